Background: an optimization exercise with open tools, aiming at small area and a short achievable clock period. Do not read the settings as production practice.
RTL that was checked went through simulation tests only; none was proved equivalent to the original.
Order is by start time. A run may have started before the one above it ended, and the first run may already hold edits.
The series may have gaps, and a smaller design here may also do less where the tests do not look.
Function not checked in runs 9, 10, 20 to 22, 24, 25, 33 and 37: the RTL went through the layout flow alone.

`design/flow/constraint.sdc`:
```
create_clock -name core_clock -period 17.0 [get_ports {i_clk}]
set_input_delay 3.4000 -clock core_clock [delete_from_list [all_inputs] [get_ports {i_clk}]]
set_output_delay 3.4000 -clock core_clock [all_outputs]
set_load 0.01 [all_outputs]
```
`design/flow/design.v`:
```
package fp_format_pkg;
    typedef logic [32-1:0] fp_word_t;
    typedef logic [8-1:0] fp_exp_t;
    typedef logic [23-1:0] fp_frac_t;
    typedef logic [23:0] fp_sig_t;
    typedef logic [23+3:0] fp_sig_grs_t;
    typedef logic signed [8+1:0] fp_exp_wide_t;
endpackage
package fp_op_pkg;
    typedef enum logic [5-1:0] {
        FP_FSUB   = 5'b01010,
        FP_FMUL   = 5'b01011,
        FP_FCLASS = 5'b01111
    } fp_op_e;
    typedef logic [32-1:0] fp_class_t;
endpackage
module fp_round (
    input  logic                         i_norm_sign,
    input  fp_format_pkg::fp_exp_wide_t  i_norm_exp,
    input  fp_format_pkg::fp_sig_grs_t   i_norm_sig,
    input  logic                         i_norm_zero,
    output fp_format_pkg::fp_word_t  o_result,
    output logic                     o_range_invalid
);
    localparam int SIG_W = 23 + 3 + 1;
    fp_format_pkg::fp_frac_t     frac_trunc;
    logic                        guard_bit;
    logic                        round_bit;
    logic                        sticky_bit;
    logic                        round_up;
    logic [23:0]          frac_inc;
    fp_format_pkg::fp_exp_wide_t exp_rnd;
    fp_format_pkg::fp_exp_t      exp_out;
    fp_format_pkg::fp_frac_t     frac_out;
    assign frac_trunc = i_norm_sig[SIG_W-2 -: 23];
    assign guard_bit  = i_norm_sig[2];
    assign round_bit  = i_norm_sig[1];
    assign sticky_bit = i_norm_sig[0];
    assign round_up = guard_bit & (round_bit | sticky_bit | frac_trunc[0]);
    assign frac_inc = {1'b0, frac_trunc} + round_up;
    assign exp_rnd = i_norm_exp + fp_format_pkg::fp_exp_wide_t'(frac_inc[23]);
    always_comb begin
        exp_out         = '0;
        frac_out        = '0;
        o_range_invalid = 1'b0;
        if (i_norm_zero) begin
            exp_out = '0;
        end else if (i_norm_exp >= 255) begin
            exp_out         = '1;
            o_range_invalid = 1'b1;
        end else if (i_norm_exp <= 0) begin
            o_range_invalid = (i_norm_sig != '0);
        end else if (exp_rnd >= 255) begin
            exp_out         = '1;
            o_range_invalid = 1'b1;
        end else begin
            exp_out  = exp_rnd[8-1:0];
            frac_out = frac_inc[23-1:0];
        end
    end
    assign o_result = (exp_out == '0 && frac_out == '0) ? '0 :
                      {i_norm_sign, exp_out, frac_out};
endmodule
module fp_sub (
    input  logic                    i_sign_a,
    input  logic                    i_sign_b,
    input  fp_format_pkg::fp_exp_t  i_exp_a,
    input  fp_format_pkg::fp_exp_t  i_exp_b,
    input  fp_format_pkg::fp_sig_t  i_sig_a,
    input  fp_format_pkg::fp_sig_t  i_sig_b,
    output logic                        o_norm_sign,
    output fp_format_pkg::fp_exp_wide_t o_norm_exp,
    output fp_format_pkg::fp_sig_grs_t  o_norm_sig,
    output logic                        o_norm_zero
);
    localparam int SIG_W = 23 + 3 + 1;
    logic                        sign_b_eff;
    logic                        a_ge_b;
    fp_format_pkg::fp_exp_t      exp_diff;
    fp_format_pkg::fp_exp_wide_t exp_large;
    fp_format_pkg::fp_sig_grs_t  pad_a;
    fp_format_pkg::fp_sig_grs_t  pad_b;
    fp_format_pkg::fp_sig_grs_t  sig_big;
    fp_format_pkg::fp_sig_grs_t  sig_small;
    fp_format_pkg::fp_sig_grs_t  shift_mask;
    fp_format_pkg::fp_sig_grs_t  sig_small_al;
    fp_format_pkg::fp_sig_grs_t  al_a;
    fp_format_pkg::fp_sig_grs_t  al_b;
    logic                        sticky;
    logic [SIG_W:0]              mag_sum;
    logic                        sum_sign;
    logic [4:0]                  lead_pos;
    logic [4:0]                  left_shift;
    assign sign_b_eff = ~i_sign_b;
    assign a_ge_b    = (i_exp_a >= i_exp_b);
    assign exp_diff  = a_ge_b ? (i_exp_a - i_exp_b) : (i_exp_b - i_exp_a);
    assign exp_large = fp_format_pkg::fp_exp_wide_t'({2'b00, (a_ge_b ? i_exp_a : i_exp_b)});
    assign pad_a = {i_sig_a, {3{1'b0}}};
    assign pad_b = {i_sig_b, {3{1'b0}}};
    assign sig_big      = a_ge_b ? pad_a : pad_b;
    assign sig_small    = a_ge_b ? pad_b : pad_a;
    assign shift_mask   = ~({SIG_W{1'b1}} << exp_diff);
    assign sticky       = |(sig_small & shift_mask);
    assign sig_small_al = (sig_small >> exp_diff) | {{(SIG_W-1){1'b0}}, sticky};
    assign al_a = a_ge_b ? sig_big : sig_small_al;
    assign al_b = a_ge_b ? sig_small_al : sig_big;
    always_comb begin
        if (i_sign_a == sign_b_eff) begin
            mag_sum  = al_a + al_b;
            sum_sign = i_sign_a;
        end else if (al_a >= al_b) begin
            mag_sum  = al_a - al_b;
            sum_sign = i_sign_a;
        end else begin
            mag_sum  = al_b - al_a;
            sum_sign = sign_b_eff;
        end
    end
    always_comb begin
        lead_pos = '0;
        for (int i = 0; i < SIG_W; i++) begin
            if (mag_sum[i]) begin
                lead_pos = 5'(i);
            end
        end
    end
    assign left_shift = 5'(SIG_W - 1) - lead_pos;
    always_comb begin
        o_norm_sign = sum_sign;
        o_norm_zero = 1'b0;
        if (mag_sum == '0) begin
            o_norm_exp  = '0;
            o_norm_sig  = '0;
            o_norm_zero = 1'b1;
        end else if (mag_sum[SIG_W]) begin
            o_norm_sig = {mag_sum[SIG_W:2], mag_sum[1] | mag_sum[0]};
            o_norm_exp = exp_large + 1;
        end else begin
            o_norm_sig = mag_sum[SIG_W-1:0] << left_shift;
            o_norm_exp = exp_large - fp_format_pkg::fp_exp_wide_t'({5'b00000, left_shift});
        end
    end
endmodule
module fp_mul (
    input  logic                    i_sign_a,
    input  logic                    i_sign_b,
    input  fp_format_pkg::fp_exp_t  i_exp_a,
    input  fp_format_pkg::fp_exp_t  i_exp_b,
    input  fp_format_pkg::fp_sig_t  i_sig_a,
    input  fp_format_pkg::fp_sig_t  i_sig_b,
    output logic                        o_norm_sign,
    output fp_format_pkg::fp_exp_wide_t o_norm_exp,
    output fp_format_pkg::fp_sig_grs_t  o_norm_sig,
    output logic                        o_norm_zero
);
    localparam int SIG_W  = 23 + 3 + 1;
    localparam int PROD_W = 2 * (23 + 1);
    logic                        zero_op;
    logic [PROD_W-1:0]           product;
    fp_format_pkg::fp_exp_wide_t exp_sum;
    assign zero_op = (i_sig_a == '0) || (i_sig_b == '0);
    assign product = i_sig_a * i_sig_b;
    assign exp_sum = fp_format_pkg::fp_exp_wide_t'({2'b00, i_exp_a})
                   + fp_format_pkg::fp_exp_wide_t'({2'b00, i_exp_b})
                   - fp_format_pkg::fp_exp_wide_t'(127);
    always_comb begin
        o_norm_sign = i_sign_a ^ i_sign_b;
        o_norm_exp  = exp_sum;
        o_norm_zero = 1'b0;
        if (zero_op) begin
            o_norm_sign = 1'b0;
            o_norm_exp  = '0;
            o_norm_sig  = '0;
            o_norm_zero = 1'b1;
        end else if (product[PROD_W-1]) begin
            o_norm_sig = {product[PROD_W-1 -: SIG_W-1], |product[PROD_W-SIG_W:0]};
            o_norm_exp = exp_sum + 1;
        end else begin
            o_norm_sig = {product[PROD_W-2 -: SIG_W-1], |product[PROD_W-SIG_W-1:0]};
        end
    end
endmodule
module fp_class (
    input  logic                     i_sign,
    input  fp_format_pkg::fp_exp_t   i_exp,
    input  fp_format_pkg::fp_frac_t  i_frac,
    output fp_op_pkg::fp_class_t     o_class
);
    logic exp_max;
    logic exp_zero;
    logic frac_zero;
    assign exp_max   = (i_exp == 255);
    assign exp_zero  = (i_exp == '0);
    assign frac_zero = (i_frac == '0);
    always_comb begin
        o_class = '0;
        if (exp_max && !frac_zero) begin
            o_class[9] = i_frac[23-1];
            o_class[8] = ~i_frac[23-1];
        end else if (exp_max) begin
            o_class[7] = ~i_sign;
            o_class[0] = i_sign;
        end else if (exp_zero && frac_zero) begin
            o_class[4] = ~i_sign;
            o_class[3] = i_sign;
        end else if (exp_zero) begin
            o_class[5] = ~i_sign;
            o_class[2] = i_sign;
        end else begin
            o_class[6] = ~i_sign;
            o_class[1] = i_sign;
        end
    end
endmodule
module fp_module (
    input  logic                     i_clk,
    input  logic                     i_rst,
    input  fp_format_pkg::fp_word_t  i_data_r1,
    input  fp_format_pkg::fp_word_t  i_data_r2,
    input  logic [5-1:0]      i_alu_ctrl,
    output fp_format_pkg::fp_word_t  o_data,
    output logic                     o_invalid
);
    logic                     sign_a;
    logic                     sign_b;
    fp_format_pkg::fp_exp_t   exp_a;
    fp_format_pkg::fp_exp_t   exp_b;
    fp_format_pkg::fp_frac_t  frac_a;
    fp_format_pkg::fp_frac_t  frac_b;
    fp_format_pkg::fp_sig_t   sig_a;
    fp_format_pkg::fp_sig_t   sig_b;
    fp_format_pkg::fp_word_t  sub_result;
    fp_format_pkg::fp_word_t  mul_result;
    logic                     sub_range_inv;
    logic                     mul_range_inv;
    fp_op_pkg::fp_class_t     class_code;
    logic                     nan_inf;
    fp_op_pkg::fp_op_e        op;
    fp_format_pkg::fp_word_t  data_next;
    logic                     invalid_next;
    assign sign_a = i_data_r1[32-1];
    assign sign_b = i_data_r2[32-1];
    assign exp_a  = i_data_r1[32-2 -: 8];
    assign exp_b  = i_data_r2[32-2 -: 8];
    assign frac_a = i_data_r1[23-1:0];
    assign frac_b = i_data_r2[23-1:0];
    assign sig_a  = {(exp_a != '0), frac_a};
    assign sig_b  = {(exp_b != '0), frac_b};
    logic                         sub_norm_sign;
    fp_format_pkg::fp_exp_wide_t  sub_norm_exp;
    fp_format_pkg::fp_sig_grs_t   sub_norm_sig;
    logic                         sub_norm_zero;
    logic                         mul_norm_sign;
    fp_format_pkg::fp_exp_wide_t  mul_norm_exp;
    fp_format_pkg::fp_sig_grs_t   mul_norm_sig;
    logic                         mul_norm_zero;
    fp_sub fp_sub_inst (
        .i_sign_a (sign_a),
        .i_sign_b (sign_b),
        .i_exp_a  (exp_a),
        .i_exp_b  (exp_b),
        .i_sig_a  (sig_a),
        .i_sig_b  (sig_b),
        .o_norm_sign (sub_norm_sign),
        .o_norm_exp  (sub_norm_exp),
        .o_norm_sig  (sub_norm_sig),
        .o_norm_zero (sub_norm_zero)
    );
    fp_mul fp_mul_inst (
        .i_sign_a (sign_a),
        .i_sign_b (sign_b),
        .i_exp_a  (exp_a),
        .i_exp_b  (exp_b),
        .i_sig_a  (sig_a),
        .i_sig_b  (sig_b),
        .o_norm_sign (mul_norm_sign),
        .o_norm_exp  (mul_norm_exp),
        .o_norm_sig  (mul_norm_sig),
        .o_norm_zero (mul_norm_zero)
    );
    fp_round fp_round_sub_inst (
        .i_norm_sign     (sub_norm_sign),
        .i_norm_exp      (sub_norm_exp),
        .i_norm_sig      (sub_norm_sig),
        .i_norm_zero     (sub_norm_zero),
        .o_result        (sub_result),
        .o_range_invalid (sub_range_inv)
    );
    fp_round fp_round_mul_inst (
        .i_norm_sign     (mul_norm_sign),
        .i_norm_exp      (mul_norm_exp),
        .i_norm_sig      (mul_norm_sig),
        .i_norm_zero     (mul_norm_zero),
        .o_result        (mul_result),
        .o_range_invalid (mul_range_inv)
    );
    fp_class fp_class_inst (
        .i_sign  (sign_a),
        .i_exp   (exp_a),
        .i_frac  (frac_a),
        .o_class (class_code)
    );
    assign nan_inf = (exp_a == 255) || (exp_b == 255);
    assign op = fp_op_pkg::fp_op_e'(i_alu_ctrl);
    always_comb begin
        case (op)
            fp_op_pkg::FP_FSUB: begin
                data_next    = sub_result;
                invalid_next = sub_range_inv | nan_inf;
            end
            fp_op_pkg::FP_FMUL: begin
                data_next    = mul_result;
                invalid_next = mul_range_inv | nan_inf;
            end
            fp_op_pkg::FP_FCLASS: begin
                data_next    = class_code;
                invalid_next = 1'b0;
            end
            default: begin
                data_next    = '0;
                invalid_next = 1'b0;
            end
        endcase
    end
    always_ff @(posedge i_clk) begin
        if (i_rst) begin
            o_data    <= '0;
            o_invalid <= 1'b0;
        end else begin
            o_data    <= data_next;
            o_invalid <= invalid_next;
        end
    end
endmodule
```
`design/flow/run.sh`:
```
#!/bin/bash
# synth_recipe.tcl (not shown) runs the flow's synth.tcl, then flattens the netlist and writes it again
# the make line also repeats each setting of config.mk as NAME=value (left out here)
make -C /OpenROAD-flow-scripts/flow DESIGN_CONFIG=/design/flow/config.mk WORK_HOME=/design/flow/orfs CLKGATE_MAP_FILE= SYNTH_SCRIPT=/design/flow/synth_recipe.tcl finish
```
`design/flow/config.mk`:
```
export PLATFORM = sky130hd
export DESIGN_NAME = fp_module
export DESIGN_NICKNAME = fp_module
export VERILOG_FILES = /design/flow/design.v
export SDC_FILE = /design/flow/constraint.sdc
export NUM_CORES = 4
export LEC_CHECK = 0
export CAP_MARGIN = 20
export CORE_MARGIN = 2
export CORE_UTILIZATION = 40
export SLEW_MARGIN = 20
```
==> results of run 1 <==
[worst min-delay path, cell delays in order]
cell and delay (ns):
clkdlybuf4s50_1 0.63, nand2_1 0.15, a21oi_1 0.06
[path summary, 6_finish.rpt]
kind	from	end	slack [ns]	cells after the start
max	i_data_r1[26]	o_data[31]$_SDFF_PP0_	0.55	67
min	i_alu_ctrl[0]	o_data[22]$_SDFF_PP0_	4.02	3
[logic make-up (layout without fill, tap and decap cells)]
group	count (synthesis)	in the layout	share of synthesized area
AOI/OAI and AO/OA	1051	1051	0.200
adders and majority gates	775	775	0.366
xor gates and xnor gates	135	135	0.0324
and+or+nand+nor	1793	1793	0.237
other	0	4	0
muxes	118	118	0.0449
buffers and inverters	958	1501	0.102
DFF	33	33	0.0181
[stage by stage]
step / hold slack (ns) / setup WS, ns / cell area [sq um]
after floorplan: 3.58 / 0.140 / 36500
after detailed placement: 4.14 / -0.279 / 43300
after CTS: 3.99 / 0.00612 / 43500
final: 4.02 / 0.548 / 44100
after global placement: 4.14 / -0.153 / 43300
after global routing: 3.98 / -0.114 / 44100
[layer usage]
metal	up-vias	GRT usage
met1	19428	0.451
met5	-	0
li1	17566	-
met3	294	0.0608
met2	1761	0.528
met4	4	0.0974
[repair_timing]
action | in CTS | in global routing
pin swaps | 1 | 26
endpoints found under the setup margin | 1 | 33
setup buffers | 1 | 16
endpoints found under the hold margin | 0 | 0
resized for setup | 6 | 107
[registers in the layout, indices dropped and copies added (netlist names)]
register / count
o_data: 32
o_invalid: 1
[cells in the final DEF (no fill, tap or decap), drive strengths merged, types with 33 or more instances in the layout]
master         instances
fa                   486
dfxtp                 33
nor2                 348
a21o                  60
a31oi                 47
nand2                683
or3                   33
a211oi                43
o21ai                185
ha                   289
o21bai                48
mux2i                 67
nand3                114
xnor2                 91
a21oi                269
mux4                  35
o211ai                48
buf                  736
clkdlybuf4s50         99
and2                 198
nand4                 53
nor3                 119
xor2                  44
nor4                  55
inv                  649
[cells in the mapped netlist (54+ instances only)]
| cell | n |
|---|---|
| nand2_1 | 680 |
| inv_1 | 647 |
| fa_1 | 486 |
| nor2_1 | 343 |
| ha_1 | 289 |
| a21oi_1 | 263 |
| clkbuf_1 | 229 |
| and2_1 | 196 |
| o21ai_0 | 171 |
| nor3_1 | 115 |
| nand3_1 | 111 |
| xnor2_1 | 91 |
| mux2i_1 | 67 |
| a21o_1 | 60 |
| nor4_1 | 54 |
[layout make-up]
class / instances / area share
Antenna cell: 4 / 0.000227
Inverter: 653 / 0.0556
Clock inverter: 3 / 0.00105
Multi-Input combinational cell: 3872 / 0.739
Tap cell: 1176 / 0.0333
Sequential cell: 33 / 0.0150
Timing Repair Buffer: 840 / 0.152
Clock buffer: 5 / 0.00283
==> impl_metrics.json, run 1 <==
{
  "status": "finished clean",
  "drt-met1-wl_microns": 67300,
  "first_pass_iters": 9,
  "critical_path.max_fanout": 9,
  "via_count": 39053,
  "wl_per_cell_microns": 23.8,
  "ys_seq_elements": 33,
  "vias_per_cell": 5.93,
  "cp.buffers_inverters": 16,
  "routed_wirelength_microns": 157000,
  "min_period_over_period": 0.968,
  "finalMaxSlewViolations": 0,
  "synthTopCellsByArea": "fa_1, ha_1, nand2_1, inv_1, a21oi_1",
  "async_reset_ff_frac": 0,
  "wl_met3_microns": 14100,
  "start_util": 0.404,
  "finalSetupViolations": 0,
  "dieArea_sq_um": 93700,
  "drtIter0Drc": 3601,
  "top_layer_used": "met5",
  "nets": 6251,
  "drive_gt1_frac": 0.181,
  "worst_ep_required_time_ns": 17.17,
  "ios": 104,
  "min_path_type": "input port to flop",
  "antenna_found_initial": 7,
  "grt_use_total": 0.329,
  "cts_num_sinks": 33,
  "hpwl_microns": 130000,
  "yosysTopAreaCell": "fa_1",
  "htree_levels": 2,
  "start_kind": "input port",
  "drc": 0,
  "clock-root-buffer": "clkbuf_16",
  "syn2layout_area_growth_pct": 20.9,
  "register_area_sq_um": 661,
  "arrival_ns": 16.62,
  "fin_cells": 6586,
  "clk_pin_slew_ns": 0.06,
  "endpoint_kind": "flop",
  "cp_slowest_stage_delay_ns": 0.58,
  "cts_buffers": 5,
  "die_x_microns": 306,
  "setup-tns-final_ns": 0,
  "die_h_microns": 306,
  "dp.cells": 6556,
  "multi_input_area_sq_um": 32600,
  "ctsLongestPathBuffers": 2,
  "crit_slowest_cell": "clkdlybuf4s50_1",
  "syn_inst": 4863,
  "holdBufCountCts": 0,
  "cp_common_cell": "buf_4",
  "gp_congestion": 1.05,
  "antenna_left": 0,
  "rsz0062_at_grt": "yes",
  "period_needed_ns": 16.45,
  "syn_nets": 5709,
  "syn_area_sq_um": 36500,
  "maxCapViolations": 0,
  "finalCoreUtilization": 0.489,
  "fill_cells": 8983,
  "yosysTopAreaCellShare": 0.267,
  "grt_pass1_wl_microns": 238000,
  "synth-edff-count": 0,
  "yosys_warnings": 5,
  "grt_max_degree": 61,
  "core-area_sq_um": 90300,
  "cts_tree": "done",
  "cp_top_family": "compound AO/OA/AOI/OAI gates",
  "timing.fmax_mhz": 60.8,
  "criticalPathCategory": "input port to flop",
  "grt.overflow.total": 0,
  "worst_pin_slew_ns": 1.09,
  "synth_ff_type": "dfxtp_1",
  "slew_headroom": 0.268,
  "met2RoutedLength_microns": 70000,
  "avgSynthCellArea_sq_um": 7.51,
  "std_cell_rows": 110,
  "grt_pass1_vias": 38780,
  "portBuffers": 103,
  "final_hold_viol_count": 0,
  "ys_types": 124,
  "synth-seq-area-share": 0.0181
}
Power of run 1 is left out: the tool's default activity adds up to more than one toggle a clock period on the data nets, which glitch-free logic cannot reach.
==> run 2: changes to the inputs <==
==> design/flow/design.v (replaced) <==
package fp_format_pkg;
    typedef logic [32-1:0] fp_word_t;
    typedef logic [8-1:0] fp_exp_t;
    typedef logic [23-1:0] fp_frac_t;
    typedef logic [23:0] fp_sig_t;
    typedef logic [23+3:0] fp_sig_grs_t;
    typedef logic signed [8+1:0] fp_exp_wide_t;
endpackage
package fp_op_pkg;
    typedef enum logic [5-1:0] {
        FP_FSUB   = 5'b01010,
        FP_FMUL   = 5'b01011,
        FP_FCLASS = 5'b01111
    } fp_op_e;
    typedef logic [32-1:0] fp_class_t;
endpackage
module fp_round (
    input  logic        i_norm_sign,
    input  logic [9:0]  i_norm_exp,
    input  logic [26:0] i_norm_sig,
    input  logic        i_norm_zero,
    output logic [31:0] o_result,
    output logic        o_range_invalid
);
    logic [22:0] frac;
    logic        round_up;
    logic [23:0] frac_inc;
    logic        carry;
    logic        ovf;
    logic        unf;
    logic        normal;
    logic [7:0]  exp_out;
    assign frac     = i_norm_sig[25:3];
    assign round_up = i_norm_sig[2] & (i_norm_sig[1] | i_norm_sig[0] | frac[0]);
    assign frac_inc = {1'b0, frac} + {23'd0, round_up};
    assign carry    = frac_inc[23];
    assign ovf    = ~i_norm_zero & ~i_norm_exp[9] & (i_norm_exp[8] | (&i_norm_exp[7:0]));
    assign unf    = ~i_norm_zero & (i_norm_exp[9] | (i_norm_exp[8:0] == 9'd0));
    assign normal = ~i_norm_zero & ~ovf & ~unf;
    assign exp_out = i_norm_exp[7:0] + {7'd0, carry};
    assign o_result = normal ? {i_norm_sign, exp_out, frac_inc[22:0]} :
                      ovf    ? {i_norm_sign, 8'hff, 23'd0} : 32'd0;
    assign o_range_invalid = ovf | unf | (normal & carry & (i_norm_exp[7:0] == 8'd254));
endmodule
module fp_sub (
    input  logic [31:0] i_a,
    input  logic [31:0] i_b,
    output logic        o_norm_sign,
    output logic [9:0]  o_norm_exp,
    output logic [26:0] o_norm_sig,
    output logic        o_norm_zero
);
    logic        a_ge;
    logic        eff_sub;
    logic [7:0]  exp_big;
    logic [7:0]  exp_diff;
    logic [23:0] sig_big;
    logic [23:0] sig_small;
    logic [8:0]  ed_ab;
    logic [26:0] sh [0:5];
    logic [5:0]  st;
    logic        far;
    logic [26:0] small_al;
    logic [27:0] mag;
    logic [4:0]  lz;
    logic [27:0] norm;
    assign a_ge    = (i_a[30:0] >= i_b[30:0]);
    assign eff_sub = (i_a[31] == i_b[31]);
    assign ed_ab    = {1'b0, i_a[30:23]} - {1'b0, i_b[30:23]};
    assign exp_diff = ed_ab[8] ? (i_b[30:23] - i_a[30:23]) : ed_ab[7:0];
    assign exp_big   = a_ge ? i_a[30:23] : i_b[30:23];
    assign sig_big   = a_ge ? {(i_a[30:23] != 8'd0), i_a[22:0]} : {(i_b[30:23] != 8'd0), i_b[22:0]};
    assign sig_small = a_ge ? {(i_b[30:23] != 8'd0), i_b[22:0]} : {(i_a[30:23] != 8'd0), i_a[22:0]};
    assign sh[0] = {sig_small, 3'b000};
    assign st[0] = 1'b0;
    genvar k;
    generate
        for (k = 0; k < 5; k++) begin : g_align
            localparam int S = 1 << (4 - k);
            assign sh[k+1] = exp_diff[4-k] ? (sh[k] >> S) : sh[k];
            assign st[k+1] = st[k] | (exp_diff[4-k] & (|sh[k][S-1:0]));
        end
    endgenerate
    assign far      = |exp_diff[7:5];
    assign small_al = far ? {26'd0, |sig_small} : {sh[5][26:1], sh[5][0] | st[5]};
    assign mag = {1'b0, sig_big, 3'b000} + ({1'b0, small_al} ^ {28{eff_sub}}) + {27'd0, eff_sub};
    always_comb begin
        lz = 5'd27;
        for (int i = 0; i < 28; i++) begin
            if (mag[i]) lz = 5'(27 - i);
        end
    end
    assign norm = mag << lz;
    assign o_norm_zero = (mag == 28'd0);
    assign o_norm_sign = a_ge ? i_a[31] : ~i_b[31];
    assign o_norm_sig  = {norm[27:2], norm[1] | norm[0]};
    assign o_norm_exp  = {2'b00, exp_big} + 10'd1 - {5'd0, lz};
endmodule
module fp_mul_array (
    input  logic [23:0] a,
    input  logic [23:0] b,
    output logic [47:0] p
);
    logic [11:0] one, two, neg;
    logic pp1;
    logic pp2;
    logic pp3;
    logic pp4;
    logic pp5;
    logic pp6;
    logic pp7;
    logic pp8;
    logic pp9;
    logic pp10;
    logic pp11;
    logic pp12;
    logic pp13;
    logic pp14;
    logic pp15;
    logic pp16;
    logic pp17;
    logic pp18;
    logic pp19;
    logic pp20;
    logic pp21;
    logic pp22;
    logic pp23;
    logic pp24;
    logic pp25;
    logic pp26;
    logic pp27;
    logic pp28;
    logic pp29;
    logic pp30;
    logic pp31;
    logic pp32;
    logic pp33;
    logic pp34;
    logic pp35;
    logic pp36;
    logic pp37;
    logic pp38;
    logic pp39;
    logic pp40;
    logic pp41;
    logic pp42;
    logic pp43;
    logic pp44;
    logic pp45;
    logic pp46;
    logic pp47;
    logic pp48;
    logic pp49;
    logic pp50;
    logic pp51;
    logic pp52;
    logic pp53;
    logic pp54;
    logic pp55;
    logic pp56;
    logic pp57;
    logic pp58;
    logic pp59;
    logic pp60;
    logic pp61;
    logic pp62;
    logic pp63;
    logic pp64;
    logic pp65;
    logic pp66;
    logic pp67;
    logic pp68;
    logic pp69;
    logic pp70;
    logic pp71;
    logic pp72;
    logic pp73;
    logic pp74;
    logic pp75;
    logic pp76;
    logic pp77;
    logic pp78;
    logic pp79;
    logic pp80;
    logic pp81;
    logic pp82;
    logic pp83;
    logic pp84;
    logic pp85;
    logic pp86;
    logic pp87;
    logic pp88;
    logic pp89;
    logic pp90;
    logic pp91;
    logic pp92;
    logic pp93;
    logic pp94;
    logic pp95;
    logic pp96;
    logic pp97;
    logic pp98;
    logic pp99;
    logic pp100;
    logic pp101;
    logic pp102;
    logic pp103;
    logic pp104;
    logic pp105;
    logic pp106;
    logic pp107;
    logic pp108;
    logic pp109;
    logic pp110;
    logic pp111;
    logic pp112;
    logic pp113;
    logic pp114;
    logic pp115;
    logic pp116;
    logic pp117;
    logic pp118;
    logic pp119;
    logic pp120;
    logic pp121;
    logic pp122;
    logic pp123;
    logic pp124;
    logic pp125;
    logic pp126;
    logic pp127;
    logic pp128;
    logic pp129;
    logic pp130;
    logic pp131;
    logic pp132;
    logic pp133;
    logic pp134;
    logic pp135;
    logic pp136;
    logic pp137;
    logic pp138;
    logic pp139;
    logic pp140;
    logic pp141;
    logic pp142;
    logic pp143;
    logic pp144;
    logic pp145;
    logic pp146;
    logic pp147;
    logic pp148;
    logic pp149;
    logic pp150;
    logic pp151;
    logic pp152;
    logic pp153;
    logic pp154;
    logic pp155;
    logic pp156;
    logic pp157;
    logic pp158;
    logic pp159;
    logic pp160;
    logic pp161;
    logic pp162;
    logic pp163;
    logic pp164;
    logic pp165;
    logic pp166;
    logic pp167;
    logic pp168;
    logic pp169;
    logic pp170;
    logic pp171;
    logic pp172;
    logic pp173;
    logic pp174;
    logic pp175;
    logic pp176;
    logic pp177;
    logic pp178;
    logic pp179;
    logic pp180;
    logic pp181;
    logic pp182;
    logic pp183;
    logic pp184;
    logic pp185;
    logic pp186;
    logic pp187;
    logic pp188;
    logic pp189;
    logic pp190;
    logic pp191;
    logic pp192;
    logic pp193;
    logic pp194;
    logic pp195;
    logic pp196;
    logic pp197;
    logic pp198;
    logic pp199;
    logic pp200;
    logic pp201;
    logic pp202;
    logic pp203;
    logic pp204;
    logic pp205;
    logic pp206;
    logic pp207;
    logic pp208;
    logic pp209;
    logic pp210;
    logic pp211;
    logic pp212;
    logic pp213;
    logic pp214;
    logic pp215;
    logic pp216;
    logic pp217;
    logic pp218;
    logic pp219;
    logic pp220;
    logic pp221;
    logic pp222;
    logic pp223;
    logic pp224;
    logic pp225;
    logic pp226;
    logic pp227;
    logic pp228;
    logic pp229;
    logic pp230;
    logic pp231;
    logic pp232;
    logic pp233;
    logic pp234;
    logic pp235;
    logic pp236;
    logic pp237;
    logic pp238;
    logic pp239;
    logic pp240;
    logic pp241;
    logic pp242;
    logic pp243;
    logic pp244;
    logic pp245;
    logic pp246;
    logic pp247;
    logic pp248;
    logic pp249;
    logic pp250;
    logic pp251;
    logic pp252;
    logic pp253;
    logic pp254;
    logic pp255;
    logic pp256;
    logic pp257;
    logic pp258;
    logic pp259;
    logic pp260;
    logic pp261;
    logic pp262;
    logic pp263;
    logic pp264;
    logic pp265;
    logic pp266;
    logic pp267;
    logic pp268;
    logic pp269;
    logic pp270;
    logic pp271;
    logic pp272;
    logic pp273;
    logic pp274;
    logic pp275;
    logic pp276;
    logic pp277;
    logic pp278;
    logic pp279;
    logic pp280;
    logic pp281;
    logic pp282;
    logic pp283;
    logic pp284;
    logic pp285;
    logic pp286;
    logic pp287;
    logic pp288;
    logic pp289;
    logic pp290;
    logic pp291;
    logic pp292;
    logic pp293;
    logic pp294;
    logic pp295;
    logic pp296;
    logic pp297;
    logic pp298;
    logic pp299;
    logic pp300;
    logic pp301;
    logic pp302;
    logic pp303;
    logic pp304;
    logic pp305;
    logic pp306;
    logic pp307;
    logic pp308;
    logic pp309;
    logic pp310;
    logic pp311;
    logic pp312;
    logic pp313;
    logic pp314;
    logic pp315;
    logic pp316;
    logic pp317;
    logic pp318;
    logic pp319;
    logic pp320;
    logic pp321;
    logic pp322;
    logic pp323;
    logic pp324;
    logic pp325;
    logic pp326;
    logic pp327;
    logic pp328;
    logic pp329;
    logic pp330;
    logic pp331;
    logic pp332;
    logic pp333;
    logic pp334;
    logic pp335;
    logic pp336;
    logic pp337;
    logic pp338;
    logic pp339;
    logic pp340;
    logic pp341;
    logic pp342;
    logic pp343;
    logic pp344;
    logic pp345;
    logic pp346;
    logic pp347;
    logic pp348;
    logic s349;
    logic c350;
    logic s351;
    logic c352;
    logic s353;
    logic c354;
    logic s355;
    logic c356;
    logic s357;
    logic c358;
    logic s359;
    logic c360;
    logic s361;
    logic c362;
    logic s363;
    logic c364;
    logic s365;
    logic c366;
    logic s367;
    logic c368;
    logic s369;
    logic c370;
    logic s371;
    logic c372;
    logic s373;
    logic c374;
    logic s375;
    logic c376;
    logic s377;
    logic c378;
    logic s379;
    logic c380;
    logic s381;
    logic c382;
    logic s383;
    logic c384;
    logic s385;
    logic c386;
    logic s387;
    logic c388;
    logic s389;
    logic c390;
    logic s391;
    logic c392;
    logic s393;
    logic c394;
    logic s395;
    logic c396;
    logic s397;
    logic c398;
    logic s399;
    logic c400;
    logic s401;
    logic c402;
    logic s403;
    logic c404;
    logic s405;
    logic c406;
    logic s407;
    logic c408;
    logic s409;
    logic c410;
    logic s411;
    logic c412;
    logic s413;
    logic c414;
    logic s415;
    logic c416;
    logic s417;
    logic c418;
    logic s419;
    logic c420;
    logic s421;
    logic c422;
    logic s423;
    logic c424;
    logic s425;
    logic c426;
    logic s427;
    logic c428;
    logic s429;
    logic c430;
    logic s431;
    logic c432;
    logic s433;
    logic c434;
    logic s435;
    logic c436;
    logic s437;
    logic c438;
    logic s439;
    logic c440;
    logic s441;
    logic c442;
    logic s443;
    logic c444;
    logic s445;
    logic c446;
    logic s447;
    logic c448;
    logic s449;
    logic c450;
    logic s451;
    logic c452;
    logic s453;
    logic c454;
    logic s455;
    logic c456;
    logic s457;
    logic c458;
    logic s459;
    logic c460;
    logic s461;
    logic c462;
    logic s463;
    logic c464;
    logic s465;
    logic c466;
    logic s467;
    logic c468;
    logic s469;
    logic c470;
    logic s471;
    logic c472;
    logic s473;
    logic c474;
    logic s475;
    logic c476;
    logic s477;
    logic c478;
    logic s479;
    logic c480;
    logic s481;
    logic c482;
    logic s483;
    logic c484;
    logic s485;
    logic c486;
    logic s487;
    logic c488;
    logic s489;
    logic c490;
    logic s491;
    logic c492;
    logic s493;
    logic c494;
    logic s495;
    logic c496;
    logic s497;
    logic c498;
    logic s499;
    logic c500;
    logic s501;
    logic c502;
    logic s503;
    logic c504;
    logic s505;
    logic c506;
    logic s507;
    logic c508;
    logic s509;
    logic c510;
    logic s511;
    logic c512;
    logic s513;
    logic c514;
    logic s515;
    logic c516;
    logic s517;
    logic c518;
    logic s519;
    logic c520;
    logic s521;
    logic c522;
    logic s523;
    logic c524;
    logic s525;
    logic c526;
    logic s527;
    logic c528;
    logic s529;
    logic c530;
    logic s531;
    logic c532;
    logic s533;
    logic c534;
    logic s535;
    logic c536;
    logic s537;
    logic c538;
    logic s539;
    logic c540;
    logic s541;
    logic c542;
    logic s543;
    logic c544;
    logic s545;
    logic c546;
    logic s547;
    logic c548;
    logic s549;
    logic c550;
    logic s551;
    logic c552;
    logic s553;
    logic c554;
    logic s555;
    logic c556;
    logic s557;
    logic c558;
    logic s559;
    logic c560;
    logic s561;
    logic c562;
    logic s563;
    logic c564;
    logic s565;
    logic c566;
    logic s567;
    logic c568;
    logic s569;
    logic c570;
    logic s571;
    logic c572;
    logic s573;
    logic c574;
    logic s575;
    logic c576;
    logic s577;
    logic c578;
    logic s579;
    logic c580;
    logic s581;
    logic c582;
    logic s583;
    logic c584;
    logic s585;
    logic c586;
    logic s587;
    logic c588;
    logic s589;
    logic c590;
    logic s591;
    logic c592;
    logic s593;
    logic c594;
    logic s595;
    logic c596;
    logic s597;
    logic c598;
    logic s599;
    logic c600;
    logic s601;
    logic c602;
    logic s603;
    logic c604;
    logic s605;
    logic c606;
    logic s607;
    logic c608;
    logic s609;
    logic c610;
    logic s611;
    logic c612;
    logic s613;
    logic c614;
    logic s615;
    logic c616;
    logic s617;
    logic c618;
    logic s619;
    logic c620;
    logic s621;
    logic c622;
    logic s623;
    logic c624;
    logic s625;
    logic c626;
    logic s627;
    logic c628;
    logic s629;
    logic c630;
    logic s631;
    logic c632;
    logic s633;
    logic c634;
    logic s635;
    logic c636;
    logic s637;
    logic c638;
    logic s639;
    logic c640;
    logic s641;
    logic c642;
    logic s643;
    logic c644;
    logic s645;
    logic c646;
    logic s647;
    logic c648;
    logic s649;
    logic c650;
    logic s651;
    logic c652;
    logic s653;
    logic c654;
    logic s655;
    logic c656;
    logic s657;
    logic c658;
    logic s659;
    logic c660;
    logic s661;
    logic c662;
    logic s663;
    logic c664;
    logic s665;
    logic c666;
    logic s667;
    logic c668;
    logic s669;
    logic c670;
    logic s671;
    logic c672;
    logic s673;
    logic c674;
    logic s675;
    logic c676;
    logic s677;
    logic c678;
    logic s679;
    logic c680;
    logic s681;
    logic c682;
    logic s683;
    logic c684;
    logic s685;
    logic c686;
    logic s687;
    logic c688;
    logic s689;
    logic c690;
    logic s691;
    logic c692;
    logic s693;
    logic c694;
    logic s695;
    logic c696;
    logic s697;
    logic c698;
    logic s699;
    logic c700;
    logic s701;
    logic c702;
    logic s703;
    logic c704;
    logic s705;
    logic c706;
    logic s707;
    logic c708;
    logic s709;
    logic c710;
    logic s711;
    logic c712;
    logic s713;
    logic c714;
    logic s715;
    logic c716;
    logic s717;
    logic c718;
    logic s719;
    logic c720;
    logic s721;
    logic c722;
    logic s723;
    logic c724;
    logic s725;
    logic c726;
    logic s727;
    logic c728;
    logic s729;
    logic c730;
    logic s731;
    logic c732;
    logic s733;
    logic c734;
    logic s735;
    logic c736;
    logic s737;
    logic c738;
    logic s739;
    logic c740;
    logic s741;
    logic c742;
    logic s743;
    logic c744;
    logic s745;
    logic c746;
    logic s747;
    logic c748;
    logic s749;
    logic c750;
    logic s751;
    logic c752;
    logic s753;
    logic c754;
    logic s755;
    logic c756;
    logic s757;
    logic c758;
    logic s759;
    logic c760;
    logic s761;
    logic c762;
    logic s763;
    logic c764;
    logic s765;
    logic c766;
    logic s767;
    logic c768;
    logic s769;
    logic c770;
    logic s771;
    logic c772;
    logic s773;
    logic c774;
    logic s775;
    logic c776;
    logic s777;
    logic c778;
    logic s779;
    logic c780;
    logic s781;
    logic c782;
    logic s783;
    logic c784;
    logic s785;
    logic c786;
    logic s787;
    logic c788;
    logic s789;
    logic c790;
    logic s791;
    logic c792;
    logic s793;
    logic c794;
    logic s795;
    logic c796;
    logic s797;
    logic c798;
    logic s799;
    logic c800;
    logic s801;
    logic c802;
    logic s803;
    logic c804;
    logic s805;
    logic c806;
    logic s807;
    logic c808;
    logic s809;
    logic c810;
    logic s811;
    logic c812;
    logic s813;
    logic c814;
    logic s815;
    logic c816;
    logic s817;
    logic c818;
    logic s819;
    logic c820;
    logic s821;
    logic c822;
    logic s823;
    logic c824;
    logic s825;
    logic c826;
    logic s827;
    logic c828;
    logic s829;
    logic c830;
    logic s831;
    logic c832;
    logic s833;
    logic c834;
    logic s835;
    logic c836;
    logic s837;
    logic c838;
    logic s839;
    logic c840;
    logic s841;
    logic c842;
    logic s843;
    logic c844;
    logic s845;
    logic c846;
    logic s847;
    logic c848;
    logic s849;
    logic c850;
    logic s851;
    logic c852;
    logic s853;
    logic c854;
    logic s855;
    logic c856;
    logic s857;
    logic c858;
    logic s859;
    logic c860;
    logic s861;
    logic c862;
    logic s863;
    logic c864;
    logic s865;
    logic c866;
    logic s867;
    logic c868;
    logic s869;
    logic c870;
    logic s871;
    logic c872;
    logic s873;
    logic c874;
    logic s875;
    logic c876;
    logic s877;
    logic c878;
    logic s879;
    logic c880;
    logic s881;
    logic c882;
    logic s883;
    logic c884;
    logic s885;
    logic c886;
    logic s887;
    logic c888;
    logic s889;
    logic c890;
    logic s891;
    logic c892;
    logic s893;
    logic c894;
    logic s895;
    logic c896;
    logic s897;
    logic c898;
    logic s899;
    logic c900;
    logic s901;
    logic c902;
    logic s903;
    logic c904;
    logic s905;
    logic c906;
    logic s907;
    logic c908;
    logic s909;
    logic c910;
    logic s911;
    logic c912;
    logic s913;
    logic c914;
    logic s915;
    logic c916;
    logic s917;
    logic c918;
    logic s919;
    logic c920;
    logic s921;
    logic c922;
    logic s923;
    logic c924;
    logic s925;
    logic c926;
    logic s927;
    logic c928;
    logic s929;
    logic c930;
    logic s931;
    logic c932;
    logic s933;
    logic c934;
    logic s935;
    logic c936;
    logic s937;
    logic c938;
    logic s939;
    logic c940;
    logic s941;
    logic c942;
    logic s943;
    logic c944;
    logic [47:0] row_x, row_y;
    assign one[0] = b[0] ^ 1'b0;
    assign two[0] = (b[1] & ~b[0] & ~1'b0) | (~b[1] & b[0] & 1'b0);
    assign neg[0] = b[1];
    assign pp1 = ((a[0] & one[0]) | (1'b0 & two[0])) ^ neg[0];
    assign pp2 = ((a[1] & one[0]) | (a[0] & two[0])) ^ neg[0];
    assign pp3 = ((a[2] & one[0]) | (a[1] & two[0])) ^ neg[0];
    assign pp4 = ((a[3] & one[0]) | (a[2] & two[0])) ^ neg[0];
    assign pp5 = ((a[4] & one[0]) | (a[3] & two[0])) ^ neg[0];
    assign pp6 = ((a[5] & one[0]) | (a[4] & two[0])) ^ neg[0];
    assign pp7 = ((a[6] & one[0]) | (a[5] & two[0])) ^ neg[0];
    assign pp8 = ((a[7] & one[0]) | (a[6] & two[0])) ^ neg[0];
    assign pp9 = ((a[8] & one[0]) | (a[7] & two[0])) ^ neg[0];
    assign pp10 = ((a[9] & one[0]) | (a[8] & two[0])) ^ neg[0];
    assign pp11 = ((a[10] & one[0]) | (a[9] & two[0])) ^ neg[0];
    assign pp12 = ((a[11] & one[0]) | (a[10] & two[0])) ^ neg[0];
    assign pp13 = ((a[12] & one[0]) | (a[11] & two[0])) ^ neg[0];
    assign pp14 = ((a[13] & one[0]) | (a[12] & two[0])) ^ neg[0];
    assign pp15 = ((a[14] & one[0]) | (a[13] & two[0])) ^ neg[0];
    assign pp16 = ((a[15] & one[0]) | (a[14] & two[0])) ^ neg[0];
    assign pp17 = ((a[16] & one[0]) | (a[15] & two[0])) ^ neg[0];
    assign pp18 = ((a[17] & one[0]) | (a[16] & two[0])) ^ neg[0];
    assign pp19 = ((a[18] & one[0]) | (a[17] & two[0])) ^ neg[0];
    assign pp20 = ((a[19] & one[0]) | (a[18] & two[0])) ^ neg[0];
    assign pp21 = ((a[20] & one[0]) | (a[19] & two[0])) ^ neg[0];
    assign pp22 = ((a[21] & one[0]) | (a[20] & two[0])) ^ neg[0];
    assign pp23 = ((a[22] & one[0]) | (a[21] & two[0])) ^ neg[0];
    assign pp24 = ((a[23] & one[0]) | (a[22] & two[0])) ^ neg[0];
    assign pp25 = ((1'b0 & one[0]) | (a[23] & two[0])) ^ neg[0];
    assign pp26 = ~neg[0];
    assign pp27 = neg[0];
    assign one[1] = b[2] ^ b[1];
    assign two[1] = (b[3] & ~b[2] & ~b[1]) | (~b[3] & b[2] & b[1]);
    assign neg[1] = b[3];
    assign pp28 = ((a[0] & one[1]) | (1'b0 & two[1])) ^ neg[1];
    assign pp29 = ((a[1] & one[1]) | (a[0] & two[1])) ^ neg[1];
    assign pp30 = ((a[2] & one[1]) | (a[1] & two[1])) ^ neg[1];
    assign pp31 = ((a[3] & one[1]) | (a[2] & two[1])) ^ neg[1];
    assign pp32 = ((a[4] & one[1]) | (a[3] & two[1])) ^ neg[1];
    assign pp33 = ((a[5] & one[1]) | (a[4] & two[1])) ^ neg[1];
    assign pp34 = ((a[6] & one[1]) | (a[5] & two[1])) ^ neg[1];
    assign pp35 = ((a[7] & one[1]) | (a[6] & two[1])) ^ neg[1];
    assign pp36 = ((a[8] & one[1]) | (a[7] & two[1])) ^ neg[1];
    assign pp37 = ((a[9] & one[1]) | (a[8] & two[1])) ^ neg[1];
    assign pp38 = ((a[10] & one[1]) | (a[9] & two[1])) ^ neg[1];
    assign pp39 = ((a[11] & one[1]) | (a[10] & two[1])) ^ neg[1];
    assign pp40 = ((a[12] & one[1]) | (a[11] & two[1])) ^ neg[1];
    assign pp41 = ((a[13] & one[1]) | (a[12] & two[1])) ^ neg[1];
    assign pp42 = ((a[14] & one[1]) | (a[13] & two[1])) ^ neg[1];
    assign pp43 = ((a[15] & one[1]) | (a[14] & two[1])) ^ neg[1];
    assign pp44 = ((a[16] & one[1]) | (a[15] & two[1])) ^ neg[1];
    assign pp45 = ((a[17] & one[1]) | (a[16] & two[1])) ^ neg[1];
    assign pp46 = ((a[18] & one[1]) | (a[17] & two[1])) ^ neg[1];
    assign pp47 = ((a[19] & one[1]) | (a[18] & two[1])) ^ neg[1];
    assign pp48 = ((a[20] & one[1]) | (a[19] & two[1])) ^ neg[1];
    assign pp49 = ((a[21] & one[1]) | (a[20] & two[1])) ^ neg[1];
    assign pp50 = ((a[22] & one[1]) | (a[21] & two[1])) ^ neg[1];
    assign pp51 = ((a[23] & one[1]) | (a[22] & two[1])) ^ neg[1];
    assign pp52 = ((1'b0 & one[1]) | (a[23] & two[1])) ^ neg[1];
    assign pp53 = ~neg[1];
    assign pp54 = neg[1];
    assign one[2] = b[4] ^ b[3];
    assign two[2] = (b[5] & ~b[4] & ~b[3]) | (~b[5] & b[4] & b[3]);
    assign neg[2] = b[5];
    assign pp55 = ((a[0] & one[2]) | (1'b0 & two[2])) ^ neg[2];
    assign pp56 = ((a[1] & one[2]) | (a[0] & two[2])) ^ neg[2];
    assign pp57 = ((a[2] & one[2]) | (a[1] & two[2])) ^ neg[2];
    assign pp58 = ((a[3] & one[2]) | (a[2] & two[2])) ^ neg[2];
    assign pp59 = ((a[4] & one[2]) | (a[3] & two[2])) ^ neg[2];
    assign pp60 = ((a[5] & one[2]) | (a[4] & two[2])) ^ neg[2];
    assign pp61 = ((a[6] & one[2]) | (a[5] & two[2])) ^ neg[2];
    assign pp62 = ((a[7] & one[2]) | (a[6] & two[2])) ^ neg[2];
    assign pp63 = ((a[8] & one[2]) | (a[7] & two[2])) ^ neg[2];
    assign pp64 = ((a[9] & one[2]) | (a[8] & two[2])) ^ neg[2];
    assign pp65 = ((a[10] & one[2]) | (a[9] & two[2])) ^ neg[2];
    assign pp66 = ((a[11] & one[2]) | (a[10] & two[2])) ^ neg[2];
    assign pp67 = ((a[12] & one[2]) | (a[11] & two[2])) ^ neg[2];
    assign pp68 = ((a[13] & one[2]) | (a[12] & two[2])) ^ neg[2];
    assign pp69 = ((a[14] & one[2]) | (a[13] & two[2])) ^ neg[2];
    assign pp70 = ((a[15] & one[2]) | (a[14] & two[2])) ^ neg[2];
    assign pp71 = ((a[16] & one[2]) | (a[15] & two[2])) ^ neg[2];
    assign pp72 = ((a[17] & one[2]) | (a[16] & two[2])) ^ neg[2];
    assign pp73 = ((a[18] & one[2]) | (a[17] & two[2])) ^ neg[2];
    assign pp74 = ((a[19] & one[2]) | (a[18] & two[2])) ^ neg[2];
    assign pp75 = ((a[20] & one[2]) | (a[19] & two[2])) ^ neg[2];
    assign pp76 = ((a[21] & one[2]) | (a[20] & two[2])) ^ neg[2];
    assign pp77 = ((a[22] & one[2]) | (a[21] & two[2])) ^ neg[2];
    assign pp78 = ((a[23] & one[2]) | (a[22] & two[2])) ^ neg[2];
    assign pp79 = ((1'b0 & one[2]) | (a[23] & two[2])) ^ neg[2];
    assign pp80 = ~neg[2];
    assign pp81 = neg[2];
    assign one[3] = b[6] ^ b[5];
    assign two[3] = (b[7] & ~b[6] & ~b[5]) | (~b[7] & b[6] & b[5]);
    assign neg[3] = b[7];
    assign pp82 = ((a[0] & one[3]) | (1'b0 & two[3])) ^ neg[3];
    assign pp83 = ((a[1] & one[3]) | (a[0] & two[3])) ^ neg[3];
    assign pp84 = ((a[2] & one[3]) | (a[1] & two[3])) ^ neg[3];
    assign pp85 = ((a[3] & one[3]) | (a[2] & two[3])) ^ neg[3];
    assign pp86 = ((a[4] & one[3]) | (a[3] & two[3])) ^ neg[3];
    assign pp87 = ((a[5] & one[3]) | (a[4] & two[3])) ^ neg[3];
    assign pp88 = ((a[6] & one[3]) | (a[5] & two[3])) ^ neg[3];
    assign pp89 = ((a[7] & one[3]) | (a[6] & two[3])) ^ neg[3];
    assign pp90 = ((a[8] & one[3]) | (a[7] & two[3])) ^ neg[3];
    assign pp91 = ((a[9] & one[3]) | (a[8] & two[3])) ^ neg[3];
    assign pp92 = ((a[10] & one[3]) | (a[9] & two[3])) ^ neg[3];
    assign pp93 = ((a[11] & one[3]) | (a[10] & two[3])) ^ neg[3];
    assign pp94 = ((a[12] & one[3]) | (a[11] & two[3])) ^ neg[3];
    assign pp95 = ((a[13] & one[3]) | (a[12] & two[3])) ^ neg[3];
    assign pp96 = ((a[14] & one[3]) | (a[13] & two[3])) ^ neg[3];
    assign pp97 = ((a[15] & one[3]) | (a[14] & two[3])) ^ neg[3];
    assign pp98 = ((a[16] & one[3]) | (a[15] & two[3])) ^ neg[3];
    assign pp99 = ((a[17] & one[3]) | (a[16] & two[3])) ^ neg[3];
    assign pp100 = ((a[18] & one[3]) | (a[17] & two[3])) ^ neg[3];
    assign pp101 = ((a[19] & one[3]) | (a[18] & two[3])) ^ neg[3];
    assign pp102 = ((a[20] & one[3]) | (a[19] & two[3])) ^ neg[3];
    assign pp103 = ((a[21] & one[3]) | (a[20] & two[3])) ^ neg[3];
    assign pp104 = ((a[22] & one[3]) | (a[21] & two[3])) ^ neg[3];
    assign pp105 = ((a[23] & one[3]) | (a[22] & two[3])) ^ neg[3];
    assign pp106 = ((1'b0 & one[3]) | (a[23] & two[3])) ^ neg[3];
    assign pp107 = ~neg[3];
    assign pp108 = neg[3];
    assign one[4] = b[8] ^ b[7];
    assign two[4] = (b[9] & ~b[8] & ~b[7]) | (~b[9] & b[8] & b[7]);
    assign neg[4] = b[9];
    assign pp109 = ((a[0] & one[4]) | (1'b0 & two[4])) ^ neg[4];
    assign pp110 = ((a[1] & one[4]) | (a[0] & two[4])) ^ neg[4];
    assign pp111 = ((a[2] & one[4]) | (a[1] & two[4])) ^ neg[4];
    assign pp112 = ((a[3] & one[4]) | (a[2] & two[4])) ^ neg[4];
    assign pp113 = ((a[4] & one[4]) | (a[3] & two[4])) ^ neg[4];
    assign pp114 = ((a[5] & one[4]) | (a[4] & two[4])) ^ neg[4];
    assign pp115 = ((a[6] & one[4]) | (a[5] & two[4])) ^ neg[4];
    assign pp116 = ((a[7] & one[4]) | (a[6] & two[4])) ^ neg[4];
    assign pp117 = ((a[8] & one[4]) | (a[7] & two[4])) ^ neg[4];
    assign pp118 = ((a[9] & one[4]) | (a[8] & two[4])) ^ neg[4];
    assign pp119 = ((a[10] & one[4]) | (a[9] & two[4])) ^ neg[4];
    assign pp120 = ((a[11] & one[4]) | (a[10] & two[4])) ^ neg[4];
    assign pp121 = ((a[12] & one[4]) | (a[11] & two[4])) ^ neg[4];
    assign pp122 = ((a[13] & one[4]) | (a[12] & two[4])) ^ neg[4];
    assign pp123 = ((a[14] & one[4]) | (a[13] & two[4])) ^ neg[4];
    assign pp124 = ((a[15] & one[4]) | (a[14] & two[4])) ^ neg[4];
    assign pp125 = ((a[16] & one[4]) | (a[15] & two[4])) ^ neg[4];
    assign pp126 = ((a[17] & one[4]) | (a[16] & two[4])) ^ neg[4];
    assign pp127 = ((a[18] & one[4]) | (a[17] & two[4])) ^ neg[4];
    assign pp128 = ((a[19] & one[4]) | (a[18] & two[4])) ^ neg[4];
    assign pp129 = ((a[20] & one[4]) | (a[19] & two[4])) ^ neg[4];
    assign pp130 = ((a[21] & one[4]) | (a[20] & two[4])) ^ neg[4];
    assign pp131 = ((a[22] & one[4]) | (a[21] & two[4])) ^ neg[4];
    assign pp132 = ((a[23] & one[4]) | (a[22] & two[4])) ^ neg[4];
    assign pp133 = ((1'b0 & one[4]) | (a[23] & two[4])) ^ neg[4];
    assign pp134 = ~neg[4];
    assign pp135 = neg[4];
    assign one[5] = b[10] ^ b[9];
    assign two[5] = (b[11] & ~b[10] & ~b[9]) | (~b[11] & b[10] & b[9]);
    assign neg[5] = b[11];
    assign pp136 = ((a[0] & one[5]) | (1'b0 & two[5])) ^ neg[5];
    assign pp137 = ((a[1] & one[5]) | (a[0] & two[5])) ^ neg[5];
    assign pp138 = ((a[2] & one[5]) | (a[1] & two[5])) ^ neg[5];
    assign pp139 = ((a[3] & one[5]) | (a[2] & two[5])) ^ neg[5];
    assign pp140 = ((a[4] & one[5]) | (a[3] & two[5])) ^ neg[5];
    assign pp141 = ((a[5] & one[5]) | (a[4] & two[5])) ^ neg[5];
    assign pp142 = ((a[6] & one[5]) | (a[5] & two[5])) ^ neg[5];
    assign pp143 = ((a[7] & one[5]) | (a[6] & two[5])) ^ neg[5];
    assign pp144 = ((a[8] & one[5]) | (a[7] & two[5])) ^ neg[5];
    assign pp145 = ((a[9] & one[5]) | (a[8] & two[5])) ^ neg[5];
    assign pp146 = ((a[10] & one[5]) | (a[9] & two[5])) ^ neg[5];
    assign pp147 = ((a[11] & one[5]) | (a[10] & two[5])) ^ neg[5];
    assign pp148 = ((a[12] & one[5]) | (a[11] & two[5])) ^ neg[5];
    assign pp149 = ((a[13] & one[5]) | (a[12] & two[5])) ^ neg[5];
    assign pp150 = ((a[14] & one[5]) | (a[13] & two[5])) ^ neg[5];
    assign pp151 = ((a[15] & one[5]) | (a[14] & two[5])) ^ neg[5];
    assign pp152 = ((a[16] & one[5]) | (a[15] & two[5])) ^ neg[5];
    assign pp153 = ((a[17] & one[5]) | (a[16] & two[5])) ^ neg[5];
    assign pp154 = ((a[18] & one[5]) | (a[17] & two[5])) ^ neg[5];
    assign pp155 = ((a[19] & one[5]) | (a[18] & two[5])) ^ neg[5];
    assign pp156 = ((a[20] & one[5]) | (a[19] & two[5])) ^ neg[5];
    assign pp157 = ((a[21] & one[5]) | (a[20] & two[5])) ^ neg[5];
    assign pp158 = ((a[22] & one[5]) | (a[21] & two[5])) ^ neg[5];
    assign pp159 = ((a[23] & one[5]) | (a[22] & two[5])) ^ neg[5];
    assign pp160 = ((1'b0 & one[5]) | (a[23] & two[5])) ^ neg[5];
    assign pp161 = ~neg[5];
    assign pp162 = neg[5];
    assign one[6] = b[12] ^ b[11];
    assign two[6] = (b[13] & ~b[12] & ~b[11]) | (~b[13] & b[12] & b[11]);
    assign neg[6] = b[13];
    assign pp163 = ((a[0] & one[6]) | (1'b0 & two[6])) ^ neg[6];
    assign pp164 = ((a[1] & one[6]) | (a[0] & two[6])) ^ neg[6];
    assign pp165 = ((a[2] & one[6]) | (a[1] & two[6])) ^ neg[6];
    assign pp166 = ((a[3] & one[6]) | (a[2] & two[6])) ^ neg[6];
    assign pp167 = ((a[4] & one[6]) | (a[3] & two[6])) ^ neg[6];
    assign pp168 = ((a[5] & one[6]) | (a[4] & two[6])) ^ neg[6];
    assign pp169 = ((a[6] & one[6]) | (a[5] & two[6])) ^ neg[6];
    assign pp170 = ((a[7] & one[6]) | (a[6] & two[6])) ^ neg[6];
    assign pp171 = ((a[8] & one[6]) | (a[7] & two[6])) ^ neg[6];
    assign pp172 = ((a[9] & one[6]) | (a[8] & two[6])) ^ neg[6];
    assign pp173 = ((a[10] & one[6]) | (a[9] & two[6])) ^ neg[6];
    assign pp174 = ((a[11] & one[6]) | (a[10] & two[6])) ^ neg[6];
    assign pp175 = ((a[12] & one[6]) | (a[11] & two[6])) ^ neg[6];
    assign pp176 = ((a[13] & one[6]) | (a[12] & two[6])) ^ neg[6];
    assign pp177 = ((a[14] & one[6]) | (a[13] & two[6])) ^ neg[6];
    assign pp178 = ((a[15] & one[6]) | (a[14] & two[6])) ^ neg[6];
    assign pp179 = ((a[16] & one[6]) | (a[15] & two[6])) ^ neg[6];
    assign pp180 = ((a[17] & one[6]) | (a[16] & two[6])) ^ neg[6];
    assign pp181 = ((a[18] & one[6]) | (a[17] & two[6])) ^ neg[6];
    assign pp182 = ((a[19] & one[6]) | (a[18] & two[6])) ^ neg[6];
    assign pp183 = ((a[20] & one[6]) | (a[19] & two[6])) ^ neg[6];
    assign pp184 = ((a[21] & one[6]) | (a[20] & two[6])) ^ neg[6];
    assign pp185 = ((a[22] & one[6]) | (a[21] & two[6])) ^ neg[6];
    assign pp186 = ((a[23] & one[6]) | (a[22] & two[6])) ^ neg[6];
    assign pp187 = ((1'b0 & one[6]) | (a[23] & two[6])) ^ neg[6];
    assign pp188 = ~neg[6];
    assign pp189 = neg[6];
    assign one[7] = b[14] ^ b[13];
    assign two[7] = (b[15] & ~b[14] & ~b[13]) | (~b[15] & b[14] & b[13]);
    assign neg[7] = b[15];
    assign pp190 = ((a[0] & one[7]) | (1'b0 & two[7])) ^ neg[7];
    assign pp191 = ((a[1] & one[7]) | (a[0] & two[7])) ^ neg[7];
    assign pp192 = ((a[2] & one[7]) | (a[1] & two[7])) ^ neg[7];
    assign pp193 = ((a[3] & one[7]) | (a[2] & two[7])) ^ neg[7];
    assign pp194 = ((a[4] & one[7]) | (a[3] & two[7])) ^ neg[7];
    assign pp195 = ((a[5] & one[7]) | (a[4] & two[7])) ^ neg[7];
    assign pp196 = ((a[6] & one[7]) | (a[5] & two[7])) ^ neg[7];
    assign pp197 = ((a[7] & one[7]) | (a[6] & two[7])) ^ neg[7];
    assign pp198 = ((a[8] & one[7]) | (a[7] & two[7])) ^ neg[7];
    assign pp199 = ((a[9] & one[7]) | (a[8] & two[7])) ^ neg[7];
    assign pp200 = ((a[10] & one[7]) | (a[9] & two[7])) ^ neg[7];
    assign pp201 = ((a[11] & one[7]) | (a[10] & two[7])) ^ neg[7];
    assign pp202 = ((a[12] & one[7]) | (a[11] & two[7])) ^ neg[7];
    assign pp203 = ((a[13] & one[7]) | (a[12] & two[7])) ^ neg[7];
    assign pp204 = ((a[14] & one[7]) | (a[13] & two[7])) ^ neg[7];
    assign pp205 = ((a[15] & one[7]) | (a[14] & two[7])) ^ neg[7];
    assign pp206 = ((a[16] & one[7]) | (a[15] & two[7])) ^ neg[7];
    assign pp207 = ((a[17] & one[7]) | (a[16] & two[7])) ^ neg[7];
    assign pp208 = ((a[18] & one[7]) | (a[17] & two[7])) ^ neg[7];
    assign pp209 = ((a[19] & one[7]) | (a[18] & two[7])) ^ neg[7];
    assign pp210 = ((a[20] & one[7]) | (a[19] & two[7])) ^ neg[7];
    assign pp211 = ((a[21] & one[7]) | (a[20] & two[7])) ^ neg[7];
    assign pp212 = ((a[22] & one[7]) | (a[21] & two[7])) ^ neg[7];
    assign pp213 = ((a[23] & one[7]) | (a[22] & two[7])) ^ neg[7];
    assign pp214 = ((1'b0 & one[7]) | (a[23] & two[7])) ^ neg[7];
    assign pp215 = ~neg[7];
    assign pp216 = neg[7];
    assign one[8] = b[16] ^ b[15];
    assign two[8] = (b[17] & ~b[16] & ~b[15]) | (~b[17] & b[16] & b[15]);
    assign neg[8] = b[17];
    assign pp217 = ((a[0] & one[8]) | (1'b0 & two[8])) ^ neg[8];
    assign pp218 = ((a[1] & one[8]) | (a[0] & two[8])) ^ neg[8];
    assign pp219 = ((a[2] & one[8]) | (a[1] & two[8])) ^ neg[8];
    assign pp220 = ((a[3] & one[8]) | (a[2] & two[8])) ^ neg[8];
    assign pp221 = ((a[4] & one[8]) | (a[3] & two[8])) ^ neg[8];
    assign pp222 = ((a[5] & one[8]) | (a[4] & two[8])) ^ neg[8];
    assign pp223 = ((a[6] & one[8]) | (a[5] & two[8])) ^ neg[8];
    assign pp224 = ((a[7] & one[8]) | (a[6] & two[8])) ^ neg[8];
    assign pp225 = ((a[8] & one[8]) | (a[7] & two[8])) ^ neg[8];
    assign pp226 = ((a[9] & one[8]) | (a[8] & two[8])) ^ neg[8];
    assign pp227 = ((a[10] & one[8]) | (a[9] & two[8])) ^ neg[8];
    assign pp228 = ((a[11] & one[8]) | (a[10] & two[8])) ^ neg[8];
    assign pp229 = ((a[12] & one[8]) | (a[11] & two[8])) ^ neg[8];
    assign pp230 = ((a[13] & one[8]) | (a[12] & two[8])) ^ neg[8];
    assign pp231 = ((a[14] & one[8]) | (a[13] & two[8])) ^ neg[8];
    assign pp232 = ((a[15] & one[8]) | (a[14] & two[8])) ^ neg[8];
    assign pp233 = ((a[16] & one[8]) | (a[15] & two[8])) ^ neg[8];
    assign pp234 = ((a[17] & one[8]) | (a[16] & two[8])) ^ neg[8];
    assign pp235 = ((a[18] & one[8]) | (a[17] & two[8])) ^ neg[8];
    assign pp236 = ((a[19] & one[8]) | (a[18] & two[8])) ^ neg[8];
    assign pp237 = ((a[20] & one[8]) | (a[19] & two[8])) ^ neg[8];
    assign pp238 = ((a[21] & one[8]) | (a[20] & two[8])) ^ neg[8];
    assign pp239 = ((a[22] & one[8]) | (a[21] & two[8])) ^ neg[8];
    assign pp240 = ((a[23] & one[8]) | (a[22] & two[8])) ^ neg[8];
    assign pp241 = ((1'b0 & one[8]) | (a[23] & two[8])) ^ neg[8];
    assign pp242 = ~neg[8];
    assign pp243 = neg[8];
    assign one[9] = b[18] ^ b[17];
    assign two[9] = (b[19] & ~b[18] & ~b[17]) | (~b[19] & b[18] & b[17]);
    assign neg[9] = b[19];
    assign pp244 = ((a[0] & one[9]) | (1'b0 & two[9])) ^ neg[9];
    assign pp245 = ((a[1] & one[9]) | (a[0] & two[9])) ^ neg[9];
    assign pp246 = ((a[2] & one[9]) | (a[1] & two[9])) ^ neg[9];
    assign pp247 = ((a[3] & one[9]) | (a[2] & two[9])) ^ neg[9];
    assign pp248 = ((a[4] & one[9]) | (a[3] & two[9])) ^ neg[9];
    assign pp249 = ((a[5] & one[9]) | (a[4] & two[9])) ^ neg[9];
    assign pp250 = ((a[6] & one[9]) | (a[5] & two[9])) ^ neg[9];
    assign pp251 = ((a[7] & one[9]) | (a[6] & two[9])) ^ neg[9];
    assign pp252 = ((a[8] & one[9]) | (a[7] & two[9])) ^ neg[9];
    assign pp253 = ((a[9] & one[9]) | (a[8] & two[9])) ^ neg[9];
    assign pp254 = ((a[10] & one[9]) | (a[9] & two[9])) ^ neg[9];
    assign pp255 = ((a[11] & one[9]) | (a[10] & two[9])) ^ neg[9];
    assign pp256 = ((a[12] & one[9]) | (a[11] & two[9])) ^ neg[9];
    assign pp257 = ((a[13] & one[9]) | (a[12] & two[9])) ^ neg[9];
    assign pp258 = ((a[14] & one[9]) | (a[13] & two[9])) ^ neg[9];
    assign pp259 = ((a[15] & one[9]) | (a[14] & two[9])) ^ neg[9];
    assign pp260 = ((a[16] & one[9]) | (a[15] & two[9])) ^ neg[9];
    assign pp261 = ((a[17] & one[9]) | (a[16] & two[9])) ^ neg[9];
    assign pp262 = ((a[18] & one[9]) | (a[17] & two[9])) ^ neg[9];
    assign pp263 = ((a[19] & one[9]) | (a[18] & two[9])) ^ neg[9];
    assign pp264 = ((a[20] & one[9]) | (a[19] & two[9])) ^ neg[9];
    assign pp265 = ((a[21] & one[9]) | (a[20] & two[9])) ^ neg[9];
    assign pp266 = ((a[22] & one[9]) | (a[21] & two[9])) ^ neg[9];
    assign pp267 = ((a[23] & one[9]) | (a[22] & two[9])) ^ neg[9];
    assign pp268 = ((1'b0 & one[9]) | (a[23] & two[9])) ^ neg[9];
    assign pp269 = ~neg[9];
    assign pp270 = neg[9];
    assign one[10] = b[20] ^ b[19];
    assign two[10] = (b[21] & ~b[20] & ~b[19]) | (~b[21] & b[20] & b[19]);
    assign neg[10] = b[21];
    assign pp271 = ((a[0] & one[10]) | (1'b0 & two[10])) ^ neg[10];
    assign pp272 = ((a[1] & one[10]) | (a[0] & two[10])) ^ neg[10];
    assign pp273 = ((a[2] & one[10]) | (a[1] & two[10])) ^ neg[10];
    assign pp274 = ((a[3] & one[10]) | (a[2] & two[10])) ^ neg[10];
    assign pp275 = ((a[4] & one[10]) | (a[3] & two[10])) ^ neg[10];
    assign pp276 = ((a[5] & one[10]) | (a[4] & two[10])) ^ neg[10];
    assign pp277 = ((a[6] & one[10]) | (a[5] & two[10])) ^ neg[10];
    assign pp278 = ((a[7] & one[10]) | (a[6] & two[10])) ^ neg[10];
    assign pp279 = ((a[8] & one[10]) | (a[7] & two[10])) ^ neg[10];
    assign pp280 = ((a[9] & one[10]) | (a[8] & two[10])) ^ neg[10];
    assign pp281 = ((a[10] & one[10]) | (a[9] & two[10])) ^ neg[10];
    assign pp282 = ((a[11] & one[10]) | (a[10] & two[10])) ^ neg[10];
    assign pp283 = ((a[12] & one[10]) | (a[11] & two[10])) ^ neg[10];
    assign pp284 = ((a[13] & one[10]) | (a[12] & two[10])) ^ neg[10];
    assign pp285 = ((a[14] & one[10]) | (a[13] & two[10])) ^ neg[10];
    assign pp286 = ((a[15] & one[10]) | (a[14] & two[10])) ^ neg[10];
    assign pp287 = ((a[16] & one[10]) | (a[15] & two[10])) ^ neg[10];
    assign pp288 = ((a[17] & one[10]) | (a[16] & two[10])) ^ neg[10];
    assign pp289 = ((a[18] & one[10]) | (a[17] & two[10])) ^ neg[10];
    assign pp290 = ((a[19] & one[10]) | (a[18] & two[10])) ^ neg[10];
    assign pp291 = ((a[20] & one[10]) | (a[19] & two[10])) ^ neg[10];
    assign pp292 = ((a[21] & one[10]) | (a[20] & two[10])) ^ neg[10];
    assign pp293 = ((a[22] & one[10]) | (a[21] & two[10])) ^ neg[10];
    assign pp294 = ((a[23] & one[10]) | (a[22] & two[10])) ^ neg[10];
    assign pp295 = ((1'b0 & one[10]) | (a[23] & two[10])) ^ neg[10];
    assign pp296 = ~neg[10];
    assign pp297 = neg[10];
    assign one[11] = b[22] ^ b[21];
    assign two[11] = (b[23] & ~b[22] & ~b[21]) | (~b[23] & b[22] & b[21]);
    assign neg[11] = b[23];
    assign pp298 = ((a[0] & one[11]) | (1'b0 & two[11])) ^ neg[11];
    assign pp299 = ((a[1] & one[11]) | (a[0] & two[11])) ^ neg[11];
    assign pp300 = ((a[2] & one[11]) | (a[1] & two[11])) ^ neg[11];
    assign pp301 = ((a[3] & one[11]) | (a[2] & two[11])) ^ neg[11];
    assign pp302 = ((a[4] & one[11]) | (a[3] & two[11])) ^ neg[11];
    assign pp303 = ((a[5] & one[11]) | (a[4] & two[11])) ^ neg[11];
    assign pp304 = ((a[6] & one[11]) | (a[5] & two[11])) ^ neg[11];
    assign pp305 = ((a[7] & one[11]) | (a[6] & two[11])) ^ neg[11];
    assign pp306 = ((a[8] & one[11]) | (a[7] & two[11])) ^ neg[11];
    assign pp307 = ((a[9] & one[11]) | (a[8] & two[11])) ^ neg[11];
    assign pp308 = ((a[10] & one[11]) | (a[9] & two[11])) ^ neg[11];
    assign pp309 = ((a[11] & one[11]) | (a[10] & two[11])) ^ neg[11];
    assign pp310 = ((a[12] & one[11]) | (a[11] & two[11])) ^ neg[11];
    assign pp311 = ((a[13] & one[11]) | (a[12] & two[11])) ^ neg[11];
    assign pp312 = ((a[14] & one[11]) | (a[13] & two[11])) ^ neg[11];
    assign pp313 = ((a[15] & one[11]) | (a[14] & two[11])) ^ neg[11];
    assign pp314 = ((a[16] & one[11]) | (a[15] & two[11])) ^ neg[11];
    assign pp315 = ((a[17] & one[11]) | (a[16] & two[11])) ^ neg[11];
    assign pp316 = ((a[18] & one[11]) | (a[17] & two[11])) ^ neg[11];
    assign pp317 = ((a[19] & one[11]) | (a[18] & two[11])) ^ neg[11];
    assign pp318 = ((a[20] & one[11]) | (a[19] & two[11])) ^ neg[11];
    assign pp319 = ((a[21] & one[11]) | (a[20] & two[11])) ^ neg[11];
    assign pp320 = ((a[22] & one[11]) | (a[21] & two[11])) ^ neg[11];
    assign pp321 = ((a[23] & one[11]) | (a[22] & two[11])) ^ neg[11];
    assign pp322 = ((1'b0 & one[11]) | (a[23] & two[11])) ^ neg[11];
    assign pp323 = ~neg[11];
    assign pp324 = neg[11];
    assign pp325 = a[0] & b[23];
    assign pp326 = a[1] & b[23];
    assign pp327 = a[2] & b[23];
    assign pp328 = a[3] & b[23];
    assign pp329 = a[4] & b[23];
    assign pp330 = a[5] & b[23];
    assign pp331 = a[6] & b[23];
    assign pp332 = a[7] & b[23];
    assign pp333 = a[8] & b[23];
    assign pp334 = a[9] & b[23];
    assign pp335 = a[10] & b[23];
    assign pp336 = a[11] & b[23];
    assign pp337 = a[12] & b[23];
    assign pp338 = a[13] & b[23];
    assign pp339 = a[14] & b[23];
    assign pp340 = a[15] & b[23];
    assign pp341 = a[16] & b[23];
    assign pp342 = a[17] & b[23];
    assign pp343 = a[18] & b[23];
    assign pp344 = a[19] & b[23];
    assign pp345 = a[20] & b[23];
    assign pp346 = a[21] & b[23];
    assign pp347 = a[22] & b[23];
    assign pp348 = a[23] & b[23];
    assign s349 = pp26 ^ pp51;
    assign c350 = pp26 & pp51;
    assign s351 = pp52 ^ pp77;
    assign c352 = pp52 & pp77;
    assign s353 = pp17 ^ pp42;
    assign c354 = pp17 & pp42;
    assign s355 = pp18 ^ pp43;
    assign c356 = pp18 & pp43;
    assign s357 = pp19 ^ pp44 ^ pp69;
    assign c358 = (pp19 & pp44) | (pp19 & pp69) | (pp44 & pp69);
    assign s359 = pp94 ^ pp119;
    assign c360 = pp94 & pp119;
    assign s361 = pp20 ^ pp45 ^ pp70;
    assign c362 = (pp20 & pp45) | (pp20 & pp70) | (pp45 & pp70);
    assign s363 = pp95 ^ pp120;
    assign c364 = pp95 & pp120;
    assign s365 = pp21 ^ pp46 ^ pp71;
    assign c366 = (pp21 & pp46) | (pp21 & pp71) | (pp46 & pp71);
    assign s367 = pp96 ^ pp121 ^ pp146;
    assign c368 = (pp96 & pp121) | (pp96 & pp146) | (pp121 & pp146);
    assign s369 = pp171 ^ pp196;
    assign c370 = pp171 & pp196;
    assign s371 = pp22 ^ pp47 ^ pp72;
    assign c372 = (pp22 & pp47) | (pp22 & pp72) | (pp47 & pp72);
    assign s373 = pp97 ^ pp122 ^ pp147;
    assign c374 = (pp97 & pp122) | (pp97 & pp147) | (pp122 & pp147);
    assign s375 = pp172 ^ pp197;
    assign c376 = pp172 & pp197;
    assign s377 = pp23 ^ pp48 ^ pp73;
    assign c378 = (pp23 & pp48) | (pp23 & pp73) | (pp48 & pp73);
    assign s379 = pp98 ^ pp123 ^ pp148;
    assign c380 = (pp98 & pp123) | (pp98 & pp148) | (pp123 & pp148);
    assign s381 = pp173 ^ pp198 ^ pp223;
    assign c382 = (pp173 & pp198) | (pp173 & pp223) | (pp198 & pp223);
    assign s383 = pp248 ^ pp273;
    assign c384 = pp248 & pp273;
    assign s385 = pp24 ^ pp49 ^ pp74;
    assign c386 = (pp24 & pp49) | (pp24 & pp74) | (pp49 & pp74);
    assign s387 = pp99 ^ pp124 ^ pp149;
    assign c388 = (pp99 & pp124) | (pp99 & pp149) | (pp124 & pp149);
    assign s389 = pp174 ^ pp199 ^ pp224;
    assign c390 = (pp174 & pp199) | (pp174 & pp224) | (pp199 & pp224);
    assign s391 = pp249 ^ pp274;
    assign c392 = pp249 & pp274;
    assign s393 = pp25 ^ pp50 ^ pp75;
    assign c394 = (pp25 & pp50) | (pp25 & pp75) | (pp50 & pp75);
    assign s395 = pp100 ^ pp125 ^ pp150;
    assign c396 = (pp100 & pp125) | (pp100 & pp150) | (pp125 & pp150);
    assign s397 = pp175 ^ pp200 ^ pp225;
    assign c398 = (pp175 & pp200) | (pp175 & pp225) | (pp200 & pp225);
    assign s399 = pp250 ^ pp275 ^ pp300;
    assign c400 = (pp250 & pp275) | (pp250 & pp300) | (pp275 & pp300);
    assign s401 = pp76 ^ pp101 ^ pp126;
    assign c402 = (pp76 & pp101) | (pp76 & pp126) | (pp101 & pp126);
    assign s403 = pp151 ^ pp176 ^ pp201;
    assign c404 = (pp151 & pp176) | (pp151 & pp201) | (pp176 & pp201);
    assign s405 = pp226 ^ pp251 ^ pp276;
    assign c406 = (pp226 & pp251) | (pp226 & pp276) | (pp251 & pp276);
    assign s407 = pp301 ^ pp326 ^ 1'b1;
    assign c408 = (pp301 & pp326) | (pp301 & 1'b1) | (pp326 & 1'b1);
    assign s409 = pp102 ^ pp127 ^ pp152;
    assign c410 = (pp102 & pp127) | (pp102 & pp152) | (pp127 & pp152);
    assign s411 = pp177 ^ pp202 ^ pp227;
    assign c412 = (pp177 & pp202) | (pp177 & pp227) | (pp202 & pp227);
    assign s413 = pp252 ^ pp277 ^ pp302;
    assign c414 = (pp252 & pp277) | (pp252 & pp302) | (pp277 & pp302);
    assign s415 = pp327 ^ 1'b1 ^ s351;
    assign c416 = (pp327 & 1'b1) | (pp327 & s351) | (1'b1 & s351);
    assign s417 = pp53 ^ pp78 ^ pp103;
    assign c418 = (pp53 & pp78) | (pp53 & pp103) | (pp78 & pp103);
    assign s419 = pp128 ^ pp153 ^ pp178;
    assign c420 = (pp128 & pp153) | (pp128 & pp178) | (pp153 & pp178);
    assign s421 = pp203 ^ pp228 ^ pp253;
    assign c422 = (pp203 & pp228) | (pp203 & pp253) | (pp228 & pp253);
    assign s423 = pp278 ^ pp303 ^ pp328;
    assign c424 = (pp278 & pp303) | (pp278 & pp328) | (pp303 & pp328);
    assign s425 = pp79 ^ pp104 ^ pp129;
    assign c426 = (pp79 & pp104) | (pp79 & pp129) | (pp104 & pp129);
    assign s427 = pp154 ^ pp179 ^ pp204;
    assign c428 = (pp154 & pp179) | (pp154 & pp204) | (pp179 & pp204);
    assign s429 = pp229 ^ pp254 ^ pp279;
    assign c430 = (pp229 & pp254) | (pp229 & pp279) | (pp254 & pp279);
    assign s431 = pp304 ^ pp329;
    assign c432 = pp304 & pp329;
    assign s433 = pp80 ^ pp105 ^ pp130;
    assign c434 = (pp80 & pp105) | (pp80 & pp130) | (pp105 & pp130);
    assign s435 = pp155 ^ pp180 ^ pp205;
    assign c436 = (pp155 & pp180) | (pp155 & pp205) | (pp180 & pp205);
    assign s437 = pp230 ^ pp255 ^ pp280;
    assign c438 = (pp230 & pp255) | (pp230 & pp280) | (pp255 & pp280);
    assign s439 = pp106 ^ pp131 ^ pp156;
    assign c440 = (pp106 & pp131) | (pp106 & pp156) | (pp131 & pp156);
    assign s441 = pp181 ^ pp206 ^ pp231;
    assign c442 = (pp181 & pp206) | (pp181 & pp231) | (pp206 & pp231);
    assign s443 = pp256 ^ pp281;
    assign c444 = pp256 & pp281;
    assign s445 = pp107 ^ pp132 ^ pp157;
    assign c446 = (pp107 & pp132) | (pp107 & pp157) | (pp132 & pp157);
    assign s447 = pp182 ^ pp207 ^ pp232;
    assign c448 = (pp182 & pp207) | (pp182 & pp232) | (pp207 & pp232);
    assign s449 = pp133 ^ pp158 ^ pp183;
    assign c450 = (pp133 & pp158) | (pp133 & pp183) | (pp158 & pp183);
    assign s451 = pp208 ^ pp233;
    assign c452 = pp208 & pp233;
    assign s453 = pp134 ^ pp159 ^ pp184;
    assign c454 = (pp134 & pp159) | (pp134 & pp184) | (pp159 & pp184);
    assign s455 = pp160 ^ pp185;
    assign c456 = pp160 & pp185;
    assign s457 = pp11 ^ pp36;
    assign c458 = pp11 & pp36;
    assign s459 = pp12 ^ pp37;
    assign c460 = pp12 & pp37;
    assign s461 = pp13 ^ pp38 ^ pp63;
    assign c462 = (pp13 & pp38) | (pp13 & pp63) | (pp38 & pp63);
    assign s463 = pp88 ^ pp113;
    assign c464 = pp88 & pp113;
    assign s465 = pp14 ^ pp39 ^ pp64;
    assign c466 = (pp14 & pp39) | (pp14 & pp64) | (pp39 & pp64);
    assign s467 = pp89 ^ pp114;
    assign c468 = pp89 & pp114;
    assign s469 = pp15 ^ pp40 ^ pp65;
    assign c470 = (pp15 & pp40) | (pp15 & pp65) | (pp40 & pp65);
    assign s471 = pp90 ^ pp115 ^ pp140;
    assign c472 = (pp90 & pp115) | (pp90 & pp140) | (pp115 & pp140);
    assign s473 = pp165 ^ pp190;
    assign c474 = pp165 & pp190;
    assign s475 = pp16 ^ pp41 ^ pp66;
    assign c476 = (pp16 & pp41) | (pp16 & pp66) | (pp41 & pp66);
    assign s477 = pp91 ^ pp116 ^ pp141;
    assign c478 = (pp91 & pp116) | (pp91 & pp141) | (pp116 & pp141);
    assign s479 = pp166 ^ pp191;
    assign c480 = pp166 & pp191;
    assign s481 = pp67 ^ pp92 ^ pp117;
    assign c482 = (pp67 & pp92) | (pp67 & pp117) | (pp92 & pp117);
    assign s483 = pp142 ^ pp167 ^ pp192;
    assign c484 = (pp142 & pp167) | (pp142 & pp192) | (pp167 & pp192);
    assign s485 = pp217 ^ pp243 ^ s353;
    assign c486 = (pp217 & pp243) | (pp217 & s353) | (pp243 & s353);
    assign s487 = pp68 ^ pp93 ^ pp118;
    assign c488 = (pp68 & pp93) | (pp68 & pp118) | (pp93 & pp118);
    assign s489 = pp143 ^ pp168 ^ pp193;
    assign c490 = (pp143 & pp168) | (pp143 & pp193) | (pp168 & pp193);
    assign s491 = pp218 ^ s355 ^ c354;
    assign c492 = (pp218 & s355) | (pp218 & c354) | (s355 & c354);
    assign s493 = pp144 ^ pp169 ^ pp194;
    assign c494 = (pp144 & pp169) | (pp144 & pp194) | (pp169 & pp194);
    assign s495 = pp219 ^ pp244 ^ pp270;
    assign c496 = (pp219 & pp244) | (pp219 & pp270) | (pp244 & pp270);
    assign s497 = s357 ^ s359 ^ c356;
    assign c498 = (s357 & s359) | (s357 & c356) | (s359 & c356);
    assign s499 = pp145 ^ pp170 ^ pp195;
    assign c500 = (pp145 & pp170) | (pp145 & pp195) | (pp170 & pp195);
    assign s501 = pp220 ^ pp245 ^ s361;
    assign c502 = (pp220 & pp245) | (pp220 & s361) | (pp245 & s361);
    assign s503 = s363 ^ c358 ^ c360;
    assign c504 = (s363 & c358) | (s363 & c360) | (c358 & c360);
    assign s505 = pp221 ^ pp246 ^ pp271;
    assign c506 = (pp221 & pp246) | (pp221 & pp271) | (pp246 & pp271);
    assign s507 = pp297 ^ s365 ^ s367;
    assign c508 = (pp297 & s365) | (pp297 & s367) | (s365 & s367);
    assign s509 = s369 ^ c362 ^ c364;
    assign c510 = (s369 & c362) | (s369 & c364) | (c362 & c364);
    assign s511 = pp222 ^ pp247 ^ pp272;
    assign c512 = (pp222 & pp247) | (pp222 & pp272) | (pp247 & pp272);
    assign s513 = s371 ^ s373 ^ s375;
    assign c514 = (s371 & s373) | (s371 & s375) | (s373 & s375);
    assign s515 = c366 ^ c368 ^ c370;
    assign c516 = (c366 & c368) | (c366 & c370) | (c368 & c370);
    assign s517 = pp298 ^ pp324 ^ s377;
    assign c518 = (pp298 & pp324) | (pp298 & s377) | (pp324 & s377);
    assign s519 = s379 ^ s381 ^ s383;
    assign c520 = (s379 & s381) | (s379 & s383) | (s381 & s383);
    assign s521 = c372 ^ c374 ^ c376;
    assign c522 = (c372 & c374) | (c372 & c376) | (c374 & c376);
    assign s523 = pp299 ^ s385 ^ s387;
    assign c524 = (pp299 & s385) | (pp299 & s387) | (s385 & s387);
    assign s525 = s389 ^ s391 ^ c378;
    assign c526 = (s389 & s391) | (s389 & c378) | (s391 & c378);
    assign s527 = c380 ^ c382 ^ c384;
    assign c528 = (c380 & c382) | (c380 & c384) | (c382 & c384);
    assign s529 = pp325 ^ s393 ^ s395;
    assign c530 = (pp325 & s393) | (pp325 & s395) | (s393 & s395);
    assign s531 = s397 ^ s399 ^ c386;
    assign c532 = (s397 & s399) | (s397 & c386) | (s399 & c386);
    assign s533 = c388 ^ c390 ^ c392;
    assign c534 = (c388 & c390) | (c388 & c392) | (c390 & c392);
    assign s535 = s349 ^ s401 ^ s403;
    assign c536 = (s349 & s401) | (s349 & s403) | (s401 & s403);
    assign s537 = s405 ^ s407 ^ c394;
    assign c538 = (s405 & s407) | (s405 & c394) | (s407 & c394);
    assign s539 = c396 ^ c398 ^ c400;
    assign c540 = (c396 & c398) | (c396 & c400) | (c398 & c400);
    assign s541 = c350 ^ s409 ^ s411;
    assign c542 = (c350 & s409) | (c350 & s411) | (s409 & s411);
    assign s543 = s413 ^ s415 ^ c402;
    assign c544 = (s413 & s415) | (s413 & c402) | (s415 & c402);
    assign s545 = c404 ^ c406 ^ c408;
    assign c546 = (c404 & c406) | (c404 & c408) | (c406 & c408);
    assign s547 = c352 ^ s417 ^ s419;
    assign c548 = (c352 & s417) | (c352 & s419) | (s417 & s419);
    assign s549 = s421 ^ s423 ^ c410;
    assign c550 = (s421 & s423) | (s421 & c410) | (s423 & c410);
    assign s551 = c412 ^ c414 ^ c416;
    assign c552 = (c412 & c414) | (c412 & c416) | (c414 & c416);
    assign s553 = 1'b1 ^ s425 ^ s427;
    assign c554 = (1'b1 & s425) | (1'b1 & s427) | (s425 & s427);
    assign s555 = s429 ^ s431 ^ c418;
    assign c556 = (s429 & s431) | (s429 & c418) | (s431 & c418);
    assign s557 = c420 ^ c422 ^ c424;
    assign c558 = (c420 & c422) | (c420 & c424) | (c422 & c424);
    assign s559 = pp305 ^ pp330 ^ s433;
    assign c560 = (pp305 & pp330) | (pp305 & s433) | (pp330 & s433);
    assign s561 = s435 ^ s437 ^ c426;
    assign c562 = (s435 & s437) | (s435 & c426) | (s437 & c426);
    assign s563 = c428 ^ c430 ^ c432;
    assign c564 = (c428 & c430) | (c428 & c432) | (c430 & c432);
    assign s565 = pp306 ^ pp331 ^ 1'b1;
    assign c566 = (pp306 & pp331) | (pp306 & 1'b1) | (pp331 & 1'b1);
    assign s567 = s439 ^ s441 ^ s443;
    assign c568 = (s439 & s441) | (s439 & s443) | (s441 & s443);
    assign s569 = c434 ^ c436 ^ c438;
    assign c570 = (c434 & c436) | (c434 & c438) | (c436 & c438);
    assign s571 = pp257 ^ pp282 ^ pp307;
    assign c572 = (pp257 & pp282) | (pp257 & pp307) | (pp282 & pp307);
    assign s573 = pp332 ^ s445 ^ s447;
    assign c574 = (pp332 & s445) | (pp332 & s447) | (s445 & s447);
    assign s575 = c440 ^ c442 ^ c444;
    assign c576 = (c440 & c442) | (c440 & c444) | (c442 & c444);
    assign s577 = pp258 ^ pp283 ^ pp308;
    assign c578 = (pp258 & pp283) | (pp258 & pp308) | (pp283 & pp308);
    assign s579 = pp333 ^ 1'b1 ^ s449;
    assign c580 = (pp333 & 1'b1) | (pp333 & s449) | (1'b1 & s449);
    assign s581 = s451 ^ c446 ^ c448;
    assign c582 = (s451 & c446) | (s451 & c448) | (c446 & c448);
    assign s583 = pp209 ^ pp234 ^ pp259;
    assign c584 = (pp209 & pp234) | (pp209 & pp259) | (pp234 & pp259);
    assign s585 = pp284 ^ pp309 ^ pp334;
    assign c586 = (pp284 & pp309) | (pp284 & pp334) | (pp309 & pp334);
    assign s587 = s453 ^ c450 ^ c452;
    assign c588 = (s453 & c450) | (s453 & c452) | (c450 & c452);
    assign s589 = pp210 ^ pp235 ^ pp260;
    assign c590 = (pp210 & pp235) | (pp210 & pp260) | (pp235 & pp260);
    assign s591 = pp285 ^ pp310 ^ pp335;
    assign c592 = (pp285 & pp310) | (pp285 & pp335) | (pp310 & pp335);
    assign s593 = 1'b1 ^ s455 ^ c454;
    assign c594 = (1'b1 & s455) | (1'b1 & c454) | (s455 & c454);
    assign s595 = pp161 ^ pp186 ^ pp211;
    assign c596 = (pp161 & pp186) | (pp161 & pp211) | (pp186 & pp211);
    assign s597 = pp236 ^ pp261 ^ pp286;
    assign c598 = (pp236 & pp261) | (pp236 & pp286) | (pp261 & pp286);
    assign s599 = pp311 ^ pp336 ^ c456;
    assign c600 = (pp311 & pp336) | (pp311 & c456) | (pp336 & c456);
    assign s601 = pp187 ^ pp212 ^ pp237;
    assign c602 = (pp187 & pp212) | (pp187 & pp237) | (pp212 & pp237);
    assign s603 = pp262 ^ pp287 ^ pp312;
    assign c604 = (pp262 & pp287) | (pp262 & pp312) | (pp287 & pp312);
    assign s605 = pp337 ^ 1'b1;
    assign c606 = pp337 & 1'b1;
    assign s607 = pp188 ^ pp213 ^ pp238;
    assign c608 = (pp188 & pp213) | (pp188 & pp238) | (pp213 & pp238);
    assign s609 = pp263 ^ pp288 ^ pp313;
    assign c610 = (pp263 & pp288) | (pp263 & pp313) | (pp288 & pp313);
    assign s611 = pp214 ^ pp239 ^ pp264;
    assign c612 = (pp214 & pp239) | (pp214 & pp264) | (pp239 & pp264);
    assign s613 = pp289 ^ pp314;
    assign c614 = pp289 & pp314;
    assign s615 = pp215 ^ pp240 ^ pp265;
    assign c616 = (pp215 & pp240) | (pp215 & pp265) | (pp240 & pp265);
    assign s617 = pp241 ^ pp266;
    assign c618 = pp241 & pp266;
    assign s619 = pp7 ^ pp32;
    assign c620 = pp7 & pp32;
    assign s621 = pp8 ^ pp33;
    assign c622 = pp8 & pp33;
    assign s623 = pp9 ^ pp34 ^ pp59;
    assign c624 = (pp9 & pp34) | (pp9 & pp59) | (pp34 & pp59);
    assign s625 = pp84 ^ pp109;
    assign c626 = pp84 & pp109;
    assign s627 = pp10 ^ pp35 ^ pp60;
    assign c628 = (pp10 & pp35) | (pp10 & pp60) | (pp35 & pp60);
    assign s629 = pp85 ^ pp110;
    assign c630 = pp85 & pp110;
    assign s631 = pp61 ^ pp86 ^ pp111;
    assign c632 = (pp61 & pp86) | (pp61 & pp111) | (pp86 & pp111);
    assign s633 = pp136 ^ pp162 ^ s457;
    assign c634 = (pp136 & pp162) | (pp136 & s457) | (pp162 & s457);
    assign s635 = pp62 ^ pp87 ^ pp112;
    assign c636 = (pp62 & pp87) | (pp62 & pp112) | (pp87 & pp112);
    assign s637 = pp137 ^ s459 ^ c458;
    assign c638 = (pp137 & s459) | (pp137 & c458) | (s459 & c458);
    assign s639 = pp138 ^ pp163 ^ pp189;
    assign c640 = (pp138 & pp163) | (pp138 & pp189) | (pp163 & pp189);
    assign s641 = s461 ^ s463 ^ c460;
    assign c642 = (s461 & s463) | (s461 & c460) | (s463 & c460);
    assign s643 = pp139 ^ pp164 ^ s465;
    assign c644 = (pp139 & pp164) | (pp139 & s465) | (pp164 & s465);
    assign s645 = s467 ^ c462 ^ c464;
    assign c646 = (s467 & c462) | (s467 & c464) | (c462 & c464);
    assign s647 = pp216 ^ s469 ^ s471;
    assign c648 = (pp216 & s469) | (pp216 & s471) | (s469 & s471);
    assign s649 = s473 ^ c466 ^ c468;
    assign c650 = (s473 & c466) | (s473 & c468) | (c466 & c468);
    assign s651 = s475 ^ s477 ^ s479;
    assign c652 = (s475 & s477) | (s475 & s479) | (s477 & s479);
    assign s653 = c470 ^ c472 ^ c474;
    assign c654 = (c470 & c472) | (c470 & c474) | (c472 & c474);
    assign s655 = s481 ^ s483 ^ s485;
    assign c656 = (s481 & s483) | (s481 & s485) | (s483 & s485);
    assign s657 = c476 ^ c478 ^ c480;
    assign c658 = (c476 & c478) | (c476 & c480) | (c478 & c480);
    assign s659 = s487 ^ s489 ^ s491;
    assign c660 = (s487 & s489) | (s487 & s491) | (s489 & s491);
    assign s661 = c482 ^ c484 ^ c486;
    assign c662 = (c482 & c484) | (c482 & c486) | (c484 & c486);
    assign s663 = s493 ^ s495 ^ s497;
    assign c664 = (s493 & s495) | (s493 & s497) | (s495 & s497);
    assign s665 = c488 ^ c490 ^ c492;
    assign c666 = (c488 & c490) | (c488 & c492) | (c490 & c492);
    assign s667 = s499 ^ s501 ^ s503;
    assign c668 = (s499 & s501) | (s499 & s503) | (s501 & s503);
    assign s669 = c494 ^ c496 ^ c498;
    assign c670 = (c494 & c496) | (c494 & c498) | (c496 & c498);
    assign s671 = s505 ^ s507 ^ s509;
    assign c672 = (s505 & s507) | (s505 & s509) | (s507 & s509);
    assign s673 = c500 ^ c502 ^ c504;
    assign c674 = (c500 & c502) | (c500 & c504) | (c502 & c504);
    assign s675 = s511 ^ s513 ^ s515;
    assign c676 = (s511 & s513) | (s511 & s515) | (s513 & s515);
    assign s677 = c506 ^ c508 ^ c510;
    assign c678 = (c506 & c508) | (c506 & c510) | (c508 & c510);
    assign s679 = s517 ^ s519 ^ s521;
    assign c680 = (s517 & s519) | (s517 & s521) | (s519 & s521);
    assign s681 = c512 ^ c514 ^ c516;
    assign c682 = (c512 & c514) | (c512 & c516) | (c514 & c516);
    assign s683 = s523 ^ s525 ^ s527;
    assign c684 = (s523 & s525) | (s523 & s527) | (s525 & s527);
    assign s685 = c518 ^ c520 ^ c522;
    assign c686 = (c518 & c520) | (c518 & c522) | (c520 & c522);
    assign s687 = s529 ^ s531 ^ s533;
    assign c688 = (s529 & s531) | (s529 & s533) | (s531 & s533);
    assign s689 = c524 ^ c526 ^ c528;
    assign c690 = (c524 & c526) | (c524 & c528) | (c526 & c528);
    assign s691 = s535 ^ s537 ^ s539;
    assign c692 = (s535 & s537) | (s535 & s539) | (s537 & s539);
    assign s693 = c530 ^ c532 ^ c534;
    assign c694 = (c530 & c532) | (c530 & c534) | (c532 & c534);
    assign s695 = s541 ^ s543 ^ s545;
    assign c696 = (s541 & s543) | (s541 & s545) | (s543 & s545);
    assign s697 = c536 ^ c538 ^ c540;
    assign c698 = (c536 & c538) | (c536 & c540) | (c538 & c540);
    assign s699 = s547 ^ s549 ^ s551;
    assign c700 = (s547 & s549) | (s547 & s551) | (s549 & s551);
    assign s701 = c542 ^ c544 ^ c546;
    assign c702 = (c542 & c544) | (c542 & c546) | (c544 & c546);
    assign s703 = s553 ^ s555 ^ s557;
    assign c704 = (s553 & s555) | (s553 & s557) | (s555 & s557);
    assign s705 = c548 ^ c550 ^ c552;
    assign c706 = (c548 & c550) | (c548 & c552) | (c550 & c552);
    assign s707 = s559 ^ s561 ^ s563;
    assign c708 = (s559 & s561) | (s559 & s563) | (s561 & s563);
    assign s709 = c554 ^ c556 ^ c558;
    assign c710 = (c554 & c556) | (c554 & c558) | (c556 & c558);
    assign s711 = s565 ^ s567 ^ s569;
    assign c712 = (s565 & s567) | (s565 & s569) | (s567 & s569);
    assign s713 = c560 ^ c562 ^ c564;
    assign c714 = (c560 & c562) | (c560 & c564) | (c562 & c564);
    assign s715 = s571 ^ s573 ^ s575;
    assign c716 = (s571 & s573) | (s571 & s575) | (s573 & s575);
    assign s717 = c566 ^ c568 ^ c570;
    assign c718 = (c566 & c568) | (c566 & c570) | (c568 & c570);
    assign s719 = s577 ^ s579 ^ s581;
    assign c720 = (s577 & s579) | (s577 & s581) | (s579 & s581);
    assign s721 = c572 ^ c574 ^ c576;
    assign c722 = (c572 & c574) | (c572 & c576) | (c574 & c576);
    assign s723 = s583 ^ s585 ^ s587;
    assign c724 = (s583 & s585) | (s583 & s587) | (s585 & s587);
    assign s725 = c578 ^ c580 ^ c582;
    assign c726 = (c578 & c580) | (c578 & c582) | (c580 & c582);
    assign s727 = s589 ^ s591 ^ s593;
    assign c728 = (s589 & s591) | (s589 & s593) | (s591 & s593);
    assign s729 = c584 ^ c586 ^ c588;
    assign c730 = (c584 & c586) | (c584 & c588) | (c586 & c588);
    assign s731 = s595 ^ s597 ^ s599;
    assign c732 = (s595 & s597) | (s595 & s599) | (s597 & s599);
    assign s733 = c590 ^ c592 ^ c594;
    assign c734 = (c590 & c592) | (c590 & c594) | (c592 & c594);
    assign s735 = s601 ^ s603 ^ s605;
    assign c736 = (s601 & s603) | (s601 & s605) | (s603 & s605);
    assign s737 = c596 ^ c598 ^ c600;
    assign c738 = (c596 & c598) | (c596 & c600) | (c598 & c600);
    assign s739 = pp338 ^ s607 ^ s609;
    assign c740 = (pp338 & s607) | (pp338 & s609) | (s607 & s609);
    assign s741 = c602 ^ c604 ^ c606;
    assign c742 = (c602 & c604) | (c602 & c606) | (c604 & c606);
    assign s743 = pp339 ^ 1'b1 ^ s611;
    assign c744 = (pp339 & 1'b1) | (pp339 & s611) | (1'b1 & s611);
    assign s745 = s613 ^ c608 ^ c610;
    assign c746 = (s613 & c608) | (s613 & c610) | (c608 & c610);
    assign s747 = pp290 ^ pp315 ^ pp340;
    assign c748 = (pp290 & pp315) | (pp290 & pp340) | (pp315 & pp340);
    assign s749 = s615 ^ c612 ^ c614;
    assign c750 = (s615 & c612) | (s615 & c614) | (c612 & c614);
    assign s751 = pp291 ^ pp316 ^ pp341;
    assign c752 = (pp291 & pp316) | (pp291 & pp341) | (pp316 & pp341);
    assign s753 = 1'b1 ^ s617 ^ c616;
    assign c754 = (1'b1 & s617) | (1'b1 & c616) | (s617 & c616);
    assign s755 = pp242 ^ pp267 ^ pp292;
    assign c756 = (pp242 & pp267) | (pp242 & pp292) | (pp267 & pp292);
    assign s757 = pp317 ^ pp342 ^ c618;
    assign c758 = (pp317 & pp342) | (pp317 & c618) | (pp342 & c618);
    assign s759 = pp268 ^ pp293 ^ pp318;
    assign c760 = (pp268 & pp293) | (pp268 & pp318) | (pp293 & pp318);
    assign s761 = pp343 ^ 1'b1;
    assign c762 = pp343 & 1'b1;
    assign s763 = pp269 ^ pp294 ^ pp319;
    assign c764 = (pp269 & pp294) | (pp269 & pp319) | (pp294 & pp319);
    assign s765 = pp295 ^ pp320;
    assign c766 = pp295 & pp320;
    assign s767 = pp5 ^ pp30;
    assign c768 = pp5 & pp30;
    assign s769 = pp6 ^ pp31;
    assign c770 = pp6 & pp31;
    assign s771 = pp57 ^ pp82 ^ pp108;
    assign c772 = (pp57 & pp82) | (pp57 & pp108) | (pp82 & pp108);
    assign s773 = pp58 ^ pp83 ^ s621;
    assign c774 = (pp58 & pp83) | (pp58 & s621) | (pp83 & s621);
    assign s775 = pp135 ^ s623 ^ s625;
    assign c776 = (pp135 & s623) | (pp135 & s625) | (s623 & s625);
    assign s777 = s627 ^ s629 ^ c624;
    assign c778 = (s627 & s629) | (s627 & c624) | (s629 & c624);
    assign s779 = s631 ^ s633 ^ c628;
    assign c780 = (s631 & s633) | (s631 & c628) | (s633 & c628);
    assign s781 = s635 ^ s637 ^ c632;
    assign c782 = (s635 & s637) | (s635 & c632) | (s637 & c632);
    assign s783 = s639 ^ s641 ^ c636;
    assign c784 = (s639 & s641) | (s639 & c636) | (s641 & c636);
    assign s785 = s643 ^ s645 ^ c640;
    assign c786 = (s643 & s645) | (s643 & c640) | (s645 & c640);
    assign s787 = s647 ^ s649 ^ c644;
    assign c788 = (s647 & s649) | (s647 & c644) | (s649 & c644);
    assign s789 = s651 ^ s653 ^ c648;
    assign c790 = (s651 & s653) | (s651 & c648) | (s653 & c648);
    assign s791 = s655 ^ s657 ^ c652;
    assign c792 = (s655 & s657) | (s655 & c652) | (s657 & c652);
    assign s793 = s659 ^ s661 ^ c656;
    assign c794 = (s659 & s661) | (s659 & c656) | (s661 & c656);
    assign s795 = s663 ^ s665 ^ c660;
    assign c796 = (s663 & s665) | (s663 & c660) | (s665 & c660);
    assign s797 = s667 ^ s669 ^ c664;
    assign c798 = (s667 & s669) | (s667 & c664) | (s669 & c664);
    assign s799 = s671 ^ s673 ^ c668;
    assign c800 = (s671 & s673) | (s671 & c668) | (s673 & c668);
    assign s801 = s675 ^ s677 ^ c672;
    assign c802 = (s675 & s677) | (s675 & c672) | (s677 & c672);
    assign s803 = s679 ^ s681 ^ c676;
    assign c804 = (s679 & s681) | (s679 & c676) | (s681 & c676);
    assign s805 = s683 ^ s685 ^ c680;
    assign c806 = (s683 & s685) | (s683 & c680) | (s685 & c680);
    assign s807 = s687 ^ s689 ^ c684;
    assign c808 = (s687 & s689) | (s687 & c684) | (s689 & c684);
    assign s809 = s691 ^ s693 ^ c688;
    assign c810 = (s691 & s693) | (s691 & c688) | (s693 & c688);
    assign s811 = s695 ^ s697 ^ c692;
    assign c812 = (s695 & s697) | (s695 & c692) | (s697 & c692);
    assign s813 = s699 ^ s701 ^ c696;
    assign c814 = (s699 & s701) | (s699 & c696) | (s701 & c696);
    assign s815 = s703 ^ s705 ^ c700;
    assign c816 = (s703 & s705) | (s703 & c700) | (s705 & c700);
    assign s817 = s707 ^ s709 ^ c704;
    assign c818 = (s707 & s709) | (s707 & c704) | (s709 & c704);
    assign s819 = s711 ^ s713 ^ c708;
    assign c820 = (s711 & s713) | (s711 & c708) | (s713 & c708);
    assign s821 = s715 ^ s717 ^ c712;
    assign c822 = (s715 & s717) | (s715 & c712) | (s717 & c712);
    assign s823 = s719 ^ s721 ^ c716;
    assign c824 = (s719 & s721) | (s719 & c716) | (s721 & c716);
    assign s825 = s723 ^ s725 ^ c720;
    assign c826 = (s723 & s725) | (s723 & c720) | (s725 & c720);
    assign s827 = s727 ^ s729 ^ c724;
    assign c828 = (s727 & s729) | (s727 & c724) | (s729 & c724);
    assign s829 = s731 ^ s733 ^ c728;
    assign c830 = (s731 & s733) | (s731 & c728) | (s733 & c728);
    assign s831 = s735 ^ s737 ^ c732;
    assign c832 = (s735 & s737) | (s735 & c732) | (s737 & c732);
    assign s833 = s739 ^ s741 ^ c736;
    assign c834 = (s739 & s741) | (s739 & c736) | (s741 & c736);
    assign s835 = s743 ^ s745 ^ c740;
    assign c836 = (s743 & s745) | (s743 & c740) | (s745 & c740);
    assign s837 = s747 ^ s749 ^ c744;
    assign c838 = (s747 & s749) | (s747 & c744) | (s749 & c744);
    assign s839 = s751 ^ s753 ^ c748;
    assign c840 = (s751 & s753) | (s751 & c748) | (s753 & c748);
    assign s841 = s755 ^ s757 ^ c752;
    assign c842 = (s755 & s757) | (s755 & c752) | (s757 & c752);
    assign s843 = s759 ^ s761 ^ c756;
    assign c844 = (s759 & s761) | (s759 & c756) | (s761 & c756);
    assign s845 = pp344 ^ s763 ^ c760;
    assign c846 = (pp344 & s763) | (pp344 & c760) | (s763 & c760);
    assign s847 = pp345 ^ 1'b1 ^ s765;
    assign c848 = (pp345 & 1'b1) | (pp345 & s765) | (1'b1 & s765);
    assign s849 = pp296 ^ pp321 ^ pp346;
    assign c850 = (pp296 & pp321) | (pp296 & pp346) | (pp321 & pp346);
    assign s851 = pp322 ^ pp347;
    assign c852 = pp322 & pp347;
    assign s853 = pp3 ^ pp28;
    assign c854 = pp3 & pp28;
    assign s855 = pp4 ^ pp29;
    assign c856 = pp4 & pp29;
    assign s857 = pp55 ^ pp81 ^ s767;
    assign c858 = (pp55 & pp81) | (pp55 & s767) | (pp81 & s767);
    assign s859 = pp56 ^ s769 ^ c768;
    assign c860 = (pp56 & s769) | (pp56 & c768) | (s769 & c768);
    assign s861 = s619 ^ s771 ^ c770;
    assign c862 = (s619 & s771) | (s619 & c770) | (s771 & c770);
    assign s863 = c620 ^ s773 ^ c772;
    assign c864 = (c620 & s773) | (c620 & c772) | (s773 & c772);
    assign s865 = c622 ^ s775 ^ c774;
    assign c866 = (c622 & s775) | (c622 & c774) | (s775 & c774);
    assign s867 = c626 ^ s777 ^ c776;
    assign c868 = (c626 & s777) | (c626 & c776) | (s777 & c776);
    assign s869 = c630 ^ s779 ^ c778;
    assign c870 = (c630 & s779) | (c630 & c778) | (s779 & c778);
    assign s871 = c634 ^ s781 ^ c780;
    assign c872 = (c634 & s781) | (c634 & c780) | (s781 & c780);
    assign s873 = c638 ^ s783 ^ c782;
    assign c874 = (c638 & s783) | (c638 & c782) | (s783 & c782);
    assign s875 = c642 ^ s785 ^ c784;
    assign c876 = (c642 & s785) | (c642 & c784) | (s785 & c784);
    assign s877 = c646 ^ s787 ^ c786;
    assign c878 = (c646 & s787) | (c646 & c786) | (s787 & c786);
    assign s879 = c650 ^ s789 ^ c788;
    assign c880 = (c650 & s789) | (c650 & c788) | (s789 & c788);
    assign s881 = c654 ^ s791 ^ c790;
    assign c882 = (c654 & s791) | (c654 & c790) | (s791 & c790);
    assign s883 = c658 ^ s793 ^ c792;
    assign c884 = (c658 & s793) | (c658 & c792) | (s793 & c792);
    assign s885 = c662 ^ s795 ^ c794;
    assign c886 = (c662 & s795) | (c662 & c794) | (s795 & c794);
    assign s887 = c666 ^ s797 ^ c796;
    assign c888 = (c666 & s797) | (c666 & c796) | (s797 & c796);
    assign s889 = c670 ^ s799 ^ c798;
    assign c890 = (c670 & s799) | (c670 & c798) | (s799 & c798);
    assign s891 = c674 ^ s801 ^ c800;
    assign c892 = (c674 & s801) | (c674 & c800) | (s801 & c800);
    assign s893 = c678 ^ s803 ^ c802;
    assign c894 = (c678 & s803) | (c678 & c802) | (s803 & c802);
    assign s895 = c682 ^ s805 ^ c804;
    assign c896 = (c682 & s805) | (c682 & c804) | (s805 & c804);
    assign s897 = c686 ^ s807 ^ c806;
    assign c898 = (c686 & s807) | (c686 & c806) | (s807 & c806);
    assign s899 = c690 ^ s809 ^ c808;
    assign c900 = (c690 & s809) | (c690 & c808) | (s809 & c808);
    assign s901 = c694 ^ s811 ^ c810;
    assign c902 = (c694 & s811) | (c694 & c810) | (s811 & c810);
    assign s903 = c698 ^ s813 ^ c812;
    assign c904 = (c698 & s813) | (c698 & c812) | (s813 & c812);
    assign s905 = c702 ^ s815 ^ c814;
    assign c906 = (c702 & s815) | (c702 & c814) | (s815 & c814);
    assign s907 = c706 ^ s817 ^ c816;
    assign c908 = (c706 & s817) | (c706 & c816) | (s817 & c816);
    assign s909 = c710 ^ s819 ^ c818;
    assign c910 = (c710 & s819) | (c710 & c818) | (s819 & c818);
    assign s911 = c714 ^ s821 ^ c820;
    assign c912 = (c714 & s821) | (c714 & c820) | (s821 & c820);
    assign s913 = c718 ^ s823 ^ c822;
    assign c914 = (c718 & s823) | (c718 & c822) | (s823 & c822);
    assign s915 = c722 ^ s825 ^ c824;
    assign c916 = (c722 & s825) | (c722 & c824) | (s825 & c824);
    assign s917 = c726 ^ s827 ^ c826;
    assign c918 = (c726 & s827) | (c726 & c826) | (s827 & c826);
    assign s919 = c730 ^ s829 ^ c828;
    assign c920 = (c730 & s829) | (c730 & c828) | (s829 & c828);
    assign s921 = c734 ^ s831 ^ c830;
    assign c922 = (c734 & s831) | (c734 & c830) | (s831 & c830);
    assign s923 = c738 ^ s833 ^ c832;
    assign c924 = (c738 & s833) | (c738 & c832) | (s833 & c832);
    assign s925 = c742 ^ s835 ^ c834;
    assign c926 = (c742 & s835) | (c742 & c834) | (s835 & c834);
    assign s927 = c746 ^ s837 ^ c836;
    assign c928 = (c746 & s837) | (c746 & c836) | (s837 & c836);
    assign s929 = c750 ^ s839 ^ c838;
    assign c930 = (c750 & s839) | (c750 & c838) | (s839 & c838);
    assign s931 = c754 ^ s841 ^ c840;
    assign c932 = (c754 & s841) | (c754 & c840) | (s841 & c840);
    assign s933 = c758 ^ s843 ^ c842;
    assign c934 = (c758 & s843) | (c758 & c842) | (s843 & c842);
    assign s935 = c762 ^ s845 ^ c844;
    assign c936 = (c762 & s845) | (c762 & c844) | (s845 & c844);
    assign s937 = c764 ^ s847 ^ c846;
    assign c938 = (c764 & s847) | (c764 & c846) | (s847 & c846);
    assign s939 = c766 ^ s849 ^ c848;
    assign c940 = (c766 & s849) | (c766 & c848) | (s849 & c848);
    assign s941 = 1'b1 ^ s851 ^ c850;
    assign c942 = (1'b1 & s851) | (1'b1 & c850) | (s851 & c850);
    assign s943 = pp323 ^ pp348 ^ c852;
    assign c944 = (pp323 & pp348) | (pp323 & c852) | (pp348 & c852);
    assign row_x = {s943, s941, s939, s937, s935, s933, s931, s929, s927, s925, s923, s921, s919, s917, s915, s913, s911, s909, s907, s905, s903, s901, s899, s897, s895, s893, s891, s889, s887, s885, s883, s881, s879, s877, s875, s873, s871, s869, s867, s865, s863, s861, s859, s857, s855, pp54, pp2, pp1};
    assign row_y = {c942, c940, c938, c936, c934, c932, c930, c928, c926, c924, c922, c920, c918, c916, c914, c912, c910, c908, c906, c904, c902, c900, c898, c896, c894, c892, c890, c888, c886, c884, c882, c880, c878, c876, c874, c872, c870, c868, c866, c864, c862, c860, c858, c856, c854, s853, 1'b0, pp27};
    assign p = row_x + row_y;
endmodule
module fp_mul (
    input  logic [31:0] i_a,
    input  logic [31:0] i_b,
    output logic        o_norm_sign,
    output logic [9:0]  o_norm_exp,
    output logic [26:0] o_norm_sig,
    output logic        o_norm_zero
);
    logic [23:0] sig_a;
    logic [23:0] sig_b;
    logic [47:0] product;
    logic [9:0]  exp_sum;
    assign sig_a = {(i_a[30:23] != 8'd0), i_a[22:0]};
    assign sig_b = {(i_b[30:23] != 8'd0), i_b[22:0]};
    fp_mul_array u_array (
        .a (sig_a),
        .b (sig_b),
        .p (product)
    );
    assign exp_sum = {2'b00, i_a[30:23]} + {2'b00, i_b[30:23]} - 10'd127;
    assign o_norm_zero = (i_a[30:0] == 31'd0) || (i_b[30:0] == 31'd0);
    assign o_norm_sign = i_a[31] ^ i_b[31];
    assign o_norm_sig  = product[47] ? {product[47:22], |product[21:0]}
                                     : {product[46:21], |product[20:0]};
    assign o_norm_exp  = exp_sum + {9'd0, product[47]};
endmodule
module fp_class (
    input  logic                     i_sign,
    input  fp_format_pkg::fp_exp_t   i_exp,
    input  fp_format_pkg::fp_frac_t  i_frac,
    output fp_op_pkg::fp_class_t     o_class
);
    logic exp_max;
    logic exp_zero;
    logic frac_zero;
    assign exp_max   = (i_exp == 255);
    assign exp_zero  = (i_exp == '0);
    assign frac_zero = (i_frac == '0);
    always_comb begin
        o_class = '0;
        if (exp_max && !frac_zero) begin
            o_class[9] = i_frac[23-1];
            o_class[8] = ~i_frac[23-1];
        end else if (exp_max) begin
            o_class[7] = ~i_sign;
            o_class[0] = i_sign;
        end else if (exp_zero && frac_zero) begin
            o_class[4] = ~i_sign;
            o_class[3] = i_sign;
        end else if (exp_zero) begin
            o_class[5] = ~i_sign;
            o_class[2] = i_sign;
        end else begin
            o_class[6] = ~i_sign;
            o_class[1] = i_sign;
        end
    end
endmodule
module fp_module (
    input  logic                     i_clk,
    input  logic                     i_rst,
    input  fp_format_pkg::fp_word_t  i_data_r1,
    input  fp_format_pkg::fp_word_t  i_data_r2,
    input  logic [5-1:0]      i_alu_ctrl,
    output fp_format_pkg::fp_word_t  o_data,
    output logic                     o_invalid
);
    logic                     sub_sign;
    logic [9:0]               sub_exp;
    logic [26:0]              sub_sig;
    logic                     sub_zero;
    logic                     mul_sign;
    logic [9:0]               mul_exp;
    logic [26:0]              mul_sig;
    logic                     mul_zero;
    logic                     is_mul;
    logic [31:0]              rnd_result;
    logic                     rnd_inv;
    fp_op_pkg::fp_class_t     class_code;
    logic                     nan_inf;
    fp_format_pkg::fp_word_t  data_next;
    logic                     invalid_next;
    fp_sub fp_sub_inst (
        .i_a         (i_data_r1),
        .i_b         (i_data_r2),
        .o_norm_sign (sub_sign),
        .o_norm_exp  (sub_exp),
        .o_norm_sig  (sub_sig),
        .o_norm_zero (sub_zero)
    );
    fp_mul fp_mul_inst (
        .i_a         (i_data_r1),
        .i_b         (i_data_r2),
        .o_norm_sign (mul_sign),
        .o_norm_exp  (mul_exp),
        .o_norm_sig  (mul_sig),
        .o_norm_zero (mul_zero)
    );
    assign is_mul = i_alu_ctrl[0];
    fp_round fp_round_inst (
        .i_norm_sign     (is_mul ? mul_sign : sub_sign),
        .i_norm_exp      (is_mul ? mul_exp  : sub_exp),
        .i_norm_sig      (is_mul ? mul_sig  : sub_sig),
        .i_norm_zero     (is_mul ? mul_zero : sub_zero),
        .o_result        (rnd_result),
        .o_range_invalid (rnd_inv)
    );
    fp_class fp_class_inst (
        .i_sign  (i_data_r1[31]),
        .i_exp   (i_data_r1[30:23]),
        .i_frac  (i_data_r1[22:0]),
        .o_class (class_code)
    );
    assign nan_inf = (&i_data_r1[30:23]) | (&i_data_r2[30:23]);
    always_comb begin
        case (i_alu_ctrl)
            5'b01010, 5'b01011: begin
                data_next    = rnd_result;
                invalid_next = rnd_inv | nan_inf;
            end
            5'b01111: begin
                data_next    = class_code;
                invalid_next = 1'b0;
            end
            default: begin
                data_next    = '0;
                invalid_next = 1'b0;
            end
        endcase
    end
    always_ff @(posedge i_clk) begin
        if (i_rst) begin
            o_data    <= '0;
            o_invalid <= 1'b0;
        end else begin
            o_data    <= data_next;
            o_invalid <= invalid_next;
        end
    end
endmodule
==> run 2 against run 1 <==
Via count down 12%. Wire length down 14%. Synthesized area down 18%. Still clean. Maximum frequency up 2.5%. Worst setup slack better by 0.41 ns. Clock-buffer cell count unchanged. Critical path type unchanged. Critical endpoint is now o_data[29]$_SDFF_PP0_. Hold slack worse by 0.11 ns. Flip-flop and latch count unchanged. First-iteration DRC count up 26%.
==> impl_metrics.json, run 2 <==
{
  "status": "finished clean",
  "cts_buffers": 5,
  "min_period_over_period": 0.944,
  "syn_nets": 4876,
  "hold_slack_ns": 3.90,
  "htree_levels": 2,
  "dieArea_sq_um": 77000,
  "drive_gt1_frac": 0.0678,
  "post-synth-top-count-cell": "nor2_1",
  "clk_pin_slew_ns": 0.06,
  "clock-root-buffer": "clkbuf_16",
  "antenna_found_initial": 6,
  "cp_common_cell": "nor2_1",
  "top_register": "o_data",
  "dp_slack_ns": 0.680,
  "wl_per_cell_microns": 26.0,
  "cp_slowest_stage_delay_ns": 0.68,
  "die_h_microns": 278,
  "ys_seq_elements": 33,
  "endpoint_kind": "flop",
  "finalMaxSlewViolations": 0,
  "grt_use_total": 0.337,
  "yosysTopAreaCellShare": 0.167,
  "min_path_type": "input port to flop",
  "ys_types": 114,
  "grt.overflow.total": 0,
  "async_reset_ff_frac": 0,
  "worst_ep_required_time_ns": 17.22,
  "gp_congestion": 1.01,
  "synthTopCellsByArea": "fa_1, ha_1, o21ai_0, a21oi_1, nor2_1",
  "first_pass_iters": 8,
  "syn_inst": 4381,
  "arrival_ns": 16.27,
  "ios": 104,
  "maxCapViolations": 0,
  "routed_wirelength_microns": 134000,
  "start_util": 0.403,
  "slew_headroom": 0.232,
  "yosys_warnings": 4,
  "core-area_sq_um": 74300,
  "cts_num_sinks": 33,
  "nets": 4682,
  "fill_cells": 7896,
  "finalSetupViolations": 0,
  "cts_setup_buffers": 0,
  "criticalPathCategory": "input port to flop",
  "final_area_sq_um": 31600,
  "timing.fmax_mhz": 62.3,
  "ctsLongestPathBuffers": 2,
  "vias_per_cell": 6.67,
  "finalWorstSetupSlack_ns": 0.954,
  "final_common_cell": "nor2_1",
  "grt_pass1_vias": 31611,
  "crit_slowest_cell": "nor3_1",
  "start_kind": "input port",
  "ctsResizeCount": 0,
  "yosysTopAreaCell": "fa_1",
  "worst_pin_slew_ns": 1.15,
  "grt_pass1_wl_microns": 203000,
  "portBuffers": 103,
  "drtIter0Drc": 4538,
  "syn2layout_area_growth_pct": 5.57,
  "drc": 0,
  "final_hold_viol_count": 0,
  "rsz0062_at_grt": "no",
  "largest_reg_flops": 32,
  "syn_area_sq_um": 29900,
  "post_dp_cell_area_sq_um": 31400,
  "hpwl_microns": 101000,
  "synth_ff_type": "dfxtp_1",
  "reg.largest.list": "o_data x32, o_invalid x1",
  "die_x_microns": 278,
  "std_cell_rows": 100,
  "cts_tree": "done",
  "holdBufCountCts": 0,
  "critical_path.max_fanout": 11,
  "setup-tns-final_ns": 0,
  "synth-seq-area-share": 0.0221,
  "period_needed_ns": 16.05,
  "antenna_left": 0,
  "grt_max_degree": 78,
  "synth-edff-count": 0,
  "avgSynthCellArea_sq_um": 6.83,
  "via_count": 34402,
  "layout_common_cells": "nor2_1, o21ai_0, a21oi_1",
  "ys_top_cells_by_count": "nor2_1, o21ai_0, a21oi_1"
}
[run 2: changes by cell type after synthesis, moves of 142 or more]
cell / delta
nand2_1: -376
inv_1: -323
a22oi_1: +179
fa_1: -236
o21ai_0: +226
and2_1: -156
nor2_1: +145
clkbuf_1: +142
[run 2: per-layer routing]
layer	track usage	wire (microns)	part of all wire
met1	0.447	52500	0.39
met2	0.512	57200	0.43
met3	0.0662	15400	0.11
met4	0.192	9180	0.068
met5	0	12	0.000089
[run 2: logic make-up after synthesis]
| group | share of synthesized area |
|---|---|
| mux | 0.0307 |
| buf+inv | 0.102 |
| flops | 0.0221 |
| xor+xnor | 0.0557 |
| simple gates | 0.180 |
| fa+ha+maj | 0.241 |
| compound gates | 0.369 |
[run 2: stage by stage]
stage / utilization / instances
4_1_cts: 0.425 / 5156
3_3_place_gp: 0.423 / 5148
2_1_floorplan: - / 4381
3_5_place_dp: 0.423 / 5148
5_1_grt: 0.425 / 5158
6_report: 0.425 / 5161
[run 2: layout make-up]
class / instances / area [sq um] / area share
diodes: 4 / 10.0 / 0.000317
clock inverters: 3 / 17.5 / 0.000554
inverters: 340 / 1280 / 0.0405
flip-flops and latches: 33 / 661 / 0.0209
well taps: 969 / 1210 / 0.0384
multi-input cells: 3557 / 26300 / 0.832
clock buffers: 5 / 125 / 0.00396
repair buffers: 250 / 1990 / 0.0631
[run 2: worst max-delay path: cells and delay by family]
kind | cells | cell delay (ns)
buffers and inverters | 4 | 1.22
adder cells (fa/ha/maj) | 4 | 1.28
AND/OR/NAND/NOR | 21 | 6.86
AO/OA/AOI/OAI | 10 | 3.14
multiplexers | 1 | 0.10
XOR/XNOR | 2 | 0.24
[run 2: final timing paths]
path | slack [ns] | end | depth (start not counted) | start
max | 0.95 | o_data[29]$_SDFF_PP0_ | 42 | i_data_r1[28]
min | 3.90 | o_data[1]$_SDFF_PP0_ | 2 | i_rst
Power of run 2 is left out for the same reason.
==> run 3: changes to the inputs <==
--- a/design/flow/design.v
+++ b/design/flow/design.v
@@ -26,4 +26,5 @@
     logic        round_up;
     logic [23:0] frac_inc;
+    logic [23:0] ones_below;
     logic        carry;
     logic        ovf;
@@ -33,6 +34,12 @@
     assign frac     = i_norm_sig[25:3];
     assign round_up = i_norm_sig[2] & (i_norm_sig[1] | i_norm_sig[0] | frac[0]);
-    assign frac_inc = {1'b0, frac} + {23'd0, round_up};
-    assign carry    = frac_inc[23];
+    always_comb begin
+        ones_below[0] = 1'b1;
+        for (int i = 1; i < 24; i++) begin
+            ones_below[i] = ones_below[i-1] & frac[i-1];
+        end
+    end
+    assign frac_inc = {1'b0, frac} ^ ({24{round_up}} & ones_below);
+    assign carry    = round_up & ones_below[23];
     assign ovf    = ~i_norm_zero & ~i_norm_exp[9] & (i_norm_exp[8] | (&i_norm_exp[7:0]));
     assign unf    = ~i_norm_zero & (i_norm_exp[9] | (i_norm_exp[8:0] == 9'd0));
--- a/design/flow/config.mk
+++ b/design/flow/config.mk
@@ -6,4 +6,5 @@
 export NUM_CORES = 4
 export LEC_CHECK = 0
+export ABC_AREA = 1
 export CAP_MARGIN = 20
 export CORE_MARGIN = 2
==> run 3 against run 2 <==
Wire length down 32%. Critical endpoint is now o_data[22]$_SDFF_PP0_. Largest cell class unchanged. Synthesized cell count down 19%. Critical path depth up 19. First-iteration DRC count down 45%. Final cell count down 16%. Synthesized area down 19%. Non-clock buffer count down 75. Global-route usage down 4.7 points.
==> impl_metrics.json, run 3 <==
{
  "ys_seq_elements": 33,
  "cts_num_sinks": 33,
  "synthSimpleGateAreaFrac": 0.214,
  "finalMaxSlewViolations": 0,
  "ys_top_cells_by_count": "nand2_1, inv_1, xor2_1",
  "grt_use_total": 0.291,
  "layout_common_cells": "nand2_1, inv_1, xor2_1",
  "async_reset_ff_frac": 0,
  "reg.largest.list": "o_data x32, o_invalid x1",
  "yosysTopAreaCellShare": 0.207,
  "cp_top_family": "simple AND/OR/NAND/NOR gates",
  "min_path_type": "input port to flop",
  "syn_inst": 3555,
  "start_util": 0.402,
  "min_period_over_period": 0.912,
  "ios": 104,
  "synthMuxAreaShare": 0.00539,
  "final_hold_viol_count": 0,
  "dieArea_sq_um": 62300,
  "drive_gt1_frac": 0.0567,
  "critical_path.max_fanout": 91,
  "routed_wirelength_microns": 91700,
  "die_h_microns": 250,
  "synthTopCellsByArea": "fa_1, xor2_1, ha_1, nand2_1, inv_1",
  "syn_nets": 4050,
  "post-synth-top-count-cell": "nand2_1",
  "final_common_cell": "nand2_1",
  "core-area_sq_um": 60000,
  "via_count": 24830,
  "grt_pass1_wl_microns": 142000,
  "arrival_ns": 15.71,
  "wl_per_cell_microns": 21.3,
  "synth_comb_area_leader": "adder cells",
  "syn_area_sq_um": 24100,
  "period_needed_ns": 15.50,
  "ctsLongestPathBuffers": 2,
  "endpoint_kind": "flop",
  "timing.fmax_mhz": 64.5,
  "drtIter0Drc": 2508,
  "cts_buffers": 5,
  "finalSetupViolations": 0,
  "yosysTopAreaCell": "fa_1",
  "setup-tns-final_ns": 0,
  "htree_levels": 2,
  "cp_common_cell": "nand2_1",
  "top_register": "o_data",
  "ys_types": 64,
  "antenna_left": 0,
  "cts_setup_buffers": 0,
  "portBuffers": 103,
  "std_cell_rows": 90,
  "syn2layout_area_growth_pct": 7.64,
  "crit_slowest_cell": "clkdlybuf4s50_1",
  "vias_per_cell": 5.76,
  "die_x_microns": 250,
  "grt_max_degree": 92,
  "synth-edff-count": 0,
  "antenna_found_initial": 0,
  "slew_headroom": 0.243,
  "criticalPathCategory": "input port to flop",
  "yosys_warnings": 5,
  "clock-root-buffer": "clkbuf_16",
  "cts_tree": "done",
  "synthAdderAreaFrac": 0.298,
  "worst_ep_required_time_ns": 17.22,
  "holdBufCountCts": 0,
  "start_kind": "input port",
  "cp.buffers_inverters": 9,
  "grt.overflow.total": 0,
  "ctsResizeCount": 0,
  "status": "finished clean",
  "hpwl_microns": 70600,
  "synth-compound-area-share": 0.181,
  "first_pass_iters": 8,
  "grt_pass1_vias": 24410,
  "diodes": 0,
  "rsz0062_at_grt": "no",
  "nets": 4024,
  "clk_pin_slew_ns": 0.05,
  "drc": 0,
  "synth-xor-area-share": 0.148,
  "largest_reg_flops": 32,
  "avgSynthCellArea_sq_um": 6.78,
  "synth-seq-area-share": 0.0274,
  "gp_congestion": 0.998,
  "worst_pin_slew_ns": 1.13,
  "cp_slowest_stage_delay_ns": 0.81,
  "synth_ff_type": "dfxtp_1",
  "maxCapViolations": 0
}
-- run 3: area by class of cell --
cell class,instances,area (sq um)
multi-input cells,2746,20500
repair buffers,175,1590
clock inverters,1,7.51
flip-flops and latches,33,661
fillers,6364,34100
well taps,782,978
inverters,568,2130
clock buffers,6,139
-- run 3: per-stage QoR --
stage / setup slack, ns / std cells / area (sq um) / util / hold WS [ns]
after detailed placement: 1.51 / 4303 / 25800 / 0.430 / 4.14
after global placement: 1.66 / 4303 / 25800 / 0.430 / 4.13
after CTS: 1.75 / 4310 / 25900 / 0.432 / 3.95
after global routing: 0.193 / 4311 / 26000 / 0.433 / 4.00
after floorplan: 4.31 / 3555 / 24100 / - / 3.56
final: 1.50 / 4311 / 26000 / 0.433 / 3.96
-- run 3: final timing paths --
| kind | slack, ns | depth (start not counted) | end | start |
|---|---|---|---|---|
| max | 1.50 | 61 | o_data[22]$_SDFF_PP0_ | i_data_r2[1] |
| min | 3.96 | 5 | o_data[7]$_SDFF_PP0_ | i_alu_ctrl[2] |
-- run 3: worst min-delay path, cell delays in order --
cell	delay [ns]
clkdlybuf4s50_1	0.42
nand3_1	0.12
nor2_1	0.08
nand3_1	0.07
a21oi_1	0.08
-- run 3: logic make-up (layout without fill, tap and decap cells) --
family,Yosys count,count (layout)
and+or+nand+nor,1166,1166
buffers and inverters,776,750
AOI/OAI and AO/OA,738,738
adders and majority gates,424,424
xor gates and xnor gates,405,405
DFF,33,33
muxes,13,13
-- run 3: metal layers --
metal | vias to the layer above | wire length, microns | track usage
met4 | 0 | 3940 | 0.104
met3 | 239 | 7440 | 0.0383
li1 | 11592 | - | -
met5 | - | 0 | 0
met1 | 11848 | 37700 | 0.379
met2 | 1151 | 42600 | 0.491
Power of run 3 is left out for the same reason.
==> run 4: changes to the inputs <==
--- a/design/flow/config.mk
+++ b/design/flow/config.mk
@@ -10,3 +10,4 @@
 export CORE_MARGIN = 2
 export CORE_UTILIZATION = 40
+export SETUP_SLACK_MARGIN = 5
 export SLEW_MARGIN = 20
==> run 4 against run 3 <==
Critical path type unchanged. Highest routed layer unchanged. Worst setup slack better by 3.7 ns. Cell area up 22%. Wire length up 12%. Non-clock buffer count up 313. Critical path depth down 8. Via count up 9.8%. Synthesized area unchanged.
==> impl_metrics.json, run 4 <==
{
  "status": "finished clean",
  "top_register": "o_data",
  "critical_path.max_fanout": 7,
  "synth-xor-area-share": 0.148,
  "grt_pass1_wl_microns": 152000,
  "endpoint_kind": "flop",
  "finalMaxSlewViolations": 0,
  "grt_max_degree": 50,
  "syn_area_sq_um": 24100,
  "synthAdderAreaFrac": 0.298,
  "drive_gt1_frac": 0.246,
  "cts_buffers": 5,
  "yosys_warnings": 5,
  "ys_seq_elements": 33,
  "period_needed_ns": 11.77,
  "start_kind": "input port",
  "portBuffers": 103,
  "wl_per_cell_microns": 22.1,
  "synth_comb_area_leader": "adder cells",
  "criticalPathCategory": "input port to flop",
  "hpwl_microns": 70200,
  "first_pass_iters": 7,
  "min_period_over_period": 0.692,
  "setup-tns-final_ns": 0,
  "core-area_sq_um": 60000,
  "synthTopCellsByArea": "fa_1, xor2_1, ha_1, nand2_1, inv_1",
  "gp_congestion": 0.952,
  "maxCapViolations": 0,
  "worst_pin_slew_ns": 0.848,
  "grt_use_total": 0.311,
  "start_util": 0.402,
  "drtIter0Drc": 2896,
  "finalSetupViolations": 0,
  "async_reset_ff_frac": 0,
  "diodes": 0,
  "avgSynthCellArea_sq_um": 6.78,
  "syn_inst": 3555,
  "ys_top_cells_by_count": "nand2_1, inv_1, xor2_1",
  "largest_reg_flops": 32,
  "timing.fmax_mhz": 85.0,
  "final_hold_viol_count": 0,
  "vias_per_cell": 5.87,
  "cts_tree": "done",
  "arrival_ns": 11.90,
  "die_x_microns": 250,
  "drc": 0,
  "worst_ep_required_time_ns": 17.13,
  "cts_num_sinks": 33,
  "cp_slowest_stage_delay_ns": 0.56,
  "synthMuxAreaShare": 0.00539,
  "reg.largest.list": "o_data x32, o_invalid x1",
  "ys_types": 64,
  "synth_ff_type": "dfxtp_1",
  "syn_nets": 4050,
  "cp_common_cell": "buf_4",
  "clock-root-buffer": "clkbuf_16",
  "via_count": 27270,
  "holdBufCountCts": 0,
  "synth-edff-count": 0,
  "routed_wirelength_microns": 103000,
  "clk_pin_slew_ns": 0.05,
  "ctsLongestPathBuffers": 2,
  "synth-compound-area-share": 0.181,
  "fill_cells": 5729,
  "ios": 104,
  "die_h_microns": 250,
  "yosysTopAreaCellShare": 0.207,
  "std_cell_rows": 90,
  "antenna_left": 0,
  "synthSimpleGateAreaFrac": 0.214,
  "dieArea_sq_um": 62300,
  "rsz0062_at_grt": "yes",
  "antenna_found_initial": 0,
  "yosysTopAreaCell": "fa_1",
  "grt_pass1_vias": 26127,
  "final_common_cell": "nand2_1",
  "post-synth-top-count-cell": "nand2_1",
  "crit_slowest_cell": "fa_1",
  "min_path_type": "input port to flop",
  "syn2layout_area_growth_pct": 31.0,
  "grt.overflow.total": 0,
  "htree_levels": 2,
  "slew_headroom": 0.434,
  "layout_common_cells": "nand2_1, inv_1, xor2_1",
  "nets": 4360,
  "synth-seq-area-share": 0.0274
}
## run 4: cell counts after synthesis
Identical to the previous run, type by type.
## run 4: kinds of logic (layout without fill, tap and decap cells)
logic type	Yosys count	after routing
XOR/XNOR	405	405
buffers and inverters	776	1071
multiplexers	13	13
flip-flops	33	33
AND/OR/NAND/NOR	1166	1180
adder cells (fa/ha/maj)	424	424
AO/OA/AOI/OAI	738	740
## run 4: final cells by class
type	instances	area, sq um	share of cell area
multi-input combinational	2762	22900	0.724
timing repair buffer	488	4540	0.144
inverter	568	2320	0.0734
tap	782	978	0.0310
sequential	33	661	0.0209
clock buffer	5	125	0.00396
timing repair inverter	7	48.8	0.00154
clock inverter	3	46.3	0.00146
## run 4: what timing repair did
| item | in CTS | in global routing |
|---|---|---|
| endpoints found under the setup margin | 33 | 33 |
| resized for setup | 410 | 497 |
| cloned | 24 | 11 |
| pin swaps | 96 | 199 |
| setup buffers | 146 | 156 |
## run 4: critical path: cells and delay by family
family	cells	cell delay, ns
buffers and inverters	20	2.29
xor gates and xnor gates	1	0.24
AOI/OAI and AO/OA	14	2.12
and+or+nand+nor	12	1.23
adders and majority gates	6	2.59
## run 4: final timing paths
check | from | to | depth (start not counted)
worst max-delay path | i_data_r1[12] | o_data[9]$_SDFF_PP0_ | 53
worst min-delay path | i_data_r1[22] | o_data[9]$_SDFF_PP0_ | 3
## run 4: metrics by stage
stage	util	hold WS [ns]	std cells	worst slack (ns)	cell area (sq um)
2_1_floorplan	-	3.56	3555	5.01	24200
3_3_place_gp	0.431	4.13	4303	2.30	25800
3_5_place_dp	0.431	4.14	4303	2.20	25800
4_1_cts	0.478	3.96	4481	4.98	28700
5_1_grt	0.526	3.65	4648	4.73	31600
6_report	0.526	3.62	4648	5.23	31600
## run 4: per-layer routing
metal  track usage  wire [microns]  up-vias
met1         0.391           39300    12947
met5             0               0        -
met3        0.0601           10600      403
met4         0.146            5880        0
met2         0.512           46900     1639
li1              -               -    12281
Power of run 4 is left out for the same reason.
==> run 5: changes to the inputs <==
--- a/design/flow/config.mk
+++ b/design/flow/config.mk
@@ -10,4 +10,5 @@
 export CORE_MARGIN = 2
 export CORE_UTILIZATION = 40
+export GPL_TIMING_DRIVEN = 1
 export SETUP_SLACK_MARGIN = 5
 export SLEW_MARGIN = 20
==> run 5 against run 4 <==
Still clean on timing, DRC and antenna. Worst setup slack is the same. Synthesized cell count is the same. Non-clock buffer count is the same. Flip-flop and latch count is the same. Cell area is the same. Die area is the same. Core utilization is the same. Final cell count is the same. Maximum frequency is the same. First-iteration DRC count is the same. Critical path depth is the same. Highest routed layer unchanged.
==> impl_metrics.json, run 5 <==
{
  "status": "finished clean",
  "cp_slowest_stage_delay_ns": 0.56,
  "hold_slack_ns": 3.62,
  "die_h_microns": 250,
  "maxCapViolations": 0,
  "gp_congestion": 0.952,
  "final_area_sq_um": 31600,
  "drtIter0Drc": 2896,
  "ctsLongestPathBuffers": 2,
  "final_common_cell": "nand2_1",
  "dp.cells": 4303,
  "htree_levels": 2,
  "synth_ff_type": "dfxtp_1",
  "cts_num_sinks": 33,
  "ys_types": 64,
  "critPathLaunch": "i_data_r1[12]",
  "timing.fmax_mhz": 85.0,
  "ys_seq_elements": 33,
  "rsz0062_at_grt": "yes",
  "vias_per_cell": 5.87,
  "fill_cells": 5729,
  "reg.largest.list": "o_data x32, o_invalid x1",
  "min_period_over_period": 0.692,
  "setup-tns-final_ns": 0,
  "via_count": 27270,
  "post-synth-top-count-cell": "nand2_1",
  "ios": 104,
  "fin_cells": 4648,
  "arrival_ns": 11.90,
  "die_x_microns": 250,
  "yosysTopAreaCellShare": 0.207,
  "grt_pass1_wl_microns": 152000,
  "yosys_warnings": 5,
  "portBuffers": 103,
  "routed_wirelength_microns": 103000,
  "grt_max_degree": 50,
  "core-area_sq_um": 60000,
  "syn2layout_area_growth_pct": 31.0,
  "synth-edff-count": 0,
  "holdBufCountCts": 0,
  "layout_common_cells": "nand2_1, inv_1, xor2_1",
  "clock-root-buffer": "clkbuf_16",
  "async_reset_ff_frac": 0,
  "finalMaxSlewViolations": 0,
  "syn_inst": 3555,
  "grt_use_total": 0.311,
  "worst_ep_required_time_ns": 17.13,
  "diodes": 0,
  "top_register": "o_data",
  "start_kind": "input port",
  "synthTopCellsByArea": "fa_1, xor2_1, ha_1, nand2_1, inv_1",
  "synth-seq-area-share": 0.0274,
  "cts_tree": "done",
  "clk_pin_slew_ns": 0.05,
  "avgSynthCellArea_sq_um": 6.78,
  "first_pass_iters": 7,
  "ys_top_cells_by_count": "nand2_1, inv_1, xor2_1",
  "min_path_type": "input port to flop",
  "yosysTopAreaCell": "fa_1",
  "wl_per_cell_microns": 22.1,
  "cp_common_cell": "buf_4",
  "finalSetupViolations": 0,
  "grt.overflow.total": 0,
  "dieArea_sq_um": 62300,
  "syn_area_sq_um": 24100,
  "antenna_left": 0,
  "crit_end": "o_data[9]$_SDFF_PP0_",
  "critical_path.max_fanout": 7,
  "endpoint_kind": "flop",
  "final_hold_viol_count": 0,
  "syn_nets": 4050,
  "period_needed_ns": 11.77,
  "crit_slowest_cell": "fa_1",
  "post_dp_cell_area_sq_um": 25800,
  "slew_headroom": 0.434,
  "cts_buffers": 5,
  "worst_pin_slew_ns": 0.848,
  "drc": 0,
  "start_util": 0.402,
  "hpwl_microns": 70200,
  "std_cell_rows": 90,
  "antenna_found_initial": 0,
  "largest_reg_flops": 32,
  "grt_pass1_vias": 26127,
  "drive_gt1_frac": 0.246,
  "criticalPathCategory": "input port to flop",
  "nets": 4360
}
==> run 5: timing repair <==
| action | CTS | global route |
|---|---|---|
| hold endpoints to repair | 0 | 0 |
| setup buffers | 146 | 156 |
| resized for setup | 410 | 497 |
| cloned | 24 | 11 |
| setup endpoints to repair | 33 | 33 |
| pin swaps | 96 | 199 |
==> run 5: worst min-delay path by stage <==
stage,start,depth (start not counted),endpoint
4_1_cts,i_data_r2[27],8,o_invalid$_SDFF_PP0_
2_1_floorplan,i_data_r1[31],2,o_data[0]$_SDFF_PP0_
3_3_place_gp,o_data[27]$_SDFF_PP0_,1,o_data[27]
3_5_place_dp,o_data[29]$_SDFF_PP0_,1,o_data[29]
6_report,i_data_r1[22],3,o_data[9]$_SDFF_PP0_
5_1_grt,i_data_r1[22],3,o_data[9]$_SDFF_PP0_
==> run 5: cells by family after synthesis <==
| kind of cell | Yosys count | synth area share |
|---|---|---|
| AND/OR/NAND/NOR | 1166 | 0.214 |
| buffers and inverters | 776 | 0.126 |
| AO/OA/AOI/OAI | 738 | 0.181 |
| adder cells (fa/ha/maj) | 424 | 0.298 |
| XOR/XNOR | 405 | 0.148 |
| flip-flops | 33 | 0.0274 |
| multiplexers | 13 | 0.00539 |
==> run 5: cell type report <==
| class | count | area [sq um] | area share |
|---|---|---|---|
| repair buffers | 488 | 4540 | 0.144 |
| well taps | 782 | 978 | 0.0310 |
| inverters | 568 | 2320 | 0.0734 |
| clock buffers | 5 | 125 | 0.00396 |
| flip-flops and latches | 33 | 661 | 0.0209 |
| clock inverters | 3 | 46.3 | 0.00146 |
| multi-input cells | 2762 | 22900 | 0.724 |
| repair inverters | 7 | 48.8 | 0.00154 |
==> run 5: stage by stage <==
step                utilization  setup slack, ns
finish                    0.526             5.23
detailed placement        0.431             2.20
CTS                       0.478             4.98
global route              0.526             4.73
global placement          0.431             2.30
floorplan                     -             5.01
==> run 5: worst max-delay path, delay by kind of cell <==
kind                       cells  cell delay [ns]
AOI/OAI and AO/OA             14             2.12
and+or+nand+nor               12             1.23
adders and majority gates      6             2.59
buffers and inverters         20             2.29
xor gates and xnor gates       1             0.24
==> run 5: metal layers <==
metal  up-vias  share of wire  routed length, microns  GRT usage
met3       403           0.10                   10600     0.0601
met2      1639           0.46                   46900      0.512
li1      12281              -                       -          -
met4         0          0.057                    5880      0.146
met5         -              0                       0          0
met1     12947           0.38                   39300      0.391
Power of run 5 is left out for the same reason.
==> run 6: changes to the inputs <==
--- a/design/flow/config.mk
+++ b/design/flow/config.mk
@@ -10,5 +10,4 @@
 export CORE_MARGIN = 2
 export CORE_UTILIZATION = 40
-export GPL_TIMING_DRIVEN = 1
-export SETUP_SLACK_MARGIN = 5
+export SETUP_SLACK_MARGIN = 3.5
 export SLEW_MARGIN = 20
==> run 6 against run 5 <==
Clock-buffer cell count up 1. Maximum frequency down 9.6%. First-iteration DRC count down 11%. Core utilization down 7.5 points. Worst setup slack worse by 1.2 ns. Critical path depth down 4.
==> impl_metrics.json, run 6 <==
{
  "grt_max_degree": 50,
  "clock-root-buffer": "clkbuf_16",
  "ctsLongestPathBuffers": 2,
  "endpoint_kind": "flop",
  "worst_ep_required_time_ns": 17.15,
  "period_needed_ns": 13.01,
  "timing.fmax_mhz": 76.8,
  "via_count": 25388,
  "yosys_warnings": 5,
  "maxCapViolations": 0,
  "arrival_ns": 13.17,
  "die_h_microns": 250,
  "drive_gt1_frac": 0.0953,
  "avgSynthCellArea_sq_um": 6.78,
  "yosysTopAreaCellShare": 0.207,
  "crit_end": "o_data[30]$_SDFF_PP0_",
  "cts_num_sinks": 33,
  "ys_seq_elements": 33,
  "die_x_microns": 250,
  "ys_types": 64,
  "drtIter0Drc": 2569,
  "cp_slowest_stage_delay_ns": 0.86,
  "portBuffers": 103,
  "critPathLaunch": "i_data_r1[11]",
  "synth-edff-count": 0,
  "antenna_found_initial": 1,
  "gp_congestion": 0.998,
  "first_pass_iters": 6,
  "slew_headroom": 0.421,
  "multi_input_area_sq_um": 21000,
  "layout_common_cells": "nand2_1, inv_1, xor2_1",
  "core-area_sq_um": 60000,
  "register_area_sq_um": 661,
  "drc": 0,
  "syn_nets": 4050,
  "wl_per_cell_microns": 21.7,
  "finalSetupViolations": 0,
  "criticalPathCategory": "input port to flop",
  "ios": 104,
  "antenna_left": 0,
  "grt_use_total": 0.294,
  "yosysTopAreaCell": "fa_1",
  "grt.overflow.total": 0,
  "nets": 4083,
  "final_hold_viol_count": 0,
  "synthTopCellsByArea": "fa_1, xor2_1, ha_1, nand2_1, inv_1",
  "cts_buffers": 5,
  "finalMaxSlewViolations": 0,
  "cp_common_cell": "inv_1",
  "start_util": 0.402,
  "final_common_cell": "nand2_1",
  "hpwl_microns": 70600,
  "reg.largest.list": "o_data x32, o_invalid x1",
  "syn_area_sq_um": 24100,
  "clk_pin_slew_ns": 0.05,
  "cts_tree": "done",
  "async_reset_ff_frac": 0,
  "min_period_over_period": 0.766,
  "routed_wirelength_microns": 94900,
  "min_path_type": "input port to flop",
  "htree_levels": 2,
  "fill_cells": 6288,
  "syn2layout_area_growth_pct": 12.2,
  "status": "finished clean",
  "top_register": "o_data",
  "synth_ff_type": "dfxtp_1",
  "grt_pass1_vias": 24719,
  "dieArea_sq_um": 62300,
  "crit_slowest_cell": "clkdlybuf4s50_1",
  "setup-tns-final_ns": 0,
  "critical_path.max_fanout": 25,
  "std_cell_rows": 90,
  "start_kind": "input port",
  "largest_reg_flops": 32,
  "diodes": 0,
  "rsz0062_at_grt": "no",
  "grt_pass1_wl_microns": 144000,
  "post-synth-top-count-cell": "nand2_1",
  "synth-seq-area-share": 0.0274,
  "syn_inst": 3555,
  "worst_pin_slew_ns": 0.865,
  "ys_top_cells_by_count": "nand2_1, inv_1, xor2_1",
  "vias_per_cell": 5.81
}
run 6: cell counts after synthesis:
Identical to the previous run, type by type.
run 6: kinds of logic (layout without fill, tap and decap cells):
family | Yosys count | count (layout) | synth area share
buffers and inverters | 776 | 802 | 0.126
AO/OA/AOI/OAI | 738 | 740 | 0.181
flip-flops | 33 | 33 | 0.0274
AND/OR/NAND/NOR | 1166 | 1171 | 0.214
multiplexers | 13 | 13 | 0.00539
adder cells (fa/ha/maj) | 424 | 424 | 0.298
XOR/XNOR | 405 | 405 | 0.148
run 6: layer usage:
layer / vias up / wire length, microns / global-route usage
li1: 11718 / - / -
met1: 12045 / 38200 / 0.380
met2: 1327 / 43600 / 0.492
met3: 296 / 8410 / 0.0419
met4: 2 / 4750 / 0.119
met5: - / 18 / 0
run 6: how the worst min path moves through the flow:
stage / startpoint / endpoint / cells after the start
final: i_alu_ctrl[2] / o_data[7]$_SDFF_PP0_ / 5
after global routing: i_alu_ctrl[2] / o_data[7]$_SDFF_PP0_ / 5
after CTS: i_alu_ctrl[2] / o_data[7]$_SDFF_PP0_ / 5
after detailed placement: o_data[29]$_SDFF_PP0_ / o_data[29] / 1
after global placement: o_data[27]$_SDFF_PP0_ / o_data[27] / 1
after floorplan: i_data_r1[31] / o_data[0]$_SDFF_PP0_ / 2
run 6: cell type report:
class,count,share of cell area
clock buffers,6,0.00513
flip-flops and latches,33,0.0244
inverters,568,0.0818
well taps,782,0.0361
repair inverters,10,0.00250
clock inverters,1,0.000277
repair buffers,217,0.0748
multi-input cells,2753,0.775
run 6: critical path: cells and delay by family:
family	cells	cell delay, ns
AO/OA/AOI/OAI	13	2.23
adder cells (fa/ha/maj)	6	2.46
buffers and inverters	12	2.38
AND/OR/NAND/NOR	16	2.14
XOR/XNOR	2	0.51
run 6: timing repair:
item                       CTS  global route
hold buffers                 0             0
setup buffers                9            34
pin swaps                    3            10
resized for setup           55           129
gates cloned                 5            12
setup endpoints to repair   33            33
run 6: stage by stage:
stage,util,instance area (sq um),std cells,setup slack (ns),hold slack (ns)
global placement,0.430,25800,4303,1.66,4.13
CTS,0.437,26200,4324,3.49,3.95
finish,0.451,27100,4370,3.99,3.95
detailed placement,0.430,25800,4303,1.51,4.14
floorplan,-,24100,3555,4.31,3.56
global route,0.451,27100,4370,3.36,4.00
Power of run 6 is left out for the same reason.
==> run 7: changes to the inputs <==
--- a/design/flow/config.mk
+++ b/design/flow/config.mk
@@ -10,4 +10,4 @@
 export CORE_MARGIN = 2
 export CORE_UTILIZATION = 40
-export SETUP_SLACK_MARGIN = 3.5
+export SETUP_SLACK_MARGIN = 4.5
 export SLEW_MARGIN = 20
==> run 7 against run 6 <==
Still clean. Maximum frequency increased by 6.1%. Core utilization grew 5.5 points. Cell area rose by 12%. Critical path type unchanged. Highest routed layer unchanged.
==> impl_metrics.json, run 7 <==
{
  "syn_inst": 3555,
  "worst_ep_required_time_ns": 17.17,
  "yosysTopAreaCell": "fa_1",
  "core-area_sq_um": 60000,
  "drtIter0Drc": 2828,
  "drive_gt1_frac": 0.202,
  "diodes": 0,
  "critical_path.max_fanout": 11,
  "vias_per_cell": 5.86,
  "nets": 4286,
  "dp.cells": 4299,
  "endpoint_kind": "flop",
  "syn2layout_area_growth_pct": 25.9,
  "synth_ff_type": "dfxtp_1",
  "ys_seq_elements": 33,
  "yosys_warnings": 5,
  "worst_pin_slew_ns": 0.857,
  "ios": 104,
  "final_hold_viol_count": 0,
  "fin_cells": 4574,
  "post-synth-top-count-cell": "nand2_1",
  "antenna_found_initial": 1,
  "clk_pin_slew_ns": 0.06,
  "die_x_microns": 250,
  "grt_pass1_vias": 25758,
  "criticalPathCategory": "input port to flop",
  "hpwl_microns": 70400,
  "reg.largest.list": "o_data x32, o_invalid x1",
  "cp_common_cell": "buf_4",
  "maxCapViolations": 0,
  "synthTopCellsByArea": "fa_1, xor2_1, ha_1, nand2_1, inv_1",
  "syn_nets": 4050,
  "synth-seq-area-share": 0.0274,
  "hold_end": "o_data[9]$_SDFF_PP0_",
  "dieArea_sq_um": 62300,
  "async_reset_ff_frac": 0,
  "first_pass_iters": 7,
  "htree_levels": 2,
  "finalMaxSlewViolations": 0,
  "drc": 0,
  "start_kind": "input port",
  "die_h_microns": 250,
  "synth-edff-count": 0,
  "holdBufCountCts": 0,
  "syn_area_sq_um": 24100,
  "arrival_ns": 12.44,
  "cts_num_sinks": 33,
  "routed_wirelength_microns": 102000,
  "fill_cells": 5949,
  "grt_max_degree": 50,
  "top_register": "o_data",
  "status": "finished clean",
  "portBuffers": 103,
  "start_util": 0.402,
  "grt_use_total": 0.308,
  "std_cell_rows": 90,
  "wl_per_cell_microns": 22.2,
  "period_needed_ns": 12.27,
  "yosysTopAreaCellShare": 0.207,
  "layout_common_cells": "nand2_1, inv_1, xor2_1",
  "cts_buffers": 5,
  "ys_types": 64,
  "finalSetupViolations": 0,
  "setup-tns-final_ns": 0,
  "crit_slowest_cell": "fa_1",
  "ctsLongestPathBuffers": 2,
  "ys_top_cells_by_count": "nand2_1, inv_1, xor2_1",
  "gp_congestion": 0.956,
  "cts_tree": "done",
  "avgSynthCellArea_sq_um": 6.78,
  "antenna_left": 0,
  "slew_headroom": 0.428,
  "final_common_cell": "nand2_1",
  "largest_reg_flops": 32,
  "min_period_over_period": 0.722,
  "via_count": 26801,
  "worstHoldPathCells": 3,
  "clock-root-buffer": "clkbuf_16",
  "min_path_type": "input port to flop",
  "timing.fmax_mhz": 81.5,
  "rsz0062_at_grt": "no",
  "min_from": "i_data_r1[22]",
  "grt.overflow.total": 0,
  "cp_slowest_stage_delay_ns": 0.62,
  "grt_pass1_wl_microns": 150000
}
-- run 7: critical path: cells and delay by family --
family                   cells  cell delay (ns)
AO/OA/AOI/OAI                7             1.08
AND/OR/NAND/NOR             16             1.71
XOR/XNOR                     1             0.22
adder cells (fa/ha/maj)      6             2.96
buffers and inverters       22             3.04
-- run 7: final cells by class --
cell class | instances | area [sq um] | share of cell area
clock buffers | 6 | 139 | 0.00457
clock inverters | 2 | 37.5 | 0.00124
inverters | 568 | 2290 | 0.0753
multi-input cells | 2764 | 22300 | 0.735
flip-flops and latches | 33 | 661 | 0.0217
well taps | 782 | 978 | 0.0322
repair buffers | 410 | 3890 | 0.128
repair inverters | 9 | 58.8 | 0.00194
-- run 7: worst max path at each step --
stage,startpoint,slack [ns],to
3_5_place_dp,i_data_r2[13],1.70,o_data[22]$_SDFF_PP0_
6_report,i_data_r1[11],4.73,o_data[13]$_SDFF_PP0_
4_1_cts,i_data_r2[27],4.50,o_data[30]$_SDFF_PP0_
5_1_grt,i_data_r1[29],4.33,o_data[2]$_SDFF_PP0_
3_3_place_gp,i_data_r2[13],1.81,o_data[22]$_SDFF_PP0_
2_1_floorplan,i_data_r2[1],4.52,o_data[16]$_SDFF_PP0_
-- run 7: cell families after synthesis --
| logic type | after synthesis | share of synthesized area |
|---|---|---|
| AO/OA/AOI/OAI | 738 | 0.181 |
| XOR/XNOR | 405 | 0.148 |
| adder cells (fa/ha/maj) | 424 | 0.298 |
| buffers and inverters | 776 | 0.126 |
| flip-flops | 33 | 0.0274 |
| multiplexers | 13 | 0.00539 |
| AND/OR/NAND/NOR | 1166 | 0.214 |
-- run 7: timing repair --
item	in CTS	in global routing
cloned	25	14
setup endpoints to repair	33	33
pin swaps	36	139
setup buffers	82	146
resized for setup	263	378
-- run 7: stage by stage --
stage,utilization,hold WS (ns),worst slack (ns),instance area (sq um)
after detailed placement,0.429,4.14,1.70,25800
final,0.506,3.66,4.73,30400
after global placement,0.429,4.13,1.81,25800
after global routing,0.506,3.65,4.33,30400
after CTS,0.461,3.89,4.50,27700
after floorplan,-,3.56,4.52,24100
-- run 7: metal layers --
layer / up-vias / track usage / part of all wire
met5: - / 0 / 0.00013
met4: 2 / 0.145 / 0.064
met3: 391 / 0.0542 / 0.10
li1: 12153 / - / -
met2: 1506 / 0.503 / 0.45
met1: 12749 / 0.393 / 0.38
Power of run 7 is left out for the same reason.
==> run 8: changes to the inputs <==
--- a/design/flow/config.mk
+++ b/design/flow/config.mk
@@ -10,4 +10,4 @@
 export CORE_MARGIN = 2
 export CORE_UTILIZATION = 40
-export SETUP_SLACK_MARGIN = 4.5
+export SETUP_SLACK_MARGIN = 4
 export SLEW_MARGIN = 20
==> run 8 against run 7 <==
Global-route usage fell by 0.73 points. Core utilization fell by 4.0 points. Cell area fell by 7.9%. Synthesized cell count did not move. Sequential share of layout area rose by 0.19 points.
==> impl_metrics.json, run 8 <==
{
  "status": "finished clean",
  "finalSetupViolations": 0,
  "multi_input_area_sq_um": 21400,
  "grt_max_degree": 50,
  "die_h_microns": 250,
  "top_register": "o_data",
  "htree_levels": 2,
  "gp_congestion": 0.998,
  "finalMaxSlewViolations": 0,
  "synthTopCellsByArea": "fa_1, xor2_1, ha_1, nand2_1, inv_1",
  "diodes": 0,
  "yosysTopAreaCellShare": 0.207,
  "yosys_warnings": 5,
  "syn_area_sq_um": 24100,
  "ctsLongestPathBuffers": 2,
  "holdBufCountCts": 0,
  "crit_slowest_cell": "fa_1",
  "hold_end": "o_data[9]$_SDFF_PP0_",
  "grt_pass1_vias": 25047,
  "critPathLaunch": "i_data_r2[30]",
  "finalWorstSetupSlack_ns": 4.41,
  "maxCapViolations": 0,
  "dieArea_sq_um": 62300,
  "min_path_type": "input port to flop",
  "dp_slack_ns": 1.51,
  "fill_cells": 6188,
  "post-synth-top-count-cell": "nand2_1",
  "cts_tree": "done",
  "ios": 104,
  "arrival_ns": 12.74,
  "drc": 0,
  "start_util": 0.402,
  "cts_num_sinks": 33,
  "cp_slowest_stage_delay_ns": 0.57,
  "vias_per_cell": 5.82,
  "final_common_cell": "nand2_1",
  "syn_inst": 3555,
  "synth-xor-area-share": 0.148,
  "worst_ep_required_time_ns": 17.16,
  "ys_types": 64,
  "start_kind": "input port",
  "post_dp_cell_area_sq_um": 25800,
  "synthMuxAreaShare": 0.00539,
  "rsz0062_at_grt": "no",
  "grt.overflow.total": 0,
  "syn_nets": 4050,
  "async_reset_ff_frac": 0,
  "antenna_found_initial": 0,
  "hpwl_microns": 70600,
  "synth-seq-area-share": 0.0274,
  "critical_path.max_fanout": 14,
  "worstHoldPathCells": 3,
  "synth_comb_area_leader": "adder cells",
  "grt_pass1_wl_microns": 147000,
  "synth_ff_type": "dfxtp_1",
  "die_x_microns": 250,
  "ys_seq_elements": 33,
  "grt_use_met1": 0.388,
  "portBuffers": 103,
  "slew_headroom": 0.495,
  "ys_top_cells_by_count": "nand2_1, inv_1, xor2_1",
  "clock-root-buffer": "clkbuf_16",
  "busiest_layer": "met2",
  "timing.fmax_mhz": 79.4,
  "grt_use_met3": 0.0451,
  "syn2layout_area_growth_pct": 16.0,
  "register_area_sq_um": 661,
  "first_pass_iters": 6,
  "routed_wirelength_microns": 96800,
  "clk_pin_slew_ns": 0.05,
  "synthSimpleGateAreaFrac": 0.214,
  "grt_use_total": 0.300,
  "largest_reg_flops": 32,
  "antenna_left": 0,
  "final_hold_viol_count": 0,
  "synth-edff-count": 0,
  "setup-tns-final_ns": 0,
  "yosysTopAreaCell": "fa_1",
  "use_met2": 0.502,
  "core-area_sq_um": 60000,
  "avgSynthCellArea_sq_um": 6.78,
  "drtIter0Drc": 2672,
  "drive_gt1_frac": 0.128,
  "wl_per_cell_microns": 21.9,
  "reg.largest.list": "o_data x32, o_invalid x1",
  "final_area_sq_um": 28000,
  "worst_pin_slew_ns": 0.750,
  "endpoint_kind": "flop",
  "std_cell_rows": 90,
  "layout_common_cells": "nand2_1, inv_1, xor2_1",
  "min_from": "i_data_r1[22]",
  "fin_cells": 4428,
  "criticalPathCategory": "input port to flop",
  "synthAdderAreaFrac": 0.298,
  "min_period_over_period": 0.740,
  "via_count": 25792,
  "nets": 4141,
  "synth-compound-area-share": 0.181,
  "cts_buffers": 5,
  "dp.cells": 4303,
  "period_needed_ns": 12.59
}
==> run 8: area by class of cell <==
cell class | instances | share of cell area
clock buffer | 6 | 0.00496
clock inverter | 1 | 0.000268
inverter | 568 | 0.0797
multi-input combinational | 2758 | 0.763
sequential | 33 | 0.0236
tap | 782 | 0.0350
timing repair buffer | 269 | 0.0911
timing repair inverter | 11 | 0.00264
==> run 8: per-stage QoR <==
stage,utilization,hold slack [ns]
2_1_floorplan,-,3.56
3_3_place_gp,0.430,4.13
3_5_place_dp,0.430,4.14
4_1_cts,0.445,3.95
5_1_grt,0.466,3.75
6_report,0.466,3.74
==> run 8: worst max path at each step <==
stage,endpoint,slack [ns],cells past startpoint
finish,o_data[30]$_SDFF_PP0_,4.41,48
global route,o_data[0]$_SDFF_PP0_,3.92,65
CTS,o_data[30]$_SDFF_PP0_,4.01,51
global placement,o_data[22]$_SDFF_PP0_,1.66,62
detailed placement,o_data[22]$_SDFF_PP0_,1.51,61
floorplan,o_data[16]$_SDFF_PP0_,4.31,61
==> run 8: worst max-delay path, delay by kind of cell <==
kind | cells | cell delay [ns]
adders and majority gates | 7 | 3.09
and+or+nand+nor | 19 | 2.76
buffers and inverters | 10 | 1.59
AOI/OAI and AO/OA | 10 | 1.39
xor gates and xnor gates | 2 | 0.46
==> run 8: cell families after synthesis <==
family / after synthesis
XOR/XNOR: 405
AO/OA/AOI/OAI: 738
buffers and inverters: 776
flip-flops: 33
adder cells (fa/ha/maj): 424
multiplexers: 13
AND/OR/NAND/NOR: 1166
==> run 8: what timing repair did <==
action / CTS / global route
cloned: 15 / 12
endpoints found under the setup margin: 33 / 33
setup buffers: 32 / 59
pin swaps: 10 / 52
resized for setup: 129 / 190
==> run 8: routing by layer <==
metal	routed length, microns	up-vias
li1	-	11847
met1	38200	12243
met5	0	-
met3	9200	314
met2	44600	1388
met4	4860	0
Power of run 8 is left out for the same reason.
==> run 9: changes to the inputs <==
--- a/design/flow/design.v
+++ b/design/flow/design.v
@@ -15,4 +15,27 @@
     typedef logic [32-1:0] fp_class_t;
 endpackage
+module fp_ones_below #(
+    parameter int W = 24
+) (
+    input  logic [W-2:0] i_bits,
+    output logic [W-1:0] o_ones
+);
+    localparam int L = $clog2(W);
+    logic [W-1:0] lv [0:L];
+    assign lv[0] = {i_bits, 1'b1};
+    genvar l, i;
+    generate
+        for (l = 0; l < L; l++) begin : g_lv
+            for (i = 0; i < W; i++) begin : g_bit
+                if (((i >> l) & 1) == 1) begin : g_and
+                    assign lv[l+1][i] = lv[l][i] & lv[l][((i >> l) << l) - 1];
+                end else begin : g_pass
+                    assign lv[l+1][i] = lv[l][i];
+                end
+            end
+        end
+    endgenerate
+    assign o_ones = lv[L];
+endmodule
 module fp_round (
     input  logic        i_norm_sign,
@@ -34,10 +57,5 @@
     assign frac     = i_norm_sig[25:3];
     assign round_up = i_norm_sig[2] & (i_norm_sig[1] | i_norm_sig[0] | frac[0]);
-    always_comb begin
-        ones_below[0] = 1'b1;
-        for (int i = 1; i < 24; i++) begin
-            ones_below[i] = ones_below[i-1] & frac[i-1];
-        end
-    end
+    fp_ones_below #(.W(24)) u_ones (.i_bits(frac), .o_ones(ones_below));
     assign frac_inc = {1'b0, frac} ^ ({24{round_up}} & ones_below);
     assign carry    = round_up & ones_below[23];
@@ -50,4 +68,48 @@
     assign o_range_invalid = ovf | unf | (normal & carry & (i_norm_exp[7:0] == 8'd254));
 endmodule
+module fp_mul_round (
+    input  logic [47:0] i_product,
+    input  logic [9:0]  i_exp,
+    input  logic        i_sign,
+    input  logic        i_zero,
+    output logic [31:0] o_result,
+    output logic        o_range_invalid
+);
+    logic        hi;
+    logic [22:0] frac1, frac0;
+    logic        st0, st1;
+    logic        rup1, rup0;
+    logic [23:0] ones1, ones0;
+    logic [22:0] inc1, inc0;
+    logic        c1, c0;
+    logic [22:0] frac_r;
+    logic        carry;
+    logic [9:0]  exp_n;
+    logic        ovf, unf, normal;
+    logic [7:0]  exp_out;
+    assign hi = i_product[47];
+    assign frac1 = i_product[46:24];
+    assign frac0 = i_product[45:23];
+    assign st0   = |i_product[20:0];
+    assign st1   = st0 | i_product[21];
+    assign rup1  = i_product[23] & (i_product[22] | st1 | frac1[0]);
+    assign rup0  = i_product[22] & (i_product[21] | st0 | frac0[0]);
+    fp_ones_below #(.W(24)) u_ones1 (.i_bits(frac1), .o_ones(ones1));
+    fp_ones_below #(.W(24)) u_ones0 (.i_bits(frac0), .o_ones(ones0));
+    assign inc1 = frac1 ^ ({23{rup1}} & ones1[22:0]);
+    assign inc0 = frac0 ^ ({23{rup0}} & ones0[22:0]);
+    assign c1   = rup1 & ones1[23];
+    assign c0   = rup0 & ones0[23];
+    assign frac_r = hi ? inc1 : inc0;
+    assign carry  = hi ? c1 : c0;
+    assign exp_n  = i_exp + {9'd0, hi};
+    assign ovf     = ~i_zero & ~exp_n[9] & (exp_n[8] | (&exp_n[7:0]));
+    assign unf     = ~i_zero & (exp_n[9] | (exp_n[8:0] == 9'd0));
+    assign normal  = ~i_zero & ~ovf & ~unf;
+    assign exp_out = exp_n[7:0] + {7'd0, carry};
+    assign o_result = normal ? {i_sign, exp_out, frac_r} :
+                      ovf    ? {i_sign, 8'hff, 23'd0} : 32'd0;
+    assign o_range_invalid = ovf | unf | (normal & carry & (exp_n[7:0] == 8'd254));
+endmodule
 module fp_sub (
     input  logic [31:0] i_a,
@@ -92,10 +154,5 @@
     assign small_al = far ? {26'd0, |sig_small} : {sh[5][26:1], sh[5][0] | st[5]};
     assign mag = {1'b0, sig_big, 3'b000} + ({1'b0, small_al} ^ {28{eff_sub}}) + {27'd0, eff_sub};
-    always_comb begin
-        lz = 5'd27;
-        for (int i = 0; i < 28; i++) begin
-            if (mag[i]) lz = 5'(27 - i);
-        end
-    end
+    fp_lzc32 u_lzc (.i_x({mag, 4'd0}), .o_lz(lz));
     assign norm = mag << lz;
     assign o_norm_zero = (mag == 28'd0);
@@ -104,4 +161,39 @@
     assign o_norm_exp  = {2'b00, exp_big} + 10'd1 - {5'd0, lz};
 endmodule
+module fp_lzc32 (
+    input  logic [31:0] i_x,
+    output logic [4:0]  o_lz
+);
+    logic [31:0] v0;
+    logic [15:0] v1;
+    logic [7:0]  v2;
+    logic [3:0]  v3;
+    logic [1:0]  v4;
+    logic [15:0][0:0] c1;
+    logic [7:0][1:0]  c2;
+    logic [3:0][2:0]  c3;
+    logic [1:0][3:0]  c4;
+    assign v0 = i_x;
+    genvar g;
+    generate
+        for (g = 0; g < 16; g++) begin : g_l1
+            assign v1[g] = v0[2*g+1] | v0[2*g];
+            assign c1[g] = ~v0[2*g+1];
+        end
+        for (g = 0; g < 8; g++) begin : g_l2
+            assign v2[g] = v1[2*g+1] | v1[2*g];
+            assign c2[g] = v1[2*g+1] ? {1'b0, c1[2*g+1]} : {1'b1, c1[2*g]};
+        end
+        for (g = 0; g < 4; g++) begin : g_l3
+            assign v3[g] = v2[2*g+1] | v2[2*g];
+            assign c3[g] = v2[2*g+1] ? {1'b0, c2[2*g+1]} : {1'b1, c2[2*g]};
+        end
+        for (g = 0; g < 2; g++) begin : g_l4
+            assign v4[g] = v3[2*g+1] | v3[2*g];
+            assign c4[g] = v3[2*g+1] ? {1'b0, c3[2*g+1]} : {1'b1, c3[2*g]};
+        end
+    endgenerate
+    assign o_lz = v4[1] ? {1'b0, c4[1]} : {1'b1, c4[0]};
+endmodule
 module fp_mul_array (
     input  logic [23:0] a,
@@ -2042,13 +2134,10 @@
     input  logic [31:0] i_a,
     input  logic [31:0] i_b,
-    output logic        o_norm_sign,
-    output logic [9:0]  o_norm_exp,
-    output logic [26:0] o_norm_sig,
-    output logic        o_norm_zero
+    output logic [31:0] o_result,
+    output logic        o_range_invalid
 );
     logic [23:0] sig_a;
     logic [23:0] sig_b;
     logic [47:0] product;
-    logic [9:0]  exp_sum;
     assign sig_a = {(i_a[30:23] != 8'd0), i_a[22:0]};
     assign sig_b = {(i_b[30:23] != 8'd0), i_b[22:0]};
@@ -2058,10 +2147,12 @@
         .p (product)
     );
-    assign exp_sum = {2'b00, i_a[30:23]} + {2'b00, i_b[30:23]} - 10'd127;
-    assign o_norm_zero = (i_a[30:0] == 31'd0) || (i_b[30:0] == 31'd0);
-    assign o_norm_sign = i_a[31] ^ i_b[31];
-    assign o_norm_sig  = product[47] ? {product[47:22], |product[21:0]}
-                                     : {product[46:21], |product[20:0]};
-    assign o_norm_exp  = exp_sum + {9'd0, product[47]};
+    fp_mul_round u_round (
+        .i_product       (product),
+        .i_exp           ({2'b00, i_a[30:23]} + {2'b00, i_b[30:23]} - 10'd127),
+        .i_sign          (i_a[31] ^ i_b[31]),
+        .i_zero          ((i_a[30:0] == 31'd0) || (i_b[30:0] == 31'd0)),
+        .o_result        (o_result),
+        .o_range_invalid (o_range_invalid)
+    );
 endmodule
 module fp_class (
@@ -2110,11 +2201,8 @@
     logic [26:0]              sub_sig;
     logic                     sub_zero;
-    logic                     mul_sign;
-    logic [9:0]               mul_exp;
-    logic [26:0]              mul_sig;
-    logic                     mul_zero;
-    logic                     is_mul;
-    logic [31:0]              rnd_result;
-    logic                     rnd_inv;
+    logic [31:0]              mul_result;
+    logic                     mul_inv;
+    logic [31:0]              sub_result;
+    logic                     sub_inv;
     fp_op_pkg::fp_class_t     class_code;
     logic                     nan_inf;
@@ -2129,20 +2217,17 @@
         .o_norm_zero (sub_zero)
     );
-    fp_mul fp_mul_inst (
-        .i_a         (i_data_r1),
-        .i_b         (i_data_r2),
-        .o_norm_sign (mul_sign),
-        .o_norm_exp  (mul_exp),
-        .o_norm_sig  (mul_sig),
-        .o_norm_zero (mul_zero)
+    fp_round fp_round_sub_inst (
+        .i_norm_sign     (sub_sign),
+        .i_norm_exp      (sub_exp),
+        .i_norm_sig      (sub_sig),
+        .i_norm_zero     (sub_zero),
+        .o_result        (sub_result),
+        .o_range_invalid (sub_inv)
     );
-    assign is_mul = i_alu_ctrl[0];
-    fp_round fp_round_inst (
-        .i_norm_sign     (is_mul ? mul_sign : sub_sign),
-        .i_norm_exp      (is_mul ? mul_exp  : sub_exp),
-        .i_norm_sig      (is_mul ? mul_sig  : sub_sig),
-        .i_norm_zero     (is_mul ? mul_zero : sub_zero),
-        .o_result        (rnd_result),
-        .o_range_invalid (rnd_inv)
+    fp_mul fp_mul_inst (
+        .i_a             (i_data_r1),
+        .i_b             (i_data_r2),
+        .o_result        (mul_result),
+        .o_range_invalid (mul_inv)
     );
     fp_class fp_class_inst (
@@ -2155,7 +2240,11 @@
     always_comb begin
         case (i_alu_ctrl)
-            5'b01010, 5'b01011: begin
-                data_next    = rnd_result;
-                invalid_next = rnd_inv | nan_inf;
+            5'b01010: begin
+                data_next    = sub_result;
+                invalid_next = sub_inv | nan_inf;
+            end
+            5'b01011: begin
+                data_next    = mul_result;
+                invalid_next = mul_inv | nan_inf;
             end
             5'b01111: begin
==> run 9 against run 8 <==
Global-route usage increased by 0.73 points. Maximum frequency decreased by 0.96%. Via count increased by 10%. Die area increased by 6.7%. Sequential share of layout area decreased by 0.17 points. Cell area increased by 7.5%. Core utilization increased by 0.30 points. Synthesized area increased by 6.9%. Critical path type unchanged. Critical endpoint is now o_data[2]$_SDFF_PP0_. Highest routed layer unchanged.
==> impl_metrics.json, run 9 <==
{
  "status": "finished clean",
  "drive_gt1_frac": 0.127,
  "yosys_warnings": 6,
  "syn2layout_area_growth_pct": 16.8,
  "synth-edff-count": 0,
  "reg.largest.list": "o_data x32, o_invalid x1",
  "synth-seq-area-share": 0.0256,
  "grt_use_total": 0.308,
  "endpoint_kind": "flop",
  "cp_slowest_stage_delay_ns": 0.62,
  "setup-tns-final_ns": 0,
  "cts_tree": "done",
  "synthTopCellsByArea": "fa_1, xor2_1, nand2_1, ha_1, inv_1",
  "grt_pass1_wl_microns": 160000,
  "grt_max_degree": 48,
  "hpwl_microns": 78900,
  "top_register": "o_data",
  "drtIter0Drc": 3253,
  "rsz0062_at_grt": "no",
  "routed_wirelength_microns": 107000,
  "crit_slowest_cell": "fa_2",
  "vias_per_cell": 5.83,
  "criticalPathCategory": "input port to flop",
  "yosysTopAreaCell": "fa_1",
  "worst_pin_slew_ns": 1.07,
  "finalMaxSlewViolations": 0,
  "ios": 104,
  "largest_reg_flops": 32,
  "period_needed_ns": 12.71,
  "ys_top_cells_by_count": "nand2_1, inv_1, xor2_1",
  "final_hold_viol_count": 0,
  "ctsLongestPathBuffers": 2,
  "slew_headroom": 0.281,
  "holdBufCountCts": 0,
  "final_common_cell": "nand2_1",
  "worst_ep_required_time_ns": 17.20,
  "dieArea_sq_um": 66500,
  "yosysTopAreaCellShare": 0.194,
  "clock-root-buffer": "clkbuf_16",
  "critical_path.max_fanout": 23,
  "start_kind": "input port",
  "arrival_ns": 12.91,
  "wl_per_cell_microns": 21.9,
  "layout_common_cells": "nand2_1, inv_1, xor2_1",
  "core-area_sq_um": 64100,
  "htree_levels": 2,
  "grt_pass1_vias": 26644,
  "post-synth-top-count-cell": "nand2_1",
  "async_reset_ff_frac": 0,
  "ys_types": 64,
  "drc": 0,
  "antenna_found_initial": 0,
  "min_period_over_period": 0.748,
  "first_pass_iters": 6,
  "diodes": 0,
  "syn_nets": 4411,
  "maxCapViolations": 0,
  "std_cell_rows": 93,
  "die_x_microns": 258,
  "cts_num_sinks": 33,
  "min_path_type": "input port to flop",
  "syn_inst": 3913,
  "synth_ff_type": "dfxtp_1",
  "antenna_left": 0,
  "ys_seq_elements": 33,
  "portBuffers": 103,
  "start_util": 0.402,
  "syn_area_sq_um": 25800,
  "timing.fmax_mhz": 78.7,
  "avgSynthCellArea_sq_um": 6.59,
  "grt.overflow.total": 0,
  "die_h_microns": 258,
  "cts_buffers": 5,
  "cp_common_cell": "inv_1",
  "clk_pin_slew_ns": 0.06,
  "via_count": 28428,
  "gp_congestion": 1.00,
  "finalSetupViolations": 0,
  "nets": 4520
}
## run 9: cells by family after synthesis
| logic type | Yosys count | synth area share |
|---|---|---|
| XOR/XNOR | 415 | 0.141 |
| AND/OR/NAND/NOR | 1468 | 0.256 |
| flip-flops | 33 | 0.0256 |
| buffers and inverters | 801 | 0.121 |
| adder cells (fa/ha/maj) | 427 | 0.280 |
| AO/OA/AOI/OAI | 762 | 0.174 |
| multiplexers | 7 | 0.00272 |
## run 9: final timing paths
| path | from | endpoint | cells after the start | slack, ns |
|---|---|---|---|---|
| max | i_data_r2[21] | o_data[2]$_SDFF_PP0_ | 47 | 4.29 |
| min | i_data_r2[25] | o_invalid$_SDFF_PP0_ | 5 | 3.90 |
## run 9: final cells by class
type | count | area (sq um)
repair buffers | 290 | 2720
flip-flops and latches | 33 | 661
fillers | 6584 | 34000
multi-input cells | 3088 | 23100
inverters | 595 | 2320
clock buffers | 6 | 139
repair inverters | 9 | 62.6
clock inverters | 2 | 37.5
well taps | 855 | 1070
## run 9: stage by stage
step	area, sq um	hold slack (ns)	util	worst slack [ns]	cells
after floorplan	25800	3.47	-	4.68	3913
after global placement	27600	4.14	0.430	1.80	4739
after detailed placement	27600	4.14	0.430	1.96	4739
after CTS	28600	3.94	0.446	3.99	4795
after global routing	30100	3.95	0.469	3.92	4878
final	30100	3.90	0.469	4.29	4878
## run 9: layer usage
metal  part of all wire  GRT usage
met1               0.43      0.435
met4              0.049      0.116
met5                  0          0
met3               0.11     0.0579
met2               0.42      0.463
## run 9: worst max-delay path, delay by kind of cell
kind | cells | cell delay [ns]
AO/OA/AOI/OAI | 10 | 1.55
AND/OR/NAND/NOR | 13 | 1.78
XOR/XNOR | 3 | 0.69
buffers and inverters | 13 | 2.18
adder cells (fa/ha/maj) | 8 | 3.27
## run 9: what timing repair did
item / in CTS / in global routing
setup buffers: 37 / 73
resized for setup: 119 / 206
endpoints found under the setup margin: 33 / 33
cloned: 11 / 10
pin swaps: 9 / 42
Power of run 9 is left out for the same reason.
==> run 10: changes to the inputs <==
--- a/design/flow/design.v
+++ b/design/flow/design.v
@@ -68,48 +68,4 @@
     assign o_range_invalid = ovf | unf | (normal & carry & (i_norm_exp[7:0] == 8'd254));
 endmodule
-module fp_mul_round (
-    input  logic [47:0] i_product,
-    input  logic [9:0]  i_exp,
-    input  logic        i_sign,
-    input  logic        i_zero,
-    output logic [31:0] o_result,
-    output logic        o_range_invalid
-);
-    logic        hi;
-    logic [22:0] frac1, frac0;
-    logic        st0, st1;
-    logic        rup1, rup0;
-    logic [23:0] ones1, ones0;
-    logic [22:0] inc1, inc0;
-    logic        c1, c0;
-    logic [22:0] frac_r;
-    logic        carry;
-    logic [9:0]  exp_n;
-    logic        ovf, unf, normal;
-    logic [7:0]  exp_out;
-    assign hi = i_product[47];
-    assign frac1 = i_product[46:24];
-    assign frac0 = i_product[45:23];
-    assign st0   = |i_product[20:0];
-    assign st1   = st0 | i_product[21];
-    assign rup1  = i_product[23] & (i_product[22] | st1 | frac1[0]);
-    assign rup0  = i_product[22] & (i_product[21] | st0 | frac0[0]);
-    fp_ones_below #(.W(24)) u_ones1 (.i_bits(frac1), .o_ones(ones1));
-    fp_ones_below #(.W(24)) u_ones0 (.i_bits(frac0), .o_ones(ones0));
-    assign inc1 = frac1 ^ ({23{rup1}} & ones1[22:0]);
-    assign inc0 = frac0 ^ ({23{rup0}} & ones0[22:0]);
-    assign c1   = rup1 & ones1[23];
-    assign c0   = rup0 & ones0[23];
-    assign frac_r = hi ? inc1 : inc0;
-    assign carry  = hi ? c1 : c0;
-    assign exp_n  = i_exp + {9'd0, hi};
-    assign ovf     = ~i_zero & ~exp_n[9] & (exp_n[8] | (&exp_n[7:0]));
-    assign unf     = ~i_zero & (exp_n[9] | (exp_n[8:0] == 9'd0));
-    assign normal  = ~i_zero & ~ovf & ~unf;
-    assign exp_out = exp_n[7:0] + {7'd0, carry};
-    assign o_result = normal ? {i_sign, exp_out, frac_r} :
-                      ovf    ? {i_sign, 8'hff, 23'd0} : 32'd0;
-    assign o_range_invalid = ovf | unf | (normal & carry & (exp_n[7:0] == 8'd254));
-endmodule
 module fp_sub (
     input  logic [31:0] i_a,
@@ -2134,10 +2090,13 @@
     input  logic [31:0] i_a,
     input  logic [31:0] i_b,
-    output logic [31:0] o_result,
-    output logic        o_range_invalid
+    output logic        o_norm_sign,
+    output logic [9:0]  o_norm_exp,
+    output logic [26:0] o_norm_sig,
+    output logic        o_norm_zero
 );
     logic [23:0] sig_a;
     logic [23:0] sig_b;
     logic [47:0] product;
+    logic [9:0]  exp_sum;
     assign sig_a = {(i_a[30:23] != 8'd0), i_a[22:0]};
     assign sig_b = {(i_b[30:23] != 8'd0), i_b[22:0]};
@@ -2147,12 +2106,10 @@
         .p (product)
     );
-    fp_mul_round u_round (
-        .i_product       (product),
-        .i_exp           ({2'b00, i_a[30:23]} + {2'b00, i_b[30:23]} - 10'd127),
-        .i_sign          (i_a[31] ^ i_b[31]),
-        .i_zero          ((i_a[30:0] == 31'd0) || (i_b[30:0] == 31'd0)),
-        .o_result        (o_result),
-        .o_range_invalid (o_range_invalid)
-    );
+    assign exp_sum = {2'b00, i_a[30:23]} + {2'b00, i_b[30:23]} - 10'd127;
+    assign o_norm_zero = (i_a[30:0] == 31'd0) || (i_b[30:0] == 31'd0);
+    assign o_norm_sign = i_a[31] ^ i_b[31];
+    assign o_norm_sig  = product[47] ? {product[47:22], |product[21:0]}
+                                     : {product[46:21], |product[20:0]};
+    assign o_norm_exp  = exp_sum + {9'd0, product[47]};
 endmodule
 module fp_class (
@@ -2201,8 +2158,11 @@
     logic [26:0]              sub_sig;
     logic                     sub_zero;
-    logic [31:0]              mul_result;
-    logic                     mul_inv;
-    logic [31:0]              sub_result;
-    logic                     sub_inv;
+    logic                     mul_sign;
+    logic [9:0]               mul_exp;
+    logic [26:0]              mul_sig;
+    logic                     mul_zero;
+    logic                     is_mul;
+    logic [31:0]              rnd_result;
+    logic                     rnd_inv;
     fp_op_pkg::fp_class_t     class_code;
     logic                     nan_inf;
@@ -2217,17 +2177,20 @@
         .o_norm_zero (sub_zero)
     );
-    fp_round fp_round_sub_inst (
-        .i_norm_sign     (sub_sign),
-        .i_norm_exp      (sub_exp),
-        .i_norm_sig      (sub_sig),
-        .i_norm_zero     (sub_zero),
-        .o_result        (sub_result),
-        .o_range_invalid (sub_inv)
-    );
     fp_mul fp_mul_inst (
-        .i_a             (i_data_r1),
-        .i_b             (i_data_r2),
-        .o_result        (mul_result),
-        .o_range_invalid (mul_inv)
+        .i_a         (i_data_r1),
+        .i_b         (i_data_r2),
+        .o_norm_sign (mul_sign),
+        .o_norm_exp  (mul_exp),
+        .o_norm_sig  (mul_sig),
+        .o_norm_zero (mul_zero)
+    );
+    assign is_mul = i_alu_ctrl[0];
+    fp_round fp_round_inst (
+        .i_norm_sign     (is_mul ? mul_sign : sub_sign),
+        .i_norm_exp      (is_mul ? mul_exp  : sub_exp),
+        .i_norm_sig      (is_mul ? mul_sig  : sub_sig),
+        .i_norm_zero     (is_mul ? mul_zero : sub_zero),
+        .o_result        (rnd_result),
+        .o_range_invalid (rnd_inv)
     );
     fp_class fp_class_inst (
@@ -2240,11 +2203,7 @@
     always_comb begin
         case (i_alu_ctrl)
-            5'b01010: begin
-                data_next    = sub_result;
-                invalid_next = sub_inv | nan_inf;
-            end
-            5'b01011: begin
-                data_next    = mul_result;
-                invalid_next = mul_inv | nan_inf;
+            5'b01010, 5'b01011: begin
+                data_next    = rnd_result;
+                invalid_next = rnd_inv | nan_inf;
             end
             5'b01111: begin
==> run 10 against run 9 <==
Sequential share of layout area is 0.12 points higher. Via count is 5.0% lower. Synthesized area is 4.3% lower. First-iteration DRC count is 5.0% lower. Critical path depth is 5 higher. Critical endpoint is now o_data[15]$_SDFF_PP0_. Still clean. Maximum frequency is 1.2% higher. Worst setup slack better by 0.15 ns. Core utilization is 0.54 points lower.
==> impl_metrics.json, run 10 <==
{
  "crit_end": "o_data[15]$_SDFF_PP0_",
  "grt_use_total": 0.311,
  "setup-tns-final_ns": 0,
  "final_common_cell": "nand2_1",
  "ys_types": 61,
  "cts_tree": "done",
  "antenna_left": 0,
  "synth_ff_type": "dfxtp_1",
  "period_needed_ns": 12.55,
  "async_reset_ff_frac": 0,
  "critical_path.max_fanout": 20,
  "cp.buffers_inverters": 15,
  "ys_seq_elements": 33,
  "die_h_microns": 252,
  "clock-root-buffer": "clkbuf_16",
  "cts_buffers": 5,
  "synth-seq-area-share": 0.0268,
  "via_count": 27015,
  "worstHoldPathCells": 5,
  "worst_pin_slew_ns": 0.908,
  "antenna_found_initial": 3,
  "crit_cells": 52,
  "vias_per_cell": 5.94,
  "crit_slowest_cell": "fa_1",
  "worst_ep_required_time_ns": 17.23,
  "wl_per_cell_microns": 22.5,
  "start_util": 0.402,
  "status": "finished clean",
  "drive_gt1_frac": 0.116,
  "start_kind": "input port",
  "min_period_over_period": 0.739,
  "cp_slowest_stage_delay_ns": 0.57,
  "grt.overflow.total": 0,
  "syn_inst": 3680,
  "cp_common_cell": "inv_1",
  "gp_congestion": 0.997,
  "grt_pass1_wl_microns": 152000,
  "drc": 0,
  "fill_cells": 6335,
  "holdBufCountCts": 0,
  "drtIter0Drc": 3091,
  "grt_max_degree": 48,
  "core-area_sq_um": 61400,
  "syn2layout_area_growth_pct": 15.5,
  "first_pass_iters": 7,
  "final_hold_viol_count": 0,
  "syn_nets": 4175,
  "nets": 4251,
  "rsz0062_at_grt": "yes",
  "timing.fmax_mhz": 79.6,
  "grt_pass1_vias": 25525,
  "cp_top_family": "adder cells",
  "maxCapViolations": 0,
  "reg.largest.list": "o_data x32, o_invalid x1",
  "ctsLongestPathBuffers": 2,
  "finalSetupViolations": 0,
  "synthTopCellsByArea": "fa_1, xor2_1, nand2_1, ha_1, inv_1",
  "criticalPathCategory": "input port to flop",
  "largest_reg_flops": 32,
  "htree_levels": 2,
  "ios": 104,
  "arrival_ns": 12.78,
  "hold_slack_ns": 3.89,
  "portBuffers": 103,
  "yosys_warnings": 6,
  "layout_common_cells": "nand2_1, inv_1, xor2_1",
  "clk_pin_slew_ns": 0.06,
  "hpwl_microns": 76200,
  "dieArea_sq_um": 63700,
  "critPathLaunch": "i_data_r2[1]",
  "syn_area_sq_um": 24700,
  "routed_wirelength_microns": 102000,
  "endpoint_kind": "flop",
  "synth-edff-count": 0,
  "yosysTopAreaCell": "fa_1",
  "post-synth-top-count-cell": "nand2_1",
  "avgSynthCellArea_sq_um": 6.70,
  "top_register": "o_data",
  "min_path_type": "input port to flop",
  "yosysTopAreaCellShare": 0.203,
  "ys_top_cells_by_count": "nand2_1, inv_1, xor2_1",
  "finalMaxSlewViolations": 0,
  "std_cell_rows": 91,
  "cts_num_sinks": 33,
  "slew_headroom": 0.395,
  "die_x_microns": 252
}
## run 10: changes by cell type after synthesis, moves of 28 or more
cell     change
nand3_1     -59
nand2_1     -59
inv_1       -28
nor2_1      -30
## run 10: cell families (layout without fill, tap and decap cells)
kind of cell / count (synthesis) / after routing / synth area share
buffers and inverters: 770 / 838 / 0.122
AOI/OAI and AO/OA: 754 / 755 / 0.180
DFF: 33 / 33 / 0.0268
adders and majority gates: 424 / 424 / 0.291
and+or+nand+nor: 1291 / 1299 / 0.234
muxes: 11 / 11 / 0.00446
xor gates and xnor gates: 397 / 397 / 0.141
other: 0 / 1 / 0
## run 10: what timing repair did
action,CTS,global route
pin swaps,8,32
gates resized for setup,94,214
endpoints found under the setup margin,33,33
setup buffers,27,52
cloned,11,8
## run 10: layout make-up
class | count | area (sq um) | share of cell area
sequential | 33 | 661 | 0.0232
clock buffer | 5 | 125 | 0.00439
multi-input combinational | 2886 | 21800 | 0.766
inverter | 562 | 2200 | 0.0773
tap | 790 | 988 | 0.0347
clock inverter | 3 | 68.8 | 0.00242
timing repair buffer | 261 | 2560 | 0.0899
antenna | 1 | 2.50 | 0.0000879
timing repair inverter | 7 | 50.0 | 0.00176
## run 10: through the flow
step	std cells	area [sq um]	setup slack, ns	util
6_report	4548	28500	4.45	0.464
5_1_grt	4547	28500	3.93	0.464
4_1_cts	4487	27200	4.01	0.443
3_5_place_dp	4441	26400	1.58	0.430
3_3_place_gp	4441	26400	1.80	0.430
2_1_floorplan	3680	24700	4.18	-
## run 10: metal layers
metal	part of all wire	vias up	track usage	wire length, microns
li1	-	12307	-	-
met1	0.39	12672	0.400	39800
met2	0.44	1640	0.503	45600
met3	0.11	394	0.0623	11000
met4	0.059	2	0.137	6050
met5	0.00013	-	0	13
## run 10: how the worst min path moves through the flow
stage,startpoint,endpoint,slack (ns)
after global placement,o_invalid$_SDFF_PP0_,o_invalid,4.14
final,i_alu_ctrl[2],o_data[7]$_SDFF_PP0_,3.89
after floorplan,i_rst,o_invalid$_SDFF_PP0_,3.55
after CTS,i_alu_ctrl[2],o_data[0]$_SDFF_PP0_,3.89
after global routing,i_alu_ctrl[2],o_data[7]$_SDFF_PP0_,3.92
after detailed placement,o_invalid$_SDFF_PP0_,o_invalid,4.13
## run 10: worst min-delay path: cells and delay by family
family                 cells  cell delay, ns
buffers and inverters      1            0.43
AO/OA/AOI/OAI              1            0.06
AND/OR/NAND/NOR            3            0.23
Power of run 10 is left out for the same reason.
==> run 11: changes to the inputs <==
==> design/flow/design.v: back to that of run 3 <==
==> design/flow/flow/run.sh (new file) <==
#!/bin/bash
set -euo pipefail
rm -rf scripts_local
cp -r "$FLOW_HOME/scripts" scripts_local
cp flow/abc_area.script scripts_local/abc_area.script
export SCRIPTS_DIR="$PWD/scripts_local"
export BUFFER_PORTS_ARGS="-buffer_cell sky130_fd_sc_hd__buf_1"
bash standard.sh finish > standard_flow.log 2>&1
==> design/flow/flow/abc_area.script (new file) <==
strash
dch
map -a
topo
dnsize -c
==> design/flow/standard.sh (new file) <==
#!/bin/bash
# synth_recipe.tcl (not shown) runs the flow's synth.tcl, then flattens the netlist and writes it again
# the make line also repeats each setting of config.mk as NAME=value (left out here)
make -C /OpenROAD-flow-scripts/flow DESIGN_CONFIG=/design/flow/config.mk WORK_HOME=/design/flow/orfs CLKGATE_MAP_FILE= SYNTH_SCRIPT=/design/flow/synth_recipe.tcl "${@:-finish}"
removed: design/flow/run.sh
==> run 11 against run 10 <==
Maximum frequency is 1.0% lower. Flip-flop and latch count stayed put. Wire length is 11% lower. Via count is 7.2% lower. Die area is 10% lower. Still clean. Non-clock buffer count is 99 higher. Synthesized cell count is 15% lower. Synthesized area is 10% lower.
==> impl_metrics.json, run 11 <==
{
  "finalMaxSlewViolations": 0,
  "cts_buffers": 5,
  "largest_reg_flops": 32,
  "cts_num_sinks": 33,
  "holdBufCountCts": 0,
  "std_cell_rows": 86,
  "ctsLongestPathBuffers": 2,
  "min_path_type": "input port to flop",
  "finalSetupViolations": 0,
  "hpwl_microns": 65500,
  "arrival_ns": 12.88,
  "grt.overflow.total": 0,
  "yosysTopAreaCell": "fa_1",
  "start_kind": "input port",
  "drt-met1-wl_microns": 38400,
  "wl_per_cell_microns": 21.4,
  "wl_met3_microns": 10100,
  "dieArea_sq_um": 57100,
  "syn_area_sq_um": 22100,
  "die_x_microns": 239,
  "ios": 104,
  "synth-edff-count": 0,
  "syn2layout_area_growth_pct": 27.0,
  "layout_common_cells": "clkinv_1, nand2_1, xor2_1",
  "cp_slowest_stage_delay_ns": 0.36,
  "ys_top_cells_by_count": "clkinv_1, nand2_1, xor2_1",
  "async_reset_ff_frac": 0,
  "clock-root-buffer": "clkbuf_16",
  "syn_nets": 3640,
  "yosys_warnings": 5,
  "maxCapViolations": 0,
  "reg.largest.list": "o_data x32, o_invalid x1",
  "antenna_found_initial": 0,
  "grt_pass1_wl_microns": 136000,
  "yosysTopAreaCellShare": 0.227,
  "grt_use_total": 0.305,
  "top_register": "o_data",
  "grt_max_degree": 58,
  "diodes": 0,
  "crit_slowest_cell": "a2111oi_2",
  "drc": 0,
  "post-synth-top-count-cell": "clkinv_1",
  "cp.buffers_inverters": 15,
  "die_h_microns": 239,
  "final_hold_viol_count": 0,
  "rsz0062_at_grt": "yes",
  "worst_ep_required_time_ns": 17.20,
  "synth-seq-area-share": 0.0299,
  "start_util": 0.403,
  "cts_tree": "done",
  "nets": 4029,
  "top_layer_used": "met4",
  "slew_headroom": 0.267,
  "setup-tns-final_ns": 0,
  "cp_top_family": "simple AND/OR/NAND/NOR gates",
  "min_period_over_period": 0.746,
  "ys_types": 45,
  "routed_wirelength_microns": 90800,
  "timing.fmax_mhz": 78.8,
  "ys_seq_elements": 33,
  "antenna_left": 0,
  "critical_path.max_fanout": 7,
  "endpoint_kind": "flop",
  "clk_pin_slew_ns": 0.05,
  "met2RoutedLength_microns": 38400,
  "final_common_cell": "clkinv_1",
  "avgSynthCellArea_sq_um": 7.03,
  "criticalPathCategory": "input port to flop",
  "drtIter0Drc": 2728,
  "synthTopCellsByArea": "fa_1, xor2_1, ha_1, clkinv_1, o22ai_1",
  "core-area_sq_um": 54900,
  "htree_levels": 2,
  "via_count": 25070,
  "cp_common_cell": "nand2_2",
  "vias_per_cell": 5.91,
  "drive_gt1_frac": 0.207,
  "worst_pin_slew_ns": 1.09,
  "syn_inst": 3145,
  "status": "finished clean",
  "grt_pass1_vias": 23336,
  "period_needed_ns": 12.68,
  "synth_ff_type": "dfxtp_1",
  "gp_congestion": 0.966,
  "portBuffers": 103,
  "first_pass_iters": 6
}
## run 11: cell count changes in the layout (fill, tap and decap cells not counted), moves of 43 or more
cell,change
clkinv_1,+426
buf_1,+62
o21ai_2,+43
inv_1,-489
buf_4,+97
nand2_1,-239
clkdlybuf4s50_1,-78
nand3_1,-197
## run 11: stage by stage
step	hold slack (ns)	cells	util	setup slack [ns]	cell area, sq um
floorplan	3.47	3145	-	3.87	22500
detailed placement	3.78	4035	0.445	1.27	24400
CTS	3.50	4129	0.475	3.99	26100
global route	3.55	4239	0.511	3.74	28100
finish	3.52	4239	0.511	4.32	28100
global placement	3.78	4035	0.445	1.16	24400
## run 11: logic make-up after synthesis
family,Yosys count,share of synthesized area
compound gates,838,0.221
mux,11,0.00504
fa+ha+maj,424,0.325
buf+inv,549,0.0933
xor+xnor,410,0.163
flops,33,0.0299
simple gates,880,0.164
## run 11: tightest hold or removal path: cells and delay by family
family | cells | cell delay [ns]
buffers and inverters | 1 | 0.14
and+or+nand+nor | 1 | 0.13
AOI/OAI and AO/OA | 1 | 0.07
## run 11: per-layer routing
metal,vias up,track usage
met3,210,0.0649
met5,-,0
met2,1346,0.455
met1,12012,0.433
li1,11502,-
met4,0,0.109
## run 11: path summary, 6_finish.rpt
kind	start	to	slack, ns	cells past startpoint
hold / removal	i_data_r1[31]	o_data[1]$_SDFF_PP0_	3.52	3
setup / recovery	i_data_r2[18]	o_data[20]$_SDFF_PP0_	4.32	69
## run 11: cell type report
class	count	area [sq um]
fill	5458	26800
multi-input combinational	2581	21400
timing repair buffer	360	2720
inverter	549	2270
tap	704	881
sequential	33	661
clock buffer	6	129
timing repair inverter	4	20.0
clock inverter	2	10.0
## run 11: timing repair
action | CTS | global route
gates cloned | 18 | 9
pin swaps | 56 | 144
resized for setup | 228 | 353
setup endpoints to repair | 33 | 33
setup buffers | 68 | 101
Power of run 11 is left out for the same reason.
==> run 12: changes to the inputs <==
==> design/flow/flow/run.sh (replaced) <==
#!/bin/bash
set -euo pipefail
export BUFFER_PORTS_ARGS="-buffer_cell sky130_fd_sc_hd__buf_1"
bash standard.sh finish > standard_flow.log 2>&1
removed: design/flow/flow/abc_area.script
==> run 12 against run 11 <==
Critical path depth decreased by 26. Die area up 9.0%. Core utilization is 6.4 points lower. Largest cell class unchanged. Worst setup slack better by 0.20 ns. First-iteration DRC count is 4.0% lower. Hold slack gained 0.11 ns. Maximum frequency increased by 1.6%. Synthesized area increased by 9.2%. Clock-buffer cell count unchanged. Still clean.
==> impl_metrics.json, run 12 <==
{
  "antenna_left": 0,
  "final_common_cell": "nand2_1",
  "nets": 4110,
  "syn_area_sq_um": 24100,
  "post-synth-top-count-cell": "nand2_1",
  "endpoint_kind": "flop",
  "vias_per_cell": 5.81,
  "cp_slowest_stage_delay_ns": 0.55,
  "dieArea_sq_um": 62300,
  "worst_pin_slew_ns": 0.839,
  "first_pass_iters": 8,
  "ys_top_cells_by_count": "nand2_1, inv_1, xor2_1",
  "critical_path.max_fanout": 9,
  "die_x_microns": 250,
  "core-area_sq_um": 60000,
  "period_needed_ns": 12.49,
  "setup-tns-final_ns": 0,
  "ys_seq_elements": 33,
  "maxCapViolations": 0,
  "finalMaxSlewViolations": 0,
  "arrival_ns": 12.64,
  "syn_inst": 3555,
  "syn_nets": 4050,
  "grt_use_total": 0.295,
  "htree_levels": 2,
  "status": "finished clean",
  "cp_top_family": "adder cells",
  "start_kind": "input port",
  "diodes": 0,
  "portBuffers": 103,
  "clock-root-buffer": "clkbuf_16",
  "worst_ep_required_time_ns": 17.15,
  "holdBufCountCts": 0,
  "drtIter0Drc": 2618,
  "ys_types": 64,
  "wl_per_cell_microns": 21.6,
  "syn2layout_area_growth_pct": 11.3,
  "async_reset_ff_frac": 0,
  "ios": 104,
  "grt_pass1_wl_microns": 145000,
  "yosys_warnings": 5,
  "grt.overflow.total": 0,
  "cts_num_sinks": 33,
  "min_path_type": "input port to flop",
  "avgSynthCellArea_sq_um": 6.78,
  "synth-edff-count": 0,
  "grt_pass1_vias": 24822,
  "drive_gt1_frac": 0.116,
  "min_period_over_period": 0.735,
  "drc": 0,
  "top_register": "o_data",
  "reg.largest.list": "o_data x32, o_invalid x1",
  "start_util": 0.402,
  "crit_slowest_cell": "fa_1",
  "clk_pin_slew_ns": 0.05,
  "rsz0062_at_grt": "yes",
  "layout_common_cells": "nand2_1, inv_1, xor2_1",
  "grt_max_degree": 50,
  "cts_tree": "done",
  "gp_congestion": 0.980,
  "routed_wirelength_microns": 94900,
  "yosysTopAreaCellShare": 0.207,
  "final_hold_viol_count": 0,
  "yosysTopAreaCell": "fa_1",
  "ctsLongestPathBuffers": 2,
  "hpwl_microns": 70300,
  "synth_ff_type": "dfxtp_1",
  "timing.fmax_mhz": 80.1,
  "cp.buffers_inverters": 5,
  "slew_headroom": 0.440,
  "via_count": 25547,
  "synthTopCellsByArea": "fa_1, xor2_1, ha_1, nand2_1, inv_1",
  "die_h_microns": 250,
  "finalSetupViolations": 0,
  "hold_slack_ns": 3.63,
  "finalCoreUtilization": 0.447,
  "criticalPathCategory": "input port to flop",
  "cts_buffers": 5,
  "largest_reg_flops": 32,
  "synth-seq-area-share": 0.0274,
  "antenna_found_initial": 1,
  "std_cell_rows": 90
}
[run 12: cell types whose count changed in the layout (fill, tap and decap cells not counted), moves of 25 or more]
cell / delta
buf_1: +25
buf_4: -96
clkinv_1: -429
clkinv_2: -33
inv_1: +516
nand2_1: +170
nand3_1: +138
o21ai_2: -36
[run 12: area by class of cell]
cell class,count,area (sq um)
Multi-Input combinational cell,2755,21200
Clock buffer,6,139
Inverter,568,2220
Tap cell,782,978
Fill cell,6319,33200
Sequential cell,33,661
Clock inverter,2,37.5
Timing Repair Buffer,243,1580
Timing Repair inverter,9,50.0
[run 12: worst paths after layout]
kind | from | endpoint | slack [ns] | depth (start not counted)
worst max-delay path | i_data_r1[16] | o_data[30]$_SDFF_PP0_ | 4.51 | 43
worst min-delay path | i_data_r1[22] | o_data[9]$_SDFF_PP0_ | 3.63 | 4
[run 12: cell families (layout without fill, tap and decap cells)]
| family | Yosys count | in the layout | synth area share |
|---|---|---|---|
| and+or+nand+nor | 1166 | 1174 | 0.214 |
| buffers and inverters | 776 | 828 | 0.126 |
| AOI/OAI and AO/OA | 738 | 739 | 0.181 |
| adders and majority gates | 424 | 424 | 0.298 |
| xor gates and xnor gates | 405 | 405 | 0.148 |
| DFF | 33 | 33 | 0.0274 |
| muxes | 13 | 13 | 0.00539 |
[run 12: metrics by stage]
| stage | instances | setup WS, ns | area, sq um |
|---|---|---|---|
| 4_1_cts | 4344 | 4.00 | 25800 |
| 6_report | 4398 | 4.51 | 26900 |
| 3_5_place_dp | 4300 | 1.67 | 25100 |
| 2_1_floorplan | 3555 | 4.31 | 24100 |
| 5_1_grt | 4398 | 3.93 | 26900 |
| 3_3_place_gp | 4300 | 1.80 | 25100 |
[run 12: timing repair]
item / in CTS / in global routing
setup buffers: 28 / 42
pin swaps: 5 / 23
gates cloned: 8 / 12
resized for setup: 69 / 165
setup endpoints to repair: 33 / 33
hold endpoints to repair: 0 / 0
[run 12: routing by layer]
metal  vias up  global-route usage  share of wire
li1      11782                   -              -
met2      1311               0.497           0.46
met1     12180               0.377           0.40
met4         2               0.120          0.047
met5         -                   0        0.00060
met3       272              0.0468          0.088
Power of run 12 is left out for the same reason.
==> run 13: changes to the inputs <==
==> design/flow/flow/run.sh (replaced) <==
#!/bin/bash
set -euo pipefail
rm -rf scripts_local
cp -r "$FLOW_HOME/scripts" scripts_local
cp flow/abc_area.script scripts_local/abc_area.script
export SCRIPTS_DIR="$PWD/scripts_local"
export BUFFER_PORTS_ARGS="-buffer_cell sky130_fd_sc_hd__buf_1"
bash standard.sh finish > standard_flow.log 2>&1
==> design/flow/flow/abc_area.script (new file) <==
strash
dch
map -B 0.9
==> run 13 against run 12 <==
Via count shrank 0.27%. Non-clock buffer count grew 6. Flip-flop and latch count is the same. Cell area is essentially flat. Critical path type unchanged. Critical endpoint unchanged. Largest cell class unchanged. Highest routed layer unchanged.
==> impl_metrics.json, run 13 <==
{
  "status": "finished clean",
  "grt_use_met1": 0.441,
  "crit_slowest_cell": "fa_1",
  "antenna_left": 0,
  "multi_input_area_sq_um": 21100,
  "async_reset_ff_frac": 0,
  "synth-edff-count": 0,
  "register_area_sq_um": 661,
  "routed_wirelength_microns": 96300,
  "cp_top_family": "adder cells",
  "syn_area_sq_um": 22800,
  "synth_ff_type": "dfxtp_1",
  "busiest_layer": "met2",
  "min_period_over_period": 0.743,
  "ys_top_cells_by_count": "nand2_1, clkinv_1, xor2_1",
  "synthTopCellsByArea": "fa_1, xor2_1, nand2_1, ha_1, clkinv_1",
  "die_x_microns": 243,
  "ys_seq_elements": 33,
  "clock-root-buffer": "clkbuf_16",
  "finalSetupViolations": 0,
  "critical_path.max_fanout": 14,
  "slew_headroom": 0.352,
  "endpoint_kind": "flop",
  "start_util": 0.405,
  "drive_gt1_frac": 0.115,
  "layout_common_cells": "nand2_1, clkinv_1, xor2_1",
  "post-synth-top-count-cell": "nand2_1",
  "start_kind": "input port",
  "final_hold_viol_count": 0,
  "finalMaxSlewViolations": 0,
  "nets": 4109,
  "grt.overflow.total": 0,
  "final_common_cell": "nand2_1",
  "syn_nets": 3842,
  "worst_pin_slew_ns": 0.964,
  "ios": 104,
  "cts_num_sinks": 33,
  "antenna_found_initial": 3,
  "cp_slowest_stage_delay_ns": 0.59,
  "grt_max_degree": 50,
  "holdBufCountCts": 0,
  "synth-seq-area-share": 0.0289,
  "ys_types": 39,
  "avgSynthCellArea_sq_um": 6.83,
  "std_cell_rows": 87,
  "yosysTopAreaCellShare": 0.219,
  "grt_use_total": 0.314,
  "period_needed_ns": 12.63,
  "rsz0062_at_grt": "yes",
  "cts_buffers": 5,
  "top_register": "o_data",
  "grt_pass1_wl_microns": 144000,
  "grt_use_met3": 0.0590,
  "drtIter0Drc": 2708,
  "hpwl_microns": 72400,
  "timing.fmax_mhz": 79.2,
  "clk_pin_slew_ns": 0.05,
  "wl_per_cell_microns": 22.0,
  "setup-tns-final_ns": 0,
  "finalCoreUtilization": 0.477,
  "syn2layout_area_growth_pct": 17.6,
  "min_path_type": "input port to flop",
  "core-area_sq_um": 56400,
  "gp_congestion": 0.964,
  "criticalPathCategory": "input port to flop",
  "die_h_microns": 243,
  "dieArea_sq_um": 59000,
  "first_pass_iters": 6,
  "cts_tree": "done",
  "worst_ep_required_time_ns": 17.16,
  "maxCapViolations": 0,
  "drc": 0,
  "syn_inst": 3347,
  "largest_reg_flops": 32,
  "yosysTopAreaCell": "fa_1",
  "ctsLongestPathBuffers": 2,
  "cp.buffers_inverters": 8,
  "use_met2": 0.487,
  "via_count": 25479,
  "htree_levels": 2,
  "yosys_warnings": 5,
  "fill_cells": 6021,
  "grt_pass1_vias": 23899,
  "vias_per_cell": 5.83,
  "arrival_ns": 12.79,
  "portBuffers": 103,
  "reg.largest.list": "o_data x32, o_invalid x1"
}
run 13: cell type report:
type,instances,share of cell area
timing repair buffer,249,0.0637
sequential,33,0.0246
clock buffer,5,0.00466
timing repair inverter,2,0.000652
multi-input combinational,2755,0.786
antenna,3,0.000279
tap,756,0.0352
clock inverter,3,0.000652
inverter,568,0.0846
run 13: layer usage:
layer	share of wire	routed length (microns)	up-vias
met5	0.00013	13	-
met4	0.040	3820	2
met3	0.10	10100	238
met2	0.43	41500	1285
met1	0.42	40900	12147
li1	-	-	11807
run 13: timing repair:
action,CTS,global route
setup buffers,19,49
resized for setup,144,212
gates cloned,4,8
pin swaps,12,34
endpoints found under the setup margin,33,33
run 13: stage by stage:
stage                     instances  worst slack, ns  instance area [sq um]  hold WS, ns
after floorplan                3347             4.08                  22900         3.47
after global placement         4283             1.11                  24900         3.79
after detailed placement       4283             1.28                  24900         3.79
after CTS                      4314             4.00                  25700         3.54
after global routing           4373             3.86                  26900         3.58
final                          4374             4.37                  26900         3.54
run 13: tightest hold or removal path, cell delays in order:
cell	delay, ns
buf_1	0.17
nand3_1	0.13
o21ai_0	0.06
run 13: cells by family (layout without fill, tap and decap cells):
logic type / count (synthesis) / count (layout) / share of synthesized area
AO/OA/AOI/OAI: 738 / 739 / 0.188
XOR/XNOR: 405 / 405 / 0.155
adder cells (fa/ha/maj): 424 / 424 / 0.314
buffers and inverters: 568 / 827 / 0.0933
flip-flops: 33 / 33 / 0.0289
multiplexers: 13 / 13 / 0.00570
other: 0 / 3 / 0
AND/OR/NAND/NOR: 1166 / 1174 / 0.215
run 13: path summary, 6_finish.rpt:
| path | from | depth (start not counted) | slack (ns) | end |
|---|---|---|---|---|
| max | i_data_r1[9] | 43 | 4.37 | o_data[30]$_SDFF_PP0_ |
| min | i_data_r1[31] | 3 | 3.54 | o_data[0]$_SDFF_PP0_ |
Power of run 13 is left out for the same reason.
==> run 14: changes to the inputs <==
==> design/flow/flow/run.sh (replaced) <==
#!/bin/bash
set -euo pipefail
export BUFFER_PORTS_ARGS="-buffer_cell sky130_fd_sc_hd__buf_1"
R=orfs/results/sky130hd/fp_module/base
bash standard.sh synth > standard_synth.log 2>&1
cp $R/1_2_yosys.v yosys_netlist_standard.v
python3 flow/fixpol.py yosys_netlist_standard.v $R/1_2_yosys.v > fixpol.log 2>&1
rm -f $R/1_synth.odb $R/1_synth.sdc
bash standard.sh finish > standard_flow.log 2>&1
==> design/flow/flow/fixpol.py (new file) <==
#!/usr/bin/env python3
"""Remove inverters around full-adder cells in a flat sky130 netlist.

A full adder is self-dual: FA(~a,~b,~c) = (~sum, ~cout). Every inverter is
folded into the polarity of the net it drives, each full adder is then
flipped or not so that as few nets as possible are needed in complemented
form, and one inverter is put back for each net that still is.

usage: fixpol.py IN.v OUT.v
"""
import re, sys

src_text = open(sys.argv[1]).read()

inst_re = re.compile(r'^(\s*)(sky130_fd_sc_hd__\w+)\s+(\S+)\s*\((.*?)\);\n', re.S | re.M)
pin_re = re.compile(r'\.(\w+)\(\s*(.*?)\s*\)(?=\s*[,)]|\s*$)', re.S)

OUT_PINS = {'X', 'Y', 'SUM', 'COUT', 'Q', 'Q_N', 'HI', 'LO'}
def is_inv(t):
    return re.fullmatch(r'sky130_fd_sc_hd__(clk)?inv_\d+', t) is not None
XOR_PAIR = {}
for w in ('2',):
    for d in ('1', '2', '4'):
        XOR_PAIR[f'sky130_fd_sc_hd__xor{w}_{d}'] = f'sky130_fd_sc_hd__xnor{w}_{d}'
        XOR_PAIR[f'sky130_fd_sc_hd__xnor{w}_{d}'] = f'sky130_fd_sc_hd__xor{w}_{d}'
def is_xor(t):
    return t in XOR_PAIR
def is_fa(t):
    return re.fullmatch(r'sky130_fd_sc_hd__fa_\d+', t) is not None

cells = []   # dicts: type, name, pins (list of [pin, net])
pieces = []  # text pieces and cell indices in order
pos = 0
for m in inst_re.finditer(src_text):
    pieces.append(src_text[pos:m.start()])
    body = m.group(4)
    pins = [[p, n.strip()] for p, n in re.findall(r'\.(\w+)\(([^()]*)\)', body)]
    cells.append({'indent': m.group(1), 'type': m.group(2), 'name': m.group(3), 'pins': pins})
    pieces.append(len(cells) - 1)
    pos = m.end()
pieces.append(src_text[pos:])

driver = {}
for i, c in enumerate(cells):
    for p, n in c['pins']:
        if p in OUT_PINS:
            driver[n] = (i, p)

# canonical (source net, complemented) of each net, folding inverter chains
canon_cache = {}
def canon(n):
    if n in canon_cache:
        return canon_cache[n]
    d = driver.get(n)
    if d is not None and is_inv(cells[d[0]]['type']):
        a = [x for p, x in cells[d[0]]['pins'] if p == 'A'][0]
        s, pol = canon(a)
        r = (s, pol ^ 1)
    else:
        r = (n, 0)
    canon_cache[n] = r
    return r

port_nets = set()
hdr = re.findall(r'^\s*(?:output)\s+(?:\[[^\]]*\]\s*)?(\S+);', src_text, re.M)
for h in hdr:
    port_nets.add(h)

fa_ids = [i for i, c in enumerate(cells) if is_fa(c['type'])]
inv_ids = set(i for i, c in enumerate(cells) if is_inv(c['type']))
fa_index = {i: k for k, i in enumerate(fa_ids)}

# consumers: list of (cell index, pin index, source, pol)
consumers = []
for i, c in enumerate(cells):
    if i in inv_ids:
        continue
    for k, (p, n) in enumerate(c['pins']):
        if p in OUT_PINS:
            continue
        s, pol = canon(n)
        consumers.append((i, k, s, pol))

# inverter outputs that are also ports or feed non-cell uses: keep them simple by
# treating any port net driven by an inverter as a consumer of its source
port_consumers = []
for n in port_nets:
    d = driver.get(n)
    if d is not None and d[0] in inv_ids:
        s, pol = canon(n)
        port_consumers.append((n, s, pol))

flip = {i: 0 for i in fa_ids}
def src_flip(s):
    d = driver.get(s)
    if d is not None and d[0] in flip:
        return flip[d[0]]
    return 0

by_src = {}
for ci, (i, k, s, pol) in enumerate(consumers):
    by_src.setdefault(s, []).append(ci)
for (n, s, pol) in port_consumers:
    by_src.setdefault(s, []).append(('port', n, pol))

def need_inv(s):
    f = src_flip(s)
    for ci in by_src.get(s, []):
        if isinstance(ci, tuple):
            if ci[2] ^ f:
                return True
            continue
        i, k, _, pol = consumers[ci]
        if is_xor(cells[i]['type']):
            continue
        cf = flip.get(i, 0)
        if pol ^ cf ^ f:
            return True
    return False

fa_srcs = {}
for i in fa_ids:
    ss = set()
    for p, n in cells[i]['pins']:
        if p in OUT_PINS:
            ss.add(n)
        else:
            ss.add(canon(n)[0])
    fa_srcs[i] = ss

def local_cost(i):
    return sum(need_inv(s) for s in fa_srcs[i])

before = sum(need_inv(s) for s in by_src)
for it in range(20):
    changed = 0
    for i in fa_ids:
        c0 = local_cost(i)
        flip[i] ^= 1
        c1 = local_cost(i)
        if c1 < c0:
            changed += 1
        else:
            flip[i] ^= 1
    if not changed:
        break
after_srcs = [s for s in by_src if need_inv(s)]

def esc(n):
    return n + ' ' if n.startswith('\\') else n

# rewrite
newinv = {}
extra_wires = []
extra_cells = []
def comp_net(s):
    if s not in newinv:
        n = f'_fixpol_n{len(newinv)}_'
        newinv[s] = n
        extra_wires.append(n)
        extra_cells.append(f'  sky130_fd_sc_hd__inv_1 _fixpol_i{len(newinv)}_ (\n    .A({esc(s)}),\n    .Y({n})\n  );\n')
    return newinv[s]

ntoggle = 0
for (i, k, s, pol) in consumers:
    f = src_flip(s) ^ flip.get(i, 0) ^ pol
    if f and is_xor(cells[i]['type']):
        # an XOR absorbs a complemented input by becoming an XNOR, and back
        cells[i]['type'] = XOR_PAIR[cells[i]['type']]
        # xor cells drive X, xnor cells drive Y
        for pn in cells[i]['pins']:
            if pn[0] in ('X', 'Y'):
                pn[0] = 'Y' if 'xnor' in cells[i]['type'] else 'X'
        ntoggle += 1
        cells[i]['pins'][k][1] = s
        continue
    cells[i]['pins'][k][1] = comp_net(s) if f else s
# port nets driven by inverters: drive them with an assign-free buffer via inverter
port_fix = []
for (n, s, pol) in port_consumers:
    f = src_flip(s) ^ pol
    port_fix.append((n, s, f))

out = []
for pc in pieces:
    if isinstance(pc, str):
        out.append(pc)
        continue
    i = pc
    c = cells[i]
    if i in inv_ids:
        continue
    pins = ',\n'.join(f'    .{p}({esc(n)})' for p, n in c['pins'])
    out.append(f"{c['indent']}{c['type']} {c['name']} (\n{pins}\n  );\n")
text = ''.join(out)
add = ''.join(f'  wire {w};\n' for w in extra_wires)
add_cells = ''.join(extra_cells)
for (n, s, f) in port_fix:
    if f:
        add_cells += f'  sky130_fd_sc_hd__inv_1 _fixpol_p{len(add_cells)}_ (\n    .A({s}),\n    .Y({n})\n  );\n'
    else:
        add_cells += f'  sky130_fd_sc_hd__buf_1 _fixpol_p{len(add_cells)}_ (\n    .A({s}),\n    .X({n})\n  );\n'
idx = text.rfind('endmodule')
text = text[:idx] + add + add_cells + text[idx:]
open(sys.argv[2], 'w').write(text)
print(f'xor/xnor swaps {ntoggle}; inverters: {len(inv_ids)} before, {len(newinv)} after; flipped {sum(flip.values())} of {len(fa_ids)} full adders; needed {before} -> {len(after_srcs)}', file=sys.stderr)
removed: design/flow/flow/abc_area.script
==> run 14 against run 13 <==
Still clean on timing, DRC and antenna. Worst setup slack improved by 0.18 ns. Final cell count is 1.4% lower. Hold slack better by 0.014 ns. Core utilization is 2.4 points lower. Synthesized area grew 3.7%. Sequential share of layout area about the same. Synthesized cell count up 2.8%. Maximum frequency grew 1.5%. Critical endpoint unchanged.
==> impl_metrics.json, run 14 <==
{
  "setup-tns-final_ns": 0,
  "antenna_found_initial": 3,
  "clock-root-buffer": "clkbuf_16",
  "layout_common_cells": "nand2_1, inv_1, xor2_1",
  "arrival_ns": 12.59,
  "vias_per_cell": 5.82,
  "min_path_type": "input port to flop",
  "fill_cells": 6143,
  "hpwl_microns": 68300,
  "gp_congestion": 0.989,
  "rsz0062_at_grt": "no",
  "clk_pin_slew_ns": 0.05,
  "nets": 4035,
  "die_x_microns": 247,
  "start_kind": "input port",
  "worst_ep_required_time_ns": 17.14,
  "cts_buffers": 5,
  "min_period_over_period": 0.732,
  "crit_slowest_cell": "fa_1",
  "cts_tree": "done",
  "portBuffers": 103,
  "drc": 0,
  "ios": 104,
  "final_common_cell": "nand2_1",
  "via_count": 25091,
  "antenna_left": 0,
  "wl_per_cell_microns": 21.4,
  "core-area_sq_um": 58800,
  "ctsLongestPathBuffers": 2,
  "worst_pin_slew_ns": 0.765,
  "status": "finished clean",
  "syn2layout_area_growth_pct": 12.4,
  "slew_headroom": 0.486,
  "yosys_warnings": 5,
  "criticalPathCategory": "input port to flop",
  "critical_path.max_fanout": 13,
  "timing.fmax_mhz": 80.4,
  "grt.overflow.total": 0,
  "avgSynthCellArea_sq_um": 6.88,
  "syn_nets": 3937,
  "grt_max_degree": 50,
  "final_hold_viol_count": 0,
  "critPathLaunch": "i_data_r2[19]",
  "dieArea_sq_um": 61200,
  "start_util": 0.403,
  "drtIter0Drc": 2446,
  "endpoint_kind": "flop",
  "syn_inst": 3442,
  "drive_gt1_frac": 0.123,
  "grt_pass1_vias": 24124,
  "maxCapViolations": 0,
  "std_cell_rows": 89,
  "grt_pass1_wl_microns": 140000,
  "min_from": "i_alu_ctrl[2]",
  "top_register": "o_data",
  "period_needed_ns": 12.44,
  "routed_wirelength_microns": 92200,
  "htree_levels": 2,
  "finalSetupViolations": 0,
  "cts_num_sinks": 33,
  "first_pass_iters": 8,
  "cp_slowest_stage_delay_ns": 0.58,
  "syn_area_sq_um": 23700,
  "die_h_microns": 247,
  "largest_reg_flops": 32,
  "grt_use_total": 0.294,
  "reg.largest.list": "o_data x32, o_invalid x1",
  "finalMaxSlewViolations": 0
}
==> run 14: final timing paths <==
check                 slack (ns)                    end  cells past startpoint
worst min-delay path        3.55   o_data[7]$_SDFF_PP0_                      5
worst max-delay path        4.56  o_data[30]$_SDFF_PP0_                     44
==> run 14: critical path: cells and delay by family <==
| kind | cells | cell delay (ns) |
|---|---|---|
| AND/OR/NAND/NOR | 20 | 3.35 |
| XOR/XNOR | 3 | 0.47 |
| buffers and inverters | 6 | 0.86 |
| AO/OA/AOI/OAI | 8 | 1.30 |
| adder cells (fa/ha/maj) | 7 | 3.17 |
==> run 14: per-stage QoR <==
step	instances	setup slack [ns]	util	area (sq um)	hold WS [ns]
after global placement	4179	1.71	0.420	24700	3.79
after CTS	4229	3.98	0.432	25400	3.56
after detailed placement	4179	1.44	0.420	24700	3.79
final	4314	4.56	0.453	26600	3.55
after global routing	4314	3.96	0.453	26600	3.59
after floorplan	3442	4.23	-	23700	3.56
==> run 14: routing by layer <==
layer | share of wire | vias to the layer above | track usage
li1 | - | 11619 | -
met4 | 0.049 | 4 | 0.112
met2 | 0.45 | 1341 | 0.477
met1 | 0.40 | 11835 | 0.378
met3 | 0.10 | 292 | 0.0682
met5 | 0.00039 | - | 0
==> run 14: what timing repair did <==
item | CTS | global route
setup buffers | 31 | 71
endpoints found under the setup margin | 33 | 33
gates cloned | 12 | 13
hold buffers | 0 | 0
resized for setup | 64 | 162
pin swaps | 5 | 38
endpoints found under the hold margin | 0 | 0
==> run 14: final cells by class <==
cell class	count	area [sq um]	area share
Antenna cell	1	2.50	0.0000940
Sequential cell	33	661	0.0248
Inverter	455	1800	0.0677
Clock inverter	1	7.51	0.000282
Timing Repair Buffer	274	1790	0.0673
Clock buffer	6	139	0.00521
Tap cell	773	967	0.0363
Timing Repair inverter	17	108	0.00404
Multi-Input combinational cell	2754	21200	0.794
Power of run 14 is left out for the same reason.
==> run 15: changes to the inputs <==
==> design/flow/flow/run.sh (replaced) <==
#!/bin/bash
set -euo pipefail
export BUFFER_PORTS_ARGS="-buffer_cell sky130_fd_sc_hd__buf_1"
bash standard.sh finish > standard_flow.log 2>&1
--- a/design/flow/config.mk
+++ b/design/flow/config.mk
@@ -12,2 +12,3 @@
 export SETUP_SLACK_MARGIN = 4
 export SLEW_MARGIN = 20
+export TNS_END_PERCENT = 5
removed: design/flow/flow/fixpol.py
==> run 15 against run 14 <==
Hold slack improved by 0.080 ns. Sequential share of layout area is essentially flat. Still clean. First-iteration DRC count grew 6.5%. Die area increased by 1.8%. Synthesized area is 1.8% higher. Wire length up 3.2%. Critical path depth fell by 1. Critical path type unchanged.
==> impl_metrics.json, run 15 <==
{
  "yosysTopAreaCellShare": 0.207,
  "via_count": 25509,
  "die_h_microns": 250,
  "portBuffers": 103,
  "hold_slack_ns": 3.63,
  "worst_pin_slew_ns": 0.821,
  "avgSynthCellArea_sq_um": 6.78,
  "antenna_left": 0,
  "grt.overflow.total": 0,
  "synthTopCellsByArea": "fa_1, xor2_1, ha_1, nand2_1, inv_1",
  "ys_types": 64,
  "finalWorstSetupSlack_ns": 4.46,
  "dieArea_sq_um": 62300,
  "timing.fmax_mhz": 79.7,
  "finalMaxSlewViolations": 0,
  "yosysTopAreaCell": "fa_1",
  "syn_inst": 3555,
  "routed_wirelength_microns": 95100,
  "diodes": 0,
  "syn_nets": 4050,
  "top_register": "o_data",
  "grt_max_degree": 50,
  "fill_cells": 6315,
  "ctsLongestPathBuffers": 2,
  "worst_ep_required_time_ns": 17.15,
  "reg.largest.list": "o_data x32, o_invalid x1",
  "final_area_sq_um": 26900,
  "endpoint_kind": "flop",
  "hold_end": "o_data[9]$_SDFF_PP0_",
  "clock-root-buffer": "clkbuf_16",
  "syn_area_sq_um": 24100,
  "final_hold_viol_count": 0,
  "min_from": "i_data_r1[22]",
  "synth_ff_type": "dfxtp_1",
  "drtIter0Drc": 2606,
  "min_period_over_period": 0.738,
  "start_util": 0.402,
  "gp_congestion": 0.980,
  "synth-seq-area-share": 0.0274,
  "ios": 104,
  "arrival_ns": 12.70,
  "cp_slowest_stage_delay_ns": 0.59,
  "period_needed_ns": 12.54,
  "std_cell_rows": 90,
  "start_kind": "input port",
  "maxCapViolations": 0,
  "htree_levels": 2,
  "grt_pass1_vias": 24836,
  "dp_slack_ns": 1.67,
  "cts_buffers": 5,
  "synth-edff-count": 0,
  "nets": 4113,
  "final_common_cell": "nand2_1",
  "min_path_type": "input port to flop",
  "vias_per_cell": 5.80,
  "grt_use_total": 0.295,
  "syn2layout_area_growth_pct": 11.6,
  "finalSetupViolations": 0,
  "post_dp_cell_area_sq_um": 25100,
  "ys_seq_elements": 33,
  "clk_pin_slew_ns": 0.05,
  "multi_input_area_sq_um": 21200,
  "yosys_warnings": 5,
  "criticalPathCategory": "input port to flop",
  "grt_pass1_wl_microns": 145000,
  "post-synth-top-count-cell": "nand2_1",
  "critical_path.max_fanout": 20,
  "wl_per_cell_microns": 21.6,
  "worstHoldPathCells": 4,
  "drc": 0,
  "antenna_found_initial": 1,
  "largest_reg_flops": 32,
  "critPathLaunch": "i_data_r2[21]",
  "layout_common_cells": "nand2_1, inv_1, xor2_1",
  "core-area_sq_um": 60000,
  "status": "finished clean",
  "slew_headroom": 0.452,
  "die_x_microns": 250,
  "drive_gt1_frac": 0.118,
  "cts_tree": "done",
  "holdBufCountCts": 0,
  "cts_num_sinks": 33,
  "ys_top_cells_by_count": "nand2_1, inv_1, xor2_1",
  "first_pass_iters": 6,
  "crit_slowest_cell": "fa_1",
  "setup-tns-final_ns": 0,
  "hpwl_microns": 70300,
  "async_reset_ff_frac": 0,
  "rsz0062_at_grt": "yes",
  "register_area_sq_um": 661
}
[run 15: cell count changes in the layout (fill, tap and decap cells not counted), sizes merged, moves of 3 or more]
cell / delta
xnor2: -62
clkinvlp: -17
clkinv: +13
buf: -25
xor2: +62
clkbuf: -3
inv: +109
[run 15: per-stage QoR]
stage                     instances  utilization
after floorplan                3555            -
after global placement         4300        0.419
after detailed placement       4300        0.419
after CTS                      4344        0.429
after global routing           4401        0.448
final                          4401        0.448
[run 15: cell families (layout without fill, tap and decap cells)]
group                    Yosys count  in the layout  share of synthesized area
multiplexers                      13             13                    0.00539
adder cells (fa/ha/maj)          424            424                      0.298
AND/OR/NAND/NOR                 1166           1174                      0.214
buffers and inverters            776            831                      0.126
AO/OA/AOI/OAI                    738            739                      0.181
XOR/XNOR                         405            405                      0.148
flip-flops                        33             33                     0.0274
[run 15: cell type report]
class                      count  area share
timing repair inverter         9     0.00186
sequential                    33      0.0245
timing repair buffer         246      0.0603
tap                          782      0.0364
clock buffer                   6     0.00516
inverter                     568      0.0826
multi-input combinational   2755       0.788
clock inverter                 2     0.00139
[run 15: worst max-delay path by stage]
stage and end:
6_report o_data[30]$_SDFF_PP0_, 5_1_grt o_data[30]$_SDFF_PP0_, 4_1_cts o_data[15]$_SDFF_PP0_, 3_5_place_dp o_data[22]$_SDFF_PP0_, 3_3_place_gp o_data[22]$_SDFF_PP0_, 2_1_floorplan o_data[16]$_SDFF_PP0_
[run 15: critical path, delay by kind of cell]
kind / cells / cell delay (ns)
simple gates: 18 / 3.24
xor+xnor: 3 / 0.56
compound gates: 7 / 1.10
buf+inv: 8 / 1.27
fa+ha+maj: 7 / 3.08
[run 15: routing by layer]
layer  up-vias  share of wire  global-route usage  wire, microns
li1      11778              -                   -              -
met1     12198           0.40               0.377          38300
met2      1273           0.46               0.496          44100
met3       258          0.087              0.0474           8310
met4         2          0.046               0.122           4340
met5         -       0.000074                   0              7
[run 15: repair_timing]
item / 4_1_cts / 5_1_grt
hold endpoints to repair: 0 / 0
gates resized for setup: 68 / 172
setup buffers: 28 / 45
pin swaps: 5 / 26
gates cloned: 8 / 12
setup endpoints to repair: 33 / 33
Power of run 15 is left out for the same reason.
==> run 16: changes to the inputs <==
==> design/flow/flow/run.sh (replaced) <==
#!/bin/bash
set -euo pipefail
export BUFFER_PORTS_ARGS="-buffer_cell sky130_fd_sc_hd__buf_1"
R=orfs/results/sky130hd/fp_module/base
bash standard.sh synth > standard_synth.log 2>&1
cp $R/1_2_yosys.v yosys_netlist_standard.v
python3 flow/fixpol.py yosys_netlist_standard.v $R/1_2_yosys.v > fixpol.log 2>&1
rm -f $R/1_synth.odb $R/1_synth.sdc
bash standard.sh finish > standard_flow.log 2>&1
==> design/flow/flow/fixpol.py: back to that of run 14 <==
--- a/design/flow/config.mk
+++ b/design/flow/config.mk
@@ -10,5 +10,4 @@
 export CORE_MARGIN = 2
 export CORE_UTILIZATION = 40
-export SETUP_SLACK_MARGIN = 4
+export SETUP_SLACK_MARGIN = 3.5
 export SLEW_MARGIN = 20
-export TNS_END_PERCENT = 5
==> run 16 against run 15 <==
Global-route usage fell by 0.49 points. Die area fell by 1.7%. Flip-flop and latch count did not move. Cell area fell by 4.1%. Clock-buffer cell count did not move. Non-clock buffer count fell by 20.
==> impl_metrics.json, run 16 <==
{
  "grt_pass1_wl_microns": 138000,
  "drtIter0Drc": 2499,
  "holdBufCountCts": 0,
  "largest_reg_flops": 32,
  "cp_slowest_stage_delay_ns": 0.60,
  "worst_pin_slew_ns": 0.941,
  "core-area_sq_um": 58800,
  "top_register": "o_data",
  "ios": 104,
  "grt_max_degree": 50,
  "min_path_type": "input port to flop",
  "nets": 3981,
  "final_hold_viol_count": 0,
  "worstHoldPathCells": 5,
  "finalCoreUtilization": 0.439,
  "dieArea_sq_um": 61200,
  "routed_wirelength_microns": 90600,
  "reg.largest.list": "o_data x32, o_invalid x1",
  "layout_common_cells": "nand2_1, inv_1, xor2_1",
  "antenna_found_initial": 3,
  "criticalPathCategory": "input port to flop",
  "syn_inst": 3442,
  "syn2layout_area_growth_pct": 8.94,
  "final_common_cell": "nand2_1",
  "min_period_over_period": 0.758,
  "grt_pass1_vias": 23955,
  "worst_ep_required_time_ns": 17.14,
  "drc": 0,
  "arrival_ns": 13.03,
  "vias_per_cell": 5.80,
  "die_x_microns": 247,
  "crit_slowest_cell": "fa_1",
  "portBuffers": 103,
  "maxCapViolations": 0,
  "period_needed_ns": 12.88,
  "endpoint_kind": "flop",
  "wl_per_cell_microns": 21.3,
  "clock-root-buffer": "clkbuf_16",
  "clk_pin_slew_ns": 0.05,
  "rsz0062_at_grt": "no",
  "cp_common_cell": "nand2_1",
  "grt_use_total": 0.290,
  "first_pass_iters": 6,
  "avgSynthCellArea_sq_um": 6.88,
  "via_count": 24708,
  "cts_num_sinks": 33,
  "finalSetupViolations": 0,
  "grt.overflow.total": 0,
  "std_cell_rows": 89,
  "syn_nets": 3937,
  "status": "finished clean",
  "start_kind": "input port",
  "min_from": "i_alu_ctrl[2]",
  "hold_end": "o_data[7]$_SDFF_PP0_",
  "drive_gt1_frac": 0.0918,
  "die_h_microns": 247,
  "cts_tree": "done",
  "cts_buffers": 5,
  "finalMaxSlewViolations": 0,
  "syn_area_sq_um": 23700,
  "yosys_warnings": 5,
  "timing.fmax_mhz": 77.6,
  "ctsLongestPathBuffers": 2,
  "hpwl_microns": 68300,
  "start_util": 0.403,
  "htree_levels": 2,
  "gp_congestion": 0.989,
  "antenna_left": 0,
  "critical_path.max_fanout": 26,
  "setup-tns-final_ns": 0,
  "slew_headroom": 0.372
}
## run 16: worst max path at each step
stage | startpoint | end | slack [ns] | cells after the start
after floorplan | i_data_r2[3] | o_data[16]$_SDFF_PP0_ | 4.23 | 55
after global placement | i_data_r2[7] | o_data[22]$_SDFF_PP0_ | 1.71 | 60
after global routing | i_data_r2[1] | o_data[30]$_SDFF_PP0_ | 3.44 | 51
after detailed placement | i_data_r2[7] | o_data[22]$_SDFF_PP0_ | 1.44 | 60
after CTS | i_data_r1[12] | o_data[22]$_SDFF_PP0_ | 3.51 | 53
final | i_data_r2[1] | o_data[30]$_SDFF_PP0_ | 4.12 | 51
## run 16: layout make-up
| cell class | count | area, sq um |
|---|---|---|
| sequential | 33 | 661 |
| clock inverter | 1 | 7.51 |
| clock buffer | 6 | 139 |
| timing repair inverter | 13 | 80.1 |
| fill | 6193 | 33000 |
| antenna | 1 | 2.50 |
| timing repair buffer | 226 | 1390 |
| inverter | 455 | 1780 |
| multi-input combinational | 2752 | 20800 |
| tap | 773 | 967 |
## run 16: through the flow
stage	cell area, sq um	hold slack (ns)	worst slack, ns	std cells
floorplan	23700	3.56	4.23	3442
global placement	24700	3.79	1.71	4179
detailed placement	24700	3.79	1.44	4179
CTS	25100	3.56	3.51	4201
global route	25800	3.59	3.44	4260
finish	25800	3.55	4.12	4260
## run 16: critical path, delay by kind of cell
| kind | cells | cell delay [ns] |
|---|---|---|
| adders and majority gates | 7 | 3.19 |
| and+or+nand+nor | 22 | 2.79 |
| AOI/OAI and AO/OA | 10 | 1.77 |
| buffers and inverters | 10 | 1.36 |
| xor gates and xnor gates | 2 | 0.44 |
## run 16: repair_timing
item | 4_1_cts | 5_1_grt
pin swaps | 3 | 7
gates cloned | 8 | 11
endpoints found under the setup margin | 33 | 33
resized for setup | 31 | 88
setup buffers | 7 | 47
## run 16: metal layers
metal / share of wire / wire length, microns / GRT usage / up-vias
li1: - / - / - / 11508
met1: 0.41 / 36900 / 0.376 / 11657
met2: 0.45 / 40700 / 0.471 / 1280
met3: 0.10 / 9040 / 0.0652 / 259
met4: 0.044 / 4020 / 0.108 / 4
met5: 0.00030 / 27 / 0 / -
Power of run 16 is left out for the same reason.
==> run 17: changes to the inputs <==
--- a/design/flow/config.mk
+++ b/design/flow/config.mk
@@ -10,4 +10,4 @@
 export CORE_MARGIN = 2
 export CORE_UTILIZATION = 40
-export SETUP_SLACK_MARGIN = 3.5
+export SETUP_SLACK_MARGIN = 4.5
 export SLEW_MARGIN = 20
==> run 17 against run 16 <==
Die area unchanged. Synthesized area unchanged. Cell area up 8.8%. Synthesized cell count unchanged. Largest cell class unchanged.
==> impl_metrics.json, run 17 <==
{
  "status": "finished clean",
  "slew_headroom": 0.266,
  "dp.cells": 4173,
  "core-area_sq_um": 58800,
  "largest_reg_flops": 32,
  "cp_common_cell": "fa_1",
  "endpoint_kind": "flop",
  "grt_max_degree": 50,
  "wl_per_cell_microns": 22.1,
  "worst_ep_required_time_ns": 17.16,
  "avgSynthCellArea_sq_um": 6.88,
  "cp_slowest_stage_delay_ns": 0.53,
  "finalMaxSlewViolations": 0,
  "use_met2": 0.497,
  "grt_pass1_vias": 24496,
  "start_util": 0.403,
  "htree_levels": 2,
  "grt_use_met1": 0.399,
  "ctsLongestPathBuffers": 2,
  "hold_slack_ns": 3.60,
  "criticalPathCategory": "input port to flop",
  "final_common_cell": "nand2_1",
  "maxCapViolations": 0,
  "yosys_warnings": 5,
  "drc": 0,
  "first_pass_iters": 6,
  "dp_slack_ns": 1.76,
  "fill_cells": 5994,
  "reg.largest.list": "o_data x32, o_invalid x1",
  "grt_pass1_wl_microns": 145000,
  "cts_tree": "done",
  "syn_inst": 3442,
  "diodes": 0,
  "hpwl_microns": 68800,
  "grt.overflow.total": 0,
  "drive_gt1_frac": 0.175,
  "std_cell_rows": 89,
  "portBuffers": 103,
  "busiest_layer": "met2",
  "nets": 4090,
  "top_register": "o_data",
  "die_h_microns": 247,
  "holdBufCountCts": 0,
  "syn2layout_area_growth_pct": 18.5,
  "fin_cells": 4369,
  "setup-tns-final_ns": 0,
  "min_period_over_period": 0.721,
  "rsz0062_at_grt": "yes",
  "die_x_microns": 247,
  "period_needed_ns": 12.25,
  "dieArea_sq_um": 61200,
  "crit_slowest_cell": "fa_1",
  "antenna_left": 0,
  "cts_num_sinks": 33,
  "clock-root-buffer": "clkbuf_16",
  "timing.fmax_mhz": 81.6,
  "routed_wirelength_microns": 96500,
  "layout_common_cells": "nand2_1, inv_1, xor2_1",
  "worst_pin_slew_ns": 1.09,
  "start_kind": "input port",
  "final_hold_viol_count": 0,
  "finalSetupViolations": 0,
  "cts_buffers": 5,
  "via_count": 25738,
  "arrival_ns": 12.41,
  "clk_pin_slew_ns": 0.06,
  "vias_per_cell": 5.89,
  "grt_use_met3": 0.0546,
  "finalWorstSetupSlack_ns": 4.75,
  "gp_congestion": 0.965,
  "drtIter0Drc": 2511,
  "antenna_found_initial": 2,
  "syn_area_sq_um": 23700,
  "critical_path.max_fanout": 15,
  "grt_use_total": 0.305,
  "min_path_type": "input port to flop",
  "syn_nets": 3937,
  "ios": 104
}
-- run 17: area by class of cell --
class	instances	area, sq um	area share
clock buffers	5	125	0.00446
clock inverters	3	68.8	0.00245
inverters	455	1820	0.0647
multi-input cells	2756	21900	0.781
flip-flops and latches	33	661	0.0235
well taps	773	967	0.0344
repair buffers	325	2380	0.0847
repair inverters	19	128	0.00455
-- run 17: repair_timing --
item / 4_1_cts / 5_1_grt
setup endpoints to repair: 33 / 33
setup buffers: 57 / 96
pin swaps: 23 / 118
resized for setup: 185 / 261
cloned: 24 / 11
-- run 17: final timing paths --
| kind | depth (start not counted) | endpoint | startpoint |
|---|---|---|---|
| max | 41 | o_data[30]$_SDFF_PP0_ | i_data_r1[5] |
| min | 5 | o_data[7]$_SDFF_PP0_ | i_alu_ctrl[2] |
-- run 17: routing by layer --
layer	vias to the layer above	wire, microns
met5	-	27
met4	4	5090
met3	320	9790
met2	1462	43400
met1	12205	38200
li1	11747	-
-- run 17: worst max-delay path: cells and delay by family --
| family | cells | cell delay [ns] |
|---|---|---|
| xor gates and xnor gates | 3 | 0.50 |
| AOI/OAI and AO/OA | 8 | 1.28 |
| and+or+nand+nor | 17 | 2.70 |
| adders and majority gates | 7 | 3.16 |
| buffers and inverters | 6 | 1.36 |
-- run 17: per-stage QoR --
step                       util  instance area, sq um
after global routing      0.478                 28100
final                     0.478                 28100
after floorplan               -                 23700
after CTS                 0.445                 26100
after global placement    0.419                 24600
after detailed placement  0.419                 24600
Power of run 17 is left out for the same reason.
==> run 18: changes to the inputs <==
--- a/design/flow/flow/run.sh
+++ b/design/flow/flow/run.sh
@@ -1,4 +1,5 @@
 #!/bin/bash
 set -euo pipefail
+export RECOVER_POWER=100
 export BUFFER_PORTS_ARGS="-buffer_cell sky130_fd_sc_hd__buf_1"
 R=orfs/results/sky130hd/fp_module/base
--- a/design/flow/config.mk
+++ b/design/flow/config.mk
@@ -10,4 +10,4 @@
 export CORE_MARGIN = 2
 export CORE_UTILIZATION = 40
-export SETUP_SLACK_MARGIN = 4.5
+export SETUP_SLACK_MARGIN = 4
 export SLEW_MARGIN = 20
==> run 18 against run 17 <==
Critical path type unchanged. Sequential share of layout area rose by 0.13 points. Core utilization fell by 2.6 points. Final cell count fell by 1.3%. Still clean on timing, DRC and antenna. Largest cell class unchanged. Critical endpoint unchanged.
==> impl_metrics.json, run 18 <==
{
  "cts_buffers": 5,
  "finalSetupViolations": 0,
  "holdBufCountCts": 0,
  "htree_levels": 2,
  "maxCapViolations": 0,
  "endpoint_kind": "flop",
  "portBuffers": 103,
  "wl_per_cell_microns": 21.4,
  "worstHoldPathCells": 5,
  "routed_wirelength_microns": 92200,
  "avgSynthCellArea_sq_um": 6.88,
  "crit_slowest_cell": "clkbuf_1",
  "first_pass_iters": 6,
  "final_hold_viol_count": 0,
  "antenna_found_initial": 3,
  "rsz0062_at_grt": "no",
  "clock-root-buffer": "clkbuf_16",
  "worst_ep_required_time_ns": 17.14,
  "syn_nets": 3937,
  "final_area_sq_um": 26600,
  "min_period_over_period": 0.825,
  "arrival_ns": 14.17,
  "via_count": 25037,
  "drive_gt1_frac": 0.121,
  "ios": 104,
  "die_h_microns": 247,
  "grt.overflow.total": 0,
  "layout_common_cells": "nand2_1, inv_1, xor2_1",
  "period_needed_ns": 14.03,
  "ctsLongestPathBuffers": 2,
  "cts_tree": "done",
  "vias_per_cell": 5.80,
  "status": "finished clean",
  "final_common_cell": "nand2_1",
  "hpwl_microns": 68300,
  "std_cell_rows": 89,
  "worst_pin_slew_ns": 1.17,
  "core-area_sq_um": 58800,
  "largest_reg_flops": 32,
  "critical_path.max_fanout": 27,
  "yosys_warnings": 5,
  "hold_slack_ns": 3.55,
  "cp_common_cell": "nand2_1",
  "syn_inst": 3442,
  "fill_cells": 6148,
  "syn_area_sq_um": 23700,
  "start_util": 0.403,
  "grt_pass1_wl_microns": 140000,
  "antenna_left": 0,
  "min_path_type": "input port to flop",
  "cts_num_sinks": 33,
  "drc": 0,
  "post_dp_cell_area_sq_um": 24700,
  "setup-tns-final_ns": 0,
  "criticalPathCategory": "input port to flop",
  "nets": 4035,
  "top_register": "o_data",
  "reg.largest.list": "o_data x32, o_invalid x1",
  "finalMaxSlewViolations": 0,
  "timing.fmax_mhz": 71.3,
  "die_x_microns": 247,
  "drtIter0Drc": 2446,
  "dieArea_sq_um": 61200,
  "slew_headroom": 0.219,
  "clk_pin_slew_ns": 0.05,
  "gp_congestion": 0.989,
  "grt_use_total": 0.294,
  "start_kind": "input port",
  "syn2layout_area_growth_pct": 12.1,
  "grt_pass1_vias": 24124,
  "cp_slowest_stage_delay_ns": 0.86,
  "grt_max_degree": 50
}
## run 18: cell count changes in the layout (fill, tap and decap cells not counted), moves of 17 or more
cell / delta
nand2_2: -18
ha_1: +17
buf_4: -34
buf_1: +18
a21oi_1: +17
nand2_1: +24
## run 18: worst paths after layout
kind | slack (ns) | start | to
hold / removal | 3.55 | i_alu_ctrl[2] | o_data[7]$_SDFF_PP0_
setup / recovery | 2.97 | i_data_r2[11] | o_data[30]$_SDFF_PP0_
## run 18: layer usage
layer | wire length [microns] | up-vias | GRT usage | share of wire
li1 | - | 11617 | - | -
met1 | 37300 | 11826 | 0.378 | 0.40
met2 | 41200 | 1297 | 0.477 | 0.45
met3 | 9180 | 293 | 0.0682 | 0.10
met4 | 4520 | 4 | 0.112 | 0.049
met5 | 22 | - | 0 | 0.00024
## run 18: area by class of cell
class	instances	area (sq um)	area share
Clock inverter	1	7.51	0.000282
Clock buffer	6	139	0.00523
Sequential cell	33	661	0.0249
Tap cell	773	967	0.0364
Inverter	455	1800	0.0678
Multi-Input combinational cell	2754	21100	0.794
Timing Repair inverter	17	108	0.00405
Antenna cell	1	2.50	0.0000942
Timing Repair Buffer	274	1790	0.0672
## run 18: critical path: cells and delay by family
family	cells	cell delay [ns]
AOI/OAI and AO/OA	10	2.15
xor gates and xnor gates	3	0.65
adders and majority gates	3	0.85
buffers and inverters	11	2.13
and+or+nand+nor	31	4.93
## run 18: stage by stage
step,worst slack (ns),util,std cells
6_report,2.97,0.452,4314
4_1_cts,3.98,0.432,4229
2_1_floorplan,4.23,-,3442
5_1_grt,2.00,0.452,4314
3_5_place_dp,1.44,0.420,4179
3_3_place_gp,1.71,0.420,4179
## run 18: repair_timing
item	4_1_cts	5_1_grt
setup buffers	31	71
pin swaps	5	38
setup endpoints to repair	33	33
cloned	12	13
resized for setup	64	162
Power of run 18 is left out for the same reason.
==> run 19: changes to the inputs <==
--- a/design/flow/flow/run.sh
+++ b/design/flow/flow/run.sh
@@ -1,5 +1,4 @@
 #!/bin/bash
 set -euo pipefail
-export RECOVER_POWER=100
 export BUFFER_PORTS_ARGS="-buffer_cell sky130_fd_sc_hd__buf_1"
 R=orfs/results/sky130hd/fp_module/base
--- a/design/flow/config.mk
+++ b/design/flow/config.mk
@@ -9,5 +9,6 @@
 export CAP_MARGIN = 20
 export CORE_MARGIN = 2
-export CORE_UTILIZATION = 40
+export CORE_UTILIZATION = 65
+export PLACE_DENSITY = 0.75
 export SETUP_SLACK_MARGIN = 4
 export SLEW_MARGIN = 20
==> run 19 against run 18 <==
Sequential share of layout area barely moved. Clock-buffer cell count increased by 1. Flip-flop and latch count did not move. Cell area shrank 1.2%. Critical endpoint is now o_invalid$_SDFF_PP0_.
==> impl_metrics.json, run 19 <==
{
  "core-area_sq_um": 35700,
  "htree_levels": 2,
  "portBuffers": 103,
  "avgSynthCellArea_sq_um": 6.88,
  "ctsLongestPathBuffers": 2,
  "cp_common_cell": "inv_1",
  "gp_congestion": 1.02,
  "largest_reg_flops": 32,
  "top_register": "o_data",
  "dieArea_sq_um": 38000,
  "critical_path.max_fanout": 13,
  "syn_inst": 3442,
  "cp_slowest_stage_delay_ns": 0.97,
  "start_kind": "input port",
  "via_count": 26790,
  "die_h_microns": 195,
  "drive_gt1_frac": 0.119,
  "first_pass_iters": 11,
  "wl_per_cell_microns": 23.9,
  "setup-tns-final_ns": 0,
  "min_period_over_period": 0.762,
  "finalSetupViolations": 0,
  "criticalPathCategory": "input port to flop",
  "grt_max_degree": 50,
  "syn2layout_area_growth_pct": 10.8,
  "antenna_found_initial": 4,
  "slew_headroom": 0.227,
  "final_hold_viol_count": 0,
  "antenna_left": 0,
  "dp.cells": 3851,
  "routed_wirelength_microns": 95300,
  "arrival_ns": 13.13,
  "worst_ep_required_time_ns": 17.17,
  "yosys_warnings": 5,
  "final_common_cell": "nand2_1",
  "rsz0062_at_grt": "no",
  "clk_pin_slew_ns": 0.05,
  "cts_buffers": 5,
  "fin_cells": 3996,
  "syn_area_sq_um": 23700,
  "start_util": 0.663,
  "min_path_type": "input port to flop",
  "syn_nets": 3937,
  "period_needed_ns": 12.96,
  "clock-root-buffer": "clkbuf_16",
  "diodes": 0,
  "vias_per_cell": 6.70,
  "finalMaxSlewViolations": 0,
  "grt_use_total": 0.477,
  "reg.largest.list": "o_data x32, o_invalid x1",
  "ios": 104,
  "worst_pin_slew_ns": 1.15,
  "grt.overflow.total": 0,
  "nets": 4029,
  "drtIter0Drc": 3711,
  "holdBufCountCts": 0,
  "std_cell_rows": 69,
  "die_x_microns": 195,
  "grt_pass1_vias": 26437,
  "layout_common_cells": "nand2_1, inv_1, xor2_1",
  "cts_tree": "done",
  "hpwl_microns": 67000,
  "endpoint_kind": "flop",
  "grt_pass1_wl_microns": 143000,
  "crit_slowest_cell": "clkinvlp_2",
  "status": "finished clean",
  "maxCapViolations": 0,
  "drc": 0,
  "timing.fmax_mhz": 77.2,
  "cts_num_sinks": 33
}
==> run 19: final timing paths <==
kind                     startpoint              endpoint  slack (ns)  cells past startpoint
worst max-delay path   i_data_r1[4]  o_invalid$_SDFF_PP0_        4.04                     46
worst min-delay path  i_alu_ctrl[2]  o_data[0]$_SDFF_PP0_        3.58                      5
==> run 19: critical path, delay by kind of cell <==
kind	cells	cell delay (ns)
buf+inv	11	2.07
compound gates	10	2.38
fa+ha+maj	8	3.28
simple gates	16	1.78
xor+xnor	1	0.20
==> run 19: area by class of cell <==
type                       instances  area (sq um)
clock buffer                       7           143
timing repair inverter            19           128
fill                            2839          9480
clock inverter                     1          30.0
sequential                        33           661
timing repair buffer             263          1760
tap                              461           577
inverter                         455          1800
multi-input combinational       2757         21200
==> run 19: routing by layer <==
metal	wire length (microns)	vias up	GRT usage
met2	41000	2100	0.767
met1	31700	12247	0.546
met5	53	-	0
met4	9830	8	0.344
met3	12700	816	0.134
li1	-	11619	-
==> run 19: per-stage QoR <==
step / hold WS (ns) / util / area, sq um / setup WS (ns)
final: 3.58 / 0.735 / 26300 / 4.04
after floorplan: 3.56 / - / 23700 / 4.23
after CTS: 3.58 / 0.698 / 24900 / 4.00
after global placement: 3.79 / 0.676 / 24200 / 1.75
after detailed placement: 3.79 / 0.676 / 24200 / 1.29
after global routing: 3.63 / 0.735 / 26300 / 3.74
==> run 19: timing repair <==
item                                    4_1_cts  5_1_grt
gates resized for setup                      76      163
setup buffers                                30       75
gates cloned                                 14       18
pin swaps                                     5       33
endpoints found under the setup margin       33       33
Power of run 19 is left out for the same reason.
==> run 20: changes to the inputs <==
--- a/design/flow/design.v
+++ b/design/flow/design.v
@@ -15,4 +15,27 @@
     typedef logic [32-1:0] fp_class_t;
 endpackage
+module fp_ones_below #(
+    parameter int W = 24
+) (
+    input  logic [W-2:0] i_bits,
+    output logic [W-1:0] o_ones
+);
+    localparam int L = $clog2(W);
+    logic [W-1:0] lv [0:L];
+    assign lv[0] = {i_bits, 1'b1};
+    genvar l, i;
+    generate
+        for (l = 0; l < L; l++) begin : g_lv
+            for (i = 0; i < W; i++) begin : g_bit
+                if (((i >> l) & 1) == 1) begin : g_and
+                    assign lv[l+1][i] = lv[l][i] & lv[l][((i >> l) << l) - 1];
+                end else begin : g_pass
+                    assign lv[l+1][i] = lv[l][i];
+                end
+            end
+        end
+    endgenerate
+    assign o_ones = lv[L];
+endmodule
 module fp_round (
     input  logic        i_norm_sign,
@@ -32,12 +55,8 @@
     logic        normal;
     logic [7:0]  exp_out;
+    logic [7:0]  exp_p1;
     assign frac     = i_norm_sig[25:3];
     assign round_up = i_norm_sig[2] & (i_norm_sig[1] | i_norm_sig[0] | frac[0]);
-    always_comb begin
-        ones_below[0] = 1'b1;
-        for (int i = 1; i < 24; i++) begin
-            ones_below[i] = ones_below[i-1] & frac[i-1];
-        end
-    end
+    fp_ones_below #(.W(24)) u_ones (.i_bits(frac), .o_ones(ones_below));
     assign frac_inc = {1'b0, frac} ^ ({24{round_up}} & ones_below);
     assign carry    = round_up & ones_below[23];
@@ -45,5 +64,6 @@
     assign unf    = ~i_norm_zero & (i_norm_exp[9] | (i_norm_exp[8:0] == 9'd0));
     assign normal = ~i_norm_zero & ~ovf & ~unf;
-    assign exp_out = i_norm_exp[7:0] + {7'd0, carry};
+    assign exp_p1  = i_norm_exp[7:0] + 8'd1;
+    assign exp_out = carry ? exp_p1 : i_norm_exp[7:0];
     assign o_result = normal ? {i_norm_sign, exp_out, frac_inc[22:0]} :
                       ovf    ? {i_norm_sign, 8'hff, 23'd0} : 32'd0;
@@ -2051,4 +2071,5 @@
     logic [47:0] product;
     logic [9:0]  exp_sum;
+    logic [9:0]  exp_sum_p1;
     assign sig_a = {(i_a[30:23] != 8'd0), i_a[22:0]};
     assign sig_b = {(i_b[30:23] != 8'd0), i_b[22:0]};
@@ -2058,10 +2079,11 @@
         .p (product)
     );
-    assign exp_sum = {2'b00, i_a[30:23]} + {2'b00, i_b[30:23]} - 10'd127;
+    assign exp_sum    = {2'b00, i_a[30:23]} + {2'b00, i_b[30:23]} - 10'd127;
+    assign exp_sum_p1 = exp_sum + 10'd1;
     assign o_norm_zero = (i_a[30:0] == 31'd0) || (i_b[30:0] == 31'd0);
     assign o_norm_sign = i_a[31] ^ i_b[31];
     assign o_norm_sig  = product[47] ? {product[47:22], |product[21:0]}
                                      : {product[46:21], |product[20:0]};
-    assign o_norm_exp  = exp_sum + {9'd0, product[47]};
+    assign o_norm_exp  = product[47] ? exp_sum_p1 : exp_sum;
 endmodule
 module fp_class (
--- a/design/flow/config.mk
+++ b/design/flow/config.mk
@@ -9,6 +9,5 @@
 export CAP_MARGIN = 20
 export CORE_MARGIN = 2
-export CORE_UTILIZATION = 65
-export PLACE_DENSITY = 0.75
+export CORE_UTILIZATION = 40
 export SETUP_SLACK_MARGIN = 4
 export SLEW_MARGIN = 20
==> run 20 against run 19 <==
Critical path depth is 10 higher. Hold slack got worse by 0.046 ns. Global-route usage down 18 points. Synthesized area is 2.9% higher. Maximum frequency rose by 5.3%. Worst setup slack better by 0.66 ns. Sequential share of layout area about the same. Die area increased by 66%. Synthesized cell count increased by 3.3%. Via count down 5.5%. Largest cell class unchanged.
==> impl_metrics.json, run 20 <==
{
  "status": "finished clean",
  "final_hold_viol_count": 0,
  "syn_area_sq_um": 24400,
  "via_count": 25310,
  "cts_buffers": 5,
  "grt_use_total": 0.293,
  "htree_levels": 2,
  "syn_inst": 3554,
  "ios": 104,
  "die_x_microns": 251,
  "maxCapViolations": 0,
  "timing.fmax_mhz": 81.3,
  "grt_pass1_vias": 24501,
  "dieArea_sq_um": 63000,
  "die_h_microns": 251,
  "worst_ep_required_time_ns": 17.19,
  "avgSynthCellArea_sq_um": 6.86,
  "dp_slack_ns": 2.81,
  "dp.cells": 4306,
  "critical_path.max_fanout": 28,
  "ctsLongestPathBuffers": 2,
  "fin_cells": 4352,
  "arrival_ns": 12.49,
  "slew_headroom": 0.329,
  "portBuffers": 103,
  "first_pass_iters": 8,
  "routed_wirelength_microns": 93800,
  "finalCoreUtilization": 0.435,
  "wl_per_cell_microns": 21.6,
  "start_kind": "input port",
  "finalSetupViolations": 0,
  "antenna_left": 0,
  "endpoint_kind": "flop",
  "largest_reg_flops": 32,
  "std_cell_rows": 90,
  "syn_nets": 4051,
  "hpwl_microns": 70400,
  "top_register": "o_data",
  "grt_max_degree": 46,
  "worst_pin_slew_ns": 0.998,
  "yosys_warnings": 6,
  "nets": 4066,
  "vias_per_cell": 5.82,
  "gp_congestion": 0.948,
  "start_util": 0.404,
  "clock-root-buffer": "clkbuf_16",
  "cp_slowest_stage_delay_ns": 0.42,
  "final_common_cell": "nand2_1",
  "worstHoldPathCells": 4,
  "diodes": 0,
  "min_path_type": "input port to flop",
  "min_from": "i_data_r1[22]",
  "reg.largest.list": "o_data x32, o_invalid x1",
  "antenna_found_initial": 1,
  "criticalPathCategory": "input port to flop",
  "finalWorstSetupSlack_ns": 4.70,
  "cp_common_cell": "nand2_1",
  "period_needed_ns": 12.30,
  "drc": 0,
  "setup-tns-final_ns": 0,
  "critPathLaunch": "i_data_r1[26]",
  "finalMaxSlewViolations": 0,
  "grt.overflow.total": 0,
  "rsz0062_at_grt": "no",
  "crit_slowest_cell": "ha_2",
  "min_period_over_period": 0.724,
  "cts_num_sinks": 33,
  "core-area_sq_um": 60400,
  "grt_pass1_wl_microns": 144000,
  "clk_pin_slew_ns": 0.05,
  "drive_gt1_frac": 0.0810,
  "cts_tree": "done",
  "syn2layout_area_growth_pct": 7.64,
  "layout_common_cells": "nand2_1, inv_1, xor2_1",
  "drtIter0Drc": 2579
}
run 20: worst max-delay path: cells and delay by family:
family / cells / cell delay, ns
buf+inv: 8 / 1.34
xor+xnor: 2 / 0.34
compound gates: 16 / 2.68
fa+ha+maj: 4 / 1.27
simple gates: 26 / 3.42
run 20: area by class of cell:
| type | instances | area, sq um |
|---|---|---|
| fillers | 6471 | 34100 |
| multi-input cells | 2863 | 21500 |
| inverters | 453 | 1740 |
| repair buffers | 208 | 1230 |
| well taps | 782 | 978 |
| flip-flops and latches | 33 | 661 |
| clock buffers | 5 | 125 |
| repair inverters | 5 | 27.5 |
| clock inverters | 3 | 17.5 |
run 20: layer usage:
| metal | vias to the layer above | routed length (microns) | global-route usage | part of all wire |
|---|---|---|---|---|
| li1 | 11823 | - | - | - |
| met1 | 11987 | 38300 | 0.380 | 0.41 |
| met2 | 1235 | 43300 | 0.493 | 0.46 |
| met3 | 265 | 7550 | 0.0404 | 0.080 |
| met4 | 0 | 4640 | 0.115 | 0.049 |
| met5 | - | 0 | 0 | 0 |
run 20: stage by stage:
stage,instance area (sq um),hold WS [ns]
final,26300,3.54
after CTS,25700,3.51
after detailed placement,25500,3.79
after global placement,25500,3.79
after floorplan,24400,3.51
after global routing,26300,3.55
run 20: path summary, 6_finish.rpt:
check | end | slack (ns)
worst max-delay path | o_data[22]$_SDFF_PP0_ | 4.70
worst min-delay path | o_data[9]$_SDFF_PP0_ | 3.54
run 20: what timing repair did:
| item | in CTS | in global routing |
|---|---|---|
| gates resized for setup | 13 | 79 |
| setup buffers | 1 | 25 |
| pin swaps | 2 | 7 |
| hold buffers | 0 | 0 |
| cloned | 6 | 6 |
| setup endpoints to repair | 33 | 33 |
Power of run 20 is left out for the same reason.
==> run 21: changes to the inputs <==
--- a/design/flow/config.mk
+++ b/design/flow/config.mk
@@ -10,4 +10,4 @@
 export CORE_MARGIN = 2
 export CORE_UTILIZATION = 40
-export SETUP_SLACK_MARGIN = 4
+export SETUP_SLACK_MARGIN = 3.5
 export SLEW_MARGIN = 20
==> run 21 against run 20 <==
Still clean on timing, DRC and antenna. Critical path depth fell by 15. Cell area fell by 1.0%. Global-route usage fell by 0.10 points. Die area did not move. Worst setup slack got worse by 0.39 ns. Flip-flop and latch count did not move. Wire length fell by 0.12%. First-iteration DRC count fell by 0.39%. Critical endpoint unchanged.
==> impl_metrics.json, run 21 <==
{
  "status": "finished clean",
  "min_from": "i_data_r1[22]",
  "gp_congestion": 0.948,
  "drive_gt1_frac": 0.0703,
  "cts_tree": "done",
  "clock-root-buffer": "clkbuf_16",
  "die_x_microns": 251,
  "rsz0062_at_grt": "no",
  "yosys_warnings": 6,
  "syn2layout_area_growth_pct": 6.51,
  "portBuffers": 103,
  "timing.fmax_mhz": 78.8,
  "avgSynthCellArea_sq_um": 6.86,
  "use_met2": 0.490,
  "fill_cells": 6493,
  "drc": 0,
  "largest_reg_flops": 32,
  "nets": 4052,
  "grt_use_total": 0.292,
  "hpwl_microns": 70400,
  "clk_pin_slew_ns": 0.05,
  "core-area_sq_um": 60400,
  "start_kind": "input port",
  "ctsLongestPathBuffers": 2,
  "cp.buffers_inverters": 10,
  "setup-tns-final_ns": 0,
  "min_path_type": "input port to flop",
  "endpoint_kind": "flop",
  "syn_inst": 3554,
  "antenna_left": 0,
  "criticalPathCategory": "input port to flop",
  "cp_common_cell": "fa_1",
  "drtIter0Drc": 2569,
  "start_util": 0.404,
  "routed_wirelength_microns": 93700,
  "worst_ep_required_time_ns": 17.19,
  "worst_pin_slew_ns": 1.05,
  "cp_top_family": "adder cells",
  "grt_use_met3": 0.0390,
  "reg.largest.list": "o_data x32, o_invalid x1",
  "cts_num_sinks": 33,
  "antenna_found_initial": 1,
  "finalMaxSlewViolations": 0,
  "syn_area_sq_um": 24400,
  "vias_per_cell": 5.80,
  "critical_path.max_fanout": 32,
  "crit_slowest_cell": "fa_1",
  "diodes": 0,
  "busiest_layer": "met2",
  "grt_use_met1": 0.380,
  "grt.overflow.total": 0,
  "cts_buffers": 5,
  "grt_max_degree": 47,
  "slew_headroom": 0.293,
  "htree_levels": 2,
  "layout_common_cells": "nand2_1, inv_1, xor2_1",
  "grt_pass1_wl_microns": 144000,
  "syn_nets": 4051,
  "std_cell_rows": 90,
  "cp_slowest_stage_delay_ns": 0.54,
  "period_needed_ns": 12.69,
  "top_register": "o_data",
  "dieArea_sq_um": 63000,
  "wl_per_cell_microns": 21.6,
  "die_h_microns": 251,
  "min_period_over_period": 0.747,
  "final_hold_viol_count": 0,
  "maxCapViolations": 0,
  "first_pass_iters": 7,
  "grt_pass1_vias": 24386,
  "via_count": 25180,
  "ios": 104,
  "arrival_ns": 12.89,
  "finalSetupViolations": 0,
  "final_common_cell": "nand2_1",
  "critPathLaunch": "i_data_r2[24]"
}
-- run 21: cell count changes in the layout (fill, tap and decap cells not counted), moves of 3 or more --
cell | previous run | this run
o21ai_2 | 9 | 4
clkinvlp_4 | 13 | 10
buf_4 | 97 | 89
o21ai_0 | 113 | 116
nand2_8 | 7 | 4
inv_1 | 441 | 445
nor2_4 | 15 | 12
nor2_2 | 6 | 9
-- run 21: metal layers --
metal	wire length (microns)	vias up
met5	0	-
met4	4270	0
met3	7330	239
met2	43700	1172
met1	38400	11980
li1	-	11789
-- run 21: final cells by class --
| cell class | count | area, sq um | area share |
|---|---|---|---|
| clock buffers | 5 | 125 | 0.00482 |
| clock inverters | 3 | 17.5 | 0.000674 |
| inverters | 453 | 1730 | 0.0666 |
| multi-input cells | 2863 | 21300 | 0.821 |
| flip-flops and latches | 33 | 661 | 0.0254 |
| well taps | 782 | 978 | 0.0377 |
| repair buffers | 195 | 1110 | 0.0429 |
| repair inverters | 4 | 22.5 | 0.000867 |
-- run 21: what timing repair did --
action,in CTS,in global routing
setup endpoints to repair,33,33
hold buffers,0,0
cloned,3,7
pin swaps,1,4
setup buffers,0,14
gates resized for setup,2,44
-- run 21: final timing paths --
path,slack [ns],depth (start not counted),to
worst max-delay path,4.31,41,o_data[22]$_SDFF_PP0_
worst min-delay path,3.54,4,o_data[9]$_SDFF_PP0_
-- run 21: tightest hold or removal path, stage by stage --
cell     delay, ns
buf_1         0.07
buf_4         0.16
nand2_1       0.07
a21oi_1       0.06
-- run 21: through the flow --
stage	area, sq um	utilization	setup WS (ns)	hold slack, ns	instances
5_1_grt	26000	0.430	3.52	3.55	4338
3_5_place_dp	25500	0.422	2.81	3.79	4306
2_1_floorplan	24400	-	5.12	3.51	3554
6_report	26000	0.430	4.31	3.54	4338
3_3_place_gp	25500	0.422	2.95	3.79	4306
4_1_cts	25600	0.425	3.54	3.51	4317
Power of run 21 is left out for the same reason.
==> run 22: changes to the inputs <==
--- a/design/flow/config.mk
+++ b/design/flow/config.mk
@@ -10,4 +10,4 @@
 export CORE_MARGIN = 2
 export CORE_UTILIZATION = 40
-export SETUP_SLACK_MARGIN = 3.5
+export SETUP_SLACK_MARGIN = 4.5
 export SLEW_MARGIN = 20
==> run 22 against run 21 <==
Still clean. Critical path depth unchanged. Global-route usage grew 0.23 points. Clock-buffer cell count stayed put. Wire length up 1.3%. Sequential share of layout area down 0.074 points. First-iteration DRC count grew 5.4%. Via count is 1.1% higher. Worst setup slack improved by 0.76 ns. Flip-flop and latch count stayed put. Maximum frequency increased by 6.4%. Final cell count rose by 0.97%. Non-clock buffer count up 37. Largest cell class unchanged.
==> impl_metrics.json, run 22 <==
{
  "status": "finished clean",
  "timing.fmax_mhz": 83.8,
  "grt_pass1_wl_microns": 145000,
  "finalSetupViolations": 0,
  "routed_wirelength_microns": 95000,
  "clk_pin_slew_ns": 0.05,
  "hold_end": "o_data[9]$_SDFF_PP0_",
  "drc": 0,
  "criticalPathCategory": "input port to flop",
  "ios": 104,
  "cts_num_sinks": 33,
  "fill_cells": 6390,
  "final_hold_viol_count": 0,
  "portBuffers": 103,
  "drive_gt1_frac": 0.0981,
  "die_h_microns": 251,
  "cp_slowest_stage_delay_ns": 0.54,
  "wl_per_cell_microns": 21.7,
  "start_util": 0.404,
  "dieArea_sq_um": 63000,
  "dp.cells": 4306,
  "period_needed_ns": 11.94,
  "avgSynthCellArea_sq_um": 6.86,
  "drtIter0Drc": 2709,
  "layout_common_cells": "nand2_1, inv_1, xor2_1",
  "first_pass_iters": 6,
  "nets": 4094,
  "endpoint_kind": "flop",
  "finalMaxSlewViolations": 0,
  "grt_use_total": 0.294,
  "maxCapViolations": 0,
  "worstHoldPathCells": 4,
  "final_common_cell": "nand2_1",
  "critical_path.max_fanout": 32,
  "gp_congestion": 0.948,
  "syn_inst": 3554,
  "antenna_found_initial": 1,
  "syn2layout_area_growth_pct": 9.69,
  "syn_nets": 4051,
  "worst_pin_slew_ns": 1.03,
  "antenna_left": 0,
  "std_cell_rows": 90,
  "min_from": "i_data_r1[22]",
  "worst_ep_required_time_ns": 17.14,
  "die_x_microns": 251,
  "rsz0062_at_grt": "no",
  "yosys_warnings": 6,
  "reg.largest.list": "o_data x32, o_invalid x1",
  "largest_reg_flops": 32,
  "min_path_type": "input port to flop",
  "grt_pass1_vias": 24619,
  "vias_per_cell": 5.81,
  "via_count": 25446,
  "htree_levels": 2,
  "top_register": "o_data",
  "cp_common_cell": "fa_1",
  "start_kind": "input port",
  "hpwl_microns": 70400,
  "slew_headroom": 0.310,
  "cts_tree": "done",
  "fin_cells": 4380,
  "ctsLongestPathBuffers": 2,
  "core-area_sq_um": 60400,
  "diodes": 0,
  "crit_slowest_cell": "fa_1",
  "arrival_ns": 12.08,
  "setup-tns-final_ns": 0,
  "clock-root-buffer": "clkbuf_16",
  "syn_area_sq_um": 24400,
  "min_period_over_period": 0.702,
  "cts_buffers": 5,
  "hold_slack_ns": 3.54,
  "grt_max_degree": 46,
  "grt.overflow.total": 0
}
[run 22: worst max-delay path: cells and delay by family]
family / cells / cell delay, ns
fa+ha+maj: 6 / 2.89
simple gates: 13 / 1.83
buf+inv: 10 / 1.78
compound gates: 10 / 1.62
xor+xnor: 2 / 0.50
[run 22: worst max path at each step]
stage	start	slack (ns)	to	depth (start not counted)
2_1_floorplan	i_data_r2[21]	5.12	o_data[15]$_SDFF_PP0_	60
3_3_place_gp	i_data_r2[3]	2.95	o_data[27]$_SDFF_PP0_	55
3_5_place_dp	i_data_r2[3]	2.81	o_data[31]$_SDFF_PP0_	58
4_1_cts	i_data_r2[24]	4.51	o_data[22]$_SDFF_PP0_	41
5_1_grt	i_data_r1[27]	4.45	o_data[31]$_SDFF_PP0_	64
6_report	i_data_r2[24]	5.06	o_data[31]$_SDFF_PP0_	41
[run 22: through the flow]
step | setup WS, ns | utilization | cell area [sq um]
after floorplan | 5.12 | - | 24400
after global placement | 2.95 | 0.422 | 25500
after detailed placement | 2.81 | 0.422 | 25500
after CTS | 4.51 | 0.430 | 25900
after global routing | 4.45 | 0.443 | 26800
final | 5.06 | 0.443 | 26800
[run 22: layer usage]
layer | track usage | wire [microns]
met5 | 0 | 0
met4 | 0.120 | 4570
met3 | 0.0386 | 7550
met2 | 0.492 | 44000
met1 | 0.383 | 38900
[run 22: area by class of cell]
| class | count | area (sq um) | share of cell area |
|---|---|---|---|
| clock inverter | 3 | 17.5 | 0.000655 |
| tap | 782 | 978 | 0.0366 |
| multi-input combinational | 2866 | 21700 | 0.812 |
| timing repair buffer | 232 | 1460 | 0.0544 |
| timing repair inverter | 6 | 37.5 | 0.00140 |
| inverter | 453 | 1750 | 0.0655 |
| clock buffer | 5 | 125 | 0.00468 |
| sequential | 33 | 661 | 0.0247 |
[run 22: what timing repair did]
action,4_1_cts,5_1_grt
endpoints found under the setup margin,33,33
setup buffers,12,37
gates resized for setup,44,111
hold buffers,0,0
pin swaps,4,18
gates cloned,9,8
Power of run 22 is left out for the same reason.
==> run 23: changes to the inputs <==
--- a/design/flow/design.v
+++ b/design/flow/design.v
@@ -16,10 +16,10 @@
 endpackage
 module fp_ones_below #(
-    parameter int W = 24
+    parameter int W = 24,
+    parameter int L = 5      
 ) (
     input  logic [W-2:0] i_bits,
     output logic [W-1:0] o_ones
 );
-    localparam int L = $clog2(W);
     logic [W-1:0] lv [0:L];
     assign lv[0] = {i_bits, 1'b1};
@@ -58,5 +58,5 @@
     assign frac     = i_norm_sig[25:3];
     assign round_up = i_norm_sig[2] & (i_norm_sig[1] | i_norm_sig[0] | frac[0]);
-    fp_ones_below #(.W(24)) u_ones (.i_bits(frac), .o_ones(ones_below));
+    fp_ones_below #(.W(24), .L(5)) u_ones (.i_bits(frac), .o_ones(ones_below));
     assign frac_inc = {1'b0, frac} ^ ({24{round_up}} & ones_below);
     assign carry    = round_up & ones_below[23];
==> run 23 against run 22 <==
Still clean on timing, DRC and antenna. Core utilization is the same. Critical path type unchanged. Die area is the same. Worst setup slack is the same. Sequential share of layout area is the same. Clock-buffer cell count is the same. Largest cell class unchanged. Highest routed layer unchanged. Hold slack is the same. Synthesized area is the same. Via count is the same. Maximum frequency is the same. Non-clock buffer count is the same.
==> impl_metrics.json, run 23 <==
{
  "status": "finished clean",
  "worst_pin_slew_ns": 1.03,
  "finalMaxSlewViolations": 0,
  "finalSetupViolations": 0,
  "min_path_type": "input port to flop",
  "fill_cells": 6390,
  "ios": 104,
  "via_count": 25446,
  "grt_max_degree": 46,
  "nets": 4094,
  "syn_area_sq_um": 24400,
  "finalWorstSetupSlack_ns": 5.06,
  "first_pass_iters": 6,
  "maxCapViolations": 0,
  "syn2layout_area_growth_pct": 9.69,
  "endpoint_kind": "flop",
  "top_register": "o_data",
  "slew_headroom": 0.310,
  "largest_reg_flops": 32,
  "setup-tns-final_ns": 0,
  "htree_levels": 2,
  "cts_num_sinks": 33,
  "hpwl_microns": 70400,
  "reg.largest.list": "o_data x32, o_invalid x1",
  "min_period_over_period": 0.702,
  "clock-root-buffer": "clkbuf_16",
  "final_common_cell": "nand2_1",
  "drc": 0,
  "register_area_sq_um": 661,
  "rsz0062_at_grt": "no",
  "grt_pass1_wl_microns": 145000,
  "grt_pass1_vias": 24619,
  "start_util": 0.404,
  "layout_common_cells": "nand2_1, inv_1, xor2_1",
  "multi_input_area_sq_um": 21700,
  "grt_use_total": 0.294,
  "start_kind": "input port",
  "cts_tree": "done",
  "vias_per_cell": 5.81,
  "period_needed_ns": 11.94,
  "crit_slowest_cell": "fa_1",
  "avgSynthCellArea_sq_um": 6.86,
  "dp_slack_ns": 2.81,
  "cts_buffers": 5,
  "final_hold_viol_count": 0,
  "wl_per_cell_microns": 21.7,
  "std_cell_rows": 90,
  "cp_slowest_stage_delay_ns": 0.54,
  "criticalPathCategory": "input port to flop",
  "syn_nets": 4051,
  "diodes": 0,
  "syn_inst": 3554,
  "antenna_found_initial": 1,
  "worst_ep_required_time_ns": 17.14,
  "gp_congestion": 0.948,
  "holdBufCountCts": 0,
  "arrival_ns": 12.08,
  "ctsLongestPathBuffers": 2,
  "dieArea_sq_um": 63000,
  "clk_pin_slew_ns": 0.05,
  "drtIter0Drc": 2709,
  "yosys_warnings": 6,
  "timing.fmax_mhz": 83.8,
  "cp_common_cell": "fa_1",
  "portBuffers": 103,
  "routed_wirelength_microns": 95000,
  "die_h_microns": 251,
  "fin_cells": 4380,
  "critical_path.max_fanout": 32,
  "hold_slack_ns": 3.54,
  "antenna_left": 0,
  "core-area_sq_um": 60400,
  "dp.cells": 4306,
  "drive_gt1_frac": 0.0981,
  "grt.overflow.total": 0,
  "die_x_microns": 251
}
-- run 23: metrics by stage --
stage                     instance area (sq um)  utilization
after global routing                      26800        0.443
after global placement                    25500        0.422
after floorplan                           24400            -
after detailed placement                  25500        0.422
after CTS                                 25900        0.430
final                                     26800        0.443
-- run 23: worst paths after layout --
| check | startpoint | to | slack [ns] | cells after the start |
|---|---|---|---|---|
| setup / recovery | i_data_r2[24] | o_data[31]$_SDFF_PP0_ | 5.06 | 41 |
| hold / removal | i_data_r1[22] | o_data[9]$_SDFF_PP0_ | 3.54 | 4 |
-- run 23: timing repair --
action	in CTS	in global routing
setup buffers	12	37
hold endpoints to repair	0	0
gates cloned	9	8
endpoints found under the setup margin	33	33
pin swaps	4	18
gates resized for setup	44	111
-- run 23: layout make-up --
type	count	area share
clock buffer	5	0.00468
clock inverter	3	0.000655
inverter	453	0.0655
multi-input combinational	2866	0.812
sequential	33	0.0247
tap	782	0.0366
timing repair buffer	232	0.0544
timing repair inverter	6	0.00140
-- run 23: routing by layer --
layer  share of wire  wire [microns]  track usage
met4           0.048            4570        0.120
met5               0               0            0
met3           0.079            7550       0.0386
met1            0.41           38900        0.383
met2            0.46           44000        0.492
-- run 23: worst max-delay path, delay by kind of cell --
kind,cells,cell delay (ns)
buffers and inverters,10,1.78
adders and majority gates,6,2.89
and+or+nand+nor,13,1.83
xor gates and xnor gates,2,0.50
AOI/OAI and AO/OA,10,1.62
Power of run 23 is left out for the same reason.
==> run 24: changes to the inputs <==
--- a/design/flow/design.v
+++ b/design/flow/design.v
@@ -15,4 +15,36 @@
     typedef logic [32-1:0] fp_class_t;
 endpackage
+module fp_add_sk #(
+    parameter int W = 48,
+    parameter int L = 6      
+) (
+    input  logic [W-1:0] i_a,
+    input  logic [W-1:0] i_b,
+    input  logic         i_cin,
+    output logic [W-1:0] o_sum
+);
+    logic [W-1:0] p;
+    logic [W-1:0] g [0:L];
+    logic [W-1:0] t [0:L];
+    assign p    = i_a ^ i_b;
+    assign g[0] = (i_a & i_b) | {{(W-1){1'b0}}, p[0] & i_cin};
+    assign t[0] = p;
+    genvar l, i;
+    generate
+        for (l = 0; l < L; l++) begin : g_lv
+            for (i = 0; i < W; i++) begin : g_bit
+                if (((i >> l) & 1) == 1) begin : g_merge
+                    localparam int J = ((i >> l) << l) - 1;
+                    assign g[l+1][i] = g[l][i] | (t[l][i] & g[l][J]);
+                    assign t[l+1][i] = t[l][i] & t[l][J];
+                end else begin : g_pass
+                    assign g[l+1][i] = g[l][i];
+                    assign t[l+1][i] = t[l][i];
+                end
+            end
+        end
+    endgenerate
+    assign o_sum = p ^ {g[L][W-2:0], i_cin};
+endmodule
 module fp_ones_below #(
     parameter int W = 24,
@@ -111,5 +143,10 @@
     assign far      = |exp_diff[7:5];
     assign small_al = far ? {26'd0, |sig_small} : {sh[5][26:1], sh[5][0] | st[5]};
-    assign mag = {1'b0, sig_big, 3'b000} + ({1'b0, small_al} ^ {28{eff_sub}}) + {27'd0, eff_sub};
+    fp_add_sk #(.W(28), .L(5)) u_add (
+        .i_a   ({1'b0, sig_big, 3'b000}),
+        .i_b   ({1'b0, small_al} ^ {28{eff_sub}}),
+        .i_cin (eff_sub),
+        .o_sum (mag)
+    );
     always_comb begin
         lz = 5'd27;
@@ -2057,5 +2094,5 @@
     assign row_x = {s943, s941, s939, s937, s935, s933, s931, s929, s927, s925, s923, s921, s919, s917, s915, s913, s911, s909, s907, s905, s903, s901, s899, s897, s895, s893, s891, s889, s887, s885, s883, s881, s879, s877, s875, s873, s871, s869, s867, s865, s863, s861, s859, s857, s855, pp54, pp2, pp1};
     assign row_y = {c942, c940, c938, c936, c934, c932, c930, c928, c926, c924, c922, c920, c918, c916, c914, c912, c910, c908, c906, c904, c902, c900, c898, c896, c894, c892, c890, c888, c886, c884, c882, c880, c878, c876, c874, c872, c870, c868, c866, c864, c862, c860, c858, c856, c854, s853, 1'b0, pp27};
-    assign p = row_x + row_y;
+    fp_add_sk #(.W(48), .L(6)) u_cpa (.i_a(row_x), .i_b(row_y), .i_cin(1'b0), .o_sum(p));
 endmodule
 module fp_mul (
==> run 24 against run 23 <==
First-iteration DRC count is 15% lower. Flip-flop and latch count stayed put. Still clean on timing, DRC and antenna. Clock-buffer cell count is 2 higher. Critical path type unchanged. Hold slack worse by 0.13 ns.
==> impl_metrics.json, run 24 <==
{
  "setup-tns-final_ns": 0,
  "drive_gt1_frac": 0.122,
  "first_pass_iters": 8,
  "min_period_over_period": 0.712,
  "cts_tree": "done",
  "final_hold_viol_count": 0,
  "vias_per_cell": 5.74,
  "critical_path.max_fanout": 6,
  "clk_pin_slew_ns": 0.06,
  "worst_pin_slew_ns": 1.14,
  "syn_nets": 4001,
  "die_x_microns": 250,
  "syn_area_sq_um": 24200,
  "antenna_found_initial": 4,
  "reg.largest.list": "o_data x32, o_invalid x1",
  "via_count": 24976,
  "gp_congestion": 0.954,
  "finalWorstSetupSlack_ns": 4.90,
  "ctsLongestPathBuffers": 2,
  "endpoint_kind": "flop",
  "worst_ep_required_time_ns": 17.21,
  "grt_pass1_wl_microns": 141000,
  "drtIter0Drc": 2295,
  "syn2layout_area_growth_pct": 11.5,
  "cts_buffers": 5,
  "std_cell_rows": 90,
  "criticalPathCategory": "input port to flop",
  "start_util": 0.403,
  "period_needed_ns": 12.10,
  "timing.fmax_mhz": 82.6,
  "dp_slack_ns": 1.74,
  "cp_slowest_stage_delay_ns": 0.58,
  "finalCoreUtilization": 0.449,
  "grt.overflow.total": 0,
  "rsz0062_at_grt": "no",
  "largest_reg_flops": 32,
  "finalSetupViolations": 0,
  "layout_common_cells": "nand2_1, inv_1, xor2_1",
  "drc": 0,
  "clock-root-buffer": "clkbuf_16",
  "grt_max_degree": 47,
  "top_register": "o_data",
  "start_kind": "input port",
  "min_path_type": "input port to flop",
  "syn_inst": 3495,
  "cp_common_cell": "nor2_1",
  "antenna_left": 0,
  "hpwl_microns": 68300,
  "holdBufCountCts": 0,
  "maxCapViolations": 0,
  "wl_per_cell_microns": 21.5,
  "nets": 4073,
  "routed_wirelength_microns": 93500,
  "portBuffers": 103,
  "arrival_ns": 12.31,
  "finalMaxSlewViolations": 0,
  "grt_pass1_vias": 24069,
  "avgSynthCellArea_sq_um": 6.92,
  "ios": 104,
  "crit_slowest_cell": "fa_1",
  "slew_headroom": 0.238,
  "grt_use_total": 0.287,
  "htree_levels": 2,
  "dieArea_sq_um": 62400,
  "core-area_sq_um": 60000,
  "status": "finished clean",
  "cts_num_sinks": 33,
  "die_h_microns": 250,
  "yosys_warnings": 12,
  "final_common_cell": "nand2_1"
}
[run 24: cell count changes in the layout (fill, tap and decap cells not counted), sizes merged, moves of 4 or more]
cell	previous run	this run
a21oi	186	124
xor2	327	301
buf	224	246
inv	439	457
nand3	294	304
fa	250	258
nor2	216	224
nor4	17	9
clkbuf	13	20
a21boi	8	3
clkinvlp	21	26
or2	5	10
xnor2	88	93
o211ai	16	12
[run 24: worst max-delay path: cells and delay by family]
family | cells | cell delay [ns]
xor+xnor | 1 | 0.20
compound gates | 9 | 1.46
buf+inv | 10 | 1.18
simple gates | 30 | 3.02
fa+ha+maj | 7 | 3.00
[run 24: metrics by stage]
step / instance area [sq um] / std cells / hold WS, ns
finish: 26900 / 4352 / 3.41
global route: 26900 / 4352 / 3.42
CTS: 25700 / 4277 / 3.41
detailed placement: 25000 / 4235 / 3.70
global placement: 25000 / 4235 / 3.69
floorplan: 24200 / 3495 / 3.47
[run 24: worst paths after layout]
| check | from | endpoint | slack (ns) | cells past startpoint |
|---|---|---|---|---|
| max | i_data_r2[26] | o_data[15]$_SDFF_PP0_ | 4.90 | 57 |
| min | i_rst | o_data[8]$_SDFF_PP0_ | 3.41 | 2 |
[run 24: area by class of cell]
| cell class | count | area, sq um |
|---|---|---|
| fillers | 6226 | 33100 |
| multi-input cells | 2785 | 21500 |
| inverters | 474 | 1850 |
| repair buffers | 259 | 1760 |
| well taps | 782 | 978 |
| flip-flops and latches | 33 | 661 |
| clock buffers | 7 | 143 |
| repair inverters | 9 | 62.6 |
| clock inverters | 1 | 30.0 |
| diodes | 2 | 5.00 |
[run 24: what timing repair did]
item / CTS / global route
gates resized for setup: 72 / 157
setup endpoints to repair: 33 / 33
pin swaps: 4 / 53
cloned: 11 / 13
setup buffers: 23 / 60
[run 24: per-layer routing]
metal,track usage,up-vias,wire [microns]
met5,0,-,0
met4,0.124,0,5480
met3,0.0340,277,7450
met2,0.472,1276,42300
met1,0.379,11762,38200
li1,-,11661,-
Power of run 24 is left out for the same reason.
==> run 25: changes to the inputs <==
--- a/design/flow/design.v
+++ b/design/flow/design.v
@@ -108,5 +108,8 @@
     output logic [9:0]  o_norm_exp,
     output logic [26:0] o_norm_sig,
-    output logic        o_norm_zero
+    output logic        o_norm_zero,
+    output logic        o_exact,
+    output logic [31:0] o_exact_result,
+    output logic        o_exact_inv
 );
     logic        a_ge;
@@ -150,4 +153,16 @@
     );
     always_comb begin
+        if (mag[27]) begin
+            o_norm_sig = {mag[27:2], mag[1] | mag[0]};
+            o_norm_exp = {2'b00, exp_big} + 10'd1;
+        end else if (mag[26]) begin
+            o_norm_sig = mag[26:0];
+            o_norm_exp = {2'b00, exp_big};
+        end else begin
+            o_norm_sig = {mag[25:0], 1'b0};
+            o_norm_exp = {2'b00, exp_big} - 10'd1;
+        end
+    end
+    always_comb begin
         lz = 5'd27;
         for (int i = 0; i < 28; i++) begin
@@ -155,9 +170,14 @@
         end
     end
-    assign norm = mag << lz;
+    logic [9:0] exact_exp;
+    logic       exact_unf;
+    assign norm        = mag << lz;
+    assign exact_exp   = {2'b00, exp_big} + 10'd1 - {5'd0, lz};
+    assign exact_unf   = exact_exp[9] | (exact_exp == 10'd0);
     assign o_norm_zero = (mag == 28'd0);
     assign o_norm_sign = a_ge ? i_a[31] : ~i_b[31];
-    assign o_norm_sig  = {norm[27:2], norm[1] | norm[0]};
-    assign o_norm_exp  = {2'b00, exp_big} + 10'd1 - {5'd0, lz};
+    assign o_exact     = (mag[27:25] == 3'b000) & ~o_norm_zero;
+    assign o_exact_result = exact_unf ? 32'd0 : {o_norm_sign, exact_exp[7:0], norm[26:4]};
+    assign o_exact_inv    = exact_unf;
 endmodule
 module fp_mul_array (
@@ -2169,4 +2189,7 @@
     logic [26:0]              sub_sig;
     logic                     sub_zero;
+    logic                     sub_exact;
+    logic [31:0]              sub_exact_result;
+    logic                     sub_exact_inv;
     logic                     mul_sign;
     logic [9:0]               mul_exp;
@@ -2186,5 +2209,8 @@
         .o_norm_exp  (sub_exp),
         .o_norm_sig  (sub_sig),
-        .o_norm_zero (sub_zero)
+        .o_norm_zero (sub_zero),
+        .o_exact        (sub_exact),
+        .o_exact_result (sub_exact_result),
+        .o_exact_inv    (sub_exact_inv)
     );
     fp_mul fp_mul_inst (
@@ -2214,5 +2240,9 @@
     always_comb begin
         case (i_alu_ctrl)
-            5'b01010, 5'b01011: begin
+            5'b01010: begin
+                data_next    = sub_exact ? sub_exact_result : rnd_result;
+                invalid_next = (sub_exact ? sub_exact_inv : rnd_inv) | nan_inf;
+            end
+            5'b01011: begin
                 data_next    = rnd_result;
                 invalid_next = rnd_inv | nan_inf;
==> run 25 against run 24 <==
Still clean on timing, DRC and antenna. Core utilization is 0.33 points lower. Global-route usage is 1.3 points higher. Flip-flop and latch count stayed put. Critical path depth is 17 lower. Final cell count is 6.6% higher. Largest cell class unchanged. Synthesized cell count is 6.8% higher. Non-clock buffer count is 1 higher.
==> impl_metrics.json, run 25 <==
{
  "drive_gt1_frac": 0.105,
  "final_hold_viol_count": 0,
  "avgSynthCellArea_sq_um": 6.77,
  "cp_slowest_stage_delay_ns": 0.80,
  "holdBufCountCts": 0,
  "finalSetupViolations": 0,
  "min_period_over_period": 0.715,
  "antenna_left": 0,
  "worstHoldPathCells": 4,
  "via_count": 27194,
  "drc": 0,
  "critical_path.max_fanout": 27,
  "htree_levels": 2,
  "ctsLongestPathBuffers": 2,
  "min_path_type": "input port to flop",
  "syn_inst": 3731,
  "cts_tree": "done",
  "critPathLaunch": "i_data_r2[13]",
  "vias_per_cell": 5.86,
  "cts_buffers": 5,
  "diodes": 0,
  "syn_nets": 4239,
  "syn_area_sq_um": 25300,
  "grt_max_degree": 46,
  "largest_reg_flops": 32,
  "std_cell_rows": 92,
  "grt_pass1_vias": 25568,
  "worst_ep_required_time_ns": 17.21,
  "first_pass_iters": 8,
  "wl_per_cell_microns": 22.1,
  "timing.fmax_mhz": 82.3,
  "grt_use_total": 0.300,
  "final_common_cell": "nand2_1",
  "rsz0062_at_grt": "no",
  "die_h_microns": 255,
  "drtIter0Drc": 3158,
  "cts_num_sinks": 33,
  "dieArea_sq_um": 65200,
  "ios": 104,
  "slew_headroom": 0.331,
  "min_from": "i_alu_ctrl[4]",
  "cp.buffers_inverters": 8,
  "layout_common_cells": "nand2_1, inv_1, xor2_1",
  "core-area_sq_um": 62700,
  "crit_cells": 40,
  "status": "finished clean",
  "grt.overflow.total": 0,
  "arrival_ns": 12.36,
  "cp_top_family": "adder cells",
  "start_util": 0.403,
  "setup-tns-final_ns": 0,
  "nets": 4300,
  "syn2layout_area_growth_pct": 10.7,
  "antenna_found_initial": 1,
  "finalMaxSlewViolations": 0,
  "routed_wirelength_microns": 103000,
  "portBuffers": 103,
  "criticalPathCategory": "input port to flop",
  "hold_end": "o_invalid$_SDFF_PP0_",
  "grt_pass1_wl_microns": 154000,
  "yosys_warnings": 12,
  "clock-root-buffer": "clkbuf_16",
  "crit_slowest_cell": "a21oi_4",
  "hpwl_microns": 75200,
  "gp_congestion": 0.976,
  "cp_common_cell": "nand2_1",
  "maxCapViolations": 0,
  "endpoint_kind": "flop",
  "clk_pin_slew_ns": 0.05,
  "reg.largest.list": "o_data x32, o_invalid x1",
  "worst_pin_slew_ns": 0.993,
  "top_register": "o_data",
  "start_kind": "input port",
  "period_needed_ns": 12.15,
  "die_x_microns": 255
}
## run 25: area by class of cell
class                   count  area [sq um]
multi-input cells        3005         22400
clock buffers               7           143
flip-flops and latches     33           661
fillers                  6575         34800
clock inverters             1          30.0
inverters                 479          1860
well taps                 846          1060
repair inverters            8          52.6
repair buffers            260          1750
## run 25: metal layers
layer	global-route usage	vias to the layer above	wire length, microns
li1	-	12488	-
met4	0.113	0	4990
met3	0.0574	307	11100
met2	0.471	1568	44300
met1	0.408	12831	42100
met5	0	-	0
## run 25: what timing repair did
action | 4_1_cts | 5_1_grt
endpoints found under the setup margin | 33 | 33
pin swaps | 5 | 24
cloned | 7 | 10
setup buffers | 29 | 52
resized for setup | 52 | 124
## run 25: worst max path at each step
stage	end	slack [ns]
CTS	o_data[2]$_SDFF_PP0_	4.50
global route	o_data[29]$_SDFF_PP0_	4.44
finish	o_data[19]$_SDFF_PP0_	4.85
floorplan	o_data[0]$_SDFF_PP0_	4.95
detailed placement	o_data[1]$_SDFF_PP0_	2.13
global placement	o_data[1]$_SDFF_PP0_	2.24
## run 25: per-stage QoR
step / cell area (sq um) / setup slack [ns] / hold slack, ns / cells / utilization
finish: 28000 / 4.85 / 3.45 / 4639 / 0.446
global placement: 26300 / 2.24 / 3.71 / 4533 / 0.419
detailed placement: 26300 / 2.13 / 3.73 / 4533 / 0.419
CTS: 27000 / 4.50 / 3.44 / 4577 / 0.430
floorplan: 25300 / 4.95 / 3.57 / 3731 / -
global route: 28000 / 4.44 / 3.50 / 4639 / 0.446
## run 25: tightest hold or removal path, stage by stage
cell and delay, ns:
buf_1 0.07, nor2_1 0.06, nand3_1 0.10, nor2_1 0.05
Power of run 25 is left out for the same reason.
==> run 26: changes to the inputs <==
==> design/flow/design.v: back to that of run 23 <==
--- a/design/flow/config.mk
+++ b/design/flow/config.mk
@@ -10,4 +10,4 @@
 export CORE_MARGIN = 2
 export CORE_UTILIZATION = 40
-export SETUP_SLACK_MARGIN = 4.5
+export SETUP_SLACK_MARGIN = 5
 export SLEW_MARGIN = 20
==> run 26 against run 25 <==
Still clean. First-iteration DRC count down 20%. Synthesized cell count down 4.7%. Critical path depth up 14. Cell area down 1.4%. Global-route usage down 0.33 points. Sequential share of layout area about the same. Largest cell class unchanged.
==> impl_metrics.json, run 26 <==
{
  "worst_pin_slew_ns": 1.02,
  "cp_common_cell": "nand2_1",
  "cts_buffers": 5,
  "cp_slowest_stage_delay_ns": 0.44,
  "largest_reg_flops": 32,
  "first_pass_iters": 8,
  "wl_per_cell_microns": 21.9,
  "criticalPathCategory": "input port to flop",
  "die_h_microns": 251,
  "clock-root-buffer": "clkbuf_16",
  "grt.overflow.total": 0,
  "maxCapViolations": 0,
  "arrival_ns": 11.70,
  "drc": 0,
  "start_kind": "input port",
  "grt_use_total": 0.297,
  "status": "finished clean",
  "timing.fmax_mhz": 86.5,
  "ios": 104,
  "core-area_sq_um": 60400,
  "routed_wirelength_microns": 97100,
  "yosys_warnings": 6,
  "endpoint_kind": "flop",
  "dieArea_sq_um": 63000,
  "setup-tns-final_ns": 0,
  "cts_num_sinks": 33,
  "critical_path.max_fanout": 14,
  "via_count": 25861,
  "dp_slack_ns": 2.81,
  "min_path_type": "input port to flop",
  "finalWorstSetupSlack_ns": 5.44,
  "hpwl_microns": 70400,
  "grt_pass1_vias": 24900,
  "gp_congestion": 0.948,
  "final_common_cell": "nand2_1",
  "nets": 4147,
  "worst_ep_required_time_ns": 17.14,
  "final_hold_viol_count": 0,
  "crit_slowest_cell": "fa_2",
  "syn_inst": 3554,
  "finalSetupViolations": 0,
  "antenna_left": 0,
  "period_needed_ns": 11.56,
  "min_from": "i_data_r1[22]",
  "cts_tree": "done",
  "diodes": 0,
  "rsz0062_at_grt": "no",
  "htree_levels": 2,
  "worstHoldPathCells": 4,
  "syn2layout_area_growth_pct": 13.0,
  "drtIter0Drc": 2532,
  "top_register": "o_data",
  "avgSynthCellArea_sq_um": 6.86,
  "min_period_over_period": 0.680,
  "reg.largest.list": "o_data x32, o_invalid x1",
  "std_cell_rows": 90,
  "ctsLongestPathBuffers": 2,
  "grt_pass1_wl_microns": 146000,
  "die_x_microns": 251,
  "vias_per_cell": 5.83,
  "syn_nets": 4051,
  "hold_end": "o_data[9]$_SDFF_PP0_",
  "antenna_found_initial": 0,
  "drive_gt1_frac": 0.129,
  "syn_area_sq_um": 24400,
  "clk_pin_slew_ns": 0.05,
  "layout_common_cells": "nand2_1, inv_1, xor2_1",
  "portBuffers": 103,
  "grt_max_degree": 46,
  "holdBufCountCts": 0,
  "start_util": 0.404,
  "slew_headroom": 0.313,
  "finalMaxSlewViolations": 0
}
## run 26: metrics by stage
step | instance area [sq um] | hold WS, ns | instances | utilization
2_1_floorplan | 24400 | 3.51 | 3554 | -
3_3_place_gp | 25500 | 3.79 | 4306 | 0.422
3_5_place_dp | 25500 | 3.79 | 4306 | 0.422
4_1_cts | 26400 | 3.54 | 4356 | 0.437
5_1_grt | 27600 | 3.55 | 4433 | 0.457
6_report | 27600 | 3.54 | 4433 | 0.457
## run 26: worst max-delay path by stage
stage | from | endpoint | slack (ns)
after floorplan | i_data_r2[21] | o_data[15]$_SDFF_PP0_ | 5.12
after global placement | i_data_r2[3] | o_data[27]$_SDFF_PP0_ | 2.95
after detailed placement | i_data_r2[3] | o_data[31]$_SDFF_PP0_ | 2.81
after CTS | i_data_r2[13] | o_data[22]$_SDFF_PP0_ | 5.02
after global routing | i_data_r2[13] | o_data[31]$_SDFF_PP0_ | 4.80
final | i_data_r1[30] | o_data[31]$_SDFF_PP0_ | 5.44
## run 26: cell type report
class | count | area, sq um
tap | 782 | 978
clock inverter | 3 | 17.5
multi-input combinational | 2868 | 22000
fill | 6324 | 32800
inverter | 453 | 1760
clock buffer | 5 | 125
timing repair inverter | 8 | 47.5
timing repair buffer | 281 | 1970
sequential | 33 | 661
## run 26: worst max-delay path, delay by kind of cell
kind	cells	cell delay, ns
compound gates	13	2.60
xor+xnor	1	0.16
fa+ha+maj	5	1.32
buf+inv	7	1.01
simple gates	28	3.13
## run 26: metal layers
metal	share of wire	track usage	vias to the layer above	wire length (microns)
li1	-	-	11995	-
met1	0.40	0.383	12261	39100
met2	0.46	0.500	1306	45000
met3	0.085	0.0433	299	8220
met4	0.049	0.116	0	4750
met5	0	0	-	0
## run 26: timing repair
item | in CTS | in global routing
gates resized for setup | 113 | 157
endpoints found under the hold margin | 0 | 0
setup buffers | 29 | 67
pin swaps | 12 | 56
endpoints found under the setup margin | 33 | 33
cloned | 13 | 10
Power of run 26 is left out for the same reason.
==> run 27: changes to the inputs <==
--- a/design/flow/config.mk
+++ b/design/flow/config.mk
@@ -10,4 +10,4 @@
 export CORE_MARGIN = 2
 export CORE_UTILIZATION = 40
-export SETUP_SLACK_MARGIN = 5
+export SETUP_SLACK_MARGIN = 4.75
 export SLEW_MARGIN = 20
==> run 27 against run 26 <==
Flip-flop and latch count unchanged. Maximum frequency fell by 1.8%. Critical endpoint is now o_data[20]$_SDFF_PP0_. Largest cell class unchanged. Hold slack worse by 0.0050 ns. First-iteration DRC count grew 3.6%.
==> impl_metrics.json, run 27 <==
{
  "grt_use_total": 0.295,
  "drive_gt1_frac": 0.110,
  "portBuffers": 103,
  "cp_top_family": "adder cells",
  "antenna_left": 0,
  "syn_area_sq_um": 24400,
  "timing.fmax_mhz": 85.0,
  "critical_path.max_fanout": 32,
  "maxCapViolations": 0,
  "worst_ep_required_time_ns": 17.21,
  "clk_pin_slew_ns": 0.06,
  "layout_common_cells": "nand2_1, inv_1, xor2_1",
  "drc": 0,
  "vias_per_cell": 5.83,
  "finalSetupViolations": 0,
  "min_from": "i_data_r1[22]",
  "syn_inst": 3554,
  "cts_buffers": 5,
  "htree_levels": 2,
  "gp_congestion": 0.948,
  "dieArea_sq_um": 63000,
  "antenna_found_initial": 0,
  "wl_per_cell_microns": 21.7,
  "min_period_over_period": 0.692,
  "syn_nets": 4051,
  "ctsLongestPathBuffers": 2,
  "grt_max_degree": 46,
  "via_count": 25649,
  "std_cell_rows": 90,
  "routed_wirelength_microns": 95700,
  "cp_slowest_stage_delay_ns": 0.60,
  "worst_pin_slew_ns": 1.01,
  "cts_num_sinks": 33,
  "reg.largest.list": "o_data x32, o_invalid x1",
  "nets": 4117,
  "avgSynthCellArea_sq_um": 6.86,
  "clock-root-buffer": "clkbuf_16",
  "syn2layout_area_growth_pct": 11.1,
  "endpoint_kind": "flop",
  "cts_tree": "done",
  "start_util": 0.404,
  "start_kind": "input port",
  "grt_pass1_vias": 24729,
  "diodes": 0,
  "crit_slowest_cell": "fa_1",
  "cp.buffers_inverters": 11,
  "criticalPathCategory": "input port to flop",
  "die_x_microns": 251,
  "top_register": "o_data",
  "final_hold_viol_count": 0,
  "yosys_warnings": 6,
  "core-area_sq_um": 60400,
  "grt_pass1_wl_microns": 146000,
  "arrival_ns": 11.97,
  "largest_reg_flops": 32,
  "finalMaxSlewViolations": 0,
  "min_path_type": "input port to flop",
  "grt.overflow.total": 0,
  "rsz0062_at_grt": "no",
  "hpwl_microns": 70400,
  "die_h_microns": 251,
  "setup-tns-final_ns": 0,
  "period_needed_ns": 11.77,
  "first_pass_iters": 7,
  "cp_common_cell": "fa_1",
  "ios": 104,
  "drtIter0Drc": 2623,
  "slew_headroom": 0.322,
  "hold_end": "o_data[9]$_SDFF_PP0_",
  "final_common_cell": "nand2_1",
  "status": "finished clean",
  "worstHoldPathCells": 4
}
run 27: per-layer routing:
| layer | vias to the layer above | part of all wire | global-route usage |
|---|---|---|---|
| li1 | 11928 | - | - |
| met3 | 259 | 0.077 | 0.0370 |
| met1 | 12221 | 0.41 | 0.386 |
| met2 | 1241 | 0.46 | 0.495 |
| met4 | 0 | 0.049 | 0.118 |
| met5 | - | 0 | 0 |
run 27: cell type report:
class	instances	area (sq um)
clock inverter	3	17.5
tap	782	978
fill	6350	33300
timing repair inverter	6	37.5
inverter	453	1750
multi-input combinational	2867	21800
timing repair buffer	254	1690
clock buffer	5	125
sequential	33	661
run 27: through the flow:
stage / instance area [sq um] / util / hold slack (ns) / std cells / worst slack [ns]
global placement: 25500 / 0.422 / 3.79 / 4306 / 2.95
global route: 27100 / 0.449 / 3.55 / 4403 / 4.63
finish: 27100 / 0.449 / 3.53 / 4403 / 5.23
detailed placement: 25500 / 0.422 / 3.79 / 4306 / 2.81
CTS: 26200 / 0.434 / 3.54 / 4349 / 4.76
floorplan: 24400 / - / 3.51 / 3554 / 5.12
run 27: worst max-delay path by stage:
stage / from / to / cells after the start / slack (ns)
global placement: i_data_r2[3] / o_data[27]$_SDFF_PP0_ / 55 / 2.95
CTS: i_data_r2[24] / o_data[22]$_SDFF_PP0_ / 45 / 4.76
floorplan: i_data_r2[21] / o_data[15]$_SDFF_PP0_ / 60 / 5.12
finish: i_data_r2[24] / o_data[20]$_SDFF_PP0_ / 42 / 5.23
global route: i_data_r2[13] / o_data[22]$_SDFF_PP0_ / 67 / 4.63
detailed placement: i_data_r2[3] / o_data[31]$_SDFF_PP0_ / 58 / 2.81
run 27: repair_timing:
action / CTS / global route
gates resized for setup: 74 / 131
hold buffers: 0 / 0
pin swaps: 4 / 27
setup endpoints to repair: 33 / 33
setup buffers: 24 / 47
gates cloned: 11 / 7
Power of run 27 is left out for the same reason.
==> run 28: changes to the inputs <==
==> design/flow/flow/run.sh (replaced) <==
#!/bin/bash
set -euo pipefail
sed 's/SETUP_SLACK_MARGIN=5\b/SETUP_SLACK_MARGIN=5.5/' standard.sh > standard_m.sh
grep -q 'SETUP_SLACK_MARGIN=5.5' standard_m.sh
export BUFFER_PORTS_ARGS="-buffer_cell sky130_fd_sc_hd__buf_1"
R=orfs/results/sky130hd/fp_module/base
bash standard_m.sh synth > standard_synth.log 2>&1
cp $R/1_2_yosys.v yosys_netlist_standard.v
python3 flow/fixpol.py yosys_netlist_standard.v $R/1_2_yosys.v > fixpol.log 2>&1
rm -f $R/1_synth.odb $R/1_synth.sdc
bash standard_m.sh finish > standard_flow.log 2>&1
--- a/design/flow/config.mk
+++ b/design/flow/config.mk
@@ -10,4 +10,4 @@
 export CORE_MARGIN = 2
 export CORE_UTILIZATION = 40
-export SETUP_SLACK_MARGIN = 4.75
+export SETUP_SLACK_MARGIN = 5
 export SLEW_MARGIN = 20
==> run 28 against run 27 <==
Maximum frequency increased by 4.6%. Die area unchanged. Synthesized cell count stayed put. Global-route usage up 0.89 points. Via count is 3.6% higher. Hold slack better by 0.0063 ns. First-iteration DRC count grew 1.4%. Core utilization increased by 3.0 points. Cell area rose by 6.7%. Final cell count increased by 2.3%. Synthesized area unchanged. Critical path type unchanged. Largest cell class unchanged.
==> impl_metrics.json, run 28 <==
{
  "status": "finished clean",
  "ctsLongestPathBuffers": 2,
  "rsz0062_at_grt": "yes",
  "wl_per_cell_microns": 22.1,
  "clk_pin_slew_ns": 0.05,
  "reg.largest.list": "o_data x32, o_invalid x1",
  "hpwl_microns": 70300,
  "period_needed_ns": 11.25,
  "drtIter0Drc": 2661,
  "critical_path.max_fanout": 14,
  "clock-root-buffer": "clkbuf_16",
  "drive_gt1_frac": 0.175,
  "largest_reg_flops": 32,
  "timing.fmax_mhz": 88.9,
  "wl_met3_microns": 8740,
  "cp_common_cell": "nand2_2",
  "critPathLaunch": "i_data_r1[23]",
  "finalWorstSetupSlack_ns": 5.75,
  "dp.cells": 4303,
  "min_period_over_period": 0.662,
  "holdBufCountCts": 0,
  "hold_slack_ns": 3.54,
  "avgSynthCellArea_sq_um": 6.86,
  "grt_pass1_vias": 25675,
  "diodes": 0,
  "syn2layout_area_growth_pct": 18.5,
  "die_x_microns": 251,
  "met2RoutedLength_microns": 45400,
  "min_path_type": "input port to flop",
  "finalMaxSlewViolations": 0,
  "gp_congestion": 0.958,
  "maxCapViolations": 0,
  "first_pass_iters": 6,
  "dieArea_sq_um": 63000,
  "final_hold_viol_count": 0,
  "endpoint_kind": "flop",
  "grt.overflow.total": 0,
  "htree_levels": 2,
  "routed_wirelength_microns": 99400,
  "arrival_ns": 11.40,
  "start_kind": "input port",
  "cts_buffers": 5,
  "setup-tns-final_ns": 0,
  "cts_num_sinks": 33,
  "finalSetupViolations": 0,
  "drc": 0,
  "antenna_left": 0,
  "std_cell_rows": 90,
  "worst_pin_slew_ns": 1.05,
  "syn_nets": 4051,
  "yosys_warnings": 6,
  "nets": 4219,
  "worst_ep_required_time_ns": 17.15,
  "slew_headroom": 0.293,
  "grt_pass1_wl_microns": 150000,
  "syn_inst": 3554,
  "cts_tree": "done",
  "criticalPathCategory": "input port to flop",
  "top_register": "o_data",
  "syn_area_sq_um": 24400,
  "grt_use_total": 0.304,
  "vias_per_cell": 5.90,
  "fin_cells": 4504,
  "drt-met1-wl_microns": 39200,
  "final_common_cell": "nand2_1",
  "start_util": 0.404,
  "core-area_sq_um": 60400,
  "via_count": 26570,
  "crit_slowest_cell": "fa_2",
  "layout_common_cells": "nand2_1, inv_1, xor2_1",
  "antenna_found_initial": 0,
  "top_layer_used": "met4",
  "portBuffers": 103,
  "dp_slack_ns": 2.57,
  "die_h_microns": 251,
  "grt_max_degree": 46,
  "worstHoldPathCells": 4,
  "cp_slowest_stage_delay_ns": 0.44,
  "ios": 104,
  "min_from": "i_data_r1[22]"
}
-- run 28: changes by cell type in the layout (fill, tap and decap cells not counted), sizes merged --
cell and change:
buf +80, bufbuf +3, clkbuf +11, clkinv -2, clkinvlp +8, inv -3, nand2 +4, nand3 +1
xor2 -1
-- run 28: through the flow --
step	cell area (sq um)	utilization
finish	28900	0.479
CTS	27100	0.448
detailed placement	25400	0.422
global placement	25400	0.422
global route	28900	0.479
floorplan	24400	-
-- run 28: what timing repair did --
item                       CTS  global route
pin swaps                   26           113
setup buffers               61           100
setup endpoints to repair   33            33
gates cloned                20            13
gates resized for setup    216           234
-- run 28: critical path: cells and delay by family --
family	cells	cell delay [ns]
xor+xnor	2	0.40
buf+inv	9	1.18
compound gates	17	2.39
simple gates	26	2.78
fa+ha+maj	4	1.17
-- run 28: path summary, 6_finish.rpt --
kind,slack (ns),end
worst max-delay path,5.75,o_data[27]$_SDFF_PP0_
worst min-delay path,3.54,o_data[9]$_SDFF_PP0_
-- run 28: final cells by class --
class | instances | area [sq um]
clock buffer | 7 | 143
fill | 6133 | 31400
inverter | 453 | 1780
multi-input combinational | 2871 | 22600
sequential | 33 | 661
tap | 782 | 978
timing repair buffer | 346 | 2680
timing repair inverter | 12 | 77.6
-- run 28: layer usage --
metal | up-vias | GRT usage
met5 | - | 0
met1 | 12581 | 0.388
li1 | 12146 | -
met2 | 1478 | 0.506
met3 | 365 | 0.0435
met4 | 0 | 0.147
Power of run 28 is left out for the same reason.
==> run 29: changes to the inputs <==
==> design/flow/flow/run.sh (replaced) <==
#!/bin/bash
set -euo pipefail
export BUFFER_PORTS_ARGS="-buffer_cell sky130_fd_sc_hd__buf_1"
R=orfs/results/sky130hd/fp_module/base
bash standard.sh synth > standard_synth.log 2>&1
cp $R/1_2_yosys.v yosys_netlist_standard.v
python3 flow/fixpol.py yosys_netlist_standard.v $R/1_2_yosys.v > fixpol.log 2>&1
rm -f $R/1_synth.odb $R/1_synth.sdc
bash standard.sh finish > standard_flow.log 2>&1
--- a/design/flow/config.mk
+++ b/design/flow/config.mk
@@ -7,7 +7,8 @@
 export LEC_CHECK = 0
 export ABC_AREA = 1
-export CAP_MARGIN = 20
+export CAP_MARGIN = 0
 export CORE_MARGIN = 2
 export CORE_UTILIZATION = 40
+export PLACE_DENSITY = 0.7
 export SETUP_SLACK_MARGIN = 5
-export SLEW_MARGIN = 20
+export SLEW_MARGIN = 0
==> run 29 against run 28 <==
Sequential share of layout area increased by 0.11 points. Via count decreased by 1.0%. Hold slack got worse by 0.00077 ns. Clock-buffer cell count decreased by 2. Maximum frequency decreased by 3.3%. Flip-flop and latch count unchanged. Wire length decreased by 4.9%. Cell area decreased by 4.7%. Final cell count decreased by 1.7%. Worst setup slack got worse by 0.39 ns. Synthesized area unchanged. Critical path type unchanged. Largest cell class unchanged.
==> impl_metrics.json, run 29 <==
{
  "critical_path.max_fanout": 32,
  "cp_slowest_stage_delay_ns": 0.59,
  "syn2layout_area_growth_pct": 13.0,
  "min_path_type": "input port to flop",
  "syn_nets": 4051,
  "clk_pin_slew_ns": 0.05,
  "crit_cells": 42,
  "std_cell_rows": 90,
  "layout_common_cells": "nand2_1, inv_1, xor2_1",
  "syn_area_sq_um": 24400,
  "start_util": 0.404,
  "rsz0062_at_grt": "yes",
  "endpoint_kind": "flop",
  "min_period_over_period": 0.684,
  "nets": 4139,
  "multi_input_area_sq_um": 22000,
  "worst_pin_slew_ns": 1.40,
  "status": "finished clean",
  "final_hold_viol_count": 0,
  "criticalPathCategory": "input port to flop",
  "start_kind": "input port",
  "slew_headroom": 0.0606,
  "finalSetupViolations": 0,
  "holdBufCountCts": 0,
  "core-area_sq_um": 60400,
  "arrival_ns": 11.84,
  "clock-root-buffer": "clkbuf_16",
  "cp.buffers_inverters": 11,
  "top_register": "o_data",
  "worst_ep_required_time_ns": 17.21,
  "avgSynthCellArea_sq_um": 6.86,
  "largest_reg_flops": 32,
  "drtIter0Drc": 3210,
  "ios": 104,
  "gp_congestion": 0.998,
  "yosys_warnings": 6,
  "final_common_cell": "nand2_1",
  "fill_cells": 6172,
  "antenna_found_initial": 3,
  "die_x_microns": 251,
  "maxCapViolations": 0,
  "cts_buffers": 5,
  "drive_gt1_frac": 0.127,
  "cts_num_sinks": 33,
  "portBuffers": 103,
  "grt_max_degree": 46,
  "crit_slowest_cell": "fa_1",
  "reg.largest.list": "o_data x32, o_invalid x1",
  "hold_end": "o_data[14]$_SDFF_PP0_",
  "worstHoldPathCells": 4,
  "finalMaxSlewViolations": 0,
  "final_area_sq_um": 27600,
  "die_h_microns": 251,
  "timing.fmax_mhz": 86.0,
  "cp_top_family": "adder cells",
  "ctsLongestPathBuffers": 2,
  "drc": 0,
  "wl_per_cell_microns": 21.3,
  "grt.overflow.total": 0,
  "first_pass_iters": 6,
  "register_area_sq_um": 661,
  "period_needed_ns": 11.63,
  "min_from": "i_alu_ctrl[2]",
  "dieArea_sq_um": 63000,
  "cts_tree": "done",
  "antenna_left": 0,
  "htree_levels": 2,
  "grt_use_total": 0.292,
  "syn_inst": 3554,
  "post_dp_cell_area_sq_um": 25400,
  "via_count": 26303,
  "cp_common_cell": "nand2_1",
  "routed_wirelength_microns": 94500,
  "grt_pass1_vias": 25232,
  "setup-tns-final_ns": 0,
  "vias_per_cell": 5.94,
  "grt_pass1_wl_microns": 145000,
  "hpwl_microns": 70300
}
run 29: final cells by class:
cell class	instances	share of cell area
Tap cell	782	0.0355
Sequential cell	33	0.0240
Clock buffer	5	0.00454
Timing Repair Buffer	274	0.0694
Multi-Input combinational cell	2867	0.800
Timing Repair inverter	8	0.00182
Inverter	453	0.0638
Antenna cell	3	0.000272
Clock inverter	3	0.000636
run 29: per-stage QoR:
stage	std cells	util	hold slack (ns)	worst slack [ns]
4_1_cts	4343	0.435	3.54	5.01
3_5_place_dp	4300	0.421	3.79	2.63
5_1_grt	4427	0.456	3.56	4.79
3_3_place_gp	4300	0.421	3.78	2.74
2_1_floorplan	3554	-	3.51	5.12
6_report	4428	0.456	3.54	5.37
run 29: worst max path at each step:
stage                        from               endpoint  slack (ns)
finish              i_data_r2[24]  o_data[24]$_SDFF_PP0_        5.37
global route        i_data_r1[20]  o_data[31]$_SDFF_PP0_        4.79
CTS                 i_data_r1[23]  o_data[12]$_SDFF_PP0_        5.01
detailed placement   i_data_r2[3]   o_invalid$_SDFF_PP0_        2.63
global placement     i_data_r2[3]  o_data[27]$_SDFF_PP0_        2.74
floorplan           i_data_r2[21]  o_data[15]$_SDFF_PP0_        5.12
run 29: repair_timing:
item / in CTS / in global routing
setup endpoints to repair: 33 / 33
pin swaps: 11 / 46
resized for setup: 110 / 165
cloned: 12 / 12
setup buffers: 23 / 70
run 29: layer usage:
layer | track usage | part of all wire
met5 | 0 | 0
met4 | 0.149 | 0.068
met3 | 0.0497 | 0.11
met2 | 0.472 | 0.44
met1 | 0.375 | 0.38
Power of run 29 is left out for the same reason.
==> run 30: changes to the inputs <==
--- a/design/flow/config.mk
+++ b/design/flow/config.mk
@@ -9,6 +9,5 @@
 export CAP_MARGIN = 0
 export CORE_MARGIN = 2
-export CORE_UTILIZATION = 40
-export PLACE_DENSITY = 0.7
+export CORE_UTILIZATION = 50
 export SETUP_SLACK_MARGIN = 5
 export SLEW_MARGIN = 0
==> run 30 against run 29 <==
Still clean on timing, DRC and antenna. Via count barely moved. Non-clock buffer count fell by 3. Global-route usage rose by 8.9 points. Largest cell class unchanged.
==> impl_metrics.json, run 30 <==
{
  "diodes": 0,
  "timing.fmax_mhz": 85.6,
  "worstHoldPathCells": 4,
  "nets": 4138,
  "drc": 0,
  "worst_ep_required_time_ns": 17.20,
  "layout_common_cells": "nand2_1, inv_1, xor2_1",
  "largest_reg_flops": 32,
  "cp_slowest_stage_delay_ns": 0.54,
  "period_needed_ns": 11.68,
  "start_util": 0.509,
  "cp_common_cell": "fa_1",
  "ios": 104,
  "clk_pin_slew_ns": 0.06,
  "dp.cells": 4129,
  "ctsLongestPathBuffers": 2,
  "antenna_left": 0,
  "clock-root-buffer": "clkbuf_16",
  "crit_slowest_cell": "fa_1",
  "arrival_ns": 11.88,
  "grt_pass1_vias": 25918,
  "hold_slack_ns": 3.56,
  "die_x_microns": 225,
  "avgSynthCellArea_sq_um": 6.86,
  "top_register": "o_data",
  "min_period_over_period": 0.687,
  "maxCapViolations": 0,
  "cts_tree": "done",
  "reg.largest.list": "o_data x32, o_invalid x1",
  "finalCoreUtilization": 0.572,
  "fin_cells": 4257,
  "critical_path.max_fanout": 33,
  "drive_gt1_frac": 0.125,
  "grt_pass1_wl_microns": 149000,
  "grt_use_total": 0.381,
  "first_pass_iters": 9,
  "slew_headroom": 0.285,
  "grt.overflow.total": 0,
  "std_cell_rows": 80,
  "gp_congestion": 0.946,
  "criticalPathCategory": "input port to flop",
  "core-area_sq_um": 47900,
  "setup-tns-final_ns": 0,
  "final_hold_viol_count": 0,
  "die_h_microns": 225,
  "min_path_type": "input port to flop",
  "syn2layout_area_growth_pct": 12.3,
  "worst_pin_slew_ns": 1.07,
  "wl_per_cell_microns": 23.2,
  "vias_per_cell": 6.17,
  "start_kind": "input port",
  "status": "finished clean",
  "htree_levels": 2,
  "grt_max_degree": 46,
  "syn_inst": 3554,
  "cts_num_sinks": 33,
  "routed_wirelength_microns": 98800,
  "hpwl_microns": 72900,
  "holdBufCountCts": 0,
  "yosys_warnings": 6,
  "via_count": 26282,
  "dieArea_sq_um": 50600,
  "syn_area_sq_um": 24400,
  "syn_nets": 4051,
  "final_common_cell": "nand2_1",
  "finalMaxSlewViolations": 0,
  "endpoint_kind": "flop",
  "finalSetupViolations": 0,
  "rsz0062_at_grt": "no",
  "portBuffers": 103,
  "antenna_found_initial": 3,
  "drtIter0Drc": 2813,
  "cts_buffers": 5
}
-- run 30: cell types whose count changed in the layout (fill, tap and decap cells not counted), moves of 4 or more --
cell,delta
nand3_2,+4
clkinvlp_4,+4
clkbuf_2,-9
buf_1,+9
xnor2_2,+4
-- run 30: what timing repair did --
action	CTS	global route
resized for setup	118	149
setup buffers	37	59
pin swaps	9	46
setup endpoints to repair	33	33
gates cloned	16	8
-- run 30: final timing paths --
path,from,to
max,i_data_r2[28],o_data[14]$_SDFF_PP0_
min,i_data_r1[22],o_data[9]$_SDFF_PP0_
-- run 30: routing by layer --
layer	global-route usage	vias to the layer above	wire [microns]	part of all wire
li1	-	11976	-	-
met1	0.463	12435	37600	0.38
met2	0.632	1456	45400	0.46
met3	0.0662	409	8720	0.088
met4	0.225	6	7000	0.071
met5	0	-	41	0.00042
-- run 30: area by class of cell --
class | count | area (sq um)
multi-input combinational | 2867 | 22100
tap | 615 | 769
timing repair inverter | 10 | 62.6
fill | 4723 | 20500
clock buffer | 6 | 139
clock inverter | 2 | 37.5
sequential | 33 | 661
inverter | 453 | 1770
timing repair buffer | 271 | 1900
-- run 30: critical path: cells and delay by family --
family	cells	cell delay, ns
fa+ha+maj	7	3.18
simple gates	14	1.94
compound gates	9	1.48
xor+xnor	2	0.53
buf+inv	9	1.33
-- run 30: metrics by stage --
step / setup slack (ns) / instance area [sq um]
floorplan: 5.12 / 24400
global placement: 2.84 / 25200
detailed placement: 2.84 / 25200
CTS: 5.00 / 26200
global route: 4.92 / 27400
finish: 5.32 / 27400
Power of run 30 is left out for the same reason.
==> run 31: changes to the inputs <==
--- a/design/flow/config.mk
+++ b/design/flow/config.mk
@@ -9,5 +9,5 @@
 export CAP_MARGIN = 0
 export CORE_MARGIN = 2
-export CORE_UTILIZATION = 50
+export CORE_UTILIZATION = 40
 export SETUP_SLACK_MARGIN = 5
 export SLEW_MARGIN = 0
==> run 31 against run 30 <==
Synthesized area unchanged. Worst setup slack better by 0.18 ns. Still clean on timing, DRC and antenna. Critical endpoint is now o_data[16]$_SDFF_PP0_. Critical path depth rose by 19. First-iteration DRC count decreased by 3.6%.
==> impl_metrics.json, run 31 <==
{
  "status": "finished clean",
  "finalCoreUtilization": 0.454,
  "die_x_microns": 251,
  "grt_pass1_wl_microns": 146000,
  "first_pass_iters": 6,
  "syn2layout_area_growth_pct": 12.5,
  "cts_tree": "done",
  "syn_area_sq_um": 24400,
  "syn_inst": 3554,
  "cp_top_family": "simple AND/OR/NAND/NOR gates",
  "min_period_over_period": 0.677,
  "vias_per_cell": 5.82,
  "drive_gt1_frac": 0.122,
  "drc": 0,
  "clk_pin_slew_ns": 0.05,
  "worst_ep_required_time_ns": 17.21,
  "hpwl_microns": 70300,
  "grt_max_degree": 46,
  "start_util": 0.404,
  "setup-tns-final_ns": 0,
  "final_hold_viol_count": 0,
  "rsz0062_at_grt": "no",
  "slew_headroom": 0.0413,
  "cp.buffers_inverters": 9,
  "fill_cells": 6279,
  "critPathLaunch": "i_data_r2[13]",
  "syn_nets": 4051,
  "timing.fmax_mhz": 86.9,
  "avgSynthCellArea_sq_um": 6.86,
  "clock-root-buffer": "clkbuf_16",
  "nets": 4131,
  "diodes": 0,
  "start_kind": "input port",
  "cts_buffers": 5,
  "routed_wirelength_microns": 96400,
  "layout_common_cells": "nand2_1, inv_1, xor2_1",
  "gp_congestion": 0.948,
  "reg.largest.list": "o_data x32, o_invalid x1",
  "critical_path.max_fanout": 14,
  "die_h_microns": 251,
  "period_needed_ns": 11.50,
  "finalMaxSlewViolations": 0,
  "min_from": "i_data_r1[22]",
  "largest_reg_flops": 32,
  "cp_slowest_stage_delay_ns": 0.35,
  "top_register": "o_data",
  "min_path_type": "input port to flop",
  "yosys_warnings": 6,
  "grt_pass1_vias": 24993,
  "cts_num_sinks": 33,
  "wl_per_cell_microns": 21.8,
  "final_common_cell": "nand2_1",
  "criticalPathCategory": "input port to flop",
  "worst_pin_slew_ns": 1.42,
  "maxCapViolations": 0,
  "htree_levels": 2,
  "grt.overflow.total": 0,
  "via_count": 25697,
  "finalSetupViolations": 0,
  "crit_slowest_cell": "a2111oi_2",
  "cp_common_cell": "nand2_1",
  "core-area_sq_um": 60400,
  "endpoint_kind": "flop",
  "std_cell_rows": 90,
  "arrival_ns": 11.72,
  "antenna_left": 0,
  "dieArea_sq_um": 63000,
  "ctsLongestPathBuffers": 2,
  "portBuffers": 103,
  "antenna_found_initial": 1,
  "drtIter0Drc": 2712,
  "ios": 104,
  "grt_use_total": 0.297
}
[run 31: cell count changes in the layout (fill, tap and decap cells not counted), moves of 4 or more]
cell,delta
buf_4,-5
inv_1,+4
nand2_1,+4
clkinvlp_4,-5
a21oi_1,-4
xnor2_2,-4
a21oi_2,+6
xnor2_1,+4
[run 31: path summary, 6_finish.rpt]
| check | to | cells after the start |
|---|---|---|
| worst max-delay path | o_data[16]$_SDFF_PP0_ | 60 |
| worst min-delay path | o_data[9]$_SDFF_PP0_ | 4 |
[run 31: per-layer routing]
layer | track usage | part of all wire
met1 | 0.378 | 0.40
met4 | 0.125 | 0.053
met5 | 0 | 0.00013
met2 | 0.497 | 0.46
met3 | 0.0502 | 0.087
[run 31: layout make-up]
cell class / count / area (sq um) / area share
Multi-Input combinational cell: 2867 / 22000 / 0.801
Timing Repair Buffer: 267 / 1830 / 0.0669
Inverter: 453 / 1760 / 0.0641
Tap cell: 782 / 978 / 0.0357
Sequential cell: 33 / 661 / 0.0241
Clock buffer: 7 / 143 / 0.00520
Timing Repair inverter: 7 / 45.0 / 0.00164
Clock inverter: 1 / 30.0 / 0.00109
[run 31: what timing repair did]
item,CTS,global route
setup buffers,35,47
gates cloned,12,9
hold buffers,0,0
pin swaps,11,42
gates resized for setup,108,139
setup endpoints to repair,33,33
[run 31: metrics by stage]
step                std cells  setup WS (ns)  instance area [sq um]  hold WS [ns]
floorplan                3554           5.12                  24400          3.51
global placement         4306           2.95                  25500          3.79
detailed placement       4306           2.87                  25500          3.79
CTS                      4361           5.01                  26400          3.54
global route             4417           4.90                  27400          3.54
finish                   4417           5.50                  27400          3.54
Power of run 31 is left out for the same reason.
==> run 32: changes to the inputs <==
--- a/design/flow/flow/run.sh
+++ b/design/flow/flow/run.sh
@@ -1,5 +1,5 @@
 #!/bin/bash
 set -euo pipefail
-export BUFFER_PORTS_ARGS="-buffer_cell sky130_fd_sc_hd__buf_1"
+export BUFFER_PORTS_ARGS="-buffer_cell sky130_fd_sc_hd__buf_2"
 R=orfs/results/sky130hd/fp_module/base
 bash standard.sh synth > standard_synth.log 2>&1
==> run 32 against run 31 <==
Synthesized area unchanged. Critical path depth decreased by 2. Critical path type unchanged. Worst setup slack got worse by 0.082 ns. Non-clock buffer count decreased by 12.
==> impl_metrics.json, run 32 <==
{
  "reg.largest.list": "o_data x32, o_invalid x1",
  "multi_input_area_sq_um": 22100,
  "grt_use_total": 0.295,
  "routed_wirelength_microns": 95600,
  "avgSynthCellArea_sq_um": 6.86,
  "htree_levels": 2,
  "criticalPathCategory": "input port to flop",
  "std_cell_rows": 90,
  "setup-tns-final_ns": 0,
  "nets": 4121,
  "clock-root-buffer": "clkbuf_16",
  "period_needed_ns": 11.59,
  "final_common_cell": "nand2_1",
  "syn_area_sq_um": 24400,
  "start_util": 0.404,
  "die_h_microns": 251,
  "syn_nets": 4051,
  "rsz0062_at_grt": "no",
  "ios": 104,
  "top_register": "o_data",
  "final_hold_viol_count": 0,
  "min_path_type": "input port to flop",
  "die_x_microns": 251,
  "grt_pass1_vias": 25102,
  "min_period_over_period": 0.681,
  "start_kind": "input port",
  "endpoint_kind": "flop",
  "yosys_warnings": 6,
  "drive_gt1_frac": 0.142,
  "portBuffers": 103,
  "drc": 0,
  "drtIter0Drc": 2660,
  "grt_max_degree": 46,
  "maxCapViolations": 0,
  "slew_headroom": 0.0983,
  "largest_reg_flops": 32,
  "cts_buffers": 5,
  "layout_common_cells": "nand2_1, inv_1, xor2_1",
  "hpwl_microns": 70700,
  "finalSetupViolations": 0,
  "core-area_sq_um": 60400,
  "antenna_left": 0,
  "finalMaxSlewViolations": 0,
  "holdBufCountCts": 0,
  "post_dp_cell_area_sq_um": 25500,
  "status": "finished clean",
  "worst_ep_required_time_ns": 17.20,
  "wl_per_cell_microns": 21.7,
  "vias_per_cell": 5.84,
  "cp_common_cell": "nand2_1",
  "crit_slowest_cell": "fa_2",
  "dieArea_sq_um": 63000,
  "final_area_sq_um": 27500,
  "via_count": 25740,
  "gp_congestion": 0.937,
  "fill_cells": 6211,
  "arrival_ns": 11.79,
  "cp_slowest_stage_delay_ns": 0.56,
  "syn2layout_area_growth_pct": 12.8,
  "first_pass_iters": 6,
  "worst_pin_slew_ns": 1.34,
  "cts_tree": "done",
  "timing.fmax_mhz": 86.3,
  "cts_num_sinks": 33,
  "grt_pass1_wl_microns": 146000,
  "antenna_found_initial": 3,
  "register_area_sq_um": 661,
  "clk_pin_slew_ns": 0.06,
  "ctsLongestPathBuffers": 2,
  "syn_inst": 3554,
  "critical_path.max_fanout": 14,
  "grt.overflow.total": 0
}
run 32: worst max-delay path, delay by kind of cell:
family	cells	cell delay, ns
xor gates and xnor gates	2	0.29
AOI/OAI and AO/OA	12	2.16
buffers and inverters	9	1.09
and+or+nand+nor	30	3.14
adders and majority gates	5	1.63
run 32: path summary, 6_finish.rpt:
path | start | to | cells after the start
worst max-delay path | i_data_r1[26] | o_data[12]$_SDFF_PP0_ | 58
worst min-delay path | i_rst | o_data[5]$_SDFF_PP0_ | 2
run 32: routing by layer:
layer | track usage | wire [microns] | vias up
met1 | 0.383 | 38900 | 12272
li1 | - | - | 11947
met3 | 0.0397 | 7660 | 286
met4 | 0.125 | 4750 | 4
met2 | 0.492 | 44300 | 1231
met5 | 0 | 22 | -
run 32: metrics by stage:
| stage | hold WS, ns | cells | worst slack, ns | utilization |
|---|---|---|---|---|
| after floorplan | 3.51 | 3554 | 5.12 | - |
| after global placement | 3.74 | 4292 | 2.56 | 0.422 |
| after detailed placement | 3.74 | 4292 | 2.57 | 0.422 |
| after CTS | 3.45 | 4338 | 5.00 | 0.436 |
| after global routing | 3.46 | 4407 | 4.87 | 0.456 |
| final | 3.47 | 4408 | 5.41 | 0.456 |
run 32: timing repair:
item,in CTS,in global routing
resized for setup,95,142
pin swaps,6,47
gates cloned,12,11
setup endpoints to repair,33,33
setup buffers,26,58
run 32: area by class of cell:
type / instances / area share
inverters: 453 / 0.0641
well taps: 782 / 0.0356
repair buffers: 255 / 0.0675
flip-flops and latches: 33 / 0.0240
diodes: 1 / 0.0000909
repair inverters: 6 / 0.00136
multi-input cells: 2870 / 0.802
clock inverters: 2 / 0.000364
clock buffers: 6 / 0.00468
Power of run 32 is left out for the same reason.
==> run 33: changes to the inputs <==
--- a/design/flow/design.v
+++ b/design/flow/design.v
@@ -15,4 +15,36 @@
     typedef logic [32-1:0] fp_class_t;
 endpackage
+module fp_add_sk #(
+    parameter int W = 48,
+    parameter int L = 6      
+) (
+    input  logic [W-1:0] i_a,
+    input  logic [W-1:0] i_b,
+    input  logic         i_cin,
+    output logic [W-1:0] o_sum
+);
+    logic [W-1:0] p;
+    logic [W-1:0] g [0:L];
+    logic [W-1:0] t [0:L];
+    assign p    = i_a ^ i_b;
+    assign g[0] = (i_a & i_b) | {{(W-1){1'b0}}, p[0] & i_cin};
+    assign t[0] = p;
+    genvar l, i;
+    generate
+        for (l = 0; l < L; l++) begin : g_lv
+            for (i = 0; i < W; i++) begin : g_bit
+                if (((i >> l) & 1) == 1) begin : g_merge
+                    localparam int J = ((i >> l) << l) - 1;
+                    assign g[l+1][i] = g[l][i] | (t[l][i] & g[l][J]);
+                    assign t[l+1][i] = t[l][i] & t[l][J];
+                end else begin : g_pass
+                    assign g[l+1][i] = g[l][i];
+                    assign t[l+1][i] = t[l][i];
+                end
+            end
+        end
+    endgenerate
+    assign o_sum = p ^ {g[L][W-2:0], i_cin};
+endmodule
 module fp_ones_below #(
     parameter int W = 24,
@@ -111,5 +143,10 @@
     assign far      = |exp_diff[7:5];
     assign small_al = far ? {26'd0, |sig_small} : {sh[5][26:1], sh[5][0] | st[5]};
-    assign mag = {1'b0, sig_big, 3'b000} + ({1'b0, small_al} ^ {28{eff_sub}}) + {27'd0, eff_sub};
+    fp_add_sk #(.W(28), .L(5)) u_add (
+        .i_a   ({1'b0, sig_big, 3'b000}),
+        .i_b   ({1'b0, small_al} ^ {28{eff_sub}}),
+        .i_cin (eff_sub),
+        .o_sum (mag)
+    );
     always_comb begin
         lz = 5'd27;
@@ -2057,5 +2094,5 @@
     assign row_x = {s943, s941, s939, s937, s935, s933, s931, s929, s927, s925, s923, s921, s919, s917, s915, s913, s911, s909, s907, s905, s903, s901, s899, s897, s895, s893, s891, s889, s887, s885, s883, s881, s879, s877, s875, s873, s871, s869, s867, s865, s863, s861, s859, s857, s855, pp54, pp2, pp1};
     assign row_y = {c942, c940, c938, c936, c934, c932, c930, c928, c926, c924, c922, c920, c918, c916, c914, c912, c910, c908, c906, c904, c902, c900, c898, c896, c894, c892, c890, c888, c886, c884, c882, c880, c878, c876, c874, c872, c870, c868, c866, c864, c862, c860, c858, c856, c854, s853, 1'b0, pp27};
-    assign p = row_x + row_y;
+    fp_add_sk #(.W(48), .L(6)) u_cpa (.i_a(row_x), .i_b(row_y), .i_cin(1'b0), .o_sum(p));
 endmodule
 module fp_mul (
--- a/design/flow/flow/run.sh
+++ b/design/flow/flow/run.sh
@@ -1,5 +1,5 @@
 #!/bin/bash
 set -euo pipefail
-export BUFFER_PORTS_ARGS="-buffer_cell sky130_fd_sc_hd__buf_2"
+export BUFFER_PORTS_ARGS="-buffer_cell sky130_fd_sc_hd__buf_1"
 R=orfs/results/sky130hd/fp_module/base
 bash standard.sh synth > standard_synth.log 2>&1
==> run 33 against run 32 <==
Wire length up 1.0%. Synthesized area down 0.92%. Critical path depth down 7. Via count up 1.3%. Hold slack worse by 0.061 ns.
==> impl_metrics.json, run 33 <==
{
  "start_util": 0.403,
  "cp_top_family": "simple AND/OR/NAND/NOR gates",
  "finalSetupViolations": 0,
  "finalMaxSlewViolations": 0,
  "maxCapViolations": 0,
  "cts_buffers": 5,
  "clk_pin_slew_ns": 0.05,
  "drive_gt1_frac": 0.182,
  "min_path_type": "input port to flop",
  "hpwl_microns": 67900,
  "register_area_sq_um": 661,
  "dieArea_sq_um": 62400,
  "syn2layout_area_growth_pct": 19.3,
  "cp.buffers_inverters": 7,
  "setup-tns-final_ns": 0,
  "layout_common_cells": "nand2_1, inv_1, xor2_1",
  "cp_common_cell": "nand2_2",
  "grt_pass1_wl_microns": 145000,
  "top_register": "o_data",
  "grt_max_degree": 47,
  "critical_path.max_fanout": 8,
  "nets": 4188,
  "cts_num_sinks": 33,
  "fill_cells": 6077,
  "rsz0062_at_grt": "yes",
  "die_h_microns": 250,
  "core-area_sq_um": 60000,
  "cp_slowest_stage_delay_ns": 0.61,
  "first_pass_iters": 8,
  "grt_use_total": 0.294,
  "largest_reg_flops": 32,
  "multi_input_area_sq_um": 22200,
  "worst_ep_required_time_ns": 17.16,
  "yosys_warnings": 12,
  "status": "finished clean",
  "antenna_found_initial": 4,
  "die_x_microns": 250,
  "std_cell_rows": 90,
  "arrival_ns": 11.92,
  "via_count": 26072,
  "wl_per_cell_microns": 21.6,
  "syn_nets": 4001,
  "drc": 0,
  "grt.overflow.total": 0,
  "gp_congestion": 0.957,
  "holdBufCountCts": 0,
  "syn_inst": 3495,
  "antenna_left": 0,
  "final_hold_viol_count": 0,
  "period_needed_ns": 11.76,
  "ios": 104,
  "vias_per_cell": 5.84,
  "timing.fmax_mhz": 85.1,
  "endpoint_kind": "flop",
  "worst_pin_slew_ns": 1.07,
  "criticalPathCategory": "input port to flop",
  "grt_pass1_vias": 24807,
  "reg.largest.list": "o_data x32, o_invalid x1",
  "final_common_cell": "nand2_1",
  "portBuffers": 103,
  "syn_area_sq_um": 24200,
  "slew_headroom": 0.287,
  "cts_tree": "done",
  "drtIter0Drc": 2509,
  "dp.cells": 4231,
  "htree_levels": 2,
  "start_kind": "input port",
  "ctsLongestPathBuffers": 2,
  "routed_wirelength_microns": 96600,
  "min_period_over_period": 0.692,
  "clock-root-buffer": "clkbuf_16",
  "avgSynthCellArea_sq_um": 6.92,
  "crit_slowest_cell": "fa_2",
  "fin_cells": 4467
}
[run 33: cell count changes in the layout (fill, tap and decap cells not counted), sizes merged, moves of 10 or more]
cell,change
clkbuf,+10
a21oi,-61
clkinvlp,+15
buf,+101
nand3,+10
xor2,-26
[run 33: metrics by stage]
stage               setup slack (ns)  hold WS [ns]  cell area [sq um]   util
floorplan                       5.02          3.47              24200      -
global placement                1.70          3.69              25000  0.416
detailed placement              1.72          3.70              25000  0.416
CTS                             4.98          3.41              26300  0.438
global route                    4.87          3.46              28800  0.480
finish                          5.24          3.41              28800  0.480
[run 33: what timing repair did]
item | CTS | global route
resized for setup | 142 | 324
gates cloned | 23 | 10
setup buffers | 49 | 144
setup endpoints to repair | 33 | 33
endpoints found under the hold margin | 0 | 0
pin swaps | 31 | 114
[run 33: area by class of cell]
class | count | area share
Antenna cell | 2 | 0.000174
Clock buffer | 7 | 0.00495
Clock inverter | 1 | 0.00104
Inverter | 474 | 0.0660
Multi-Input combinational cell | 2790 | 0.769
Sequential cell | 33 | 0.0229
Tap cell | 782 | 0.0339
Timing Repair Buffer | 367 | 0.0995
Timing Repair inverter | 11 | 0.00252
[run 33: metal layers]
layer	up-vias	GRT usage	wire length [microns]
li1	11873	-	-
met1	12280	0.368	37400
met5	-	0	0
met2	1540	0.476	43500
met3	379	0.0574	9560
met4	0	0.160	6150
[run 33: final timing paths]
path              slack [ns]                    end           from  cells after the start
hold / removal          3.41   o_data[9]$_SDFF_PP0_          i_rst                      2
setup / recovery        5.24  o_data[25]$_SDFF_PP0_  i_data_r2[27]                     51
Power of run 33 is left out for the same reason.
==> run 34: changes to the inputs <==
--- a/design/flow/design.v
+++ b/design/flow/design.v
@@ -15,36 +15,4 @@
     typedef logic [32-1:0] fp_class_t;
 endpackage
-module fp_add_sk #(
-    parameter int W = 48,
-    parameter int L = 6      
-) (
-    input  logic [W-1:0] i_a,
-    input  logic [W-1:0] i_b,
-    input  logic         i_cin,
-    output logic [W-1:0] o_sum
-);
-    logic [W-1:0] p;
-    logic [W-1:0] g [0:L];
-    logic [W-1:0] t [0:L];
-    assign p    = i_a ^ i_b;
-    assign g[0] = (i_a & i_b) | {{(W-1){1'b0}}, p[0] & i_cin};
-    assign t[0] = p;
-    genvar l, i;
-    generate
-        for (l = 0; l < L; l++) begin : g_lv
-            for (i = 0; i < W; i++) begin : g_bit
-                if (((i >> l) & 1) == 1) begin : g_merge
-                    localparam int J = ((i >> l) << l) - 1;
-                    assign g[l+1][i] = g[l][i] | (t[l][i] & g[l][J]);
-                    assign t[l+1][i] = t[l][i] & t[l][J];
-                end else begin : g_pass
-                    assign g[l+1][i] = g[l][i];
-                    assign t[l+1][i] = t[l][i];
-                end
-            end
-        end
-    endgenerate
-    assign o_sum = p ^ {g[L][W-2:0], i_cin};
-endmodule
 module fp_ones_below #(
     parameter int W = 24,
@@ -143,10 +111,5 @@
     assign far      = |exp_diff[7:5];
     assign small_al = far ? {26'd0, |sig_small} : {sh[5][26:1], sh[5][0] | st[5]};
-    fp_add_sk #(.W(28), .L(5)) u_add (
-        .i_a   ({1'b0, sig_big, 3'b000}),
-        .i_b   ({1'b0, small_al} ^ {28{eff_sub}}),
-        .i_cin (eff_sub),
-        .o_sum (mag)
-    );
+    assign mag = {1'b0, sig_big, 3'b000} + ({1'b0, small_al} ^ {28{eff_sub}}) + {27'd0, eff_sub};
     always_comb begin
         lz = 5'd27;
@@ -2094,5 +2057,5 @@
     assign row_x = {s943, s941, s939, s937, s935, s933, s931, s929, s927, s925, s923, s921, s919, s917, s915, s913, s911, s909, s907, s905, s903, s901, s899, s897, s895, s893, s891, s889, s887, s885, s883, s881, s879, s877, s875, s873, s871, s869, s867, s865, s863, s861, s859, s857, s855, pp54, pp2, pp1};
     assign row_y = {c942, c940, c938, c936, c934, c932, c930, c928, c926, c924, c922, c920, c918, c916, c914, c912, c910, c908, c906, c904, c902, c900, c898, c896, c894, c892, c890, c888, c886, c884, c882, c880, c878, c876, c874, c872, c870, c868, c866, c864, c862, c860, c858, c856, c854, s853, 1'b0, pp27};
-    fp_add_sk #(.W(48), .L(6)) u_cpa (.i_a(row_x), .i_b(row_y), .i_cin(1'b0), .o_sum(p));
+    assign p = row_x + row_y;
 endmodule
 module fp_mul (
--- a/design/flow/flow/run.sh
+++ b/design/flow/flow/run.sh
@@ -1,4 +1,5 @@
 #!/bin/bash
 set -euo pipefail
+export SKIP_GATE_CLONING=1
 export BUFFER_PORTS_ARGS="-buffer_cell sky130_fd_sc_hd__buf_1"
 R=orfs/results/sky130hd/fp_module/base
==> run 34 against run 33 <==
Synthesized area increased by 0.93%. Flip-flop and latch count unchanged. Hold slack improved by 0.13 ns. Die area increased by 0.92%. Via count decreased by 1.2%. Critical path depth increased by 7. Maximum frequency increased by 2.1%. Core utilization decreased by 2.8 points.
==> impl_metrics.json, run 34 <==
{
  "drive_gt1_frac": 0.118,
  "htree_levels": 2,
  "grt_use_total": 0.295,
  "cp_common_cell": "nand2_1",
  "ios": 104,
  "cts_num_sinks": 33,
  "die_x_microns": 251,
  "drc": 0,
  "core-area_sq_um": 60400,
  "hpwl_microns": 70300,
  "wl_per_cell_microns": 21.7,
  "final_common_cell": "nand2_1",
  "start_kind": "input port",
  "min_path_type": "input port to flop",
  "antenna_found_initial": 1,
  "grt_pass1_wl_microns": 145000,
  "setup-tns-final_ns": 0,
  "top_register": "o_data",
  "cts_buffers": 5,
  "std_cell_rows": 90,
  "vias_per_cell": 5.84,
  "critical_path.max_fanout": 15,
  "grt.overflow.total": 0,
  "grt_max_degree": 46,
  "clock-root-buffer": "clkbuf_16",
  "maxCapViolations": 0,
  "largest_reg_flops": 32,
  "cp.buffers_inverters": 10,
  "min_from": "i_data_r1[22]",
  "avgSynthCellArea_sq_um": 6.86,
  "via_count": 25761,
  "drtIter0Drc": 2611,
  "clk_pin_slew_ns": 0.05,
  "portBuffers": 103,
  "syn_area_sq_um": 24400,
  "reg.largest.list": "o_data x32, o_invalid x1",
  "worstHoldPathCells": 4,
  "min_period_over_period": 0.677,
  "yosys_warnings": 6,
  "syn2layout_area_growth_pct": 12.0,
  "antenna_left": 0,
  "worst_pin_slew_ns": 1.38,
  "criticalPathCategory": "input port to flop",
  "layout_common_cells": "nand2_1, inv_1, xor2_1",
  "worst_ep_required_time_ns": 17.21,
  "nets": 4127,
  "diodes": 0,
  "cp_top_family": "simple AND/OR/NAND/NOR gates",
  "routed_wirelength_microns": 95900,
  "gp_congestion": 0.948,
  "die_h_microns": 251,
  "timing.fmax_mhz": 86.8,
  "hold_slack_ns": 3.54,
  "finalMaxSlewViolations": 0,
  "first_pass_iters": 6,
  "cp_slowest_stage_delay_ns": 0.35,
  "start_util": 0.404,
  "grt_pass1_vias": 24962,
  "finalSetupViolations": 0,
  "ctsLongestPathBuffers": 2,
  "slew_headroom": 0.0740,
  "syn_nets": 4051,
  "syn_inst": 3554,
  "arrival_ns": 11.73,
  "hold_end": "o_data[9]$_SDFF_PP0_",
  "cts_tree": "done",
  "period_needed_ns": 11.52,
  "status": "finished clean",
  "crit_slowest_cell": "a2111oi_2",
  "fill_cells": 6271,
  "endpoint_kind": "flop",
  "dieArea_sq_um": 63000,
  "rsz0062_at_grt": "no",
  "final_hold_viol_count": 0
}
[run 34: stage by stage]
stage,util,cell area [sq um],cells,setup slack (ns)
5_1_grt,0.452,27300,4413,4.95
3_3_place_gp,0.422,25500,4306,2.95
3_5_place_dp,0.422,25500,4306,2.87
6_report,0.452,27300,4413,5.48
2_1_floorplan,-,24400,3554,5.12
4_1_cts,0.437,26400,4353,5.00
[run 34: how the worst max path moves through the flow]
| stage | startpoint | to | slack (ns) | cells after the start |
|---|---|---|---|---|
| 2_1_floorplan | i_data_r2[21] | o_data[15]$_SDFF_PP0_ | 5.12 | 60 |
| 3_5_place_dp | i_data_r2[3] | o_data[26]$_SDFF_PP0_ | 2.87 | 57 |
| 3_3_place_gp | i_data_r2[3] | o_data[27]$_SDFF_PP0_ | 2.95 | 55 |
| 4_1_cts | i_data_r2[24] | o_data[0]$_SDFF_PP0_ | 5.00 | 42 |
| 5_1_grt | i_data_r1[27] | o_data[18]$_SDFF_PP0_ | 4.95 | 60 |
| 6_report | i_data_r1[27] | o_data[18]$_SDFF_PP0_ | 5.48 | 58 |
[run 34: area by class of cell]
cell class | instances | area, sq um | area share
well taps | 782 | 978 | 0.0358
flip-flops and latches | 33 | 661 | 0.0242
multi-input cells | 2857 | 21800 | 0.797
repair buffers | 280 | 1990 | 0.0730
clock buffers | 7 | 143 | 0.00522
clock inverters | 1 | 30.0 | 0.00110
inverters | 453 | 1750 | 0.0641
[run 34: what timing repair did]
action	CTS	global route
pin swaps	10	43
hold endpoints to repair	0	0
setup buffers	39	60
endpoints found under the setup margin	33	33
gates resized for setup	101	120
hold buffers	0	0
[run 34: metal layers]
metal	track usage	part of all wire	vias to the layer above	wire, microns
met2	0.495	0.46	1289	44200
met3	0.0447	0.083	288	8000
met4	0.127	0.054	2	5190
met1	0.377	0.40	12240	38400
met5	0	0.00014	-	13
li1	-	-	11942	-
Power of run 34 is left out for the same reason.
==> run 35: changes to the inputs <==
--- a/design/flow/flow/run.sh
+++ b/design/flow/flow/run.sh
@@ -1,5 +1,4 @@
 #!/bin/bash
 set -euo pipefail
-export SKIP_GATE_CLONING=1
 export BUFFER_PORTS_ARGS="-buffer_cell sky130_fd_sc_hd__buf_1"
 R=orfs/results/sky130hd/fp_module/base
--- a/design/flow/config.mk
+++ b/design/flow/config.mk
@@ -12,2 +12,3 @@
 export SETUP_SLACK_MARGIN = 5
 export SLEW_MARGIN = 0
+export TNS_END_PERCENT = 20
==> run 35 against run 34 <==
Cell area grew 0.34%. Wire length grew 0.57%. Critical path depth grew 4. Non-clock buffer count shrank 16. First-iteration DRC count grew 1.9%. Via count is essentially flat. Final cell count is essentially flat. Sequential share of layout area is essentially flat. Global-route usage grew 0.17 points. Die area is the same. Highest routed layer unchanged.
==> impl_metrics.json, run 35 <==
{
  "status": "finished clean",
  "core-area_sq_um": 60400,
  "dieArea_sq_um": 63000,
  "met2RoutedLength_microns": 44300,
  "portBuffers": 103,
  "slew_headroom": 0.0586,
  "layout_common_cells": "nand2_1, inv_1, xor2_1",
  "top_layer_used": "met5",
  "holdBufCountCts": 0,
  "drive_gt1_frac": 0.121,
  "rsz0062_at_grt": "no",
  "criticalPathCategory": "input port to flop",
  "gp_congestion": 0.948,
  "period_needed_ns": 11.51,
  "critPathLaunch": "i_data_r2[13]",
  "syn_area_sq_um": 24400,
  "setup-tns-final_ns": 0,
  "min_from": "i_data_r1[22]",
  "grt_use_total": 0.297,
  "final_common_cell": "nand2_1",
  "wl_met3_microns": 8580,
  "ctsLongestPathBuffers": 2,
  "via_count": 25784,
  "finalMaxSlewViolations": 0,
  "start_kind": "input port",
  "routed_wirelength_microns": 96400,
  "drtIter0Drc": 2661,
  "nets": 4128,
  "cp_slowest_stage_delay_ns": 0.36,
  "wl_per_cell_microns": 21.8,
  "hpwl_microns": 70300,
  "htree_levels": 2,
  "start_util": 0.404,
  "cts_num_sinks": 33,
  "die_h_microns": 251,
  "syn_nets": 4051,
  "vias_per_cell": 5.84,
  "syn2layout_area_growth_pct": 12.3,
  "top_register": "o_data",
  "worst_pin_slew_ns": 1.40,
  "reg.largest.list": "o_data x32, o_invalid x1",
  "drc": 0,
  "antenna_left": 0,
  "worst_ep_required_time_ns": 17.22,
  "cts_tree": "done",
  "hold_slack_ns": 3.54,
  "largest_reg_flops": 32,
  "grt_pass1_vias": 24967,
  "antenna_found_initial": 1,
  "timing.fmax_mhz": 86.9,
  "std_cell_rows": 90,
  "ios": 104,
  "avgSynthCellArea_sq_um": 6.86,
  "yosys_warnings": 6,
  "critical_path.max_fanout": 14,
  "grt.overflow.total": 0,
  "finalSetupViolations": 0,
  "min_path_type": "input port to flop",
  "crit_slowest_cell": "ha_1",
  "die_x_microns": 251,
  "grt_max_degree": 46,
  "clk_pin_slew_ns": 0.05,
  "endpoint_kind": "flop",
  "cts_buffers": 5,
  "final_hold_viol_count": 0,
  "syn_inst": 3554,
  "maxCapViolations": 0,
  "clock-root-buffer": "clkbuf_16",
  "drt-met1-wl_microns": 38400,
  "first_pass_iters": 6,
  "min_period_over_period": 0.677,
  "arrival_ns": 11.73,
  "grt_pass1_wl_microns": 146000
}
==> run 35: timing repair <==
action | 4_1_cts | 5_1_grt
setup buffers | 33 | 46
pin swaps | 9 | 41
cloned | 12 | 9
setup endpoints to repair | 33 | 33
resized for setup | 102 | 144
==> run 35: path summary, 6_finish.rpt <==
kind | to | slack [ns] | cells after the start
hold / removal | o_data[9]$_SDFF_PP0_ | 3.54 | 4
setup / recovery | o_data[16]$_SDFF_PP0_ | 5.49 | 62
==> run 35: final cells by class <==
cell class                      instances  area [sq um]
Antenna cell                            1          2.50
Clock buffer                            7           143
Clock inverter                          1          30.0
Fill cell                            6285         33000
Inverter                              453          1760
Multi-Input combinational cell       2867         22000
Sequential cell                        33           661
Tap cell                              782           978
Timing Repair Buffer                  264          1810
Timing Repair inverter                  7          45.0
==> run 35: per-layer routing <==
metal / up-vias / GRT usage
met1: 12220 / 0.379
met4: 2 / 0.124
met3: 278 / 0.0490
li1: 11958 / -
met5: - / 0
met2: 1326 / 0.497
==> run 35: through the flow <==
step,utilization,instances,cell area [sq um],setup slack [ns]
6_report,0.454,4415,27400,5.49
3_3_place_gp,0.422,4306,25500,2.95
4_1_cts,0.437,4359,26400,4.96
5_1_grt,0.454,4414,27400,4.87
2_1_floorplan,-,3554,24400,5.12
3_5_place_dp,0.422,4306,25500,2.87
==> run 35: worst max-delay path, delay by kind of cell <==
kind / cells / cell delay (ns)
xor+xnor: 2 / 0.37
simple gates: 32 / 3.19
fa+ha+maj: 3 / 0.96
buf+inv: 10 / 1.40
compound gates: 15 / 2.37
Power of run 35 is left out for the same reason.
==> run 36: changes to the inputs <==
--- a/design/flow/flow/run.sh
+++ b/design/flow/flow/run.sh
@@ -1,4 +1,10 @@
 #!/bin/bash
 set -euo pipefail
+# ABC maps for area without its own gate sizing (flow/abc_area.script);
+# the timing repair after placement sizes the paths that need it.
+rm -rf scripts_local
+cp -r "$FLOW_HOME/scripts" scripts_local
+cp flow/abc_area.script scripts_local/abc_area.script
+export SCRIPTS_DIR="$PWD/scripts_local"
 export BUFFER_PORTS_ARGS="-buffer_cell sky130_fd_sc_hd__buf_1"
 R=orfs/results/sky130hd/fp_module/base
==> design/flow/flow/abc_area.script (new file) <==
strash
dch
map -B 0.9
--- a/design/flow/config.mk
+++ b/design/flow/config.mk
@@ -12,3 +12,2 @@
 export SETUP_SLACK_MARGIN = 5
 export SLEW_MARGIN = 0
-export TNS_END_PERCENT = 20
==> run 36 against run 35 <==
Maximum frequency decreased by 0.67%. Global-route usage is 2.5 points higher. Hold slack lost 0.023 ns. Critical path type unchanged. Still clean on timing, DRC and antenna. Core utilization increased by 4.8 points. Synthesized cell count fell by 6.0%.
==> impl_metrics.json, run 36 <==
{
  "antenna_left": 0,
  "arrival_ns": 11.79,
  "cts_tree": "done",
  "period_needed_ns": 11.59,
  "dp.cells": 4268,
  "finalCoreUtilization": 0.502,
  "hold_end": "o_data[0]$_SDFF_PP0_",
  "drive_gt1_frac": 0.154,
  "crit_slowest_cell": "inv_1",
  "criticalPathCategory": "input port to flop",
  "syn2layout_area_growth_pct": 23.5,
  "final_hold_viol_count": 0,
  "min_path_type": "input port to flop",
  "dp_slack_ns": 2.61,
  "syn_area_sq_um": 22900,
  "fill_cells": 5782,
  "min_period_over_period": 0.682,
  "htree_levels": 2,
  "finalMaxSlewViolations": 0,
  "top_register": "o_data",
  "setup-tns-final_ns": 0,
  "finalSetupViolations": 0,
  "grt_max_degree": 46,
  "min_from": "i_data_r1[31]",
  "grt_pass1_vias": 24947,
  "status": "finished clean",
  "hpwl_microns": 71700,
  "slew_headroom": 0.244,
  "yosys_warnings": 6,
  "crit_cells": 37,
  "cts_num_sinks": 33,
  "drtIter0Drc": 2939,
  "vias_per_cell": 5.93,
  "start_kind": "input port",
  "drc": 0,
  "cp_top_family": "adder cells",
  "via_count": 26493,
  "syn_inst": 3342,
  "fin_cells": 4465,
  "reg.largest.list": "o_data x32, o_invalid x1",
  "clk_pin_slew_ns": 0.05,
  "ctsLongestPathBuffers": 2,
  "wl_per_cell_microns": 22.4,
  "avgSynthCellArea_sq_um": 6.86,
  "cp_slowest_stage_delay_ns": 0.70,
  "die_x_microns": 243,
  "nets": 4200,
  "layout_common_cells": "nand2_1, inv_1, o22ai_1",
  "final_common_cell": "nand2_1",
  "worst_ep_required_time_ns": 17.20,
  "critical_path.max_fanout": 22,
  "worst_pin_slew_ns": 1.13,
  "antenna_found_initial": 9,
  "gp_congestion": 1.01,
  "cts_buffers": 5,
  "portBuffers": 103,
  "ios": 104,
  "clock-root-buffer": "clkbuf_16",
  "start_util": 0.406,
  "syn_nets": 3839,
  "die_h_microns": 243,
  "grt.overflow.total": 0,
  "cp_common_cell": "buf_4",
  "dieArea_sq_um": 59300,
  "worstHoldPathCells": 3,
  "std_cell_rows": 87,
  "grt_use_total": 0.321,
  "maxCapViolations": 0,
  "finalWorstSetupSlack_ns": 5.41,
  "first_pass_iters": 7,
  "grt_pass1_wl_microns": 149000,
  "routed_wirelength_microns": 99900,
  "cp.buffers_inverters": 12,
  "timing.fmax_mhz": 86.3,
  "endpoint_kind": "flop",
  "rsz0062_at_grt": "no",
  "largest_reg_flops": 32,
  "core-area_sq_um": 56500
}
## run 36: changes by cell type in the layout (fill, tap and decap cells not counted), moves of 14 or more
cell	delta
o21ai_1	-14
xor2_1	-169
xnor2_1	+162
buf_1	-23
buf_4	+61
## run 36: worst max path at each step
stage / start / endpoint
3_3_place_gp: i_data_r2[7] / o_data[25]$_SDFF_PP0_
6_report: i_data_r1[24] / o_data[26]$_SDFF_PP0_
5_1_grt: i_data_r2[5] / o_data[16]$_SDFF_PP0_
3_5_place_dp: i_data_r2[24] / o_data[19]$_SDFF_PP0_
4_1_cts: i_data_r1[23] / o_data[5]$_SDFF_PP0_
2_1_floorplan: i_data_r1[0] / o_data[23]$_SDFF_PP0_
## run 36: layer usage
layer  up-vias  GRT usage  part of all wire
li1      12126          -                 -
met1     12414      0.448              0.41
met2      1598      0.476              0.42
met3       349     0.0726              0.12
met4         6      0.133             0.055
met5         -          0           0.00033
## run 36: cell type report
cell class                      count  area (sq um)  area share
Inverter                          452          1810      0.0638
Sequential cell                    33           661      0.0233
Clock inverter                      1          5.00    0.000177
Clock buffer                        7           153     0.00539
Multi-Input combinational cell   2872         22200       0.784
Timing Repair inverter              8          52.6     0.00185
Antenna cell                        5          12.5    0.000442
Timing Repair Buffer              331          2470      0.0873
Tap cell                          756           946      0.0334
## run 36: metrics by stage
step,instance area [sq um],hold slack (ns)
floorplan,23400,3.47
global placement,25300,3.79
detailed placement,25300,3.79
CTS,26400,3.51
global route,28300,3.52
finish,28300,3.52
## run 36: what timing repair did
item                                    in CTS  in global routing
gates resized for setup                    121                228
hold buffers                                 0                  0
setup buffers                               49                106
pin swaps                                   20                 62
endpoints found under the setup margin      33                 33
gates cloned                                18                 11
Power of run 36 is left out for the same reason.
==> run 37: changes to the inputs <==
--- a/design/flow/design.v
+++ b/design/flow/design.v
@@ -112,10 +112,5 @@
     assign small_al = far ? {26'd0, |sig_small} : {sh[5][26:1], sh[5][0] | st[5]};
     assign mag = {1'b0, sig_big, 3'b000} + ({1'b0, small_al} ^ {28{eff_sub}}) + {27'd0, eff_sub};
-    always_comb begin
-        lz = 5'd27;
-        for (int i = 0; i < 28; i++) begin
-            if (mag[i]) lz = 5'(27 - i);
-        end
-    end
+    fp_lzc32 u_lzc (.i_x({mag, 4'd0}), .o_lz(lz));
     assign norm = mag << lz;
     assign o_norm_zero = (mag == 28'd0);
@@ -124,4 +119,39 @@
     assign o_norm_exp  = {2'b00, exp_big} + 10'd1 - {5'd0, lz};
 endmodule
+module fp_lzc32 (
+    input  logic [31:0] i_x,
+    output logic [4:0]  o_lz
+);
+    logic [31:0] v0;
+    logic [15:0] v1;
+    logic [7:0]  v2;
+    logic [3:0]  v3;
+    logic [1:0]  v4;
+    logic [15:0][0:0] c1;
+    logic [7:0][1:0]  c2;
+    logic [3:0][2:0]  c3;
+    logic [1:0][3:0]  c4;
+    assign v0 = i_x;
+    genvar g;
+    generate
+        for (g = 0; g < 16; g++) begin : g_l1
+            assign v1[g] = v0[2*g+1] | v0[2*g];
+            assign c1[g] = ~v0[2*g+1];
+        end
+        for (g = 0; g < 8; g++) begin : g_l2
+            assign v2[g] = v1[2*g+1] | v1[2*g];
+            assign c2[g] = v1[2*g+1] ? {1'b0, c1[2*g+1]} : {1'b1, c1[2*g]};
+        end
+        for (g = 0; g < 4; g++) begin : g_l3
+            assign v3[g] = v2[2*g+1] | v2[2*g];
+            assign c3[g] = v2[2*g+1] ? {1'b0, c2[2*g+1]} : {1'b1, c2[2*g]};
+        end
+        for (g = 0; g < 2; g++) begin : g_l4
+            assign v4[g] = v3[2*g+1] | v3[2*g];
+            assign c4[g] = v3[2*g+1] ? {1'b0, c3[2*g+1]} : {1'b1, c3[2*g]};
+        end
+    endgenerate
+    assign o_lz = v4[1] ? {1'b0, c4[1]} : {1'b1, c4[0]};
+endmodule
 module fp_mul_array (
     input  logic [23:0] a,
==> design/flow/flow/run.sh (replaced) <==
#!/bin/bash
set -euo pipefail
export BUFFER_PORTS_ARGS="-buffer_cell sky130_fd_sc_hd__buf_1"
R=orfs/results/sky130hd/fp_module/base
bash standard.sh synth > standard_synth.log 2>&1
cp $R/1_2_yosys.v yosys_netlist_standard.v
python3 flow/fixpol.py yosys_netlist_standard.v $R/1_2_yosys.v > fixpol.log 2>&1
rm -f $R/1_synth.odb $R/1_synth.sdc
bash standard.sh finish > standard_flow.log 2>&1
removed: design/flow/flow/abc_area.script
==> run 37 against run 36 <==
Still clean. Hold slack got worse by 0.057 ns. Critical path depth rose by 5. First-iteration DRC count rose by 12%. Non-clock buffer count fell by 22. Synthesized cell count rose by 9.8%. Final cell count rose by 2.5%. Sequential share of layout area barely moved. Flip-flop and latch count did not move. Die area rose by 7.8%. Global-route usage fell by 0.70 points. Critical path type unchanged.
==> impl_metrics.json, run 37 <==
{
  "layout_common_cells": "nand2_1, inv_1, xor2_1",
  "portBuffers": 103,
  "grt.overflow.total": 0,
  "gp_congestion": 1.01,
  "syn_nets": 4165,
  "cts_buffers": 5,
  "status": "finished clean",
  "critPathLaunch": "i_data_r1[24]",
  "min_period_over_period": 0.686,
  "syn_area_sq_um": 24700,
  "ios": 104,
  "min_path_type": "input port to flop",
  "std_cell_rows": 91,
  "antenna_left": 0,
  "drc": 0,
  "start_util": 0.403,
  "critical_path.max_fanout": 20,
  "syn2layout_area_growth_pct": 16.6,
  "core-area_sq_um": 61500,
  "routed_wirelength_microns": 104000,
  "die_h_microns": 253,
  "dp_slack_ns": 1.86,
  "vias_per_cell": 5.98,
  "cp_slowest_stage_delay_ns": 0.55,
  "via_count": 27362,
  "grt_pass1_vias": 25584,
  "cp.buffers_inverters": 14,
  "dieArea_sq_um": 63900,
  "timing.fmax_mhz": 85.8,
  "antenna_found_initial": 1,
  "cts_tree": "done",
  "setup-tns-final_ns": 0,
  "grt_max_degree": 46,
  "htree_levels": 2,
  "criticalPathCategory": "input port to flop",
  "die_x_microns": 253,
  "rsz0062_at_grt": "no",
  "clk_pin_slew_ns": 0.05,
  "worst_ep_required_time_ns": 17.20,
  "clock-root-buffer": "clkbuf_16",
  "cts_num_sinks": 33,
  "avgSynthCellArea_sq_um": 6.75,
  "drive_gt1_frac": 0.158,
  "drtIter0Drc": 3295,
  "ctsLongestPathBuffers": 2,
  "holdBufCountCts": 0,
  "worst_pin_slew_ns": 1.20,
  "crit_end": "o_data[7]$_SDFF_PP0_",
  "grt_use_total": 0.314,
  "nets": 4284,
  "final_common_cell": "nand2_1",
  "reg.largest.list": "o_data x32, o_invalid x1",
  "diodes": 0,
  "finalWorstSetupSlack_ns": 5.34,
  "endpoint_kind": "flop",
  "wl_per_cell_microns": 22.7,
  "fill_cells": 6353,
  "first_pass_iters": 6,
  "hpwl_microns": 76500,
  "start_kind": "input port",
  "largest_reg_flops": 32,
  "slew_headroom": 0.197,
  "maxCapViolations": 0,
  "yosys_warnings": 6,
  "cp_common_cell": "inv_1",
  "cp_top_family": "adder cells",
  "dp.cells": 4437,
  "top_register": "o_data",
  "final_hold_viol_count": 0,
  "finalMaxSlewViolations": 0,
  "crit_cells": 42,
  "grt_pass1_wl_microns": 155000,
  "crit_slowest_cell": "a21oi_1",
  "fin_cells": 4578,
  "period_needed_ns": 11.66,
  "finalSetupViolations": 0,
  "arrival_ns": 11.87,
  "syn_inst": 3668
}
-- run 37: timing repair --
action	4_1_cts	5_1_grt
setup buffers	35	78
gates cloned	10	10
pin swaps	15	81
setup endpoints to repair	33	33
gates resized for setup	121	323
-- run 37: worst min-delay path by stage --
stage	depth (start not counted)	startpoint	to	slack, ns
3_3_place_gp	4	i_alu_ctrl[2]	o_data[21]$_SDFF_PP0_	3.77
2_1_floorplan	2	i_data_r1[31]	o_data[0]$_SDFF_PP0_	3.56
5_1_grt	4	i_alu_ctrl[4]	o_data[21]$_SDFF_PP0_	3.52
4_1_cts	4	i_alu_ctrl[2]	o_data[21]$_SDFF_PP0_	3.47
3_5_place_dp	4	i_alu_ctrl[2]	o_data[21]$_SDFF_PP0_	3.77
6_report	4	i_alu_ctrl[2]	o_data[21]$_SDFF_PP0_	3.46
-- run 37: tightest hold or removal path, delay by kind of cell --
kind	cells	cell delay, ns
and+or+nand+nor	3	0.21
buffers and inverters	1	0.09
-- run 37: area by class of cell --
cell class	count	area, sq um	share of cell area
multi-input combinational	2976	22900	0.792
sequential	33	661	0.0229
tap	790	988	0.0342
clock buffer	7	143	0.00494
inverter	455	1760	0.0611
clock inverter	1	30.0	0.00104
timing repair inverter	7	50.0	0.00173
timing repair buffer	309	2360	0.0819
-- run 37: metrics by stage --
step | hold WS (ns) | util | cell area (sq um)
floorplan | 3.56 | - | 24700
global placement | 3.77 | 0.421 | 25900
detailed placement | 3.77 | 0.421 | 25900
CTS | 3.47 | 0.438 | 27000
global route | 3.52 | 0.469 | 28900
finish | 3.46 | 0.469 | 28900
-- run 37: per-layer routing --
layer  vias to the layer above  share of wire  GRT usage
li1                      12507              -          -
met1                     13004           0.41      0.437
met2                      1579           0.43      0.488
met3                       270           0.11     0.0593
met4                         2          0.049      0.105
met5                         -       0.000077          0
Power of run 37 is left out for the same reason.

## what the ideal ports hide
The results above use ideal ports. As a check the final layouts listed here were re-extracted and re-timed, cells and wires unchanged. Step 1: set_driving_cell puts a clkbuf_16 on i_clk and a buf_2 on each other input, an assumption about the parent block. Step 2 adds t to the input delays and takes it off the output delays; t is the mean of the earliest and latest rising clock arrival at the registers after step 1. Input paths then give back, and output paths get back, about the clock's delay inside the block. Three values: ideal ports, drivers, drivers and shift; two values: the first two.
run | t, ns | setup WS [ns] | hold WS [ns] | worst setup path after step 2 | worst slew at a driven data input, ns
run 1 | 0.301 | 0.548 / 0.517 / 0.216 | 4.015 / 4.014 / 4.160 | input to register | 0.09
run 2 | 0.325 | 0.954 / 0.925 / 0.600 | 3.900 / 3.887 / 4.152 | input to register | 0.14
run 3 | 0.305 | 1.503 / 1.504 / 1.199 | 3.955 / 3.945 / 4.155 | input to register | 0.06
run 4 | 0.309 | 5.232 / 5.238 / 4.928 | 3.619 / 3.608 / 3.917 | input to register | 0.06
run 5 | 0.309 | 5.232 / 5.238 / 4.928 | 3.619 / 3.608 / 3.917 | input to register | 0.06
run 6 | 0.304 | 3.986 / 3.995 / 3.691 | 3.946 / 3.937 / 4.155 | input to register | 0.06
run 7 | 0.310 | 4.730 / 4.741 / 4.431 | 3.663 / 3.654 / 3.964 | input to register | 0.04
run 8 | 0.304 | 4.413 / 4.422 / 4.117 | 3.735 / 3.730 / 4.034 | input to register | 0.06
run 9 | 0.315 | 4.291 / 4.301 / 3.986 | 3.900 / 3.885 / 4.158 | input to register | 0.05
run 10 | 0.313 | 4.445 / 4.460 / 4.147 | 3.885 / 3.873 / 4.148 | input to register | 0.04
run 11 | 0.303 | 4.317 / 4.313 / 4.009 | 3.522 / 3.520 / 3.803 | input to register | 0.06
run 12 | 0.306 | 4.513 / 4.507 / 4.201 | 3.632 / 3.622 / 3.799 | input to register | 0.08
run 13 | 0.305 | 4.371 / 4.364 / 4.058 | 3.537 / 3.532 / 3.806 | input to register | 0.10
run 14 | 0.302 | 4.556 / 4.564 / 4.261 | 3.550 / 3.538 / 3.807 | input to register | 0.08
run 15 | 0.306 | 4.460 / 4.468 / 4.162 | 3.630 / 3.624 / 3.799 | input to register | 0.09
run 16 | 0.303 | 4.116 / 4.127 / 3.824 | 3.552 / 3.540 / 3.805 | input to register | 0.10
run 17 | 0.305 | 4.750 / 4.753 / 4.448 | 3.601 / 3.590 / 3.804 | input to register | 0.09
run 18 | 0.302 | 2.970 / 2.968 / 2.666 | 3.550 / 3.538 / 3.806 | input to register | 0.10
run 19 | 0.305 | 4.043 / 4.040 / 3.735 | 3.584 / 3.574 / 3.802 | input to register | 0.12
run 20 | 0.312 | 4.700 / 4.592 / 4.280 | 3.538 / 3.526 / 3.810 | input to register | 0.15
run 21 | 0.312 | 4.306 / 4.284 / 3.972 | 3.537 / 3.525 / 3.809 | input to register | 0.16
run 22 | 0.310 | 5.065 / 5.039 / 4.729 | 3.541 / 3.531 / 3.811 | input to register | 0.15
run 23 | 0.310 | 5.065 / 5.039 / 4.729 | 3.541 / 3.531 / 3.811 | input to register | 0.15
run 24 | 0.311 | 4.898 / 4.900 / 4.589 | 3.409 / 3.395 / 3.706 | input to register | 0.10
run 25 | 0.311 | 4.849 / 4.834 / 4.522 | 3.450 / 3.444 / 3.755 | input to register | 0.09
run 26 | 0.312 | 5.441 / 5.326 / 5.014 | 3.540 / 3.528 / 3.810 | input to register | 0.16
run 27 | 0.312 | 5.235 / 5.151 / 4.839 | 3.535 / 3.523 / 3.810 | input to register | 0.16
run 28 | 0.302 | 5.751 / 5.753 / 5.451 | 3.541 / 3.527 / 3.805 | input to register | 0.10
run 29 | 0.305 | 5.366 / 5.313 / 5.008 | 3.540 / 3.527 / 3.816 | input to register | 0.15
run 30 | 0.315 | 5.316 / 5.326 / 5.011 | 3.558 / 3.547 / 3.804 | input to register | 0.06
run 31 | 0.308 | 5.497 / 5.408 / 5.100 | 3.541 / 3.527 / 3.805 | input to register | 0.15
run 32 | 0.309 | 5.415 / 5.288 / 4.979 | 3.473 / 3.465 / 3.774 | input to register | 0.15
run 33 | 0.306 | 5.243 / 5.231 / 4.925 | 3.412 / 3.399 / 3.705 | input to register | 0.08
run 34 | 0.307 | 5.483 / 5.380 / 5.073 | 3.543 / 3.531 / 3.805 | input to register | 0.16
run 35 | 0.308 | 5.487 / 5.390 / 5.082 | 3.540 / 3.527 / 3.804 | input to register | 0.15
run 36 | 0.306 | 5.409 / 5.378 / 5.072 | 3.517 / 3.508 / 3.807 | input to register | 0.12
run 37 | 0.311 | 5.339 / 5.319 / 5.008 | 3.461 / 3.447 / 3.759 | input to register | 0.08
After both steps every run listed still meets setup and hold. For run 32, which loses most, drivers alone change the setup slack by -0.127 ns; drivers and shift together by -0.436 ns.
